From an optimization exercise on the open Yosys and OpenROAD flow, aimed at small area, a short achievable clock period and few clock cycles per item; shortcuts taken in it are not production practice.
At most, simulation tests tie the RTL to the original design; equivalence was not proved.
Runs are listed by start time; runs that overlapped did not see each other's results, and the first one shown may already differ from the original design.
Not every run is shown, and edits may drop behaviour that the tests do not exercise.
No functional check of the RTL was part of runs 2, 4 to 7, 9, 11 and 17.
Power is estimated from default activity; no workload was simulated.

### flow/run.sh
#!/bin/bash
# synth_recipe.tcl (not shown) runs the flow's synth.tcl, then flattens the netlist and writes it again
# the make line also repeats each setting of config.mk as NAME=value (left out here)
make -C /OpenROAD-flow-scripts/flow DESIGN_CONFIG=/design/flow/config.mk WORK_HOME=/design/flow/orfs CLKGATE_MAP_FILE= SYNTH_SCRIPT=/design/flow/synth_recipe.tcl finish
### flow/config.mk
export PLATFORM = sky130hd
export DESIGN_NAME = ex_muldiv_unit
export DESIGN_NICKNAME = ex_muldiv_unit
export VERILOG_FILES = /design/flow/design.v
export SDC_FILE = /design/flow/constraint.sdc
export NUM_CORES = 4
export LEC_CHECK = 0
export CAP_MARGIN = 20
export CORE_MARGIN = 2
export CORE_UTILIZATION = 40
export SLEW_MARGIN = 20
### flow/constraint.sdc
create_clock -name core_clock -period 11.0 [get_ports {clk}]
set_input_delay 2.2000 -clock core_clock [delete_from_list [all_inputs] [get_ports {clk}]]
set_output_delay 2.2000 -clock core_clock [all_outputs]
set_load 0.01 [all_outputs]
### flow/design.v
module ex_muldiv_unit #(
  parameter int XLEN = 32
) (
  input  logic            clk,
  input  logic            rst,
  input  logic            start_i,
  input  logic [2:0]      op_i,
  input  logic [XLEN-1:0] rs1_i,
  input  logic [XLEN-1:0] rs2_i,
  input  logic [4:0]      rd_addr_i,
  input  logic            flush_i,
  output logic            busy_o,
  output logic            done_o,
  output logic [XLEN-1:0] result_o,
  output logic [4:0]      rd_addr_o
);
  typedef enum logic [1:0] {S_IDLE, S_MUL, S_DIV, S_DONE} state_t;
  localparam logic [5:0]      CNT_INIT = 6'(XLEN - 1);
  localparam logic [XLEN-1:0] INT_MIN  = {1'b1, {(XLEN-1){1'b0}}};
  state_t          state_reg, state_next;
  logic [1:0]      op_reg, op_next;           
  logic [XLEN-1:0] a_reg, a_next;             
  logic [XLEN-1:0] b_reg, b_next;             
  logic [XLEN-1:0] rem_reg, rem_next;         
  logic [5:0]      cnt_reg, cnt_next;
  logic            neg_q_reg, neg_q_next;
  logic            neg_r_reg, neg_r_next;
  logic [4:0]      rd_reg, rd_next;
  logic [XLEN-1:0] result_reg, result_next;
  logic [4:0]      rd_out_reg, rd_out_next;
  logic            in_signed, rs1_neg, rs2_neg;
  logic [XLEN-1:0] rs1_mag, rs2_mag;
  logic            div_by_zero, div_ovf, early_out, div_special;
  logic [XLEN-1:0] special_res;
  assign in_signed   = ~op_i[0];
  assign rs1_neg     = in_signed & rs1_i[XLEN-1];
  assign rs2_neg     = in_signed & rs2_i[XLEN-1];
  assign rs1_mag     = rs1_neg ? -rs1_i : rs1_i;
  assign rs2_mag     = rs2_neg ? -rs2_i : rs2_i;
  assign div_by_zero = (rs2_i == '0);
  assign div_ovf     = in_signed && (rs1_i == INT_MIN) && (rs2_i == '1);
  assign early_out   = 1'b0;
  assign div_special = div_by_zero | div_ovf | early_out;
  always_comb begin
    special_res = '0;
    if (div_by_zero)  special_res = op_i[1] ? rs1_i : '1;
    else if (div_ovf) special_res = op_i[1] ? '0 : INT_MIN;
    else              special_res = op_i[1] ? rs1_i : '0;
  end
  logic            mul_s1, mul_s2;
  logic [2*XLEN-1:0] mul_a, mul_b, product;
  assign mul_s1  = ~(op_reg[1] & op_reg[0]);    
  assign mul_s2  = ~op_reg[1];                  
  assign mul_a   = {{XLEN{mul_s1 & a_reg[XLEN-1]}}, a_reg};
  assign mul_b   = {{XLEN{mul_s2 & b_reg[XLEN-1]}}, b_reg};
  assign product = mul_a * mul_b;
  logic [XLEN:0]   div_shift, div_diff;
  logic            q_bit;
  logic [XLEN-1:0] q_step, r_step, quot_out, rem_out;
  assign div_shift = {rem_reg, a_reg[XLEN-1]};
  assign div_diff  = div_shift - {1'b0, b_reg};
  assign q_bit     = ~div_diff[XLEN];
  assign r_step    = q_bit ? div_diff[XLEN-1:0] : div_shift[XLEN-1:0];
  assign q_step    = {a_reg[XLEN-2:0], q_bit};
  assign quot_out  = neg_q_reg ? -q_step : q_step;
  assign rem_out   = neg_r_reg ? -r_step : r_step;
  always_comb begin
    state_next  = state_reg;
    op_next     = op_reg;
    a_next      = a_reg;
    b_next      = b_reg;
    rem_next    = rem_reg;
    cnt_next    = cnt_reg;
    neg_q_next  = neg_q_reg;
    neg_r_next  = neg_r_reg;
    rd_next     = rd_reg;
    result_next = result_reg;
    rd_out_next = rd_out_reg;
    case (state_reg)
      S_IDLE: begin
        if (start_i && !flush_i) begin
          op_next    = op_i[1:0];
          rd_next    = rd_addr_i;
          neg_q_next = rs1_neg ^ rs2_neg;
          neg_r_next = rs1_neg;
          if (!op_i[2]) begin
            a_next     = rs1_i;
            b_next     = rs2_i;
            state_next = S_MUL;
          end else if (div_special) begin
            result_next = special_res;
            rd_out_next = rd_addr_i;
            state_next  = S_DONE;
          end else begin
            a_next     = rs1_mag;
            b_next     = rs2_mag;
            rem_next   = '0;
            cnt_next   = CNT_INIT;
            state_next = S_DIV;
          end
        end
      end
      S_MUL: begin
        if (flush_i) begin
          state_next = S_IDLE;
        end else begin
          result_next = (op_reg == 2'b00) ? product[XLEN-1:0] : product[2*XLEN-1:XLEN];
          rd_out_next = rd_reg;
          state_next  = S_DONE;
        end
      end
      S_DIV: begin
        if (flush_i) begin
          state_next = S_IDLE;
        end else begin
          a_next   = q_step;
          rem_next = r_step;
          if (cnt_reg == 6'd0) begin
            result_next = op_reg[1] ? rem_out : quot_out;
            rd_out_next = rd_reg;
            state_next  = S_DONE;
          end else begin
            cnt_next = cnt_reg - 6'd1;
          end
        end
      end
      default: state_next = S_IDLE;    
    endcase
  end
  always_ff @(posedge clk or posedge rst) begin
    if (rst) begin
      state_reg  <= S_IDLE;
      op_reg     <= '0;
      a_reg      <= '0;
      b_reg      <= '0;
      rem_reg    <= '0;
      cnt_reg    <= '0;
      neg_q_reg  <= 1'b0;
      neg_r_reg  <= 1'b0;
      rd_reg     <= '0;
      result_reg <= '0;
      rd_out_reg <= '0;
    end else begin
      state_reg  <= state_next;
      op_reg     <= op_next;
      a_reg      <= a_next;
      b_reg      <= b_next;
      rem_reg    <= rem_next;
      cnt_reg    <= cnt_next;
      neg_q_reg  <= neg_q_next;
      neg_r_reg  <= neg_r_next;
      rd_reg     <= rd_next;
      result_reg <= result_next;
      rd_out_reg <= rd_out_next;
    end
  end
  assign busy_o    = ((state_reg == S_IDLE) && start_i && !flush_i) ||
                     (state_reg == S_MUL) || (state_reg == S_DIV);
  assign done_o    = (state_reg == S_DONE);
  assign result_o  = result_reg;
  assign rd_addr_o = rd_out_reg;
endmodule
==> results of run 1 <==
==> area by class of cell <==
class	instances	area (sq um)	area share
sequential	150	3770	0.0702
clock buffer	18	439	0.00818
inverter	1184	4450	0.0829
tap	1650	2060	0.0385
antenna	3	7.51	0.000140
timing repair buffer	216	1910	0.0355
multi-input combinational	4146	40900	0.762
clock inverter	14	151	0.00282
==> worst max-delay path by stage <==
stage | to | depth (start not counted) | start | slack [ps]
3_5_place_dp | result_reg[31]$_DFFE_PP0P_ | 30 | op_reg[0]$_DFFE_PP0P_ | 1330
2_1_floorplan | result_reg[28]$_DFFE_PP0P_ | 33 | a_reg[31]$_DFFE_PP0P_ | 2440
4_1_cts | result_reg[31]$_DFFE_PP0P_ | 30 | op_reg[0]$_DFFE_PP0P_ | 1280
6_report | result_reg[31]$_DFFE_PP0P_ | 30 | op_reg[0]$_DFFE_PP0P_ | 1140
3_3_place_gp | result_reg[31]$_DFFE_PP0P_ | 30 | op_reg[0]$_DFFE_PP0P_ | 1510
5_1_grt | result_reg[31]$_DFFE_PP0P_ | 30 | op_reg[0]$_DFFE_PP0P_ | 680
==> cell usage after synthesis, types with 14 or more instances <==
cell type	n	area share
a211oi_1	18	0.0027
a21o_1	37	0.0055
a21oi_1	214	0.021
a31oi_1	25	0.0031
and2_1	338	0.042
and3_1	14	0.0017
buf_1	39	0.0029
clkbuf_1	295	0.022
dfrtp_1	150	0.075
fa_1	1126	0.45
ha_1	256	0.064
inv_1	1180	0.088
mux2i_1	25	0.0050
nand2_1	943	0.070
nand2b_1	41	0.0051
nand3_1	34	0.0034
nand4_1	23	0.0029
nor2_1	248	0.018
nor3_1	37	0.0037
nor4_1	20	0.0025
o211ai_1	23	0.0034
o21ai_0	188	0.019
o21bai_1	16	0.0024
o31ai_1	52	0.0078
or3_1	17	0.0021
xnor2_1	130	0.023
xor2_1	85	0.015
==> metrics by stage <==
step | cell area [sq um] | hold WS, ps
floorplan | 50400 | 465
global placement | 53100 | 467
detailed placement | 53100 | 472
CTS | 53700 | 488
global route | 53700 | 513
finish | 53700 | 487
==> critical path: cells and delay by family, from the launching register on <==
kind	cells	cell delay, ps
AO/OA/AOI/OAI	12	3180
XOR/XNOR	1	130
adder cells (fa/ha/maj)	9	4740
buffers and inverters	6	950
flip-flops	1	460
AND/OR/NAND/NOR	2	240
==> per-layer routing <==
layer  global-route usage  wire length [um]
met2                0.418             76300
met3               0.0696             16400
met5                    0                 0
met4               0.0828              6190
met1                0.368             71300
==> cell families after synthesis <==
family	Yosys count
compound gates	727
xor+xnor	215
fa+ha+maj	1382
buf+inv	1530
flops	150
mux	33
simple gates	1789
==> flow_summary.ini, run 1 <==
[global_routing]
grt_pass1_wl_mm = 263
track_usage = 0.269
overflow = 0
grt_max_degree = 79
grt_pass1_vias = 42600
antenna_found_initial = 5

[sta]
hold_viol = 0
slew-limit-headroom = 0.207
setup_slack_ps = 1140
fin_tns_setup_ps = 0
post-route-period-util = 0.897
worst_slew_pin_slew_ps = 1190
setup_viol = 0
clock_skew_ps = 22.0
fmaxAchievable_mhz = 101
period_needed_ps = 9860
rsz0062_at_grt = false
slew_violations = 0

[yosys]
ys_seq_area_frac = 0.0745
syn_area_sq_um = 50400
synth_compound_area_frac = 0.0919
synth_edf_count = 0
synth_comb_area_leader = adder cells
ys.flop_type = dfrtp_1
syn_inst = 5826
synthMuxAreaShare = 0.00676
synth_xor_area_frac = 0.0374
yosys.area_share.simple = 0.164
synth_fa_ha_area_frac = 0.511
ys_ff_latch = 150
ys_warn_count = 1
avgSynthCellArea_sq_um = 8.64
async_flop_share = 1.00
synth_cell_types = 93

[clock_network]
cts.hold.buffers_added = 0
clockRootBuffer = clkbuf_16
cts_tree = done
cts.sinks = 150
post_cts_buffers = 0
clk_path_buf_depth = 2
clock_latency_ps = 520
clk_pin_slew_ps = 80
numCtsBuffers = 17
cts_htree_levels = 4
cts_resized = 0

[floorplan]
start_util = 0.402
io-pin-count = 115
fp.dieW_um = 359
fp-row-count = 130
core_area_sq_um = 125000
die_y_um = 359
die-area_sq_um = 129000

[worst_setup_path]
crit_path_end_kind = flip-flop
r2r_end = result_reg[31]$_DFFE_PP0P_
critPathArrivalTime_ps = 10250
max_stage_delay_ps = 800
rrSetupSlack_ps = 1140
rr_startpoint = op_reg[0]$_DFFE_PP0P_
path_class = reg -> reg
cp_max_fo = 20
rr_worst_depth = 30
cp_slowest_cell = fa_1
cp_common_cell = fa_1
required_ps = 11380
startpoint_type = flip-flop

[cells_and_area]
instances_no_fill = 7381
post-route-util = 0.429
nFillCells = 12400
areaGrowthSynthToFinish_pct = 6.59
nNetsFinal = 7173
mostFrequentLayoutCells = inv_1 (1179), fa_1 (1126), nand2_1 (943), and2_1 (338), ha_1 (255)
layout_commonest_cell = inv_1
drive_gt1_frac = 0.0363

[route]
num_vias = 40400
wire_per_inst_um = 23.1
vias_per_cell = 5.48
drt_iter0_drc = 3686
drc_errors = 0
drt-total-wl_mm = 170
first_pass_iters = 6
ant_nets = 0

[place]
dp.cells = 7346
numPortBuffers = 114
gp_congestion = 0.975
hpwl_mm = 137
dp_slack_ps = 1330

[min_path]
hold_start = a_reg[3]$_DFFE_PP0P_
holdPathEnd = a_reg[3]$_DFFE_PP0P_
holdPathStages = 2
min_path_type = reg -> reg

[run_status]
status = complete, no violations

[run]
cap_viol_max_count = 0
Testbench counts, summed over its fixed seeds: cycles 47,492, ops 4,000.
Power of run 1 is left out: the tool's default activity adds up to more than one toggle a clock period on the data nets, which glitch-free logic cannot reach.
==> run 2, diff against run 1 <==
==> flow/design.v (replaced) <==
module ex_muldiv_unit (
  input  logic        clk,
  input  logic        rst,
  input  logic        start_i,
  input  logic [2:0]  op_i,
  input  logic [31:0] rs1_i,
  input  logic [31:0] rs2_i,
  input  logic [4:0]  rd_addr_i,
  input  logic        flush_i,
  output logic        busy_o,
  output logic        done_o,
  output logic [31:0] result_o,
  output logic [4:0]  rd_addr_o
);
  logic s_mul, s_norm, s_div, s_done;
  logic s_idle;
  assign s_idle = ~(s_mul | s_norm | s_div | s_done);
  logic accept;
  assign accept = s_idle & start_i & ~flush_i;
  logic is_div;
  assign is_div = op_i[2];
  logic m_s1, m_s2;
  assign m_s1 = ~(op_i[1] & op_i[0]);    
  assign m_s2 = ~op_i[1];                
  function automatic logic [1:0] nbytes_m1(input logic [31:0] v, input logic ext);
    logic nz1, nz2, nz3;
    nz1 = (v[15:8]  != {8{ext}});
    nz2 = (v[23:16] != {8{ext}});
    nz3 = (v[31:24] != {8{ext}});
    if (nz3)      nbytes_m1 = 2'd3;
    else if (nz2) nbytes_m1 = 2'd2;
    else if (nz1) nbytes_m1 = 2'd1;
    else          nbytes_m1 = 2'd0;
  endfunction
  logic       e1, e2;
  logic [1:0] n1, n2;
  logic       swap;
  assign e1   = m_s1 & rs1_i[31];
  assign e2   = m_s2 & rs2_i[31];
  assign n1   = nbytes_m1(rs1_i, e1);
  assign n2   = nbytes_m1(rs2_i, e2);
  assign swap = (n1 < n2);
  logic        d_sgn, a_neg, b_neg;
  logic [31:0] a_mag, b_mag;
  assign d_sgn = ~op_i[0];
  assign a_neg = d_sgn & rs1_i[31];
  assign b_neg = d_sgn & rs2_i[31];
  assign a_mag = a_neg ? -rs1_i : rs1_i;
  assign b_mag = b_neg ? -rs2_i : rs2_i;
  logic [32:0] a_q;       
  logic [31:0] b_q;       
  logic        bext_q;    
  logic [2:0]  op_q;
  logic        negq_q, negr_q, dz_q;
  always_ff @(posedge clk) begin
    op_q <= op_i;
    if (is_div) begin
      a_q    <= {1'b0, b_mag};
      b_q    <= a_mag;
      bext_q <= 1'b0;
    end else if (swap) begin
      a_q    <= {e2, rs2_i};
      b_q    <= rs1_i;
      bext_q <= e1;
    end else begin
      a_q    <= {e1, rs1_i};
      b_q    <= rs2_i;
      bext_q <= e2;
    end
    negq_q <= a_neg ^ b_neg;
    negr_q <= a_neg;
    dz_q   <= (rs2_i == 32'd0);
  end
  logic [63:0] acc_q, acc_d;      
  logic [63:0] accc_q, accc_d;    
  logic [3:0]  cnt_q, cnt_d;
  logic        first_q;
  logic [7:0] chunk;
  logic [8:0] c9;
  always_comb begin
    case (cnt_q[1:0])
      2'd0: chunk = b_q[7:0];
      2'd1: chunk = b_q[15:8];
      2'd2: chunk = b_q[23:16];
      default: chunk = b_q[31:24];
    endcase
  end
  assign c9 = {first_q & bext_q, chunk};
  function automatic logic [127:0] csa(input logic [63:0] x, input logic [63:0] y, input logic [63:0] z);
    csa = {x ^ y ^ z, ((x & y) | (x & z) | (y & z)) << 1};
  endfunction
  logic [63:0] rows [12];
  localparam logic [63:0] SGN_K = -(64'hFF << 32) - (64'd1 << 41);
  always_comb begin
    for (int i = 0; i < 8; i++)
      rows[i] = 64'({~(c9[i] & a_q[32]), (a_q[31:0] & {32{c9[i]}})}) << i;
    rows[8]  = 64'({~(c9[8] & ~a_q[32]), ~a_q[32] & c9[8], (~a_q[31:0] & {32{c9[8]}})}) << 8;
    rows[9]  = {acc_q[55:0], 8'd0};
    rows[10] = {accc_q[55:0], 8'd0};
    rows[11] = SGN_K | (64'(c9[8]) << 8);
  end
  logic [63:0] l1 [8];
  logic [63:0] l2 [6];
  logic [63:0] l3 [4];
  logic [63:0] l4 [3];
  logic [63:0] mac_s, mac_c;
  always_comb begin
    {l1[0], l1[1]} = csa(rows[0], rows[1], rows[2]);
    {l1[2], l1[3]} = csa(rows[3], rows[4], rows[5]);
    {l1[4], l1[5]} = csa(rows[6], rows[7], rows[8]);
    {l1[6], l1[7]} = csa(rows[9], rows[10], rows[11]);
    {l2[0], l2[1]} = csa(l1[0], l1[1], l1[2]);
    {l2[2], l2[3]} = csa(l1[3], l1[4], l1[5]);
    l2[4] = l1[6];
    l2[5] = l1[7];
    {l3[0], l3[1]} = csa(l2[0], l2[1], l2[2]);
    {l3[2], l3[3]} = csa(l2[3], l2[4], l2[5]);
    {l4[0], l4[1]} = csa(l3[0], l3[1], l3[2]);
    l4[2] = l3[3];
    {mac_s, mac_c} = csa(l4[0], l4[1], l4[2]);
  end
  logic [32:0] r1s, r2s;
  logic [33:0] t1, t2;
  logic        q1, q2;
  logic [31:0] r1, r2;
  assign r1s = {acc_q[63:32], acc_q[31]};
  assign t1  = {1'b0, r1s} - {2'b0, a_q[31:0]};
  assign q1  = ~t1[33];
  assign r1  = q1 ? t1[31:0] : r1s[31:0];
  assign r2s = {r1, acc_q[30]};
  assign t2  = {1'b0, r2s} - {2'b0, a_q[31:0]};
  assign q2  = ~t2[33];
  assign r2  = q2 ? t2[31:0] : r2s[31:0];
  function automatic logic [5:0] lzc32(input logic [31:0] v);
    logic [5:0] n;
    n = 6'd32;
    for (int i = 0; i < 32; i++)
      if (v[i]) n = 6'(31 - i);
    lzc32 = n;
  endfunction
  logic [5:0]  lz_a, lz_b;
  logic [6:0]  j0;
  logic        early;
  logic [4:0]  j0o;
  logic [4:0]  sh;
  logic [63:0] norm;
  assign lz_b  = lzc32(a_q[31:0]);    
  assign lz_a  = lzc32(b_q);          
  assign j0    = {1'b0, lz_b} - {1'b0, lz_a};
  assign early = j0[6] | dz_q;
  assign j0o   = j0[4:0] | 5'd1;
  assign sh    = 5'd31 - j0o;
  assign norm  = early ? {b_q, 32'd0} : ({32'd0, b_q} << sh);
  always_comb begin
    acc_d  = 64'd0;
    accc_d = 64'd0;
    cnt_d  = cnt_q - 4'd1;
    if (s_mul) begin
      acc_d  = mac_s;
      accc_d = mac_c;
    end
    else if (s_norm) begin
      acc_d = norm;
      cnt_d = 4'(j0o >> 1);
    end
    else if (s_div)  acc_d = {r2, acc_q[29:0], q1, q2};
  end
  logic [1:0] nm1_in;
  assign nm1_in = swap ? n1 : n2;
  logic last;
  assign last = (cnt_q == 4'd0);
  always_ff @(posedge clk or posedge rst) begin
    if (rst) begin
      s_mul  <= 1'b0;
      s_norm <= 1'b0;
      s_div  <= 1'b0;
      s_done <= 1'b0;
    end else begin
      s_mul  <= (accept & ~is_div) | (s_mul & ~flush_i & ~last);
      s_norm <= accept & is_div;
      s_div  <= (s_norm & ~flush_i & ~early) | (s_div & ~flush_i & ~last);
      s_done <= ((s_mul | s_div) & ~flush_i & last) | (s_norm & ~flush_i & early);
    end
  end
  always_ff @(posedge clk) begin
    acc_q   <= acc_d;
    accc_q  <= accc_d;
    cnt_q   <= s_idle ? {2'd0, nm1_in} : cnt_d;
    first_q <= s_idle;
  end
  logic        sel_hi, neg, cout_lo, cin;
  logic [31:0] x, y;
  logic [32:0] lo_sum;
  assign sel_hi  = op_q[2] ? op_q[1] : (op_q[1:0] != 2'd0);
  assign neg     = op_q[2] & (op_q[1] ? negr_q : negq_q);
  assign lo_sum  = {1'b0, acc_q[31:0]} + {1'b0, accc_q[31:0]};
  assign cout_lo = lo_sum[32];
  assign x       = (sel_hi ? acc_q[63:32] : acc_q[31:0]) ^ {32{neg}};
  assign y       = sel_hi ? accc_q[63:32] : accc_q[31:0];
  assign cin     = neg | (sel_hi & cout_lo);
  assign busy_o    = accept | s_mul | s_norm | s_div;
  assign done_o    = s_done;
  assign result_o  = (x + y + {31'd0, cin}) | {32{op_q[2] & ~op_q[1] & dz_q}};
  assign rd_addr_o = rd_addr_i;
endmodule
--- a/flow/config.mk
+++ b/flow/config.mk
@@ -8,4 +8,5 @@
 export CAP_MARGIN = 20
 export CORE_MARGIN = 2
 export CORE_UTILIZATION = 40
+export SETUP_SLACK_MARGIN = 5
 export SLEW_MARGIN = 20
==> flow_summary.ini, run 2 <==
[yosys]
ys.flop_type = dfxtp_1
synthTopCellsByCount = inv_1 (412), nand2_1 (345), fa_1 (285), and2_1 (252), ha_1 (232)
avgSynthCellArea_sq_um = 8.27
ys_ff_latch = 203
synthTopCellsByArea = fa_1 (20%), dfxtp_1 (14%), ha_1 (10%)
synth_cell_types = 82
ys_seq_area_frac = 0.145
synth_most_common_cell = inv_1
synth.top_cell.area_share = 0.203
synth_top_area_cell = fa_1
ys_warn_count = 6
synth_edf_count = 0
syn_area_sq_um = 28200
syn_inst = 3407
async_flop_share = 0.0197

[route]
num_vias = 25500
vias_per_cell = 5.75
drt-total-wl_mm = 107
drc_errors = 0
ant_nets = 0
drt_iter0_drc = 2607
first_pass_iters = 8
wire_per_inst_um = 24.2

[sta]
period_needed_ps = 7660
worst_slew_pin_slew_ps = 1170
slew-limit-headroom = 0.219
fmaxAchievable_mhz = 131
fin_tns_setup_ps = 0
setup_viol = 0
hold_viol = 0
rsz0062_at_grt = true
post-route-period-util = 0.697
clock_skew_ps = 41.1
slew_violations = 0

[cells_and_area]
drive_gt1_frac = 0.120
top_regs = acc_q x64, accc_q x58, a_q x33
nFillCells = 6942
instances_no_fill = 4430
largest_reg_flops = 64
layout_commonest_cell = inv_1
areaGrowthSynthToFinish_pct = 15.4
regMostFlops = acc_q
mostFrequentLayoutCells = inv_1 (406), nand2_1 (341), fa_1 (282), and2_1 (250), ha_1 (210)
nNetsFinal = 4065

[worst_setup_path]
cp_slowest_cell = fa_2
required_ps = 8800
rrSetupSlack_ps = 4970
max_stage_delay_ps = 400
r2r_end = acc_q[35]$_DFF_P_
cp-endpoint = result_o[16]
cp-startpoint = accc_q[7]$_SDFF_PN0_
critPathArrivalTime_ps = 5460
path_class = reg -> out
rr_worst_depth = 26
cp_common_cell = a21o_1
crit_cells = 26
cp_max_fo = 2
startpoint_type = flip-flop
path_buf_inv = 2
rr_startpoint = a_q[24]$_DFF_P_
crit_family = compound AO/OA/AOI/OAI gates
crit_path_end_kind = primary output

[floorplan]
die_y_um = 269
die-area_sq_um = 72500
fp.dieW_um = 269
core_area_sq_um = 69900
start_util = 0.403
fp-row-count = 97
io-pin-count = 115

[place]
dp.cells = 4305
hpwl_mm = 84.5
numPortBuffers = 104
gp_congestion = 1.03

[clock_network]
clk_path_buf_depth = 3
cts_tree = done
clk_pin_slew_ps = 60
clock_latency_ps = 560
clockRootBuffer = clkbuf_16
numCtsBuffers = 24
cts_htree_levels = 1
cts.sinks = 203

[global_routing]
grt_pass1_vias = 24700
met2_usage = 0.439
track_usage = 0.286
busiest_layer = met2
grt_pass1_wl_mm = 159
overflow = 0
grtUsageMet1 = 0.407
antenna_found_initial = 6
grtUsageMet3 = 0.0343
grt_max_degree = 123

[power]
total_power_mw = 9.07
p_leak_nw = 14.6
peakVddDrop_mv = 0.223
power_per_cell_area_nw_per_um2 = 279

[min_path]
min_path_type = reg -> reg
hold_start = s_done$_DFF_PP0_

[run_status]
status = complete, no violations

[run]
cap_viol_max_count = 0
-- run 2: worst min-delay path by stage --
stage | endpoint | slack [ps] | cells after the start
finish | first_q$_DFF_P_ | 550 | 1
global placement | acc_q[11]$_DFF_P_ | 540 | 2
detailed placement | first_q$_DFF_P_ | 530 | 1
CTS | first_q$_DFF_P_ | 550 | 1
global route | first_q$_DFF_P_ | 580 | 1
floorplan | acc_q[22]$_DFF_P_ | 470 | 2
-- run 2: area by class of cell --
class                   count  area, sq um  area share
diodes                      2         5.00    0.000154
clock buffers              32          682      0.0210
clock inverters            10          164     0.00504
inverters                 416         1580      0.0486
multi-input cells        2595        22700       0.698
flip-flops and latches    203         4130       0.127
well taps                 940         1180      0.0362
repair buffers            232         2080      0.0639
-- run 2: metal layers --
metal | wire [um] | up-vias | share of wire
met3 | 8650 | 263 | 0.081
met1 | 46600 | 12500 | 0.44
met4 | 5790 | 6 | 0.054
li1 | - | 11500 | -
met5 | 38 | - | 0.00035
met2 | 46000 | 1206 | 0.43
-- run 2: per-stage QoR --
| step | worst slack (ps) | util | cell area [sq um] | hold slack, ps |
|---|---|---|---|---|
| CTS | 3410 | 0.451 | 31500 | 551 |
| finish | 3340 | 0.465 | 32500 | 554 |
| global route | 3220 | 0.465 | 32500 | 581 |
| floorplan | 4520 | - | 28200 | 465 |
| detailed placement | 3220 | 0.431 | 30100 | 533 |
| global placement | 3270 | 0.431 | 30100 | 542 |
-- run 2: power by group --
part           switching (mW)  leakage [nW]  internal [mW]
sequential              0.247          1.70          0.874
combinational            4.12          12.5           2.95
clock                   0.342         0.412          0.530
-- run 2: repair_timing --
item / in CTS / in global routing
setup endpoints to repair: 74 / 94
gates cloned: 2 / 4
gates resized for setup: 212 / 126
hold buffers: 0 / 0
pin swaps: 49 / 63
setup buffers: 28 / 47
endpoints found under the hold margin: 0 / 0
-- run 2: kinds of logic (layout without fill, tap and decap cells) --
| family | count (synthesis) | count (layout) | share of synthesized area |
|---|---|---|---|
| AO/OA/AOI/OAI | 645 | 645 | 0.147 |
| multiplexers | 220 | 220 | 0.0808 |
| flip-flops | 203 | 203 | 0.145 |
| XOR/XNOR | 182 | 182 | 0.0569 |
| AND/OR/NAND/NOR | 1029 | 1031 | 0.180 |
| other | 0 | 2 | 0 |
| adder cells (fa/ha/maj) | 517 | 517 | 0.306 |
| buffers and inverters | 611 | 690 | 0.0841 |
==> run 3, diff against run 2 <==
==> flow/design.v (replaced) <==
module ex_muldiv_unit (
  input  logic        clk,
  input  logic        rst,
  input  logic        start_i,
  input  logic [2:0]  op_i,
  input  logic [31:0] rs1_i,
  input  logic [31:0] rs2_i,
  input  logic [4:0]  rd_addr_i,
  input  logic        flush_i,
  output logic        busy_o,
  output logic        done_o,
  output logic [31:0] result_o,
  output logic [4:0]  rd_addr_o
);
  logic s_mul, s_norm, s_div, s_done, s_idle;
  assign s_idle = ~(s_mul | s_norm | s_div | s_done);
  logic accept;
  assign accept = s_idle & start_i & ~flush_i;
  function automatic logic [1:0] nbytes_m1(input logic [31:0] v, input logic ext);
    logic nz1, nz2, nz3;
    nz1 = (v[15:8]  != {8{ext}});
    nz2 = (v[23:16] != {8{ext}});
    nz3 = (v[31:24] != {8{ext}});
    if (nz3)      nbytes_m1 = 2'd3;
    else if (nz2) nbytes_m1 = 2'd2;
    else if (nz1) nbytes_m1 = 2'd1;
    else          nbytes_m1 = 2'd0;
  endfunction
  logic        e1, e2, swap, sel;
  logic [1:0]  n1, n2;
  logic        a_neg, b_neg;
  logic [31:0] a_mag;
  assign e1    = ~(op_i[1] & op_i[0]) & rs1_i[31];    
  assign e2    = ~op_i[1] & rs2_i[31];                
  assign n1    = nbytes_m1(rs1_i, e1);
  assign n2    = nbytes_m1(rs2_i, e2);
  assign swap  = (n1 < n2);
  assign sel   = op_i[2] | swap;
  assign a_neg = ~op_i[0] & rs1_i[31];
  assign b_neg = ~op_i[0] & rs2_i[31];
  assign a_mag = (rs1_i ^ {32{a_neg}}) + {31'd0, a_neg};
  logic [32:0] a_q;       
  logic [31:0] b_q;       
  logic        bext_q;    
  logic [2:0]  op_q;
  logic        negq_q, negr_q, dcin_q, dz_q;
  always_ff @(posedge clk) begin
    op_q   <= op_i;
    a_q    <= sel ? {e2 & ~op_i[2], rs2_i ^ {32{op_i[2] & ~b_neg}}} : {e1, rs1_i};
    b_q    <= op_i[2] ? a_mag : swap ? rs1_i : rs2_i;
    bext_q <= sel ? e1 : e2;
    negq_q <= a_neg ^ b_neg;
    negr_q <= a_neg;
    dcin_q <= ~b_neg;
    dz_q   <= (rs2_i == 32'd0);
  end
  logic [63:0] acc_q, acc_d;      
  logic [63:0] accc_q, accc_d;    
  logic [3:0]  cnt_q, cnt_d;
  logic        first_q;
  logic        clo_q;             
  logic [7:0] chunk;
  logic [8:0] c9;
  always_comb begin
    case (cnt_q[1:0])
      2'd0:    chunk = b_q[7:0];
      2'd1:    chunk = b_q[15:8];
      2'd2:    chunk = b_q[23:16];
      default: chunk = b_q[31:24];
    endcase
  end
  assign c9 = {first_q & bext_q, chunk};
  function automatic logic [127:0] csa(input logic [63:0] x, input logic [63:0] y,
                                       input logic [63:0] z);
    csa = {x ^ y ^ z, ((x & y) | (x & z) | (y & z)) << 1};
  endfunction
  localparam logic [63:0] SGN_K = -(64'hFF << 32) - (64'd1 << 41);
  logic [63:0] rows [12];
  always_comb begin
    for (int i = 0; i < 8; i++)
      rows[i] = 64'({~(c9[i] & a_q[32]), (a_q[31:0] & {32{c9[i]}})}) << i;
    rows[8]  = 64'({~(c9[8] & ~a_q[32]), ~a_q[32] & c9[8], (~a_q[31:0] & {32{c9[8]}})}) << 8;
    rows[9]  = {acc_q[55:0], 8'd0};
    rows[10] = {accc_q[55:0], 8'd0};
    rows[11] = SGN_K | (64'(c9[8]) << 8);
  end
  logic [63:0] l1 [8];
  logic [63:0] l2 [6];
  logic [63:0] l3 [4];
  logic [63:0] l4 [3];
  logic [63:0] mac_s, mac_c;
  always_comb begin
    {l1[0], l1[1]} = csa(rows[0], rows[1], rows[2]);
    {l1[2], l1[3]} = csa(rows[3], rows[4], rows[5]);
    {l1[4], l1[5]} = csa(rows[6], rows[7], rows[8]);
    {l1[6], l1[7]} = csa(rows[9], rows[10], rows[11]);
    {l2[0], l2[1]} = csa(l1[0], l1[1], l1[2]);
    {l2[2], l2[3]} = csa(l1[3], l1[4], l1[5]);
    l2[4] = l1[6];
    l2[5] = l1[7];
    {l3[0], l3[1]} = csa(l2[0], l2[1], l2[2]);
    {l3[2], l3[3]} = csa(l2[3], l2[4], l2[5]);
    {l4[0], l4[1]} = csa(l3[0], l3[1], l3[2]);
    l4[2] = l3[3];
    {mac_s, mac_c} = csa(l4[0], l4[1], l4[2]);
  end
  logic mac_clo;
  ex_muldiv_cout32 u_clo (.x(mac_s[31:0]), .y(mac_c[31:0]), .co(mac_clo));
  logic [32:0] r1s, r2s;
  logic [34:0] t1, t2;
  logic        q1, q2;
  logic [31:0] r1, r2;
  assign r1s = {acc_q[63:32], acc_q[31]};
  assign t1  = {1'b0, r1s, 1'b1} + {2'b11, a_q[31:0], dcin_q};
  assign q1  = ~t1[34];
  assign r1  = q1 ? t1[32:1] : r1s[31:0];
  assign r2s = {r1, acc_q[30]};
  assign t2  = {1'b0, r2s, 1'b1} + {2'b11, a_q[31:0], dcin_q};
  assign q2  = ~t2[34];
  assign r2  = q2 ? t2[32:1] : r2s[31:0];
  function automatic logic [5:0] lzc32(input logic [31:0] v);
    logic [5:0] z;
    z = 6'd32;
    for (int i = 0; i < 32; i++)
      if (v[i]) z = 6'(31 - i);
    lzc32 = z;
  endfunction
  logic [6:0]  j0;
  logic [4:0]  j;
  logic        early;
  logic [63:0] norm;
  assign j0    = {1'b0, lzc32(~a_q[31:0] | 32'd1)} - {1'b0, lzc32(b_q)};
  assign early = j0[6] | dz_q;
  assign j     = j0[4:0] | 5'd1;
  assign norm  = early ? {b_q, 32'd0} : ({32'd0, b_q} << (5'd31 - j));
  always_comb begin
    acc_d  = 64'd0;
    accc_d = 64'd0;
    cnt_d  = cnt_q - 4'd1;
    if (s_mul) begin
      acc_d  = mac_s;
      accc_d = mac_c;
    end else if (s_norm) begin
      acc_d  = norm;
      cnt_d  = 4'(j >> 1);
    end else if (s_div) begin
      acc_d  = {r2, acc_q[29:0], q1, q2};
    end
  end
  logic last;
  assign last = (cnt_q == 4'd0);
  always_ff @(posedge clk or posedge rst) begin
    if (rst) begin
      s_mul  <= 1'b0;
      s_norm <= 1'b0;
      s_div  <= 1'b0;
      s_done <= 1'b0;
    end else begin
      s_mul  <= (accept & ~op_i[2]) | (s_mul & ~flush_i & ~last);
      s_norm <= accept & op_i[2];
      s_div  <= (s_norm & ~flush_i & ~early) | (s_div & ~flush_i & ~last);
      s_done <= ((s_mul | s_div) & ~flush_i & last) | (s_norm & ~flush_i & early);
    end
  end
  always_ff @(posedge clk) begin
    acc_q   <= acc_d;
    accc_q  <= accc_d;
    cnt_q   <= s_idle ? {2'd0, swap ? n1 : n2} : cnt_d;
    first_q <= s_idle;
    clo_q   <= s_mul & mac_clo;
  end
  logic        sel_hi, neg, cin;
  logic [31:0] x, y, sum;
  assign sel_hi = op_q[2] ? op_q[1] : (op_q[1:0] != 2'd0);
  assign neg    = op_q[2] & (op_q[1] ? negr_q : negq_q);
  assign x      = (sel_hi ? acc_q[63:32] : acc_q[31:0]) ^ {32{neg}};
  assign y      = sel_hi ? accc_q[63:32] : accc_q[31:0];
  assign cin    = neg | (sel_hi & clo_q);
  ex_muldiv_add32 u_add (.x(x), .y(y), .cin(cin), .s(sum));
  assign result_o  = sum | {32{op_q[2] & ~op_q[1] & dz_q}};
  assign busy_o    = accept | s_mul | s_norm | s_div;
  assign done_o    = s_done;
  assign rd_addr_o = rd_addr_i;
endmodule
module ex_muldiv_cout32 (
  input  logic [31:0] x,
  input  logic [31:0] y,
  output logic        co
);
  logic [31:0] g [6];
  logic [31:0] p [6];
  always_comb begin
    g[0] = x & y;
    p[0] = x | y;
    for (int k = 0; k < 5; k++)
      for (int i = 0; i < 32; i++)
        if (i % (2 << k) == (2 << k) - 1) begin
          g[k+1][i] = g[k][i] | (p[k][i] & g[k][i - (1 << k)]);
          p[k+1][i] = p[k][i] & p[k][i - (1 << k)];
        end else begin
          g[k+1][i] = g[k][i];
          p[k+1][i] = p[k][i];
        end
  end
  assign co = g[5][31];
endmodule
module ex_muldiv_add32 (
  input  logic [31:0] x,
  input  logic [31:0] y,
  input  logic        cin,
  output logic [31:0] s
);
  logic [31:0] g [6];
  logic [31:0] p [6];
  logic [31:0] c;
  always_comb begin
    g[0] = x & y;
    p[0] = x ^ y;
    for (int k = 0; k < 5; k++)
      for (int i = 0; i < 32; i++)
        if (i >= (1 << k)) begin
          g[k+1][i] = g[k][i] | (p[k][i] & g[k][i - (1 << k)]);
          p[k+1][i] = p[k][i] & p[k][i - (1 << k)];
        end else begin
          g[k+1][i] = g[k][i];
          p[k+1][i] = p[k][i];
        end
    c[0] = cin;
    for (int i = 1; i < 32; i++)
      c[i] = g[5][i-1] | (p[5][i-1] & cin);
  end
  assign s = p[0] ^ c;
endmodule
--- a/flow/config.mk
+++ b/flow/config.mk
@@ -10,3 +10,4 @@
 export CORE_UTILIZATION = 40
 export SETUP_SLACK_MARGIN = 5
 export SLEW_MARGIN = 20
+export SYNTH_HIERARCHICAL = 1
==> flow_summary.ini, run 3 <==
[route]
drc_errors = 0
wire_per_inst_um = 25.1
num_vias = 26600
drt_iter0_drc = 2686
drt-total-wl_mm = 113
first_pass_iters = 6
ant_nets = 0
vias_per_cell = 5.88

[floorplan]
fp-row-count = 98
fp.dieW_um = 271
die_y_um = 271
die-area_sq_um = 73700
start_util = 0.402
core_area_sq_um = 71100
io-pin-count = 115

[cells_and_area]
areaGrowthSynthToFinish_pct = 17.0
regMostFlops = acc_q
nFillCells = 6870
post-route-util = 0.471
mostFrequentLayoutCells = inv_1 (394), nand2_1 (295), fa_1 (278), and2_1 (252), ha_1 (204)
top_regs = acc_q x64, accc_q x58, a_q x33
nNetsFinal = 4134
largest_reg_flops = 64
postLayoutCellArea_sq_um = 33500
layout_commonest_cell = inv_1
drive_gt1_frac = 0.125
instances_no_fill = 4517

[worst_setup_path]
cp_common_cell = buf_12
crit_path_cell_trace = inv_2 -> a21oi_4 -> buf_12 -> buf_12 -> buf_16 -> mux2i_2 -> xor2_1 -> ha_2 -> nand2_1 -> or4_4 -> nor3_4 -> buf_4 -> a211o_4 -> a21oi_2 -> xnor2_1 -> nand2b_1 -> buf_2
crit_family = simple AND/OR/NAND/NOR gates
path_buf_inv = 6
cp_slowest_cell = or4_4
required_ps = 8800
max_stage_delay_ps = 530
critPathArrivalTime_ps = 3980
cp_max_fo = 5
startpoint_type = flip-flop
path_class = reg -> out
crit_path_end_kind = primary output

[global_routing]
track_usage = 0.304
grt_max_degree = 86
overflow = 0
grt_pass1_wl_mm = 169
antenna_found_initial = 3
grt_pass1_vias = 26200

[yosys]
syn_area_sq_um = 28600
ys.flop_type = dfxtp_1
synth.top_cell.area_share = 0.199
synth_cell_types = 107
synth_edf_count = 0
synthTopCellsByCount = inv_1 (396), nand2_1 (303), fa_1 (284), and2_1 (253), ha_1 (230)
async_flop_share = 0.0195
ys_seq_area_frac = 0.144
ys_ff_latch = 205
avgSynthCellArea_sq_um = 8.26
synth_top_area_cell = fa_1
syn_inst = 3466
ys_warn_count = 18
synth_most_common_cell = inv_1
synthTopCellsByArea = fa_1 (20%), dfxtp_1 (14%), ha_1 (10%)

[sta]
post-route-period-util = 0.562
clock_skew_ps = 15.1
rsz0062_at_grt = true
fin_tns_setup_ps = 0
hold_viol = 0
slew_violations = 0
setup_viol = 0
worst_slew_pin_slew_ps = 1060
period_needed_ps = 6180
setup_slack_ps = 4820
slew-limit-headroom = 0.275
fmaxAchievable_mhz = 162

[place]
gp_congestion = 1.01
dpl_cell_area_sq_um = 30600
hpwl_mm = 84.6
numPortBuffers = 104
dp.cells = 4389
dp_slack_ps = 3980

[clock_network]
numCtsBuffers = 27
cts.hold.buffers_added = 0
cts_htree_levels = 1
cts.sinks = 205
clockRootBuffer = clkbuf_16
clock_latency_ps = 600
clk_path_buf_depth = 3
cts_tree = done
clk_pin_slew_ps = 70

[run]
cap_viol_max_count = 0

[power]
power_per_cell_area_nw_per_um2 = 279
netSwitchingFraction = 0.529
clkPwrFrac = 0.110
p_seq_frac = 0.121
power.switching_mw = 4.95
peakVddDrop_mv = 0.229
combPwrFrac = 0.769
power.internal_mw = 4.40
p_leak_nw = 14.9

[min_path]
min_path_type = reg -> reg

[run_status]
status = complete, no violations
[run 3: cell count changes after synthesis, sizes merged, moves of 15 or more]
cell / previous run / this run
a211o: 4 / 19
nand2b: 33 / 59
nand2: 345 / 306
a21oi: 146 / 187
mux2i: 188 / 128
inv: 415 / 397
xnor2: 83 / 62
[run 3: timing repair]
action	CTS	global route
gates resized for setup	215	119
cloned	8	2
endpoints found under the hold margin	0	0
pin swaps	73	51
endpoints found under the setup margin	66	67
setup buffers	49	17
[run 3: per-module statistics from Yosys, one instance, submodules excluded]
module            area [sq um]  flops+latches  cells inside  times used
ex_muldiv_cout32           449              0            72           1
ex_muldiv_add32           1680              0           219           1
ex_muldiv_unit           26500            205          3175           1
[run 3: per-layer routing]
metal  up-vias  GRT usage  wire, um
li1      11900          -         -
met4         2      0.147      6960
met5         -          0        28
met3       307     0.0514     10400
met2      1379      0.467     48700
met1     13000      0.413     47400
[run 3: layout make-up]
type                    count  area (sq um)  share of cell area
diodes                      2          5.00            0.000149
clock buffers              30           697              0.0208
clock inverters            20           308             0.00919
inverters                 397          1490              0.0445
multi-input cells        2672         23200               0.694
flip-flops and latches    205          4150               0.124
well taps                 950          1190              0.0355
repair buffers            241          2410              0.0720
[run 3: power by group through the flow]
stage	Sequential (mW)	Combinational [mW]	Clock [mW]
CTS	1.10	6.84	1.03
floorplan	0.954	4.62	0
global placement	1.12	6.58	0
global route	1.12	7.88	1.05
finish	1.13	7.19	1.03
detailed placement	1.11	6.61	0
[run 3: per-stage QoR]
stage	total power, mW	hold WS (ps)
2_1_floorplan	5.57	480
3_3_place_gp	7.70	562
3_5_place_dp	7.72	569
4_1_cts	8.98	580
5_1_grt	10.1	613
6_report	9.35	583
[run 3: path summary, 6_finish.rpt]
check / start / end / slack [ps] / cells after the start
max: op_q[2]$_DFF_P_ / result_o[27] / 4820 / 17
min: cnt_q[2]$_SDFF_PP0_ / cnt_q[2]$_SDFF_PP0_ / 580 / 2
max reg2reg: cnt_q[0]$_DFF_P_ / clo_q$_DFF_P_ / 5130 / 20
min reg2reg: cnt_q[2]$_SDFF_PP0_ / cnt_q[2]$_SDFF_PP0_ / 580 / 2
max in group asynchronous: rst / s_mul$_DFF_PP0_ / 9060 / 2
min in group asynchronous: rst / s_norm$_DFF_PP0_ / 1770 / 2
[run 3: worst register-to-register path, cell delays in order, from the launching register on]
cell	delay (ps)
dfxtp_4	390
inv_1	120
ha_4	220
a222oi_1	370
mux2i_2	110
buf_4	280
and2_1	240
fa_1	630
inv_1	90
fa_1	510
fa_1	450
fa_1	500
inv_1	50
fa_1	550
o22ai_1	100
nor2_1	230
o221ai_2	180
nor4_4	370
o311ai_4	170
nand2_2	120
and2_1	130
[run 3: cells by family (layout without fill, tap and decap cells)]
| logic type | after synthesis | count (layout) | synth area share |
|---|---|---|---|
| simple gates | 1039 | 1040 | 0.183 |
| compound gates | 780 | 780 | 0.182 |
| buf+inv | 601 | 688 | 0.0812 |
| fa+ha+maj | 515 | 515 | 0.300 |
| flops | 205 | 205 | 0.144 |
| xor+xnor | 169 | 169 | 0.0517 |
| mux | 156 | 156 | 0.0581 |
| other cells | 1 | 14 | 0.000131 |
Testbench counts for the RTL of run 3, summed over its fixed seeds: cycles 19,583, ops 4,000.
==> run 4, diff against run 3 <==
--- a/flow/design.v
+++ b/flow/design.v
@@ -42,15 +42,17 @@
   logic [32:0] a_q;       
   logic [31:0] b_q;       
   logic        bext_q;    
-  logic [2:0]  op_q;
-  logic        negq_q, negr_q, dcin_q, dz_q;
+  logic        dcin_q, dz_q;
+  logic        selhi_q;   
+  logic        neg_q;     
+  logic        negc_q;    
   always_ff @(posedge clk) begin
-    op_q   <= op_i;
+    selhi_q <= op_i[2] ? op_i[1] : (op_i[1:0] != 2'd0);
+    neg_q   <= op_i[2] & (op_i[1] ? a_neg : (a_neg ^ b_neg) | (rs2_i == 32'd0));
+    negc_q  <= op_i[2] & (op_i[1] ? a_neg : (a_neg ^ b_neg) & (rs2_i != 32'd0));
     a_q    <= sel ? {e2 & ~op_i[2], rs2_i ^ {32{op_i[2] & ~b_neg}}} : {e1, rs1_i};
     b_q    <= op_i[2] ? a_mag : swap ? rs1_i : rs2_i;
     bext_q <= sel ? e1 : e2;
-    negq_q <= a_neg ^ b_neg;
-    negr_q <= a_neg;
     dcin_q <= ~b_neg;
     dz_q   <= (rs2_i == 32'd0);
   end
@@ -169,15 +171,13 @@
     first_q <= s_idle;
     clo_q   <= s_mul & mac_clo;
   end
-  logic        sel_hi, neg, cin;
+  logic        cin;
   logic [31:0] x, y, sum;
-  assign sel_hi = op_q[2] ? op_q[1] : (op_q[1:0] != 2'd0);
-  assign neg    = op_q[2] & (op_q[1] ? negr_q : negq_q);
-  assign x      = (sel_hi ? acc_q[63:32] : acc_q[31:0]) ^ {32{neg}};
-  assign y      = sel_hi ? accc_q[63:32] : accc_q[31:0];
-  assign cin    = neg | (sel_hi & clo_q);
+  assign x   = (selhi_q ? acc_q[63:32] : acc_q[31:0]) ^ {32{neg_q}};
+  assign y   = selhi_q ? accc_q[63:32] : accc_q[31:0];
+  assign cin = negc_q | (selhi_q & clo_q);
   ex_muldiv_add32 u_add (.x(x), .y(y), .cin(cin), .s(sum));
-  assign result_o  = sum | {32{op_q[2] & ~op_q[1] & dz_q}};
+  assign result_o  = sum;
   assign busy_o    = accept | s_mul | s_norm | s_div;
   assign done_o    = s_done;
   assign rd_addr_o = rd_addr_i;
--- a/flow/config.mk
+++ b/flow/config.mk
@@ -5,9 +5,9 @@
 export SDC_FILE = /design/flow/constraint.sdc
 export NUM_CORES = 4
 export LEC_CHECK = 0
-export CAP_MARGIN = 20
+export CAP_MARGIN = 30
 export CORE_MARGIN = 2
 export CORE_UTILIZATION = 40
 export SETUP_SLACK_MARGIN = 5
-export SLEW_MARGIN = 20
+export SLEW_MARGIN = 30
 export SYNTH_HIERARCHICAL = 1
==> flow_summary.ini, run 4 <==
[sta]
rsz0062_at_grt = true
fin_tns_setup_ps = 0
fmaxAchievable_mhz = 167
worst_slew_pin_slew_ps = 1080
clock_skew_ps = 24.4
slew-limit-headroom = 0.276
slew_violations = 0
hold_viol = 0
setup_viol = 0
period_needed_ps = 5990
post-route-period-util = 0.545

[clock_network]
clk_path_buf_depth = 3
cts_tree = done
clockRootBuffer = clkbuf_16
cts.hold.buffers_added = 0
numCtsBuffers = 25
clk_pin_slew_ps = 60
cts_htree_levels = 1
cts.sinks = 203
clock_latency_ps = 590

[floorplan]
fp.dieW_um = 272
io-pin-count = 115
core_area_sq_um = 71200
die_y_um = 272
die-area_sq_um = 73900
fp-row-count = 98
start_util = 0.403

[global_routing]
grt_max_degree = 97
antenna_found_initial = 6
overflow = 0
grt_pass1_wl_mm = 170
track_usage = 0.306
grt_pass1_vias = 26300

[cells_and_area]
top_regs = acc_q x64, accc_q x58, a_q x33
largest_reg_flops = 64
mostFrequentLayoutCells = inv_1 (400), nand2_1 (311), fa_1 (283), and2_1 (264), nor2_1 (218)
regMostFlops = acc_q
nNetsFinal = 4136
areaGrowthSynthToFinish_pct = 13.6
nFillCells = 6988
drive_gt1_frac = 0.0934
regArea_sq_um = 4110
multi_input_comb_area_sq_um = 23000
layout_commonest_cell = inv_1

[min_path]
holdPathStages = 1
holdPathEnd = first_q$_DFF_P_
min_path_type = reg -> reg
hold_start = s_done$_DFF_PP0_

[place]
numPortBuffers = 104
gp_congestion = 0.991
hpwl_mm = 88.6

[yosys]
ys_warn_count = 18
synth_cell_types = 111
synthTopCellsByArea = fa_1 (20%), dfxtp_1 (14%), ha_1 (10%)
synth_most_common_cell = inv_1
synth.top_cell.area_share = 0.198
ys.flop_type = dfxtp_1
synth_edf_count = 0
ys_ff_latch = 203
syn_inst = 3512
syn_area_sq_um = 28700
synth_top_area_cell = fa_1
async_flop_share = 0.0197
avgSynthCellArea_sq_um = 8.17
ys_seq_area_frac = 0.142
synthTopCellsByCount = inv_1 (400), nand2_1 (314), fa_1 (284), and2_1 (265), ha_1 (230)

[route]
drc_errors = 0
first_pass_iters = 8
wire_per_inst_um = 25.3
ant_nets = 0
vias_per_cell = 5.81
drt_iter0_drc = 2994
num_vias = 26200
drt-total-wl_mm = 114

[worst_setup_path]
crit_path_end_kind = primary output
path_class = reg -> out
critPathArrivalTime_ps = 3790
rr_worst_depth = 23
rr_startpoint = a_q[0]$_DFF_P_
rrSetupSlack_ps = 5180
startpoint_type = flip-flop
required_ps = 8800
cp_max_fo = 12
r2r_end = acc_q[34]$_DFF_P_

[run_status]
status = complete, no violations

[run]
cap_viol_max_count = 0
-- run 4: changes by cell type in the layout (fill, tap and decap cells not counted), sizes merged, moves of 32 or more --
cell,previous run,this run
buf,153,92
o21ai,221,178
xnor2,62,106
nand2b,59,23
xor2,107,64
a21oi,187,219
-- run 4: cell type report --
type | instances | area share
Inverter | 403 | 0.0464
Multi-Input combinational cell | 2715 | 0.705
Antenna cell | 1 | 0.0000767
Timing Repair Buffer | 198 | 0.0602
Clock inverter | 14 | 0.00403
Tap cell | 950 | 0.0364
Clock buffer | 32 | 0.0219
Sequential cell | 203 | 0.126
-- run 4: worst max-delay path: stages, from the launching register on --
cell             delay [ps]
dfxtp_4                 380
buf_12                  160
mux2i_2                 320
xnor2_1                 120
ha_2                    440
and3_1                  200
nand2_1                  90
a2111oi_2               420
o2bb2ai_2               190
buf_4                   150
xor2_1                  170
clkdlybuf4s50_1         560
-- run 4: logic make-up (layout without fill, tap and decap cells) --
kind of cell | Yosys count | in the layout | synth area share
AO/OA/AOI/OAI | 761 | 762 | 0.175
XOR/XNOR | 170 | 170 | 0.0519
adder cells (fa/ha/maj) | 515 | 515 | 0.299
buffers and inverters | 606 | 647 | 0.0815
flip-flops | 203 | 203 | 0.142
multiplexers | 174 | 174 | 0.0632
other | 1 | 13 | 0.000131
AND/OR/NAND/NOR | 1082 | 1082 | 0.187
-- run 4: modules after synthesis (local to each module, per instance) --
module | copies in the design | cell area (sq um) | cells
ex_muldiv_cout32 | 1 | 449 | 72
ex_muldiv_add32 | 1 | 1680 | 219
ex_muldiv_unit | 1 | 26600 | 3221
-- run 4: repair_timing --
item / CTS / global route
gates cloned: 2 / 3
setup buffers: 17 / 13
gates resized for setup: 79 / 80
pin swaps: 12 / 22
endpoints found under the setup margin: 68 / 69
-- run 4: how the worst max path moves through the flow --
stage	start	endpoint	slack [ps]
2_1_floorplan	a_q[0]$_DFF_P_	acc_q[46]$_DFF_P_	5190
3_3_place_gp	a_q[0]$_DFF_P_	acc_q[34]$_DFF_P_	3780
3_5_place_dp	a_q[0]$_DFF_P_	acc_q[34]$_DFF_P_	3690
4_1_cts	selhi_q$_DFF_P_	result_o[20]	4860
5_1_grt	selhi_q$_DFF_P_	result_o[19]	4870
6_report	selhi_q$_DFF_P_	result_o[19]	5010
-- run 4: per-layer routing --
layer | part of all wire | GRT usage
met1 | 0.41 | 0.408
met2 | 0.44 | 0.485
met3 | 0.087 | 0.0459
met4 | 0.058 | 0.148
met5 | 0.00031 | 0
-- run 4: stage by stage --
stage	utilization	area [sq um]	setup WS [ps]	hold slack (ps)	instances
2_1_floorplan	-	28800	5190	509	3523
4_1_cts	0.451	32100	4860	554	4499
3_3_place_gp	0.431	30700	3780	566	4432
5_1_grt	0.458	32600	4870	590	4515
6_report	0.458	32600	5010	554	4516
3_5_place_dp	0.432	30800	3690	534	4434
Power of run 4 is not shown: the default activity estimate is doubtful for this run.
==> run 5, diff against run 4 <==
--- a/flow/config.mk
+++ b/flow/config.mk
@@ -11,3 +11,4 @@
 export SETUP_SLACK_MARGIN = 5
 export SLEW_MARGIN = 30
 export SYNTH_HIERARCHICAL = 1
+export TNS_END_PERCENT = 20
==> flow_summary.ini, run 5 <==
[yosys]
synth_compound_area_frac = 0.175
ys_ff_latch = 203
synth_comb_area_leader = adder cells
ys_seq_area_frac = 0.142
yosys.area_share.simple = 0.187
async_flop_share = 0.0197
synth_cell_types = 111
syn_inst = 3512
synthMuxAreaShare = 0.0632
synth_most_common_cell = inv_1
synthTopCellsByCount = inv_1 (400), nand2_1 (314), fa_1 (284), and2_1 (265), ha_1 (230)
ys.flop_type = dfxtp_1
synthTopCellsByArea = fa_1 (20%), dfxtp_1 (14%), ha_1 (10%)
syn_area_sq_um = 28700
ys_warn_count = 18
synth_edf_count = 0
synth_fa_ha_area_frac = 0.299
synth_xor_area_frac = 0.0519
avgSynthCellArea_sq_um = 8.17
synth_top_area_cell = fa_1
synth.top_cell.area_share = 0.198

[sta]
slew-limit-headroom = 0.328
fin_tns_setup_ps = 0
setup_slack_ps = 4850
post-route-period-util = 0.559
rsz0062_at_grt = true
slew_violations = 0
worst_slew_pin_slew_ps = 999
clock_skew_ps = 20.9
whs_ps = 562
setup_viol = 0
hold_viol = 0
period_needed_ps = 6150
fmaxAchievable_mhz = 163

[route]
drc_errors = 0
ant_nets = 0
num_vias = 26100
vias_per_cell = 5.80
drt-total-wl_mm = 113
drt_iter0_drc = 2726
first_pass_iters = 6
wire_per_inst_um = 25.1

[cells_and_area]
instances_no_fill = 4509
largest_reg_flops = 64
layout_commonest_cell = inv_1
drive_gt1_frac = 0.0877
top_regs = acc_q x64, accc_q x58, a_q x33
nNetsFinal = 4129
mostFrequentLayoutCells = inv_1 (400), nand2_1 (312), fa_1 (283), and2_1 (265), nor2_1 (219)
regMostFlops = acc_q
areaGrowthSynthToFinish_pct = 13.1

[global_routing]
track_usage = 0.305
antenna_found_initial = 6
grt_max_degree = 97
overflow = 0
grt_pass1_vias = 26300
grt_pass1_wl_mm = 169

[worst_setup_path]
max_stage_delay_ps = 550
path_buf_inv = 2
crit_path_cell_trace = buf_12 -> mux2i_1 -> xnor2_1 -> ha_1 -> a21oi_1 -> a21boi_2 -> o2111ai_1 -> o2bb2ai_2 -> o31a_1 -> xor2_1 -> clkdlybuf4s50_1
crit_family = compound AO/OA/AOI/OAI gates
path_class = reg -> out
startpoint_type = flip-flop
cp_slowest_cell = clkdlybuf4s50_1
required_ps = 8800
crit_path_end_kind = primary output
critPathArrivalTime_ps = 3950
cp_max_fo = 12

[floorplan]
fp-row-count = 98
io-pin-count = 115
die_y_um = 272
die-area_sq_um = 73900
fp.dieW_um = 272
start_util = 0.403
core_area_sq_um = 71200

[clock_network]
clk_path_buf_depth = 3
cts.sinks = 203
clockRootBuffer = clkbuf_16
clock_latency_ps = 580
cts_htree_levels = 1
clk_pin_slew_ps = 60
numCtsBuffers = 25
cts_tree = done
cts.hold.buffers_added = 0

[place]
dp.cells = 4434
gp_congestion = 0.991
hpwl_mm = 88.6
numPortBuffers = 104
dp_slack_ps = 3690

[min_path]
min_path_type = reg -> reg

[run]
cap_viol_max_count = 0

[run_status]
status = complete, no violations
## run 5: cell counts after synthesis
Identical to the previous run, type by type.
## run 5: per-module statistics from Yosys, one instance, submodules excluded
module,copies in the design,flops+latches
ex_muldiv_unit,1,203
ex_muldiv_add32,1,0
ex_muldiv_cout32,1,0
## run 5: metrics by stage
stage               utilization  instance area (sq um)
finish                    0.456                  32500
global placement          0.431                  30700
floorplan                     -                  28800
detailed placement        0.432                  30800
CTS                       0.449                  32000
global route              0.456                  32500
## run 5: cells by family after synthesis
logic type	after synthesis
AOI/OAI and AO/OA	761
xor gates and xnor gates	170
adders and majority gates	515
buffers and inverters	606
DFF	203
muxes	174
other	1
and+or+nand+nor	1082
## run 5: area by class of cell
type	count	area, sq um
well taps	950	1190
inverters	403	1510
flip-flops and latches	203	4110
repair buffers	191	1900
clock buffers	32	713
clock inverters	14	131
diodes	1	2.50
multi-input cells	2715	22900
fillers	6986	38800
## run 5: path summary, 6_finish.rpt
path,slack [ps],to,from,cells past startpoint
min in group asynchronous,1820,s_mul$_DFF_PP0_,rst,2
worst min-delay path,560,first_q$_DFF_P_,s_done$_DFF_PP0_,1
worst max register to register,5160,acc_q[19]$_DFF_P_,b_q[5]$_DFF_P_,23
max in group asynchronous,9010,s_mul$_DFF_PP0_,rst,2
worst min register to register,560,first_q$_DFF_P_,s_done$_DFF_PP0_,1
worst max-delay path,4850,result_o[24],selhi_q$_DFF_P_,11
## run 5: repair_timing
action / in CTS / in global routing
gates resized for setup: 49 / 71
cloned: 2 / 2
endpoints found under the setup margin: 68 / 71
setup buffers: 12 / 12
pin swaps: 8 / 16
## run 5: layer usage
metal  wire, um  GRT usage  part of all wire
met2      49900      0.482              0.44
met1      47500      0.407              0.42
met4       6630      0.151             0.058
met5         46          0           0.00041
met3       9330     0.0464             0.082
Power of run 5 is not shown: the default activity estimate is doubtful for this run.
==> run 6, diff against run 5 <==
--- a/flow/config.mk
+++ b/flow/config.mk
@@ -7,8 +7,7 @@
 export LEC_CHECK = 0
 export CAP_MARGIN = 30
 export CORE_MARGIN = 2
-export CORE_UTILIZATION = 40
+export CORE_UTILIZATION = 60
 export SETUP_SLACK_MARGIN = 5
 export SLEW_MARGIN = 30
 export SYNTH_HIERARCHICAL = 1
-export TNS_END_PERCENT = 20
==> flow_summary.ini, run 6 <==
[run_status]
status = complete, no violations

[sta]
period_needed_ps = 6160
clock_skew_ps = 45.0
slew-limit-headroom = 0.353
fin_tns_setup_ps = 0
setup_viol = 0
worst_slew_pin_slew_ps = 969
post-route-period-util = 0.560
slew_violations = 0
hold_viol = 0
fmaxAchievable_mhz = 162
rsz0062_at_grt = true

[global_routing]
track_usage = 0.457
overflow = 0
grt_max_degree = 86
antenna_found_initial = 3
grt_pass1_wl_mm = 170
grt_pass1_vias = 27400

[clock_network]
clock_latency_ps = 590
cts_tree = done
clk_pin_slew_ps = 70
cts.hold.buffers_added = 0
numCtsBuffers = 25
cts_htree_levels = 1
clockRootBuffer = clkbuf_16
clk_path_buf_depth = 3
cts.sinks = 203

[yosys]
synth_most_common_cell = inv_1
ys_ff_latch = 203
synthTopCellsByCount = inv_1 (400), nand2_1 (314), fa_1 (284), and2_1 (265), ha_1 (230)
avgSynthCellArea_sq_um = 8.17
ys.flop_type = dfxtp_1
async_flop_share = 0.0197
synth_cell_types = 111
synth_edf_count = 0
synthTopCellsByArea = fa_1 (20%), dfxtp_1 (14%), ha_1 (10%)
synth.top_cell.area_share = 0.198
syn_area_sq_um = 28700
ys_seq_area_frac = 0.142
syn_inst = 3512
synth_top_area_cell = fa_1
ys_warn_count = 18

[floorplan]
die-area_sq_um = 49600
fp.dieW_um = 223
core_area_sq_um = 47400
fp-row-count = 80
start_util = 0.605
io-pin-count = 115
die_y_um = 223

[cells_and_area]
layout_commonest_cell = inv_1
top_regs = acc_q x64, accc_q x58, a_q x33
mostFrequentLayoutCells = inv_1 (400), nand2_1 (312), fa_1 (280), and2_1 (264), ha_1 (215)
nFillCells = 3830
nNetsFinal = 4140
regMostFlops = acc_q
largest_reg_flops = 64
post-route-util = 0.682
drive_gt1_frac = 0.0956
areaGrowthSynthToFinish_pct = 12.6

[place]
numPortBuffers = 104
gp_congestion = 1.13
hpwl_mm = 88.1

[worst_setup_path]
max_stage_delay_ps = 420
required_ps = 8800
critPathArrivalTime_ps = 3960
path_class = reg -> out
cp_max_fo = 5
cp_slowest_cell = dfxtp_4
crit_path_cell_trace = buf_4 -> buf_6 -> mux2i_4 -> xnor2_2 -> ha_1 -> a211oi_4 -> o21bai_2 -> a311oi_4 -> o21ai_4 -> buf_6 -> a211oi_4 -> buf_4 -> o31ai_2 -> xor2_1 -> dlymetal6s2s_1
crit_path_end_kind = primary output
startpoint_type = flip-flop

[route]
drt-total-wl_mm = 115
drt_iter0_drc = 3059
first_pass_iters = 7
ant_nets = 0
vias_per_cell = 6.63
num_vias = 27700
wire_per_inst_um = 27.4
drc_errors = 0

[run]
cap_viol_max_count = 0

[min_path]
min_path_type = reg -> reg
-- run 6: what timing repair did --
item / 4_1_cts / 5_1_grt
pin swaps: 12 / 26
setup buffers: 13 / 23
cloned: 2 / 1
gates resized for setup: 84 / 92
setup endpoints to repair: 79 / 63
-- run 6: layer usage --
| layer | track usage | vias to the layer above | wire length [um] |
|---|---|---|---|
| met2 | 0.700 | 1932 | 49000 |
| met3 | 0.118 | 513 | 14300 |
| met4 | 0.307 | 2 | 9700 |
| met1 | 0.569 | 13300 | 41700 |
| met5 | 0 | - | 16 |
| li1 | - | 12000 | - |
-- run 6: per-module statistics from Yosys (local to each module, per instance) --
module | area [sq um] | flip-flops and latches | times used
ex_muldiv_add32 | 1680 | 0 | 1
ex_muldiv_cout32 | 449 | 0 | 1
ex_muldiv_unit | 26600 | 203 | 1
-- run 6: cell type report --
type                       instances  area (sq um)  area share
antenna                            1          2.50   0.0000774
tap                              615           769      0.0238
clock buffer                      29           692      0.0214
inverter                         403          1510      0.0468
sequential                       203          4110       0.127
timing repair buffer             202          2020      0.0626
multi-input combinational       2715         23000       0.712
clock inverter                    15           206     0.00638
-- run 6: cell families after synthesis --
| group | share of synthesized area |
|---|---|
| AND/OR/NAND/NOR | 0.187 |
| AO/OA/AOI/OAI | 0.175 |
| buffers and inverters | 0.0815 |
| adder cells (fa/ha/maj) | 0.299 |
| flip-flops | 0.142 |
| multiplexers | 0.0632 |
| XOR/XNOR | 0.0519 |
| other | 0.000131 |
-- run 6: critical path, delay by kind of cell, from the launching register on --
family / cells / cell delay [ps]
buffers and inverters: 5 / 730
adders and majority gates: 1 / 370
AOI/OAI and AO/OA: 6 / 1270
DFF: 1 / 420
muxes: 1 / 330
xor gates and xnor gates: 2 / 260
-- run 6: final timing paths --
kind / startpoint / slack (ps) / cells past startpoint / endpoint
setup / recovery: selhi_q$_DFF_P_ / 4840 / 15 / result_o[28]
hold / removal: s_div$_DFF_PP0_ / 630 / 2 / s_div$_DFF_PP0_
setup reg to reg: a_q[1]$_DFF_P_ / 5250 / 23 / acc_q[34]$_DFF_P_
hold reg to reg: s_div$_DFF_PP0_ / 630 / 2 / s_div$_DFF_PP0_
max in group asynchronous: rst / 9050 / 2 / s_mul$_DFF_PP0_
min in group asynchronous: rst / 1790 / 2 / s_norm$_DFF_PP0_
-- run 6: through the flow --
stage / cell area [sq um] / hold slack (ps) / worst slack (ps) / instances
6_report: 32300 / 625 / 4840 / 4183
5_1_grt: 32300 / 636 / 4750 / 4182
4_1_cts: 31800 / 607 / 4760 / 4158
3_5_place_dp: 30300 / 592 / 3930 / 4099
3_3_place_gp: 30300 / 562 / 4000 / 4098
2_1_floorplan: 28800 / 509 / 5190 / 3523
Power of run 6 is not shown: the default activity estimate is doubtful for this run.
==> run 7, diff against run 6 <==
--- a/flow/config.mk
+++ b/flow/config.mk
@@ -5,9 +5,10 @@
 export SDC_FILE = /design/flow/constraint.sdc
 export NUM_CORES = 4
 export LEC_CHECK = 0
+export ABC_AREA = 1
 export CAP_MARGIN = 30
 export CORE_MARGIN = 2
-export CORE_UTILIZATION = 60
+export CORE_UTILIZATION = 40
 export SETUP_SLACK_MARGIN = 5
 export SLEW_MARGIN = 30
 export SYNTH_HIERARCHICAL = 1
==> flow_summary.ini, run 7 <==
[cells_and_area]
largest_reg_flops = 64
drive_gt1_frac = 0.110
nFillCells = 7350
layout_commonest_cell = nand2_1
post-route-util = 0.480
regMostFlops = acc_q
areaGrowthSynthToFinish_pct = 18.8
antenna_cells = 0
postLayoutCellArea_sq_um = 34300
nNetsFinal = 5094
mostFrequentLayoutCells = nand2_1 (1034), inv_1 (764), nor2_1 (457), fa_1 (282), o21ai_0 (232)
top_regs = acc_q x64, accc_q x58, a_q x33

[yosys]
ys_ff_latch = 203
ys.flop_type = dfxtp_1
async_flop_share = 0.0197
ys_seq_area_frac = 0.141
ys_warn_count = 18
syn_inst = 4332
synth_most_common_cell = nand2_1
avgSynthCellArea_sq_um = 6.67
synth.top_cell.area_share = 0.197
synthTopCellsByArea = fa_1 (20%), dfxtp_1 (14%), nand2_1 (14%)
synth_cell_types = 57
synth_edf_count = 0
syn_area_sq_um = 28900
synthTopCellsByCount = nand2_1 (1051), inv_1 (774), nor2_1 (483), fa_1 (284), o21ai_0 (270)
synth_top_area_cell = fa_1

[sta]
setup_slack_ps = 4480
fin_tns_setup_ps = 0
hold_viol = 0
worst_slew_pin_slew_ps = 982
slew_violations = 0
post-route-period-util = 0.593
slew-limit-headroom = 0.337
period_needed_ps = 6520
clock_skew_ps = 20.5
fmaxAchievable_mhz = 153
setup_viol = 0
rsz0062_at_grt = true

[worst_setup_path]
rr_startpoint = a_q[0]$_DFF_P_
cp_max_fo = 5
cp_slowest_cell = fa_2
cp-endpoint = acc_q[36]$_DFF_P_
path_class = reg -> reg
r2r_end = acc_q[36]$_DFF_P_
cp-startpoint = a_q[0]$_DFF_P_
startpoint_type = flip-flop
crit_path_end_kind = flip-flop
critPathArrivalTime_ps = 6950
max_stage_delay_ps = 410
required_ps = 11430
rrSetupSlack_ps = 4480
cp_common_cell = o21ai_2
rr_worst_depth = 43

[floorplan]
io-pin-count = 115
start_util = 0.404
die_y_um = 273
core_area_sq_um = 71500
die-area_sq_um = 74400
fp.dieW_um = 273
fp-row-count = 98

[place]
dp_slack_ps = 3070
numPortBuffers = 104
dpl_cell_area_sq_um = 31100
hpwl_mm = 91.8
gp_congestion = 1.02

[global_routing]
grt_pass1_vias = 28500
grt_max_degree = 67
grt_pass1_wl_mm = 172
track_usage = 0.306
overflow = 0
antenna_found_initial = 2

[route]
num_vias = 29500
wire_per_inst_um = 21.3
drt-total-wl_mm = 117
ant_nets = 0
vias_per_cell = 5.38
drt_iter0_drc = 2453
drc_errors = 0
first_pass_iters = 8

[run_status]
status = complete, no violations

[clock_network]
clock_latency_ps = 570
clk_path_buf_depth = 3
cts.sinks = 203
clk_pin_slew_ps = 60
cts_tree = done
clockRootBuffer = clkbuf_16
numCtsBuffers = 27
cts_htree_levels = 1

[run]
cap_viol_max_count = 0

[min_path]
min_path_type = reg -> reg
-- run 7: Yosys stat by module, one instance, submodules excluded --
module            area [sq um]  flip-flops and latches  times used  cells inside
ex_muldiv_cout32           592                       0           1           136
ex_muldiv_unit           25800                     203           1          3677
ex_muldiv_add32           2560                       0           1           519
-- run 7: layout make-up --
class	count	area, sq um	share of cell area
flip-flops and latches	203	4130	0.120
clock buffers	39	771	0.0224
well taps	950	1190	0.0346
inverters	802	3060	0.0891
repair buffers	267	2610	0.0761
repair inverters	2	20.0	0.000583
clock inverters	11	194	0.00565
multi-input cells	3201	22400	0.651
-- run 7: logic make-up (layout without fill, tap and decap cells) --
logic type	after synthesis	count (layout)	share of synthesized area
AND/OR/NAND/NOR	1877	1883	0.269
buffers and inverters	944	1121	0.124
AO/OA/AOI/OAI	623	623	0.117
adder cells (fa/ha/maj)	514	514	0.296
flip-flops	203	203	0.141
XOR/XNOR	170	170	0.0518
other	1	11	0.000130
-- run 7: worst min path at each step --
stage                              from                  end  slack (ps)  cells past startpoint
floorplan              acc_q[1]$_DFF_P_     acc_q[3]$_DFF_P_         510                      2
global placement       acc_q[1]$_DFF_P_     acc_q[3]$_DFF_P_         530                      2
detailed placement  cnt_q[3]$_SDFF_PP0_  cnt_q[3]$_SDFF_PP0_         550                      3
CTS                 cnt_q[3]$_SDFF_PP0_  cnt_q[3]$_SDFF_PP0_         560                      3
global route           acc_q[1]$_DFF_P_     acc_q[3]$_DFF_P_         600                      2
finish              cnt_q[3]$_SDFF_PP0_  cnt_q[3]$_SDFF_PP0_         560                      3
-- run 7: routing by layer --
layer | wire (um) | vias to the layer above | GRT usage
met5 | 13 | - | 0
met4 | 8030 | 2 | 0.178
met3 | 8510 | 334 | 0.0377
met2 | 54500 | 1339 | 0.515
met1 | 45600 | 14000 | 0.378
li1 | - | 13800 | -
-- run 7: through the flow --
step	hold slack, ps	instances
floorplan	514	4342
global placement	534	5308
detailed placement	550	5308
CTS	562	5427
global route	604	5475
finish	558	5475
-- run 7: critical path: cells and delay by family, from the launching register on --
family	cells	cell delay, ps
flops	1	380
simple gates	12	1180
compound gates	23	3280
buf+inv	6	800
fa+ha+maj	2	700
-- run 7: what timing repair did --
action                     4_1_cts  5_1_grt
setup endpoints to repair       87      111
setup buffers                   59       43
gates cloned                    10        5
hold buffers                     0        0
gates resized for setup        167      132
pin swaps                       52       67
Power of run 7 is not shown: the default activity estimate is doubtful for this run.
==> run 8, diff against run 7 <==
--- a/flow/design.v
+++ b/flow/design.v
@@ -72,40 +72,984 @@
     endcase
   end
   assign c9 = {first_q & bext_q, chunk};
-  function automatic logic [127:0] csa(input logic [63:0] x, input logic [63:0] y,
-                                       input logic [63:0] z);
-    csa = {x ^ y ^ z, ((x & y) | (x & z) | (y & z)) << 1};
-  endfunction
-  localparam logic [63:0] SGN_K = -(64'hFF << 32) - (64'd1 << 41);
-  logic [63:0] rows [12];
-  always_comb begin
-    for (int i = 0; i < 8; i++)
-      rows[i] = 64'({~(c9[i] & a_q[32]), (a_q[31:0] & {32{c9[i]}})}) << i;
-    rows[8]  = 64'({~(c9[8] & ~a_q[32]), ~a_q[32] & c9[8], (~a_q[31:0] & {32{c9[8]}})}) << 8;
-    rows[9]  = {acc_q[55:0], 8'd0};
-    rows[10] = {accc_q[55:0], 8'd0};
-    rows[11] = SGN_K | (64'(c9[8]) << 8);
-  end
-  logic [63:0] l1 [8];
-  logic [63:0] l2 [6];
-  logic [63:0] l3 [4];
-  logic [63:0] l4 [3];
   logic [63:0] mac_s, mac_c;
-  always_comb begin
-    {l1[0], l1[1]} = csa(rows[0], rows[1], rows[2]);
-    {l1[2], l1[3]} = csa(rows[3], rows[4], rows[5]);
-    {l1[4], l1[5]} = csa(rows[6], rows[7], rows[8]);
-    {l1[6], l1[7]} = csa(rows[9], rows[10], rows[11]);
-    {l2[0], l2[1]} = csa(l1[0], l1[1], l1[2]);
-    {l2[2], l2[3]} = csa(l1[3], l1[4], l1[5]);
-    l2[4] = l1[6];
-    l2[5] = l1[7];
-    {l3[0], l3[1]} = csa(l2[0], l2[1], l2[2]);
-    {l3[2], l3[3]} = csa(l2[3], l2[4], l2[5]);
-    {l4[0], l4[1]} = csa(l3[0], l3[1], l3[2]);
-    l4[2] = l3[3];
-    {mac_s, mac_c} = csa(l4[0], l4[1], l4[2]);
-  end
+  logic mb0, mb1, mb2, mb3, mb4, mb5, mb6, mb7, mb8, mb9, mb10, mb11, mb12, mb13, mb14, mb15, mb16, mb17, mb18, mb19, mb20, mb21, mb22, mb23, mb24, mb25, mb26, mb27, mb28, mb29, mb30, mb31, mb32, mb33, mb34, mb35, mb36, mb37, mb38, mb39, mb40, mb41, mb42, mb43, mb44, mb45, mb46, mb47, mb48, mb49, mb50, mb51, mb52, mb53, mb54, mb55, mb56, mb57, mb58, mb59, mb60, mb61, mb62, mb63, mb64, mb65, mb66, mb67, mb68, mb69, mb70, mb71, mb72, mb73, mb74, mb75, mb76, mb77, mb78, mb79, mb80, mb81, mb82, mb83, mb84, mb85, mb86, mb87, mb88, mb89, mb90, mb91, mb92, mb93, mb94, mb95, mb96, mb97, mb98, mb99, mb100, mb101, mb102, mb103, mb104, mb105, mb106, mb107, mb108, mb109, mb110, mb111, mb112, mb113, mb114, mb115, mb116, mb117, mb118, mb119, mb120, mb121, mb122, mb123, mb124, mb125, mb126, mb127, mb128, mb129, mb130, mb131, mb132, mb133, mb134, mb135, mb136, mb137, mb138, mb139, mb140, mb141, mb142, mb143, mb144, mb145, mb146, mb147, mb148, mb149, mb150, mb151, mb152, mb153, mb154, mb155, mb156, mb157, mb158, mb159, mb160, mb161, mb162, mb163, mb164, mb165, mb166, mb167, mb168, mb169, mb170, mb171, mb172, mb173, mb174, mb175, mb176, mb177, mb178, mb179, mb180, mb181, mb182, mb183, mb184, mb185, mb186, mb187, mb188, mb189, mb190, mb191, mb192, mb193, mb194, mb195, mb196, mb197, mb198, mb199, mb200, mb201, mb202, mb203, mb204, mb205, mb206, mb207, mb208, mb209, mb210, mb211, mb212, mb213, mb214, mb215, mb216, mb217, mb218, mb219, mb220, mb221, mb222, mb223, mb224, mb225, mb226, mb227, mb228, mb229, mb230, mb231, mb232, mb233, mb234, mb235, mb236, mb237, mb238, mb239, mb240, mb241, mb242, mb243, mb244, mb245, mb246, mb247, mb248, mb249, mb250, mb251, mb252, mb253, mb254, mb255, mb256, mb257, mb258, mb259, mb260, mb261, mb262, mb263, mb264, mb265, mb266, mb267, mb268, mb269, mb270, mb271, mb272, mb273, mb274, mb275, mb276, mb277, mb278, mb279, mb280, mb281, mb282, mb283, mb284, mb285, mb286, mb287, mb288, mb289, mb290, mb291, mb292, mb293, mb294, mb295, mb296, mb297, mb298, mb299, mb300, mb301, mb302, mb303, mb304, mb305, mb306, mb307, mb308, mb309, mb310, mb311, mb312, mb313, mb314, mb315, mb316, mb317, mb318, mb319, mb320, mb321, mb322, mb323, mb324, mb325, mb326, mb327, mb328, mb329, mb330, mb331, mb332, mb333, mb334, mb335, mb336, mb337, mb338, mb339, mb340, mb341, mb342, mb343, mb344, mb345, mb346, mb347, mb348, mb349, mb350, mb351, mb352, mb353, mb354, mb355, mb356, mb357, mb358, mb359, mb360, mb361, mb362, mb363, mb364, mb365, mb366, mb367, mb368, mb369, mb370, mb371, mb372, mb373, mb374, mb375, mb376, mb377, mb378, mb379, mb380, mb381, mb382, mb383, mb384, mb385, mb386, mb387, mb388, mb389, mb390, mb391, mb392, mb393, mb394, mb395, mb396, mb397, mb398, mb399, mb400, mb401, mb402, mb403, mb404, mb405, mb406, mb407, mb408, mb409, mb410, mb411, mb412, mb413, mb414, mb415, mb416, mb417, mb418, mb419, mb420, mb421, mb422, mb423, mb424, mb425, mb426, mb427, mb428, mb429, mb430, mb431, mb432, mb433, mb434, mb435, mb436, mb437, mb438, mb439, mb440, mb441, mb442, mb443, mb444, mb445, mb446, mb447, mb448, mb449, mb450, mb451, mb452, mb453, mb454, mb455, mb456, mb457, mb458, mb459, mb460, mb461, mb462, mb463, mb464, mb465, mb466, mb467, mb468, mb469, mb470, mb471, mb472, mb473, mb474, mb475, mb476, mb477, mb478, mb479, mb480, mb481, mb482, mb483, mb484, mb485, mb486, mb487, mb488, mb489, mb490, mb491, mb492, mb493, mb494, mb495, mb496, mb497, mb498, mb499, mb500, mb501, mb502, mb503, mb504, mb505, mb506, mb507, mb508, mb509, mb510, mb511, mb512, mb513, mb514, mb515, mb516, mb517, mb518, mb519, mb520, mb521, mb522, mb523, mb524, mb525, mb526, mb527, mb528, mb529, mb530, mb531, mb532, mb533, mb534, mb535, mb536, mb537, mb538, mb539, mb540, mb541, mb542, mb543, mb544, mb545, mb546, mb547, mb548, mb549, mb550, mb551, mb552, mb553, mb554, mb555, mb556, mb557, mb558, mb559, mb560, mb561, mb562, mb563, mb564, mb565, mb566, mb567, mb568, mb569, mb570, mb571, mb572, mb573, mb574, mb575, mb576, mb577, mb578, mb579, mb580, mb581, mb582, mb583, mb584, mb585, mb586, mb587, mb588, mb589, mb590, mb591, mb592, mb593, mb594, mb595, mb596, mb597, mb598, mb599, mb600, mb601, mb602, mb603, mb604, mb605, mb606, mb607, mb608, mb609, mb610, mb611, mb612, mb613, mb614, mb615, mb616, mb617, mb618, mb619, mb620, mb621, mb622, mb623, mb624, mb625, mb626, mb627, mb628, mb629, mb630, mb631, mb632, mb633, mb634, mb635, mb636, mb637, mb638, mb639, mb640, mb641, mb642, mb643, mb644, mb645, mb646, mb647, mb648, mb649, mb650, mb651, mb652, mb653, mb654, mb655, mb656, mb657, mb658, mb659, mb660, mb661, mb662, mb663, mb664, mb665, mb666, mb667, mb668, mb669, mb670, mb671, mb672, mb673, mb674, mb675, mb676, mb677, mb678, mb679, mb680, mb681, mb682, mb683, mb684, mb685, mb686, mb687, mb688, mb689, mb690, mb691, mb692, mb693, mb694, mb695, mb696, mb697, mb698, mb699, mb700, mb701, mb702, mb703, mb704, mb705, mb706, mb707, mb708, mb709, mb710, mb711, mb712, mb713, mb714, mb715, mb716, mb717, mb718, mb719, mb720, mb721, mb722, mb723, mb724, mb725, mb726, mb727, mb728, mb729, mb730, mb731, mb732, mb733, mb734, mb735, mb736, mb737, mb738, mb739, mb740, mb741, mb742, mb743, mb744, mb745, mb746, mb747, mb748, mb749, mb750, mb751, mb752, mb753, mb754, mb755, mb756, mb757, mb758, mb759, mb760, mb761, mb762, mb763, mb764, mb765, mb766, mb767, mb768, mb769, mb770, mb771, mb772, mb773, mb774, mb775, mb776, mb777, mb778, mb779, mb780, mb781, mb782, mb783, mb784, mb785, mb786, mb787, mb788, mb789, mb790, mb791, mb792, mb793, mb794, mb795, mb796, mb797, mb798, mb799, mb800, mb801, mb802, mb803, mb804, mb805, mb806, mb807, mb808, mb809, mb810, mb811, mb812, mb813, mb814, mb815, mb816, mb817, mb818, mb819, mb820, mb821, mb822, mb823, mb824, mb825, mb826, mb827, mb828, mb829, mb830, mb831, mb832, mb833, mb834, mb835, mb836, mb837, mb838, mb839, mb840, mb841, mb842, mb843, mb844, mb845, mb846, mb847, mb848, mb849, mb850, mb851, mb852, mb853, mb854, mb855, mb856, mb857, mb858, mb859, mb860, mb861, mb862, mb863, mb864, mb865, mb866, mb867, mb868, mb869, mb870, mb871, mb872, mb873, mb874, mb875, mb876, mb877, mb878, mb879, mb880, mb881, mb882, mb883, mb884, mb885, mb886, mb887, mb888, mb889, mb890, mb891, mb892, mb893, mb894, mb895, mb896, mb897, mb898, mb899, mb900, mb901, mb902, mb903, mb904, mb905, mb906, mb907, mb908, mb909, mb910, mb911, mb912, mb913, mb914, mb915, mb916, mb917, mb918, mb919, mb920, mb921, mb922, mb923, mb924, mb925, mb926, mb927, mb928, mb929, mb930, mb931, mb932, mb933, mb934, mb935, mb936, mb937, mb938, mb939, mb940, mb941, mb942, mb943, mb944, mb945, mb946, mb947, mb948, mb949, mb950, mb951, mb952, mb953, mb954, mb955, mb956, mb957, mb958, mb959, mb960, mb961, mb962, mb963, mb964, mb965, mb966, mb967, mb968, mb969, mb970, mb971, mb972, mb973;
+  assign mb0 = a_q[0] & c9[0];
+  assign mb1 = a_q[1] & c9[0];
+  assign mb2 = a_q[2] & c9[0];
+  assign mb3 = a_q[3] & c9[0];
+  assign mb4 = a_q[4] & c9[0];
+  assign mb5 = a_q[5] & c9[0];
+  assign mb6 = a_q[6] & c9[0];
+  assign mb7 = a_q[7] & c9[0];
+  assign mb8 = a_q[8] & c9[0];
+  assign mb9 = a_q[9] & c9[0];
+  assign mb10 = a_q[10] & c9[0];
+  assign mb11 = a_q[11] & c9[0];
+  assign mb12 = a_q[12] & c9[0];
+  assign mb13 = a_q[13] & c9[0];
+  assign mb14 = a_q[14] & c9[0];
+  assign mb15 = a_q[15] & c9[0];
+  assign mb16 = a_q[16] & c9[0];
+  assign mb17 = a_q[17] & c9[0];
+  assign mb18 = a_q[18] & c9[0];
+  assign mb19 = a_q[19] & c9[0];
+  assign mb20 = a_q[20] & c9[0];
+  assign mb21 = a_q[21] & c9[0];
+  assign mb22 = a_q[22] & c9[0];
+  assign mb23 = a_q[23] & c9[0];
+  assign mb24 = a_q[24] & c9[0];
+  assign mb25 = a_q[25] & c9[0];
+  assign mb26 = a_q[26] & c9[0];
+  assign mb27 = a_q[27] & c9[0];
+  assign mb28 = a_q[28] & c9[0];
+  assign mb29 = a_q[29] & c9[0];
+  assign mb30 = a_q[30] & c9[0];
+  assign mb31 = a_q[31] & c9[0];
+  assign mb32 = ~(a_q[32] & c9[0]);
+  assign mb33 = a_q[0] & c9[1];
+  assign mb34 = a_q[1] & c9[1];
+  assign mb35 = a_q[2] & c9[1];
+  assign mb36 = a_q[3] & c9[1];
+  assign mb37 = a_q[4] & c9[1];
+  assign mb38 = a_q[5] & c9[1];
+  assign mb39 = a_q[6] & c9[1];
+  assign mb40 = a_q[7] & c9[1];
+  assign mb41 = a_q[8] & c9[1];
+  assign mb42 = a_q[9] & c9[1];
+  assign mb43 = a_q[10] & c9[1];
+  assign mb44 = a_q[11] & c9[1];
+  assign mb45 = a_q[12] & c9[1];
+  assign mb46 = a_q[13] & c9[1];
+  assign mb47 = a_q[14] & c9[1];
+  assign mb48 = a_q[15] & c9[1];
+  assign mb49 = a_q[16] & c9[1];
+  assign mb50 = a_q[17] & c9[1];
+  assign mb51 = a_q[18] & c9[1];
+  assign mb52 = a_q[19] & c9[1];
+  assign mb53 = a_q[20] & c9[1];
+  assign mb54 = a_q[21] & c9[1];
+  assign mb55 = a_q[22] & c9[1];
+  assign mb56 = a_q[23] & c9[1];
+  assign mb57 = a_q[24] & c9[1];
+  assign mb58 = a_q[25] & c9[1];
+  assign mb59 = a_q[26] & c9[1];
+  assign mb60 = a_q[27] & c9[1];
+  assign mb61 = a_q[28] & c9[1];
+  assign mb62 = a_q[29] & c9[1];
+  assign mb63 = a_q[30] & c9[1];
+  assign mb64 = a_q[31] & c9[1];
+  assign mb65 = ~(a_q[32] & c9[1]);
+  assign mb66 = a_q[0] & c9[2];
+  assign mb67 = a_q[1] & c9[2];
+  assign mb68 = a_q[2] & c9[2];
+  assign mb69 = a_q[3] & c9[2];
+  assign mb70 = a_q[4] & c9[2];
+  assign mb71 = a_q[5] & c9[2];
+  assign mb72 = a_q[6] & c9[2];
+  assign mb73 = a_q[7] & c9[2];
+  assign mb74 = a_q[8] & c9[2];
+  assign mb75 = a_q[9] & c9[2];
+  assign mb76 = a_q[10] & c9[2];
+  assign mb77 = a_q[11] & c9[2];
+  assign mb78 = a_q[12] & c9[2];
+  assign mb79 = a_q[13] & c9[2];
+  assign mb80 = a_q[14] & c9[2];
+  assign mb81 = a_q[15] & c9[2];
+  assign mb82 = a_q[16] & c9[2];
+  assign mb83 = a_q[17] & c9[2];
+  assign mb84 = a_q[18] & c9[2];
+  assign mb85 = a_q[19] & c9[2];
+  assign mb86 = a_q[20] & c9[2];
+  assign mb87 = a_q[21] & c9[2];
+  assign mb88 = a_q[22] & c9[2];
+  assign mb89 = a_q[23] & c9[2];
+  assign mb90 = a_q[24] & c9[2];
+  assign mb91 = a_q[25] & c9[2];
+  assign mb92 = a_q[26] & c9[2];
+  assign mb93 = a_q[27] & c9[2];
+  assign mb94 = a_q[28] & c9[2];
+  assign mb95 = a_q[29] & c9[2];
+  assign mb96 = a_q[30] & c9[2];
+  assign mb97 = a_q[31] & c9[2];
+  assign mb98 = ~(a_q[32] & c9[2]);
+  assign mb99 = a_q[0] & c9[3];
+  assign mb100 = a_q[1] & c9[3];
+  assign mb101 = a_q[2] & c9[3];
+  assign mb102 = a_q[3] & c9[3];
+  assign mb103 = a_q[4] & c9[3];
+  assign mb104 = a_q[5] & c9[3];
+  assign mb105 = a_q[6] & c9[3];
+  assign mb106 = a_q[7] & c9[3];
+  assign mb107 = a_q[8] & c9[3];
+  assign mb108 = a_q[9] & c9[3];
+  assign mb109 = a_q[10] & c9[3];
+  assign mb110 = a_q[11] & c9[3];
+  assign mb111 = a_q[12] & c9[3];
+  assign mb112 = a_q[13] & c9[3];
+  assign mb113 = a_q[14] & c9[3];
+  assign mb114 = a_q[15] & c9[3];
+  assign mb115 = a_q[16] & c9[3];
+  assign mb116 = a_q[17] & c9[3];
+  assign mb117 = a_q[18] & c9[3];
+  assign mb118 = a_q[19] & c9[3];
+  assign mb119 = a_q[20] & c9[3];
+  assign mb120 = a_q[21] & c9[3];
+  assign mb121 = a_q[22] & c9[3];
+  assign mb122 = a_q[23] & c9[3];
+  assign mb123 = a_q[24] & c9[3];
+  assign mb124 = a_q[25] & c9[3];
+  assign mb125 = a_q[26] & c9[3];
+  assign mb126 = a_q[27] & c9[3];
+  assign mb127 = a_q[28] & c9[3];
+  assign mb128 = a_q[29] & c9[3];
+  assign mb129 = a_q[30] & c9[3];
+  assign mb130 = a_q[31] & c9[3];
+  assign mb131 = ~(a_q[32] & c9[3]);
+  assign mb132 = a_q[0] & c9[4];
+  assign mb133 = a_q[1] & c9[4];
+  assign mb134 = a_q[2] & c9[4];
+  assign mb135 = a_q[3] & c9[4];
+  assign mb136 = a_q[4] & c9[4];
+  assign mb137 = a_q[5] & c9[4];
+  assign mb138 = a_q[6] & c9[4];
+  assign mb139 = a_q[7] & c9[4];
+  assign mb140 = a_q[8] & c9[4];
+  assign mb141 = a_q[9] & c9[4];
+  assign mb142 = a_q[10] & c9[4];
+  assign mb143 = a_q[11] & c9[4];
+  assign mb144 = a_q[12] & c9[4];
+  assign mb145 = a_q[13] & c9[4];
+  assign mb146 = a_q[14] & c9[4];
+  assign mb147 = a_q[15] & c9[4];
+  assign mb148 = a_q[16] & c9[4];
+  assign mb149 = a_q[17] & c9[4];
+  assign mb150 = a_q[18] & c9[4];
+  assign mb151 = a_q[19] & c9[4];
+  assign mb152 = a_q[20] & c9[4];
+  assign mb153 = a_q[21] & c9[4];
+  assign mb154 = a_q[22] & c9[4];
+  assign mb155 = a_q[23] & c9[4];
+  assign mb156 = a_q[24] & c9[4];
+  assign mb157 = a_q[25] & c9[4];
+  assign mb158 = a_q[26] & c9[4];
+  assign mb159 = a_q[27] & c9[4];
+  assign mb160 = a_q[28] & c9[4];
+  assign mb161 = a_q[29] & c9[4];
+  assign mb162 = a_q[30] & c9[4];
+  assign mb163 = a_q[31] & c9[4];
+  assign mb164 = ~(a_q[32] & c9[4]);
+  assign mb165 = a_q[0] & c9[5];
+  assign mb166 = a_q[1] & c9[5];
+  assign mb167 = a_q[2] & c9[5];
+  assign mb168 = a_q[3] & c9[5];
+  assign mb169 = a_q[4] & c9[5];
+  assign mb170 = a_q[5] & c9[5];
+  assign mb171 = a_q[6] & c9[5];
+  assign mb172 = a_q[7] & c9[5];
+  assign mb173 = a_q[8] & c9[5];
+  assign mb174 = a_q[9] & c9[5];
+  assign mb175 = a_q[10] & c9[5];
+  assign mb176 = a_q[11] & c9[5];
+  assign mb177 = a_q[12] & c9[5];
+  assign mb178 = a_q[13] & c9[5];
+  assign mb179 = a_q[14] & c9[5];
+  assign mb180 = a_q[15] & c9[5];
+  assign mb181 = a_q[16] & c9[5];
+  assign mb182 = a_q[17] & c9[5];
+  assign mb183 = a_q[18] & c9[5];
+  assign mb184 = a_q[19] & c9[5];
+  assign mb185 = a_q[20] & c9[5];
+  assign mb186 = a_q[21] & c9[5];
+  assign mb187 = a_q[22] & c9[5];
+  assign mb188 = a_q[23] & c9[5];
+  assign mb189 = a_q[24] & c9[5];
+  assign mb190 = a_q[25] & c9[5];
+  assign mb191 = a_q[26] & c9[5];
+  assign mb192 = a_q[27] & c9[5];
+  assign mb193 = a_q[28] & c9[5];
+  assign mb194 = a_q[29] & c9[5];
+  assign mb195 = a_q[30] & c9[5];
+  assign mb196 = a_q[31] & c9[5];
+  assign mb197 = ~(a_q[32] & c9[5]);
+  assign mb198 = a_q[0] & c9[6];
+  assign mb199 = a_q[1] & c9[6];
+  assign mb200 = a_q[2] & c9[6];
+  assign mb201 = a_q[3] & c9[6];
+  assign mb202 = a_q[4] & c9[6];
+  assign mb203 = a_q[5] & c9[6];
+  assign mb204 = a_q[6] & c9[6];
+  assign mb205 = a_q[7] & c9[6];
+  assign mb206 = a_q[8] & c9[6];
+  assign mb207 = a_q[9] & c9[6];
+  assign mb208 = a_q[10] & c9[6];
+  assign mb209 = a_q[11] & c9[6];
+  assign mb210 = a_q[12] & c9[6];
+  assign mb211 = a_q[13] & c9[6];
+  assign mb212 = a_q[14] & c9[6];
+  assign mb213 = a_q[15] & c9[6];
+  assign mb214 = a_q[16] & c9[6];
+  assign mb215 = a_q[17] & c9[6];
+  assign mb216 = a_q[18] & c9[6];
+  assign mb217 = a_q[19] & c9[6];
+  assign mb218 = a_q[20] & c9[6];
+  assign mb219 = a_q[21] & c9[6];
+  assign mb220 = a_q[22] & c9[6];
+  assign mb221 = a_q[23] & c9[6];
+  assign mb222 = a_q[24] & c9[6];
+  assign mb223 = a_q[25] & c9[6];
+  assign mb224 = a_q[26] & c9[6];
+  assign mb225 = a_q[27] & c9[6];
+  assign mb226 = a_q[28] & c9[6];
+  assign mb227 = a_q[29] & c9[6];
+  assign mb228 = a_q[30] & c9[6];
+  assign mb229 = a_q[31] & c9[6];
+  assign mb230 = ~(a_q[32] & c9[6]);
+  assign mb231 = a_q[0] & c9[7];
+  assign mb232 = a_q[1] & c9[7];
+  assign mb233 = a_q[2] & c9[7];
+  assign mb234 = a_q[3] & c9[7];
+  assign mb235 = a_q[4] & c9[7];
+  assign mb236 = a_q[5] & c9[7];
+  assign mb237 = a_q[6] & c9[7];
+  assign mb238 = a_q[7] & c9[7];
+  assign mb239 = a_q[8] & c9[7];
+  assign mb240 = a_q[9] & c9[7];
+  assign mb241 = a_q[10] & c9[7];
+  assign mb242 = a_q[11] & c9[7];
+  assign mb243 = a_q[12] & c9[7];
+  assign mb244 = a_q[13] & c9[7];
+  assign mb245 = a_q[14] & c9[7];
+  assign mb246 = a_q[15] & c9[7];
+  assign mb247 = a_q[16] & c9[7];
+  assign mb248 = a_q[17] & c9[7];
+  assign mb249 = a_q[18] & c9[7];
+  assign mb250 = a_q[19] & c9[7];
+  assign mb251 = a_q[20] & c9[7];
+  assign mb252 = a_q[21] & c9[7];
+  assign mb253 = a_q[22] & c9[7];
+  assign mb254 = a_q[23] & c9[7];
+  assign mb255 = a_q[24] & c9[7];
+  assign mb256 = a_q[25] & c9[7];
+  assign mb257 = a_q[26] & c9[7];
+  assign mb258 = a_q[27] & c9[7];
+  assign mb259 = a_q[28] & c9[7];
+  assign mb260 = a_q[29] & c9[7];
+  assign mb261 = a_q[30] & c9[7];
+  assign mb262 = a_q[31] & c9[7];
+  assign mb263 = ~(a_q[32] & c9[7]);
+  assign mb264 = ~a_q[0] & c9[8];
+  assign mb265 = ~a_q[1] & c9[8];
+  assign mb266 = ~a_q[2] & c9[8];
+  assign mb267 = ~a_q[3] & c9[8];
+  assign mb268 = ~a_q[4] & c9[8];
+  assign mb269 = ~a_q[5] & c9[8];
+  assign mb270 = ~a_q[6] & c9[8];
+  assign mb271 = ~a_q[7] & c9[8];
+  assign mb272 = ~a_q[8] & c9[8];
+  assign mb273 = ~a_q[9] & c9[8];
+  assign mb274 = ~a_q[10] & c9[8];
+  assign mb275 = ~a_q[11] & c9[8];
+  assign mb276 = ~a_q[12] & c9[8];
+  assign mb277 = ~a_q[13] & c9[8];
+  assign mb278 = ~a_q[14] & c9[8];
+  assign mb279 = ~a_q[15] & c9[8];
+  assign mb280 = ~a_q[16] & c9[8];
+  assign mb281 = ~a_q[17] & c9[8];
+  assign mb282 = ~a_q[18] & c9[8];
+  assign mb283 = ~a_q[19] & c9[8];
+  assign mb284 = ~a_q[20] & c9[8];
+  assign mb285 = ~a_q[21] & c9[8];
+  assign mb286 = ~a_q[22] & c9[8];
+  assign mb287 = ~a_q[23] & c9[8];
+  assign mb288 = ~a_q[24] & c9[8];
+  assign mb289 = ~a_q[25] & c9[8];
+  assign mb290 = ~a_q[26] & c9[8];
+  assign mb291 = ~a_q[27] & c9[8];
+  assign mb292 = ~a_q[28] & c9[8];
+  assign mb293 = ~a_q[29] & c9[8];
+  assign mb294 = ~a_q[30] & c9[8];
+  assign mb295 = ~a_q[31] & c9[8];
+  assign mb296 = ~a_q[32] & c9[8];
+  assign mb297 = ~(~a_q[32] & c9[8]);
+  assign mb298 = mb8 ^ mb40 ^ mb72;
+  assign mb299 = (mb8 & mb40) | (mb8 & mb72) | (mb40 & mb72);
+  assign mb300 = mb104 ^ mb136;
+  assign mb301 = mb104 & mb136;
+  assign mb302 = mb9 ^ mb41 ^ mb73;
+  assign mb303 = (mb9 & mb41) | (mb9 & mb73) | (mb41 & mb73);
+  assign mb304 = mb105 ^ mb137 ^ mb169;
+  assign mb305 = (mb105 & mb137) | (mb105 & mb169) | (mb137 & mb169);
+  assign mb306 = mb10 ^ mb42 ^ mb74;
+  assign mb307 = (mb10 & mb42) | (mb10 & mb74) | (mb42 & mb74);
+  assign mb308 = mb106 ^ mb138 ^ mb170;
+  assign mb309 = (mb106 & mb138) | (mb106 & mb170) | (mb138 & mb170);
+  assign mb310 = mb11 ^ mb43 ^ mb75;
+  assign mb311 = (mb11 & mb43) | (mb11 & mb75) | (mb43 & mb75);
+  assign mb312 = mb107 ^ mb139 ^ mb171;
+  assign mb313 = (mb107 & mb139) | (mb107 & mb171) | (mb139 & mb171);
+  assign mb314 = mb12 ^ mb44 ^ mb76;
+  assign mb315 = (mb12 & mb44) | (mb12 & mb76) | (mb44 & mb76);
+  assign mb316 = mb108 ^ mb140 ^ mb172;
+  assign mb317 = (mb108 & mb140) | (mb108 & mb172) | (mb140 & mb172);
+  assign mb318 = mb13 ^ mb45 ^ mb77;
+  assign mb319 = (mb13 & mb45) | (mb13 & mb77) | (mb45 & mb77);
+  assign mb320 = mb109 ^ mb141 ^ mb173;
+  assign mb321 = (mb109 & mb141) | (mb109 & mb173) | (mb141 & mb173);
+  assign mb322 = mb14 ^ mb46 ^ mb78;
+  assign mb323 = (mb14 & mb46) | (mb14 & mb78) | (mb46 & mb78);
+  assign mb324 = mb110 ^ mb142 ^ mb174;
+  assign mb325 = (mb110 & mb142) | (mb110 & mb174) | (mb142 & mb174);
+  assign mb326 = mb15 ^ mb47 ^ mb79;
+  assign mb327 = (mb15 & mb47) | (mb15 & mb79) | (mb47 & mb79);
+  assign mb328 = mb111 ^ mb143 ^ mb175;
+  assign mb329 = (mb111 & mb143) | (mb111 & mb175) | (mb143 & mb175);
+  assign mb330 = mb16 ^ mb48 ^ mb80;
+  assign mb331 = (mb16 & mb48) | (mb16 & mb80) | (mb48 & mb80);
+  assign mb332 = mb112 ^ mb144 ^ mb176;
+  assign mb333 = (mb112 & mb144) | (mb112 & mb176) | (mb144 & mb176);
+  assign mb334 = mb17 ^ mb49 ^ mb81;
+  assign mb335 = (mb17 & mb49) | (mb17 & mb81) | (mb49 & mb81);
+  assign mb336 = mb113 ^ mb145 ^ mb177;
+  assign mb337 = (mb113 & mb145) | (mb113 & mb177) | (mb145 & mb177);
+  assign mb338 = mb18 ^ mb50 ^ mb82;
+  assign mb339 = (mb18 & mb50) | (mb18 & mb82) | (mb50 & mb82);
+  assign mb340 = mb114 ^ mb146 ^ mb178;
+  assign mb341 = (mb114 & mb146) | (mb114 & mb178) | (mb146 & mb178);
+  assign mb342 = mb19 ^ mb51 ^ mb83;
+  assign mb343 = (mb19 & mb51) | (mb19 & mb83) | (mb51 & mb83);
+  assign mb344 = mb115 ^ mb147 ^ mb179;
+  assign mb345 = (mb115 & mb147) | (mb115 & mb179) | (mb147 & mb179);
+  assign mb346 = mb20 ^ mb52 ^ mb84;
+  assign mb347 = (mb20 & mb52) | (mb20 & mb84) | (mb52 & mb84);
+  assign mb348 = mb116 ^ mb148 ^ mb180;
+  assign mb349 = (mb116 & mb148) | (mb116 & mb180) | (mb148 & mb180);
+  assign mb350 = mb21 ^ mb53 ^ mb85;
+  assign mb351 = (mb21 & mb53) | (mb21 & mb85) | (mb53 & mb85);
+  assign mb352 = mb117 ^ mb149 ^ mb181;
+  assign mb353 = (mb117 & mb149) | (mb117 & mb181) | (mb149 & mb181);
+  assign mb354 = mb22 ^ mb54 ^ mb86;
+  assign mb355 = (mb22 & mb54) | (mb22 & mb86) | (mb54 & mb86);
+  assign mb356 = mb118 ^ mb150 ^ mb182;
+  assign mb357 = (mb118 & mb150) | (mb118 & mb182) | (mb150 & mb182);
+  assign mb358 = mb23 ^ mb55 ^ mb87;
+  assign mb359 = (mb23 & mb55) | (mb23 & mb87) | (mb55 & mb87);
+  assign mb360 = mb119 ^ mb151 ^ mb183;
+  assign mb361 = (mb119 & mb151) | (mb119 & mb183) | (mb151 & mb183);
+  assign mb362 = mb24 ^ mb56 ^ mb88;
+  assign mb363 = (mb24 & mb56) | (mb24 & mb88) | (mb56 & mb88);
+  assign mb364 = mb120 ^ mb152 ^ mb184;
+  assign mb365 = (mb120 & mb152) | (mb120 & mb184) | (mb152 & mb184);
+  assign mb366 = mb25 ^ mb57 ^ mb89;
+  assign mb367 = (mb25 & mb57) | (mb25 & mb89) | (mb57 & mb89);
+  assign mb368 = mb121 ^ mb153 ^ mb185;
+  assign mb369 = (mb121 & mb153) | (mb121 & mb185) | (mb153 & mb185);
+  assign mb370 = mb26 ^ mb58 ^ mb90;
+  assign mb371 = (mb26 & mb58) | (mb26 & mb90) | (mb58 & mb90);
+  assign mb372 = mb122 ^ mb154 ^ mb186;
+  assign mb373 = (mb122 & mb154) | (mb122 & mb186) | (mb154 & mb186);
+  assign mb374 = mb27 ^ mb59 ^ mb91;
+  assign mb375 = (mb27 & mb59) | (mb27 & mb91) | (mb59 & mb91);
+  assign mb376 = mb123 ^ mb155 ^ mb187;
+  assign mb377 = (mb123 & mb155) | (mb123 & mb187) | (mb155 & mb187);
+  assign mb378 = mb28 ^ mb60 ^ mb92;
+  assign mb379 = (mb28 & mb60) | (mb28 & mb92) | (mb60 & mb92);
+  assign mb380 = mb124 ^ mb156 ^ mb188;
+  assign mb381 = (mb124 & mb156) | (mb124 & mb188) | (mb156 & mb188);
+  assign mb382 = mb29 ^ mb61 ^ mb93;
+  assign mb383 = (mb29 & mb61) | (mb29 & mb93) | (mb61 & mb93);
+  assign mb384 = mb125 ^ mb157 ^ mb189;
+  assign mb385 = (mb125 & mb157) | (mb125 & mb189) | (mb157 & mb189);
+  assign mb386 = mb30 ^ mb62 ^ mb94;
+  assign mb387 = (mb30 & mb62) | (mb30 & mb94) | (mb62 & mb94);
+  assign mb388 = mb126 ^ mb158 ^ mb190;
+  assign mb389 = (mb126 & mb158) | (mb126 & mb190) | (mb158 & mb190);
+  assign mb390 = mb31 ^ mb63 ^ mb95;
+  assign mb391 = (mb31 & mb63) | (mb31 & mb95) | (mb63 & mb95);
+  assign mb392 = mb127 ^ mb159 ^ mb191;
+  assign mb393 = (mb127 & mb159) | (mb127 & mb191) | (mb159 & mb191);
+  assign mb394 = mb32 ^ mb64 ^ mb96;
+  assign mb395 = (mb32 & mb64) | (mb32 & mb96) | (mb64 & mb96);
+  assign mb396 = mb128 ^ mb160 ^ mb192;
+  assign mb397 = (mb128 & mb160) | (mb128 & mb192) | (mb160 & mb192);
+  assign mb398 = mb224 ^ mb256;
+  assign mb399 = mb224 & mb256;
+  assign mb400 = mb65 ^ mb97 ^ mb129;
+  assign mb401 = (mb65 & mb97) | (mb65 & mb129) | (mb97 & mb129);
+  assign mb402 = mb161 ^ mb193 ^ mb225;
+  assign mb403 = (mb161 & mb193) | (mb161 & mb225) | (mb193 & mb225);
+  assign mb404 = mb98 ^ mb130 ^ mb162;
+  assign mb405 = (mb98 & mb130) | (mb98 & mb162) | (mb130 & mb162);
+  assign mb406 = mb6 ^ mb38;
+  assign mb407 = mb6 & mb38;
+  assign mb408 = mb7 ^ mb39 ^ mb71;
+  assign mb409 = (mb7 & mb39) | (mb7 & mb71) | (mb39 & mb71);
+  assign mb410 = mb103 ^ mb135;
+  assign mb411 = mb103 & mb135;
+  assign mb412 = mb298 ^ mb300 ^ mb168;
+  assign mb413 = (mb298 & mb300) | (mb298 & mb168) | (mb300 & mb168);
+  assign mb414 = mb200 ^ mb232 ^ mb264;
+  assign mb415 = (mb200 & mb232) | (mb200 & mb264) | (mb232 & mb264);
+  assign mb416 = c9[8] ^ acc_q[0];
+  assign mb417 = c9[8] & acc_q[0];
+  assign mb418 = mb299 ^ mb301 ^ mb302;
+  assign mb419 = (mb299 & mb301) | (mb299 & mb302) | (mb301 & mb302);
+  assign mb420 = mb304 ^ mb201 ^ mb233;
+  assign mb421 = (mb304 & mb201) | (mb304 & mb233) | (mb201 & mb233);
+  assign mb422 = mb265 ^ acc_q[1] ^ accc_q[1];
+  assign mb423 = (mb265 & acc_q[1]) | (mb265 & accc_q[1]) | (acc_q[1] & accc_q[1]);
+  assign mb424 = mb303 ^ mb305 ^ mb306;
+  assign mb425 = (mb303 & mb305) | (mb303 & mb306) | (mb305 & mb306);
+  assign mb426 = mb308 ^ mb202 ^ mb234;
+  assign mb427 = (mb308 & mb202) | (mb308 & mb234) | (mb202 & mb234);
+  assign mb428 = mb266 ^ acc_q[2] ^ accc_q[2];
+  assign mb429 = (mb266 & acc_q[2]) | (mb266 & accc_q[2]) | (acc_q[2] & accc_q[2]);
+  assign mb430 = mb307 ^ mb309 ^ mb310;
+  assign mb431 = (mb307 & mb309) | (mb307 & mb310) | (mb309 & mb310);
+  assign mb432 = mb312 ^ mb203 ^ mb235;
+  assign mb433 = (mb312 & mb203) | (mb312 & mb235) | (mb203 & mb235);
+  assign mb434 = mb267 ^ acc_q[3] ^ accc_q[3];
+  assign mb435 = (mb267 & acc_q[3]) | (mb267 & accc_q[3]) | (acc_q[3] & accc_q[3]);
+  assign mb436 = mb311 ^ mb313 ^ mb314;
+  assign mb437 = (mb311 & mb313) | (mb311 & mb314) | (mb313 & mb314);
+  assign mb438 = mb316 ^ mb204 ^ mb236;
+  assign mb439 = (mb316 & mb204) | (mb316 & mb236) | (mb204 & mb236);
+  assign mb440 = mb268 ^ acc_q[4] ^ accc_q[4];
+  assign mb441 = (mb268 & acc_q[4]) | (mb268 & accc_q[4]) | (acc_q[4] & accc_q[4]);
+  assign mb442 = mb315 ^ mb317 ^ mb318;
+  assign mb443 = (mb315 & mb317) | (mb315 & mb318) | (mb317 & mb318);
+  assign mb444 = mb320 ^ mb205 ^ mb237;
+  assign mb445 = (mb320 & mb205) | (mb320 & mb237) | (mb205 & mb237);
+  assign mb446 = mb269 ^ acc_q[5] ^ accc_q[5];
+  assign mb447 = (mb269 & acc_q[5]) | (mb269 & accc_q[5]) | (acc_q[5] & accc_q[5]);
+  assign mb448 = mb319 ^ mb321 ^ mb322;
+  assign mb449 = (mb319 & mb321) | (mb319 & mb322) | (mb321 & mb322);
+  assign mb450 = mb324 ^ mb206 ^ mb238;
+  assign mb451 = (mb324 & mb206) | (mb324 & mb238) | (mb206 & mb238);
+  assign mb452 = mb270 ^ acc_q[6] ^ accc_q[6];
+  assign mb453 = (mb270 & acc_q[6]) | (mb270 & accc_q[6]) | (acc_q[6] & accc_q[6]);
+  assign mb454 = mb323 ^ mb325 ^ mb326;
+  assign mb455 = (mb323 & mb325) | (mb323 & mb326) | (mb325 & mb326);
+  assign mb456 = mb328 ^ mb207 ^ mb239;
+  assign mb457 = (mb328 & mb207) | (mb328 & mb239) | (mb207 & mb239);
+  assign mb458 = mb271 ^ acc_q[7] ^ accc_q[7];
+  assign mb459 = (mb271 & acc_q[7]) | (mb271 & accc_q[7]) | (acc_q[7] & accc_q[7]);
+  assign mb460 = mb327 ^ mb329 ^ mb330;
+  assign mb461 = (mb327 & mb329) | (mb327 & mb330) | (mb329 & mb330);
+  assign mb462 = mb332 ^ mb208 ^ mb240;
+  assign mb463 = (mb332 & mb208) | (mb332 & mb240) | (mb208 & mb240);
+  assign mb464 = mb272 ^ acc_q[8] ^ accc_q[8];
+  assign mb465 = (mb272 & acc_q[8]) | (mb272 & accc_q[8]) | (acc_q[8] & accc_q[8]);
+  assign mb466 = mb331 ^ mb333 ^ mb334;
+  assign mb467 = (mb331 & mb333) | (mb331 & mb334) | (mb333 & mb334);
+  assign mb468 = mb336 ^ mb209 ^ mb241;
+  assign mb469 = (mb336 & mb209) | (mb336 & mb241) | (mb209 & mb241);
+  assign mb470 = mb273 ^ acc_q[9] ^ accc_q[9];
+  assign mb471 = (mb273 & acc_q[9]) | (mb273 & accc_q[9]) | (acc_q[9] & accc_q[9]);
+  assign mb472 = mb335 ^ mb337 ^ mb338;
+  assign mb473 = (mb335 & mb337) | (mb335 & mb338) | (mb337 & mb338);
+  assign mb474 = mb340 ^ mb210 ^ mb242;
+  assign mb475 = (mb340 & mb210) | (mb340 & mb242) | (mb210 & mb242);
+  assign mb476 = mb274 ^ acc_q[10] ^ accc_q[10];
+  assign mb477 = (mb274 & acc_q[10]) | (mb274 & accc_q[10]) | (acc_q[10] & accc_q[10]);
+  assign mb478 = mb339 ^ mb341 ^ mb342;
+  assign mb479 = (mb339 & mb341) | (mb339 & mb342) | (mb341 & mb342);
+  assign mb480 = mb344 ^ mb211 ^ mb243;
+  assign mb481 = (mb344 & mb211) | (mb344 & mb243) | (mb211 & mb243);
+  assign mb482 = mb275 ^ acc_q[11] ^ accc_q[11];
+  assign mb483 = (mb275 & acc_q[11]) | (mb275 & accc_q[11]) | (acc_q[11] & accc_q[11]);
+  assign mb484 = mb343 ^ mb345 ^ mb346;
+  assign mb485 = (mb343 & mb345) | (mb343 & mb346) | (mb345 & mb346);
+  assign mb486 = mb348 ^ mb212 ^ mb244;
+  assign mb487 = (mb348 & mb212) | (mb348 & mb244) | (mb212 & mb244);
+  assign mb488 = mb276 ^ acc_q[12] ^ accc_q[12];
+  assign mb489 = (mb276 & acc_q[12]) | (mb276 & accc_q[12]) | (acc_q[12] & accc_q[12]);
+  assign mb490 = mb347 ^ mb349 ^ mb350;
+  assign mb491 = (mb347 & mb349) | (mb347 & mb350) | (mb349 & mb350);
+  assign mb492 = mb352 ^ mb213 ^ mb245;
+  assign mb493 = (mb352 & mb213) | (mb352 & mb245) | (mb213 & mb245);
+  assign mb494 = mb277 ^ acc_q[13] ^ accc_q[13];
+  assign mb495 = (mb277 & acc_q[13]) | (mb277 & accc_q[13]) | (acc_q[13] & accc_q[13]);
+  assign mb496 = mb351 ^ mb353 ^ mb354;
+  assign mb497 = (mb351 & mb353) | (mb351 & mb354) | (mb353 & mb354);
+  assign mb498 = mb356 ^ mb214 ^ mb246;
+  assign mb499 = (mb356 & mb214) | (mb356 & mb246) | (mb214 & mb246);
+  assign mb500 = mb278 ^ acc_q[14] ^ accc_q[14];
+  assign mb501 = (mb278 & acc_q[14]) | (mb278 & accc_q[14]) | (acc_q[14] & accc_q[14]);
+  assign mb502 = mb355 ^ mb357 ^ mb358;
+  assign mb503 = (mb355 & mb357) | (mb355 & mb358) | (mb357 & mb358);
+  assign mb504 = mb360 ^ mb215 ^ mb247;
+  assign mb505 = (mb360 & mb215) | (mb360 & mb247) | (mb215 & mb247);
+  assign mb506 = mb279 ^ acc_q[15] ^ accc_q[15];
+  assign mb507 = (mb279 & acc_q[15]) | (mb279 & accc_q[15]) | (acc_q[15] & accc_q[15]);
+  assign mb508 = mb359 ^ mb361 ^ mb362;
+  assign mb509 = (mb359 & mb361) | (mb359 & mb362) | (mb361 & mb362);
+  assign mb510 = mb364 ^ mb216 ^ mb248;
+  assign mb511 = (mb364 & mb216) | (mb364 & mb248) | (mb216 & mb248);
+  assign mb512 = mb280 ^ acc_q[16] ^ accc_q[16];
+  assign mb513 = (mb280 & acc_q[16]) | (mb280 & accc_q[16]) | (acc_q[16] & accc_q[16]);
+  assign mb514 = mb363 ^ mb365 ^ mb366;
+  assign mb515 = (mb363 & mb365) | (mb363 & mb366) | (mb365 & mb366);
+  assign mb516 = mb368 ^ mb217 ^ mb249;
+  assign mb517 = (mb368 & mb217) | (mb368 & mb249) | (mb217 & mb249);
+  assign mb518 = mb281 ^ acc_q[17] ^ accc_q[17];
+  assign mb519 = (mb281 & acc_q[17]) | (mb281 & accc_q[17]) | (acc_q[17] & accc_q[17]);
+  assign mb520 = mb367 ^ mb369 ^ mb370;
+  assign mb521 = (mb367 & mb369) | (mb367 & mb370) | (mb369 & mb370);
+  assign mb522 = mb372 ^ mb218 ^ mb250;
+  assign mb523 = (mb372 & mb218) | (mb372 & mb250) | (mb218 & mb250);
+  assign mb524 = mb282 ^ acc_q[18] ^ accc_q[18];
+  assign mb525 = (mb282 & acc_q[18]) | (mb282 & accc_q[18]) | (acc_q[18] & accc_q[18]);
+  assign mb526 = mb371 ^ mb373 ^ mb374;
+  assign mb527 = (mb371 & mb373) | (mb371 & mb374) | (mb373 & mb374);
+  assign mb528 = mb376 ^ mb219 ^ mb251;
+  assign mb529 = (mb376 & mb219) | (mb376 & mb251) | (mb219 & mb251);
+  assign mb530 = mb283 ^ acc_q[19] ^ accc_q[19];
+  assign mb531 = (mb283 & acc_q[19]) | (mb283 & accc_q[19]) | (acc_q[19] & accc_q[19]);
+  assign mb532 = mb375 ^ mb377 ^ mb378;
+  assign mb533 = (mb375 & mb377) | (mb375 & mb378) | (mb377 & mb378);
+  assign mb534 = mb380 ^ mb220 ^ mb252;
+  assign mb535 = (mb380 & mb220) | (mb380 & mb252) | (mb220 & mb252);
+  assign mb536 = mb284 ^ acc_q[20] ^ accc_q[20];
+  assign mb537 = (mb284 & acc_q[20]) | (mb284 & accc_q[20]) | (acc_q[20] & accc_q[20]);
+  assign mb538 = mb379 ^ mb381 ^ mb382;
+  assign mb539 = (mb379 & mb381) | (mb379 & mb382) | (mb381 & mb382);
+  assign mb540 = mb384 ^ mb221 ^ mb253;
+  assign mb541 = (mb384 & mb221) | (mb384 & mb253) | (mb221 & mb253);
+  assign mb542 = mb285 ^ acc_q[21] ^ accc_q[21];
+  assign mb543 = (mb285 & acc_q[21]) | (mb285 & accc_q[21]) | (acc_q[21] & accc_q[21]);
+  assign mb544 = mb383 ^ mb385 ^ mb386;
+  assign mb545 = (mb383 & mb385) | (mb383 & mb386) | (mb385 & mb386);
+  assign mb546 = mb388 ^ mb222 ^ mb254;
+  assign mb547 = (mb388 & mb222) | (mb388 & mb254) | (mb222 & mb254);
+  assign mb548 = mb286 ^ acc_q[22] ^ accc_q[22];
+  assign mb549 = (mb286 & acc_q[22]) | (mb286 & accc_q[22]) | (acc_q[22] & accc_q[22]);
+  assign mb550 = mb387 ^ mb389 ^ mb390;
+  assign mb551 = (mb387 & mb389) | (mb387 & mb390) | (mb389 & mb390);
+  assign mb552 = mb392 ^ mb223 ^ mb255;
+  assign mb553 = (mb392 & mb223) | (mb392 & mb255) | (mb223 & mb255);
+  assign mb554 = mb287 ^ acc_q[23] ^ accc_q[23];
+  assign mb555 = (mb287 & acc_q[23]) | (mb287 & accc_q[23]) | (acc_q[23] & accc_q[23]);
+  assign mb556 = mb391 ^ mb393 ^ mb394;
+  assign mb557 = (mb391 & mb393) | (mb391 & mb394) | (mb393 & mb394);
+  assign mb558 = mb396 ^ mb398 ^ mb288;
+  assign mb559 = (mb396 & mb398) | (mb396 & mb288) | (mb398 & mb288);
+  assign mb560 = acc_q[24] ^ accc_q[24] ^ 1'b1;
+  assign mb561 = (acc_q[24] & accc_q[24]) | (acc_q[24] & 1'b1) | (accc_q[24] & 1'b1);
+  assign mb562 = mb395 ^ mb397 ^ mb399;
+  assign mb563 = (mb395 & mb397) | (mb395 & mb399) | (mb397 & mb399);
+  assign mb564 = mb400 ^ mb402 ^ mb257;
+  assign mb565 = (mb400 & mb402) | (mb400 & mb257) | (mb402 & mb257);
+  assign mb566 = mb289 ^ acc_q[25] ^ accc_q[25];
+  assign mb567 = (mb289 & acc_q[25]) | (mb289 & accc_q[25]) | (acc_q[25] & accc_q[25]);
+  assign mb568 = mb401 ^ mb403 ^ mb404;
+  assign mb569 = (mb401 & mb403) | (mb401 & mb404) | (mb403 & mb404);
+  assign mb570 = mb194 ^ mb226 ^ mb258;
+  assign mb571 = (mb194 & mb226) | (mb194 & mb258) | (mb226 & mb258);
+  assign mb572 = mb290 ^ acc_q[26] ^ accc_q[26];
+  assign mb573 = (mb290 & acc_q[26]) | (mb290 & accc_q[26]) | (acc_q[26] & accc_q[26]);
+  assign mb574 = mb405 ^ mb131 ^ mb163;
+  assign mb575 = (mb405 & mb131) | (mb405 & mb163) | (mb131 & mb163);
+  assign mb576 = mb195 ^ mb227 ^ mb259;
+  assign mb577 = (mb195 & mb227) | (mb195 & mb259) | (mb227 & mb259);
+  assign mb578 = mb291 ^ acc_q[27] ^ accc_q[27];
+  assign mb579 = (mb291 & acc_q[27]) | (mb291 & accc_q[27]) | (acc_q[27] & accc_q[27]);
+  assign mb580 = mb164 ^ mb196 ^ mb228;
+  assign mb581 = (mb164 & mb196) | (mb164 & mb228) | (mb196 & mb228);
+  assign mb582 = mb260 ^ mb292 ^ acc_q[28];
+  assign mb583 = (mb260 & mb292) | (mb260 & acc_q[28]) | (mb292 & acc_q[28]);
+  assign mb584 = mb197 ^ mb229 ^ mb261;
+  assign mb585 = (mb197 & mb229) | (mb197 & mb261) | (mb229 & mb261);
+  assign mb586 = mb4 ^ mb36;
+  assign mb587 = mb4 & mb36;
+  assign mb588 = mb5 ^ mb37 ^ mb69;
+  assign mb589 = (mb5 & mb37) | (mb5 & mb69) | (mb37 & mb69);
+  assign mb590 = mb101 ^ mb133;
+  assign mb591 = mb101 & mb133;
+  assign mb592 = mb406 ^ mb70 ^ mb102;
+  assign mb593 = (mb406 & mb70) | (mb406 & mb102) | (mb70 & mb102);
+  assign mb594 = mb134 ^ mb166 ^ mb198;
+  assign mb595 = (mb134 & mb166) | (mb134 & mb198) | (mb166 & mb198);
+  assign mb596 = mb407 ^ mb408 ^ mb410;
+  assign mb597 = (mb407 & mb408) | (mb407 & mb410) | (mb408 & mb410);
+  assign mb598 = mb167 ^ mb199 ^ mb231;
+  assign mb599 = (mb167 & mb199) | (mb167 & mb231) | (mb199 & mb231);
+  assign mb600 = mb409 ^ mb411 ^ mb412;
+  assign mb601 = (mb409 & mb411) | (mb409 & mb412) | (mb411 & mb412);
+  assign mb602 = mb414 ^ mb416 ^ accc_q[0];
+  assign mb603 = (mb414 & mb416) | (mb414 & accc_q[0]) | (mb416 & accc_q[0]);
+  assign mb604 = mb413 ^ mb415 ^ mb417;
+  assign mb605 = (mb413 & mb415) | (mb413 & mb417) | (mb415 & mb417);
+  assign mb606 = mb418 ^ mb420 ^ mb422;
+  assign mb607 = (mb418 & mb420) | (mb418 & mb422) | (mb420 & mb422);
+  assign mb608 = mb419 ^ mb421 ^ mb423;
+  assign mb609 = (mb419 & mb421) | (mb419 & mb423) | (mb421 & mb423);
+  assign mb610 = mb424 ^ mb426 ^ mb428;
+  assign mb611 = (mb424 & mb426) | (mb424 & mb428) | (mb426 & mb428);
+  assign mb612 = mb425 ^ mb427 ^ mb429;
+  assign mb613 = (mb425 & mb427) | (mb425 & mb429) | (mb427 & mb429);
+  assign mb614 = mb430 ^ mb432 ^ mb434;
+  assign mb615 = (mb430 & mb432) | (mb430 & mb434) | (mb432 & mb434);
+  assign mb616 = mb431 ^ mb433 ^ mb435;
+  assign mb617 = (mb431 & mb433) | (mb431 & mb435) | (mb433 & mb435);
+  assign mb618 = mb436 ^ mb438 ^ mb440;
+  assign mb619 = (mb436 & mb438) | (mb436 & mb440) | (mb438 & mb440);
+  assign mb620 = mb437 ^ mb439 ^ mb441;
+  assign mb621 = (mb437 & mb439) | (mb437 & mb441) | (mb439 & mb441);
+  assign mb622 = mb442 ^ mb444 ^ mb446;
+  assign mb623 = (mb442 & mb444) | (mb442 & mb446) | (mb444 & mb446);
+  assign mb624 = mb443 ^ mb445 ^ mb447;
+  assign mb625 = (mb443 & mb445) | (mb443 & mb447) | (mb445 & mb447);
+  assign mb626 = mb448 ^ mb450 ^ mb452;
+  assign mb627 = (mb448 & mb450) | (mb448 & mb452) | (mb450 & mb452);
+  assign mb628 = mb449 ^ mb451 ^ mb453;
+  assign mb629 = (mb449 & mb451) | (mb449 & mb453) | (mb451 & mb453);
+  assign mb630 = mb454 ^ mb456 ^ mb458;
+  assign mb631 = (mb454 & mb456) | (mb454 & mb458) | (mb456 & mb458);
+  assign mb632 = mb455 ^ mb457 ^ mb459;
+  assign mb633 = (mb455 & mb457) | (mb455 & mb459) | (mb457 & mb459);
+  assign mb634 = mb460 ^ mb462 ^ mb464;
+  assign mb635 = (mb460 & mb462) | (mb460 & mb464) | (mb462 & mb464);
+  assign mb636 = mb461 ^ mb463 ^ mb465;
+  assign mb637 = (mb461 & mb463) | (mb461 & mb465) | (mb463 & mb465);
+  assign mb638 = mb466 ^ mb468 ^ mb470;
+  assign mb639 = (mb466 & mb468) | (mb466 & mb470) | (mb468 & mb470);
+  assign mb640 = mb467 ^ mb469 ^ mb471;
+  assign mb641 = (mb467 & mb469) | (mb467 & mb471) | (mb469 & mb471);
+  assign mb642 = mb472 ^ mb474 ^ mb476;
+  assign mb643 = (mb472 & mb474) | (mb472 & mb476) | (mb474 & mb476);
+  assign mb644 = mb473 ^ mb475 ^ mb477;
+  assign mb645 = (mb473 & mb475) | (mb473 & mb477) | (mb475 & mb477);
+  assign mb646 = mb478 ^ mb480 ^ mb482;
+  assign mb647 = (mb478 & mb480) | (mb478 & mb482) | (mb480 & mb482);
+  assign mb648 = mb479 ^ mb481 ^ mb483;
+  assign mb649 = (mb479 & mb481) | (mb479 & mb483) | (mb481 & mb483);
+  assign mb650 = mb484 ^ mb486 ^ mb488;
+  assign mb651 = (mb484 & mb486) | (mb484 & mb488) | (mb486 & mb488);
+  assign mb652 = mb485 ^ mb487 ^ mb489;
+  assign mb653 = (mb485 & mb487) | (mb485 & mb489) | (mb487 & mb489);
+  assign mb654 = mb490 ^ mb492 ^ mb494;
+  assign mb655 = (mb490 & mb492) | (mb490 & mb494) | (mb492 & mb494);
+  assign mb656 = mb491 ^ mb493 ^ mb495;
+  assign mb657 = (mb491 & mb493) | (mb491 & mb495) | (mb493 & mb495);
+  assign mb658 = mb496 ^ mb498 ^ mb500;
+  assign mb659 = (mb496 & mb498) | (mb496 & mb500) | (mb498 & mb500);
+  assign mb660 = mb497 ^ mb499 ^ mb501;
+  assign mb661 = (mb497 & mb499) | (mb497 & mb501) | (mb499 & mb501);
+  assign mb662 = mb502 ^ mb504 ^ mb506;
+  assign mb663 = (mb502 & mb504) | (mb502 & mb506) | (mb504 & mb506);
+  assign mb664 = mb503 ^ mb505 ^ mb507;
+  assign mb665 = (mb503 & mb505) | (mb503 & mb507) | (mb505 & mb507);
+  assign mb666 = mb508 ^ mb510 ^ mb512;
+  assign mb667 = (mb508 & mb510) | (mb508 & mb512) | (mb510 & mb512);
+  assign mb668 = mb509 ^ mb511 ^ mb513;
+  assign mb669 = (mb509 & mb511) | (mb509 & mb513) | (mb511 & mb513);
+  assign mb670 = mb514 ^ mb516 ^ mb518;
+  assign mb671 = (mb514 & mb516) | (mb514 & mb518) | (mb516 & mb518);
+  assign mb672 = mb515 ^ mb517 ^ mb519;
+  assign mb673 = (mb515 & mb517) | (mb515 & mb519) | (mb517 & mb519);
+  assign mb674 = mb520 ^ mb522 ^ mb524;
+  assign mb675 = (mb520 & mb522) | (mb520 & mb524) | (mb522 & mb524);
+  assign mb676 = mb521 ^ mb523 ^ mb525;
+  assign mb677 = (mb521 & mb523) | (mb521 & mb525) | (mb523 & mb525);
+  assign mb678 = mb526 ^ mb528 ^ mb530;
+  assign mb679 = (mb526 & mb528) | (mb526 & mb530) | (mb528 & mb530);
+  assign mb680 = mb527 ^ mb529 ^ mb531;
+  assign mb681 = (mb527 & mb529) | (mb527 & mb531) | (mb529 & mb531);
+  assign mb682 = mb532 ^ mb534 ^ mb536;
+  assign mb683 = (mb532 & mb534) | (mb532 & mb536) | (mb534 & mb536);
+  assign mb684 = mb533 ^ mb535 ^ mb537;
+  assign mb685 = (mb533 & mb535) | (mb533 & mb537) | (mb535 & mb537);
+  assign mb686 = mb538 ^ mb540 ^ mb542;
+  assign mb687 = (mb538 & mb540) | (mb538 & mb542) | (mb540 & mb542);
+  assign mb688 = mb539 ^ mb541 ^ mb543;
+  assign mb689 = (mb539 & mb541) | (mb539 & mb543) | (mb541 & mb543);
+  assign mb690 = mb544 ^ mb546 ^ mb548;
+  assign mb691 = (mb544 & mb546) | (mb544 & mb548) | (mb546 & mb548);
+  assign mb692 = mb545 ^ mb547 ^ mb549;
+  assign mb693 = (mb545 & mb547) | (mb545 & mb549) | (mb547 & mb549);
+  assign mb694 = mb550 ^ mb552 ^ mb554;
+  assign mb695 = (mb550 & mb552) | (mb550 & mb554) | (mb552 & mb554);
+  assign mb696 = mb551 ^ mb553 ^ mb555;
+  assign mb697 = (mb551 & mb553) | (mb551 & mb555) | (mb553 & mb555);
+  assign mb698 = mb556 ^ mb558 ^ mb560;
+  assign mb699 = (mb556 & mb558) | (mb556 & mb560) | (mb558 & mb560);
+  assign mb700 = mb557 ^ mb559 ^ mb561;
+  assign mb701 = (mb557 & mb559) | (mb557 & mb561) | (mb559 & mb561);
+  assign mb702 = mb562 ^ mb564 ^ mb566;
+  assign mb703 = (mb562 & mb564) | (mb562 & mb566) | (mb564 & mb566);
+  assign mb704 = mb563 ^ mb565 ^ mb567;
+  assign mb705 = (mb563 & mb565) | (mb563 & mb567) | (mb565 & mb567);
+  assign mb706 = mb568 ^ mb570 ^ mb572;
+  assign mb707 = (mb568 & mb570) | (mb568 & mb572) | (mb570 & mb572);
+  assign mb708 = mb569 ^ mb571 ^ mb573;
+  assign mb709 = (mb569 & mb571) | (mb569 & mb573) | (mb571 & mb573);
+  assign mb710 = mb574 ^ mb576 ^ mb578;
+  assign mb711 = (mb574 & mb576) | (mb574 & mb578) | (mb576 & mb578);
+  assign mb712 = mb575 ^ mb577 ^ mb579;
+  assign mb713 = (mb575 & mb577) | (mb575 & mb579) | (mb577 & mb579);
+  assign mb714 = mb580 ^ mb582 ^ accc_q[28];
+  assign mb715 = (mb580 & mb582) | (mb580 & accc_q[28]) | (mb582 & accc_q[28]);
+  assign mb716 = mb581 ^ mb583 ^ mb584;
+  assign mb717 = (mb581 & mb583) | (mb581 & mb584) | (mb583 & mb584);
+  assign mb718 = mb293 ^ acc_q[29] ^ accc_q[29];
+  assign mb719 = (mb293 & acc_q[29]) | (mb293 & accc_q[29]) | (acc_q[29] & accc_q[29]);
+  assign mb720 = mb585 ^ mb230 ^ mb262;
+  assign mb721 = (mb585 & mb230) | (mb585 & mb262) | (mb230 & mb262);
+  assign mb722 = mb294 ^ acc_q[30] ^ accc_q[30];
+  assign mb723 = (mb294 & acc_q[30]) | (mb294 & accc_q[30]) | (acc_q[30] & accc_q[30]);
+  assign mb724 = mb263 ^ mb295 ^ acc_q[31];
+  assign mb725 = (mb263 & mb295) | (mb263 & acc_q[31]) | (mb295 & acc_q[31]);
+  assign mb726 = mb296 ^ acc_q[32];
+  assign mb727 = mb296 & acc_q[32];
+  assign mb728 = mb3 ^ mb35;
+  assign mb729 = mb3 & mb35;
+  assign mb730 = mb586 ^ mb68 ^ mb100;
+  assign mb731 = (mb586 & mb68) | (mb586 & mb100) | (mb68 & mb100);
+  assign mb732 = mb587 ^ mb588 ^ mb590;
+  assign mb733 = (mb587 & mb588) | (mb587 & mb590) | (mb588 & mb590);
+  assign mb734 = mb589 ^ mb591 ^ mb592;
+  assign mb735 = (mb589 & mb591) | (mb589 & mb592) | (mb591 & mb592);
+  assign mb736 = mb593 ^ mb595 ^ mb596;
+  assign mb737 = (mb593 & mb595) | (mb593 & mb596) | (mb595 & mb596);
+  assign mb738 = mb597 ^ mb599 ^ mb600;
+  assign mb739 = (mb597 & mb599) | (mb597 & mb600) | (mb599 & mb600);
+  assign mb740 = mb601 ^ mb603 ^ mb604;
+  assign mb741 = (mb601 & mb603) | (mb601 & mb604) | (mb603 & mb604);
+  assign mb742 = mb605 ^ mb607 ^ mb608;
+  assign mb743 = (mb605 & mb607) | (mb605 & mb608) | (mb607 & mb608);
+  assign mb744 = mb609 ^ mb611 ^ mb612;
+  assign mb745 = (mb609 & mb611) | (mb609 & mb612) | (mb611 & mb612);
+  assign mb746 = mb613 ^ mb615 ^ mb616;
+  assign mb747 = (mb613 & mb615) | (mb613 & mb616) | (mb615 & mb616);
+  assign mb748 = mb617 ^ mb619 ^ mb620;
+  assign mb749 = (mb617 & mb619) | (mb617 & mb620) | (mb619 & mb620);
+  assign mb750 = mb621 ^ mb623 ^ mb624;
+  assign mb751 = (mb621 & mb623) | (mb621 & mb624) | (mb623 & mb624);
+  assign mb752 = mb625 ^ mb627 ^ mb628;
+  assign mb753 = (mb625 & mb627) | (mb625 & mb628) | (mb627 & mb628);
+  assign mb754 = mb629 ^ mb631 ^ mb632;
+  assign mb755 = (mb629 & mb631) | (mb629 & mb632) | (mb631 & mb632);
+  assign mb756 = mb633 ^ mb635 ^ mb636;
+  assign mb757 = (mb633 & mb635) | (mb633 & mb636) | (mb635 & mb636);
+  assign mb758 = mb637 ^ mb639 ^ mb640;
+  assign mb759 = (mb637 & mb639) | (mb637 & mb640) | (mb639 & mb640);
+  assign mb760 = mb641 ^ mb643 ^ mb644;
+  assign mb761 = (mb641 & mb643) | (mb641 & mb644) | (mb643 & mb644);
+  assign mb762 = mb645 ^ mb647 ^ mb648;
+  assign mb763 = (mb645 & mb647) | (mb645 & mb648) | (mb647 & mb648);
+  assign mb764 = mb649 ^ mb651 ^ mb652;
+  assign mb765 = (mb649 & mb651) | (mb649 & mb652) | (mb651 & mb652);
+  assign mb766 = mb653 ^ mb655 ^ mb656;
+  assign mb767 = (mb653 & mb655) | (mb653 & mb656) | (mb655 & mb656);
+  assign mb768 = mb657 ^ mb659 ^ mb660;
+  assign mb769 = (mb657 & mb659) | (mb657 & mb660) | (mb659 & mb660);
+  assign mb770 = mb661 ^ mb663 ^ mb664;
+  assign mb771 = (mb661 & mb663) | (mb661 & mb664) | (mb663 & mb664);
+  assign mb772 = mb665 ^ mb667 ^ mb668;
+  assign mb773 = (mb665 & mb667) | (mb665 & mb668) | (mb667 & mb668);
+  assign mb774 = mb669 ^ mb671 ^ mb672;
+  assign mb775 = (mb669 & mb671) | (mb669 & mb672) | (mb671 & mb672);
+  assign mb776 = mb673 ^ mb675 ^ mb676;
+  assign mb777 = (mb673 & mb675) | (mb673 & mb676) | (mb675 & mb676);
+  assign mb778 = mb677 ^ mb679 ^ mb680;
+  assign mb779 = (mb677 & mb679) | (mb677 & mb680) | (mb679 & mb680);
+  assign mb780 = mb681 ^ mb683 ^ mb684;
+  assign mb781 = (mb681 & mb683) | (mb681 & mb684) | (mb683 & mb684);
+  assign mb782 = mb685 ^ mb687 ^ mb688;
+  assign mb783 = (mb685 & mb687) | (mb685 & mb688) | (mb687 & mb688);
+  assign mb784 = mb689 ^ mb691 ^ mb692;
+  assign mb785 = (mb689 & mb691) | (mb689 & mb692) | (mb691 & mb692);
+  assign mb786 = mb693 ^ mb695 ^ mb696;
+  assign mb787 = (mb693 & mb695) | (mb693 & mb696) | (mb695 & mb696);
+  assign mb788 = mb697 ^ mb699 ^ mb700;
+  assign mb789 = (mb697 & mb699) | (mb697 & mb700) | (mb699 & mb700);
+  assign mb790 = mb701 ^ mb703 ^ mb704;
+  assign mb791 = (mb701 & mb703) | (mb701 & mb704) | (mb703 & mb704);
+  assign mb792 = mb705 ^ mb707 ^ mb708;
+  assign mb793 = (mb705 & mb707) | (mb705 & mb708) | (mb707 & mb708);
+  assign mb794 = mb709 ^ mb711 ^ mb712;
+  assign mb795 = (mb709 & mb711) | (mb709 & mb712) | (mb711 & mb712);
+  assign mb796 = mb713 ^ mb715 ^ mb716;
+  assign mb797 = (mb713 & mb715) | (mb713 & mb716) | (mb715 & mb716);
+  assign mb798 = mb717 ^ mb719 ^ mb720;
+  assign mb799 = (mb717 & mb719) | (mb717 & mb720) | (mb719 & mb720);
+  assign mb800 = mb721 ^ mb723 ^ mb724;
+  assign mb801 = (mb721 & mb723) | (mb721 & mb724) | (mb723 & mb724);
+  assign mb802 = mb725 ^ mb726 ^ accc_q[32];
+  assign mb803 = (mb725 & mb726) | (mb725 & accc_q[32]) | (mb726 & accc_q[32]);
+  assign mb804 = mb727 ^ mb297 ^ acc_q[33];
+  assign mb805 = (mb727 & mb297) | (mb727 & acc_q[33]) | (mb297 & acc_q[33]);
+  assign mb806 = acc_q[34] ^ accc_q[34];
+  assign mb807 = acc_q[34] & accc_q[34];
+  assign mb808 = acc_q[35] ^ accc_q[35];
+  assign mb809 = acc_q[35] & accc_q[35];
+  assign mb810 = acc_q[36] ^ accc_q[36];
+  assign mb811 = acc_q[36] & accc_q[36];
+  assign mb812 = acc_q[37] ^ accc_q[37];
+  assign mb813 = acc_q[37] & accc_q[37];
+  assign mb814 = acc_q[38] ^ accc_q[38];
+  assign mb815 = acc_q[38] & accc_q[38];
+  assign mb816 = acc_q[39] ^ accc_q[39];
+  assign mb817 = acc_q[39] & accc_q[39];
+  assign mb818 = acc_q[40] ^ accc_q[40];
+  assign mb819 = acc_q[40] & accc_q[40];
+  assign mb820 = acc_q[41] ^ accc_q[41];
+  assign mb821 = acc_q[41] & accc_q[41];
+  assign mb822 = acc_q[42] ^ accc_q[42];
+  assign mb823 = acc_q[42] & accc_q[42];
+  assign mb824 = acc_q[43] ^ accc_q[43];
+  assign mb825 = acc_q[43] & accc_q[43];
+  assign mb826 = acc_q[44] ^ accc_q[44];
+  assign mb827 = acc_q[44] & accc_q[44];
+  assign mb828 = acc_q[45] ^ accc_q[45];
+  assign mb829 = acc_q[45] & accc_q[45];
+  assign mb830 = acc_q[46] ^ accc_q[46];
+  assign mb831 = acc_q[46] & accc_q[46];
+  assign mb832 = acc_q[47] ^ accc_q[47];
+  assign mb833 = acc_q[47] & accc_q[47];
+  assign mb834 = acc_q[48] ^ accc_q[48];
+  assign mb835 = acc_q[48] & accc_q[48];
+  assign mb836 = acc_q[49] ^ accc_q[49];
+  assign mb837 = acc_q[49] & accc_q[49];
+  assign mb838 = acc_q[50] ^ accc_q[50];
+  assign mb839 = acc_q[50] & accc_q[50];
+  assign mb840 = acc_q[51] ^ accc_q[51];
+  assign mb841 = acc_q[51] & accc_q[51];
+  assign mb842 = acc_q[52] ^ accc_q[52];
+  assign mb843 = acc_q[52] & accc_q[52];
+  assign mb844 = acc_q[53] ^ accc_q[53];
+  assign mb845 = acc_q[53] & accc_q[53];
+  assign mb846 = acc_q[54] ^ accc_q[54];
+  assign mb847 = acc_q[54] & accc_q[54];
+  assign mb848 = acc_q[55] ^ accc_q[55];
+  assign mb849 = acc_q[55] & accc_q[55];
+  assign mb850 = mb2 ^ mb34;
+  assign mb851 = mb2 & mb34;
+  assign mb852 = mb728 ^ mb67 ^ mb99;
+  assign mb853 = (mb728 & mb67) | (mb728 & mb99) | (mb67 & mb99);
+  assign mb854 = mb729 ^ mb730 ^ mb132;
+  assign mb855 = (mb729 & mb730) | (mb729 & mb132) | (mb730 & mb132);
+  assign mb856 = mb731 ^ mb732 ^ mb165;
+  assign mb857 = (mb731 & mb732) | (mb731 & mb165) | (mb732 & mb165);
+  assign mb858 = mb733 ^ mb734 ^ mb594;
+  assign mb859 = (mb733 & mb734) | (mb733 & mb594) | (mb734 & mb594);
+  assign mb860 = mb735 ^ mb736 ^ mb598;
+  assign mb861 = (mb735 & mb736) | (mb735 & mb598) | (mb736 & mb598);
+  assign mb862 = mb737 ^ mb738 ^ mb602;
+  assign mb863 = (mb737 & mb738) | (mb737 & mb602) | (mb738 & mb602);
+  assign mb864 = mb739 ^ mb740 ^ mb606;
+  assign mb865 = (mb739 & mb740) | (mb739 & mb606) | (mb740 & mb606);
+  assign mb866 = mb741 ^ mb742 ^ mb610;
+  assign mb867 = (mb741 & mb742) | (mb741 & mb610) | (mb742 & mb610);
+  assign mb868 = mb743 ^ mb744 ^ mb614;
+  assign mb869 = (mb743 & mb744) | (mb743 & mb614) | (mb744 & mb614);
+  assign mb870 = mb745 ^ mb746 ^ mb618;
+  assign mb871 = (mb745 & mb746) | (mb745 & mb618) | (mb746 & mb618);
+  assign mb872 = mb747 ^ mb748 ^ mb622;
+  assign mb873 = (mb747 & mb748) | (mb747 & mb622) | (mb748 & mb622);
+  assign mb874 = mb749 ^ mb750 ^ mb626;
+  assign mb875 = (mb749 & mb750) | (mb749 & mb626) | (mb750 & mb626);
+  assign mb876 = mb751 ^ mb752 ^ mb630;
+  assign mb877 = (mb751 & mb752) | (mb751 & mb630) | (mb752 & mb630);
+  assign mb878 = mb753 ^ mb754 ^ mb634;
+  assign mb879 = (mb753 & mb754) | (mb753 & mb634) | (mb754 & mb634);
+  assign mb880 = mb755 ^ mb756 ^ mb638;
+  assign mb881 = (mb755 & mb756) | (mb755 & mb638) | (mb756 & mb638);
+  assign mb882 = mb757 ^ mb758 ^ mb642;
+  assign mb883 = (mb757 & mb758) | (mb757 & mb642) | (mb758 & mb642);
+  assign mb884 = mb759 ^ mb760 ^ mb646;
+  assign mb885 = (mb759 & mb760) | (mb759 & mb646) | (mb760 & mb646);
+  assign mb886 = mb761 ^ mb762 ^ mb650;
+  assign mb887 = (mb761 & mb762) | (mb761 & mb650) | (mb762 & mb650);
+  assign mb888 = mb763 ^ mb764 ^ mb654;
+  assign mb889 = (mb763 & mb764) | (mb763 & mb654) | (mb764 & mb654);
+  assign mb890 = mb765 ^ mb766 ^ mb658;
+  assign mb891 = (mb765 & mb766) | (mb765 & mb658) | (mb766 & mb658);
+  assign mb892 = mb767 ^ mb768 ^ mb662;
+  assign mb893 = (mb767 & mb768) | (mb767 & mb662) | (mb768 & mb662);
+  assign mb894 = mb769 ^ mb770 ^ mb666;
+  assign mb895 = (mb769 & mb770) | (mb769 & mb666) | (mb770 & mb666);
+  assign mb896 = mb771 ^ mb772 ^ mb670;
+  assign mb897 = (mb771 & mb772) | (mb771 & mb670) | (mb772 & mb670);
+  assign mb898 = mb773 ^ mb774 ^ mb674;
+  assign mb899 = (mb773 & mb774) | (mb773 & mb674) | (mb774 & mb674);
+  assign mb900 = mb775 ^ mb776 ^ mb678;
+  assign mb901 = (mb775 & mb776) | (mb775 & mb678) | (mb776 & mb678);
+  assign mb902 = mb777 ^ mb778 ^ mb682;
+  assign mb903 = (mb777 & mb778) | (mb777 & mb682) | (mb778 & mb682);
+  assign mb904 = mb779 ^ mb780 ^ mb686;
+  assign mb905 = (mb779 & mb780) | (mb779 & mb686) | (mb780 & mb686);
+  assign mb906 = mb781 ^ mb782 ^ mb690;
+  assign mb907 = (mb781 & mb782) | (mb781 & mb690) | (mb782 & mb690);
+  assign mb908 = mb783 ^ mb784 ^ mb694;
+  assign mb909 = (mb783 & mb784) | (mb783 & mb694) | (mb784 & mb694);
+  assign mb910 = mb785 ^ mb786 ^ mb698;
+  assign mb911 = (mb785 & mb786) | (mb785 & mb698) | (mb786 & mb698);
+  assign mb912 = mb787 ^ mb788 ^ mb702;
+  assign mb913 = (mb787 & mb788) | (mb787 & mb702) | (mb788 & mb702);
+  assign mb914 = mb789 ^ mb790 ^ mb706;
+  assign mb915 = (mb789 & mb790) | (mb789 & mb706) | (mb790 & mb706);
+  assign mb916 = mb791 ^ mb792 ^ mb710;
+  assign mb917 = (mb791 & mb792) | (mb791 & mb710) | (mb792 & mb710);
+  assign mb918 = mb793 ^ mb794 ^ mb714;
+  assign mb919 = (mb793 & mb794) | (mb793 & mb714) | (mb794 & mb714);
+  assign mb920 = mb795 ^ mb796 ^ mb718;
+  assign mb921 = (mb795 & mb796) | (mb795 & mb718) | (mb796 & mb718);
+  assign mb922 = mb797 ^ mb798 ^ mb722;
+  assign mb923 = (mb797 & mb798) | (mb797 & mb722) | (mb798 & mb722);
+  assign mb924 = mb799 ^ mb800 ^ accc_q[31];
+  assign mb925 = (mb799 & mb800) | (mb799 & accc_q[31]) | (mb800 & accc_q[31]);
+  assign mb926 = mb801 ^ mb802 ^ 1'b1;
+  assign mb927 = (mb801 & mb802) | (mb801 & 1'b1) | (mb802 & 1'b1);
+  assign mb928 = mb803 ^ mb804 ^ accc_q[33];
+  assign mb929 = (mb803 & mb804) | (mb803 & accc_q[33]) | (mb804 & accc_q[33]);
+  assign mb930 = mb805 ^ mb806 ^ 1'b1;
+  assign mb931 = (mb805 & mb806) | (mb805 & 1'b1) | (mb806 & 1'b1);
+  assign mb932 = mb807 ^ mb808 ^ 1'b1;
+  assign mb933 = (mb807 & mb808) | (mb807 & 1'b1) | (mb808 & 1'b1);
+  assign mb934 = mb809 ^ mb810 ^ 1'b1;
+  assign mb935 = (mb809 & mb810) | (mb809 & 1'b1) | (mb810 & 1'b1);
+  assign mb936 = mb811 ^ mb812 ^ 1'b1;
+  assign mb937 = (mb811 & mb812) | (mb811 & 1'b1) | (mb812 & 1'b1);
+  assign mb938 = mb813 ^ mb814 ^ 1'b1;
+  assign mb939 = (mb813 & mb814) | (mb813 & 1'b1) | (mb814 & 1'b1);
+  assign mb940 = mb815 ^ mb816 ^ 1'b1;
+  assign mb941 = (mb815 & mb816) | (mb815 & 1'b1) | (mb816 & 1'b1);
+  assign mb942 = mb817 ^ mb818 ^ 1'b1;
+  assign mb943 = (mb817 & mb818) | (mb817 & 1'b1) | (mb818 & 1'b1);
+  assign mb944 = mb819 ^ mb820 ^ 1'b1;
+  assign mb945 = (mb819 & mb820) | (mb819 & 1'b1) | (mb820 & 1'b1);
+  assign mb946 = mb821 ^ mb822 ^ 1'b1;
+  assign mb947 = (mb821 & mb822) | (mb821 & 1'b1) | (mb822 & 1'b1);
+  assign mb948 = mb823 ^ mb824 ^ 1'b1;
+  assign mb949 = (mb823 & mb824) | (mb823 & 1'b1) | (mb824 & 1'b1);
+  assign mb950 = mb825 ^ mb826 ^ 1'b1;
+  assign mb951 = (mb825 & mb826) | (mb825 & 1'b1) | (mb826 & 1'b1);
+  assign mb952 = mb827 ^ mb828 ^ 1'b1;
+  assign mb953 = (mb827 & mb828) | (mb827 & 1'b1) | (mb828 & 1'b1);
+  assign mb954 = mb829 ^ mb830 ^ 1'b1;
+  assign mb955 = (mb829 & mb830) | (mb829 & 1'b1) | (mb830 & 1'b1);
+  assign mb956 = mb831 ^ mb832 ^ 1'b1;
+  assign mb957 = (mb831 & mb832) | (mb831 & 1'b1) | (mb832 & 1'b1);
+  assign mb958 = mb833 ^ mb834 ^ 1'b1;
+  assign mb959 = (mb833 & mb834) | (mb833 & 1'b1) | (mb834 & 1'b1);
+  assign mb960 = mb835 ^ mb836 ^ 1'b1;
+  assign mb961 = (mb835 & mb836) | (mb835 & 1'b1) | (mb836 & 1'b1);
+  assign mb962 = mb837 ^ mb838 ^ 1'b1;
+  assign mb963 = (mb837 & mb838) | (mb837 & 1'b1) | (mb838 & 1'b1);
+  assign mb964 = mb839 ^ mb840 ^ 1'b1;
+  assign mb965 = (mb839 & mb840) | (mb839 & 1'b1) | (mb840 & 1'b1);
+  assign mb966 = mb841 ^ mb842 ^ 1'b1;
+  assign mb967 = (mb841 & mb842) | (mb841 & 1'b1) | (mb842 & 1'b1);
+  assign mb968 = mb843 ^ mb844 ^ 1'b1;
+  assign mb969 = (mb843 & mb844) | (mb843 & 1'b1) | (mb844 & 1'b1);
+  assign mb970 = mb845 ^ mb846 ^ 1'b1;
+  assign mb971 = (mb845 & mb846) | (mb845 & 1'b1) | (mb846 & 1'b1);
+  assign mb972 = mb847 ^ mb848 ^ 1'b1;
+  assign mb973 = (mb847 & mb848) | (mb847 & 1'b1) | (mb848 & 1'b1);
+  assign mac_s = {mb971, mb969, mb967, mb965, mb963, mb961, mb959, mb957, mb955, mb953, mb951, mb949, mb947, mb945, mb943, mb941, mb939, mb937, mb935, mb933, mb931, mb929, mb927, mb925, mb923, mb921, mb919, mb917, mb915, mb913, mb911, mb909, mb907, mb905, mb903, mb901, mb899, mb897, mb895, mb893, mb891, mb889, mb887, mb885, mb883, mb881, mb879, mb877, mb875, mb873, mb871, mb869, mb867, mb865, mb863, mb861, mb859, mb857, mb855, mb853, mb851, mb850, mb1, mb0};
+  assign mac_c = {mb972, mb970, mb968, mb966, mb964, mb962, mb960, mb958, mb956, mb954, mb952, mb950, mb948, mb946, mb944, mb942, mb940, mb938, mb936, mb934, mb932, mb930, mb928, mb926, mb924, mb922, mb920, mb918, mb916, mb914, mb912, mb910, mb908, mb906, mb904, mb902, mb900, mb898, mb896, mb894, mb892, mb890, mb888, mb886, mb884, mb882, mb880, mb878, mb876, mb874, mb872, mb870, mb868, mb866, mb864, mb862, mb860, mb858, mb856, mb854, mb852, mb66, mb33, 1'b0};
   logic mac_clo;
   ex_muldiv_cout32 u_clo (.x(mac_s[31:0]), .y(mac_c[31:0]), .co(mac_clo));
   logic [32:0] r1s, r2s;
--- a/flow/config.mk
+++ b/flow/config.mk
@@ -5,7 +5,6 @@
 export SDC_FILE = /design/flow/constraint.sdc
 export NUM_CORES = 4
 export LEC_CHECK = 0
-export ABC_AREA = 1
 export CAP_MARGIN = 30
 export CORE_MARGIN = 2
 export CORE_UTILIZATION = 40
==> flow_summary.ini, run 8 <==
[power]
combPwrFrac = 0.748
netSwitchingFraction = 0.524
power_per_cell_area_nw_per_um2 = 259
total_power_mw = 8.11
p_seq_frac = 0.141
power.internal_mw = 3.86
clkPwrFrac = 0.111
peakVddDrop_mv = 0.158
p_leak_nw = 13.6
power.switching_mw = 4.25

[cells_and_area]
antenna_cells = 0
largest_reg_flops = 64
nNetsFinal = 3918
areaGrowthSynthToFinish_pct = 13.6
regMostFlops = acc_q
instances_no_fill = 4296
layout_commonest_cell = nand2_1
drive_gt1_frac = 0.108
mostFrequentLayoutCells = nand2_1 (390), inv_1 (366), fa_1 (278), nor2_1 (216), and2_1 (202)
postLayoutCellArea_sq_um = 31300
top_regs = acc_q x64, accc_q x63, a_q x33

[worst_setup_path]
path_buf_inv = 5
critPathArrivalTime_ps = 3770
crit_path_end_kind = primary output
required_ps = 8800
cp_max_fo = 13
startpoint_type = flip-flop
max_stage_delay_ps = 400
path_class = reg -> out
crit_path_cell_trace = buf_12 -> buf_12 -> mux2i_4 -> xnor2_2 -> ha_2 -> a21o_1 -> buf_4 -> a311oi_4 -> o21ai_4 -> a211oi_2 -> buf_4 -> o31ai_4 -> xor2_1 -> clkbuf_2
cp_slowest_cell = dfxtp_4
crit_family = compound AO/OA/AOI/OAI gates

[global_routing]
grt_max_degree = 91
grt_pass1_vias = 25100
grt_pass1_wl_mm = 161
track_usage = 0.303
antenna_found_initial = 3
grtUsageMet3 = 0.0500
grtUsageMet1 = 0.403
busiest_layer = met2
overflow = 0
met2_usage = 0.470

[clock_network]
clk_pin_slew_ps = 70
cts.sinks = 208
numCtsBuffers = 25
cts_htree_levels = 1
clock_latency_ps = 570
cts.hold.buffers_added = 0
cts_tree = done
clk_path_buf_depth = 3
clockRootBuffer = clkbuf_16

[yosys]
syn_inst = 3376
avgSynthCellArea_sq_um = 8.17
synthTopCellsByArea = fa_1 (21%), dfxtp_1 (15%), ha_1 (7.4%)
synth_cell_types = 109
synth_xor_area_frac = 0.0533
synth_most_common_cell = nand2_1
ys_seq_area_frac = 0.152
synth_top_area_cell = fa_1
syn_area_sq_um = 27600
synth.top_cell.area_share = 0.206
synth_fa_ha_area_frac = 0.281
synth_edf_count = 0
synth_compound_area_frac = 0.179
ys_ff_latch = 208
ys.flop_type = dfxtp_1
synth_comb_area_leader = adder cells
synthMuxAreaShare = 0.0659
ys_warn_count = 13
yosys.area_share.simple = 0.187
synthTopCellsByCount = nand2_1 (393), inv_1 (366), fa_1 (284), nor2_1 (220), dfxtp_1 (204)
async_flop_share = 0.0192

[sta]
slew-limit-headroom = 0.348
fin_tns_setup_ps = 0
slew_violations = 0
period_needed_ps = 5970
whs_ps = 578
rsz0062_at_grt = true
setup_viol = 0
hold_viol = 0
clock_skew_ps = 28.1
post-route-period-util = 0.543
worst_slew_pin_slew_ps = 978
fmaxAchievable_mhz = 167

[floorplan]
core_area_sq_um = 68500
die-area_sq_um = 71100
fp.dieW_um = 267
start_util = 0.403
die_y_um = 267
io-pin-count = 115
fp-row-count = 96

[route]
drt_iter0_drc = 2337
first_pass_iters = 12
drc_errors = 0
num_vias = 25300
drt-total-wl_mm = 108
ant_nets = 0
wire_per_inst_um = 25.2
vias_per_cell = 5.90

[place]
dp.cells = 4213
gp_congestion = 1.06
numPortBuffers = 104
dpl_cell_area_sq_um = 29400
hpwl_mm = 84.2

[run_status]
status = complete, no violations

[run]
cap_viol_max_count = 0

[min_path]
min_path_type = reg -> reg
[run 8: cell count changes after synthesis, sizes merged, moves of 84 or more]
cell   delta
mux2i   +131
o21ai   -117
nor2    -271
nand2   -686
inv     -421
and2    +203
nand3   -149
xor2     -84
[run 8: layout make-up]
cell class | count | area, sq um
Clock buffer | 33 | 706
Clock inverter | 13 | 176
Fill cell | 6807 | 37100
Inverter | 367 | 1380
Multi-Input combinational cell | 2599 | 21900
Sequential cell | 208 | 4240
Tap cell | 882 | 1100
Timing Repair Buffer | 194 | 1830
[run 8: worst paths after layout]
path	start	end	slack [ps]	cells after the start
worst min register to register	cnt_q[3]$_SDFF_PP0_	cnt_q[3]$_SDFF_PP0_	580	2
worst max register to register	acc_q[37]$_DFF_P_	acc_q[55]$_DFF_P_	5150	21
min in group asynchronous	rst	s_norm$_DFF_PP0_	1880	2
worst min-delay path	cnt_q[3]$_SDFF_PP0_	cnt_q[3]$_SDFF_PP0_	580	2
max in group asynchronous	rst	s_mul$_DFF_PP0_	8940	2
worst max-delay path	selhi_q$_DFF_P_	result_o[28]	5030	14
[run 8: logic make-up (layout without fill, tap and decap cells)]
family,after synthesis,count (layout)
AND/OR/NAND/NOR,1073,1073
AO/OA/AOI/OAI,732,732
XOR/XNOR,168,168
multiplexers,175,175
adder cells (fa/ha/maj),449,449
other,1,2
buffers and inverters,570,607
flip-flops,208,208
[run 8: power by group through the flow]
stage	sequential (mW)	combinational, mW	clock, mW
finish	1.14	6.06	0.902
global route	1.15	6.66	0.932
CTS	1.13	5.79	0.905
detailed placement	1.15	5.62	0
global placement	1.15	5.62	0
floorplan	0.992	3.91	0
[run 8: stage by stage]
| step | setup WS, ps | util |
|---|---|---|
| after floorplan | 5470 | - |
| after global placement | 4180 | 0.429 |
| after detailed placement | 4120 | 0.429 |
| after CTS | 4880 | 0.452 |
| after global routing | 4910 | 0.458 |
| final | 5030 | 0.458 |
[run 8: layer usage]
layer / part of all wire / routed length, um
met5: 0.00085 / 92
met3: 0.088 / 9480
met1: 0.41 / 44600
met2: 0.44 / 47100
met4: 0.065 / 7050
[run 8: repair_timing]
item | in CTS | in global routing
cloned | 2 | 0
resized for setup | 101 | 104
pin swaps | 22 | 26
hold endpoints to repair | 0 | 0
setup buffers | 24 | 11
setup endpoints to repair | 63 | 50
[run 8: per-module statistics from Yosys (local to each module, per instance)]
module | cells inside | flops+latches | area [sq um]
ex_muldiv_unit | 3085 | 208 | 25500
ex_muldiv_add32 | 219 | 0 | 1680
ex_muldiv_cout32 | 72 | 0 | 449
[run 8: worst min-delay path: stages, from the launching register on]
cell and delay, ps:
dfxtp_1 320, xnor2_1 140, a211oi_1 60
Testbench counts for the RTL of run 8, summed over its fixed seeds: cycles 19,583, ops 4,000.
==> run 9, diff against run 8 <==
==> flow/design.v (replaced) <==
module ex_muldiv_unit (
  input  logic        clk,
  input  logic        rst,
  input  logic        start_i,
  input  logic [2:0]  op_i,
  input  logic [31:0] rs1_i,
  input  logic [31:0] rs2_i,
  input  logic [4:0]  rd_addr_i,
  input  logic        flush_i,
  output logic        busy_o,
  output logic        done_o,
  output logic [31:0] result_o,
  output logic [4:0]  rd_addr_o
);
  logic s_mul, s_norm, s_div, s_done, s_idle;
  assign s_idle = ~(s_mul | s_norm | s_div | s_done);
  logic accept;
  assign accept = s_idle & start_i & ~flush_i;
  function automatic logic [1:0] nbytes_m1(input logic [31:0] v, input logic ext);
    logic nz1, nz2, nz3;
    nz1 = (v[15:8]  != {8{ext}});
    nz2 = (v[23:16] != {8{ext}});
    nz3 = (v[31:24] != {8{ext}});
    if (nz3)      nbytes_m1 = 2'd3;
    else if (nz2) nbytes_m1 = 2'd2;
    else if (nz1) nbytes_m1 = 2'd1;
    else          nbytes_m1 = 2'd0;
  endfunction
  logic        e1, e2, swap, sel;
  logic [1:0]  n1, n2;
  logic        a_neg, b_neg;
  logic [31:0] a_mag;
  assign e1    = ~(op_i[1] & op_i[0]) & rs1_i[31];    
  assign e2    = ~op_i[1] & rs2_i[31];                
  assign n1    = nbytes_m1(rs1_i, e1);
  assign n2    = nbytes_m1(rs2_i, e2);
  assign swap  = (n1 < n2);
  assign sel   = op_i[2] | swap;
  assign a_neg = ~op_i[0] & rs1_i[31];
  assign b_neg = ~op_i[0] & rs2_i[31];
  assign a_mag = (rs1_i ^ {32{a_neg}}) + {31'd0, a_neg};
  logic [32:0] a_q;       
  logic [31:0] b_q;       
  logic        bext_q;    
  logic        dcin_q, dz_q;
  logic        selhi_q;   
  logic        neg_q;     
  logic        negc_q;    
  always_ff @(posedge clk) begin
    selhi_q <= op_i[2] ? op_i[1] : (op_i[1:0] != 2'd0);
    neg_q   <= op_i[2] & (op_i[1] ? a_neg : (a_neg ^ b_neg) | (rs2_i == 32'd0));
    negc_q  <= op_i[2] & (op_i[1] ? a_neg : (a_neg ^ b_neg) & (rs2_i != 32'd0));
    a_q    <= sel ? {e2 & ~op_i[2], rs2_i ^ {32{op_i[2] & ~b_neg}}} : {e1, rs1_i};
    b_q    <= op_i[2] ? a_mag : swap ? rs1_i : rs2_i;
    bext_q <= sel ? e1 : e2;
    dcin_q <= ~b_neg;
    dz_q   <= (rs2_i == 32'd0);
  end
  logic [63:0] acc_q, acc_d;      
  logic [63:0] accc_q, accc_d;    
  logic [3:0]  cnt_q, cnt_d;
  logic        first_q;
  logic        clo_q;             
  logic [7:0] chunk;
  logic [8:0] c9;
  always_comb begin
    case (cnt_q[1:0])
      2'd0:    chunk = b_q[7:0];
      2'd1:    chunk = b_q[15:8];
      2'd2:    chunk = b_q[23:16];
      default: chunk = b_q[31:24];
    endcase
  end
  assign c9 = {first_q & bext_q, chunk};
  logic [63:0] mac_s, mac_c;
  logic mb0, mb1, mb2, mb3, mb4, mb5, mb6, mb7, mb8, mb9, mb10, mb11, mb12, mb13, mb14, mb15, mb16, mb17, mb18, mb19, mb20, mb21, mb22, mb23, mb24, mb25, mb26, mb27, mb28, mb29, mb30, mb31, mb32, mb33, mb34, mb35, mb36, mb37, mb38, mb39, mb40, mb41, mb42, mb43, mb44, mb45, mb46, mb47, mb48, mb49, mb50, mb51, mb52, mb53, mb54, mb55, mb56, mb57, mb58, mb59, mb60, mb61, mb62, mb63, mb64, mb65, mb66, mb67, mb68, mb69, mb70, mb71, mb72, mb73, mb74, mb75, mb76, mb77, mb78, mb79, mb80, mb81, mb82, mb83, mb84, mb85, mb86, mb87, mb88, mb89, mb90, mb91, mb92, mb93, mb94, mb95, mb96, mb97, mb98, mb99, mb100, mb101, mb102, mb103, mb104, mb105, mb106, mb107, mb108, mb109, mb110, mb111, mb112, mb113, mb114, mb115, mb116, mb117, mb118, mb119, mb120, mb121, mb122, mb123, mb124, mb125, mb126, mb127, mb128, mb129, mb130, mb131, mb132, mb133, mb134, mb135, mb136, mb137, mb138, mb139, mb140, mb141, mb142, mb143, mb144, mb145, mb146, mb147, mb148, mb149, mb150, mb151, mb152, mb153, mb154, mb155, mb156, mb157, mb158, mb159, mb160, mb161, mb162, mb163, mb164, mb165, mb166, mb167, mb168, mb169, mb170, mb171, mb172, mb173, mb174, mb175, mb176, mb177, mb178, mb179, mb180, mb181, mb182, mb183, mb184, mb185, mb186, mb187, mb188, mb189, mb190, mb191, mb192, mb193, mb194, mb195, mb196, mb197, mb198, mb199, mb200, mb201, mb202, mb203, mb204, mb205, mb206, mb207, mb208, mb209, mb210, mb211, mb212, mb213, mb214, mb215, mb216, mb217, mb218, mb219, mb220, mb221, mb222, mb223, mb224, mb225, mb226, mb227, mb228, mb229, mb230, mb231, mb232, mb233, mb234, mb235, mb236, mb237, mb238, mb239, mb240, mb241, mb242, mb243, mb244, mb245, mb246, mb247, mb248, mb249, mb250, mb251, mb252, mb253, mb254, mb255, mb256, mb257, mb258, mb259, mb260, mb261, mb262, mb263, mb264, mb265, mb266, mb267, mb268, mb269, mb270, mb271, mb272, mb273, mb274, mb275, mb276, mb277, mb278, mb279, mb280, mb281, mb282, mb283, mb284, mb285, mb286, mb287, mb288, mb289, mb290, mb291, mb292, mb293, mb294, mb295, mb296, mb297, mb298, mb299, mb300, mb301, mb302, mb303, mb304, mb305, mb306, mb307, mb308, mb309, mb310, mb311, mb312, mb313, mb314, mb315, mb316, mb317, mb318, mb319, mb320, mb321, mb322, mb323, mb324, mb325, mb326, mb327, mb328, mb329, mb330, mb331, mb332, mb333, mb334, mb335, mb336, mb337, mb338, mb339, mb340, mb341, mb342, mb343, mb344, mb345, mb346, mb347, mb348, mb349, mb350, mb351, mb352, mb353, mb354, mb355, mb356, mb357, mb358, mb359, mb360, mb361, mb362, mb363, mb364, mb365, mb366, mb367, mb368, mb369, mb370, mb371, mb372, mb373, mb374, mb375, mb376, mb377, mb378, mb379, mb380, mb381, mb382, mb383, mb384, mb385, mb386, mb387, mb388, mb389, mb390, mb391, mb392, mb393, mb394, mb395, mb396, mb397, mb398, mb399, mb400, mb401, mb402, mb403, mb404, mb405, mb406, mb407, mb408, mb409, mb410, mb411, mb412, mb413, mb414, mb415, mb416, mb417, mb418, mb419, mb420, mb421, mb422, mb423, mb424, mb425, mb426, mb427, mb428, mb429, mb430, mb431, mb432, mb433, mb434, mb435, mb436, mb437, mb438, mb439, mb440, mb441, mb442, mb443, mb444, mb445, mb446, mb447, mb448, mb449, mb450, mb451, mb452, mb453, mb454, mb455, mb456, mb457, mb458, mb459, mb460, mb461, mb462, mb463, mb464, mb465, mb466, mb467, mb468, mb469, mb470, mb471, mb472, mb473, mb474, mb475, mb476, mb477, mb478, mb479, mb480, mb481, mb482, mb483, mb484, mb485, mb486, mb487, mb488, mb489, mb490, mb491, mb492, mb493, mb494, mb495, mb496, mb497, mb498, mb499, mb500, mb501, mb502, mb503, mb504, mb505, mb506, mb507, mb508, mb509, mb510, mb511, mb512, mb513, mb514, mb515, mb516, mb517, mb518, mb519, mb520, mb521, mb522, mb523, mb524, mb525, mb526, mb527, mb528, mb529, mb530, mb531, mb532, mb533, mb534, mb535, mb536, mb537, mb538, mb539, mb540, mb541, mb542, mb543, mb544, mb545, mb546, mb547, mb548, mb549, mb550, mb551, mb552, mb553, mb554, mb555, mb556, mb557, mb558, mb559, mb560, mb561, mb562, mb563, mb564, mb565, mb566, mb567, mb568, mb569, mb570, mb571, mb572, mb573, mb574, mb575, mb576, mb577, mb578, mb579, mb580, mb581, mb582, mb583, mb584, mb585, mb586, mb587, mb588, mb589, mb590, mb591, mb592, mb593, mb594, mb595, mb596, mb597, mb598, mb599, mb600, mb601, mb602, mb603, mb604, mb605, mb606, mb607, mb608, mb609, mb610, mb611, mb612, mb613, mb614, mb615, mb616, mb617, mb618, mb619, mb620, mb621, mb622;
  assign mb0 = c9[0] ^ 1'b0;
  assign mb1 = (c9[1] & ~c9[0] & ~1'b0) | (~c9[1] & c9[0] & 1'b0);
  assign mb2 = c9[1];
  assign mb3 = ((mb0 & a_q[0])) ^ mb2;
  assign mb4 = ((mb0 & a_q[1]) | (mb1 & a_q[0])) ^ mb2;
  assign mb5 = ((mb0 & a_q[2]) | (mb1 & a_q[1])) ^ mb2;
  assign mb6 = ((mb0 & a_q[3]) | (mb1 & a_q[2])) ^ mb2;
  assign mb7 = ((mb0 & a_q[4]) | (mb1 & a_q[3])) ^ mb2;
  assign mb8 = ((mb0 & a_q[5]) | (mb1 & a_q[4])) ^ mb2;
  assign mb9 = ((mb0 & a_q[6]) | (mb1 & a_q[5])) ^ mb2;
  assign mb10 = ((mb0 & a_q[7]) | (mb1 & a_q[6])) ^ mb2;
  assign mb11 = ((mb0 & a_q[8]) | (mb1 & a_q[7])) ^ mb2;
  assign mb12 = ((mb0 & a_q[9]) | (mb1 & a_q[8])) ^ mb2;
  assign mb13 = ((mb0 & a_q[10]) | (mb1 & a_q[9])) ^ mb2;
  assign mb14 = ((mb0 & a_q[11]) | (mb1 & a_q[10])) ^ mb2;
  assign mb15 = ((mb0 & a_q[12]) | (mb1 & a_q[11])) ^ mb2;
  assign mb16 = ((mb0 & a_q[13]) | (mb1 & a_q[12])) ^ mb2;
  assign mb17 = ((mb0 & a_q[14]) | (mb1 & a_q[13])) ^ mb2;
  assign mb18 = ((mb0 & a_q[15]) | (mb1 & a_q[14])) ^ mb2;
  assign mb19 = ((mb0 & a_q[16]) | (mb1 & a_q[15])) ^ mb2;
  assign mb20 = ((mb0 & a_q[17]) | (mb1 & a_q[16])) ^ mb2;
  assign mb21 = ((mb0 & a_q[18]) | (mb1 & a_q[17])) ^ mb2;
  assign mb22 = ((mb0 & a_q[19]) | (mb1 & a_q[18])) ^ mb2;
  assign mb23 = ((mb0 & a_q[20]) | (mb1 & a_q[19])) ^ mb2;
  assign mb24 = ((mb0 & a_q[21]) | (mb1 & a_q[20])) ^ mb2;
  assign mb25 = ((mb0 & a_q[22]) | (mb1 & a_q[21])) ^ mb2;
  assign mb26 = ((mb0 & a_q[23]) | (mb1 & a_q[22])) ^ mb2;
  assign mb27 = ((mb0 & a_q[24]) | (mb1 & a_q[23])) ^ mb2;
  assign mb28 = ((mb0 & a_q[25]) | (mb1 & a_q[24])) ^ mb2;
  assign mb29 = ((mb0 & a_q[26]) | (mb1 & a_q[25])) ^ mb2;
  assign mb30 = ((mb0 & a_q[27]) | (mb1 & a_q[26])) ^ mb2;
  assign mb31 = ((mb0 & a_q[28]) | (mb1 & a_q[27])) ^ mb2;
  assign mb32 = ((mb0 & a_q[29]) | (mb1 & a_q[28])) ^ mb2;
  assign mb33 = ((mb0 & a_q[30]) | (mb1 & a_q[29])) ^ mb2;
  assign mb34 = ((mb0 & a_q[31]) | (mb1 & a_q[30])) ^ mb2;
  assign mb35 = ((mb0 & a_q[32]) | (mb1 & a_q[31])) ^ mb2;
  assign mb36 = ~(((mb0 & a_q[32]) | (mb1 & a_q[32])) ^ mb2);
  assign mb37 = c9[2] ^ c9[1];
  assign mb38 = (c9[3] & ~c9[2] & ~c9[1]) | (~c9[3] & c9[2] & c9[1]);
  assign mb39 = c9[3];
  assign mb40 = ((mb37 & a_q[0])) ^ mb39;
  assign mb41 = ((mb37 & a_q[1]) | (mb38 & a_q[0])) ^ mb39;
  assign mb42 = ((mb37 & a_q[2]) | (mb38 & a_q[1])) ^ mb39;
  assign mb43 = ((mb37 & a_q[3]) | (mb38 & a_q[2])) ^ mb39;
  assign mb44 = ((mb37 & a_q[4]) | (mb38 & a_q[3])) ^ mb39;
  assign mb45 = ((mb37 & a_q[5]) | (mb38 & a_q[4])) ^ mb39;
  assign mb46 = ((mb37 & a_q[6]) | (mb38 & a_q[5])) ^ mb39;
  assign mb47 = ((mb37 & a_q[7]) | (mb38 & a_q[6])) ^ mb39;
  assign mb48 = ((mb37 & a_q[8]) | (mb38 & a_q[7])) ^ mb39;
  assign mb49 = ((mb37 & a_q[9]) | (mb38 & a_q[8])) ^ mb39;
  assign mb50 = ((mb37 & a_q[10]) | (mb38 & a_q[9])) ^ mb39;
  assign mb51 = ((mb37 & a_q[11]) | (mb38 & a_q[10])) ^ mb39;
  assign mb52 = ((mb37 & a_q[12]) | (mb38 & a_q[11])) ^ mb39;
  assign mb53 = ((mb37 & a_q[13]) | (mb38 & a_q[12])) ^ mb39;
  assign mb54 = ((mb37 & a_q[14]) | (mb38 & a_q[13])) ^ mb39;
  assign mb55 = ((mb37 & a_q[15]) | (mb38 & a_q[14])) ^ mb39;
  assign mb56 = ((mb37 & a_q[16]) | (mb38 & a_q[15])) ^ mb39;
  assign mb57 = ((mb37 & a_q[17]) | (mb38 & a_q[16])) ^ mb39;
  assign mb58 = ((mb37 & a_q[18]) | (mb38 & a_q[17])) ^ mb39;
  assign mb59 = ((mb37 & a_q[19]) | (mb38 & a_q[18])) ^ mb39;
  assign mb60 = ((mb37 & a_q[20]) | (mb38 & a_q[19])) ^ mb39;
  assign mb61 = ((mb37 & a_q[21]) | (mb38 & a_q[20])) ^ mb39;
  assign mb62 = ((mb37 & a_q[22]) | (mb38 & a_q[21])) ^ mb39;
  assign mb63 = ((mb37 & a_q[23]) | (mb38 & a_q[22])) ^ mb39;
  assign mb64 = ((mb37 & a_q[24]) | (mb38 & a_q[23])) ^ mb39;
  assign mb65 = ((mb37 & a_q[25]) | (mb38 & a_q[24])) ^ mb39;
  assign mb66 = ((mb37 & a_q[26]) | (mb38 & a_q[25])) ^ mb39;
  assign mb67 = ((mb37 & a_q[27]) | (mb38 & a_q[26])) ^ mb39;
  assign mb68 = ((mb37 & a_q[28]) | (mb38 & a_q[27])) ^ mb39;
  assign mb69 = ((mb37 & a_q[29]) | (mb38 & a_q[28])) ^ mb39;
  assign mb70 = ((mb37 & a_q[30]) | (mb38 & a_q[29])) ^ mb39;
  assign mb71 = ((mb37 & a_q[31]) | (mb38 & a_q[30])) ^ mb39;
  assign mb72 = ((mb37 & a_q[32]) | (mb38 & a_q[31])) ^ mb39;
  assign mb73 = ~(((mb37 & a_q[32]) | (mb38 & a_q[32])) ^ mb39);
  assign mb74 = c9[4] ^ c9[3];
  assign mb75 = (c9[5] & ~c9[4] & ~c9[3]) | (~c9[5] & c9[4] & c9[3]);
  assign mb76 = c9[5];
  assign mb77 = ((mb74 & a_q[0])) ^ mb76;
  assign mb78 = ((mb74 & a_q[1]) | (mb75 & a_q[0])) ^ mb76;
  assign mb79 = ((mb74 & a_q[2]) | (mb75 & a_q[1])) ^ mb76;
  assign mb80 = ((mb74 & a_q[3]) | (mb75 & a_q[2])) ^ mb76;
  assign mb81 = ((mb74 & a_q[4]) | (mb75 & a_q[3])) ^ mb76;
  assign mb82 = ((mb74 & a_q[5]) | (mb75 & a_q[4])) ^ mb76;
  assign mb83 = ((mb74 & a_q[6]) | (mb75 & a_q[5])) ^ mb76;
  assign mb84 = ((mb74 & a_q[7]) | (mb75 & a_q[6])) ^ mb76;
  assign mb85 = ((mb74 & a_q[8]) | (mb75 & a_q[7])) ^ mb76;
  assign mb86 = ((mb74 & a_q[9]) | (mb75 & a_q[8])) ^ mb76;
  assign mb87 = ((mb74 & a_q[10]) | (mb75 & a_q[9])) ^ mb76;
  assign mb88 = ((mb74 & a_q[11]) | (mb75 & a_q[10])) ^ mb76;
  assign mb89 = ((mb74 & a_q[12]) | (mb75 & a_q[11])) ^ mb76;
  assign mb90 = ((mb74 & a_q[13]) | (mb75 & a_q[12])) ^ mb76;
  assign mb91 = ((mb74 & a_q[14]) | (mb75 & a_q[13])) ^ mb76;
  assign mb92 = ((mb74 & a_q[15]) | (mb75 & a_q[14])) ^ mb76;
  assign mb93 = ((mb74 & a_q[16]) | (mb75 & a_q[15])) ^ mb76;
  assign mb94 = ((mb74 & a_q[17]) | (mb75 & a_q[16])) ^ mb76;
  assign mb95 = ((mb74 & a_q[18]) | (mb75 & a_q[17])) ^ mb76;
  assign mb96 = ((mb74 & a_q[19]) | (mb75 & a_q[18])) ^ mb76;
  assign mb97 = ((mb74 & a_q[20]) | (mb75 & a_q[19])) ^ mb76;
  assign mb98 = ((mb74 & a_q[21]) | (mb75 & a_q[20])) ^ mb76;
  assign mb99 = ((mb74 & a_q[22]) | (mb75 & a_q[21])) ^ mb76;
  assign mb100 = ((mb74 & a_q[23]) | (mb75 & a_q[22])) ^ mb76;
  assign mb101 = ((mb74 & a_q[24]) | (mb75 & a_q[23])) ^ mb76;
  assign mb102 = ((mb74 & a_q[25]) | (mb75 & a_q[24])) ^ mb76;
  assign mb103 = ((mb74 & a_q[26]) | (mb75 & a_q[25])) ^ mb76;
  assign mb104 = ((mb74 & a_q[27]) | (mb75 & a_q[26])) ^ mb76;
  assign mb105 = ((mb74 & a_q[28]) | (mb75 & a_q[27])) ^ mb76;
  assign mb106 = ((mb74 & a_q[29]) | (mb75 & a_q[28])) ^ mb76;
  assign mb107 = ((mb74 & a_q[30]) | (mb75 & a_q[29])) ^ mb76;
  assign mb108 = ((mb74 & a_q[31]) | (mb75 & a_q[30])) ^ mb76;
  assign mb109 = ((mb74 & a_q[32]) | (mb75 & a_q[31])) ^ mb76;
  assign mb110 = ~(((mb74 & a_q[32]) | (mb75 & a_q[32])) ^ mb76);
  assign mb111 = c9[6] ^ c9[5];
  assign mb112 = (c9[7] & ~c9[6] & ~c9[5]) | (~c9[7] & c9[6] & c9[5]);
  assign mb113 = c9[7];
  assign mb114 = ((mb111 & a_q[0])) ^ mb113;
  assign mb115 = ((mb111 & a_q[1]) | (mb112 & a_q[0])) ^ mb113;
  assign mb116 = ((mb111 & a_q[2]) | (mb112 & a_q[1])) ^ mb113;
  assign mb117 = ((mb111 & a_q[3]) | (mb112 & a_q[2])) ^ mb113;
  assign mb118 = ((mb111 & a_q[4]) | (mb112 & a_q[3])) ^ mb113;
  assign mb119 = ((mb111 & a_q[5]) | (mb112 & a_q[4])) ^ mb113;
  assign mb120 = ((mb111 & a_q[6]) | (mb112 & a_q[5])) ^ mb113;
  assign mb121 = ((mb111 & a_q[7]) | (mb112 & a_q[6])) ^ mb113;
  assign mb122 = ((mb111 & a_q[8]) | (mb112 & a_q[7])) ^ mb113;
  assign mb123 = ((mb111 & a_q[9]) | (mb112 & a_q[8])) ^ mb113;
  assign mb124 = ((mb111 & a_q[10]) | (mb112 & a_q[9])) ^ mb113;
  assign mb125 = ((mb111 & a_q[11]) | (mb112 & a_q[10])) ^ mb113;
  assign mb126 = ((mb111 & a_q[12]) | (mb112 & a_q[11])) ^ mb113;
  assign mb127 = ((mb111 & a_q[13]) | (mb112 & a_q[12])) ^ mb113;
  assign mb128 = ((mb111 & a_q[14]) | (mb112 & a_q[13])) ^ mb113;
  assign mb129 = ((mb111 & a_q[15]) | (mb112 & a_q[14])) ^ mb113;
  assign mb130 = ((mb111 & a_q[16]) | (mb112 & a_q[15])) ^ mb113;
  assign mb131 = ((mb111 & a_q[17]) | (mb112 & a_q[16])) ^ mb113;
  assign mb132 = ((mb111 & a_q[18]) | (mb112 & a_q[17])) ^ mb113;
  assign mb133 = ((mb111 & a_q[19]) | (mb112 & a_q[18])) ^ mb113;
  assign mb134 = ((mb111 & a_q[20]) | (mb112 & a_q[19])) ^ mb113;
  assign mb135 = ((mb111 & a_q[21]) | (mb112 & a_q[20])) ^ mb113;
  assign mb136 = ((mb111 & a_q[22]) | (mb112 & a_q[21])) ^ mb113;
  assign mb137 = ((mb111 & a_q[23]) | (mb112 & a_q[22])) ^ mb113;
  assign mb138 = ((mb111 & a_q[24]) | (mb112 & a_q[23])) ^ mb113;
  assign mb139 = ((mb111 & a_q[25]) | (mb112 & a_q[24])) ^ mb113;
  assign mb140 = ((mb111 & a_q[26]) | (mb112 & a_q[25])) ^ mb113;
  assign mb141 = ((mb111 & a_q[27]) | (mb112 & a_q[26])) ^ mb113;
  assign mb142 = ((mb111 & a_q[28]) | (mb112 & a_q[27])) ^ mb113;
  assign mb143 = ((mb111 & a_q[29]) | (mb112 & a_q[28])) ^ mb113;
  assign mb144 = ((mb111 & a_q[30]) | (mb112 & a_q[29])) ^ mb113;
  assign mb145 = ((mb111 & a_q[31]) | (mb112 & a_q[30])) ^ mb113;
  assign mb146 = ((mb111 & a_q[32]) | (mb112 & a_q[31])) ^ mb113;
  assign mb147 = ~(((mb111 & a_q[32]) | (mb112 & a_q[32])) ^ mb113);
  assign mb148 = c9[8] ^ c9[7];
  assign mb149 = (c9[8] & ~c9[8] & ~c9[7]) | (~c9[8] & c9[8] & c9[7]);
  assign mb150 = c9[8];
  assign mb151 = ((mb148 & a_q[0])) ^ mb150;
  assign mb152 = ((mb148 & a_q[1]) | (mb149 & a_q[0])) ^ mb150;
  assign mb153 = ((mb148 & a_q[2]) | (mb149 & a_q[1])) ^ mb150;
  assign mb154 = ((mb148 & a_q[3]) | (mb149 & a_q[2])) ^ mb150;
  assign mb155 = ((mb148 & a_q[4]) | (mb149 & a_q[3])) ^ mb150;
  assign mb156 = ((mb148 & a_q[5]) | (mb149 & a_q[4])) ^ mb150;
  assign mb157 = ((mb148 & a_q[6]) | (mb149 & a_q[5])) ^ mb150;
  assign mb158 = ((mb148 & a_q[7]) | (mb149 & a_q[6])) ^ mb150;
  assign mb159 = ((mb148 & a_q[8]) | (mb149 & a_q[7])) ^ mb150;
  assign mb160 = ((mb148 & a_q[9]) | (mb149 & a_q[8])) ^ mb150;
  assign mb161 = ((mb148 & a_q[10]) | (mb149 & a_q[9])) ^ mb150;
  assign mb162 = ((mb148 & a_q[11]) | (mb149 & a_q[10])) ^ mb150;
  assign mb163 = ((mb148 & a_q[12]) | (mb149 & a_q[11])) ^ mb150;
  assign mb164 = ((mb148 & a_q[13]) | (mb149 & a_q[12])) ^ mb150;
  assign mb165 = ((mb148 & a_q[14]) | (mb149 & a_q[13])) ^ mb150;
  assign mb166 = ((mb148 & a_q[15]) | (mb149 & a_q[14])) ^ mb150;
  assign mb167 = ((mb148 & a_q[16]) | (mb149 & a_q[15])) ^ mb150;
  assign mb168 = ((mb148 & a_q[17]) | (mb149 & a_q[16])) ^ mb150;
  assign mb169 = ((mb148 & a_q[18]) | (mb149 & a_q[17])) ^ mb150;
  assign mb170 = ((mb148 & a_q[19]) | (mb149 & a_q[18])) ^ mb150;
  assign mb171 = ((mb148 & a_q[20]) | (mb149 & a_q[19])) ^ mb150;
  assign mb172 = ((mb148 & a_q[21]) | (mb149 & a_q[20])) ^ mb150;
  assign mb173 = ((mb148 & a_q[22]) | (mb149 & a_q[21])) ^ mb150;
  assign mb174 = ((mb148 & a_q[23]) | (mb149 & a_q[22])) ^ mb150;
  assign mb175 = ((mb148 & a_q[24]) | (mb149 & a_q[23])) ^ mb150;
  assign mb176 = ((mb148 & a_q[25]) | (mb149 & a_q[24])) ^ mb150;
  assign mb177 = ((mb148 & a_q[26]) | (mb149 & a_q[25])) ^ mb150;
  assign mb178 = ((mb148 & a_q[27]) | (mb149 & a_q[26])) ^ mb150;
  assign mb179 = ((mb148 & a_q[28]) | (mb149 & a_q[27])) ^ mb150;
  assign mb180 = ((mb148 & a_q[29]) | (mb149 & a_q[28])) ^ mb150;
  assign mb181 = ((mb148 & a_q[30]) | (mb149 & a_q[29])) ^ mb150;
  assign mb182 = ((mb148 & a_q[31]) | (mb149 & a_q[30])) ^ mb150;
  assign mb183 = ((mb148 & a_q[32]) | (mb149 & a_q[31])) ^ mb150;
  assign mb184 = ~(((mb148 & a_q[32]) | (mb149 & a_q[32])) ^ mb150);
  assign mb185 = mb11 ^ mb46 ^ mb81;
  assign mb186 = (mb11 & mb46) | (mb11 & mb81) | (mb46 & mb81);
  assign mb187 = mb12 ^ mb47 ^ mb82;
  assign mb188 = (mb12 & mb47) | (mb12 & mb82) | (mb47 & mb82);
  assign mb189 = mb13 ^ mb48 ^ mb83;
  assign mb190 = (mb13 & mb48) | (mb13 & mb83) | (mb48 & mb83);
  assign mb191 = mb14 ^ mb49 ^ mb84;
  assign mb192 = (mb14 & mb49) | (mb14 & mb84) | (mb49 & mb84);
  assign mb193 = mb15 ^ mb50 ^ mb85;
  assign mb194 = (mb15 & mb50) | (mb15 & mb85) | (mb50 & mb85);
  assign mb195 = mb16 ^ mb51 ^ mb86;
  assign mb196 = (mb16 & mb51) | (mb16 & mb86) | (mb51 & mb86);
  assign mb197 = mb17 ^ mb52 ^ mb87;
  assign mb198 = (mb17 & mb52) | (mb17 & mb87) | (mb52 & mb87);
  assign mb199 = mb18 ^ mb53 ^ mb88;
  assign mb200 = (mb18 & mb53) | (mb18 & mb88) | (mb53 & mb88);
  assign mb201 = mb19 ^ mb54 ^ mb89;
  assign mb202 = (mb19 & mb54) | (mb19 & mb89) | (mb54 & mb89);
  assign mb203 = mb20 ^ mb55 ^ mb90;
  assign mb204 = (mb20 & mb55) | (mb20 & mb90) | (mb55 & mb90);
  assign mb205 = mb21 ^ mb56 ^ mb91;
  assign mb206 = (mb21 & mb56) | (mb21 & mb91) | (mb56 & mb91);
  assign mb207 = mb22 ^ mb57 ^ mb92;
  assign mb208 = (mb22 & mb57) | (mb22 & mb92) | (mb57 & mb92);
  assign mb209 = mb23 ^ mb58 ^ mb93;
  assign mb210 = (mb23 & mb58) | (mb23 & mb93) | (mb58 & mb93);
  assign mb211 = mb24 ^ mb59 ^ mb94;
  assign mb212 = (mb24 & mb59) | (mb24 & mb94) | (mb59 & mb94);
  assign mb213 = mb25 ^ mb60 ^ mb95;
  assign mb214 = (mb25 & mb60) | (mb25 & mb95) | (mb60 & mb95);
  assign mb215 = mb26 ^ mb61 ^ mb96;
  assign mb216 = (mb26 & mb61) | (mb26 & mb96) | (mb61 & mb96);
  assign mb217 = mb27 ^ mb62 ^ mb97;
  assign mb218 = (mb27 & mb62) | (mb27 & mb97) | (mb62 & mb97);
  assign mb219 = mb28 ^ mb63 ^ mb98;
  assign mb220 = (mb28 & mb63) | (mb28 & mb98) | (mb63 & mb98);
  assign mb221 = mb29 ^ mb64 ^ mb99;
  assign mb222 = (mb29 & mb64) | (mb29 & mb99) | (mb64 & mb99);
  assign mb223 = mb30 ^ mb65 ^ mb100;
  assign mb224 = (mb30 & mb65) | (mb30 & mb100) | (mb65 & mb100);
  assign mb225 = mb31 ^ mb66 ^ mb101;
  assign mb226 = (mb31 & mb66) | (mb31 & mb101) | (mb66 & mb101);
  assign mb227 = mb32 ^ mb67 ^ mb102;
  assign mb228 = (mb32 & mb67) | (mb32 & mb102) | (mb67 & mb102);
  assign mb229 = mb33 ^ mb68 ^ mb103;
  assign mb230 = (mb33 & mb68) | (mb33 & mb103) | (mb68 & mb103);
  assign mb231 = mb34 ^ mb69 ^ mb104;
  assign mb232 = (mb34 & mb69) | (mb34 & mb104) | (mb69 & mb104);
  assign mb233 = mb35 ^ mb70 ^ mb105;
  assign mb234 = (mb35 & mb70) | (mb35 & mb105) | (mb70 & mb105);
  assign mb235 = mb36 ^ mb71 ^ mb106;
  assign mb236 = (mb36 & mb71) | (mb36 & mb106) | (mb71 & mb106);
  assign mb237 = mb141 ^ mb176;
  assign mb238 = mb141 & mb176;
  assign mb239 = mb72 ^ mb107 ^ mb142;
  assign mb240 = (mb72 & mb107) | (mb72 & mb142) | (mb107 & mb142);
  assign mb241 = mb177 ^ acc_q[26];
  assign mb242 = mb177 & acc_q[26];
  assign mb243 = mb73 ^ mb108 ^ mb143;
  assign mb244 = (mb73 & mb108) | (mb73 & mb143) | (mb108 & mb143);
  assign mb245 = mb109 ^ mb144;
  assign mb246 = mb109 & mb144;
  assign mb247 = mb9 ^ mb44;
  assign mb248 = mb9 & mb44;
  assign mb249 = mb10 ^ mb45;
  assign mb250 = mb10 & mb45;
  assign mb251 = mb185 ^ mb116 ^ mb151;
  assign mb252 = (mb185 & mb116) | (mb185 & mb151) | (mb116 & mb151);
  assign mb253 = mb150 ^ acc_q[0];
  assign mb254 = mb150 & acc_q[0];
  assign mb255 = mb186 ^ mb187 ^ mb117;
  assign mb256 = (mb186 & mb187) | (mb186 & mb117) | (mb187 & mb117);
  assign mb257 = mb152 ^ acc_q[1] ^ accc_q[1];
  assign mb258 = (mb152 & acc_q[1]) | (mb152 & accc_q[1]) | (acc_q[1] & accc_q[1]);
  assign mb259 = mb188 ^ mb189 ^ mb118;
  assign mb260 = (mb188 & mb189) | (mb188 & mb118) | (mb189 & mb118);
  assign mb261 = mb153 ^ acc_q[2] ^ accc_q[2];
  assign mb262 = (mb153 & acc_q[2]) | (mb153 & accc_q[2]) | (acc_q[2] & accc_q[2]);
  assign mb263 = mb190 ^ mb191 ^ mb119;
  assign mb264 = (mb190 & mb191) | (mb190 & mb119) | (mb191 & mb119);
  assign mb265 = mb154 ^ acc_q[3] ^ accc_q[3];
  assign mb266 = (mb154 & acc_q[3]) | (mb154 & accc_q[3]) | (acc_q[3] & accc_q[3]);
  assign mb267 = mb192 ^ mb193 ^ mb120;
  assign mb268 = (mb192 & mb193) | (mb192 & mb120) | (mb193 & mb120);
  assign mb269 = mb155 ^ acc_q[4] ^ accc_q[4];
  assign mb270 = (mb155 & acc_q[4]) | (mb155 & accc_q[4]) | (acc_q[4] & accc_q[4]);
  assign mb271 = mb194 ^ mb195 ^ mb121;
  assign mb272 = (mb194 & mb195) | (mb194 & mb121) | (mb195 & mb121);
  assign mb273 = mb156 ^ acc_q[5] ^ accc_q[5];
  assign mb274 = (mb156 & acc_q[5]) | (mb156 & accc_q[5]) | (acc_q[5] & accc_q[5]);
  assign mb275 = mb196 ^ mb197 ^ mb122;
  assign mb276 = (mb196 & mb197) | (mb196 & mb122) | (mb197 & mb122);
  assign mb277 = mb157 ^ acc_q[6] ^ accc_q[6];
  assign mb278 = (mb157 & acc_q[6]) | (mb157 & accc_q[6]) | (acc_q[6] & accc_q[6]);
  assign mb279 = mb198 ^ mb199 ^ mb123;
  assign mb280 = (mb198 & mb199) | (mb198 & mb123) | (mb199 & mb123);
  assign mb281 = mb158 ^ acc_q[7] ^ accc_q[7];
  assign mb282 = (mb158 & acc_q[7]) | (mb158 & accc_q[7]) | (acc_q[7] & accc_q[7]);
  assign mb283 = mb200 ^ mb201 ^ mb124;
  assign mb284 = (mb200 & mb201) | (mb200 & mb124) | (mb201 & mb124);
  assign mb285 = mb159 ^ acc_q[8] ^ accc_q[8];
  assign mb286 = (mb159 & acc_q[8]) | (mb159 & accc_q[8]) | (acc_q[8] & accc_q[8]);
  assign mb287 = mb202 ^ mb203 ^ mb125;
  assign mb288 = (mb202 & mb203) | (mb202 & mb125) | (mb203 & mb125);
  assign mb289 = mb160 ^ acc_q[9] ^ accc_q[9];
  assign mb290 = (mb160 & acc_q[9]) | (mb160 & accc_q[9]) | (acc_q[9] & accc_q[9]);
  assign mb291 = mb204 ^ mb205 ^ mb126;
  assign mb292 = (mb204 & mb205) | (mb204 & mb126) | (mb205 & mb126);
  assign mb293 = mb161 ^ acc_q[10] ^ accc_q[10];
  assign mb294 = (mb161 & acc_q[10]) | (mb161 & accc_q[10]) | (acc_q[10] & accc_q[10]);
  assign mb295 = mb206 ^ mb207 ^ mb127;
  assign mb296 = (mb206 & mb207) | (mb206 & mb127) | (mb207 & mb127);
  assign mb297 = mb162 ^ acc_q[11] ^ accc_q[11];
  assign mb298 = (mb162 & acc_q[11]) | (mb162 & accc_q[11]) | (acc_q[11] & accc_q[11]);
  assign mb299 = mb208 ^ mb209 ^ mb128;
  assign mb300 = (mb208 & mb209) | (mb208 & mb128) | (mb209 & mb128);
  assign mb301 = mb163 ^ acc_q[12] ^ accc_q[12];
  assign mb302 = (mb163 & acc_q[12]) | (mb163 & accc_q[12]) | (acc_q[12] & accc_q[12]);
  assign mb303 = mb210 ^ mb211 ^ mb129;
  assign mb304 = (mb210 & mb211) | (mb210 & mb129) | (mb211 & mb129);
  assign mb305 = mb164 ^ acc_q[13] ^ accc_q[13];
  assign mb306 = (mb164 & acc_q[13]) | (mb164 & accc_q[13]) | (acc_q[13] & accc_q[13]);
  assign mb307 = mb212 ^ mb213 ^ mb130;
  assign mb308 = (mb212 & mb213) | (mb212 & mb130) | (mb213 & mb130);
  assign mb309 = mb165 ^ acc_q[14] ^ accc_q[14];
  assign mb310 = (mb165 & acc_q[14]) | (mb165 & accc_q[14]) | (acc_q[14] & accc_q[14]);
  assign mb311 = mb214 ^ mb215 ^ mb131;
  assign mb312 = (mb214 & mb215) | (mb214 & mb131) | (mb215 & mb131);
  assign mb313 = mb166 ^ acc_q[15] ^ accc_q[15];
  assign mb314 = (mb166 & acc_q[15]) | (mb166 & accc_q[15]) | (acc_q[15] & accc_q[15]);
  assign mb315 = mb216 ^ mb217 ^ mb132;
  assign mb316 = (mb216 & mb217) | (mb216 & mb132) | (mb217 & mb132);
  assign mb317 = mb167 ^ acc_q[16] ^ accc_q[16];
  assign mb318 = (mb167 & acc_q[16]) | (mb167 & accc_q[16]) | (acc_q[16] & accc_q[16]);
  assign mb319 = mb218 ^ mb219 ^ mb133;
  assign mb320 = (mb218 & mb219) | (mb218 & mb133) | (mb219 & mb133);
  assign mb321 = mb168 ^ acc_q[17] ^ accc_q[17];
  assign mb322 = (mb168 & acc_q[17]) | (mb168 & accc_q[17]) | (acc_q[17] & accc_q[17]);
  assign mb323 = mb220 ^ mb221 ^ mb134;
  assign mb324 = (mb220 & mb221) | (mb220 & mb134) | (mb221 & mb134);
  assign mb325 = mb169 ^ acc_q[18] ^ accc_q[18];
  assign mb326 = (mb169 & acc_q[18]) | (mb169 & accc_q[18]) | (acc_q[18] & accc_q[18]);
  assign mb327 = mb222 ^ mb223 ^ mb135;
  assign mb328 = (mb222 & mb223) | (mb222 & mb135) | (mb223 & mb135);
  assign mb329 = mb170 ^ acc_q[19] ^ accc_q[19];
  assign mb330 = (mb170 & acc_q[19]) | (mb170 & accc_q[19]) | (acc_q[19] & accc_q[19]);
  assign mb331 = mb224 ^ mb225 ^ mb136;
  assign mb332 = (mb224 & mb225) | (mb224 & mb136) | (mb225 & mb136);
  assign mb333 = mb171 ^ acc_q[20] ^ accc_q[20];
  assign mb334 = (mb171 & acc_q[20]) | (mb171 & accc_q[20]) | (acc_q[20] & accc_q[20]);
  assign mb335 = mb226 ^ mb227 ^ mb137;
  assign mb336 = (mb226 & mb227) | (mb226 & mb137) | (mb227 & mb137);
  assign mb337 = mb172 ^ acc_q[21] ^ accc_q[21];
  assign mb338 = (mb172 & acc_q[21]) | (mb172 & accc_q[21]) | (acc_q[21] & accc_q[21]);
  assign mb339 = mb228 ^ mb229 ^ mb138;
  assign mb340 = (mb228 & mb229) | (mb228 & mb138) | (mb229 & mb138);
  assign mb341 = mb173 ^ acc_q[22] ^ accc_q[22];
  assign mb342 = (mb173 & acc_q[22]) | (mb173 & accc_q[22]) | (acc_q[22] & accc_q[22]);
  assign mb343 = mb230 ^ mb231 ^ mb139;
  assign mb344 = (mb230 & mb231) | (mb230 & mb139) | (mb231 & mb139);
  assign mb345 = mb174 ^ acc_q[23] ^ accc_q[23];
  assign mb346 = (mb174 & acc_q[23]) | (mb174 & accc_q[23]) | (acc_q[23] & accc_q[23]);
  assign mb347 = mb232 ^ mb233 ^ mb140;
  assign mb348 = (mb232 & mb233) | (mb232 & mb140) | (mb233 & mb140);
  assign mb349 = mb175 ^ acc_q[24] ^ accc_q[24];
  assign mb350 = (mb175 & acc_q[24]) | (mb175 & accc_q[24]) | (acc_q[24] & accc_q[24]);
  assign mb351 = mb234 ^ mb235 ^ mb237;
  assign mb352 = (mb234 & mb235) | (mb234 & mb237) | (mb235 & mb237);
  assign mb353 = acc_q[25] ^ accc_q[25] ^ 1'b1;
  assign mb354 = (acc_q[25] & accc_q[25]) | (acc_q[25] & 1'b1) | (accc_q[25] & 1'b1);
  assign mb355 = mb236 ^ mb238 ^ mb239;
  assign mb356 = (mb236 & mb238) | (mb236 & mb239) | (mb238 & mb239);
  assign mb357 = mb241 ^ accc_q[26] ^ 1'b1;
  assign mb358 = (mb241 & accc_q[26]) | (mb241 & 1'b1) | (accc_q[26] & 1'b1);
  assign mb359 = mb240 ^ mb242 ^ mb243;
  assign mb360 = (mb240 & mb242) | (mb240 & mb243) | (mb242 & mb243);
  assign mb361 = mb178 ^ acc_q[27] ^ accc_q[27];
  assign mb362 = (mb178 & acc_q[27]) | (mb178 & accc_q[27]) | (acc_q[27] & accc_q[27]);
  assign mb363 = mb244 ^ mb245 ^ mb179;
  assign mb364 = (mb244 & mb245) | (mb244 & mb179) | (mb245 & mb179);
  assign mb365 = acc_q[28] ^ accc_q[28] ^ 1'b1;
  assign mb366 = (acc_q[28] & accc_q[28]) | (acc_q[28] & 1'b1) | (accc_q[28] & 1'b1);
  assign mb367 = mb246 ^ mb110 ^ mb145;
  assign mb368 = (mb246 & mb110) | (mb246 & mb145) | (mb110 & mb145);
  assign mb369 = mb180 ^ acc_q[29] ^ accc_q[29];
  assign mb370 = (mb180 & acc_q[29]) | (mb180 & accc_q[29]) | (acc_q[29] & accc_q[29]);
  assign mb371 = mb146 ^ mb181 ^ acc_q[30];
  assign mb372 = (mb146 & mb181) | (mb146 & acc_q[30]) | (mb181 & acc_q[30]);
  assign mb373 = accc_q[30] ^ 1'b1;
  assign mb374 = accc_q[30] & 1'b1;
  assign mb375 = mb147 ^ mb182 ^ acc_q[31];
  assign mb376 = (mb147 & mb182) | (mb147 & acc_q[31]) | (mb182 & acc_q[31]);
  assign mb377 = mb183 ^ acc_q[32];
  assign mb378 = mb183 & acc_q[32];
  assign mb379 = mb7 ^ mb42;
  assign mb380 = mb7 & mb42;
  assign mb381 = mb8 ^ mb43;
  assign mb382 = mb8 & mb43;
  assign mb383 = mb247 ^ mb79 ^ mb114;
  assign mb384 = (mb247 & mb79) | (mb247 & mb114) | (mb79 & mb114);
  assign mb385 = mb248 ^ mb249 ^ mb80;
  assign mb386 = (mb248 & mb249) | (mb248 & mb80) | (mb249 & mb80);
  assign mb387 = mb250 ^ mb251 ^ mb253;
  assign mb388 = (mb250 & mb251) | (mb250 & mb253) | (mb251 & mb253);
  assign mb389 = mb252 ^ mb254 ^ mb255;
  assign mb390 = (mb252 & mb254) | (mb252 & mb255) | (mb254 & mb255);
  assign mb391 = mb256 ^ mb258 ^ mb259;
  assign mb392 = (mb256 & mb258) | (mb256 & mb259) | (mb258 & mb259);
  assign mb393 = mb260 ^ mb262 ^ mb263;
  assign mb394 = (mb260 & mb262) | (mb260 & mb263) | (mb262 & mb263);
  assign mb395 = mb264 ^ mb266 ^ mb267;
  assign mb396 = (mb264 & mb266) | (mb264 & mb267) | (mb266 & mb267);
  assign mb397 = mb268 ^ mb270 ^ mb271;
  assign mb398 = (mb268 & mb270) | (mb268 & mb271) | (mb270 & mb271);
  assign mb399 = mb272 ^ mb274 ^ mb275;
  assign mb400 = (mb272 & mb274) | (mb272 & mb275) | (mb274 & mb275);
  assign mb401 = mb276 ^ mb278 ^ mb279;
  assign mb402 = (mb276 & mb278) | (mb276 & mb279) | (mb278 & mb279);
  assign mb403 = mb280 ^ mb282 ^ mb283;
  assign mb404 = (mb280 & mb282) | (mb280 & mb283) | (mb282 & mb283);
  assign mb405 = mb284 ^ mb286 ^ mb287;
  assign mb406 = (mb284 & mb286) | (mb284 & mb287) | (mb286 & mb287);
  assign mb407 = mb288 ^ mb290 ^ mb291;
  assign mb408 = (mb288 & mb290) | (mb288 & mb291) | (mb290 & mb291);
  assign mb409 = mb292 ^ mb294 ^ mb295;
  assign mb410 = (mb292 & mb294) | (mb292 & mb295) | (mb294 & mb295);
  assign mb411 = mb296 ^ mb298 ^ mb299;
  assign mb412 = (mb296 & mb298) | (mb296 & mb299) | (mb298 & mb299);
  assign mb413 = mb300 ^ mb302 ^ mb303;
  assign mb414 = (mb300 & mb302) | (mb300 & mb303) | (mb302 & mb303);
  assign mb415 = mb304 ^ mb306 ^ mb307;
  assign mb416 = (mb304 & mb306) | (mb304 & mb307) | (mb306 & mb307);
  assign mb417 = mb308 ^ mb310 ^ mb311;
  assign mb418 = (mb308 & mb310) | (mb308 & mb311) | (mb310 & mb311);
  assign mb419 = mb312 ^ mb314 ^ mb315;
  assign mb420 = (mb312 & mb314) | (mb312 & mb315) | (mb314 & mb315);
  assign mb421 = mb316 ^ mb318 ^ mb319;
  assign mb422 = (mb316 & mb318) | (mb316 & mb319) | (mb318 & mb319);
  assign mb423 = mb320 ^ mb322 ^ mb323;
  assign mb424 = (mb320 & mb322) | (mb320 & mb323) | (mb322 & mb323);
  assign mb425 = mb324 ^ mb326 ^ mb327;
  assign mb426 = (mb324 & mb326) | (mb324 & mb327) | (mb326 & mb327);
  assign mb427 = mb328 ^ mb330 ^ mb331;
  assign mb428 = (mb328 & mb330) | (mb328 & mb331) | (mb330 & mb331);
  assign mb429 = mb332 ^ mb334 ^ mb335;
  assign mb430 = (mb332 & mb334) | (mb332 & mb335) | (mb334 & mb335);
  assign mb431 = mb336 ^ mb338 ^ mb339;
  assign mb432 = (mb336 & mb338) | (mb336 & mb339) | (mb338 & mb339);
  assign mb433 = mb340 ^ mb342 ^ mb343;
  assign mb434 = (mb340 & mb342) | (mb340 & mb343) | (mb342 & mb343);
  assign mb435 = mb344 ^ mb346 ^ mb347;
  assign mb436 = (mb344 & mb346) | (mb344 & mb347) | (mb346 & mb347);
  assign mb437 = mb348 ^ mb350 ^ mb351;
  assign mb438 = (mb348 & mb350) | (mb348 & mb351) | (mb350 & mb351);
  assign mb439 = mb352 ^ mb354 ^ mb355;
  assign mb440 = (mb352 & mb354) | (mb352 & mb355) | (mb354 & mb355);
  assign mb441 = mb356 ^ mb358 ^ mb359;
  assign mb442 = (mb356 & mb358) | (mb356 & mb359) | (mb358 & mb359);
  assign mb443 = mb360 ^ mb362 ^ mb363;
  assign mb444 = (mb360 & mb362) | (mb360 & mb363) | (mb362 & mb363);
  assign mb445 = mb364 ^ mb366 ^ mb367;
  assign mb446 = (mb364 & mb366) | (mb364 & mb367) | (mb366 & mb367);
  assign mb447 = mb368 ^ mb370 ^ mb371;
  assign mb448 = (mb368 & mb370) | (mb368 & mb371) | (mb370 & mb371);
  assign mb449 = mb372 ^ mb374 ^ mb375;
  assign mb450 = (mb372 & mb374) | (mb372 & mb375) | (mb374 & mb375);
  assign mb451 = mb376 ^ mb377 ^ accc_q[32];
  assign mb452 = (mb376 & mb377) | (mb376 & accc_q[32]) | (mb377 & accc_q[32]);
  assign mb453 = mb378 ^ mb184 ^ acc_q[33];
  assign mb454 = (mb378 & mb184) | (mb378 & acc_q[33]) | (mb184 & acc_q[33]);
  assign mb455 = acc_q[34] ^ accc_q[34];
  assign mb456 = acc_q[34] & accc_q[34];
  assign mb457 = acc_q[35] ^ accc_q[35];
  assign mb458 = acc_q[35] & accc_q[35];
  assign mb459 = acc_q[36] ^ accc_q[36];
  assign mb460 = acc_q[36] & accc_q[36];
  assign mb461 = acc_q[37] ^ accc_q[37];
  assign mb462 = acc_q[37] & accc_q[37];
  assign mb463 = acc_q[38] ^ accc_q[38];
  assign mb464 = acc_q[38] & accc_q[38];
  assign mb465 = acc_q[39] ^ accc_q[39];
  assign mb466 = acc_q[39] & accc_q[39];
  assign mb467 = acc_q[40] ^ accc_q[40];
  assign mb468 = acc_q[40] & accc_q[40];
  assign mb469 = acc_q[41] ^ accc_q[41];
  assign mb470 = acc_q[41] & accc_q[41];
  assign mb471 = acc_q[42] ^ accc_q[42];
  assign mb472 = acc_q[42] & accc_q[42];
  assign mb473 = acc_q[43] ^ accc_q[43];
  assign mb474 = acc_q[43] & accc_q[43];
  assign mb475 = acc_q[44] ^ accc_q[44];
  assign mb476 = acc_q[44] & accc_q[44];
  assign mb477 = acc_q[45] ^ accc_q[45];
  assign mb478 = acc_q[45] & accc_q[45];
  assign mb479 = acc_q[46] ^ accc_q[46];
  assign mb480 = acc_q[46] & accc_q[46];
  assign mb481 = acc_q[47] ^ accc_q[47];
  assign mb482 = acc_q[47] & accc_q[47];
  assign mb483 = acc_q[48] ^ accc_q[48];
  assign mb484 = acc_q[48] & accc_q[48];
  assign mb485 = acc_q[49] ^ accc_q[49];
  assign mb486 = acc_q[49] & accc_q[49];
  assign mb487 = acc_q[50] ^ accc_q[50];
  assign mb488 = acc_q[50] & accc_q[50];
  assign mb489 = acc_q[51] ^ accc_q[51];
  assign mb490 = acc_q[51] & accc_q[51];
  assign mb491 = acc_q[52] ^ accc_q[52];
  assign mb492 = acc_q[52] & accc_q[52];
  assign mb493 = acc_q[53] ^ accc_q[53];
  assign mb494 = acc_q[53] & accc_q[53];
  assign mb495 = acc_q[54] ^ accc_q[54];
  assign mb496 = acc_q[54] & accc_q[54];
  assign mb497 = acc_q[55] ^ accc_q[55];
  assign mb498 = acc_q[55] & accc_q[55];
  assign mb499 = mb5 ^ mb40;
  assign mb500 = mb5 & mb40;
  assign mb501 = mb6 ^ mb41;
  assign mb502 = mb6 & mb41;
  assign mb503 = mb379 ^ mb77 ^ mb76;
  assign mb504 = (mb379 & mb77) | (mb379 & mb76) | (mb77 & mb76);
  assign mb505 = mb380 ^ mb381 ^ mb78;
  assign mb506 = (mb380 & mb381) | (mb380 & mb78) | (mb381 & mb78);
  assign mb507 = mb382 ^ mb383 ^ mb113;
  assign mb508 = (mb382 & mb383) | (mb382 & mb113) | (mb383 & mb113);
  assign mb509 = mb384 ^ mb385 ^ mb115;
  assign mb510 = (mb384 & mb385) | (mb384 & mb115) | (mb385 & mb115);
  assign mb511 = mb386 ^ mb387 ^ accc_q[0];
  assign mb512 = (mb386 & mb387) | (mb386 & accc_q[0]) | (mb387 & accc_q[0]);
  assign mb513 = mb388 ^ mb389 ^ mb257;
  assign mb514 = (mb388 & mb389) | (mb388 & mb257) | (mb389 & mb257);
  assign mb515 = mb390 ^ mb391 ^ mb261;
  assign mb516 = (mb390 & mb391) | (mb390 & mb261) | (mb391 & mb261);
  assign mb517 = mb392 ^ mb393 ^ mb265;
  assign mb518 = (mb392 & mb393) | (mb392 & mb265) | (mb393 & mb265);
  assign mb519 = mb394 ^ mb395 ^ mb269;
  assign mb520 = (mb394 & mb395) | (mb394 & mb269) | (mb395 & mb269);
  assign mb521 = mb396 ^ mb397 ^ mb273;
  assign mb522 = (mb396 & mb397) | (mb396 & mb273) | (mb397 & mb273);
  assign mb523 = mb398 ^ mb399 ^ mb277;
  assign mb524 = (mb398 & mb399) | (mb398 & mb277) | (mb399 & mb277);
  assign mb525 = mb400 ^ mb401 ^ mb281;
  assign mb526 = (mb400 & mb401) | (mb400 & mb281) | (mb401 & mb281);
  assign mb527 = mb402 ^ mb403 ^ mb285;
  assign mb528 = (mb402 & mb403) | (mb402 & mb285) | (mb403 & mb285);
  assign mb529 = mb404 ^ mb405 ^ mb289;
  assign mb530 = (mb404 & mb405) | (mb404 & mb289) | (mb405 & mb289);
  assign mb531 = mb406 ^ mb407 ^ mb293;
  assign mb532 = (mb406 & mb407) | (mb406 & mb293) | (mb407 & mb293);
  assign mb533 = mb408 ^ mb409 ^ mb297;
  assign mb534 = (mb408 & mb409) | (mb408 & mb297) | (mb409 & mb297);
  assign mb535 = mb410 ^ mb411 ^ mb301;
  assign mb536 = (mb410 & mb411) | (mb410 & mb301) | (mb411 & mb301);
  assign mb537 = mb412 ^ mb413 ^ mb305;
  assign mb538 = (mb412 & mb413) | (mb412 & mb305) | (mb413 & mb305);
  assign mb539 = mb414 ^ mb415 ^ mb309;
  assign mb540 = (mb414 & mb415) | (mb414 & mb309) | (mb415 & mb309);
  assign mb541 = mb416 ^ mb417 ^ mb313;
  assign mb542 = (mb416 & mb417) | (mb416 & mb313) | (mb417 & mb313);
  assign mb543 = mb418 ^ mb419 ^ mb317;
  assign mb544 = (mb418 & mb419) | (mb418 & mb317) | (mb419 & mb317);
  assign mb545 = mb420 ^ mb421 ^ mb321;
  assign mb546 = (mb420 & mb421) | (mb420 & mb321) | (mb421 & mb321);
  assign mb547 = mb422 ^ mb423 ^ mb325;
  assign mb548 = (mb422 & mb423) | (mb422 & mb325) | (mb423 & mb325);
  assign mb549 = mb424 ^ mb425 ^ mb329;
  assign mb550 = (mb424 & mb425) | (mb424 & mb329) | (mb425 & mb329);
  assign mb551 = mb426 ^ mb427 ^ mb333;
  assign mb552 = (mb426 & mb427) | (mb426 & mb333) | (mb427 & mb333);
  assign mb553 = mb428 ^ mb429 ^ mb337;
  assign mb554 = (mb428 & mb429) | (mb428 & mb337) | (mb429 & mb337);
  assign mb555 = mb430 ^ mb431 ^ mb341;
  assign mb556 = (mb430 & mb431) | (mb430 & mb341) | (mb431 & mb341);
  assign mb557 = mb432 ^ mb433 ^ mb345;
  assign mb558 = (mb432 & mb433) | (mb432 & mb345) | (mb433 & mb345);
  assign mb559 = mb434 ^ mb435 ^ mb349;
  assign mb560 = (mb434 & mb435) | (mb434 & mb349) | (mb435 & mb349);
  assign mb561 = mb436 ^ mb437 ^ mb353;
  assign mb562 = (mb436 & mb437) | (mb436 & mb353) | (mb437 & mb353);
  assign mb563 = mb438 ^ mb439 ^ mb357;
  assign mb564 = (mb438 & mb439) | (mb438 & mb357) | (mb439 & mb357);
  assign mb565 = mb440 ^ mb441 ^ mb361;
  assign mb566 = (mb440 & mb441) | (mb440 & mb361) | (mb441 & mb361);
  assign mb567 = mb442 ^ mb443 ^ mb365;
  assign mb568 = (mb442 & mb443) | (mb442 & mb365) | (mb443 & mb365);
  assign mb569 = mb444 ^ mb445 ^ mb369;
  assign mb570 = (mb444 & mb445) | (mb444 & mb369) | (mb445 & mb369);
  assign mb571 = mb446 ^ mb447 ^ mb373;
  assign mb572 = (mb446 & mb447) | (mb446 & mb373) | (mb447 & mb373);
  assign mb573 = mb448 ^ mb449 ^ accc_q[31];
  assign mb574 = (mb448 & mb449) | (mb448 & accc_q[31]) | (mb449 & accc_q[31]);
  assign mb575 = mb450 ^ mb451 ^ 1'b1;
  assign mb576 = (mb450 & mb451) | (mb450 & 1'b1) | (mb451 & 1'b1);
  assign mb577 = mb452 ^ mb453 ^ accc_q[33];
  assign mb578 = (mb452 & mb453) | (mb452 & accc_q[33]) | (mb453 & accc_q[33]);
  assign mb579 = mb454 ^ mb455 ^ 1'b1;
  assign mb580 = (mb454 & mb455) | (mb454 & 1'b1) | (mb455 & 1'b1);
  assign mb581 = mb456 ^ mb457 ^ 1'b1;
  assign mb582 = (mb456 & mb457) | (mb456 & 1'b1) | (mb457 & 1'b1);
  assign mb583 = mb458 ^ mb459 ^ 1'b1;
  assign mb584 = (mb458 & mb459) | (mb458 & 1'b1) | (mb459 & 1'b1);
  assign mb585 = mb460 ^ mb461 ^ 1'b1;
  assign mb586 = (mb460 & mb461) | (mb460 & 1'b1) | (mb461 & 1'b1);
  assign mb587 = mb462 ^ mb463 ^ 1'b1;
  assign mb588 = (mb462 & mb463) | (mb462 & 1'b1) | (mb463 & 1'b1);
  assign mb589 = mb464 ^ mb465 ^ 1'b1;
  assign mb590 = (mb464 & mb465) | (mb464 & 1'b1) | (mb465 & 1'b1);
  assign mb591 = mb466 ^ mb467 ^ 1'b1;
  assign mb592 = (mb466 & mb467) | (mb466 & 1'b1) | (mb467 & 1'b1);
  assign mb593 = mb468 ^ mb469 ^ 1'b1;
  assign mb594 = (mb468 & mb469) | (mb468 & 1'b1) | (mb469 & 1'b1);
  assign mb595 = mb470 ^ mb471 ^ 1'b1;
  assign mb596 = (mb470 & mb471) | (mb470 & 1'b1) | (mb471 & 1'b1);
  assign mb597 = mb472 ^ mb473 ^ 1'b1;
  assign mb598 = (mb472 & mb473) | (mb472 & 1'b1) | (mb473 & 1'b1);
  assign mb599 = mb474 ^ mb475 ^ 1'b1;
  assign mb600 = (mb474 & mb475) | (mb474 & 1'b1) | (mb475 & 1'b1);
  assign mb601 = mb476 ^ mb477 ^ 1'b1;
  assign mb602 = (mb476 & mb477) | (mb476 & 1'b1) | (mb477 & 1'b1);
  assign mb603 = mb478 ^ mb479 ^ 1'b1;
  assign mb604 = (mb478 & mb479) | (mb478 & 1'b1) | (mb479 & 1'b1);
  assign mb605 = mb480 ^ mb481 ^ 1'b1;
  assign mb606 = (mb480 & mb481) | (mb480 & 1'b1) | (mb481 & 1'b1);
  assign mb607 = mb482 ^ mb483 ^ 1'b1;
  assign mb608 = (mb482 & mb483) | (mb482 & 1'b1) | (mb483 & 1'b1);
  assign mb609 = mb484 ^ mb485 ^ 1'b1;
  assign mb610 = (mb484 & mb485) | (mb484 & 1'b1) | (mb485 & 1'b1);
  assign mb611 = mb486 ^ mb487 ^ 1'b1;
  assign mb612 = (mb486 & mb487) | (mb486 & 1'b1) | (mb487 & 1'b1);
  assign mb613 = mb488 ^ mb489 ^ 1'b1;
  assign mb614 = (mb488 & mb489) | (mb488 & 1'b1) | (mb489 & 1'b1);
  assign mb615 = mb490 ^ mb491 ^ 1'b1;
  assign mb616 = (mb490 & mb491) | (mb490 & 1'b1) | (mb491 & 1'b1);
  assign mb617 = mb492 ^ mb493 ^ 1'b1;
  assign mb618 = (mb492 & mb493) | (mb492 & 1'b1) | (mb493 & 1'b1);
  assign mb619 = mb494 ^ mb495 ^ 1'b1;
  assign mb620 = (mb494 & mb495) | (mb494 & 1'b1) | (mb495 & 1'b1);
  assign mb621 = mb496 ^ mb497 ^ 1'b1;
  assign mb622 = (mb496 & mb497) | (mb496 & 1'b1) | (mb497 & 1'b1);
  assign mac_s = {mb620, mb618, mb616, mb614, mb612, mb610, mb608, mb606, mb604, mb602, mb600, mb598, mb596, mb594, mb592, mb590, mb588, mb586, mb584, mb582, mb580, mb578, mb576, mb574, mb572, mb570, mb568, mb566, mb564, mb562, mb560, mb558, mb556, mb554, mb552, mb550, mb548, mb546, mb544, mb542, mb540, mb538, mb536, mb534, mb532, mb530, mb528, mb526, mb524, mb522, mb520, mb518, mb516, mb514, mb512, mb510, mb508, mb506, mb504, mb502, mb500, mb499, mb4, mb3};
  assign mac_c = {mb621, mb619, mb617, mb615, mb613, mb611, mb609, mb607, mb605, mb603, mb601, mb599, mb597, mb595, mb593, mb591, mb589, mb587, mb585, mb583, mb581, mb579, mb577, mb575, mb573, mb571, mb569, mb567, mb565, mb563, mb561, mb559, mb557, mb555, mb553, mb551, mb549, mb547, mb545, mb543, mb541, mb539, mb537, mb535, mb533, mb531, mb529, mb527, mb525, mb523, mb521, mb519, mb517, mb515, mb513, mb511, mb509, mb507, mb505, mb503, mb501, mb39, 1'b0, mb2};
  logic mac_clo;
  ex_muldiv_cout32 u_clo (.x(mac_s[31:0]), .y(mac_c[31:0]), .co(mac_clo));
  logic [32:0] r1s, r2s;
  logic [34:0] t1, t2;
  logic        q1, q2;
  logic [31:0] r1, r2;
  assign r1s = {acc_q[63:32], acc_q[31]};
  assign t1  = {1'b0, r1s, 1'b1} + {2'b11, a_q[31:0], dcin_q};
  assign q1  = ~t1[34];
  assign r1  = q1 ? t1[32:1] : r1s[31:0];
  assign r2s = {r1, acc_q[30]};
  assign t2  = {1'b0, r2s, 1'b1} + {2'b11, a_q[31:0], dcin_q};
  assign q2  = ~t2[34];
  assign r2  = q2 ? t2[32:1] : r2s[31:0];
  function automatic logic [5:0] lzc32(input logic [31:0] v);
    logic [5:0] z;
    z = 6'd32;
    for (int i = 0; i < 32; i++)
      if (v[i]) z = 6'(31 - i);
    lzc32 = z;
  endfunction
  logic [6:0]  j0;
  logic [4:0]  j;
  logic        early;
  logic [63:0] norm;
  assign j0    = {1'b0, lzc32(~a_q[31:0] | 32'd1)} - {1'b0, lzc32(b_q)};
  assign early = j0[6] | dz_q;
  assign j     = j0[4:0] | 5'd1;
  assign norm  = early ? {b_q, 32'd0} : ({32'd0, b_q} << (5'd31 - j));
  always_comb begin
    acc_d  = 64'd0;
    accc_d = 64'd0;
    cnt_d  = cnt_q - 4'd1;
    if (s_mul) begin
      acc_d  = mac_s;
      accc_d = mac_c;
    end else if (s_norm) begin
      acc_d  = norm;
      cnt_d  = 4'(j >> 1);
    end else if (s_div) begin
      acc_d  = {r2, acc_q[29:0], q1, q2};
    end
  end
  logic last;
  assign last = (cnt_q == 4'd0);
  always_ff @(posedge clk or posedge rst) begin
    if (rst) begin
      s_mul  <= 1'b0;
      s_norm <= 1'b0;
      s_div  <= 1'b0;
      s_done <= 1'b0;
    end else begin
      s_mul  <= (accept & ~op_i[2]) | (s_mul & ~flush_i & ~last);
      s_norm <= accept & op_i[2];
      s_div  <= (s_norm & ~flush_i & ~early) | (s_div & ~flush_i & ~last);
      s_done <= ((s_mul | s_div) & ~flush_i & last) | (s_norm & ~flush_i & early);
    end
  end
  always_ff @(posedge clk) begin
    acc_q   <= acc_d;
    accc_q  <= accc_d;
    cnt_q   <= s_idle ? {2'd0, swap ? n1 : n2} : cnt_d;
    first_q <= s_idle;
    clo_q   <= s_mul & mac_clo;
  end
  logic        cin;
  logic [31:0] x, y, sum;
  assign x   = (selhi_q ? acc_q[63:32] : acc_q[31:0]) ^ {32{neg_q}};
  assign y   = selhi_q ? accc_q[63:32] : accc_q[31:0];
  assign cin = negc_q | (selhi_q & clo_q);
  ex_muldiv_add32 u_add (.x(x), .y(y), .cin(cin), .s(sum));
  assign result_o  = sum;
  assign busy_o    = accept | s_mul | s_norm | s_div;
  assign done_o    = s_done;
  assign rd_addr_o = rd_addr_i;
endmodule
module ex_muldiv_cout32 (
  input  logic [31:0] x,
  input  logic [31:0] y,
  output logic        co
);
  logic [31:0] g [6];
  logic [31:0] p [6];
  always_comb begin
    g[0] = x & y;
    p[0] = x | y;
    for (int k = 0; k < 5; k++)
      for (int i = 0; i < 32; i++)
        if (i % (2 << k) == (2 << k) - 1) begin
          g[k+1][i] = g[k][i] | (p[k][i] & g[k][i - (1 << k)]);
          p[k+1][i] = p[k][i] & p[k][i - (1 << k)];
        end else begin
          g[k+1][i] = g[k][i];
          p[k+1][i] = p[k][i];
        end
  end
  assign co = g[5][31];
endmodule
module ex_muldiv_add32 (
  input  logic [31:0] x,
  input  logic [31:0] y,
  input  logic        cin,
  output logic [31:0] s
);
  logic [31:0] g [6];
  logic [31:0] p [6];
  logic [31:0] c;
  always_comb begin
    g[0] = x & y;
    p[0] = x ^ y;
    for (int k = 0; k < 5; k++)
      for (int i = 0; i < 32; i++)
        if (i >= (1 << k)) begin
          g[k+1][i] = g[k][i] | (p[k][i] & g[k][i - (1 << k)]);
          p[k+1][i] = p[k][i] & p[k][i - (1 << k)];
        end else begin
          g[k+1][i] = g[k][i];
          p[k+1][i] = p[k][i];
        end
    c[0] = cin;
    for (int i = 1; i < 32; i++)
      c[i] = g[5][i-1] | (p[5][i-1] & cin);
  end
  assign s = p[0] ^ c;
endmodule
==> flow_summary.ini, run 9 <==
[run_status]
status = complete, no violations

[worst_setup_path]
crit_path_end_kind = primary output
critPathArrivalTime_ps = 3920
required_ps = 8800
startpoint_type = flip-flop
cp_max_fo = 6
path_class = reg -> out

[floorplan]
core_area_sq_um = 67000
fp-row-count = 95
fp.dieW_um = 264
io-pin-count = 115
die_y_um = 264
start_util = 0.404
die-area_sq_um = 69700

[sta]
worst_slew_pin_slew_ps = 1020
post-route-period-util = 0.556
fmaxAchievable_mhz = 163
fin_tns_setup_ps = 0
rsz0062_at_grt = true
period_needed_ps = 6120
setup_viol = 0
slew-limit-headroom = 0.317
whs_ps = 580
slew_violations = 0
hold_viol = 0
clock_skew_ps = 27.2

[route]
drt-total-wl_mm = 117
first_pass_iters = 6
ant_nets = 0
num_vias = 27900
drc_errors = 0
vias_per_cell = 6.17
drt_iter0_drc = 3186
wire_per_inst_um = 25.9

[yosys]
synth_most_common_cell = nand2_1
synthTopCellsByCount = nand2_1 (410), nor2_1 (401), a21oi_1 (314), inv_1 (273), clkbuf_1 (232)
ys.flop_type = dfxtp_1
synth.top_cell.area_share = 0.151
ys_ff_latch = 208
syn_area_sq_um = 27100
syn_inst = 3615
ys_seq_area_frac = 0.155
async_flop_share = 0.0192
ys_warn_count = 13
synth_top_area_cell = dfxtp_1
avgSynthCellArea_sq_um = 7.48
synth_edf_count = 0
synthTopCellsByArea = dfxtp_1 (15%), fa_1 (12%), ha_1 (7.7%)
synth_cell_types = 110

[clock_network]
cts.hold.buffers_added = 0
clk_path_buf_depth = 3
cts.sinks = 208
clock_latency_ps = 590
cts_htree_levels = 1
clockRootBuffer = clkbuf_16
clk_pin_slew_ps = 70
numCtsBuffers = 25
cts_tree = done

[cells_and_area]
regArea_sq_um = 4210
antenna_cells = 0
post-route-util = 0.474
mostFrequentLayoutCells = nand2_1 (408), nor2_1 (390), a21oi_1 (307), inv_1 (268), dfxtp_1 (194)
instances_no_fill = 4512
layout_commonest_cell = nand2_1
multi_input_comb_area_sq_um = 21800
regMostFlops = acc_q
drive_gt1_frac = 0.131
largest_reg_flops = 64
top_regs = acc_q x64, accc_q x63, a_q x33
areaGrowthSynthToFinish_pct = 17.4
nNetsFinal = 4022
nFillCells = 6721

[place]
gp_congestion = 1.01
dp.cells = 4376
numPortBuffers = 104
hpwl_mm = 83.9

[run]
cap_viol_max_count = 0

[min_path]
min_path_type = reg -> reg

[global_routing]
antenna_found_initial = 4
grt_max_degree = 100
overflow = 0
grt_pass1_wl_mm = 168
grt_pass1_vias = 25700
track_usage = 0.317
## run 9: worst max-delay path, cell delays in order, from the launching register on
cell	delay, ps
dfxtp_4	460
buf_12	130
buf_16	120
buf_12	110
mux2i_2	230
xnor2_1	130
ha_1	350
nand2_2	70
or4_4	560
nor3_4	290
o31ai_4	120
buf_4	150
buf_6	110
buf_6	100
a211oi_2	210
buf_2	160
## run 9: layout make-up
| cell class | count | share of cell area |
|---|---|---|
| Sequential cell | 208 | 0.133 |
| Clock buffer | 28 | 0.0207 |
| Timing Repair Buffer | 257 | 0.0845 |
| Multi-Input combinational cell | 2852 | 0.685 |
| Inverter | 276 | 0.0329 |
| Tap cell | 873 | 0.0344 |
| Clock inverter | 18 | 0.00961 |
## run 9: per-stage QoR
step	cell area (sq um)	setup slack, ps
after floorplan	27100	5320
after global placement	28700	4140
after detailed placement	28700	4090
after CTS	30700	4810
after global routing	31800	4770
final	31800	4880
## run 9: routing by layer
metal  vias up  wire length, um  track usage  part of all wire
met5         -               33            0           0.00028
met4         6             5710        0.137             0.049
met3       272            13400       0.0680              0.11
met2      1672            49500        0.476              0.42
met1     13200            48200        0.439              0.41
li1      12700                -            -                 -
## run 9: Yosys stat by module (local to each module, per instance)
module	cells inside	flops+latches	times used	area, sq um
ex_muldiv_add32	219	0	1	1680
ex_muldiv_cout32	72	0	1	449
ex_muldiv_unit	3324	208	1	24900
## run 9: cells by family after synthesis
kind of cell               synth area share
xor gates and xnor gates             0.0576
DFF                                   0.155
adders and majority gates             0.196
and+or+nand+nor                       0.182
buffers and inverters                0.0796
AOI/OAI and AO/OA                     0.256
muxes                                0.0741
other                              0.000139
## run 9: worst paths after layout
check	start	end	slack [ps]	depth (start not counted)
worst min-delay path	cnt_q[3]$_SDFF_PP0_	cnt_q[3]$_SDFF_PP0_	580	2
worst max-delay path	selhi_q$_DFF_P_	result_o[31]	4880	15
max in group asynchronous	rst	s_mul$_DFF_PP0_	9020	2
min in group asynchronous	rst	s_norm$_DFF_PP0_	1810	2
worst min register to register	cnt_q[3]$_SDFF_PP0_	cnt_q[3]$_SDFF_PP0_	580	2
worst max register to register	cnt_q[0]$_DFF_P_	clo_q$_DFF_P_	5010	21
## run 9: timing repair
item | CTS | global route
gates resized for setup | 148 | 130
gates cloned | 7 | 8
setup buffers | 36 | 38
setup endpoints to repair | 84 | 51
pin swaps | 36 | 65
endpoints found under the hold margin | 0 | 0
Power of run 9 is not shown: the default activity estimate is doubtful for this run.
==> run 10, diff against run 9 <==
==> flow/design.v: back to that of run 8 <==
--- a/flow/config.mk
+++ b/flow/config.mk
@@ -8,6 +8,6 @@
 export CAP_MARGIN = 30
 export CORE_MARGIN = 2
 export CORE_UTILIZATION = 40
-export SETUP_SLACK_MARGIN = 5
+export SETUP_SLACK_MARGIN = 4.5
 export SLEW_MARGIN = 30
 export SYNTH_HIERARCHICAL = 1
==> flow_summary.ini, run 10 <==
[global_routing]
grt_pass1_wl_mm = 159
track_usage = 0.300
grt_max_degree = 91
overflow = 0
antenna_found_initial = 2
grt_pass1_vias = 24700

[floorplan]
die_y_um = 267
fp.dieW_um = 267
fp-row-count = 96
die-area_sq_um = 71100
core_area_sq_um = 68500
start_util = 0.403
io-pin-count = 115

[clock_network]
cts_tree = done
clock_latency_ps = 570
clockRootBuffer = clkbuf_16
clk_pin_slew_ps = 70
cts_htree_levels = 1
cts.sinks = 208
clk_path_buf_depth = 3
numCtsBuffers = 25

[sta]
slew_violations = 0
setup_viol = 0
setup_slack_ps = 4630
clock_skew_ps = 27.0
fin_tns_setup_ps = 0
period_needed_ps = 6370
whs_ps = 580
post-route-period-util = 0.580
fmaxAchievable_mhz = 157
rsz0062_at_grt = true
worst_slew_pin_slew_ps = 970
hold_viol = 0
slew-limit-headroom = 0.353

[run_status]
status = complete, no violations

[power]
p_leak_nw = 13.3
peakVddDrop_mv = 0.156
power_per_cell_area_nw_per_um2 = 256

[route]
first_pass_iters = 12
drt-total-wl_mm = 107
ant_nets = 0
num_vias = 25100
wire_per_inst_um = 25.0
vias_per_cell = 5.88
drc_errors = 0
drt_iter0_drc = 2489

[cells_and_area]
drive_gt1_frac = 0.0747
nNetsFinal = 3893
mostFrequentLayoutCells = nand2_1 (393), inv_1 (366), fa_1 (283), nor2_1 (219), and2_1 (202)
areaGrowthSynthToFinish_pct = 10.6
layout_commonest_cell = nand2_1
largest_reg_flops = 64
top_regs = acc_q x64, accc_q x63, a_q x33
regMostFlops = acc_q

[place]
hpwl_mm = 84.2
gp_congestion = 1.06
numPortBuffers = 104
dp_slack_ps = 4120

[yosys]
synth_edf_count = 0
ys_warn_count = 13
synthTopCellsByArea = fa_1 (21%), dfxtp_1 (15%), ha_1 (7.4%)
syn_area_sq_um = 27600
ys.flop_type = dfxtp_1
async_flop_share = 0.0192
syn_inst = 3376
synth_most_common_cell = nand2_1
synth.top_cell.area_share = 0.206
ys_ff_latch = 208
synthTopCellsByCount = nand2_1 (393), inv_1 (366), fa_1 (284), nor2_1 (220), dfxtp_1 (204)
synth_cell_types = 109
ys_seq_area_frac = 0.152
avgSynthCellArea_sq_um = 8.17
synth_top_area_cell = fa_1

[run]
cap_viol_max_count = 0

[worst_setup_path]
max_stage_delay_ps = 550
cp_max_fo = 17
startpoint_type = flip-flop
crit_path_end_kind = primary output
cp_slowest_cell = clkdlybuf4s50_1
crit_path_cell_trace = buf_16 -> mux2_2 -> ha_1 -> o211ai_1 -> o21ai_1 -> a31oi_4 -> nor3_4 -> o31ai_4 -> buf_4 -> o21bai_2 -> xor2_1 -> clkdlybuf4s50_1
path_class = reg -> out
critPathArrivalTime_ps = 4170
required_ps = 8800

[min_path]
min_path_type = reg -> reg
==> run 10: path summary, 6_finish.rpt <==
check | start | to | cells after the start | slack (ps)
min in group asynchronous | rst | s_norm$_DFF_PP0_ | 2 | 1880
min reg2reg | s_div$_DFF_PP0_ | first_q$_DFF_P_ | 1 | 580
min | s_div$_DFF_PP0_ | first_q$_DFF_P_ | 1 | 580
max reg2reg | a_q[22]$_DFF_P_ | acc_q[55]$_DFF_P_ | 22 | 4740
max | selhi_q$_DFF_P_ | result_o[30] | 12 | 4630
max in group asynchronous | rst | s_mul$_DFF_PP0_ | 2 | 8940
==> run 10: report_power, final <==
group | switching, mW | total [mW] | internal [mW] | leakage [nW]
logic | 3.47 | 5.77 | 2.30 | 11.1
registers | 0.249 | 1.14 | 0.886 | 1.74
clock network | 0.372 | 0.899 | 0.527 | 0.421
==> run 10: metal layers <==
layer  global-route usage  share of wire  routed length [um]  vias up
li1                     -              -                   -    11400
met1                0.400           0.41               44000    12200
met2                0.469           0.44               46700     1236
met3               0.0478          0.090                9600      276
met4                0.153          0.061                6560        4
met5              0.00762        0.00076                  81        -
==> run 10: critical path: cells and delay by family (launching register included) <==
| family | cells | cell delay [ps] |
|---|---|---|
| AOI/OAI and AO/OA | 5 | 900 |
| xor gates and xnor gates | 1 | 160 |
| adders and majority gates | 1 | 420 |
| buffers and inverters | 3 | 930 |
| DFF | 1 | 480 |
| muxes | 1 | 380 |
| and+or+nand+nor | 1 | 320 |
==> run 10: logic make-up after synthesis <==
group,after synthesis,synth area share
other,1,0.000136
xor gates and xnor gates,168,0.0533
AOI/OAI and AO/OA,732,0.179
adders and majority gates,449,0.281
muxes,175,0.0659
and+or+nand+nor,1073,0.187
buffers and inverters,570,0.0824
DFF,208,0.152
==> run 10: Yosys stat by module (local to each module, per instance) <==
module | area, sq um | cells | copies in the design
ex_muldiv_cout32 | 449 | 72 | 1
ex_muldiv_add32 | 1680 | 219 | 1
ex_muldiv_unit | 25500 | 3085 | 1
==> run 10: cell type report <==
type | instances | area, sq um
clock inverter | 13 | 176
sequential | 208 | 4200
inverter | 367 | 1380
multi-input combinational | 2599 | 21300
antenna | 1 | 2.50
tap | 882 | 1100
timing repair buffer | 169 | 1590
fill | 6892 | 38000
clock buffer | 33 | 706
==> run 10: metrics by stage <==
step / utilization / power, mW / cell area, sq um / std cells
2_1_floorplan: - / 4.90 / 27600 / 3377
3_3_place_gp: 0.429 / 6.77 / 29400 / 4213
3_5_place_dp: 0.429 / 6.77 / 29400 / 4213
4_1_cts: 0.443 / 7.71 / 30300 / 4262
5_1_grt: 0.445 / 8.45 / 30500 / 4271
6_report: 0.445 / 7.81 / 30500 / 4272
==> run 10: repair_timing <==
| action | in CTS | in global routing |
|---|---|---|
| hold endpoints to repair | 0 | 0 |
| pin swaps | 1 | 2 |
| hold buffers | 0 | 0 |
| gates cloned | 0 | 0 |
| gates resized for setup | 10 | 23 |
| endpoints found under the setup margin | 41 | 41 |
| setup buffers | 3 | 9 |
Testbench counts for the RTL of run 10, summed over its fixed seeds: cycles 19,583, ops 4,000.
--- run 11: outline of the changes from run 10 ---
flow/design.v: 1177 -> 1063 lines; modules unchanged: 2
  ex_muldiv_unit: edited, 1128 -> 1014 lines, shown in part
==> module ex_muldiv_unit, changes in run 11, first 52 of 1902 lines <==
@@ -16,15 +16,13 @@
   assign s_idle = ~(s_mul | s_norm | s_div | s_done);
   logic accept;
   assign accept = s_idle & start_i & ~flush_i;
-  function automatic logic [1:0] nbytes_m1(input logic [31:0] v, input logic ext);
-    logic nz1, nz2, nz3;
-    nz1 = (v[15:8]  != {8{ext}});
-    nz2 = (v[23:16] != {8{ext}});
-    nz3 = (v[31:24] != {8{ext}});
-    if (nz3)      nbytes_m1 = 2'd3;
-    else if (nz2) nbytes_m1 = 2'd2;
-    else if (nz1) nbytes_m1 = 2'd1;
-    else          nbytes_m1 = 2'd0;
+  function automatic logic [1:0] nchunks_m1(input logic [31:0] v, input logic ext);
+    logic nz1, nz2;
+    nz1 = (v[23:12] != {12{ext}});
+    nz2 = (v[31:24] != {8{ext}});
+    if (nz2)      nchunks_m1 = 2'd2;
+    else if (nz1) nchunks_m1 = 2'd1;
+    else          nchunks_m1 = 2'd0;
   endfunction
   logic        e1, e2, swap, sel;
   logic [1:0]  n1, n2;
@@ -32,8 +30,8 @@
   logic [31:0] a_mag;
   assign e1    = ~(op_i[1] & op_i[0]) & rs1_i[31];    
   assign e2    = ~op_i[1] & rs2_i[31];                
-  assign n1    = nbytes_m1(rs1_i, e1);
-  assign n2    = nbytes_m1(rs2_i, e2);
+  assign n1    = nchunks_m1(rs1_i, e1);
+  assign n2    = nchunks_m1(rs2_i, e2);
   assign swap  = (n1 < n2);
   assign sel   = op_i[2] | swap;
   assign a_neg = ~op_i[0] & rs1_i[31];
@@ -61,995 +59,883 @@
   logic [3:0]  cnt_q, cnt_d;
   logic        first_q;
   logic        clo_q;             
-  logic [7:0] chunk;
-  logic [8:0] c9;
+  logic        e_cm;
+  logic [11:0] chunk;
+  logic [12:0] cm;
+  assign e_cm = first_q & bext_q;
   always_comb begin
     case (cnt_q[1:0])
-      2'd0:    chunk = b_q[7:0];
-      2'd1:    chunk = b_q[15:8];
-      2'd2:    chunk = b_q[23:16];
-      default: chunk = b_q[31:24];
+      2'd0:    chunk = b_q[11:0];
+      2'd1:    chunk = b_q[23:12];
--- a/flow/config.mk
+++ b/flow/config.mk
@@ -8,6 +8,6 @@
 export CAP_MARGIN = 30
 export CORE_MARGIN = 2
 export CORE_UTILIZATION = 40
-export SETUP_SLACK_MARGIN = 4.5
+export SETUP_SLACK_MARGIN = 5
 export SLEW_MARGIN = 30
 export SYNTH_HIERARCHICAL = 1
==> flow_summary.ini, run 11 <==
[route]
drt_iter0_drc = 4190
wire_per_inst_um = 27.2
vias_per_cell = 6.26
first_pass_iters = 9
num_vias = 31700
ant_nets = 0
drc_errors = 0
drt-total-wl_mm = 138

[yosys]
syn_area_sq_um = 30600
synth_top_area_cell = fa_1
synth_xor_area_frac = 0.0679
synth_compound_area_frac = 0.256
ys_seq_area_frac = 0.137
synth_edf_count = 0
synthTopCellsByCount = nand2_1 (421), inv_1 (394), nor2_1 (381), a21oi_1 (286), clkbuf_1 (275)
ys_ff_latch = 208
synth.top_cell.area_share = 0.145
synthTopCellsByArea = fa_1 (15%), dfxtp_1 (13%), ha_1 (7.5%)
async_flop_share = 0.0192
yosys.area_share.simple = 0.170
synth_most_common_cell = nand2_1
ys_warn_count = 13
synth_cell_types = 104
synth_fa_ha_area_frac = 0.221
synth_comb_area_leader = compound AO/OA/AOI/OAI gates
ys.flop_type = dfxtp_1
avgSynthCellArea_sq_um = 7.49
synthMuxAreaShare = 0.0537
syn_inst = 4080

[global_routing]
grt_max_degree = 66
overflow = 0
grt_pass1_wl_mm = 197
antenna_found_initial = 4
grt_pass1_vias = 28700
track_usage = 0.338

[cells_and_area]
postLayoutCellArea_sq_um = 35300
areaGrowthSynthToFinish_pct = 15.5
regMostFlops = acc_q
layout_commonest_cell = nand2_1
nFillCells = 7471
largest_reg_flops = 64
drive_gt1_frac = 0.118
top_regs = acc_q x64, accc_q x63, a_q x33
nNetsFinal = 4543
mostFrequentLayoutCells = nand2_1 (419), inv_1 (391), nor2_1 (371), a21oi_1 (268), o21ai_0 (227)

[sta]
post-route-period-util = 0.553
worst_slew_pin_slew_ps = 979
slew_violations = 0
fmaxAchievable_mhz = 164
clock_skew_ps = 41.5
whs_ps = 554
setup_viol = 0
setup_slack_ps = 4920
rsz0062_at_grt = true
hold_viol = 0
fin_tns_setup_ps = 0
slew-limit-headroom = 0.345
period_needed_ps = 6080

[clock_network]
clk_pin_slew_ps = 80
cts_htree_levels = 1
cts.sinks = 208
clk_path_buf_depth = 3
numCtsBuffers = 29
clockRootBuffer = clkbuf_16
clock_latency_ps = 620
cts_tree = done

[place]
numPortBuffers = 104
gp_congestion = 1.08
dp_slack_ps = 3560
hpwl_mm = 101
dpl_cell_area_sq_um = 32300

[worst_setup_path]
crit_path_end_kind = primary output
path_class = reg -> out
critPathArrivalTime_ps = 3880
required_ps = 8800
startpoint_type = flip-flop
cp_max_fo = 11

[floorplan]
fp-row-count = 101
start_util = 0.403
core_area_sq_um = 75800
die-area_sq_um = 78600
io-pin-count = 115
fp.dieW_um = 280
die_y_um = 280

[run_status]
status = complete, no violations

[run]
cap_viol_max_count = 0

[min_path]
min_path_type = reg -> reg
run 11: final cells by class:
class / count / area (sq um) / share of cell area
Antenna cell: 3 / 7.51 / 0.000213
Clock buffer: 34 / 764 / 0.0217
Clock inverter: 20 / 220 / 0.00624
Inverter: 404 / 1530 / 0.0432
Multi-Input combinational cell: 3132 / 24400 / 0.691
Sequential cell: 208 / 4200 / 0.119
Tap cell: 978 / 1220 / 0.0347
Timing Repair Buffer: 288 / 2980 / 0.0844
run 11: critical path: stages, from the launching register on:
cell	delay, ps
dfxtp_4	460
buf_6	140
buf_16	140
mux2i_1	230
xnor2_1	160
ha_2	340
a21oi_2	180
o21ai_0	160
a31oi_1	300
o21ai_4	120
buf_4	150
buf_4	120
a21oi_2	170
o21ba_1	170
xnor2_1	110
dlygate4sd2_1	290
run 11: modules after synthesis, one instance, submodules excluded:
module | flops+latches | area, sq um | copies in the design | cells
ex_muldiv_cout32 | 0 | 449 | 1 | 72
ex_muldiv_unit | 208 | 28400 | 1 | 3789
ex_muldiv_add32 | 0 | 1680 | 1 | 219
run 11: cells by family after synthesis:
logic type / Yosys count
compound gates: 1166
simple gates: 1157
buf+inv: 745
fa+ha+maj: 407
xor+xnor: 237
flops: 208
mux: 159
other cells: 1
run 11: per-layer routing:
| metal | vias up | GRT usage | share of wire |
|---|---|---|---|
| met5 | - | 0 | 0.00032 |
| met4 | 6 | 0.208 | 0.074 |
| met3 | 424 | 0.0760 | 0.11 |
| met2 | 2033 | 0.481 | 0.41 |
| met1 | 15100 | 0.463 | 0.40 |
| li1 | 14200 | - | - |
run 11: timing repair:
action                     4_1_cts  5_1_grt
setup endpoints to repair       70       47
setup buffers                   44       37
pin swaps                       33       39
gates cloned                    14        4
gates resized for setup        143      105
hold buffers                     0        0
run 11: final timing paths:
kind | startpoint | to | slack (ps) | cells after the start
min in group asynchronous | rst | s_done$_DFF_PP0_ | 1770 | 2
setup / recovery | selhi_q$_DFF_P_ | result_o[17] | 4920 | 15
hold reg to reg | acc_q[14]$_DFF_P_ | acc_q[16]$_DFF_P_ | 550 | 2
hold / removal | acc_q[14]$_DFF_P_ | acc_q[16]$_DFF_P_ | 550 | 2
setup reg to reg | cnt_q[0]$_DFF_P_ | clo_q$_DFF_P_ | 5130 | 24
max in group asynchronous | rst | s_mul$_DFF_PP0_ | 9070 | 2
run 11: per-stage QoR:
stage,std cells,utilization
after floorplan,4080,-
after global placement,4911,0.426
after detailed placement,4911,0.426
after CTS,5023,0.455
after global routing,5064,0.465
final,5067,0.466
Power of run 11 is not shown: default switching activity piles up to over one toggle a cycle in this logic, so the estimate is an artifact.
## Run 12: large edit since run 11, in outline
flow/design.v: 1063 -> 1185 lines; modules unchanged: 2
  ex_muldiv_unit: edited, 1014 -> 1123 lines, shown in part
  ex_muldiv_abs32: new, 13 lines
==> module ex_muldiv_unit, changes in run 12, first 43 of 1954 lines <==
@@ -16,27 +16,31 @@
   assign s_idle = ~(s_mul | s_norm | s_div | s_done);
   logic accept;
   assign accept = s_idle & start_i & ~flush_i;
-  function automatic logic [1:0] nchunks_m1(input logic [31:0] v, input logic ext);
-    logic nz1, nz2;
-    nz1 = (v[23:12] != {12{ext}});
-    nz2 = (v[31:24] != {8{ext}});
-    if (nz2)      nchunks_m1 = 2'd2;
-    else if (nz1) nchunks_m1 = 2'd1;
-    else          nchunks_m1 = 2'd0;
+  function automatic logic [1:0] nbytes_m1(input logic [31:0] v, input logic ext);
+    logic nz1, nz2, nz3;
+    nz1 = (v[15:8]  != {8{ext}});
+    nz2 = (v[23:16] != {8{ext}});
+    nz3 = (v[31:24] != {8{ext}});
+    if (nz3)      nbytes_m1 = 2'd3;
+    else if (nz2) nbytes_m1 = 2'd2;
+    else if (nz1) nbytes_m1 = 2'd1;
+    else          nbytes_m1 = 2'd0;
   endfunction
   logic        e1, e2, swap, sel;
   logic [1:0]  n1, n2;
   logic        a_neg, b_neg;
   logic [31:0] a_mag;
-  assign e1    = ~(op_i[1] & op_i[0]) & rs1_i[31];    
-  assign e2    = ~op_i[1] & rs2_i[31];                
-  assign n1    = nchunks_m1(rs1_i, e1);
-  assign n2    = nchunks_m1(rs2_i, e2);
+  assign e1    = (op_i[2] ? ~op_i[0] : ~(op_i[1] & op_i[0])) & rs1_i[31];
+  assign e2    = (op_i[2] ? ~op_i[0] : ~op_i[1]) & rs2_i[31];
+  assign n1    = nbytes_m1(rs1_i, e1);
+  assign n2    = nbytes_m1(rs2_i, e2);
   assign swap  = (n1 < n2);
   assign sel   = op_i[2] | swap;
-  assign a_neg = ~op_i[0] & rs1_i[31];
-  assign b_neg = ~op_i[0] & rs2_i[31];
-  assign a_mag = (rs1_i ^ {32{a_neg}}) + {31'd0, a_neg};
+  assign a_neg = e1;                                  
+  assign b_neg = e2;
+  ex_muldiv_abs32 u_abs (.v(rs1_i), .neg(a_neg), .m(a_mag));
+  logic quick;
+  assign quick = (rs2_i == 32'd0) | (({1'b0, n1} + {2'd0, a_neg}) < {1'b0, n2});
==> module ex_muldiv_abs32 as of run 12 <==
module ex_muldiv_abs32 (
  input  logic [31:0] v,
  input  logic        neg,
  output logic [31:0] m
);
  logic [31:0] z;    
  always_comb begin
    z[0] = 1'b1;
    for (int i = 1; i < 32; i++)
      z[i] = z[i-1] & ~v[i-1];
  end
  assign m = v ^ ({32{neg}} & ~z);
endmodule
==> flow_summary.ini, run 12 <==
[run_status]
status = complete, no violations

[sta]
hold_viol = 0
post-route-period-util = 0.550
setup_viol = 0
fmaxAchievable_mhz = 165
rsz0062_at_grt = true
worst_slew_pin_slew_ps = 932
slew_violations = 0
setup_slack_ps = 4950
period_needed_ps = 6050
whs_ps = 602
fin_tns_setup_ps = 0
slew-limit-headroom = 0.379
clock_skew_ps = 22.4

[route]
drc_errors = 0
first_pass_iters = 6
wire_per_inst_um = 27.0
num_vias = 24900
drt-total-wl_mm = 114
ant_nets = 0
drt_iter0_drc = 2912
vias_per_cell = 5.92

[worst_setup_path]
path_buf_inv = 6
cp-startpoint = selhi_q$_DFF_P_
rrSetupSlack_ps = 5110
startpoint_type = flip-flop
cp_common_cell = buf_4
rr_worst_depth = 22
critPathArrivalTime_ps = 3850
required_ps = 8800
cp_slowest_cell = dfxtp_4
r2r_end = acc_q[48]$_DFF_P_
cp_max_fo = 7
path_class = reg -> out
max_stage_delay_ps = 380
crit_cells = 16
crit_path_end_kind = primary output
rr_startpoint = a_q[0]$_DFF_P_
crit_family = compound AO/OA/AOI/OAI gates
crit_path_cell_trace = buf_12 -> buf_8 -> buf_16 -> buf_4 -> mux2i_4 -> xnor2_1 -> ha_2 -> a21oi_4 -> a21boi_4 -> buf_4 -> a2111oi_4 -> o2bb2ai_2 -> o31a_1 -> a21oi_2 -> xnor2_2 -> buf_2
cp-endpoint = result_o[25]

[clock_network]
cts_tree = done
cts.sinks = 208
clock_latency_ps = 600
clockRootBuffer = clkbuf_16
cts_htree_levels = 1
clk_pin_slew_ps = 60
clk_path_buf_depth = 3
numCtsBuffers = 28

[place]
hpwl_mm = 87.1
numPortBuffers = 104
gp_congestion = 0.993
dp_slack_ps = 2900

[cells_and_area]
top_regs = acc_q x64, accc_q x63, a_q x33
layout_commonest_cell = inv_1
largest_reg_flops = 64
regMostFlops = acc_q
drive_gt1_frac = 0.153
mostFrequentLayoutCells = inv_1 (393), nand2_1 (293), fa_1 (274), nor2_1 (202), dfxtp_1 (184)
nNetsFinal = 3840
areaGrowthSynthToFinish_pct = 18.1

[yosys]
async_flop_share = 0.0192
ys_warn_count = 14
synth_most_common_cell = inv_1
synth_edf_count = 0
synthTopCellsByArea = fa_1 (21%), dfxtp_1 (15%), ha_1 (7.5%)
ys_ff_latch = 208
ys.flop_type = dfxtp_1
synthTopCellsByCount = inv_1 (393), nand2_1 (297), fa_1 (285), nor2_1 (208), dfxtp_1 (204)
syn_area_sq_um = 27300
synth.top_cell.area_share = 0.209
ys_seq_area_frac = 0.153
synth_cell_types = 113
syn_inst = 3230
avgSynthCellArea_sq_um = 8.46
synth_top_area_cell = fa_1

[run]
cap_viol_max_count = 0

[global_routing]
grt_pass1_wl_mm = 166
grt_max_degree = 73
grt_pass1_vias = 24800
track_usage = 0.321
overflow = 0
antenna_found_initial = 4

[floorplan]
io-pin-count = 115
die-area_sq_um = 70400
start_util = 0.405
fp.dieW_um = 265
core_area_sq_um = 67400
fp-row-count = 95
die_y_um = 265

[min_path]
min_path_type = reg -> reg
==> run 12: changes by cell type in the layout (fill, tap and decap cells not counted), moves of 31 or more <==
cell / before / now
o21ai_0: 227 / 150
o22ai_1: 41 / 6
a221oi_1: 87 / 8
and2_1: 52 / 173
mux2_2: 39 / 70
a21oi_1: 268 / 131
xor2_1: 94 / 38
fa_1: 216 / 274
buf_4: 138 / 96
nor2_1: 371 / 202
a211oi_1: 83 / 19
nand2_1: 419 / 293
a22oi_1: 90 / 29
==> run 12: logic make-up after synthesis <==
family | Yosys count | synth area share
AO/OA/AOI/OAI | 669 | 0.168
XOR/XNOR | 189 | 0.0606
adder cells (fa/ha/maj) | 451 | 0.285
buffers and inverters | 576 | 0.0827
flip-flops | 208 | 0.153
multiplexers | 226 | 0.0874
other | 1 | 0.000137
AND/OR/NAND/NOR | 910 | 0.163
==> run 12: metrics by stage <==
step           cell area [sq um]  utilization  std cells
2_1_floorplan              27300            -       3231
3_3_place_gp               29200        0.433       4072
3_5_place_dp               29200        0.433       4073
4_1_cts                    31800        0.472       4190
5_1_grt                    32300        0.479       4209
6_report                   32300        0.479       4211
==> run 12: routing by layer <==
metal  vias up  track usage  share of wire
met5         -            0        0.00027
met3       262       0.0639          0.093
met2      1302        0.494           0.43
met1     12200        0.427           0.41
met4         4        0.163          0.063
li1      11200            -              -
==> run 12: area by class of cell <==
class	count	area, sq um
multi-input cells	2450	22200
repair buffers	233	2320
clock buffers	36	781
flip-flops and latches	208	4230
well taps	873	1090
diodes	2	5.00
fillers	6462	35100
clock inverters	15	190
inverters	394	1480
==> run 12: worst min-delay path by stage <==
| stage | start | cells past startpoint | end |
|---|---|---|---|
| 4_1_cts | cnt_q[3]$_SDFF_PP0_ | 3 | cnt_q[3]$_SDFF_PP0_ |
| 6_report | cnt_q[3]$_SDFF_PP0_ | 3 | cnt_q[3]$_SDFF_PP0_ |
| 3_3_place_gp | cnt_q[3]$_SDFF_PP0_ | 3 | cnt_q[3]$_SDFF_PP0_ |
| 5_1_grt | a_q[0]$_DFF_P_ | 1 | accc_q[1]$_DFF_P_ |
| 2_1_floorplan | acc_q[0]$_DFF_P_ | 2 | acc_q[2]$_DFF_P_ |
| 3_5_place_dp | cnt_q[3]$_SDFF_PP0_ | 3 | cnt_q[3]$_SDFF_PP0_ |
==> run 12: per-module statistics from Yosys (local to each module, per instance) <==
module | times used | flops+latches | area, sq um | cells inside
ex_muldiv_unit | 1 | 208 | 24400 | 2852
ex_muldiv_cout32 | 1 | 0 | 449 | 72
ex_muldiv_abs32 | 1 | 0 | 746 | 87
ex_muldiv_add32 | 1 | 0 | 1680 | 219
==> run 12: worst register-to-register path: cells and delay by family (launching register included) <==
family | cells | cell delay [ps]
AOI/OAI and AO/OA | 14 | 3010
adders and majority gates | 2 | 850
buffers and inverters | 4 | 820
DFF | 1 | 410
muxes | 1 | 370
and+or+nand+nor | 1 | 210
==> run 12: timing repair <==
action / in CTS / in global routing
endpoints found under the setup margin: 65 / 51
gates cloned: 7 / 2
setup buffers: 59 / 17
resized for setup: 246 / 88
pin swaps: 54 / 33
hold buffers: 0 / 0
Testbench counts for the RTL of run 12, summed over its fixed seeds: cycles 19,280, ops 4,000.
Power of run 12 is not shown: the default activity estimate is doubtful for this run.
==> run 13, diff against run 12 <==
==> flow/design.v (replaced) <==
module ex_muldiv_unit (
  input  logic        clk,
  input  logic        rst,
  input  logic        start_i,
  input  logic [2:0]  op_i,
  input  logic [31:0] rs1_i,
  input  logic [31:0] rs2_i,
  input  logic [4:0]  rd_addr_i,
  input  logic        flush_i,
  output logic        busy_o,
  output logic        done_o,
  output logic [31:0] result_o,
  output logic [4:0]  rd_addr_o
);
  logic s_mul, s_norm, s_div, s_done, s_idle;
  assign s_idle = ~(s_mul | s_norm | s_div | s_done);
  logic accept;
  assign accept = s_idle & start_i & ~flush_i;
  function automatic logic [1:0] nbytes_m1(input logic [31:0] v, input logic ext);
    logic nz1, nz2, nz3;
    nz1 = (v[15:8]  != {8{ext}});
    nz2 = (v[23:16] != {8{ext}});
    nz3 = (v[31:24] != {8{ext}});
    if (nz3)      nbytes_m1 = 2'd3;
    else if (nz2) nbytes_m1 = 2'd2;
    else if (nz1) nbytes_m1 = 2'd1;
    else          nbytes_m1 = 2'd0;
  endfunction
  logic        e1, e2, swap, sel;
  logic [1:0]  n1, n2;
  logic        a_neg, b_neg;
  logic [31:0] a_mag;
  assign e1    = (op_i[2] ? ~op_i[0] : ~(op_i[1] & op_i[0])) & rs1_i[31];
  assign e2    = (op_i[2] ? ~op_i[0] : ~op_i[1]) & rs2_i[31];
  assign n1    = nbytes_m1(rs1_i, e1);
  assign n2    = nbytes_m1(rs2_i, e2);
  assign swap  = (n1 < n2);
  assign sel   = op_i[2] | swap;
  assign a_neg = e1;                                  
  assign b_neg = e2;
  ex_muldiv_abs32 u_abs (.v(rs1_i), .neg(a_neg), .m(a_mag));
  logic quick;
  assign quick = (rs2_i == 32'd0) | (({1'b0, n1} + {2'd0, a_neg}) < {1'b0, n2});
  logic [32:0] a_q;       
  logic [31:0] b_q;       
  logic        bext_q;    
  logic        dcin_q, dz_q;
  logic        selhi_q;   
  logic        neg_q;     
  logic        negc_q;    
  always_ff @(posedge clk) begin
    selhi_q <= op_i[2] ? op_i[1] : (op_i[1:0] != 2'd0);
    neg_q   <= op_i[2] & (op_i[1] ? a_neg : (a_neg ^ b_neg) | (rs2_i == 32'd0));
    negc_q  <= op_i[2] & (op_i[1] ? a_neg : (a_neg ^ b_neg) & (rs2_i != 32'd0));
    a_q    <= sel ? {e2 & ~op_i[2], rs2_i ^ {32{op_i[2] & ~b_neg}}} : {e1, rs1_i};
    b_q    <= op_i[2] ? a_mag : swap ? rs1_i : rs2_i;
    bext_q <= sel ? e1 : e2;
    dcin_q <= ~b_neg;
    dz_q   <= (rs2_i == 32'd0);
  end
  logic [63:0] acc_q, acc_d;      
  logic [63:0] accc_q, accc_d;    
  logic [3:0]  cnt_q, cnt_d;
  logic        first_q;
  logic        clo_q;             
  logic [7:0] chunk;
  logic [8:0] c9;
  always_comb begin
    case (cnt_q[1:0])
      2'd0:    chunk = b_q[7:0];
      2'd1:    chunk = b_q[15:8];
      2'd2:    chunk = b_q[23:16];
      default: chunk = b_q[31:24];
    endcase
  end
  assign c9 = {first_q & bext_q, chunk};
  logic [63:0] mac_s, mac_c;
  logic mb0, mb1, mb2, mb3, mb4, mb5, mb6, mb7, mb8, mb9, mb10, mb11, mb12, mb13, mb14, mb15, mb16, mb17, mb18, mb19, mb20, mb21, mb22, mb23, mb24, mb25, mb26, mb27, mb28, mb29, mb30, mb31, mb32, mb33, mb34, mb35, mb36, mb37, mb38, mb39, mb40, mb41, mb42, mb43, mb44, mb45, mb46, mb47, mb48, mb49, mb50, mb51, mb52, mb53, mb54, mb55, mb56, mb57, mb58, mb59, mb60, mb61, mb62, mb63, mb64, mb65, mb66, mb67, mb68, mb69, mb70, mb71, mb72, mb73, mb74, mb75, mb76, mb77, mb78, mb79, mb80, mb81, mb82, mb83, mb84, mb85, mb86, mb87, mb88, mb89, mb90, mb91, mb92, mb93, mb94, mb95, mb96, mb97, mb98, mb99, mb100, mb101, mb102, mb103, mb104, mb105, mb106, mb107, mb108, mb109, mb110, mb111, mb112, mb113, mb114, mb115, mb116, mb117, mb118, mb119, mb120, mb121, mb122, mb123, mb124, mb125, mb126, mb127, mb128, mb129, mb130, mb131, mb132, mb133, mb134, mb135, mb136, mb137, mb138, mb139, mb140, mb141, mb142, mb143, mb144, mb145, mb146, mb147, mb148, mb149, mb150, mb151, mb152, mb153, mb154, mb155, mb156, mb157, mb158, mb159, mb160, mb161, mb162, mb163, mb164, mb165, mb166, mb167, mb168, mb169, mb170, mb171, mb172, mb173, mb174, mb175, mb176, mb177, mb178, mb179, mb180, mb181, mb182, mb183, mb184, mb185, mb186, mb187, mb188, mb189, mb190, mb191, mb192, mb193, mb194, mb195, mb196, mb197, mb198, mb199, mb200, mb201, mb202, mb203, mb204, mb205, mb206, mb207, mb208, mb209, mb210, mb211, mb212, mb213, mb214, mb215, mb216, mb217, mb218, mb219, mb220, mb221, mb222, mb223, mb224, mb225, mb226, mb227, mb228, mb229, mb230, mb231, mb232, mb233, mb234, mb235, mb236, mb237, mb238, mb239, mb240, mb241, mb242, mb243, mb244, mb245, mb246, mb247, mb248, mb249, mb250, mb251, mb252, mb253, mb254, mb255, mb256, mb257, mb258, mb259, mb260, mb261, mb262, mb263, mb264, mb265, mb266, mb267, mb268, mb269, mb270, mb271, mb272, mb273, mb274, mb275, mb276, mb277, mb278, mb279, mb280, mb281, mb282, mb283, mb284, mb285, mb286, mb287, mb288, mb289, mb290, mb291, mb292, mb293, mb294, mb295, mb296, mb297, mb298, mb299, mb300, mb301, mb302, mb303, mb304, mb305, mb306, mb307, mb308, mb309, mb310, mb311, mb312, mb313, mb314, mb315, mb316, mb317, mb318, mb319, mb320, mb321, mb322, mb323, mb324, mb325, mb326, mb327, mb328, mb329, mb330, mb331, mb332, mb333, mb334, mb335, mb336, mb337, mb338, mb339, mb340, mb341, mb342, mb343, mb344, mb345, mb346, mb347, mb348, mb349, mb350, mb351, mb352, mb353, mb354, mb355, mb356, mb357, mb358, mb359, mb360, mb361, mb362, mb363, mb364, mb365, mb366, mb367, mb368, mb369, mb370, mb371, mb372, mb373, mb374, mb375, mb376, mb377, mb378, mb379, mb380, mb381, mb382, mb383, mb384, mb385, mb386, mb387, mb388, mb389, mb390, mb391, mb392, mb393, mb394, mb395, mb396, mb397, mb398, mb399, mb400, mb401, mb402, mb403, mb404, mb405, mb406, mb407, mb408, mb409, mb410, mb411, mb412, mb413, mb414, mb415, mb416, mb417, mb418, mb419, mb420, mb421, mb422, mb423, mb424, mb425, mb426, mb427, mb428, mb429, mb430, mb431, mb432, mb433, mb434, mb435, mb436, mb437, mb438, mb439, mb440, mb441, mb442, mb443, mb444, mb445, mb446, mb447, mb448, mb449, mb450, mb451, mb452, mb453, mb454, mb455, mb456, mb457, mb458, mb459, mb460, mb461, mb462, mb463, mb464, mb465, mb466, mb467, mb468, mb469, mb470, mb471, mb472, mb473, mb474, mb475, mb476, mb477, mb478, mb479, mb480, mb481, mb482, mb483, mb484, mb485, mb486, mb487, mb488, mb489, mb490, mb491, mb492, mb493, mb494, mb495, mb496, mb497, mb498, mb499, mb500, mb501, mb502, mb503, mb504, mb505, mb506, mb507, mb508, mb509, mb510, mb511, mb512, mb513, mb514, mb515, mb516, mb517, mb518, mb519, mb520, mb521, mb522, mb523, mb524, mb525, mb526, mb527, mb528, mb529, mb530, mb531, mb532, mb533, mb534, mb535, mb536, mb537, mb538, mb539, mb540, mb541, mb542, mb543, mb544, mb545, mb546, mb547, mb548, mb549, mb550, mb551, mb552, mb553, mb554, mb555, mb556, mb557, mb558, mb559, mb560, mb561, mb562, mb563, mb564, mb565, mb566, mb567, mb568, mb569, mb570, mb571, mb572, mb573, mb574, mb575, mb576, mb577, mb578, mb579, mb580, mb581, mb582, mb583, mb584, mb585, mb586, mb587, mb588, mb589, mb590, mb591, mb592, mb593, mb594, mb595, mb596, mb597, mb598, mb599, mb600, mb601, mb602, mb603, mb604, mb605, mb606, mb607, mb608, mb609, mb610, mb611, mb612, mb613, mb614, mb615, mb616, mb617, mb618, mb619, mb620, mb621, mb622;
  assign mb0 = c9[0] ^ 1'b0;
  assign mb1 = (c9[1] & ~c9[0] & ~1'b0) | (~c9[1] & c9[0] & 1'b0);
  assign mb2 = c9[1];
  assign mb3 = ((mb0 & a_q[0])) ^ mb2;
  assign mb4 = ((mb0 & a_q[1]) | (mb1 & a_q[0])) ^ mb2;
  assign mb5 = ((mb0 & a_q[2]) | (mb1 & a_q[1])) ^ mb2;
  assign mb6 = ((mb0 & a_q[3]) | (mb1 & a_q[2])) ^ mb2;
  assign mb7 = ((mb0 & a_q[4]) | (mb1 & a_q[3])) ^ mb2;
  assign mb8 = ((mb0 & a_q[5]) | (mb1 & a_q[4])) ^ mb2;
  assign mb9 = ((mb0 & a_q[6]) | (mb1 & a_q[5])) ^ mb2;
  assign mb10 = ((mb0 & a_q[7]) | (mb1 & a_q[6])) ^ mb2;
  assign mb11 = ((mb0 & a_q[8]) | (mb1 & a_q[7])) ^ mb2;
  assign mb12 = ((mb0 & a_q[9]) | (mb1 & a_q[8])) ^ mb2;
  assign mb13 = ((mb0 & a_q[10]) | (mb1 & a_q[9])) ^ mb2;
  assign mb14 = ((mb0 & a_q[11]) | (mb1 & a_q[10])) ^ mb2;
  assign mb15 = ((mb0 & a_q[12]) | (mb1 & a_q[11])) ^ mb2;
  assign mb16 = ((mb0 & a_q[13]) | (mb1 & a_q[12])) ^ mb2;
  assign mb17 = ((mb0 & a_q[14]) | (mb1 & a_q[13])) ^ mb2;
  assign mb18 = ((mb0 & a_q[15]) | (mb1 & a_q[14])) ^ mb2;
  assign mb19 = ((mb0 & a_q[16]) | (mb1 & a_q[15])) ^ mb2;
  assign mb20 = ((mb0 & a_q[17]) | (mb1 & a_q[16])) ^ mb2;
  assign mb21 = ((mb0 & a_q[18]) | (mb1 & a_q[17])) ^ mb2;
  assign mb22 = ((mb0 & a_q[19]) | (mb1 & a_q[18])) ^ mb2;
  assign mb23 = ((mb0 & a_q[20]) | (mb1 & a_q[19])) ^ mb2;
  assign mb24 = ((mb0 & a_q[21]) | (mb1 & a_q[20])) ^ mb2;
  assign mb25 = ((mb0 & a_q[22]) | (mb1 & a_q[21])) ^ mb2;
  assign mb26 = ((mb0 & a_q[23]) | (mb1 & a_q[22])) ^ mb2;
  assign mb27 = ((mb0 & a_q[24]) | (mb1 & a_q[23])) ^ mb2;
  assign mb28 = ((mb0 & a_q[25]) | (mb1 & a_q[24])) ^ mb2;
  assign mb29 = ((mb0 & a_q[26]) | (mb1 & a_q[25])) ^ mb2;
  assign mb30 = ((mb0 & a_q[27]) | (mb1 & a_q[26])) ^ mb2;
  assign mb31 = ((mb0 & a_q[28]) | (mb1 & a_q[27])) ^ mb2;
  assign mb32 = ((mb0 & a_q[29]) | (mb1 & a_q[28])) ^ mb2;
  assign mb33 = ((mb0 & a_q[30]) | (mb1 & a_q[29])) ^ mb2;
  assign mb34 = ((mb0 & a_q[31]) | (mb1 & a_q[30])) ^ mb2;
  assign mb35 = ((mb0 & a_q[32]) | (mb1 & a_q[31])) ^ mb2;
  assign mb36 = ~(((mb0 & a_q[32]) | (mb1 & a_q[32])) ^ mb2);
  assign mb37 = c9[2] ^ c9[1];
  assign mb38 = (c9[3] & ~c9[2] & ~c9[1]) | (~c9[3] & c9[2] & c9[1]);
  assign mb39 = c9[3];
  assign mb40 = ((mb37 & a_q[0])) ^ mb39;
  assign mb41 = ((mb37 & a_q[1]) | (mb38 & a_q[0])) ^ mb39;
  assign mb42 = ((mb37 & a_q[2]) | (mb38 & a_q[1])) ^ mb39;
  assign mb43 = ((mb37 & a_q[3]) | (mb38 & a_q[2])) ^ mb39;
  assign mb44 = ((mb37 & a_q[4]) | (mb38 & a_q[3])) ^ mb39;
  assign mb45 = ((mb37 & a_q[5]) | (mb38 & a_q[4])) ^ mb39;
  assign mb46 = ((mb37 & a_q[6]) | (mb38 & a_q[5])) ^ mb39;
  assign mb47 = ((mb37 & a_q[7]) | (mb38 & a_q[6])) ^ mb39;
  assign mb48 = ((mb37 & a_q[8]) | (mb38 & a_q[7])) ^ mb39;
  assign mb49 = ((mb37 & a_q[9]) | (mb38 & a_q[8])) ^ mb39;
  assign mb50 = ((mb37 & a_q[10]) | (mb38 & a_q[9])) ^ mb39;
  assign mb51 = ((mb37 & a_q[11]) | (mb38 & a_q[10])) ^ mb39;
  assign mb52 = ((mb37 & a_q[12]) | (mb38 & a_q[11])) ^ mb39;
  assign mb53 = ((mb37 & a_q[13]) | (mb38 & a_q[12])) ^ mb39;
  assign mb54 = ((mb37 & a_q[14]) | (mb38 & a_q[13])) ^ mb39;
  assign mb55 = ((mb37 & a_q[15]) | (mb38 & a_q[14])) ^ mb39;
  assign mb56 = ((mb37 & a_q[16]) | (mb38 & a_q[15])) ^ mb39;
  assign mb57 = ((mb37 & a_q[17]) | (mb38 & a_q[16])) ^ mb39;
  assign mb58 = ((mb37 & a_q[18]) | (mb38 & a_q[17])) ^ mb39;
  assign mb59 = ((mb37 & a_q[19]) | (mb38 & a_q[18])) ^ mb39;
  assign mb60 = ((mb37 & a_q[20]) | (mb38 & a_q[19])) ^ mb39;
  assign mb61 = ((mb37 & a_q[21]) | (mb38 & a_q[20])) ^ mb39;
  assign mb62 = ((mb37 & a_q[22]) | (mb38 & a_q[21])) ^ mb39;
  assign mb63 = ((mb37 & a_q[23]) | (mb38 & a_q[22])) ^ mb39;
  assign mb64 = ((mb37 & a_q[24]) | (mb38 & a_q[23])) ^ mb39;
  assign mb65 = ((mb37 & a_q[25]) | (mb38 & a_q[24])) ^ mb39;
  assign mb66 = ((mb37 & a_q[26]) | (mb38 & a_q[25])) ^ mb39;
  assign mb67 = ((mb37 & a_q[27]) | (mb38 & a_q[26])) ^ mb39;
  assign mb68 = ((mb37 & a_q[28]) | (mb38 & a_q[27])) ^ mb39;
  assign mb69 = ((mb37 & a_q[29]) | (mb38 & a_q[28])) ^ mb39;
  assign mb70 = ((mb37 & a_q[30]) | (mb38 & a_q[29])) ^ mb39;
  assign mb71 = ((mb37 & a_q[31]) | (mb38 & a_q[30])) ^ mb39;
  assign mb72 = ((mb37 & a_q[32]) | (mb38 & a_q[31])) ^ mb39;
  assign mb73 = ~(((mb37 & a_q[32]) | (mb38 & a_q[32])) ^ mb39);
  assign mb74 = c9[4] ^ c9[3];
  assign mb75 = (c9[5] & ~c9[4] & ~c9[3]) | (~c9[5] & c9[4] & c9[3]);
  assign mb76 = c9[5];
  assign mb77 = ((mb74 & a_q[0])) ^ mb76;
  assign mb78 = ((mb74 & a_q[1]) | (mb75 & a_q[0])) ^ mb76;
  assign mb79 = ((mb74 & a_q[2]) | (mb75 & a_q[1])) ^ mb76;
  assign mb80 = ((mb74 & a_q[3]) | (mb75 & a_q[2])) ^ mb76;
  assign mb81 = ((mb74 & a_q[4]) | (mb75 & a_q[3])) ^ mb76;
  assign mb82 = ((mb74 & a_q[5]) | (mb75 & a_q[4])) ^ mb76;
  assign mb83 = ((mb74 & a_q[6]) | (mb75 & a_q[5])) ^ mb76;
  assign mb84 = ((mb74 & a_q[7]) | (mb75 & a_q[6])) ^ mb76;
  assign mb85 = ((mb74 & a_q[8]) | (mb75 & a_q[7])) ^ mb76;
  assign mb86 = ((mb74 & a_q[9]) | (mb75 & a_q[8])) ^ mb76;
  assign mb87 = ((mb74 & a_q[10]) | (mb75 & a_q[9])) ^ mb76;
  assign mb88 = ((mb74 & a_q[11]) | (mb75 & a_q[10])) ^ mb76;
  assign mb89 = ((mb74 & a_q[12]) | (mb75 & a_q[11])) ^ mb76;
  assign mb90 = ((mb74 & a_q[13]) | (mb75 & a_q[12])) ^ mb76;
  assign mb91 = ((mb74 & a_q[14]) | (mb75 & a_q[13])) ^ mb76;
  assign mb92 = ((mb74 & a_q[15]) | (mb75 & a_q[14])) ^ mb76;
  assign mb93 = ((mb74 & a_q[16]) | (mb75 & a_q[15])) ^ mb76;
  assign mb94 = ((mb74 & a_q[17]) | (mb75 & a_q[16])) ^ mb76;
  assign mb95 = ((mb74 & a_q[18]) | (mb75 & a_q[17])) ^ mb76;
  assign mb96 = ((mb74 & a_q[19]) | (mb75 & a_q[18])) ^ mb76;
  assign mb97 = ((mb74 & a_q[20]) | (mb75 & a_q[19])) ^ mb76;
  assign mb98 = ((mb74 & a_q[21]) | (mb75 & a_q[20])) ^ mb76;
  assign mb99 = ((mb74 & a_q[22]) | (mb75 & a_q[21])) ^ mb76;
  assign mb100 = ((mb74 & a_q[23]) | (mb75 & a_q[22])) ^ mb76;
  assign mb101 = ((mb74 & a_q[24]) | (mb75 & a_q[23])) ^ mb76;
  assign mb102 = ((mb74 & a_q[25]) | (mb75 & a_q[24])) ^ mb76;
  assign mb103 = ((mb74 & a_q[26]) | (mb75 & a_q[25])) ^ mb76;
  assign mb104 = ((mb74 & a_q[27]) | (mb75 & a_q[26])) ^ mb76;
  assign mb105 = ((mb74 & a_q[28]) | (mb75 & a_q[27])) ^ mb76;
  assign mb106 = ((mb74 & a_q[29]) | (mb75 & a_q[28])) ^ mb76;
  assign mb107 = ((mb74 & a_q[30]) | (mb75 & a_q[29])) ^ mb76;
  assign mb108 = ((mb74 & a_q[31]) | (mb75 & a_q[30])) ^ mb76;
  assign mb109 = ((mb74 & a_q[32]) | (mb75 & a_q[31])) ^ mb76;
  assign mb110 = ~(((mb74 & a_q[32]) | (mb75 & a_q[32])) ^ mb76);
  assign mb111 = c9[6] ^ c9[5];
  assign mb112 = (c9[7] & ~c9[6] & ~c9[5]) | (~c9[7] & c9[6] & c9[5]);
  assign mb113 = c9[7];
  assign mb114 = ((mb111 & a_q[0])) ^ mb113;
  assign mb115 = ((mb111 & a_q[1]) | (mb112 & a_q[0])) ^ mb113;
  assign mb116 = ((mb111 & a_q[2]) | (mb112 & a_q[1])) ^ mb113;
  assign mb117 = ((mb111 & a_q[3]) | (mb112 & a_q[2])) ^ mb113;
  assign mb118 = ((mb111 & a_q[4]) | (mb112 & a_q[3])) ^ mb113;
  assign mb119 = ((mb111 & a_q[5]) | (mb112 & a_q[4])) ^ mb113;
  assign mb120 = ((mb111 & a_q[6]) | (mb112 & a_q[5])) ^ mb113;
  assign mb121 = ((mb111 & a_q[7]) | (mb112 & a_q[6])) ^ mb113;
  assign mb122 = ((mb111 & a_q[8]) | (mb112 & a_q[7])) ^ mb113;
  assign mb123 = ((mb111 & a_q[9]) | (mb112 & a_q[8])) ^ mb113;
  assign mb124 = ((mb111 & a_q[10]) | (mb112 & a_q[9])) ^ mb113;
  assign mb125 = ((mb111 & a_q[11]) | (mb112 & a_q[10])) ^ mb113;
  assign mb126 = ((mb111 & a_q[12]) | (mb112 & a_q[11])) ^ mb113;
  assign mb127 = ((mb111 & a_q[13]) | (mb112 & a_q[12])) ^ mb113;
  assign mb128 = ((mb111 & a_q[14]) | (mb112 & a_q[13])) ^ mb113;
  assign mb129 = ((mb111 & a_q[15]) | (mb112 & a_q[14])) ^ mb113;
  assign mb130 = ((mb111 & a_q[16]) | (mb112 & a_q[15])) ^ mb113;
  assign mb131 = ((mb111 & a_q[17]) | (mb112 & a_q[16])) ^ mb113;
  assign mb132 = ((mb111 & a_q[18]) | (mb112 & a_q[17])) ^ mb113;
  assign mb133 = ((mb111 & a_q[19]) | (mb112 & a_q[18])) ^ mb113;
  assign mb134 = ((mb111 & a_q[20]) | (mb112 & a_q[19])) ^ mb113;
  assign mb135 = ((mb111 & a_q[21]) | (mb112 & a_q[20])) ^ mb113;
  assign mb136 = ((mb111 & a_q[22]) | (mb112 & a_q[21])) ^ mb113;
  assign mb137 = ((mb111 & a_q[23]) | (mb112 & a_q[22])) ^ mb113;
  assign mb138 = ((mb111 & a_q[24]) | (mb112 & a_q[23])) ^ mb113;
  assign mb139 = ((mb111 & a_q[25]) | (mb112 & a_q[24])) ^ mb113;
  assign mb140 = ((mb111 & a_q[26]) | (mb112 & a_q[25])) ^ mb113;
  assign mb141 = ((mb111 & a_q[27]) | (mb112 & a_q[26])) ^ mb113;
  assign mb142 = ((mb111 & a_q[28]) | (mb112 & a_q[27])) ^ mb113;
  assign mb143 = ((mb111 & a_q[29]) | (mb112 & a_q[28])) ^ mb113;
  assign mb144 = ((mb111 & a_q[30]) | (mb112 & a_q[29])) ^ mb113;
  assign mb145 = ((mb111 & a_q[31]) | (mb112 & a_q[30])) ^ mb113;
  assign mb146 = ((mb111 & a_q[32]) | (mb112 & a_q[31])) ^ mb113;
  assign mb147 = ~(((mb111 & a_q[32]) | (mb112 & a_q[32])) ^ mb113);
  assign mb148 = c9[8] ^ c9[7];
  assign mb149 = (c9[8] & ~c9[8] & ~c9[7]) | (~c9[8] & c9[8] & c9[7]);
  assign mb150 = c9[8];
  assign mb151 = ((mb148 & a_q[0])) ^ mb150;
  assign mb152 = ((mb148 & a_q[1]) | (mb149 & a_q[0])) ^ mb150;
  assign mb153 = ((mb148 & a_q[2]) | (mb149 & a_q[1])) ^ mb150;
  assign mb154 = ((mb148 & a_q[3]) | (mb149 & a_q[2])) ^ mb150;
  assign mb155 = ((mb148 & a_q[4]) | (mb149 & a_q[3])) ^ mb150;
  assign mb156 = ((mb148 & a_q[5]) | (mb149 & a_q[4])) ^ mb150;
  assign mb157 = ((mb148 & a_q[6]) | (mb149 & a_q[5])) ^ mb150;
  assign mb158 = ((mb148 & a_q[7]) | (mb149 & a_q[6])) ^ mb150;
  assign mb159 = ((mb148 & a_q[8]) | (mb149 & a_q[7])) ^ mb150;
  assign mb160 = ((mb148 & a_q[9]) | (mb149 & a_q[8])) ^ mb150;
  assign mb161 = ((mb148 & a_q[10]) | (mb149 & a_q[9])) ^ mb150;
  assign mb162 = ((mb148 & a_q[11]) | (mb149 & a_q[10])) ^ mb150;
  assign mb163 = ((mb148 & a_q[12]) | (mb149 & a_q[11])) ^ mb150;
  assign mb164 = ((mb148 & a_q[13]) | (mb149 & a_q[12])) ^ mb150;
  assign mb165 = ((mb148 & a_q[14]) | (mb149 & a_q[13])) ^ mb150;
  assign mb166 = ((mb148 & a_q[15]) | (mb149 & a_q[14])) ^ mb150;
  assign mb167 = ((mb148 & a_q[16]) | (mb149 & a_q[15])) ^ mb150;
  assign mb168 = ((mb148 & a_q[17]) | (mb149 & a_q[16])) ^ mb150;
  assign mb169 = ((mb148 & a_q[18]) | (mb149 & a_q[17])) ^ mb150;
  assign mb170 = ((mb148 & a_q[19]) | (mb149 & a_q[18])) ^ mb150;
  assign mb171 = ((mb148 & a_q[20]) | (mb149 & a_q[19])) ^ mb150;
  assign mb172 = ((mb148 & a_q[21]) | (mb149 & a_q[20])) ^ mb150;
  assign mb173 = ((mb148 & a_q[22]) | (mb149 & a_q[21])) ^ mb150;
  assign mb174 = ((mb148 & a_q[23]) | (mb149 & a_q[22])) ^ mb150;
  assign mb175 = ((mb148 & a_q[24]) | (mb149 & a_q[23])) ^ mb150;
  assign mb176 = ((mb148 & a_q[25]) | (mb149 & a_q[24])) ^ mb150;
  assign mb177 = ((mb148 & a_q[26]) | (mb149 & a_q[25])) ^ mb150;
  assign mb178 = ((mb148 & a_q[27]) | (mb149 & a_q[26])) ^ mb150;
  assign mb179 = ((mb148 & a_q[28]) | (mb149 & a_q[27])) ^ mb150;
  assign mb180 = ((mb148 & a_q[29]) | (mb149 & a_q[28])) ^ mb150;
  assign mb181 = ((mb148 & a_q[30]) | (mb149 & a_q[29])) ^ mb150;
  assign mb182 = ((mb148 & a_q[31]) | (mb149 & a_q[30])) ^ mb150;
  assign mb183 = ((mb148 & a_q[32]) | (mb149 & a_q[31])) ^ mb150;
  assign mb184 = ~(((mb148 & a_q[32]) | (mb149 & a_q[32])) ^ mb150);
  assign mb185 = mb11 ^ mb46 ^ mb81;
  assign mb186 = (mb11 & mb46) | (mb11 & mb81) | (mb46 & mb81);
  assign mb187 = mb12 ^ mb47 ^ mb82;
  assign mb188 = (mb12 & mb47) | (mb12 & mb82) | (mb47 & mb82);
  assign mb189 = mb13 ^ mb48 ^ mb83;
  assign mb190 = (mb13 & mb48) | (mb13 & mb83) | (mb48 & mb83);
  assign mb191 = mb14 ^ mb49 ^ mb84;
  assign mb192 = (mb14 & mb49) | (mb14 & mb84) | (mb49 & mb84);
  assign mb193 = mb15 ^ mb50 ^ mb85;
  assign mb194 = (mb15 & mb50) | (mb15 & mb85) | (mb50 & mb85);
  assign mb195 = mb16 ^ mb51 ^ mb86;
  assign mb196 = (mb16 & mb51) | (mb16 & mb86) | (mb51 & mb86);
  assign mb197 = mb17 ^ mb52 ^ mb87;
  assign mb198 = (mb17 & mb52) | (mb17 & mb87) | (mb52 & mb87);
  assign mb199 = mb18 ^ mb53 ^ mb88;
  assign mb200 = (mb18 & mb53) | (mb18 & mb88) | (mb53 & mb88);
  assign mb201 = mb19 ^ mb54 ^ mb89;
  assign mb202 = (mb19 & mb54) | (mb19 & mb89) | (mb54 & mb89);
  assign mb203 = mb20 ^ mb55 ^ mb90;
  assign mb204 = (mb20 & mb55) | (mb20 & mb90) | (mb55 & mb90);
  assign mb205 = mb21 ^ mb56 ^ mb91;
  assign mb206 = (mb21 & mb56) | (mb21 & mb91) | (mb56 & mb91);
  assign mb207 = mb22 ^ mb57 ^ mb92;
  assign mb208 = (mb22 & mb57) | (mb22 & mb92) | (mb57 & mb92);
  assign mb209 = mb23 ^ mb58 ^ mb93;
  assign mb210 = (mb23 & mb58) | (mb23 & mb93) | (mb58 & mb93);
  assign mb211 = mb24 ^ mb59 ^ mb94;
  assign mb212 = (mb24 & mb59) | (mb24 & mb94) | (mb59 & mb94);
  assign mb213 = mb25 ^ mb60 ^ mb95;
  assign mb214 = (mb25 & mb60) | (mb25 & mb95) | (mb60 & mb95);
  assign mb215 = mb26 ^ mb61 ^ mb96;
  assign mb216 = (mb26 & mb61) | (mb26 & mb96) | (mb61 & mb96);
  assign mb217 = mb27 ^ mb62 ^ mb97;
  assign mb218 = (mb27 & mb62) | (mb27 & mb97) | (mb62 & mb97);
  assign mb219 = mb28 ^ mb63 ^ mb98;
  assign mb220 = (mb28 & mb63) | (mb28 & mb98) | (mb63 & mb98);
  assign mb221 = mb29 ^ mb64 ^ mb99;
  assign mb222 = (mb29 & mb64) | (mb29 & mb99) | (mb64 & mb99);
  assign mb223 = mb30 ^ mb65 ^ mb100;
  assign mb224 = (mb30 & mb65) | (mb30 & mb100) | (mb65 & mb100);
  assign mb225 = mb31 ^ mb66 ^ mb101;
  assign mb226 = (mb31 & mb66) | (mb31 & mb101) | (mb66 & mb101);
  assign mb227 = mb32 ^ mb67 ^ mb102;
  assign mb228 = (mb32 & mb67) | (mb32 & mb102) | (mb67 & mb102);
  assign mb229 = mb33 ^ mb68 ^ mb103;
  assign mb230 = (mb33 & mb68) | (mb33 & mb103) | (mb68 & mb103);
  assign mb231 = mb34 ^ mb69 ^ mb104;
  assign mb232 = (mb34 & mb69) | (mb34 & mb104) | (mb69 & mb104);
  assign mb233 = mb35 ^ mb70 ^ mb105;
  assign mb234 = (mb35 & mb70) | (mb35 & mb105) | (mb70 & mb105);
  assign mb235 = mb36 ^ mb71 ^ mb106;
  assign mb236 = (mb36 & mb71) | (mb36 & mb106) | (mb71 & mb106);
  assign mb237 = mb141 ^ mb176;
  assign mb238 = mb141 & mb176;
  assign mb239 = mb72 ^ mb107 ^ mb142;
  assign mb240 = (mb72 & mb107) | (mb72 & mb142) | (mb107 & mb142);
  assign mb241 = mb177 ^ acc_q[26];
  assign mb242 = mb177 & acc_q[26];
  assign mb243 = mb73 ^ mb108 ^ mb143;
  assign mb244 = (mb73 & mb108) | (mb73 & mb143) | (mb108 & mb143);
  assign mb245 = mb109 ^ mb144;
  assign mb246 = mb109 & mb144;
  assign mb247 = mb9 ^ mb44;
  assign mb248 = mb9 & mb44;
  assign mb249 = mb10 ^ mb45;
  assign mb250 = mb10 & mb45;
  assign mb251 = mb185 ^ mb116 ^ mb151;
  assign mb252 = (mb185 & mb116) | (mb185 & mb151) | (mb116 & mb151);
  assign mb253 = mb150 ^ acc_q[0];
  assign mb254 = mb150 & acc_q[0];
  assign mb255 = mb186 ^ mb187 ^ mb117;
  assign mb256 = (mb186 & mb187) | (mb186 & mb117) | (mb187 & mb117);
  assign mb257 = mb152 ^ acc_q[1] ^ accc_q[1];
  assign mb258 = (mb152 & acc_q[1]) | (mb152 & accc_q[1]) | (acc_q[1] & accc_q[1]);
  assign mb259 = mb188 ^ mb189 ^ mb118;
  assign mb260 = (mb188 & mb189) | (mb188 & mb118) | (mb189 & mb118);
  assign mb261 = mb153 ^ acc_q[2] ^ accc_q[2];
  assign mb262 = (mb153 & acc_q[2]) | (mb153 & accc_q[2]) | (acc_q[2] & accc_q[2]);
  assign mb263 = mb190 ^ mb191 ^ mb119;
  assign mb264 = (mb190 & mb191) | (mb190 & mb119) | (mb191 & mb119);
  assign mb265 = mb154 ^ acc_q[3] ^ accc_q[3];
  assign mb266 = (mb154 & acc_q[3]) | (mb154 & accc_q[3]) | (acc_q[3] & accc_q[3]);
  assign mb267 = mb192 ^ mb193 ^ mb120;
  assign mb268 = (mb192 & mb193) | (mb192 & mb120) | (mb193 & mb120);
  assign mb269 = mb155 ^ acc_q[4] ^ accc_q[4];
  assign mb270 = (mb155 & acc_q[4]) | (mb155 & accc_q[4]) | (acc_q[4] & accc_q[4]);
  assign mb271 = mb194 ^ mb195 ^ mb121;
  assign mb272 = (mb194 & mb195) | (mb194 & mb121) | (mb195 & mb121);
  assign mb273 = mb156 ^ acc_q[5] ^ accc_q[5];
  assign mb274 = (mb156 & acc_q[5]) | (mb156 & accc_q[5]) | (acc_q[5] & accc_q[5]);
  assign mb275 = mb196 ^ mb197 ^ mb122;
  assign mb276 = (mb196 & mb197) | (mb196 & mb122) | (mb197 & mb122);
  assign mb277 = mb157 ^ acc_q[6] ^ accc_q[6];
  assign mb278 = (mb157 & acc_q[6]) | (mb157 & accc_q[6]) | (acc_q[6] & accc_q[6]);
  assign mb279 = mb198 ^ mb199 ^ mb123;
  assign mb280 = (mb198 & mb199) | (mb198 & mb123) | (mb199 & mb123);
  assign mb281 = mb158 ^ acc_q[7] ^ accc_q[7];
  assign mb282 = (mb158 & acc_q[7]) | (mb158 & accc_q[7]) | (acc_q[7] & accc_q[7]);
  assign mb283 = mb200 ^ mb201 ^ mb124;
  assign mb284 = (mb200 & mb201) | (mb200 & mb124) | (mb201 & mb124);
  assign mb285 = mb159 ^ acc_q[8] ^ accc_q[8];
  assign mb286 = (mb159 & acc_q[8]) | (mb159 & accc_q[8]) | (acc_q[8] & accc_q[8]);
  assign mb287 = mb202 ^ mb203 ^ mb125;
  assign mb288 = (mb202 & mb203) | (mb202 & mb125) | (mb203 & mb125);
  assign mb289 = mb160 ^ acc_q[9] ^ accc_q[9];
  assign mb290 = (mb160 & acc_q[9]) | (mb160 & accc_q[9]) | (acc_q[9] & accc_q[9]);
  assign mb291 = mb204 ^ mb205 ^ mb126;
  assign mb292 = (mb204 & mb205) | (mb204 & mb126) | (mb205 & mb126);
  assign mb293 = mb161 ^ acc_q[10] ^ accc_q[10];
  assign mb294 = (mb161 & acc_q[10]) | (mb161 & accc_q[10]) | (acc_q[10] & accc_q[10]);
  assign mb295 = mb206 ^ mb207 ^ mb127;
  assign mb296 = (mb206 & mb207) | (mb206 & mb127) | (mb207 & mb127);
  assign mb297 = mb162 ^ acc_q[11] ^ accc_q[11];
  assign mb298 = (mb162 & acc_q[11]) | (mb162 & accc_q[11]) | (acc_q[11] & accc_q[11]);
  assign mb299 = mb208 ^ mb209 ^ mb128;
  assign mb300 = (mb208 & mb209) | (mb208 & mb128) | (mb209 & mb128);
  assign mb301 = mb163 ^ acc_q[12] ^ accc_q[12];
  assign mb302 = (mb163 & acc_q[12]) | (mb163 & accc_q[12]) | (acc_q[12] & accc_q[12]);
  assign mb303 = mb210 ^ mb211 ^ mb129;
  assign mb304 = (mb210 & mb211) | (mb210 & mb129) | (mb211 & mb129);
  assign mb305 = mb164 ^ acc_q[13] ^ accc_q[13];
  assign mb306 = (mb164 & acc_q[13]) | (mb164 & accc_q[13]) | (acc_q[13] & accc_q[13]);
  assign mb307 = mb212 ^ mb213 ^ mb130;
  assign mb308 = (mb212 & mb213) | (mb212 & mb130) | (mb213 & mb130);
  assign mb309 = mb165 ^ acc_q[14] ^ accc_q[14];
  assign mb310 = (mb165 & acc_q[14]) | (mb165 & accc_q[14]) | (acc_q[14] & accc_q[14]);
  assign mb311 = mb214 ^ mb215 ^ mb131;
  assign mb312 = (mb214 & mb215) | (mb214 & mb131) | (mb215 & mb131);
  assign mb313 = mb166 ^ acc_q[15] ^ accc_q[15];
  assign mb314 = (mb166 & acc_q[15]) | (mb166 & accc_q[15]) | (acc_q[15] & accc_q[15]);
  assign mb315 = mb216 ^ mb217 ^ mb132;
  assign mb316 = (mb216 & mb217) | (mb216 & mb132) | (mb217 & mb132);
  assign mb317 = mb167 ^ acc_q[16] ^ accc_q[16];
  assign mb318 = (mb167 & acc_q[16]) | (mb167 & accc_q[16]) | (acc_q[16] & accc_q[16]);
  assign mb319 = mb218 ^ mb219 ^ mb133;
  assign mb320 = (mb218 & mb219) | (mb218 & mb133) | (mb219 & mb133);
  assign mb321 = mb168 ^ acc_q[17] ^ accc_q[17];
  assign mb322 = (mb168 & acc_q[17]) | (mb168 & accc_q[17]) | (acc_q[17] & accc_q[17]);
  assign mb323 = mb220 ^ mb221 ^ mb134;
  assign mb324 = (mb220 & mb221) | (mb220 & mb134) | (mb221 & mb134);
  assign mb325 = mb169 ^ acc_q[18] ^ accc_q[18];
  assign mb326 = (mb169 & acc_q[18]) | (mb169 & accc_q[18]) | (acc_q[18] & accc_q[18]);
  assign mb327 = mb222 ^ mb223 ^ mb135;
  assign mb328 = (mb222 & mb223) | (mb222 & mb135) | (mb223 & mb135);
  assign mb329 = mb170 ^ acc_q[19] ^ accc_q[19];
  assign mb330 = (mb170 & acc_q[19]) | (mb170 & accc_q[19]) | (acc_q[19] & accc_q[19]);
  assign mb331 = mb224 ^ mb225 ^ mb136;
  assign mb332 = (mb224 & mb225) | (mb224 & mb136) | (mb225 & mb136);
  assign mb333 = mb171 ^ acc_q[20] ^ accc_q[20];
  assign mb334 = (mb171 & acc_q[20]) | (mb171 & accc_q[20]) | (acc_q[20] & accc_q[20]);
  assign mb335 = mb226 ^ mb227 ^ mb137;
  assign mb336 = (mb226 & mb227) | (mb226 & mb137) | (mb227 & mb137);
  assign mb337 = mb172 ^ acc_q[21] ^ accc_q[21];
  assign mb338 = (mb172 & acc_q[21]) | (mb172 & accc_q[21]) | (acc_q[21] & accc_q[21]);
  assign mb339 = mb228 ^ mb229 ^ mb138;
  assign mb340 = (mb228 & mb229) | (mb228 & mb138) | (mb229 & mb138);
  assign mb341 = mb173 ^ acc_q[22] ^ accc_q[22];
  assign mb342 = (mb173 & acc_q[22]) | (mb173 & accc_q[22]) | (acc_q[22] & accc_q[22]);
  assign mb343 = mb230 ^ mb231 ^ mb139;
  assign mb344 = (mb230 & mb231) | (mb230 & mb139) | (mb231 & mb139);
  assign mb345 = mb174 ^ acc_q[23] ^ accc_q[23];
  assign mb346 = (mb174 & acc_q[23]) | (mb174 & accc_q[23]) | (acc_q[23] & accc_q[23]);
  assign mb347 = mb232 ^ mb233 ^ mb140;
  assign mb348 = (mb232 & mb233) | (mb232 & mb140) | (mb233 & mb140);
  assign mb349 = mb175 ^ acc_q[24] ^ accc_q[24];
  assign mb350 = (mb175 & acc_q[24]) | (mb175 & accc_q[24]) | (acc_q[24] & accc_q[24]);
  assign mb351 = mb234 ^ mb235 ^ mb237;
  assign mb352 = (mb234 & mb235) | (mb234 & mb237) | (mb235 & mb237);
  assign mb353 = acc_q[25] ^ accc_q[25] ^ 1'b1;
  assign mb354 = (acc_q[25] & accc_q[25]) | (acc_q[25] & 1'b1) | (accc_q[25] & 1'b1);
  assign mb355 = mb236 ^ mb238 ^ mb239;
  assign mb356 = (mb236 & mb238) | (mb236 & mb239) | (mb238 & mb239);
  assign mb357 = mb241 ^ accc_q[26] ^ 1'b1;
  assign mb358 = (mb241 & accc_q[26]) | (mb241 & 1'b1) | (accc_q[26] & 1'b1);
  assign mb359 = mb240 ^ mb242 ^ mb243;
  assign mb360 = (mb240 & mb242) | (mb240 & mb243) | (mb242 & mb243);
  assign mb361 = mb178 ^ acc_q[27] ^ accc_q[27];
  assign mb362 = (mb178 & acc_q[27]) | (mb178 & accc_q[27]) | (acc_q[27] & accc_q[27]);
  assign mb363 = mb244 ^ mb245 ^ mb179;
  assign mb364 = (mb244 & mb245) | (mb244 & mb179) | (mb245 & mb179);
  assign mb365 = acc_q[28] ^ accc_q[28] ^ 1'b1;
  assign mb366 = (acc_q[28] & accc_q[28]) | (acc_q[28] & 1'b1) | (accc_q[28] & 1'b1);
  assign mb367 = mb246 ^ mb110 ^ mb145;
  assign mb368 = (mb246 & mb110) | (mb246 & mb145) | (mb110 & mb145);
  assign mb369 = mb180 ^ acc_q[29] ^ accc_q[29];
  assign mb370 = (mb180 & acc_q[29]) | (mb180 & accc_q[29]) | (acc_q[29] & accc_q[29]);
  assign mb371 = mb146 ^ mb181 ^ acc_q[30];
  assign mb372 = (mb146 & mb181) | (mb146 & acc_q[30]) | (mb181 & acc_q[30]);
  assign mb373 = accc_q[30] ^ 1'b1;
  assign mb374 = accc_q[30] & 1'b1;
  assign mb375 = mb147 ^ mb182 ^ acc_q[31];
  assign mb376 = (mb147 & mb182) | (mb147 & acc_q[31]) | (mb182 & acc_q[31]);
  assign mb377 = mb183 ^ acc_q[32];
  assign mb378 = mb183 & acc_q[32];
  assign mb379 = mb7 ^ mb42;
  assign mb380 = mb7 & mb42;
  assign mb381 = mb8 ^ mb43;
  assign mb382 = mb8 & mb43;
  assign mb383 = mb247 ^ mb79 ^ mb114;
  assign mb384 = (mb247 & mb79) | (mb247 & mb114) | (mb79 & mb114);
  assign mb385 = mb248 ^ mb249 ^ mb80;
  assign mb386 = (mb248 & mb249) | (mb248 & mb80) | (mb249 & mb80);
  assign mb387 = mb250 ^ mb251 ^ mb253;
  assign mb388 = (mb250 & mb251) | (mb250 & mb253) | (mb251 & mb253);
  assign mb389 = mb252 ^ mb254 ^ mb255;
  assign mb390 = (mb252 & mb254) | (mb252 & mb255) | (mb254 & mb255);
  assign mb391 = mb256 ^ mb258 ^ mb259;
  assign mb392 = (mb256 & mb258) | (mb256 & mb259) | (mb258 & mb259);
  assign mb393 = mb260 ^ mb262 ^ mb263;
  assign mb394 = (mb260 & mb262) | (mb260 & mb263) | (mb262 & mb263);
  assign mb395 = mb264 ^ mb266 ^ mb267;
  assign mb396 = (mb264 & mb266) | (mb264 & mb267) | (mb266 & mb267);
  assign mb397 = mb268 ^ mb270 ^ mb271;
  assign mb398 = (mb268 & mb270) | (mb268 & mb271) | (mb270 & mb271);
  assign mb399 = mb272 ^ mb274 ^ mb275;
  assign mb400 = (mb272 & mb274) | (mb272 & mb275) | (mb274 & mb275);
  assign mb401 = mb276 ^ mb278 ^ mb279;
  assign mb402 = (mb276 & mb278) | (mb276 & mb279) | (mb278 & mb279);
  assign mb403 = mb280 ^ mb282 ^ mb283;
  assign mb404 = (mb280 & mb282) | (mb280 & mb283) | (mb282 & mb283);
  assign mb405 = mb284 ^ mb286 ^ mb287;
  assign mb406 = (mb284 & mb286) | (mb284 & mb287) | (mb286 & mb287);
  assign mb407 = mb288 ^ mb290 ^ mb291;
  assign mb408 = (mb288 & mb290) | (mb288 & mb291) | (mb290 & mb291);
  assign mb409 = mb292 ^ mb294 ^ mb295;
  assign mb410 = (mb292 & mb294) | (mb292 & mb295) | (mb294 & mb295);
  assign mb411 = mb296 ^ mb298 ^ mb299;
  assign mb412 = (mb296 & mb298) | (mb296 & mb299) | (mb298 & mb299);
  assign mb413 = mb300 ^ mb302 ^ mb303;
  assign mb414 = (mb300 & mb302) | (mb300 & mb303) | (mb302 & mb303);
  assign mb415 = mb304 ^ mb306 ^ mb307;
  assign mb416 = (mb304 & mb306) | (mb304 & mb307) | (mb306 & mb307);
  assign mb417 = mb308 ^ mb310 ^ mb311;
  assign mb418 = (mb308 & mb310) | (mb308 & mb311) | (mb310 & mb311);
  assign mb419 = mb312 ^ mb314 ^ mb315;
  assign mb420 = (mb312 & mb314) | (mb312 & mb315) | (mb314 & mb315);
  assign mb421 = mb316 ^ mb318 ^ mb319;
  assign mb422 = (mb316 & mb318) | (mb316 & mb319) | (mb318 & mb319);
  assign mb423 = mb320 ^ mb322 ^ mb323;
  assign mb424 = (mb320 & mb322) | (mb320 & mb323) | (mb322 & mb323);
  assign mb425 = mb324 ^ mb326 ^ mb327;
  assign mb426 = (mb324 & mb326) | (mb324 & mb327) | (mb326 & mb327);
  assign mb427 = mb328 ^ mb330 ^ mb331;
  assign mb428 = (mb328 & mb330) | (mb328 & mb331) | (mb330 & mb331);
  assign mb429 = mb332 ^ mb334 ^ mb335;
  assign mb430 = (mb332 & mb334) | (mb332 & mb335) | (mb334 & mb335);
  assign mb431 = mb336 ^ mb338 ^ mb339;
  assign mb432 = (mb336 & mb338) | (mb336 & mb339) | (mb338 & mb339);
  assign mb433 = mb340 ^ mb342 ^ mb343;
  assign mb434 = (mb340 & mb342) | (mb340 & mb343) | (mb342 & mb343);
  assign mb435 = mb344 ^ mb346 ^ mb347;
  assign mb436 = (mb344 & mb346) | (mb344 & mb347) | (mb346 & mb347);
  assign mb437 = mb348 ^ mb350 ^ mb351;
  assign mb438 = (mb348 & mb350) | (mb348 & mb351) | (mb350 & mb351);
  assign mb439 = mb352 ^ mb354 ^ mb355;
  assign mb440 = (mb352 & mb354) | (mb352 & mb355) | (mb354 & mb355);
  assign mb441 = mb356 ^ mb358 ^ mb359;
  assign mb442 = (mb356 & mb358) | (mb356 & mb359) | (mb358 & mb359);
  assign mb443 = mb360 ^ mb362 ^ mb363;
  assign mb444 = (mb360 & mb362) | (mb360 & mb363) | (mb362 & mb363);
  assign mb445 = mb364 ^ mb366 ^ mb367;
  assign mb446 = (mb364 & mb366) | (mb364 & mb367) | (mb366 & mb367);
  assign mb447 = mb368 ^ mb370 ^ mb371;
  assign mb448 = (mb368 & mb370) | (mb368 & mb371) | (mb370 & mb371);
  assign mb449 = mb372 ^ mb374 ^ mb375;
  assign mb450 = (mb372 & mb374) | (mb372 & mb375) | (mb374 & mb375);
  assign mb451 = mb376 ^ mb377 ^ accc_q[32];
  assign mb452 = (mb376 & mb377) | (mb376 & accc_q[32]) | (mb377 & accc_q[32]);
  assign mb453 = mb378 ^ mb184 ^ acc_q[33];
  assign mb454 = (mb378 & mb184) | (mb378 & acc_q[33]) | (mb184 & acc_q[33]);
  assign mb455 = acc_q[34] ^ accc_q[34];
  assign mb456 = acc_q[34] & accc_q[34];
  assign mb457 = acc_q[35] ^ accc_q[35];
  assign mb458 = acc_q[35] & accc_q[35];
  assign mb459 = acc_q[36] ^ accc_q[36];
  assign mb460 = acc_q[36] & accc_q[36];
  assign mb461 = acc_q[37] ^ accc_q[37];
  assign mb462 = acc_q[37] & accc_q[37];
  assign mb463 = acc_q[38] ^ accc_q[38];
  assign mb464 = acc_q[38] & accc_q[38];
  assign mb465 = acc_q[39] ^ accc_q[39];
  assign mb466 = acc_q[39] & accc_q[39];
  assign mb467 = acc_q[40] ^ accc_q[40];
  assign mb468 = acc_q[40] & accc_q[40];
  assign mb469 = acc_q[41] ^ accc_q[41];
  assign mb470 = acc_q[41] & accc_q[41];
  assign mb471 = acc_q[42] ^ accc_q[42];
  assign mb472 = acc_q[42] & accc_q[42];
  assign mb473 = acc_q[43] ^ accc_q[43];
  assign mb474 = acc_q[43] & accc_q[43];
  assign mb475 = acc_q[44] ^ accc_q[44];
  assign mb476 = acc_q[44] & accc_q[44];
  assign mb477 = acc_q[45] ^ accc_q[45];
  assign mb478 = acc_q[45] & accc_q[45];
  assign mb479 = acc_q[46] ^ accc_q[46];
  assign mb480 = acc_q[46] & accc_q[46];
  assign mb481 = acc_q[47] ^ accc_q[47];
  assign mb482 = acc_q[47] & accc_q[47];
  assign mb483 = acc_q[48] ^ accc_q[48];
  assign mb484 = acc_q[48] & accc_q[48];
  assign mb485 = acc_q[49] ^ accc_q[49];
  assign mb486 = acc_q[49] & accc_q[49];
  assign mb487 = acc_q[50] ^ accc_q[50];
  assign mb488 = acc_q[50] & accc_q[50];
  assign mb489 = acc_q[51] ^ accc_q[51];
  assign mb490 = acc_q[51] & accc_q[51];
  assign mb491 = acc_q[52] ^ accc_q[52];
  assign mb492 = acc_q[52] & accc_q[52];
  assign mb493 = acc_q[53] ^ accc_q[53];
  assign mb494 = acc_q[53] & accc_q[53];
  assign mb495 = acc_q[54] ^ accc_q[54];
  assign mb496 = acc_q[54] & accc_q[54];
  assign mb497 = acc_q[55] ^ accc_q[55];
  assign mb498 = acc_q[55] & accc_q[55];
  assign mb499 = mb5 ^ mb40;
  assign mb500 = mb5 & mb40;
  assign mb501 = mb6 ^ mb41;
  assign mb502 = mb6 & mb41;
  assign mb503 = mb379 ^ mb77 ^ mb76;
  assign mb504 = (mb379 & mb77) | (mb379 & mb76) | (mb77 & mb76);
  assign mb505 = mb380 ^ mb381 ^ mb78;
  assign mb506 = (mb380 & mb381) | (mb380 & mb78) | (mb381 & mb78);
  assign mb507 = mb382 ^ mb383 ^ mb113;
  assign mb508 = (mb382 & mb383) | (mb382 & mb113) | (mb383 & mb113);
  assign mb509 = mb384 ^ mb385 ^ mb115;
  assign mb510 = (mb384 & mb385) | (mb384 & mb115) | (mb385 & mb115);
  assign mb511 = mb386 ^ mb387 ^ accc_q[0];
  assign mb512 = (mb386 & mb387) | (mb386 & accc_q[0]) | (mb387 & accc_q[0]);
  assign mb513 = mb388 ^ mb389 ^ mb257;
  assign mb514 = (mb388 & mb389) | (mb388 & mb257) | (mb389 & mb257);
  assign mb515 = mb390 ^ mb391 ^ mb261;
  assign mb516 = (mb390 & mb391) | (mb390 & mb261) | (mb391 & mb261);
  assign mb517 = mb392 ^ mb393 ^ mb265;
  assign mb518 = (mb392 & mb393) | (mb392 & mb265) | (mb393 & mb265);
  assign mb519 = mb394 ^ mb395 ^ mb269;
  assign mb520 = (mb394 & mb395) | (mb394 & mb269) | (mb395 & mb269);
  assign mb521 = mb396 ^ mb397 ^ mb273;
  assign mb522 = (mb396 & mb397) | (mb396 & mb273) | (mb397 & mb273);
  assign mb523 = mb398 ^ mb399 ^ mb277;
  assign mb524 = (mb398 & mb399) | (mb398 & mb277) | (mb399 & mb277);
  assign mb525 = mb400 ^ mb401 ^ mb281;
  assign mb526 = (mb400 & mb401) | (mb400 & mb281) | (mb401 & mb281);
  assign mb527 = mb402 ^ mb403 ^ mb285;
  assign mb528 = (mb402 & mb403) | (mb402 & mb285) | (mb403 & mb285);
  assign mb529 = mb404 ^ mb405 ^ mb289;
  assign mb530 = (mb404 & mb405) | (mb404 & mb289) | (mb405 & mb289);
  assign mb531 = mb406 ^ mb407 ^ mb293;
  assign mb532 = (mb406 & mb407) | (mb406 & mb293) | (mb407 & mb293);
  assign mb533 = mb408 ^ mb409 ^ mb297;
  assign mb534 = (mb408 & mb409) | (mb408 & mb297) | (mb409 & mb297);
  assign mb535 = mb410 ^ mb411 ^ mb301;
  assign mb536 = (mb410 & mb411) | (mb410 & mb301) | (mb411 & mb301);
  assign mb537 = mb412 ^ mb413 ^ mb305;
  assign mb538 = (mb412 & mb413) | (mb412 & mb305) | (mb413 & mb305);
  assign mb539 = mb414 ^ mb415 ^ mb309;
  assign mb540 = (mb414 & mb415) | (mb414 & mb309) | (mb415 & mb309);
  assign mb541 = mb416 ^ mb417 ^ mb313;
  assign mb542 = (mb416 & mb417) | (mb416 & mb313) | (mb417 & mb313);
  assign mb543 = mb418 ^ mb419 ^ mb317;
  assign mb544 = (mb418 & mb419) | (mb418 & mb317) | (mb419 & mb317);
  assign mb545 = mb420 ^ mb421 ^ mb321;
  assign mb546 = (mb420 & mb421) | (mb420 & mb321) | (mb421 & mb321);
  assign mb547 = mb422 ^ mb423 ^ mb325;
  assign mb548 = (mb422 & mb423) | (mb422 & mb325) | (mb423 & mb325);
  assign mb549 = mb424 ^ mb425 ^ mb329;
  assign mb550 = (mb424 & mb425) | (mb424 & mb329) | (mb425 & mb329);
  assign mb551 = mb426 ^ mb427 ^ mb333;
  assign mb552 = (mb426 & mb427) | (mb426 & mb333) | (mb427 & mb333);
  assign mb553 = mb428 ^ mb429 ^ mb337;
  assign mb554 = (mb428 & mb429) | (mb428 & mb337) | (mb429 & mb337);
  assign mb555 = mb430 ^ mb431 ^ mb341;
  assign mb556 = (mb430 & mb431) | (mb430 & mb341) | (mb431 & mb341);
  assign mb557 = mb432 ^ mb433 ^ mb345;
  assign mb558 = (mb432 & mb433) | (mb432 & mb345) | (mb433 & mb345);
  assign mb559 = mb434 ^ mb435 ^ mb349;
  assign mb560 = (mb434 & mb435) | (mb434 & mb349) | (mb435 & mb349);
  assign mb561 = mb436 ^ mb437 ^ mb353;
  assign mb562 = (mb436 & mb437) | (mb436 & mb353) | (mb437 & mb353);
  assign mb563 = mb438 ^ mb439 ^ mb357;
  assign mb564 = (mb438 & mb439) | (mb438 & mb357) | (mb439 & mb357);
  assign mb565 = mb440 ^ mb441 ^ mb361;
  assign mb566 = (mb440 & mb441) | (mb440 & mb361) | (mb441 & mb361);
  assign mb567 = mb442 ^ mb443 ^ mb365;
  assign mb568 = (mb442 & mb443) | (mb442 & mb365) | (mb443 & mb365);
  assign mb569 = mb444 ^ mb445 ^ mb369;
  assign mb570 = (mb444 & mb445) | (mb444 & mb369) | (mb445 & mb369);
  assign mb571 = mb446 ^ mb447 ^ mb373;
  assign mb572 = (mb446 & mb447) | (mb446 & mb373) | (mb447 & mb373);
  assign mb573 = mb448 ^ mb449 ^ accc_q[31];
  assign mb574 = (mb448 & mb449) | (mb448 & accc_q[31]) | (mb449 & accc_q[31]);
  assign mb575 = mb450 ^ mb451 ^ 1'b1;
  assign mb576 = (mb450 & mb451) | (mb450 & 1'b1) | (mb451 & 1'b1);
  assign mb577 = mb452 ^ mb453 ^ accc_q[33];
  assign mb578 = (mb452 & mb453) | (mb452 & accc_q[33]) | (mb453 & accc_q[33]);
  assign mb579 = mb454 ^ mb455 ^ 1'b1;
  assign mb580 = (mb454 & mb455) | (mb454 & 1'b1) | (mb455 & 1'b1);
  assign mb581 = mb456 ^ mb457 ^ 1'b1;
  assign mb582 = (mb456 & mb457) | (mb456 & 1'b1) | (mb457 & 1'b1);
  assign mb583 = mb458 ^ mb459 ^ 1'b1;
  assign mb584 = (mb458 & mb459) | (mb458 & 1'b1) | (mb459 & 1'b1);
  assign mb585 = mb460 ^ mb461 ^ 1'b1;
  assign mb586 = (mb460 & mb461) | (mb460 & 1'b1) | (mb461 & 1'b1);
  assign mb587 = mb462 ^ mb463 ^ 1'b1;
  assign mb588 = (mb462 & mb463) | (mb462 & 1'b1) | (mb463 & 1'b1);
  assign mb589 = mb464 ^ mb465 ^ 1'b1;
  assign mb590 = (mb464 & mb465) | (mb464 & 1'b1) | (mb465 & 1'b1);
  assign mb591 = mb466 ^ mb467 ^ 1'b1;
  assign mb592 = (mb466 & mb467) | (mb466 & 1'b1) | (mb467 & 1'b1);
  assign mb593 = mb468 ^ mb469 ^ 1'b1;
  assign mb594 = (mb468 & mb469) | (mb468 & 1'b1) | (mb469 & 1'b1);
  assign mb595 = mb470 ^ mb471 ^ 1'b1;
  assign mb596 = (mb470 & mb471) | (mb470 & 1'b1) | (mb471 & 1'b1);
  assign mb597 = mb472 ^ mb473 ^ 1'b1;
  assign mb598 = (mb472 & mb473) | (mb472 & 1'b1) | (mb473 & 1'b1);
  assign mb599 = mb474 ^ mb475 ^ 1'b1;
  assign mb600 = (mb474 & mb475) | (mb474 & 1'b1) | (mb475 & 1'b1);
  assign mb601 = mb476 ^ mb477 ^ 1'b1;
  assign mb602 = (mb476 & mb477) | (mb476 & 1'b1) | (mb477 & 1'b1);
  assign mb603 = mb478 ^ mb479 ^ 1'b1;
  assign mb604 = (mb478 & mb479) | (mb478 & 1'b1) | (mb479 & 1'b1);
  assign mb605 = mb480 ^ mb481 ^ 1'b1;
  assign mb606 = (mb480 & mb481) | (mb480 & 1'b1) | (mb481 & 1'b1);
  assign mb607 = mb482 ^ mb483 ^ 1'b1;
  assign mb608 = (mb482 & mb483) | (mb482 & 1'b1) | (mb483 & 1'b1);
  assign mb609 = mb484 ^ mb485 ^ 1'b1;
  assign mb610 = (mb484 & mb485) | (mb484 & 1'b1) | (mb485 & 1'b1);
  assign mb611 = mb486 ^ mb487 ^ 1'b1;
  assign mb612 = (mb486 & mb487) | (mb486 & 1'b1) | (mb487 & 1'b1);
  assign mb613 = mb488 ^ mb489 ^ 1'b1;
  assign mb614 = (mb488 & mb489) | (mb488 & 1'b1) | (mb489 & 1'b1);
  assign mb615 = mb490 ^ mb491 ^ 1'b1;
  assign mb616 = (mb490 & mb491) | (mb490 & 1'b1) | (mb491 & 1'b1);
  assign mb617 = mb492 ^ mb493 ^ 1'b1;
  assign mb618 = (mb492 & mb493) | (mb492 & 1'b1) | (mb493 & 1'b1);
  assign mb619 = mb494 ^ mb495 ^ 1'b1;
  assign mb620 = (mb494 & mb495) | (mb494 & 1'b1) | (mb495 & 1'b1);
  assign mb621 = mb496 ^ mb497 ^ 1'b1;
  assign mb622 = (mb496 & mb497) | (mb496 & 1'b1) | (mb497 & 1'b1);
  assign mac_s = {mb620, mb618, mb616, mb614, mb612, mb610, mb608, mb606, mb604, mb602, mb600, mb598, mb596, mb594, mb592, mb590, mb588, mb586, mb584, mb582, mb580, mb578, mb576, mb574, mb572, mb570, mb568, mb566, mb564, mb562, mb560, mb558, mb556, mb554, mb552, mb550, mb548, mb546, mb544, mb542, mb540, mb538, mb536, mb534, mb532, mb530, mb528, mb526, mb524, mb522, mb520, mb518, mb516, mb514, mb512, mb510, mb508, mb506, mb504, mb502, mb500, mb499, mb4, mb3};
  assign mac_c = {mb621, mb619, mb617, mb615, mb613, mb611, mb609, mb607, mb605, mb603, mb601, mb599, mb597, mb595, mb593, mb591, mb589, mb587, mb585, mb583, mb581, mb579, mb577, mb575, mb573, mb571, mb569, mb567, mb565, mb563, mb561, mb559, mb557, mb555, mb553, mb551, mb549, mb547, mb545, mb543, mb541, mb539, mb537, mb535, mb533, mb531, mb529, mb527, mb525, mb523, mb521, mb519, mb517, mb515, mb513, mb511, mb509, mb507, mb505, mb503, mb501, mb39, 1'b0, mb2};
  logic mac_clo;
  ex_muldiv_cout32 u_clo (.x(mac_s[31:0]), .y(mac_c[31:0]), .co(mac_clo));
  logic [32:0] r1s, r2s;
  logic [34:0] t1, t2;
  logic        q1, q2;
  logic [31:0] r1, r2;
  assign r1s = {acc_q[63:32], acc_q[31]};
  assign t1  = {1'b0, r1s, 1'b1} + {2'b11, a_q[31:0], dcin_q};
  assign q1  = ~t1[34];
  assign r1  = q1 ? t1[32:1] : r1s[31:0];
  assign r2s = {r1, acc_q[30]};
  assign t2  = {1'b0, r2s, 1'b1} + {2'b11, a_q[31:0], dcin_q};
  assign q2  = ~t2[34];
  assign r2  = q2 ? t2[32:1] : r2s[31:0];
  function automatic logic [5:0] lzc32(input logic [31:0] v);
    logic [5:0] z;
    z = 6'd32;
    for (int i = 0; i < 32; i++)
      if (v[i]) z = 6'(31 - i);
    lzc32 = z;
  endfunction
  logic [6:0]  j0;
  logic [4:0]  j;
  logic        early;
  logic [63:0] norm;
  assign j0    = {1'b0, lzc32(~a_q[31:0] | 32'd1)} - {1'b0, lzc32(b_q)};
  assign early = j0[6] | dz_q;
  assign j     = j0[4:0] | 5'd1;
  assign norm  = early ? {b_q, 32'd0} : ({32'd0, b_q} << (5'd31 - j));
  assign acc_d  = ({64{s_mul}}  & mac_s) |
                  ({64{s_norm}} & norm) |
                  ({64{s_div}}  & {r2, acc_q[29:0], q1, q2}) |
                  ({64{s_idle & op_i[2]}} & {a_mag, 32'd0});
  assign accc_d = {64{s_mul}} & mac_c;
  assign cnt_d  = s_norm ? 4'(j >> 1) : cnt_q - 4'd1;
  logic last;
  assign last = (cnt_q == 4'd0);
  always_ff @(posedge clk or posedge rst) begin
    if (rst) begin
      s_mul  <= 1'b0;
      s_norm <= 1'b0;
      s_div  <= 1'b0;
      s_done <= 1'b0;
    end else begin
      s_mul  <= (accept & ~op_i[2]) | (s_mul & ~flush_i & ~last);
      s_norm <= accept & op_i[2] & ~quick;
      s_div  <= (s_norm & ~flush_i & ~early) | (s_div & ~flush_i & ~last);
      s_done <= ((s_mul | s_div) & ~flush_i & last) | (s_norm & ~flush_i & early) |
                (accept & op_i[2] & quick);
    end
  end
  always_ff @(posedge clk) begin
    acc_q   <= acc_d;
    accc_q  <= accc_d;
    cnt_q   <= s_idle ? {2'd0, swap ? n1 : n2} : cnt_d;
    first_q <= s_idle;
    clo_q   <= s_mul & mac_clo;
  end
  logic        cin;
  logic [31:0] x, y, sum;
  assign x   = (selhi_q ? acc_q[63:32] : acc_q[31:0]) ^ {32{neg_q}};
  assign y   = selhi_q ? accc_q[63:32] : accc_q[31:0];
  assign cin = negc_q | (selhi_q & clo_q);
  ex_muldiv_add32 u_add (.x(x), .y(y), .cin(cin), .s(sum));
  assign result_o  = sum;
  assign busy_o    = accept | s_mul | s_norm | s_div;
  assign done_o    = s_done;
  assign rd_addr_o = rd_addr_i;
endmodule
module ex_muldiv_abs32 (
  input  logic [31:0] v,
  input  logic        neg,
  output logic [31:0] m
);
  logic [31:0] z;    
  always_comb begin
    z[0] = 1'b1;
    for (int i = 1; i < 32; i++)
      z[i] = z[i-1] & ~v[i-1];
  end
  assign m = v ^ ({32{neg}} & ~z);
endmodule
module ex_muldiv_cout32 (
  input  logic [31:0] x,
  input  logic [31:0] y,
  output logic        co
);
  logic [31:0] g [6];
  logic [31:0] p [6];
  always_comb begin
    g[0] = x & y;
    p[0] = x | y;
    for (int k = 0; k < 5; k++)
      for (int i = 0; i < 32; i++)
        if (i % (2 << k) == (2 << k) - 1) begin
          g[k+1][i] = g[k][i] | (p[k][i] & g[k][i - (1 << k)]);
          p[k+1][i] = p[k][i] & p[k][i - (1 << k)];
        end else begin
          g[k+1][i] = g[k][i];
          p[k+1][i] = p[k][i];
        end
  end
  assign co = g[5][31];
endmodule
module ex_muldiv_add32 (
  input  logic [31:0] x,
  input  logic [31:0] y,
  input  logic        cin,
  output logic [31:0] s
);
  logic [31:0] g [6];
  logic [31:0] p [6];
  logic [31:0] c;
  always_comb begin
    g[0] = x & y;
    p[0] = x ^ y;
    for (int k = 0; k < 5; k++)
      for (int i = 0; i < 32; i++)
        if (i >= (1 << k)) begin
          g[k+1][i] = g[k][i] | (p[k][i] & g[k][i - (1 << k)]);
          p[k+1][i] = p[k][i] & p[k][i - (1 << k)];
        end else begin
          g[k+1][i] = g[k][i];
          p[k+1][i] = p[k][i];
        end
    c[0] = cin;
    for (int i = 1; i < 32; i++)
      c[i] = g[5][i-1] | (p[5][i-1] & cin);
  end
  assign s = p[0] ^ c;
endmodule
==> flow_summary.ini, run 13 <==
[global_routing]
grt_pass1_wl_mm = 164
grt_pass1_vias = 24600
overflow = 0
track_usage = 0.325
grt_max_degree = 76
antenna_found_initial = 4

[route]
ant_nets = 0
first_pass_iters = 8
vias_per_cell = 6.22
num_vias = 26800
drt_iter0_drc = 3135
drc_errors = 0
drt-total-wl_mm = 115
wire_per_inst_um = 26.8

[sta]
period_needed_ps = 5950
setup_viol = 0
slew_violations = 0
rsz0062_at_grt = true
hold_viol = 0
post-route-period-util = 0.541
worst_slew_pin_slew_ps = 887
fmaxAchievable_mhz = 168
clock_skew_ps = 34.9
fin_tns_setup_ps = 0
slew-limit-headroom = 0.392

[worst_setup_path]
critPathArrivalTime_ps = 6420
crit_path_cell_trace = inv_1 -> ha_4 -> a22oi_1 -> nand2_1 -> mux2i_4 -> buf_4 -> inv_1 -> nor2_4 -> a221oi_1 -> fa_1 -> fa_1 -> inv_1 -> fa_1 -> fa_1 -> a222oi_1 -> o221ai_1 -> a311o_1
required_ps = 11470
path_class = reg -> reg
cp_common_cell = fa_1
cp_max_fo = 34
startpoint_type = flip-flop
rr_worst_depth = 17
max_stage_delay_ps = 580
cp_slowest_cell = a222oi_1
crit_path_end_kind = flip-flop

[yosys]
ys_ff_latch = 208
avgSynthCellArea_sq_um = 7.75
synthTopCellsByArea = dfxtp_1 (15%), fa_1 (12%), ha_1 (7.9%)
synth_most_common_cell = nor2_1
async_flop_share = 0.0192
synth.top_cell.area_share = 0.155
synth_edf_count = 0
ys.flop_type = dfxtp_1
syn_inst = 3409
syn_area_sq_um = 26400
synthTopCellsByCount = nor2_1 (321), inv_1 (307), nand2_1 (304), a21oi_1 (246), o21ai_0 (227)
ys_seq_area_frac = 0.158
synth_top_area_cell = dfxtp_1
ys_warn_count = 14
synth_cell_types = 99

[cells_and_area]
layout_commonest_cell = nor2_1
top_regs = acc_q x64, accc_q x63, a_q x33
regMostFlops = acc_q
nFillCells = 6525
drive_gt1_frac = 0.134
antenna_cells = 0
areaGrowthSynthToFinish_pct = 16.5
largest_reg_flops = 64
nNetsFinal = 3824
mostFrequentLayoutCells = nor2_1 (308), inv_1 (305), nand2_1 (302), a21oi_1 (236), o21ai_0 (218)

[floorplan]
fp-row-count = 94
die-area_sq_um = 68200
core_area_sq_um = 65600
die_y_um = 261
start_util = 0.403
io-pin-count = 115
fp.dieW_um = 261

[clock_network]
clockRootBuffer = clkbuf_16
numCtsBuffers = 26
cts_tree = done
clk_path_buf_depth = 3
clk_pin_slew_ps = 70
cts_htree_levels = 1
clock_latency_ps = 590
cts.sinks = 208

[place]
numPortBuffers = 104
hpwl_mm = 84.4
gp_congestion = 1.03

[run]
cap_viol_max_count = 0

[min_path]
holdPathStages = 2
min_path_type = reg -> reg

[run_status]
status = complete, no violations
==> run 13: cell count changes after synthesis, sizes merged, moves of 10 or more <==
cell    change
inv        -86
and2      -125
mux2       -33
o21ai      +51
a22oi      +40
mux2i      +30
a21oi      +97
xnor2      +10
nor2      +112
a211oi     +47
clkbuf     +73
a221oi     +69
fa        -124
==> run 13: metrics by stage <==
step,hold slack [ps],setup WS [ps],instance area [sq um],utilization,cells
finish,583,5050,30800,0.469,4304
global route,585,4820,30800,0.469,4304
CTS,582,4770,29800,0.454,4260
detailed placement,570,4070,28200,0.429,4191
global placement,566,4300,28200,0.429,4191
floorplan,486,5330,26400,-,3409
==> run 13: critical path, delay by kind of cell, from the launching register on <==
family | cells | cell delay [ps]
adder cells (fa/ha/maj) | 5 | 2100
AO/OA/AOI/OAI | 5 | 1630
buffers and inverters | 4 | 900
AND/OR/NAND/NOR | 2 | 640
flip-flops | 1 | 380
multiplexers | 1 | 150
==> run 13: path summary, 6_finish.rpt <==
kind	from	end	slack (ps)
setup / recovery	cnt_q[1]$_DFF_P_	acc_q[37]$_DFF_P_	5050
max in group asynchronous	rst	s_div$_DFF_PP0_	8990
min in group asynchronous	rst	s_done$_DFF_PP0_	1820
hold / removal	acc_q[11]$_DFF_P_	acc_q[13]$_DFF_P_	580
setup reg to reg	cnt_q[1]$_DFF_P_	acc_q[37]$_DFF_P_	5050
hold reg to reg	acc_q[11]$_DFF_P_	acc_q[13]$_DFF_P_	580
==> run 13: cells by family after synthesis <==
group,after synthesis,share of synthesized area
simple gates,900,0.154
xor+xnor,191,0.0633
compound gates,989,0.253
buf+inv,568,0.0835
flops,208,0.158
other cells,1,0.000142
fa+ha+maj,330,0.202
mux,222,0.0863
==> run 13: final cells by class <==
class | count | area (sq um) | share of cell area
Sequential cell | 208 | 4200 | 0.136
Clock buffer | 28 | 679 | 0.0221
Clock inverter | 20 | 220 | 0.00715
Tap cell | 864 | 1080 | 0.0351
Timing Repair Buffer | 239 | 2380 | 0.0775
Inverter | 309 | 1160 | 0.0378
Multi-Input combinational cell | 2636 | 21100 | 0.684
==> run 13: Yosys stat by module, one instance, submodules excluded <==
module            cells inside  cell area (sq um)  times used
ex_muldiv_unit            3048              23700           1
ex_muldiv_add32            202               1510           1
ex_muldiv_abs32             87                746           1
ex_muldiv_cout32            72                449           1
==> run 13: timing repair <==
action | CTS | global route
hold buffers | 0 | 0
setup buffers | 15 | 36
cloned | 6 | 8
gates resized for setup | 119 | 163
pin swaps | 12 | 48
setup endpoints to repair | 67 | 51
==> run 13: metal layers <==
layer  vias up  part of all wire  track usage
li1      12100                 -            -
met3       334              0.11       0.0617
met5         -          0.000078            0
met4         2             0.072        0.178
met1     12700              0.40        0.443
met2      1592              0.41        0.482
Testbench counts for the RTL of run 13, summed over its fixed seeds: cycles 19,280, ops 4,000.
Power of run 13 is not shown: the default activity estimate is doubtful for this run.
--- run 14: outline of the changes from run 13 ---
flow/design.v: 834 -> 839 lines; modules unchanged: 3
  ex_muldiv_unit: edited, 772 -> 777 lines, shown in part
==> module ex_muldiv_unit, changes in run 14, first 55 of 1313 lines <==
@@ -43,7 +43,6 @@
   assign quick = (rs2_i == 32'd0) | (({1'b0, n1} + {2'd0, a_neg}) < {1'b0, n2});
   logic [32:0] a_q;       
   logic [31:0] b_q;       
-  logic        bext_q;    
   logic        dcin_q, dz_q;
   logic        selhi_q;   
   logic        neg_q;     
@@ -54,653 +53,660 @@
     negc_q  <= op_i[2] & (op_i[1] ? a_neg : (a_neg ^ b_neg) & (rs2_i != 32'd0));
     a_q    <= sel ? {e2 & ~op_i[2], rs2_i ^ {32{op_i[2] & ~b_neg}}} : {e1, rs1_i};
     b_q    <= op_i[2] ? a_mag : swap ? rs1_i : rs2_i;
-    bext_q <= sel ? e1 : e2;
     dcin_q <= ~b_neg;
     dz_q   <= (rs2_i == 32'd0);
   end
   logic [63:0] acc_q, acc_d;      
   logic [63:0] accc_q, accc_d;    
   logic [3:0]  cnt_q, cnt_d;
-  logic        first_q;
   logic        clo_q;             
-  logic [7:0] chunk;
-  logic [8:0] c9;
+  logic [7:0] byte1, byte2, byte_nx;
+  logic [1:0] idx_nx;
+  logic [8:0] c9_nx;
   always_comb begin
-    case (cnt_q[1:0])
-      2'd0:    chunk = b_q[7:0];
-      2'd1:    chunk = b_q[15:8];
-      2'd2:    chunk = b_q[23:16];
-      default: chunk = b_q[31:24];
+    case (n1)
+      2'd0:    byte1 = rs1_i[7:0];
+      2'd1:    byte1 = rs1_i[15:8];
+      2'd2:    byte1 = rs1_i[23:16];
+      default: byte1 = rs1_i[31:24];
     endcase
+    case (n2)
+      2'd0:    byte2 = rs2_i[7:0];
+      2'd1:    byte2 = rs2_i[15:8];
+      2'd2:    byte2 = rs2_i[23:16];
+      default: byte2 = rs2_i[31:24];
+    endcase
+    idx_nx = cnt_q[1:0] - 2'd1;
+    case (idx_nx)
+      2'd0:    byte_nx = b_q[7:0];
+      2'd1:    byte_nx = b_q[15:8];
+      2'd2:    byte_nx = b_q[23:16];
+      default: byte_nx = b_q[31:24];
+    endcase
+  end
+  assign c9_nx = s_idle ? (swap ? {e1, byte1} : {e2, byte2}) : {1'b0, byte_nx};
+  logic [4:0] bone_q, btwo_q, bneg_q;
+  logic [10:0] cx;
==> flow_summary.ini, run 14 <==
[run_status]
status = complete, no violations

[global_routing]
grt_pass1_vias = 24700
grt_max_degree = 77
antenna_found_initial = 5
track_usage = 0.315
grt_pass1_wl_mm = 161
overflow = 0

[floorplan]
die-area_sq_um = 68400
fp.dieW_um = 262
start_util = 0.403
fp-row-count = 94
core_area_sq_um = 65700
die_y_um = 262
io-pin-count = 115

[min_path]
min_path_type = reg -> reg

[sta]
setup_viol = 0
rsz0062_at_grt = true
period_needed_ps = 6010
clock_skew_ps = 32.0
setup_slack_ps = 4990
post-route-period-util = 0.546
worst_slew_pin_slew_ps = 1030
slew-limit-headroom = 0.305
fin_tns_setup_ps = 0
hold_viol = 0
fmaxAchievable_mhz = 166
slew_violations = 0

[cells_and_area]
layout_commonest_cell = nand2_1
areaGrowthSynthToFinish_pct = 14.3
drive_gt1_frac = 0.0997
post-route-util = 0.461
instances_no_fill = 4156
largest_reg_flops = 64
mostFrequentLayoutCells = nand2_1 (305), inv_1 (297), dfxtp_1 (199), o21ai_0 (181), xnor2_1 (177)
nNetsFinal = 3672
nFillCells = 6449
regMostFlops = acc_q
top_regs = acc_q x64, accc_q x63, a_q x33

[clock_network]
numCtsBuffers = 28
clk_path_buf_depth = 3
cts.hold.buffers_added = 0
cts_htree_levels = 1
cts_tree = done
cts.sinks = 220
clk_pin_slew_ps = 70
clock_latency_ps = 600
clockRootBuffer = clkbuf_16

[worst_setup_path]
startpoint_type = flip-flop
crit_path_end_kind = primary output
cp_max_fo = 5
required_ps = 8800
critPathArrivalTime_ps = 3810
path_class = reg -> out

[route]
drt-total-wl_mm = 110
ant_nets = 0
vias_per_cell = 6.13
wire_per_inst_um = 26.5
first_pass_iters = 7
drc_errors = 0
drt_iter0_drc = 3075
num_vias = 25500

[yosys]
synth_cell_types = 108
ys_ff_latch = 220
synth_edf_count = 0
synthTopCellsByCount = nand2_1 (305), inv_1 (299), dfxtp_1 (216), o21ai_0 (194), xnor2_1 (183)
synthTopCellsByArea = dfxtp_1 (16%), fa_1 (12%), ha_1 (7.8%)
synth_most_common_cell = nand2_1
synth.top_cell.area_share = 0.163
avgSynthCellArea_sq_um = 8.16
ys_warn_count = 14
ys_seq_area_frac = 0.167
async_flop_share = 0.0182
ys.flop_type = dfxtp_1
synth_top_area_cell = dfxtp_1
syn_area_sq_um = 26500
syn_inst = 3249

[place]
hpwl_mm = 83.9
gp_congestion = 1.01
numPortBuffers = 104
dp.cells = 4055
dp_slack_ps = 4000

[run]
cap_viol_max_count = 0
==> run 14: path summary, 6_finish.rpt <==
path                                  endpoint  depth (start not counted)  slack [ps]           startpoint
setup / recovery                  result_o[23]                         15        4990      selhi_q$_DFF_P_
hold / removal             cnt_q[2]$_SDFF_PP0_                          2         590  cnt_q[2]$_SDFF_PP0_
setup reg to reg             acc_q[40]$_DFF_P_                         20        5150    acc_q[33]$_DFF_P_
hold reg to reg            cnt_q[2]$_SDFF_PP0_                          2         590  cnt_q[2]$_SDFF_PP0_
max in group asynchronous      s_mul$_DFF_PP0_                          2        9030                  rst
min in group asynchronous     s_done$_DFF_PP0_                          2        1810                  rst
==> run 14: modules after synthesis (local to each module, per instance) <==
| module | cells inside | flops+latches |
|---|---|---|
| ex_muldiv_abs32 | 87 | 0 |
| ex_muldiv_add32 | 202 | 0 |
| ex_muldiv_cout32 | 72 | 0 |
| ex_muldiv_unit | 2888 | 220 |
==> run 14: repair_timing <==
action,4_1_cts,5_1_grt
setup buffers,22,21
resized for setup,103,79
endpoints found under the setup margin,66,57
cloned,4,1
pin swaps,18,25
==> run 14: area by class of cell <==
| type | count | area [sq um] | area share |
|---|---|---|---|
| Antenna cell | 2 | 5.00 | 0.000165 |
| Clock buffer | 40 | 848 | 0.0280 |
| Clock inverter | 11 | 168 | 0.00553 |
| Inverter | 304 | 1140 | 0.0376 |
| Multi-Input combinational cell | 2505 | 20600 | 0.679 |
| Sequential cell | 220 | 4450 | 0.147 |
| Tap cell | 864 | 1080 | 0.0357 |
| Timing Repair Buffer | 210 | 2040 | 0.0671 |
==> run 14: layer usage <==
layer / vias to the layer above / global-route usage / part of all wire
met3: 327 / 0.0691 / 0.11
li1: 11400 / - / -
met4: 2 / 0.149 / 0.057
met5: - / 0 / 0.00012
met2: 1576 / 0.494 / 0.44
met1: 12100 / 0.412 / 0.39
==> run 14: stage by stage <==
stage	hold slack [ps]	instance area [sq um]
after floorplan	486	26500
after global placement	559	28200
after detailed placement	557	28200
after CTS	570	29800
after global routing	605	30300
final	588	30300
==> run 14: critical path, cell delays in order, from the launching register on <==
cell	delay [ps]
dfxtp_4	390
buf_4	170
buf_16	150
mux2i_4	330
xnor2_2	180
ha_4	240
a21oi_2	160
nor2_2	70
o2111ai_2	220
nand4b_1	190
buf_4	180
a31oi_4	220
nand2b_1	120
a21oi_1	190
xnor2_1	140
clkdlybuf4s15_2	250
==> run 14: kinds of logic after synthesis <==
kind of cell               Yosys count  synth area share
AOI/OAI and AO/OA                  891             0.230
muxes                              201            0.0769
DFF                                220             0.167
adders and majority gates          329             0.201
buffers and inverters              525            0.0783
xor gates and xnor gates           357             0.118
and+or+nand+nor                    725             0.130
other                                1          0.000141
Testbench counts for the RTL of run 14, summed over its fixed seeds: cycles 19,280, ops 4,000.
Power of run 14 is not shown: the default activity estimate is doubtful for this run.
==> run 15, diff against run 14 <==
==> flow/flow/run.sh (new file) <==
#!/bin/bash
set -euo pipefail
grep -q 'SETUP_SLACK_MARGIN=5 ' standard.sh
sed 's/SETUP_SLACK_MARGIN=5 /SETUP_SLACK_MARGIN=5.5 /' standard.sh > standard_margin.sh
bash standard_margin.sh > standard.log 2>&1
==> flow/standard.sh (new file) <==
#!/bin/bash
# synth_recipe.tcl (not shown) runs the flow's synth.tcl, then flattens the netlist and writes it again
# the make line also repeats each setting of config.mk as NAME=value (left out here)
make -C /OpenROAD-flow-scripts/flow DESIGN_CONFIG=/design/flow/config.mk WORK_HOME=/design/flow/orfs CLKGATE_MAP_FILE= SYNTH_SCRIPT=/design/flow/synth_recipe.tcl "${@:-finish}"
removed: flow/run.sh
==> flow_summary.ini, run 15 <==
[run_status]
status = complete, no violations

[worst_setup_path]
required_ps = 8800
startpoint_type = flip-flop
critPathArrivalTime_ps = 3680
crit_path_end_kind = primary output
rrSetupSlack_ps = 5590
cp_max_fo = 6
path_class = reg -> out

[global_routing]
grt_max_degree = 76
antenna_found_initial = 5
track_usage = 0.320
grt_pass1_wl_mm = 163
grt_pass1_vias = 25000
overflow = 0

[place]
hpwl_mm = 84.5
numPortBuffers = 104
dpl_cell_area_sq_um = 28200
gp_congestion = 1.01

[clock_network]
clock_latency_ps = 580
cts.hold.buffers_added = 0
cts_htree_levels = 1
clk_path_buf_depth = 3
numCtsBuffers = 28
clk_pin_slew_ps = 70
cts.sinks = 220
clockRootBuffer = clkbuf_16
cts_tree = done

[sta]
whs_ps = 577
slew-limit-headroom = 0.251
fin_tns_setup_ps = 0
clock_skew_ps = 18.2
period_needed_ps = 5880
rsz0062_at_grt = true
hold_viol = 0
worst_slew_pin_slew_ps = 1110
fmaxAchievable_mhz = 170
post-route-period-util = 0.535
slew_violations = 0
setup_viol = 0

[yosys]
ys_seq_area_frac = 0.167
synth.top_cell.area_share = 0.163
syn_inst = 3249
synth_edf_count = 0
ys_warn_count = 14
syn_area_sq_um = 26500
synthTopCellsByCount = nand2_1 (305), inv_1 (299), dfxtp_1 (216), o21ai_0 (194), xnor2_1 (183)
async_flop_share = 0.0182
synth_top_area_cell = dfxtp_1
synth_most_common_cell = nand2_1
synthTopCellsByArea = dfxtp_1 (16%), fa_1 (12%), ha_1 (7.8%)
ys_ff_latch = 220
avgSynthCellArea_sq_um = 8.16
synth_cell_types = 108
ys.flop_type = dfxtp_1

[cells_and_area]
top_regs = acc_q x64, accc_q x63, a_q x33
drive_gt1_frac = 0.144
post-route-util = 0.475
postLayoutCellArea_sq_um = 31200
regMostFlops = acc_q
areaGrowthSynthToFinish_pct = 17.6
largest_reg_flops = 64
nNetsFinal = 3721
layout_commonest_cell = nand2_1
mostFrequentLayoutCells = nand2_1 (302), inv_1 (297), dfxtp_1 (182), o21ai_0 (175), xnor2_1 (175)

[floorplan]
die_y_um = 262
io-pin-count = 115
core_area_sq_um = 65700
fp.dieW_um = 262
die-area_sq_um = 68400
start_util = 0.403
fp-row-count = 94

[route]
drt_iter0_drc = 2935
drc_errors = 0
first_pass_iters = 9
wire_per_inst_um = 26.7
vias_per_cell = 6.15
num_vias = 25900
drt-total-wl_mm = 112
ant_nets = 0

[run]
cap_viol_max_count = 0

[min_path]
min_path_type = reg -> reg
run 15: cell counts after synthesis:
Identical to the previous run, type by type.
run 15: area by class of cell:
| type | instances | area, sq um |
|---|---|---|
| tap | 864 | 1080 |
| fill | 6317 | 34500 |
| sequential | 220 | 4500 |
| clock buffer | 36 | 792 |
| antenna | 2 | 5.00 |
| multi-input combinational | 2507 | 21100 |
| clock inverter | 15 | 185 |
| inverter | 304 | 1140 |
| timing repair buffer | 257 | 2400 |
run 15: layer usage:
layer / routed length [um] / GRT usage / part of all wire
met5: 13 / 0 / 0.00012
met4: 6430 / 0.157 / 0.057
met3: 12300 / 0.0742 / 0.11
met2: 49900 / 0.505 / 0.44
met1: 43600 / 0.410 / 0.39
run 15: modules after synthesis (local to each module, per instance):
module / times used / cell area, sq um / flops+latches / cells
ex_muldiv_unit: 1 / 23800 / 220 / 2888
ex_muldiv_add32: 1 / 1510 / 0 / 202
ex_muldiv_abs32: 1 / 746 / 0 / 87
ex_muldiv_cout32: 1 / 449 / 0 / 72
run 15: worst paths after layout:
kind,end,startpoint,cells after the start
min in group asynchronous,s_done$_DFF_PP0_,rst,2
hold reg to reg,cnt_q[2]$_SDFF_PP0_,cnt_q[2]$_SDFF_PP0_,2
setup / recovery,result_o[31],selhi_q$_DFF_P_,16
hold / removal,cnt_q[2]$_SDFF_PP0_,cnt_q[2]$_SDFF_PP0_,2
setup reg to reg,acc_q[34]$_DFF_P_,a_q[13]$_DFF_P_,22
max in group asynchronous,s_mul$_DFF_PP0_,rst,2
run 15: cell families (layout without fill, tap and decap cells):
kind of cell,after synthesis,in the layout,synth area share
buf+inv,525,612,0.0783
fa+ha+maj,329,329,0.201
compound gates,891,893,0.230
xor+xnor,357,357,0.118
flops,220,220,0.167
simple gates,725,726,0.130
other cells,1,3,0.000141
mux,201,201,0.0769
run 15: timing repair:
item,in CTS,in global routing
resized for setup,214,179
pin swaps,52,68
setup buffers,42,46
cloned,8,2
setup endpoints to repair,105,113
run 15: worst max-delay path, stage by stage, from the launching register on:
cell and delay, ps:
dfxtp_4 430, buf_12 120, buf_16 150, mux2i_2 230
xnor2_1 90, ha_1 360, a21oi_2 150, nand2_1 80
o2111ai_2 210, nand4b_1 170, buf_4 180, a31oi_4 220
buf_6 140, o21ai_4 100, a31oi_4 180, xnor2_1 130
buf_2 150
run 15: per-stage QoR:
step / std cells / setup slack, ps
2_1_floorplan: 3249 / 5520
3_5_place_dp: 4054 / 4080
3_3_place_gp: 4054 / 4190
5_1_grt: 4203 / 4930
6_report: 4205 / 5120
4_1_cts: 4155 / 5120
Power of run 15 is not shown: the default activity estimate is doubtful for this run.
==> run 16, diff against run 15 <==
==> flow/run.sh (new file) <==
#!/bin/bash
# synth_recipe.tcl (not shown) runs the flow's synth.tcl, then flattens the netlist and writes it again
# the make line also repeats each setting of config.mk as NAME=value (left out here)
make -C /OpenROAD-flow-scripts/flow DESIGN_CONFIG=/design/flow/config.mk WORK_HOME=/design/flow/orfs CLKGATE_MAP_FILE= SYNTH_SCRIPT=/design/flow/synth_recipe.tcl finish
--- a/flow/config.mk
+++ b/flow/config.mk
@@ -8,6 +8,8 @@
 export CAP_MARGIN = 30
 export CORE_MARGIN = 2
 export CORE_UTILIZATION = 40
+export CTS_BUF_LIST = sky130_fd_sc_hd__clkbuf_4 sky130_fd_sc_hd__clkbuf_8
+export CTS_CLUSTER_SIZE = 25
 export SETUP_SLACK_MARGIN = 5
 export SLEW_MARGIN = 30
 export SYNTH_HIERARCHICAL = 1
removed: flow/flow/run.sh
removed: flow/standard.sh
==> flow_summary.ini, run 16 <==
[floorplan]
die_y_um = 262
fp-row-count = 94
start_util = 0.403
core_area_sq_um = 65700
fp.dieW_um = 262
die-area_sq_um = 68400
io-pin-count = 115

[route]
num_vias = 25600
first_pass_iters = 7
vias_per_cell = 6.13
drc_errors = 0
ant_nets = 0
wire_per_inst_um = 26.4
drt-total-wl_mm = 111
drt_iter0_drc = 3243

[min_path]
holdPathStages = 2
holdPathEnd = cnt_q[2]$_SDFF_PP0_
min_path_type = reg -> reg
hold_start = cnt_q[2]$_SDFF_PP0_

[cells_and_area]
drive_gt1_frac = 0.112
largest_reg_flops = 64
areaGrowthSynthToFinish_pct = 14.5
post-route-util = 0.462
layout_commonest_cell = nand2_1
nNetsFinal = 3686
regMostFlops = acc_q
top_regs = acc_q x64, accc_q x63, a_q x33
mostFrequentLayoutCells = nand2_1 (303), inv_1 (297), dfxtp_1 (196), o21ai_0 (186), xnor2_1 (176)

[worst_setup_path]
required_ps = 8800
rr_worst_depth = 20
rr_startpoint = a_q[16]$_DFF_P_
crit_path_end_kind = primary output
rrSetupSlack_ps = 5190
cp_max_fo = 5
critPathArrivalTime_ps = 3810
r2r_end = acc_q[40]$_DFF_P_
startpoint_type = flip-flop
path_class = reg -> out

[global_routing]
grt_max_degree = 77
overflow = 0
antenna_found_initial = 7
grt_pass1_vias = 24800
track_usage = 0.318
grt_pass1_wl_mm = 162

[sta]
post-route-period-util = 0.547
setup_viol = 0
clock_skew_ps = 41.8
slew_violations = 0
fmaxAchievable_mhz = 166
hold_viol = 0
whs_ps = 586
worst_slew_pin_slew_ps = 1070
slew-limit-headroom = 0.279
period_needed_ps = 6010
fin_tns_setup_ps = 0
rsz0062_at_grt = true

[run_status]
status = complete, no violations

[yosys]
ys_ff_latch = 220
synth.top_cell.area_share = 0.163
avgSynthCellArea_sq_um = 8.16
synth_cell_types = 108
ys_warn_count = 14
synth_edf_count = 0
async_flop_share = 0.0182
synth_most_common_cell = nand2_1
syn_inst = 3249
synth_top_area_cell = dfxtp_1
synthTopCellsByCount = nand2_1 (305), inv_1 (299), dfxtp_1 (216), o21ai_0 (194), xnor2_1 (183)
syn_area_sq_um = 26500
ys.flop_type = dfxtp_1
synthTopCellsByArea = dfxtp_1 (16%), fa_1 (12%), ha_1 (7.8%)
ys_seq_area_frac = 0.167

[clock_network]
cts_tree = done
clockRootBuffer = clkbuf_8
cts_htree_levels = 2
clk_path_buf_depth = 3
cts.sinks = 220
clk_pin_slew_ps = 60
numCtsBuffers = 43
cts.hold.buffers_added = 0
clock_latency_ps = 650

[place]
numPortBuffers = 104
hpwl_mm = 83.9
gp_congestion = 1.01

[run]
cap_viol_max_count = 0
-- run 16: cell count changes in the layout (fill, tap and decap cells not counted), sizes merged, moves of 2 or more --
cell / previous run / this run
buf: 172 / 108
bufbuf: 1 / 4
clkbuf: 43 / 69
clkdlybuf4s15: 0 / 2
clkdlybuf4s50: 62 / 79
dlymetal6s2s: 7 / 4
inv: 308 / 304
-- run 16: area by class of cell --
class	instances	area, sq um
well taps	864	1080
clock buffers	66	858
inverters	304	1140
clock inverters	11	111
diodes	3	7.51
repair buffers	209	2070
flip-flops and latches	220	4460
fillers	6450	35400
multi-input cells	2505	20600
-- run 16: worst max-delay path by stage --
stage,from,to,slack (ps)
2_1_floorplan,selhi_q$_DFF_P_,result_o[24],5490
3_3_place_gp,a_q[24]$_DFF_P_,acc_q[60]$_DFF_P_,4080
3_5_place_dp,a_q[24]$_DFF_P_,acc_q[60]$_DFF_P_,4000
4_1_cts,selhi_q$_DFF_P_,result_o[26],5000
5_1_grt,selhi_q$_DFF_P_,result_o[26],4900
6_report,selhi_q$_DFF_P_,result_o[26],4990
-- run 16: modules after synthesis, one instance, submodules excluded --
module	area (sq um)	flops+latches	copies in the design	cells inside
ex_muldiv_abs32	746	0	1	87
ex_muldiv_add32	1510	0	1	202
ex_muldiv_cout32	449	0	1	72
ex_muldiv_unit	23800	220	1	2888
-- run 16: worst max-delay path: stages (launching register included) --
cell and delay, ps:
dfxtp_4 420, buf_12 170, mux2i_4 290, xnor2_1 100, ha_1 330, a21oi_1 210
nand2_2 120, o2111ai_4 250, nand4b_1 180, buf_4 180, a31oi_4 240, o21ai_4 140
a21oi_2 170, xnor2_1 120, clkdlybuf4s15_2 240
-- run 16: cells by family after synthesis --
kind of cell    Yosys count  synth area share
fa+ha+maj               329             0.201
simple gates            725             0.130
mux                     201            0.0769
other cells               1          0.000141
xor+xnor                357             0.118
compound gates          891             0.230
flops                   220             0.167
buf+inv                 525            0.0783
-- run 16: routing by layer --
metal / track usage / up-vias / share of wire
met5: 0 / - / 0.00012
met4: 0.153 / 2 / 0.054
met3: 0.0742 / 312 / 0.11
met2: 0.497 / 1555 / 0.44
met1: 0.413 / 12300 / 0.39
li1: - / 11400 / -
-- run 16: repair_timing --
item,in CTS,in global routing
cloned,6,1
setup endpoints to repair,66,50
pin swaps,24,30
gates resized for setup,130,70
setup buffers,28,12
-- run 16: stage by stage --
step | worst slack (ps) | std cells | cell area, sq um
CTS | 5000 | 4166 | 30000
finish | 4990 | 4182 | 30400
global route | 4900 | 4180 | 30400
global placement | 4080 | 4054 | 28200
detailed placement | 4000 | 4055 | 28200
floorplan | 5490 | 3249 | 26500
Power of run 16 is not shown: the default activity estimate is doubtful for this run.
==> run 17, diff against run 16 <==
--- a/flow/design.v
+++ b/flow/design.v
@@ -45,10 +45,12 @@
   logic [31:0] b_q;       
   logic        dcin_q, dz_q;
   logic        selhi_q;   
+  logic        selc_q;    
   logic        neg_q;     
   logic        negc_q;    
   always_ff @(posedge clk) begin
     selhi_q <= op_i[2] ? op_i[1] : (op_i[1:0] != 2'd0);
+    selc_q  <= (op_i[1:0] != 2'd0);
     neg_q   <= op_i[2] & (op_i[1] ? a_neg : (a_neg ^ b_neg) | (rs2_i == 32'd0));
     negc_q  <= op_i[2] & (op_i[1] ? a_neg : (a_neg ^ b_neg) & (rs2_i != 32'd0));
     a_q    <= sel ? {e2 & ~op_i[2], rs2_i ^ {32{op_i[2] & ~b_neg}}} : {e1, rs1_i};
@@ -62,7 +64,6 @@
   logic        clo_q;             
   logic [7:0] byte1, byte2, byte_nx;
   logic [1:0] idx_nx;
-  logic [8:0] c9_nx;
   always_comb begin
     case (n1)
       2'd0:    byte1 = rs1_i[7:0];
@@ -84,17 +85,24 @@
       default: byte_nx = b_q[31:24];
     endcase
   end
-  assign c9_nx = s_idle ? (swap ? {e1, byte1} : {e2, byte2}) : {1'b0, byte_nx};
-  logic [4:0] bone_q, btwo_q, bneg_q;
-  logic [10:0] cx;
-  assign cx = {c9_nx[8], c9_nx, 1'b0};
-  always_ff @(posedge clk) begin
+  function automatic logic [14:0] booth9(input logic [8:0] c);
+    logic [10:0] cx;
+    logic [4:0]  one, two, neg;
+    cx = {c[8], c, 1'b0};
     for (int j = 0; j < 5; j++) begin
-      bone_q[j] <= cx[2*j+1] ^ cx[2*j];
-      btwo_q[j] <= (cx[2*j+2] & ~cx[2*j+1] & ~cx[2*j]) | (~cx[2*j+2] & cx[2*j+1] & cx[2*j]);
-      bneg_q[j] <= cx[2*j+2];
+      one[j] = cx[2*j+1] ^ cx[2*j];
+      two[j] = (cx[2*j+2] & ~cx[2*j+1] & ~cx[2*j]) | (~cx[2*j+2] & cx[2*j+1] & cx[2*j]);
+      neg[j] = cx[2*j+2];
     end
-  end
+    booth9 = {one, two, neg};
+  endfunction
+  logic [14:0] bd1, bd2, bdn;
+  assign bd1 = booth9({e1, byte1});
+  assign bd2 = booth9({e2, byte2});
+  assign bdn = booth9({1'b0, byte_nx});
+  logic [4:0] bone_q, btwo_q, bneg_q;
+  always_ff @(posedge clk)
+    {bone_q, btwo_q, bneg_q} <= s_idle ? (swap ? bd1 : bd2) : bdn;
   logic [63:0] mac_s, mac_c;
   logic mb0, mb1, mb2, mb3, mb4, mb5, mb6, mb7, mb8, mb9, mb10, mb11, mb12, mb13, mb14, mb15, mb16, mb17, mb18, mb19, mb20, mb21, mb22, mb23, mb24, mb25, mb26, mb27, mb28, mb29, mb30, mb31, mb32, mb33, mb34, mb35, mb36, mb37, mb38, mb39, mb40, mb41, mb42, mb43, mb44, mb45, mb46, mb47, mb48, mb49, mb50, mb51, mb52, mb53, mb54, mb55, mb56, mb57, mb58, mb59, mb60, mb61, mb62, mb63, mb64, mb65, mb66, mb67, mb68, mb69, mb70, mb71, mb72, mb73, mb74, mb75, mb76, mb77, mb78, mb79, mb80, mb81, mb82, mb83, mb84, mb85, mb86, mb87, mb88, mb89, mb90, mb91, mb92, mb93, mb94, mb95, mb96, mb97, mb98, mb99, mb100, mb101, mb102, mb103, mb104, mb105, mb106, mb107, mb108, mb109, mb110, mb111, mb112, mb113, mb114, mb115, mb116, mb117, mb118, mb119, mb120, mb121, mb122, mb123, mb124, mb125, mb126, mb127, mb128, mb129, mb130, mb131, mb132, mb133, mb134, mb135, mb136, mb137, mb138, mb139, mb140, mb141, mb142, mb143, mb144, mb145, mb146, mb147, mb148, mb149, mb150, mb151, mb152, mb153, mb154, mb155, mb156, mb157, mb158, mb159, mb160, mb161, mb162, mb163, mb164, mb165, mb166, mb167, mb168, mb169, mb170, mb171, mb172, mb173, mb174, mb175, mb176, mb177, mb178, mb179, mb180, mb181, mb182, mb183, mb184, mb185, mb186, mb187, mb188, mb189, mb190, mb191, mb192, mb193, mb194, mb195, mb196, mb197, mb198, mb199, mb200, mb201, mb202, mb203, mb204, mb205, mb206, mb207, mb208, mb209, mb210, mb211, mb212, mb213, mb214, mb215, mb216, mb217, mb218, mb219, mb220, mb221, mb222, mb223, mb224, mb225, mb226, mb227, mb228, mb229, mb230, mb231, mb232, mb233, mb234, mb235, mb236, mb237, mb238, mb239, mb240, mb241, mb242, mb243, mb244, mb245, mb246, mb247, mb248, mb249, mb250, mb251, mb252, mb253, mb254, mb255, mb256, mb257, mb258, mb259, mb260, mb261, mb262, mb263, mb264, mb265, mb266, mb267, mb268, mb269, mb270, mb271, mb272, mb273, mb274, mb275, mb276, mb277, mb278, mb279, mb280, mb281, mb282, mb283, mb284, mb285, mb286, mb287, mb288, mb289, mb290, mb291, mb292, mb293, mb294, mb295, mb296, mb297, mb298, mb299, mb300, mb301, mb302, mb303, mb304, mb305, mb306, mb307, mb308, mb309, mb310, mb311, mb312, mb313, mb314, mb315, mb316, mb317, mb318, mb319, mb320, mb321, mb322, mb323, mb324, mb325, mb326, mb327, mb328, mb329, mb330, mb331, mb332, mb333, mb334, mb335, mb336, mb337, mb338, mb339, mb340, mb341, mb342, mb343, mb344, mb345, mb346, mb347, mb348, mb349, mb350, mb351, mb352, mb353, mb354, mb355, mb356, mb357, mb358, mb359, mb360, mb361, mb362, mb363, mb364, mb365, mb366, mb367, mb368, mb369, mb370, mb371, mb372, mb373, mb374, mb375, mb376, mb377, mb378, mb379, mb380, mb381, mb382, mb383, mb384, mb385, mb386, mb387, mb388, mb389, mb390, mb391, mb392, mb393, mb394, mb395, mb396, mb397, mb398, mb399, mb400, mb401, mb402, mb403, mb404, mb405, mb406, mb407, mb408, mb409, mb410, mb411, mb412, mb413, mb414, mb415, mb416, mb417, mb418, mb419, mb420, mb421, mb422, mb423, mb424, mb425, mb426, mb427, mb428, mb429, mb430, mb431, mb432, mb433, mb434, mb435, mb436, mb437, mb438, mb439, mb440, mb441, mb442, mb443, mb444, mb445, mb446, mb447, mb448, mb449, mb450, mb451, mb452, mb453, mb454, mb455, mb456, mb457, mb458, mb459, mb460, mb461, mb462, mb463, mb464, mb465, mb466, mb467, mb468, mb469, mb470, mb471, mb472, mb473, mb474, mb475, mb476, mb477, mb478, mb479, mb480, mb481, mb482, mb483, mb484, mb485, mb486, mb487, mb488, mb489, mb490, mb491, mb492, mb493, mb494, mb495, mb496, mb497, mb498, mb499, mb500, mb501, mb502, mb503, mb504, mb505, mb506, mb507, mb508, mb509, mb510, mb511, mb512, mb513, mb514, mb515, mb516, mb517, mb518, mb519, mb520, mb521, mb522, mb523, mb524, mb525, mb526, mb527, mb528, mb529, mb530, mb531, mb532, mb533, mb534, mb535, mb536, mb537, mb538, mb539, mb540, mb541, mb542, mb543, mb544, mb545, mb546, mb547, mb548, mb549, mb550, mb551, mb552, mb553, mb554, mb555, mb556, mb557, mb558, mb559, mb560, mb561, mb562, mb563, mb564, mb565, mb566, mb567, mb568, mb569, mb570, mb571, mb572, mb573, mb574, mb575, mb576, mb577, mb578, mb579, mb580, mb581, mb582, mb583, mb584, mb585, mb586, mb587, mb588, mb589, mb590, mb591, mb592, mb593, mb594, mb595, mb596, mb597, mb598, mb599, mb600, mb601, mb602, mb603, mb604, mb605, mb606, mb607;
   assign mb0 = ((bone_q[0] & a_q[0])) ^ bneg_q[0];
@@ -767,8 +775,8 @@
   logic        cin;
   logic [31:0] x, y, sum;
   assign x   = (selhi_q ? acc_q[63:32] : acc_q[31:0]) ^ {32{neg_q}};
-  assign y   = selhi_q ? accc_q[63:32] : accc_q[31:0];
-  assign cin = negc_q | (selhi_q & clo_q);
+  assign y   = selc_q ? accc_q[63:32] : accc_q[31:0];
+  assign cin = negc_q | (selc_q & clo_q);
   ex_muldiv_add32 u_add (.x(x), .y(y), .cin(cin), .s(sum));
   assign result_o  = sum;
   assign busy_o    = accept | s_mul | s_norm | s_div;
--- a/flow/config.mk
+++ b/flow/config.mk
@@ -8,8 +8,6 @@
 export CAP_MARGIN = 30
 export CORE_MARGIN = 2
 export CORE_UTILIZATION = 40
-export CTS_BUF_LIST = sky130_fd_sc_hd__clkbuf_4 sky130_fd_sc_hd__clkbuf_8
-export CTS_CLUSTER_SIZE = 25
 export SETUP_SLACK_MARGIN = 5
 export SLEW_MARGIN = 30
 export SYNTH_HIERARCHICAL = 1
==> flow_summary.ini, run 17 <==
[sta]
period_needed_ps = 6040
worst_slew_pin_slew_ps = 995
fmaxAchievable_mhz = 165
clock_skew_ps = 23.8
fin_tns_setup_ps = 0
slew-limit-headroom = 0.331
setup_slack_ps = 4960
rsz0062_at_grt = true
setup_viol = 0
hold_viol = 0
post-route-period-util = 0.550
slew_violations = 0

[worst_setup_path]
rr_startpoint = a_q[3]$_DFF_P_
startpoint_type = flip-flop
rr_worst_depth = 22
critPathArrivalTime_ps = 3840
cp_max_fo = 8
rrSetupSlack_ps = 5140
path_class = reg -> out
crit_path_end_kind = primary output
r2r_end = acc_q[55]$_DFF_P_
required_ps = 8800

[clock_network]
cts_htree_levels = 1
cts.hold.buffers_added = 0
cts_tree = done
numCtsBuffers = 28
cts.sinks = 221
clockRootBuffer = clkbuf_16
clk_path_buf_depth = 3
clock_latency_ps = 580
clk_pin_slew_ps = 60

[yosys]
ys_warn_count = 14
async_flop_share = 0.0181
synth_most_common_cell = inv_1
syn_area_sq_um = 26900
avgSynthCellArea_sq_um = 8.21
ys_ff_latch = 221
synth_edf_count = 0
synthTopCellsByCount = inv_1 (295), nand2_1 (289), dfxtp_1 (217), o21ai_0 (202), xnor2_1 (197)
synthTopCellsByArea = dfxtp_1 (16%), fa_1 (12%), ha_1 (7.7%)
synth.top_cell.area_share = 0.162
syn_inst = 3272
ys_seq_area_frac = 0.165
ys.flop_type = dfxtp_1
synth_top_area_cell = dfxtp_1
synth_cell_types = 115

[min_path]
hold_start = acc_q[8]$_DFF_P_
holdPathEnd = acc_q[10]$_DFF_P_
min_path_type = reg -> reg
holdPathStages = 2

[cells_and_area]
areaGrowthSynthToFinish_pct = 13.1
postLayoutCellArea_sq_um = 30400
top_regs = acc_q x64, accc_q x63, a_q x33
drive_gt1_frac = 0.0974
layout_commonest_cell = inv_1
post-route-util = 0.455
largest_reg_flops = 64
mostFrequentLayoutCells = inv_1 (294), nand2_1 (288), dfxtp_1 (209), o21ai_0 (199), xnor2_1 (194)
regMostFlops = acc_q
nNetsFinal = 3698

[route]
drc_errors = 0
vias_per_cell = 6.17
wire_per_inst_um = 26.6
drt-total-wl_mm = 112
drt_iter0_drc = 3411
first_pass_iters = 7
ant_nets = 0
num_vias = 25900

[floorplan]
io-pin-count = 115
die-area_sq_um = 69200
fp.dieW_um = 263
die_y_um = 263
start_util = 0.402
core_area_sq_um = 66800
fp-row-count = 95

[place]
gp_congestion = 0.980
numPortBuffers = 104
dpl_cell_area_sq_um = 28600
hpwl_mm = 84.9
dp_slack_ps = 4580

[global_routing]
track_usage = 0.311
grt_pass1_vias = 24500
grt_max_degree = 74
grt_pass1_wl_mm = 163
antenna_found_initial = 3
overflow = 0

[run_status]
status = complete, no violations

[run]
cap_viol_max_count = 0
-- run 17: per-stage QoR --
step	hold slack, ps	instances
after floorplan	486	3272
after global placement	514	4096
after detailed placement	525	4096
after CTS	539	4160
after global routing	559	4190
final	537	4192
-- run 17: layout make-up --
class	count	area, sq um
fill	6670	36400
multi-input combinational	2532	20700
sequential	221	4460
timing repair buffer	215	2020
inverter	297	1120
tap	873	1090
clock buffer	41	821
clock inverter	11	171
antenna	2	5.00
-- run 17: repair_timing --
action / in CTS / in global routing
gates resized for setup: 38 / 65
setup endpoints to repair: 38 / 49
cloned: 2 / 1
setup buffers: 10 / 28
pin swaps: 6 / 26
-- run 17: modules after synthesis, one instance, submodules excluded --
module,copies in the design,cell area [sq um]
ex_muldiv_add32,1,1510
ex_muldiv_cout32,1,449
ex_muldiv_unit,1,24200
ex_muldiv_abs32,1,746
-- run 17: critical path: stages, from the launching register on --
cell and delay, ps:
dfxtp_4 480, buf_12 170, mux2i_2 220, xnor2_1 110, ha_1 370, a21oi_1 140, nand2_1 90, o2111ai_2 220
nand4b_1 210, buf_4 190, buf_6 110, a31oi_4 270, nand2b_1 140, buf_4 150, xor2_1 120, dlygate4sd2_1 280
-- run 17: how the worst max path moves through the flow --
stage | endpoint | startpoint | slack, ps
floorplan | result_o[24] | selhi_q$_DFF_P_ | 5730
global placement | result_o[27] | selhi_q$_DFF_P_ | 4390
detailed placement | acc_q[0]$_DFF_P_ | a_q[0]$_DFF_P_ | 4580
CTS | result_o[24] | selhi_q$_DFF_P_ | 4780
global route | result_o[22] | selhi_q$_DFF_P_ | 4800
finish | result_o[22] | selhi_q$_DFF_P_ | 4960
-- run 17: kinds of logic (layout without fill, tap and decap cells) --
logic type / Yosys count / in the layout / synth area share
xor+xnor: 365 / 365 / 0.119
flops: 221 / 221 / 0.165
compound gates: 868 / 868 / 0.222
buf+inv: 519 / 564 / 0.0767
simple gates: 747 / 747 / 0.134
mux: 222 / 222 / 0.0845
other cells: 1 / 3 / 0.000140
fa+ha+maj: 329 / 329 / 0.198
-- run 17: per-layer routing --
| layer | share of wire | track usage | up-vias |
|---|---|---|---|
| met5 | 0.00037 | 0 | - |
| met4 | 0.054 | 0.138 | 6 |
| met3 | 0.10 | 0.0496 | 317 |
| met2 | 0.44 | 0.482 | 1574 |
| met1 | 0.41 | 0.427 | 12500 |
| li1 | - | - | 11500 |
Power of run 17 is not shown: the default activity estimate is doubtful for this run.
==> run 18: too many edits to list; what changed since run 17 <==
flow/design.v: 847 -> 922 lines; modules unchanged: 3
  ex_muldiv_unit: edited, 785 -> 860 lines, shown in part
==> module ex_muldiv_unit, changes in run 18, first 45 of 1108 lines <==
@@ -16,15 +16,13 @@
   assign s_idle = ~(s_mul | s_norm | s_div | s_done);
   logic accept;
   assign accept = s_idle & start_i & ~flush_i;
-  function automatic logic [1:0] nbytes_m1(input logic [31:0] v, input logic ext);
-    logic nz1, nz2, nz3;
-    nz1 = (v[15:8]  != {8{ext}});
-    nz2 = (v[23:16] != {8{ext}});
-    nz3 = (v[31:24] != {8{ext}});
-    if (nz3)      nbytes_m1 = 2'd3;
-    else if (nz2) nbytes_m1 = 2'd2;
-    else if (nz1) nbytes_m1 = 2'd1;
-    else          nbytes_m1 = 2'd0;
+  function automatic logic [1:0] nchunks_m1(input logic [31:0] v, input logic ext);
+    logic nz1, nz2;
+    nz1 = (v[21:11] != {11{ext}});
+    nz2 = (v[31:22] != {10{ext}});
+    if (nz2)      nchunks_m1 = 2'd2;
+    else if (nz1) nchunks_m1 = 2'd1;
+    else          nchunks_m1 = 2'd0;
   endfunction
   logic        e1, e2, swap, sel;
   logic [1:0]  n1, n2;
@@ -32,8 +30,8 @@
   logic [31:0] a_mag;
   assign e1    = (op_i[2] ? ~op_i[0] : ~(op_i[1] & op_i[0])) & rs1_i[31];
   assign e2    = (op_i[2] ? ~op_i[0] : ~op_i[1]) & rs2_i[31];
-  assign n1    = nbytes_m1(rs1_i, e1);
-  assign n2    = nbytes_m1(rs2_i, e2);
+  assign n1    = nchunks_m1(rs1_i, e1);
+  assign n2    = nchunks_m1(rs2_i, e2);
   assign swap  = (n1 < n2);
   assign sel   = op_i[2] | swap;
   assign a_neg = e1;                                  
@@ -45,12 +43,10 @@
   logic [31:0] b_q;       
   logic        dcin_q, dz_q;
   logic        selhi_q;   
-  logic        selc_q;    
   logic        neg_q;     
   logic        negc_q;    
   always_ff @(posedge clk) begin
     selhi_q <= op_i[2] ? op_i[1] : (op_i[1:0] != 2'd0);
-    selc_q  <= (op_i[1:0] != 2'd0);
     neg_q   <= op_i[2] & (op_i[1] ? a_neg : (a_neg ^ b_neg) | (rs2_i == 32'd0));
==> flow_summary.ini, run 18 <==
[sta]
clock_skew_ps = 46.4
post-route-period-util = 0.535
fmaxAchievable_mhz = 170
rsz0062_at_grt = true
slew_violations = 0
fin_tns_setup_ps = 0
period_needed_ps = 5880
setup_viol = 0
worst_slew_pin_slew_ps = 1040
slew-limit-headroom = 0.301
hold_viol = 0

[global_routing]
busiest_layer = met2
overflow = 0
grt_pass1_vias = 25300
grt_max_degree = 75
grt_pass1_wl_mm = 178
grtUsageMet1 = 0.437
track_usage = 0.327
met2_usage = 0.480
grtUsageMet3 = 0.102
antenna_found_initial = 14

[yosys]
ys.flop_type = dfxtp_1
synthTopCellsByCount = inv_1 (289), nand2_1 (247), a22oi_1 (232), o21ai_0 (230), dfxtp_1 (220)
synth_top_area_cell = dfxtp_1
synthTopCellsByArea = dfxtp_1 (16%), fa_1 (14%), ha_1 (7.3%)
synth_edf_count = 0
ys_seq_area_frac = 0.160
ys_ff_latch = 224
ys_warn_count = 14
syn_area_sq_um = 28200
synth_cell_types = 112
synth_most_common_cell = inv_1
syn_inst = 3420
async_flop_share = 0.0179
synth.top_cell.area_share = 0.156
avgSynthCellArea_sq_um = 8.25

[route]
vias_per_cell = 6.18
drt-total-wl_mm = 123
num_vias = 27000
first_pass_iters = 8
ant_nets = 0
drt_iter0_drc = 3859
wire_per_inst_um = 28.2
drc_errors = 0

[clock_network]
cts.sinks = 224
numCtsBuffers = 30
cts_htree_levels = 1
clock_latency_ps = 640
clk_path_buf_depth = 3
cts_tree = done
clk_pin_slew_ps = 70
clockRootBuffer = clkbuf_16

[floorplan]
io-pin-count = 115
fp.dieW_um = 270
start_util = 0.404
core_area_sq_um = 69900
die_y_um = 270
fp-row-count = 97
die-area_sq_um = 72700

[cells_and_area]
nNetsFinal = 3824
nFillCells = 7039
drive_gt1_frac = 0.0866
layout_commonest_cell = inv_1
top_regs = acc_q x64, accc_q x63, a_q x33
largest_reg_flops = 64
areaGrowthSynthToFinish_pct = 11.6
regMostFlops = acc_q
mostFrequentLayoutCells = inv_1 (288), nand2_1 (246), a22oi_1 (232), o21ai_0 (225), xnor2_1 (205)

[run]
cap_viol_max_count = 0

[worst_setup_path]
max_stage_delay_ps = 420
path_class = reg -> reg
startpoint_type = flip-flop
cp_max_fo = 25
rrSetupSlack_ps = 5120
crit_path_cell_trace = buf_4 -> ha_1 -> a211oi_1 -> o21a_1 -> or3_4 -> o21a_4 -> o2111ai_4 -> o311ai_4 -> buf_12 -> mux2_4 -> ha_1 -> and4_1 -> nand3_1 -> or2_2 -> o211ai_4 -> o211ai_1 -> a21oi_1 -> nand3b_4 -> nor2_1 -> buf_4 -> a22o_1 -> or3_1
critPathArrivalTime_ps = 6400
cp_slowest_cell = or3_4
required_ps = 11520
crit_path_end_kind = flip-flop

[run_status]
status = complete, no violations

[place]
gp_congestion = 1.01
numPortBuffers = 104
hpwl_mm = 94.1

[min_path]
min_path_type = reg -> reg
run 18: stage by stage:
step	area (sq um)	hold WS, ps	worst slack [ps]	cells	util
final	31500	609	5120	4361	0.451
after floorplan	28200	486	5570	3420	-
after global routing	31500	621	4850	4358	0.450
after global placement	29900	560	4400	4277	0.428
after CTS	31300	593	4810	4346	0.447
after detailed placement	29900	554	4230	4277	0.428
run 18: timing repair:
item                       in CTS  in global routing
setup buffers                  11                 10
resized for setup              60                 50
setup endpoints to repair      55                 77
pin swaps                       6                  8
hold buffers                    0                  0
gates cloned                    2                  1
run 18: Yosys stat by module (local to each module, per instance):
module | flops+latches | times used | cells inside | cell area (sq um)
ex_muldiv_add32 | 0 | 1 | 202 | 1510
ex_muldiv_abs32 | 0 | 1 | 87 | 746
ex_muldiv_cout32 | 0 | 1 | 72 | 449
ex_muldiv_unit | 224 | 1 | 3059 | 25500
run 18: final cells by class:
class | instances | area [sq um] | area share
clock inverters | 12 | 173 | 0.00548
flip-flops and latches | 224 | 4560 | 0.145
diodes | 4 | 10.0 | 0.000318
clock buffers | 44 | 915 | 0.0290
multi-input cells | 2662 | 21800 | 0.693
well taps | 940 | 1180 | 0.0373
inverters | 293 | 1100 | 0.0350
repair buffers | 182 | 1730 | 0.0549
run 18: worst paths after layout:
check,start,end,depth (start not counted)
min in group asynchronous,rst,s_div$_DFF_PP0_,2
max in group asynchronous,rst,s_mul$_DFF_PP0_,2
worst max register to register,a_q[1]$_DFF_P_,acc_q[37]$_DFF_P_,22
worst min-delay path,acc_q[11]$_DFF_P_,acc_q[13]$_DFF_P_,2
worst min register to register,acc_q[11]$_DFF_P_,acc_q[13]$_DFF_P_,2
worst max-delay path,a_q[1]$_DFF_P_,acc_q[37]$_DFF_P_,22
run 18: routing by layer:
layer / wire length (um) / part of all wire
met5: 61 / 0.00050
met4: 7150 / 0.058
met3: 16100 / 0.13
met2: 50700 / 0.41
met1: 49100 / 0.40
run 18: kinds of logic (layout without fill, tap and decap cells):
logic type,after synthesis,count (layout),share of synthesized area
AO/OA/AOI/OAI,978,978,0.235
XOR/XNOR,404,404,0.126
adder cells (fa/ha/maj),356,356,0.209
buffers and inverters,534,531,0.0743
flip-flops,224,224,0.160
multiplexers,200,200,0.0730
other,1,5,0.000133
AND/OR/NAND/NOR,723,723,0.123
run 18: critical path, delay by kind of cell, from the launching register on:
family                     cells  cell delay [ps]
AOI/OAI and AO/OA              9             1920
buffers and inverters          3              640
muxes                          1              310
adders and majority gates      2              780
DFF                            1              300
and+or+nand+nor                7             1790
Testbench counts for the RTL of run 18, summed over its fixed seeds: cycles 17,839, ops 4,000.
Power of run 18 is not shown: default switching activity piles up to over one toggle a cycle in this logic, so the estimate is an artifact.

what the ideal ports hide:
No port has a modelled driver above. Below, the same layouts with a new extraction and two added sets of constraints.
Step 1 assumes that a clkbuf_16 drives the clock port and a buf_2 every other input.
Step 2 times the ports against the registers' clock, not the clock port: input delays grow and output delays shrink by t, the midpoint of the rising clock arrivals with the driver on.
a / b / c = no drivers / after step 1 / after step 2; a / b = the first two.
run	t (ns)	slack for setup (ns)	worst hold slack (ns)
run 1	0.564	1.136 / 1.136 / 1.136	0.487 / 0.487 / 0.487
run 2	0.600	3.337 / 3.277 / 3.877	0.554 / 0.554 / 0.554
run 3	0.653	4.819 / 4.760 / 4.924	0.583 / 0.583 / 0.583
run 4	0.643	5.010 / 4.942 / 4.723	0.554 / 0.554 / 0.554
run 5	0.645	4.849 / 4.779 / 4.432	0.562 / 0.562 / 0.562
run 6	0.631	4.837 / 4.777 / 4.642	0.625 / 0.625 / 0.625
run 7	0.623	4.479 / 4.479 / 4.479	0.558 / 0.558 / 0.558
run 8	0.605	5.029 / 4.979 / 4.777	0.578 / 0.578 / 0.578
run 9	0.644	4.883 / 4.818 / 4.883	0.580 / 0.580 / 0.580
run 10	0.603	4.625 / 4.575 / 4.745	0.580 / 0.580 / 0.580
run 11	0.666	4.918 / 4.854 / 4.861	0.554 / 0.554 / 0.554
run 12	0.651	4.948 / 4.885 / 4.993	0.602 / 0.602 / 0.602
run 13	0.635	5.046 / 5.034 / 4.766	0.583 / 0.583 / 0.583
run 14	0.645	4.993 / 4.928 / 4.616	0.588 / 0.588 / 0.588
run 15	0.639	5.119 / 5.054 / 4.971	0.577 / 0.577 / 0.577
run 16	0.686	4.987 / 4.925 / 4.632	0.586 / 0.586 / 0.586
run 17	0.630	4.955 / 4.893 / 4.763	0.537 / 0.537 / 0.537
run 18	0.675	5.117 / 5.103 / 4.746	0.609 / 0.609 / 0.609
After both steps setup and hold are still met in every run listed. For run 5, which loses most, drivers alone change the setup slack by -0.070 ns; drivers and shift together by -0.417 ns.
